Context: an optimization exercise on an open-source flow, tuned for small area, a short achievable clock period and few clock cycles per item. The choices shown serve that exercise and are no tape-out recipe. RTL that was checked went through simulation tests only; none was proved equivalent to the original. Order is by start time. A run may have started before the one above it ended, and the first run may already hold edits. Not every run is shown, and edits may drop behaviour that the tests do not exercise. For runs 2, 3, 6 to 10, 17, 19 and 24, only the layout was checked, not whether the RTL still works. Power figures rest on the tool's default switching activity, not on a simulated workload.

<file path="flow/run.sh">
#!/bin/bash
# synth_recipe.tcl (not shown) runs the flow's synth.tcl, then flattens the netlist and writes it again
# the make line also repeats each setting of config.mk as NAME=value (left out here)
make -C /OpenROAD-flow-scripts/flow DESIGN_CONFIG=/design/flow/config.mk WORK_HOME=/design/flow/orfs CLKGATE_MAP_FILE= SYNTH_SCRIPT=/design/flow/synth_recipe.tcl finish
</file>
<file path="flow/config.mk">
export PLATFORM = sky130hd
export DESIGN_NAME = muldiv_unit
export DESIGN_NICKNAME = muldiv_unit
export VERILOG_FILES = /design/flow/design.v
export SDC_FILE = /design/flow/constraint.sdc
export NUM_CORES = 4
export LEC_CHECK = 0
export CAP_MARGIN = 20
export CORE_MARGIN = 2
export CORE_UTILIZATION = 40
export SLEW_MARGIN = 20
</file>
<file path="flow/design.v">
`default_nettype none
package rv_m_pkg;
    localparam int unsigned xlen = 32;
    typedef enum logic [2:0] {
        op_mul    = 3'd0,   
        op_mulh   = 3'd1,   
        op_mulhsu = 3'd2,   
        op_mulhu  = 3'd3,   
        op_div    = 3'd4,
        op_divu   = 3'd5,
        op_rem    = 3'd6,
        op_remu   = 3'd7
    } muldiv_op_e;
    localparam int unsigned op_div_bit = 2;
endpackage
`default_nettype wire
`default_nettype none
package muldiv_pkg;
    typedef struct packed {
        logic [2:0]                   op;   
        logic [31:0]                  a;
        logic [31:0]                  b;
    } muldiv_req_t;
    typedef struct packed {
        logic [31:0]                  quotient;
        logic [31:0]                  remainder;
    } div_result_t;
    localparam int unsigned div_iterations = 32;
    localparam int unsigned mul_iterations = 32;
    typedef enum logic [1:0] {
        div_idle, div_init, div_divide, div_finish
    } div_state_e;
    typedef enum logic [1:0] {
        mul_idle, mul_run, mul_finish
    } mul_state_e;
    typedef enum logic [1:0] {
        seq_idle, seq_mul, seq_div
    } seq_state_e;
endpackage
`default_nettype wire
`timescale 1ns/1ps
`default_nettype none
module serial_divider (
    input  logic                           clk,
    input  logic                           reset,
    input  logic                           start,
    input  logic                           is_unsigned,
    input  logic [rv_m_pkg::xlen-1:0]      dividend,
    input  logic [rv_m_pkg::xlen-1:0]      divisor,
    output logic                           done,
    output muldiv_pkg::div_result_t        result
);
    muldiv_pkg::div_state_e state;
    logic [$clog2(muldiv_pkg::div_iterations)-1:0] count;
    logic [rv_m_pkg::xlen-1:0]     abs_dividend;
    logic [rv_m_pkg::xlen-1:0]     abs_divisor;
    logic                          quo_neg;
    logic                          rem_neg;
    logic                          div_zero;
    logic [2*rv_m_pkg::xlen-1:0]   rem;
    logic [2*rv_m_pkg::xlen-1:0]   dvs;   
    logic [rv_m_pkg::xlen-1:0]     quo;
    logic                          dividend_neg;
    logic                          divisor_neg;
    logic                          fits;
    assign dividend_neg = !is_unsigned && dividend[rv_m_pkg::xlen-1];
    assign divisor_neg  = !is_unsigned && divisor[rv_m_pkg::xlen-1];
    assign fits         = (dvs <= rem);
    always_ff @(posedge clk) begin
        if (reset) begin
            state <= muldiv_pkg::div_idle;
            count <= '0;
            done  <= 1'b0;
        end else begin
            done <= 1'b0;
            case (state)
                muldiv_pkg::div_idle: begin
                    if (start)
                        state <= muldiv_pkg::div_init;
                end
                muldiv_pkg::div_init: begin
                    count <= '0;
                    state <= muldiv_pkg::div_divide;
                end
                muldiv_pkg::div_divide: begin
                    count <= count + 1'b1;
                    if (32'(count) == muldiv_pkg::div_iterations - 1)
                        state <= muldiv_pkg::div_finish;
                end
                muldiv_pkg::div_finish: begin
                    done  <= 1'b1;
                    state <= muldiv_pkg::div_idle;
                end
                default: state <= muldiv_pkg::div_idle;
            endcase
        end
    end
    always_ff @(posedge clk) begin
        case (state)
            muldiv_pkg::div_idle: begin
                if (start) begin
                    abs_dividend <= dividend_neg ? -dividend : dividend;
                    abs_divisor  <= divisor_neg ? -divisor : divisor;
                    quo_neg      <= dividend_neg ^ divisor_neg;
                    rem_neg      <= dividend_neg;
                    div_zero     <= (divisor == '0);
                end
            end
            muldiv_pkg::div_init: begin
                rem <= {{rv_m_pkg::xlen{1'b0}}, abs_dividend};
                dvs <= {1'b0, abs_divisor, {(rv_m_pkg::xlen-1){1'b0}}};
                quo <= '0;
            end
            muldiv_pkg::div_divide: begin
                if (fits)
                    rem <= rem - dvs;
                quo <= {quo[rv_m_pkg::xlen-2:0], fits};
                dvs <= dvs >> 1;
            end
            muldiv_pkg::div_finish: begin
                if (div_zero)
                    result.quotient <= '1;
                else
                    result.quotient <= quo_neg ? -quo : quo;
                result.remainder <= rem_neg ? -rem[rv_m_pkg::xlen-1:0]
                                            : rem[rv_m_pkg::xlen-1:0];
            end
            default: ;
        endcase
    end
endmodule
`default_nettype wire
`timescale 1ns/1ps
`default_nettype none
module serial_multiplier (
    input  logic                            clk,
    input  logic                            reset,
    input  logic                            start,
    input  logic                            a_signed,
    input  logic                            b_signed,
    input  logic [rv_m_pkg::xlen-1:0]       a,
    input  logic [rv_m_pkg::xlen-1:0]       b,
    output logic                            done,
    output logic [2*rv_m_pkg::xlen-1:0]     product
);
    muldiv_pkg::mul_state_e state;
    logic [$clog2(muldiv_pkg::mul_iterations)-1:0] count;
    logic [2*rv_m_pkg::xlen-1:0]   mcand;    
    logic [rv_m_pkg::xlen-1:0]     mplier;   
    logic [2*rv_m_pkg::xlen-1:0]   acc;
    logic                          neg;
    logic                          a_neg;
    logic                          b_neg;
    assign a_neg = a_signed && a[rv_m_pkg::xlen-1];
    assign b_neg = b_signed && b[rv_m_pkg::xlen-1];
    always_ff @(posedge clk) begin
        if (reset) begin
            state <= muldiv_pkg::mul_idle;
            count <= '0;
            done  <= 1'b0;
        end else begin
            done <= 1'b0;
            case (state)
                muldiv_pkg::mul_idle: begin
                    count <= '0;
                    if (start)
                        state <= muldiv_pkg::mul_run;
                end
                muldiv_pkg::mul_run: begin
                    count <= count + 1'b1;
                    if (32'(count) == muldiv_pkg::mul_iterations - 1)
                        state <= muldiv_pkg::mul_finish;
                end
                muldiv_pkg::mul_finish: begin
                    done  <= 1'b1;
                    state <= muldiv_pkg::mul_idle;
                end
                default: state <= muldiv_pkg::mul_idle;
            endcase
        end
    end
    always_ff @(posedge clk) begin
        case (state)
            muldiv_pkg::mul_idle: begin
                if (start) begin
                    mcand  <= {{rv_m_pkg::xlen{1'b0}}, (a_neg ? -a : a)};
                    mplier <= b_neg ? -b : b;
                    neg    <= a_neg ^ b_neg;
                    acc    <= '0;
                end
            end
            muldiv_pkg::mul_run: begin
                if (mplier[0])
                    acc <= acc + mcand;
                mcand  <= mcand << 1;
                mplier <= mplier >> 1;
            end
            muldiv_pkg::mul_finish: product <= neg ? -acc : acc;   
            default: ;
        endcase
    end
endmodule
`default_nettype wire
`timescale 1ns/1ps
`default_nettype none
module muldiv_sequencer (
    input  logic                           clk,
    input  logic                           reset,
    input  logic                           req,
    input  muldiv_pkg::muldiv_req_t        req_data,
    output logic                           busy,
    output logic                           result_valid,
    output logic [rv_m_pkg::xlen-1:0]      result,
    output logic                           mul_start,
    output logic                           a_signed,
    output logic                           b_signed,
    output logic                           div_start,
    output logic                           div_unsigned,
    output logic [rv_m_pkg::xlen-1:0]      op_a,
    output logic [rv_m_pkg::xlen-1:0]      op_b,
    input  logic                           mul_done,
    input  logic [2*rv_m_pkg::xlen-1:0]    product,
    input  logic                           div_done,
    input  muldiv_pkg::div_result_t        div_result
);
    muldiv_pkg::seq_state_e state;
    muldiv_pkg::muldiv_req_t req_q;   
    assign busy = (state != muldiv_pkg::seq_idle);
    assign op_a         = req_q.a;
    assign op_b         = req_q.b;
    assign a_signed     = (req_q.op == rv_m_pkg::op_mulh) || (req_q.op == rv_m_pkg::op_mulhsu);
    assign b_signed     = (req_q.op == rv_m_pkg::op_mulh);
    assign div_unsigned = (req_q.op == rv_m_pkg::op_divu) || (req_q.op == rv_m_pkg::op_remu);
    always_ff @(posedge clk) begin
        if (req && !busy)
            req_q <= req_data;
    end
    always_ff @(posedge clk) begin
        if (reset) begin
            state        <= muldiv_pkg::seq_idle;
            mul_start    <= 1'b0;
            div_start    <= 1'b0;
            result_valid <= 1'b0;
            result       <= '0;
        end else begin
            mul_start    <= 1'b0;
            div_start    <= 1'b0;
            result_valid <= 1'b0;
            case (state)
                muldiv_pkg::seq_idle: begin
                    if (req) begin
                        if (req_data.op[rv_m_pkg::op_div_bit]) begin
                            div_start <= 1'b1;
                            state     <= muldiv_pkg::seq_div;
                        end else begin
                            mul_start <= 1'b1;
                            state     <= muldiv_pkg::seq_mul;
                        end
                    end
                end
                muldiv_pkg::seq_mul: begin
                    if (mul_done) begin
                        result       <= (req_q.op == rv_m_pkg::op_mul)
                                        ? product[rv_m_pkg::xlen-1:0]
                                        : product[2*rv_m_pkg::xlen-1:rv_m_pkg::xlen];
                        result_valid <= 1'b1;
                        state        <= muldiv_pkg::seq_idle;
                    end
                end
                muldiv_pkg::seq_div: begin
                    if (div_done) begin
                        result       <= req_q.op[1] ? div_result.remainder
                                                    : div_result.quotient;
                        result_valid <= 1'b1;
                        state        <= muldiv_pkg::seq_idle;
                    end
                end
                default: state <= muldiv_pkg::seq_idle;
            endcase
        end
    end
endmodule
`default_nettype wire
`timescale 1ns/1ps
`default_nettype none
module muldiv_unit (
    input  logic                           clk,
    input  logic                           reset,
    input  logic                           req,
    input  muldiv_pkg::muldiv_req_t        req_data,
    output logic                           busy,
    output logic                           result_valid,
    output logic [rv_m_pkg::xlen-1:0]      result
);
    logic                           mul_start;
    logic                           a_signed;
    logic                           b_signed;
    logic                           div_start;
    logic                           div_unsigned;
    logic [rv_m_pkg::xlen-1:0]      op_a;
    logic [rv_m_pkg::xlen-1:0]      op_b;
    logic                           mul_done;
    logic [2*rv_m_pkg::xlen-1:0]    product;
    logic                           div_done;
    muldiv_pkg::div_result_t        div_result;
    muldiv_sequencer u_sequencer (
        .clk          (clk),
        .reset        (reset),
        .req          (req),
        .req_data     (req_data),
        .busy         (busy),
        .result_valid (result_valid),
        .result       (result),
        .mul_start    (mul_start),
        .a_signed     (a_signed),
        .b_signed     (b_signed),
        .div_start    (div_start),
        .div_unsigned (div_unsigned),
        .op_a         (op_a),
        .op_b         (op_b),
        .mul_done     (mul_done),
        .product      (product),
        .div_done     (div_done),
        .div_result   (div_result)
    );
    serial_multiplier u_multiplier (
        .clk      (clk),
        .reset    (reset),
        .start    (mul_start),
        .a_signed (a_signed),
        .b_signed (b_signed),
        .a        (op_a),
        .b        (op_b),
        .done     (mul_done),
        .product  (product)
    );
    serial_divider u_divider (
        .clk         (clk),
        .reset       (reset),
        .start       (div_start),
        .is_unsigned (div_unsigned),
        .dividend    (op_a),
        .divisor     (op_b),
        .done        (div_done),
        .result      (div_result)
    );
endmodule
`default_nettype wire
</file>
<file path="flow/constraint.sdc">
create_clock -name core_clock -period 5.0 [get_ports {clk}]
set_input_delay 1.0000 -clock core_clock [delete_from_list [all_inputs] [get_ports {clk}]]
set_output_delay 1.0000 -clock core_clock [all_outputs]
set_load 0.01 [all_outputs]
</file>
==> results of run 1 <==
==> Yosys cell counts (19+ instances only) <==
| cell | n | area (µm²) |
|---|---|---|
| sky130_fd_sc_hd__edfxtp_1 | 582 | 17500 |
| sky130_fd_sc_hd__nand2_1 | 328 | 1230 |
| sky130_fd_sc_hd__nor2_1 | 317 | 1190 |
| sky130_fd_sc_hd__a21oi_1 | 230 | 1150 |
| sky130_fd_sc_hd__xnor2_1 | 212 | 1860 |
| sky130_fd_sc_hd__o21ai_0 | 202 | 1010 |
| sky130_fd_sc_hd__clkbuf_1 | 163 | 612 |
| sky130_fd_sc_hd__ha_1 | 142 | 1780 |
| sky130_fd_sc_hd__inv_1 | 122 | 458 |
| sky130_fd_sc_hd__xor2_1 | 117 | 1020 |
| sky130_fd_sc_hd__a211oi_1 | 80 | 601 |
| sky130_fd_sc_hd__nor3_1 | 80 | 400 |
| sky130_fd_sc_hd__and2_1 | 72 | 450 |
| sky130_fd_sc_hd__a21o_1 | 67 | 503 |
| sky130_fd_sc_hd__mux2_2 | 60 | 676 |
| sky130_fd_sc_hd__nand4_1 | 57 | 357 |
| sky130_fd_sc_hd__dfxtp_1 | 53 | 1060 |
| sky130_fd_sc_hd__nor2b_1 | 52 | 325 |
| sky130_fd_sc_hd__mux2i_1 | 45 | 450 |
| sky130_fd_sc_hd__o31ai_1 | 43 | 323 |
| sky130_fd_sc_hd__nand3_1 | 36 | 180 |
| sky130_fd_sc_hd__or3_1 | 35 | 219 |
| sky130_fd_sc_hd__o21bai_1 | 33 | 248 |
| sky130_fd_sc_hd__nand2b_1 | 31 | 194 |
| sky130_fd_sc_hd__o21a_1 | 25 | 188 |
| sky130_fd_sc_hd__or4_1 | 25 | 188 |
| sky130_fd_sc_hd__and3_1 | 21 | 131 |
| sky130_fd_sc_hd__a31oi_1 | 19 | 119 |
==> metal layers <==
layer,vias to the layer above,share of wire (%)
met2,777,45
li1,12703,-
met3,170,5.4
met4,4,4.3
met5,-,0.034
met1,12670,46
==> area by class of cell <==
type	count	area [µm²]
clock buffers	97	2080
clock inverters	39	460
fillers	8490	48900
inverters	122	459
multi-input cells	2517	16500
flip-flops and latches	635	18500
well taps	1176	1470
repair buffers	133	1300
==> logic make-up after synthesis <==
| family | count (synthesis) |
|---|---|
| compound gates | 806 |
| xor+xnor | 329 |
| fa+ha+maj | 144 |
| buf+inv | 293 |
| flops | 635 |
| mux | 105 |
| simple gates | 1133 |
==> critical path, cell delays in order, from the launching register on <==
cell,delay [ns]
sky130_fd_sc_hd__edfxtp_1,0.46
sky130_fd_sc_hd__ha_1,0.44
sky130_fd_sc_hd__nand2_1,0.11
sky130_fd_sc_hd__nor4_1,0.73
sky130_fd_sc_hd__o311a_1,0.40
sky130_fd_sc_hd__o21a_1,0.18
sky130_fd_sc_hd__o21ai_0,0.14
sky130_fd_sc_hd__and2_1,0.23
sky130_fd_sc_hd__a2111oi_0,0.37
sky130_fd_sc_hd__o21ai_0,0.24
sky130_fd_sc_hd__nand3_4,0.43
sky130_fd_sc_hd__buf_4,0.57
==> power by group through the flow <==
stage	clock network (mW)	logic [mW]	registers (mW)
2_1_floorplan	0	4.03	7.24
3_3_place_gp	0	5.53	7.38
3_5_place_dp	0	5.52	7.40
4_1_cts	5.74	5.56	7.30
5_1_grt	5.94	6.16	7.37
6_report	5.63	5.58	7.29
==> worst paths after layout <==
path	to	cells after the start	slack, ns	from
worst min register to register	u_divider.result[0]	0	0.46	u_divider.rem[0]
worst min-delay path	u_divider.result[0]	0	0.46	u_divider.rem[0]
worst max register to register	u_divider.rem[57]	11	0.31	u_divider.rem[13]
worst max-delay path	u_divider.rem[57]	11	0.31	u_divider.rem[13]
==> flip-flops by register name, summed over array words and instances (netlist names), 63 cells and up <==
name and count:
u_multiplier.product 64, u_multiplier.acc 64, u_sequencer.req_q 67, u_divider.dvs 63
u_multiplier.mcand 64, u_divider.rem 64, u_divider.result 64
==> through the flow <==
stage / hold slack (ns) / util (%) / area, µm²
after floorplan: 0.426 / - / 36100
after global placement: 0.429 / 42.6 / 38200
after detailed placement: 0.441 / 42.6 / 38200
after CTS: 0.453 / 45.4 / 40800
after global routing: 0.490 / 45.5 / 40800
final: 0.462 / 45.5 / 40800
==> results.toml, run 1 <==
[clock_tree]
cts_hold_buffers = 0
cts.clk_slew.worst_paths_ns = 0.06
cts-root-to-sink-buffers = 3
numCtsBuffers = 76
clk-insertion-delay-late_ns = 0.64
htree_levels = 3
clock_tree.root_cell = "sky130_fd_sc_hd__clkbuf_16"
cts_sinks = 635
post_cts.resized_instances = 0
tritoncts_clock_tree = "built"
post-cts-setup-buffers = 0

[yosys]
mappedNetlistArea_um2 = 36100
netlist-cell-type-count = 77
ys.warnings.count = 3
synthXorXnorAreaFrac_pct = 7.99
syn-num-nets = 3659
synth_enable_flop_cells = 582
ys_async_sr_fraction_pct = 0
ys_ff_latch = 635
synth_compound_area_share_pct = 14.1
yosys.area_share.adder_pct = 5.04
synthFlopType = "sky130_fd_sc_hd__edfxtp_1"
synthesis.area_per_instance_um2 = 10.5
seq_area_frac_synth_pct = 51.4
post_synth_and_or_nand_nor_area_fraction_pct = 15.3
synth_mux_area_share_pct = 3.12
dominant_combinational_cell_family_by_area_after_synthesis = "simple AND/OR/NAND/NOR gates"
synthCells = 3445

[pwr]
p_leak_nw = 14.4
sw_frac_of_total_pct = 34.4
p_clk_share_pct = 30.4
totalPowerFinal_mw = 18.5
cellPowerDensity_nw_per_um2 = 453
internal-power_mw = 12.1
irDropWorstVdd_mv = 0.283
combinationalPowerShare_pct = 30.2
pwr-share-seq_pct = 39.4
power.switching_mw = 6.37

[critical_path]
timing.critical_path.arrival_ns = 4.95
critical_path_end_type = "flip-flop"
required_ns = 5.26
worstSetupStartpointType = "flip-flop"
critical_path.max_fanout = 39
path_class = "flip-flop to flip-flop"

[global_routing]
wire_length_of_the_first_global_routing_pass_um = 150000
groute.layer.met3.usage_pct = 2.90
globalRoute.busiestLayer = "met2"
via_count_of_the_first_global_routing_pass = 25194
globalRoute.totalOverflow = 0
largest_net_degree_at_the_start_of_global_routing = 175
grt_use_met2_pct = 32.0
grtUsageTotal_pct = 20.7
grt_antenna_before_repair = 6
globalRouteMet1Util_pct = 29.3

[sta]
max_freq_mhz = 213
worst_pin_slew_ns = 1.11
grt_setup_unrepaired = "no"
setup_tns_ns = 0
finalWorstPathRequiredPeriod_ns = 4.69
final.setup.worst_slack_ns = 0.306
clock-skew-final_ns = 0.0456
final_hold_viol_count = 0
final-max-slew-violation-count = 0
period_share_pct = 93.9
slew_headroom_pct = 26.1
finalSetupViolCount = 0

[final_layout]
post_route_cells_drive_above_1_share_pct = 7.39
areaGrowthSynthToFinish_pct = 13.2
layout.cells.most_common = "sky130_fd_sc_hd__edfxtp_1"
num-nets-final = 3699
most_frequent_cells_in_the_layout = "sky130_fd_sc_hd__edfxtp_1 (582), sky130_fd_sc_hd__nand2_1 (326), sky130_fd_sc_hd__nor2_1 (317), sky130_fd_sc_hd__a21oi_1 (230), sky130_fd_sc_hd__xnor2_1 (212)"
insertedDiodeCount = 0
layoutNonFillerInstCount = 4719

[place]
place.detailed.hpwl_um = 72500
numPortBuffers = 103
dpl_worst_slack_ns = 0.411
dpl.cell_count = 4579
routabilityCongestion = 0.936

[die]
std_cell_rows = 110
die_x_um = 304
die_y_um = 304
top_level_ports = 104
coreArea_um2 = 89700
die_area_um2 = 92600
initial_core_util_pct = 40.2

[run]
maxCapViolCount = 0

[route]
totalWireLength_um = 97900
routed_wl_per_cell_um = 20.7
first_pass_iteration_count_of_the_detailed_router = 6
dr_total_vias = 26324
drc = 0
number_of_violations_reported_at_the_end_of_detailed_routing_iteration_0 = 2363
ant_nets = 0
detail_route.vias_per_cell = 5.58

[worst_hold_path]
path_category_of_the_worst_min_delay_check = "flip-flop to flip-flop"

[outcome]
outcome = "complete, no violations"
Testbench counts, summed over its fixed seeds: cycles 87,622, ops 2,400.
==> run 2: changes to the inputs <==
==> flow/design.v (replaced) <==
`default_nettype none
package rv_m_pkg;
    localparam int unsigned xlen = 32;
    typedef enum logic [2:0] {
        op_mul    = 3'd0,   
        op_mulh   = 3'd1,   
        op_mulhsu = 3'd2,   
        op_mulhu  = 3'd3,   
        op_div    = 3'd4,
        op_divu   = 3'd5,
        op_rem    = 3'd6,
        op_remu   = 3'd7
    } muldiv_op_e;
    localparam int unsigned op_div_bit = 2;
endpackage
`default_nettype wire
`default_nettype none
package muldiv_pkg;
    typedef struct packed {
        logic [2:0]                   op;   
        logic [31:0]                  a;
        logic [31:0]                  b;
    } muldiv_req_t;
    typedef struct packed {
        logic [31:0]                  quotient;
        logic [31:0]                  remainder;
    } div_result_t;
    localparam int unsigned div_iterations = 32;
    localparam int unsigned mul_iterations = 32;
    typedef enum logic [1:0] {
        div_idle, div_init, div_divide, div_finish
    } div_state_e;
    typedef enum logic [1:0] {
        mul_idle, mul_run, mul_finish
    } mul_state_e;
    typedef enum logic [1:0] {
        seq_idle, seq_mul, seq_div
    } seq_state_e;
endpackage
`default_nettype wire
`timescale 1ns/1ps
`default_nettype none
module muldiv_unit (
    input  logic                           clk,
    input  logic                           reset,
    input  logic                           req,
    input  muldiv_pkg::muldiv_req_t        req_data,
    output logic                           busy,
    output logic                           result_valid,
    output logic [rv_m_pkg::xlen-1:0]      result
);
    function automatic logic [5:0] bitlen(input logic [31:0] v);
        logic [15:0] v16;
        logic [7:0]  v8;
        logic [3:0]  v4;
        logic [1:0]  v2;
        logic        z16, z8, z4, z2, z1;
        z16 = ~|v[31:16];
        v16 = z16 ? v[15:0] : v[31:16];
        z8  = ~|v16[15:8];
        v8  = z8 ? v16[7:0] : v16[15:8];
        z4  = ~|v8[7:4];
        v4  = z4 ? v8[3:0] : v8[7:4];
        z2  = ~|v4[3:2];
        v2  = z2 ? v4[1:0] : v4[3:2];
        z1  = ~v2[1];
        if (v == 32'b0)
            bitlen = 6'd0;
        else
            bitlen = 6'd32 - {1'b0, z16, z8, z4, z2, z1};
    endfunction
    typedef enum logic [2:0] {
        st_idle, st_mstep, st_mfin, st_div1, st_dstep, st_dfin
    } state_e;
    state_e       state;
    logic [32:0]  x;        
    logic [31:0]  q;        
    logic [32:0]  d;        
    logic [4:0]   cnt;      
    logic [4:0]   nm1;      
    logic         first;    
    logic [2:0]   op;
    logic         a_neg;    
    logic         triv;     
    logic         bz;       
    logic         bth_one, bth_two, bth_neg;   
    logic         rv;
    logic [2:0]   r_op;
    logic [31:0]  r_a, r_b;
    logic         r_div, r_a_signed, r_b_signed;
    logic [5:0]   la, lb;
    logic [6:0]   kdiff;
    logic         r_bz;
    assign r_op = req_data.op;
    assign r_a  = req_data.a;
    assign r_b  = req_data.b;
    assign r_div      = r_op[2];
    assign r_a_signed = !(r_op[0] && (r_op[1] || r_op[2]));       
    assign r_b_signed = (r_op == 3'd0) || (r_op == 3'd1) || (r_op == 3'd4) || (r_op == 3'd6);
    assign la = bitlen(r_a ^ {32{r_a_signed & r_a[31]}});
    assign lb = bitlen(r_b ^ {32{r_b_signed & r_b[31]}});
    assign r_bz  = (r_b == 32'b0);
    logic        r_swap;
    logic [5:0]  lm;
    logic [32:0] r_ax, r_bx;
    assign r_swap = !r_div && (lb < la);
    assign lm     = r_swap ? lb : la;
    assign r_ax   = {r_a_signed & r_a[31], r_a};
    assign r_bx   = {r_b_signed & r_b[31], r_b};
    assign kdiff = {1'b0, la} - {1'b0, lb}
                   + {6'b0, r_a_signed & r_a[31] & !(r_b_signed & r_b[31])};
    logic last, finishing, accept;
    logic is_rem, q_neg, mul_lo;
    assign is_rem = op[1];
    assign mul_lo = (op[1:0] == 2'd0);
    assign q_neg  = a_neg ^ d[32];
    assign last   = (cnt == 5'd0);
    always_comb begin
        case (state)
            st_mfin:  finishing = 1'b1;
            st_div1:  finishing = triv;
            st_dstep: finishing = last && !is_rem && !q_neg;
            st_dfin:  finishing = 1'b1;
            default:  finishing = 1'b0;
        endcase
    end
    assign busy   = !((state == st_idle) || finishing);
    assign accept = req && !busy;
    logic [34:0] add_a, add_b, sum;
    logic        add_cin;
    logic [34:0] dx;
    logic        u_one, u_two, u_neg;
    assign dx = {{2{d[32]}}, d};
    always_comb begin
        add_a = {{2{x[32]}}, x};
        case (state)
            st_mstep: if (first) add_a = '0;
            st_div1:  begin
                if (triv) add_a = is_rem ? {{2{x[32]}}, x} : (bz ? '1 : '0);
                else      add_a = a_neg ? ~{{2{x[32]}}, x} : {{2{x[32]}}, x};
            end
            st_dfin:  begin
                if (is_rem) add_a = a_neg ? ~{{2{x[32]}}, x} : {{2{x[32]}}, x};
                else        add_a = ~{3'b0, q};
            end
            default: ;
        endcase
        u_one = 1'b0;
        u_two = 1'b0;
        u_neg = 1'b0;
        case (state)
            st_mstep: begin u_one = bth_one; u_two = bth_two; u_neg = bth_neg; end
            st_mfin:  u_one = 1'b1;                  
            st_dstep: begin u_one = 1'b1; u_neg = !d[32]; end   
            default: ;
        endcase
        add_b = ({35{u_one}} & dx) | ({35{u_two}} & {dx[33:0], 1'b0});
        add_b = u_neg ? ~add_b : add_b;
        add_cin = u_neg;
        case (state)
            st_div1: add_cin = !triv && a_neg;
            st_dfin: add_cin = is_rem ? a_neg : 1'b1;
            default: ;
        endcase
    end
    assign sum = add_a + add_b + {34'b0, add_cin};
    logic fits;
    assign fits = !sum[34];
    logic [31:0] fh, fl;
    logic [4:0]  fs;
    logic [63:0] fcat;
    logic [94:0] fsh;
    logic [32:0] fun;
    always_comb begin
        if (state == st_div1) begin
            fh = {d[32], d[32:2]};
            fl = {d[1:0], 30'b0};
            fs = cnt;
        end else if (mul_lo) begin
            fh = x[31:0];
            fl = q;
            fs = {nm1[3:0], 1'b0};
        end else begin
            fh = {32{x[31]}};
            fl = x[31:0];
            fs = {nm1[3:0], 1'b0};
        end
    end
    assign fcat = {fh, fl};
    assign fsh  = {31'b0, fcat} << fs;
    assign fun  = fsh[62:30];
    always_ff @(posedge clk) begin
        if (reset) begin
            state <= st_idle;
            rv    <= 1'b0;
        end else begin
            rv <= finishing;
            if (accept) begin
                state <= r_div ? st_div1 : st_mstep;
            end else begin
                case (state)
                    st_mstep: if (last) state <= st_mfin;
                    st_mfin:  state <= st_idle;
                    st_div1:  state <= triv ? st_idle : st_dstep;
                    st_dstep: if (last) state <= finishing ? st_idle : st_dfin;
                    st_dfin:  state <= st_idle;
                    default:  state <= st_idle;
                endcase
            end
        end
    end
    always_ff @(posedge clk) begin
        if (accept) begin
            x       <= r_swap ? r_bx : r_ax;
            d       <= r_swap ? r_ax : r_bx;
            op      <= r_op;
            first   <= 1'b1;
            a_neg   <= r_div & r_a_signed & r_a[31];
            bz      <= r_bz;
            triv    <= r_bz | kdiff[6];
            if (r_div) begin
                cnt <= kdiff[4:0];
                nm1 <= kdiff[4:0];
            end else begin
                cnt <= lm[5] ? 5'd15 : lm[5:1];   
                nm1 <= lm[5:1];
            end
            bth_one <= r_swap ? r_b[0] : r_a[0];
            bth_two <= r_swap ? (r_b[1] & !r_b[0]) : (r_a[1] & !r_a[0]);
            bth_neg <= r_swap ? r_b[1] : r_a[1];
        end else begin
            case (state)
                st_mstep: begin
                    x     <= sum[34:2];
                    first <= 1'b0;
                    cnt   <= cnt - 5'd1;
                    begin : booth_next
                        logic [2:0] t;
                        t = first ? x[3:1] : q[3:1];
                        bth_one <= t[1] ^ t[0];
                        bth_two <= (t == 3'b011) || (t == 3'b100);
                        bth_neg <= t[2];
                    end
                end
                st_div1: begin
                    if (!triv) begin
                        x <= sum[32:0];
                        d <= fun;
                    end
                end
                st_dstep: begin
                    if (fits)
                        x <= sum[32:0];
                    d   <= {d[32], d[32:1]};
                    cnt <= cnt - 5'd1;
                end
                default: ;
            endcase
        end
        case (state)
            st_mstep: q <= {sum[1:0], first ? x[31:2] : q[31:2]};
            st_mfin:  q <= nm1[4] ? sum[31:0] : fun[31:0];
            st_div1:  q <= triv ? sum[31:0] : 32'b0;
            st_dstep: q <= {q[30:0], fits};
            st_dfin:  q <= sum[31:0];
            default: ;
        endcase
    end
    assign result_valid = rv;
    assign result       = q;
endmodule
`default_nettype wire
--- a/flow/config.mk
+++ b/flow/config.mk
@@ -5,7 +5,9 @@
 export SDC_FILE = /design/flow/constraint.sdc
 export NUM_CORES = 4
 export LEC_CHECK = 0
+export ABC_CLOCK_PERIOD_IN_PS = 3000
 export CAP_MARGIN = 20
 export CORE_MARGIN = 2
 export CORE_UTILIZATION = 40
+export SETUP_SLACK_MARGIN = 1.2
 export SLEW_MARGIN = 20
==> run 2 against run 1 <==
Against the previous run:
- now fails the layout checks on negative setup slack
- clock-buffer cell count decreased by 79
- synthesized area fell by 54%
- sequential power down 67%
- utilization is 14 points higher
- die area is 53% lower
- critical path type is now primary input to flip-flop
- critical endpoint is now d[24]
==> results.toml, run 2 <==
[critical_path]
cp_cell_sequence = "buf_6, or3_4, or4_4, o21a_4, buf_4, o311ai_4, o311ai_4, a2bb2o_4, buf_4, a21boi_2, buf_6, ha_4, and4_4, a211oi_4, a21boi_2, a31o_2, o21ai_2, o31ai_4, buf_4, clkbuf_16, buf_4, mux2i_1, a21oi_1"
regToRegEndpoint = "x[18]"
required_ns = 5.19
worst_r2r_startpoint = "triv"
path_class = "primary input to flip-flop"
slowest_stage = "sky130_fd_sc_hd__or4_4"
timing.critical_path.arrival_ns = 5.47
rrSetupSlack_ns = 0.12
critical_path_end_type = "flip-flop"
worstSetupStartpointType = "primary input"
timing.reg2reg.worst_path_depth = 21
critical-path-top-delay-family = "compound AO/OA/AOI/OAI gates"
worst-path-buf-inv = 7
cpMostUsedCell = "sky130_fd_sc_hd__buf_4"
critical_path.max_fanout = 6
worst_path_largest_cell_delay_ns = 0.56

[route]
ant_nets = 0
dr_total_vias = 20372
first_pass_iteration_count_of_the_detailed_router = 6
detail_route.vias_per_cell = 6.66
routed_wl_per_cell_um = 28.1
totalWireLength_um = 86000
drc = 0
number_of_violations_reported_at_the_end_of_detailed_routing_iteration_0 = 2502

[yosys]
syn-num-nets = 2202
synth.top_cell.area_share_pct = 21.0
ys_async_sr_fraction_pct = 0
synth.area.top_cells = "sky130_fd_sc_hd__edfxtp_1 (21%), sky130_fd_sc_hd__mux2i_1 (14%), sky130_fd_sc_hd__a21oi_1 (6.2%)"
mappedNetlistArea_um2 = 16600
ys.warnings.count = 1
synth_most_common_cell = "sky130_fd_sc_hd__mux2i_1"
synthesis.area_per_instance_um2 = 8.00
synthFlopType = "sky130_fd_sc_hd__edfxtp_1"
seq_area_frac_synth_pct = 21.6
synthCells = 2077
ys_ff_latch = 121
yosys-top-cells-count = "sky130_fd_sc_hd__mux2i_1 (239), sky130_fd_sc_hd__nand2_1 (216), sky130_fd_sc_hd__a21oi_1 (206), sky130_fd_sc_hd__clkbuf_1 (138), sky130_fd_sc_hd__nor2_1 (135)"
synth_enable_flop_cells = 116
netlist-cell-type-count = 88
netlist.top_cell.by_area = "sky130_fd_sc_hd__edfxtp_1"

[place]
place_area_um2 = 20900
numPortBuffers = 103
routabilityCongestion = 1.03
place.detailed.hpwl_um = 62800

[clock_tree]
cts_hold_buffers = 0
cts-root-to-sink-buffers = 2
cts.clk_slew.worst_paths_ns = 0.06
cts_sinks = 121
clk-insertion-delay-late_ns = 0.46
clock_tree.root_cell = "sky130_fd_sc_hd__clkbuf_16"
tritoncts_clock_tree = "built"
htree_levels = 4
numCtsBuffers = 17

[final_layout]
final_core_utilization_pct = 59.6
fill_cells = 3599
insertedDiodeCount = 0
post_route_cells_drive_above_1_share_pct = 35.2
num-nets-final = 2641
post_route_standard_cell_area_excluding_fillers_um2 = 24400
areaGrowthSynthToFinish_pct = 46.8
layout.cells.most_common = "sky130_fd_sc_hd__buf_4"
most_frequent_cells_in_the_layout = "sky130_fd_sc_hd__buf_4 (407), sky130_fd_sc_hd__mux2i_1 (217), sky130_fd_sc_hd__nand2_1 (203), sky130_fd_sc_hd__a21oi_1 (165), sky130_fd_sc_hd__nor2_1 (118)"
largest_registers = "d x33, x x33, q x32"

[die]
std_cell_rows = 74
coreArea_um2 = 40900
top_level_ports = 104
die_x_um = 208
die_y_um = 208
die_area_um2 = 43200
initial_core_util_pct = 40.6

[pwr]
internal-power_mw = 6.55
p_leak_nw = 10.4
irDropWorstVdd_mv = 0.308
pwr-share-seq_pct = 18.3
sw_frac_of_total_pct = 50.5
totalPowerFinal_mw = 13.3
power.switching_mw = 6.70
cellPowerDensity_nw_per_um2 = 544
combinationalPowerShare_pct = 72.3
p_clk_share_pct = 9.4

[sta]
period_share_pct = 105
finalSetupViolCount = 80
setup_tns_ns = -13.68
max_freq_mhz = 190
finalWorstPathRequiredPeriod_ns = 5.27
final.setup.worst_slack_ns = -0.273
grt_setup_unrepaired = "yes"
slew_headroom_pct = 16.3
final_hold_viol_count = 0
worst_pin_slew_ns = 1.25
final-max-slew-violation-count = 0
clock-skew-final_ns = 0.0115

[outcome]
violatedChecks = "negative setup slack"
outcome = "finished with violations"

[global_routing]
largest_net_degree_at_the_start_of_global_routing = 65
via_count_of_the_first_global_routing_pass = 19482
globalRoute.totalOverflow = 0
grtUsageTotal_pct = 37.8
wire_length_of_the_first_global_routing_pass_um = 124000
grt_antenna_before_repair = 0

[run]
maxCapViolCount = 0

[worst_hold_path]
min_from = "cnt[0]"
hold_end = "cnt[0]"
path_category_of_the_worst_min_delay_check = "flip-flop to flip-flop"
hold_path_depth = 3
run 2: cell count changes in the layout (fill, tap and decap cells not counted), sizes merged, moves of 75 or more:
cell	change
ha	-90
nor2	-182
mux2i	+194
nand2	-112
xor2	-75
o21ai	-93
xnor2	-189
edfxtp	-466
buf	+462
inv	-82
run 2: worst max-delay path by stage:
stage / endpoint / depth (start not counted) / from / slack, ns
detailed placement: x[18] / 26 / req_data[66] / -1.17
floorplan: triv / 21 / req_data[28] / -0.25
finish: d[24] / 23 / req_data[28] / -0.27
global placement: x[18] / 26 / req_data[66] / -1.14
global route: d[24] / 22 / req_data[28] / -0.40
CTS: cnt[2] / 22 / req_data[28] / -0.17
run 2: routing by layer:
metal  vias up  wire [µm]  GRT usage, %
li1       8814          -             -
met1      9768      32300          48.1
met2      1457      38700          60.4
met3       333       9710          7.99
met4         0       5190          19.0
met5         -          0             0
run 2: cell type report:
class                   instances  area (µm²)  area share (%)
multi-input cells            1738       14100            57.7
repair buffers                595        5320            21.8
flip-flops and latches        121        3590            14.7
well taps                     532         666            2.73
clock buffers                  18         429            1.76
inverters                      43         161           0.662
clock inverters                14         131           0.539
run 2: logic make-up after synthesis:
group / count (synthesis) / synth area share (%)
DFF: 121 / 21.6
xor gates and xnor gates: 65 / 3.43
buffers and inverters: 218 / 5.64
adders and majority gates: 55 / 4.28
muxes: 297 / 18.3
and+or+nand+nor: 610 / 17.6
AOI/OAI and AO/OA: 711 / 29.1
run 2: stage by stage:
step | setup WS (ns) | hold WS (ns) | std cells
floorplan | -0.251 | 0.648 | 2077
global placement | -1.14 | 0.715 | 2914
detailed placement | -1.17 | 0.712 | 2914
CTS | -0.173 | 0.736 | 3021
global route | -0.397 | 0.766 | 3061
finish | -0.273 | 0.755 | 3061
run 2: worst register-to-register path: stages, from the launching register on:
cell and delay [ns]:
sky130_fd_sc_hd__edfxtp_1 0.43, sky130_fd_sc_hd__buf_4 0.21, sky130_fd_sc_hd__nor2_4 0.06, sky130_fd_sc_hd__o211ai_1 0.18, sky130_fd_sc_hd__buf_4 0.19, sky130_fd_sc_hd__buf_12 0.12, sky130_fd_sc_hd__buf_12 0.13, sky130_fd_sc_hd__buf_4 0.12
sky130_fd_sc_hd__buf_4 0.19, sky130_fd_sc_hd__o221ai_1 0.14, sky130_fd_sc_hd__a21o_1 0.18, sky130_fd_sc_hd__ha_1 0.49, sky130_fd_sc_hd__nand4_1 0.36, sky130_fd_sc_hd__nor2_1 0.28, sky130_fd_sc_hd__o21ai_4 0.12, sky130_fd_sc_hd__a31oi_4 0.20
sky130_fd_sc_hd__a311o_1 0.25, sky130_fd_sc_hd__nand2_2 0.09, sky130_fd_sc_hd__a211oi_4 0.30, sky130_fd_sc_hd__or3_4 0.24, sky130_fd_sc_hd__buf_8 0.16, sky130_fd_sc_hd__buf_12 0.15
run 2: power groups by stage:
stage	registers, mW	clock network [mW]	logic [mW]
after floorplan	1.99	0	4.90
after global placement	2.34	0	7.68
after detailed placement	2.34	0	7.77
after CTS	2.33	1.23	8.64
after global routing	2.41	1.27	10.0
final	2.43	1.24	9.58
run 2: repair_timing:
action / CTS / global route
setup endpoints to repair: 146 / 145
pin swaps: 100 / 82
cloned: 9 / 1
resized for setup: 259 / 199
setup buffers: 66 / 39
==> run 3: changes to the inputs <==
--- a/flow/config.mk
+++ b/flow/config.mk
@@ -9,5 +9,4 @@
 export CAP_MARGIN = 20
 export CORE_MARGIN = 2
 export CORE_UTILIZATION = 40
-export SETUP_SLACK_MARGIN = 1.2
 export SLEW_MARGIN = 20
==> run 3 against run 2 <==
Against the previous run:
- critical path depth is 2 lower
- the layout still fails its checks (negative setup slack)
- synthesized cell count stayed put
- sequential cell count stayed put
- routed wire length is 2.7% lower
- critical path type unchanged
- clock skew is 0.0015 ns higher
- clock-buffer cell count is 1 higher
- utilization is 2.8 points lower
- sequential share of layout area is 0.69 points higher
- first-iteration DRC count is 8.8% lower
- critical endpoint is now bth_neg
==> results.toml, run 3 <==
[route]
first_pass_iteration_count_of_the_detailed_router = 7
ant_nets = 0
detail_route.vias_per_cell = 6.59
routed_wl_per_cell_um = 27.7
totalWireLength_um = 83600
dr_total_vias = 19871
drc = 0
number_of_violations_reported_at_the_end_of_detailed_routing_iteration_0 = 2283

[yosys]
ys_async_sr_fraction_pct = 0
synth_enable_flop_cells = 116
synthesis.area_per_instance_um2 = 8.00
synthFlopType = "sky130_fd_sc_hd__edfxtp_1"
syn-num-nets = 2202
yosys-top-cells-count = "sky130_fd_sc_hd__mux2i_1 (239), sky130_fd_sc_hd__nand2_1 (216), sky130_fd_sc_hd__a21oi_1 (206), sky130_fd_sc_hd__clkbuf_1 (138), sky130_fd_sc_hd__nor2_1 (135)"
synthCells = 2077
synth_most_common_cell = "sky130_fd_sc_hd__mux2i_1"
seq_area_frac_synth_pct = 21.6
ys_ff_latch = 121
netlist.top_cell.by_area = "sky130_fd_sc_hd__edfxtp_1"
mappedNetlistArea_um2 = 16600
netlist-cell-type-count = 88
synth.area.top_cells = "sky130_fd_sc_hd__edfxtp_1 (21%), sky130_fd_sc_hd__mux2i_1 (14%), sky130_fd_sc_hd__a21oi_1 (6.2%)"
synth.top_cell.area_share_pct = 21.0
ys.warnings.count = 1

[sta]
slew_headroom_pct = 24.0
worst_pin_slew_ns = 1.14
max_freq_mhz = 193
period_share_pct = 104
final-max-slew-violation-count = 0
final_hold_viol_count = 0
finalSetupViolCount = 76
clock-skew-final_ns = 0.0129
grt_setup_unrepaired = "yes"
finalWorstPathRequiredPeriod_ns = 5.19
final.setup.worst_slack_ns = -0.187

[final_layout]
post_route_cells_drive_above_1_share_pct = 31.1
layout.cells.most_common = "sky130_fd_sc_hd__buf_4"
most_frequent_cells_in_the_layout = "sky130_fd_sc_hd__buf_4 (394), sky130_fd_sc_hd__nand2_1 (210), sky130_fd_sc_hd__mux2i_1 (201), sky130_fd_sc_hd__a21oi_1 (180), sky130_fd_sc_hd__nor2_1 (122)"
post_route_standard_cell_area_excluding_fillers_um2 = 23200
multi_input_area_um2 = 13500
num-nets-final = 2594
areaGrowthSynthToFinish_pct = 39.9
fill_cells = 3768
register_area_um2 = 3580
layoutNonFillerInstCount = 3017
largest_registers = "d x33, x x33, q x32"

[place]
dpl.cell_count = 2918
place_area_um2 = 20700
place.detailed.hpwl_um = 63300
routabilityCongestion = 1.02
numPortBuffers = 103

[global_routing]
globalRoute.totalOverflow = 0
grt_antenna_before_repair = 2
via_count_of_the_first_global_routing_pass = 18777
largest_net_degree_at_the_start_of_global_routing = 71
wire_length_of_the_first_global_routing_pass_um = 121000
grtUsageTotal_pct = 36.6

[pwr]
internal-power_mw = 5.96
irDropWorstVdd_mv = 0.361
sw_frac_of_total_pct = 50.8
p_leak_nw = 9.88
pwr-share-seq_pct = 19.5
p_clk_share_pct = 11.0
power.switching_mw = 6.15
cellPowerDensity_nw_per_um2 = 521
combinationalPowerShare_pct = 69.5

[die]
die_x_um = 208
die_area_um2 = 43200
std_cell_rows = 74
initial_core_util_pct = 40.6
top_level_ports = 104
die_y_um = 208
coreArea_um2 = 40900

[critical_path]
path_class = "primary input to flip-flop"
required_ns = 5.17
critical_path.max_fanout = 7
worstSetupStartpointType = "primary input"
critical_path_end_type = "flip-flop"
timing.critical_path.arrival_ns = 5.36
timing.reg2reg.worst_path_depth = 22

[clock_tree]
clock_tree.root_cell = "sky130_fd_sc_hd__clkbuf_16"
cts.clk_slew.worst_paths_ns = 0.06
tritoncts_clock_tree = "built"
cts-root-to-sink-buffers = 2
numCtsBuffers = 17
clk-insertion-delay-late_ns = 0.45
htree_levels = 4
cts_sinks = 121
cts_hold_buffers = 0

[worst_hold_path]
hold_path_depth = 2
path_category_of_the_worst_min_delay_check = "flip-flop to flip-flop"

[outcome]
violatedChecks = "negative setup slack"
outcome = "finished with violations"

[run]
maxCapViolCount = 0
run 3: cell types whose count changed in the layout (fill, tap and decap cells not counted), moves of 13 or more:
| cell | before | now |
|---|---|---|
| sky130_fd_sc_hd__a21oi_1 | 165 | 180 |
| sky130_fd_sc_hd__buf_4 | 407 | 394 |
| sky130_fd_sc_hd__buf_6 | 62 | 30 |
| sky130_fd_sc_hd__dlymetal6s2s_1 | 29 | 13 |
| sky130_fd_sc_hd__mux2i_1 | 217 | 201 |
| sky130_fd_sc_hd__mux2i_4 | 6 | 19 |
| sky130_fd_sc_hd__o21ai_0 | 66 | 81 |
run 3: power by group through the flow:
stage | clock network, mW | logic, mW | registers (mW)
after floorplan | 0 | 4.70 | 1.99
after global placement | 0 | 7.47 | 2.31
after detailed placement | 0 | 7.53 | 2.31
after CTS | 1.32 | 7.71 | 2.29
after global routing | 1.36 | 8.88 | 2.35
final | 1.33 | 8.42 | 2.36
run 3: per-stage QoR:
stage / TNS [ns] / worst slack [ns] / utilization, % / total power [mW] / hold slack, ns
floorplan: -12.56 / -0.251 / - / 6.69 / 0.648
global route: -22.72 / -0.349 / 56.8 / 12.6 / 0.758
finish: -8.17 / -0.187 / 56.8 / 12.1 / 0.708
global placement: -88.16 / -1.16 / 50.6 / 9.78 / 0.694
CTS: -2.56 / -0.0822 / 54.0 / 11.3 / 0.726
detailed placement: -95.65 / -1.26 / 50.6 / 9.84 / 0.708
run 3: area by class of cell:
type | instances | share of cell area [%]
repair buffers | 548 | 20.5
flip-flops and latches | 121 | 15.4
diodes | 3 | 0.0323
clock inverters | 13 | 0.727
well taps | 532 | 2.86
inverters | 43 | 0.695
clock buffers | 19 | 1.86
multi-input cells | 1738 | 57.9
run 3: kinds of logic after synthesis:
family                   Yosys count  synth area share [%]
XOR/XNOR                          65                  3.43
adder cells (fa/ha/maj)           55                  4.28
buffers and inverters            218                  5.64
flip-flops                       121                  21.6
AO/OA/AOI/OAI                    711                  29.1
multiplexers                     297                  18.3
AND/OR/NAND/NOR                  610                  17.6
run 3: worst max-delay path, cell delays in order:
cell	delay, ns
sky130_fd_sc_hd__clkdlybuf4s50_1	0.51
sky130_fd_sc_hd__or4_4	0.51
sky130_fd_sc_hd__o21a_4	0.21
sky130_fd_sc_hd__buf_6	0.13
sky130_fd_sc_hd__o31a_1	0.26
sky130_fd_sc_hd__o21bai_4	0.18
sky130_fd_sc_hd__o311ai_4	0.29
sky130_fd_sc_hd__a31oi_2	0.14
sky130_fd_sc_hd__nor2_2	0.15
sky130_fd_sc_hd__nor2_4	0.07
sky130_fd_sc_hd__ha_4	0.17
sky130_fd_sc_hd__a211oi_2	0.20
sky130_fd_sc_hd__a21boi_2	0.20
sky130_fd_sc_hd__a31o_2	0.14
sky130_fd_sc_hd__o21ai_2	0.07
sky130_fd_sc_hd__o31ai_4	0.28
sky130_fd_sc_hd__buf_6	0.15
sky130_fd_sc_hd__clkbuf_16	0.18
sky130_fd_sc_hd__buf_12	0.13
sky130_fd_sc_hd__mux2i_4	0.25
sky130_fd_sc_hd__mux2i_1	0.12
run 3: final timing paths:
check,slack (ns),startpoint,to
worst min register to register,0.71,cnt[2],cnt[2]
worst min-delay path,0.71,cnt[2],cnt[2]
worst max-delay path,-0.19,req_data[23],bth_neg
worst max register to register,0.04,triv,x[2]
run 3: repair_timing:
item,in CTS,in global routing
setup buffers,28,30
pin swaps,53,62
setup endpoints to repair,114,124
gates cloned,2,7
resized for setup,186,188
run 3: routing by layer:
layer  vias up  wire (µm)  global-route usage [%]
met5         -         13                       0
met3       227       8330                    6.35
li1       8739          -                       -
met1      9689      33000                    48.5
met4         2       3960                    14.9
met2      1214      38300                    58.8
==> run 4: changes to the inputs <==
==> flow/design.v (replaced) <==
`default_nettype none
package rv_m_pkg;
    localparam int unsigned xlen = 32;
    typedef enum logic [2:0] {
        op_mul    = 3'd0,   
        op_mulh   = 3'd1,   
        op_mulhsu = 3'd2,   
        op_mulhu  = 3'd3,   
        op_div    = 3'd4,
        op_divu   = 3'd5,
        op_rem    = 3'd6,
        op_remu   = 3'd7
    } muldiv_op_e;
    localparam int unsigned op_div_bit = 2;
endpackage
`default_nettype wire
`default_nettype none
package muldiv_pkg;
    typedef struct packed {
        logic [2:0]                   op;   
        logic [31:0]                  a;
        logic [31:0]                  b;
    } muldiv_req_t;
    typedef struct packed {
        logic [31:0]                  quotient;
        logic [31:0]                  remainder;
    } div_result_t;
    localparam int unsigned div_iterations = 32;
    localparam int unsigned mul_iterations = 32;
    typedef enum logic [1:0] {
        div_idle, div_init, div_divide, div_finish
    } div_state_e;
    typedef enum logic [1:0] {
        mul_idle, mul_run, mul_finish
    } mul_state_e;
    typedef enum logic [1:0] {
        seq_idle, seq_mul, seq_div
    } seq_state_e;
endpackage
`default_nettype wire
`timescale 1ns/1ps
`default_nettype none
module muldiv_unit (
    input  logic                           clk,
    input  logic                           reset,
    input  logic                           req,
    input  muldiv_pkg::muldiv_req_t        req_data,
    output logic                           busy,
    output logic                           result_valid,
    output logic [rv_m_pkg::xlen-1:0]      result
);
    function automatic logic [5:0] bitlen(input logic [31:0] v);
        logic [15:0] v16;
        logic [7:0]  v8;
        logic [3:0]  v4;
        logic [1:0]  v2;
        logic        z16, z8, z4, z2, z1;
        z16 = ~|v[31:16];
        v16 = z16 ? v[15:0] : v[31:16];
        z8  = ~|v16[15:8];
        v8  = z8 ? v16[7:0] : v16[15:8];
        z4  = ~|v8[7:4];
        v4  = z4 ? v8[3:0] : v8[7:4];
        z2  = ~|v4[3:2];
        v2  = z2 ? v4[1:0] : v4[3:2];
        z1  = ~v2[1];
        if (v == 32'b0)
            bitlen = 6'd0;
        else
            bitlen = 6'd32 - {1'b0, z16, z8, z4, z2, z1};
    endfunction
    logic s_idle, s_mstep, s_mfin, s_div1, s_dstep, s_dfin;
    logic [32:0]  x;        
    logic [31:0]  q;        
    logic [32:0]  d;        
    logic [4:0]   cnt;      
    logic [5:0]   la, lb;   
    logic         swp;      
    logic         first;    
    logic [2:0]   op;
    logic         a_neg;    
    logic         bz;       
    logic         bth_one, bth_two, bth_neg;   
    logic         rv;
    logic [2:0]   r_op;
    logic [31:0]  r_a, r_b, r_as, r_bs;
    logic         r_div, r_a_signed, r_b_signed, r_swap;
    logic [7:0]   ta, tb;
    assign r_op = req_data.op;
    assign r_a  = req_data.a;
    assign r_b  = req_data.b;
    assign r_div      = r_op[2];
    assign r_a_signed = !(r_op[0] && (r_op[1] || r_op[2]));       
    assign r_b_signed = (r_op == 3'd0) || (r_op == 3'd1) || (r_op == 3'd4) || (r_op == 3'd6);
    assign r_as = r_a ^ {32{r_a_signed & r_a[31]}};
    assign r_bs = r_b ^ {32{r_b_signed & r_b[31]}};
    always_comb begin
        for (int i = 0; i < 8; i++) begin
            ta[i] = |(r_as >> (4 * i));
            tb[i] = |(r_bs >> (4 * i));
        end
    end
    assign r_swap = !r_div && |(ta & ~tb);
    logic        is_rem, mul_lo, q_neg;
    logic [6:0]  kdiff;
    logic [4:0]  k;
    logic        triv;
    logic [5:0]  lm;
    logic [4:0]  mtgt;      
    logic        madd;      
    logic        m_last, d_last, fix;
    logic        finishing, accept;
    assign is_rem = op[1];
    assign mul_lo = (op[1:0] == 2'd0);
    assign q_neg  = a_neg ^ d[32];
    assign kdiff  = {1'b0, la} - {1'b0, lb} + {6'b0, a_neg & !d[32]};
    assign k      = kdiff[4:0];
    assign triv   = bz || kdiff[6];
    assign lm     = swp ? lb : la;
    assign madd   = lm[5];
    assign mtgt   = madd ? 5'd15 : lm[5:1];
    assign m_last = (cnt == mtgt);
    assign d_last = (cnt == 5'd0);
    assign fix    = is_rem && x[32] && a_neg;      
    assign finishing = s_mfin || (s_div1 && triv) || (s_dstep && d_last && !is_rem && !q_neg)
                       || (s_dfin && !fix);
    assign busy   = !(s_idle || finishing);
    assign accept = req && !busy;
    logic [34:0] add_a, add_b, sum, dx;
    logic        ax, aq, ainv, bone, btwo, binv, cin;
    assign dx = {{2{d[32]}}, d};
    always_comb begin
        ax = 1'b0; aq = 1'b0; ainv = 1'b0;
        bone = 1'b0; btwo = 1'b0; binv = 1'b0; cin = 1'b0;
        if (s_mstep) begin
            ax = !first;
            bone = bth_one; btwo = bth_two; binv = bth_neg; cin = bth_neg;
        end
        if (s_mfin) begin                    
            ax = 1'b1; bone = 1'b1;
        end
        if (s_div1) begin                    
            ax = 1'b1; ainv = a_neg; cin = a_neg;
        end
        if (s_dstep) begin                   
            ax = 1'b1; bone = 1'b1;
            binv = !x[32] ^ d[32]; cin = !x[32] ^ d[32];
        end
        if (s_dfin) begin
            if (!is_rem) begin               
                aq = 1'b1; ainv = 1'b1; cin = 1'b1;
            end else if (x[32]) begin        
                ax = 1'b1; bone = 1'b1; binv = d[32]; cin = d[32];
            end else begin                   
                ax = 1'b1; ainv = a_neg; cin = a_neg;
            end
        end
    end
    assign add_a = (({{2{x[32]}}, x} & {35{ax}}) | ({3'b0, q} & {35{aq}})) ^ {35{ainv}};
    assign add_b = (({35{bone}} & dx) | ({35{btwo}} & {dx[33:0], 1'b0})) ^ {35{binv}};
    assign sum   = add_a + add_b + {34'b0, cin};
    logic [31:0] fh, fl;
    logic [4:0]  fs;
    logic [94:0] fsh;
    logic [32:0] fun;
    always_comb begin
        if (s_div1) begin
            fh = {d[32], d[32:2]};
            fl = {d[1:0], 30'b0};
            fs = k;
        end else if (mul_lo) begin
            fh = x[31:0];
            fl = q;
            fs = {mtgt[3:0], 1'b0};
        end else begin
            fh = {32{x[31]}};
            fl = x[31:0];
            fs = {mtgt[3:0], 1'b0};
        end
    end
    assign fsh = {31'b0, fh, fl} << fs;
    assign fun = fsh[62:30];
    always_ff @(posedge clk) begin
        if (reset) begin
            s_idle  <= 1'b1;
            s_mstep <= 1'b0;
            s_mfin  <= 1'b0;
            s_div1  <= 1'b0;
            s_dstep <= 1'b0;
            s_dfin  <= 1'b0;
            rv      <= 1'b0;
        end else begin
            rv      <= finishing;
            s_idle  <= !accept && (s_idle || finishing);
            s_mstep <= accept ? !r_div : (s_mstep && !m_last);
            s_mfin  <= !accept && s_mstep && m_last;
            s_div1  <= accept && r_div;
            s_dstep <= !accept && ((s_div1 && !triv) || (s_dstep && !d_last));
            s_dfin  <= !accept && ((s_dstep && d_last && !finishing) || (s_dfin && fix));
        end
    end
    always_ff @(posedge clk) begin
        if (accept) begin
            x       <= r_swap ? {r_b_signed & r_b[31], r_b} : {r_a_signed & r_a[31], r_a};
            d       <= r_swap ? {r_a_signed & r_a[31], r_a} : {r_b_signed & r_b[31], r_b};
            op      <= r_op;
            swp     <= r_swap;
            first   <= 1'b1;
            a_neg   <= r_div & r_a_signed & r_a[31];
            bz      <= (r_b == 32'b0);
            la      <= bitlen(r_as);
            lb      <= bitlen(r_bs);
            cnt     <= 5'd0;
            bth_one <= r_swap ? r_b[0] : r_a[0];
            bth_two <= r_swap ? (r_b[1] & !r_b[0]) : (r_a[1] & !r_a[0]);
            bth_neg <= r_swap ? r_b[1] : r_a[1];
        end else begin
            if (s_mstep) begin
                x     <= sum[34:2];
                first <= 1'b0;
                cnt   <= cnt + 5'd1;
                begin : booth_next
                    logic [2:0] t;
                    t = first ? x[3:1] : q[3:1];
                    bth_one <= t[1] ^ t[0];
                    bth_two <= (t == 3'b011) || (t == 3'b100);
                    bth_neg <= t[2];
                end
            end
            if (s_div1) begin
                x   <= sum[32:0];
                d   <= fun;
                cnt <= k;
            end
            if (s_dstep) begin
                x   <= sum[32:0];
                cnt <= cnt - 5'd1;
                if (!d_last)
                    d <= {d[32], d[32:1]};
            end
            if (s_dfin)
                x <= sum[32:0];
        end
        if (s_mstep) q <= {sum[1:0], first ? x[31:2] : q[31:2]};
        if (s_mfin)  q <= madd ? sum[31:0] : fun[31:0];
        if (s_div1)  q <= !triv ? 32'b0 : is_rem ? x[31:0] : {32{bz}};
        if (s_dstep) q <= {q[30:0], !sum[32]};
        if (s_dfin)  q <= sum[31:0];
    end
    assign result_valid = rv;
    assign result       = q;
endmodule
`default_nettype wire
--- a/flow/config.mk
+++ b/flow/config.mk
@@ -5,8 +5,8 @@
 export SDC_FILE = /design/flow/constraint.sdc
 export NUM_CORES = 4
 export LEC_CHECK = 0
-export ABC_CLOCK_PERIOD_IN_PS = 3000
 export CAP_MARGIN = 20
 export CORE_MARGIN = 2
 export CORE_UTILIZATION = 40
+export SETUP_SLACK_MARGIN = 0.5
 export SLEW_MARGIN = 20
==> run 4 against run 3 <==
Against the previous run:
- now clean on timing, DRC and antenna
- routed wire length is 5.9% higher
- sequential share of layout area rose by 1.6 points
- fmax grew 18%
- sequential power is 24% lower
- non-clock buffer count shrank 260
- critical endpoint is now x[29]
- largest power group unchanged
==> results.toml, run 4 <==
[outcome]
outcome = "complete, no violations"

[die]
initial_core_util_pct = 40.8
std_cell_rows = 75
top_level_ports = 104
die_x_um = 211
die_y_um = 211
die_area_um2 = 44600
coreArea_um2 = 42100

[critical_path]
rrSetupSlack_ns = 0.59
required_ns = 5.29
timing.reg2reg.worst_path_depth = 16
timing.critical_path.arrival_ns = 4.70
cpMostUsedCell = "sky130_fd_sc_hd__buf_4"
critical_path.max_fanout = 17
worst-path-buf-inv = 4
regToRegEndpoint = "x[29]"
critical_path_end_type = "flip-flop"
critical-path-top-delay-family = "compound AO/OA/AOI/OAI gates"
slowest_stage = "sky130_fd_sc_hd__xor2_1"
cp_cell_sequence = "buf_4, a221o_1, buf_4, buf_4, a22oi_2, xnor2_1, ha_1, and4_2, nand3_1, o211ai_1, a31oi_1, buf_4, o21ai_1, xor2_1, a21oi_1, a22oi_1"
path_class = "flip-flop to flip-flop"
worst_r2r_startpoint = "op[1]"
worst_path_largest_cell_delay_ns = 0.44
worstSetupStartpointType = "flip-flop"

[place]
dpl_worst_slack_ns = -0.0297
routabilityCongestion = 1.06
place.detailed.hpwl_um = 67300
numPortBuffers = 103

[pwr]
power.switching_mw = 2.91
irDropWorstVdd_mv = 0.211
pwr-share-seq_pct = 28.7
internal-power_mw = 3.38
sw_frac_of_total_pct = 46.2
cellPowerDensity_nw_per_um2 = 306
p_clk_share_pct = 19.9
combinationalPowerShare_pct = 51.4
p_leak_nw = 8.31

[yosys]
yosys-top-cells-count = "sky130_fd_sc_hd__mux2i_1 (284), sky130_fd_sc_hd__a21oi_1 (231), sky130_fd_sc_hd__o21ai_0 (141), sky130_fd_sc_hd__clkbuf_1 (132), sky130_fd_sc_hd__nor2_1 (130)"
mappedNetlistArea_um2 = 17200
ys_async_sr_fraction_pct = 0
ys_ff_latch = 131
ys.warnings.count = 1
synthesis.area_per_instance_um2 = 8.00
synthCells = 2146
synth_most_common_cell = "sky130_fd_sc_hd__mux2i_1"
synth.area.top_cells = "sky130_fd_sc_hd__mux2i_1 (17%), sky130_fd_sc_hd__edfxtp_1 (15%), sky130_fd_sc_hd__a21oi_1 (6.7%)"
syn-num-nets = 2269
netlist-cell-type-count = 94
synthFlopType = "sky130_fd_sc_hd__edfxtp_1"
synth.top_cell.area_share_pct = 16.6
synth_enable_flop_cells = 86
netlist.top_cell.by_area = "sky130_fd_sc_hd__mux2i_1"
seq_area_frac_synth_pct = 20.3

[sta]
finalSetupViolCount = 0
final-max-slew-violation-count = 0
worst_pin_slew_ns = 0.985
clock-skew-final_ns = 0.0164
hold-worst-slack_ns = 0.536
slew_headroom_pct = 34.1
final.setup.worst_slack_ns = 0.591
grt_setup_unrepaired = "yes"
final_hold_viol_count = 0
period_share_pct = 88.2
max_freq_mhz = 227
finalWorstPathRequiredPeriod_ns = 4.41

[final_layout]
most_frequent_cells_in_the_layout = "sky130_fd_sc_hd__mux2i_1 (284), sky130_fd_sc_hd__a21oi_1 (226), sky130_fd_sc_hd__buf_4 (168), sky130_fd_sc_hd__o21ai_0 (134), sky130_fd_sc_hd__nor2_1 (124)"
insertedDiodeCount = 0
areaGrowthSynthToFinish_pct = 19.6
layout.cells.most_common = "sky130_fd_sc_hd__mux2i_1"
num-nets-final = 2385
largest_registers = "d x33, x x33, q x32"
post_route_cells_drive_above_1_share_pct = 15.3

[route]
totalWireLength_um = 88600
number_of_violations_reported_at_the_end_of_detailed_routing_iteration_0 = 2891
routed_wl_per_cell_um = 31.5
dr_total_vias = 19562
detail_route.vias_per_cell = 6.95
ant_nets = 0
drc = 0
first_pass_iteration_count_of_the_detailed_router = 9

[global_routing]
globalRoute.totalOverflow = 0
grtUsageTotal_pct = 38.8
via_count_of_the_first_global_routing_pass = 18171
largest_net_degree_at_the_start_of_global_routing = 82
wire_length_of_the_first_global_routing_pass_um = 126000
grt_antenna_before_repair = 5

[clock_tree]
tritoncts_clock_tree = "built"
clock_tree.root_cell = "sky130_fd_sc_hd__clkbuf_16"
clk-insertion-delay-late_ns = 0.46
htree_levels = 4
cts_sinks = 131
numCtsBuffers = 17
cts-root-to-sink-buffers = 2
cts.clk_slew.worst_paths_ns = 0.06

[worst_hold_path]
hold_path_depth = 2
min_from = "first"
hold_end = "first"
path_category_of_the_worst_min_delay_check = "flip-flop to flip-flop"

[run]
maxCapViolCount = 0
## run 4: repair_timing
item,in CTS,in global routing
setup buffers,6,23
setup endpoints to repair,98,99
resized for setup,19,54
pin swaps,4,13
gates cloned,0,2
hold buffers,0,0
## run 4: how the worst max path moves through the flow
stage,from,endpoint,slack [ns],cells after the start
after floorplan,op[1],x[32],0.49,20
after global placement,op[1],x[31],-0.06,17
after detailed placement,op[1],x[31],-0.03,17
after CTS,d[32],busy,0.46,14
after global routing,s_dstep,x[31],0.40,18
final,op[1],x[29],0.59,16
## run 4: power groups by stage
stage / combinational [mW] / clock (mW) / sequential [mW]
6_report: 3.23 / 1.25 / 1.80
3_3_place_gp: 3.01 / 0 / 1.78
4_1_cts: 3.05 / 1.26 / 1.75
2_1_floorplan: 1.86 / 0 / 1.54
3_5_place_dp: 3.01 / 0 / 1.77
5_1_grt: 3.40 / 1.29 / 1.78
## run 4: tightest hold or removal path: stages (launching register included)
cell,delay [ns]
sky130_fd_sc_hd__dfxtp_2,0.32
sky130_fd_sc_hd__inv_1,0.09
sky130_fd_sc_hd__o21ai_0,0.08
## run 4: kinds of logic after synthesis
family / synth area share [%]
adders and majority gates: 3.99
and+or+nand+nor: 14.2
xor gates and xnor gates: 6.02
muxes: 20.2
buffers and inverters: 5.96
DFF: 20.3
AOI/OAI and AO/OA: 29.4
## run 4: final cells by class
class	count	area, µm²
clock buffers	20	447
clock inverters	11	113
fillers	4160	21600
inverters	49	190
multi-input cells	1775	13000
flip-flops and latches	131	3490
well taps	539	674
repair buffers	288	2590
## run 4: through the flow
stage / utilization (%) / instance area [µm²] / total power [mW] / std cells / setup TNS, ns
finish: 48.8 / 20500 / 6.29 / 2813 / 0
global route: 48.8 / 20500 / 6.47 / 2813 / 0
global placement: 46.0 / 19400 / 4.79 / 2750 / -0.0625
floorplan: - / 17200 / 3.41 / 2146 / 0
detailed placement: 46.0 / 19400 / 4.79 / 2750 / -0.0297
CTS: 47.6 / 20100 / 6.05 / 2787 / 0
## run 4: routing by layer
| layer | GRT usage (%) | part of all wire (%) | up-vias | wire length [µm] |
|---|---|---|---|---|
| met1 | 52.8 | 40 | 9343 | 35700 |
| li1 | - | - | 8444 | - |
| met2 | 54.3 | 40 | 1445 | 35600 |
| met3 | 11.7 | 13 | 328 | 11600 |
| met4 | 21.3 | 6.3 | 2 | 5620 |
| met5 | 1.56 | 0.10 | - | 91 |
Testbench counts for the RTL of run 4, summed over its fixed seeds: cycles 18,461, ops 2,400.
==> run 5: changes to the inputs <==
--- a/flow/config.mk
+++ b/flow/config.mk
@@ -8,5 +8,4 @@
 export CAP_MARGIN = 20
 export CORE_MARGIN = 2
 export CORE_UTILIZATION = 40
-export SETUP_SLACK_MARGIN = 0.5
 export SLEW_MARGIN = 20
==> run 5 against run 4 <==
Against the previous run:
- routed wire length is 0.74% lower
- via count is 1.8% lower
- sequential cell count stayed put
- global-route usage is 0.16 points lower
- synthesized cell count stayed put
- total power is 0.63% lower
- sequential power hardly changed
- worst hold slack worse by 0.023 ns
- first-iteration DRC count is 5.7% lower
- combinational power is 2% lower
- sequential share of layout area is 0.36 points higher
- synthesized area stayed put
- largest cell class unchanged
- largest power group unchanged
==> results.toml, run 5 <==
[outcome]
outcome = "complete, no violations"

[place]
numPortBuffers = 103
dpl_worst_slack_ns = -0.0607
place.detailed.hpwl_um = 68200
routabilityCongestion = 1.01
dpl.cell_count = 2760

[clock_tree]
cts_hold_buffers = 0
clock_tree.root_cell = "sky130_fd_sc_hd__clkbuf_16"
numCtsBuffers = 17
tritoncts_clock_tree = "built"
post-cts-setup-buffers = 0
clk-insertion-delay-late_ns = 0.46
cts-root-to-sink-buffers = 2
htree_levels = 4
cts_sinks = 131
cts.clk_slew.worst_paths_ns = 0.06

[die]
std_cell_rows = 75
initial_core_util_pct = 40.8
die_area_um2 = 44600
die_y_um = 211
die_x_um = 211
coreArea_um2 = 42100
top_level_ports = 104

[sta]
final-max-slew-violation-count = 0
finalSetupViolCount = 0
worst_pin_slew_ns = 1.00
grt_setup_unrepaired = "no"
clock-skew-final_ns = 0.0121
max_freq_mhz = 206
finalWorstPathRequiredPeriod_ns = 4.85
hold-worst-slack_ns = 0.513
setup_tns_ns = 0
period_share_pct = 96.9
final_hold_viol_count = 0
final.setup.worst_slack_ns = 0.154
slew_headroom_pct = 33.1

[route]
routed_wl_per_cell_um = 31.5
ant_nets = 0
drc = 0
totalWireLength_um = 88000
dr_total_vias = 19211
number_of_violations_reported_at_the_end_of_detailed_routing_iteration_0 = 2727
detail_route.vias_per_cell = 6.88
first_pass_iteration_count_of_the_detailed_router = 6

[yosys]
netlist.top_cell.by_area = "sky130_fd_sc_hd__mux2i_1"
netlist-cell-type-count = 94
synth.area.top_cells = "sky130_fd_sc_hd__mux2i_1 (17%), sky130_fd_sc_hd__edfxtp_1 (15%), sky130_fd_sc_hd__a21oi_1 (6.7%)"
yosys-top-cells-count = "sky130_fd_sc_hd__mux2i_1 (284), sky130_fd_sc_hd__a21oi_1 (231), sky130_fd_sc_hd__o21ai_0 (141), sky130_fd_sc_hd__clkbuf_1 (132), sky130_fd_sc_hd__nor2_1 (130)"
ys_ff_latch = 131
synth_enable_flop_cells = 86
synthFlopType = "sky130_fd_sc_hd__edfxtp_1"
synth.top_cell.area_share_pct = 16.6
syn-num-nets = 2269
seq_area_frac_synth_pct = 20.3
mappedNetlistArea_um2 = 17200
ys_async_sr_fraction_pct = 0
synth_most_common_cell = "sky130_fd_sc_hd__mux2i_1"
synthCells = 2146
synthesis.area_per_instance_um2 = 8.00
ys.warnings.count = 1

[critical_path]
timing.reg2reg.worst_path_depth = 19
required_ns = 5.19
critical_path_end_type = "flip-flop"
critical_path.max_fanout = 9
timing.critical_path.arrival_ns = 5.04
worstSetupStartpointType = "flip-flop"
path_class = "flip-flop to flip-flop"

[global_routing]
grt_antenna_before_repair = 1
globalRoute.totalOverflow = 0
via_count_of_the_first_global_routing_pass = 18024
wire_length_of_the_first_global_routing_pass_um = 125000
grtUsageTotal_pct = 38.6
largest_net_degree_at_the_start_of_global_routing = 97

[final_layout]
layoutNonFillerInstCount = 2792
most_frequent_cells_in_the_layout = "sky130_fd_sc_hd__mux2i_1 (284), sky130_fd_sc_hd__a21oi_1 (229), sky130_fd_sc_hd__buf_4 (155), sky130_fd_sc_hd__o21ai_0 (137), sky130_fd_sc_hd__nor2_1 (125)"
post_route_cells_drive_above_1_share_pct = 13.0
final_core_utilization_pct = 47.7
insertedDiodeCount = 0
areaGrowthSynthToFinish_pct = 17.1
num-nets-final = 2363
fill_cells = 4155
layout.cells.most_common = "sky130_fd_sc_hd__mux2i_1"
largest_registers = "d x33, x x33, q x32"

[pwr]
cellPowerDensity_nw_per_um2 = 311
irDropWorstVdd_mv = 0.274
p_leak_nw = 8.08

[worst_hold_path]
path_category_of_the_worst_min_delay_check = "flip-flop to flip-flop"
hold_path_depth = 2

[run]
maxCapViolCount = 0
[run 5: cell families after synthesis]
group,Yosys count,synth area share [%]
AOI/OAI and AO/OA,780,29.4
and+or+nand+nor,489,14.2
muxes,334,20.2
buffers and inverters,241,5.96
DFF,131,20.3
xor gates and xnor gates,118,6.02
adders and majority gates,53,3.99
[run 5: per-layer routing]
layer	GRT usage, %	part of all wire, %
met1	52.4	42
met2	56.2	42
met3	10.6	11
met4	19.0	5.3
met5	0	0.019
[run 5: layout make-up]
type                    instances  area, µm²  share of cell area [%]
clock buffers                  18        429                    2.13
inverters                      49        190                   0.946
clock inverters                14        153                   0.759
flip-flops and latches        131       3490                    17.4
repair buffers                267       2370                    11.8
well taps                     539        674                    3.35
multi-input cells            1774      12800                    63.6
[run 5: timing repair]
action | 4_1_cts | 5_1_grt
resized for setup | 1 | 12
endpoints found under the setup margin | 1 | 15
hold endpoints to repair | 0 | 0
[run 5: power breakdown]
group | switching [mW] | total [mW] | leakage (nW) | internal, mW
clock | 0.559 | 1.30 | 0.279 | 0.739
sequential | 0.414 | 1.79 | 1.21 | 1.37
combinational | 1.91 | 3.17 | 6.59 | 1.25
total | 2.88 | 6.25 | 8.08 | 3.37
[run 5: metrics by stage]
| stage | instance area, µm² | total power, mW |
|---|---|---|
| finish | 20100 | 6.25 |
| global route | 20100 | 6.45 |
| detailed placement | 19500 | 4.80 |
| global placement | 19500 | 4.80 |
| CTS | 20100 | 6.09 |
| floorplan | 17200 | 3.41 |
[run 5: path summary, 6_finish.rpt]
kind	startpoint	endpoint	slack [ns]
max	op[1]	x[21]	0.15
min	s_idle	s_idle	0.51
max reg2reg	op[1]	x[21]	0.15
min reg2reg	s_idle	s_idle	0.51
[run 5: worst max-delay path: stages, from the launching register on]
cell,delay (ns)
sky130_fd_sc_hd__edfxtp_1,0.35
sky130_fd_sc_hd__inv_1,0.07
sky130_fd_sc_hd__nor3_1,0.33
sky130_fd_sc_hd__buf_4,0.19
sky130_fd_sc_hd__a21oi_1,0.04
sky130_fd_sc_hd__o22a_2,0.24
sky130_fd_sc_hd__buf_4,0.21
sky130_fd_sc_hd__xor2_1,0.19
sky130_fd_sc_hd__ha_1,0.34
sky130_fd_sc_hd__a211oi_2,0.49
sky130_fd_sc_hd__o21ai_1,0.22
sky130_fd_sc_hd__a21oi_1,0.19
sky130_fd_sc_hd__buf_4,0.17
sky130_fd_sc_hd__o211ai_1,0.17
sky130_fd_sc_hd__buf_4,0.19
sky130_fd_sc_hd__a221oi_1,0.39
sky130_fd_sc_hd__o21ai_0,0.16
sky130_fd_sc_hd__xor2_1,0.23
sky130_fd_sc_hd__a211oi_2,0.34
sky130_fd_sc_hd__a21oi_1,0.07
==> run 6: changes to the inputs <==
--- a/flow/design.v
+++ b/flow/design.v
@@ -80,6 +80,7 @@
     logic [2:0]   op;
     logic         a_neg;    
     logic         bz;       
+    logic         triv;     
     logic         bth_one, bth_two, bth_neg;   
     logic         rv;
     logic [2:0]   r_op;
@@ -101,10 +102,19 @@
         end
     end
     assign r_swap = !r_div && |(ta & ~tb);
+    logic [31:0] r_sm;
+    logic        r_corr, r_triv;
+    always_comb begin
+        r_sm = r_as;
+        for (int i = 1; i < 32; i = i * 2)
+            r_sm = r_sm | (r_sm >> i);
+    end
+    assign r_corr = r_a_signed & r_a[31] & !(r_b_signed & r_b[31]);
+    assign r_triv = (r_b == 32'b0)
+                    || |(r_bs & ~(r_corr ? {r_sm[30:0], 1'b1} : r_sm));
     logic        is_rem, mul_lo, q_neg;
     logic [6:0]  kdiff;
     logic [4:0]  k;
-    logic        triv;
     logic [5:0]  lm;
     logic [4:0]  mtgt;      
     logic        madd;      
@@ -115,7 +125,6 @@
     assign q_neg  = a_neg ^ d[32];
     assign kdiff  = {1'b0, la} - {1'b0, lb} + {6'b0, a_neg & !d[32]};
     assign k      = kdiff[4:0];
-    assign triv   = bz || kdiff[6];
     assign lm     = swp ? lb : la;
     assign madd   = lm[5];
     assign mtgt   = madd ? 5'd15 : lm[5:1];
@@ -128,33 +137,17 @@
     assign accept = req && !busy;
     logic [34:0] add_a, add_b, sum, dx;
     logic        ax, aq, ainv, bone, btwo, binv, cin;
+    logic        c_ax, c_aq, c_ainv, c_one, c_dstep, c_rfin;
     assign dx = {{2{d[32]}}, d};
     always_comb begin
-        ax = 1'b0; aq = 1'b0; ainv = 1'b0;
-        bone = 1'b0; btwo = 1'b0; binv = 1'b0; cin = 1'b0;
-        if (s_mstep) begin
-            ax = !first;
-            bone = bth_one; btwo = bth_two; binv = bth_neg; cin = bth_neg;
-        end
-        if (s_mfin) begin                    
-            ax = 1'b1; bone = 1'b1;
-        end
-        if (s_div1) begin                    
-            ax = 1'b1; ainv = a_neg; cin = a_neg;
-        end
-        if (s_dstep) begin                   
-            ax = 1'b1; bone = 1'b1;
-            binv = !x[32] ^ d[32]; cin = !x[32] ^ d[32];
-        end
-        if (s_dfin) begin
-            if (!is_rem) begin               
-                aq = 1'b1; ainv = 1'b1; cin = 1'b1;
-            end else if (x[32]) begin        
-                ax = 1'b1; bone = 1'b1; binv = d[32]; cin = d[32];
-            end else begin                   
-                ax = 1'b1; ainv = a_neg; cin = a_neg;
-            end
-        end
+        ax   = c_ax;
+        aq   = c_aq;
+        ainv = c_ainv | (c_rfin & !x[32] & a_neg);                  
+        bone = bth_one | c_one | (c_rfin & x[32]);                  
+        btwo = bth_two;
+        binv = bth_neg | (c_dstep & (x[32] ~^ d[32])) | (c_rfin & x[32] & d[32]);
+        cin  = bth_neg | c_ainv | (c_dstep & (x[32] ~^ d[32]))
+               | (c_rfin & (x[32] ? d[32] : a_neg));
     end
     assign add_a = (({{2{x[32]}}, x} & {35{ax}}) | ({3'b0, q} & {35{aq}})) ^ {35{ainv}};
     assign add_b = (({35{bone}} & dx) | ({35{btwo}} & {dx[33:0], 1'b0})) ^ {35{binv}};
@@ -180,6 +173,21 @@
     end
     assign fsh = {31'b0, fh, fl} << fs;
     assign fun = fsh[62:30];
+    logic n_mstep, n_mfin, n_div1, n_dstep, n_dfin, n_first;
+    assign n_mstep = accept ? !r_div : (s_mstep && !m_last);
+    assign n_mfin  = !accept && s_mstep && m_last;
+    assign n_div1  = accept && r_div;
+    assign n_dstep = !accept && ((s_div1 && !triv) || (s_dstep && !d_last));
+    assign n_dfin  = !accept && ((s_dstep && d_last && !finishing) || (s_dfin && fix));
+    assign n_first = accept;
+    always_ff @(posedge clk) begin
+        c_ax    <= (n_mstep && !n_first) || n_mfin || n_div1 || n_dstep || (n_dfin && is_rem);
+        c_aq    <= n_dfin && !is_rem;
+        c_ainv  <= (n_div1 && r_a_signed && r_a[31]) || (n_dfin && !is_rem);
+        c_one   <= n_mfin || n_dstep;
+        c_dstep <= n_dstep;
+        c_rfin  <= n_dfin && is_rem;
+    end
     always_ff @(posedge clk) begin
         if (reset) begin
             s_idle  <= 1'b1;
@@ -192,60 +200,71 @@
         end else begin
             rv      <= finishing;
             s_idle  <= !accept && (s_idle || finishing);
-            s_mstep <= accept ? !r_div : (s_mstep && !m_last);
-            s_mfin  <= !accept && s_mstep && m_last;
-            s_div1  <= accept && r_div;
-            s_dstep <= !accept && ((s_div1 && !triv) || (s_dstep && !d_last));
-            s_dfin  <= !accept && ((s_dstep && d_last && !finishing) || (s_dfin && fix));
-        end
+            s_mstep <= n_mstep;
+            s_mfin  <= n_mfin;
+            s_div1  <= n_div1;
+            s_dstep <= n_dstep;
+            s_dfin  <= n_dfin;
+        end
+    end
+    logic [32:0] ld_x, ld_d, x_n, d_n;
+    logic [31:0] q_n;
+    logic        x_en, d_en, q_en;
+    logic        q_sum, q_fun, q_tx, q_t1;
+    assign ld_x = r_swap ? {r_b_signed & r_b[31], r_b} : {r_a_signed & r_a[31], r_a};
+    assign ld_d = r_swap ? {r_a_signed & r_a[31], r_a} : {r_b_signed & r_b[31], r_b};
+    assign x_en = accept || s_mstep || s_div1 || s_dstep || s_dfin;
+    assign x_n  = accept ? ld_x : (s_mstep ? sum[34:2] : sum[32:0]);
+    assign d_en = accept || s_div1 || (s_dstep && !d_last);
+    assign d_n  = accept ? ld_d : (s_div1 ? fun : {d[32], d[32:1]});
+    assign q_sum = (s_mfin && madd) || s_dfin;
+    assign q_fun = s_mfin && !madd;
+    assign q_tx  = s_div1 && triv && is_rem;
+    assign q_t1  = s_div1 && triv && !is_rem && bz;
+    assign q_en  = s_mstep || s_mfin || s_div1 || s_dstep || s_dfin;
+    assign q_n   = ({32{q_sum}} & sum[31:0])
+                 | ({32{q_fun}} & fun[31:0])
+                 | ({32{s_mstep && first}}  & {sum[1:0], x[31:2]})
+                 | ({32{s_mstep && !first}} & {sum[1:0], q[31:2]})
+                 | ({32{s_dstep}} & {q[30:0], !sum[32]})
+                 | ({32{q_tx}} & x[31:0])
+                 | {32{q_t1}};
+    always_ff @(posedge clk) begin
+        if (x_en) x <= x_n;
+        if (d_en) d <= d_n;
+        if (q_en) q <= q_n;
     end
     always_ff @(posedge clk) begin
         if (accept) begin
-            x       <= r_swap ? {r_b_signed & r_b[31], r_b} : {r_a_signed & r_a[31], r_a};
-            d       <= r_swap ? {r_a_signed & r_a[31], r_a} : {r_b_signed & r_b[31], r_b};
             op      <= r_op;
             swp     <= r_swap;
             first   <= 1'b1;
             a_neg   <= r_div & r_a_signed & r_a[31];
             bz      <= (r_b == 32'b0);
+            triv    <= r_triv;
             la      <= bitlen(r_as);
             lb      <= bitlen(r_bs);
             cnt     <= 5'd0;
-            bth_one <= r_swap ? r_b[0] : r_a[0];
-            bth_two <= r_swap ? (r_b[1] & !r_b[0]) : (r_a[1] & !r_a[0]);
-            bth_neg <= r_swap ? r_b[1] : r_a[1];
+            bth_one <= !r_div && (r_swap ? r_b[0] : r_a[0]);
+            bth_two <= !r_div && (r_swap ? (r_b[1] & !r_b[0]) : (r_a[1] & !r_a[0]));
+            bth_neg <= !r_div && (r_swap ? r_b[1] : r_a[1]);
         end else begin
             if (s_mstep) begin
-                x     <= sum[34:2];
                 first <= 1'b0;
                 cnt   <= cnt + 5'd1;
                 begin : booth_next
                     logic [2:0] t;
                     t = first ? x[3:1] : q[3:1];
-                    bth_one <= t[1] ^ t[0];
-                    bth_two <= (t == 3'b011) || (t == 3'b100);
-                    bth_neg <= t[2];
+                    bth_one <= !m_last && (t[1] ^ t[0]);
+                    bth_two <= !m_last && ((t == 3'b011) || (t == 3'b100));
+                    bth_neg <= !m_last && t[2];
                 end
             end
-            if (s_div1) begin
-                x   <= sum[32:0];
-                d   <= fun;
+            if (s_div1)
                 cnt <= k;
-            end
-            if (s_dstep) begin
-                x   <= sum[32:0];
+            if (s_dstep)
                 cnt <= cnt - 5'd1;
-                if (!d_last)
-                    d <= {d[32], d[32:1]};
-            end
-            if (s_dfin)
-                x <= sum[32:0];
-        end
-        if (s_mstep) q <= {sum[1:0], first ? x[31:2] : q[31:2]};
-        if (s_mfin)  q <= madd ? sum[31:0] : fun[31:0];
-        if (s_div1)  q <= !triv ? 32'b0 : is_rem ? x[31:0] : {32{bz}};
-        if (s_dstep) q <= {q[30:0], !sum[32]};
-        if (s_dfin)  q <= sum[31:0];
+        end
     end
     assign result_valid = rv;
     assign result       = q;
--- a/flow/config.mk
+++ b/flow/config.mk
@@ -8,4 +8,5 @@
 export CAP_MARGIN = 20
 export CORE_MARGIN = 2
 export CORE_UTILIZATION = 40
+export SETUP_SLACK_MARGIN = 1.0
 export SLEW_MARGIN = 20
==> run 6 against run 5 <==
Against the previous run:
- largest power group unchanged
- synthesized area up 3.0%
- via count up 7.9%
- clock skew up 0.0087 ns
- largest cell class unchanged
- sequential power up 11%
==> results.toml, run 6 <==
[final_layout]
largest_registers = "d x33, x x33, q x32"
areaGrowthSynthToFinish_pct = 32.3
insertedDiodeCount = 0
fill_cells = 4136
layout.cells.most_common = "sky130_fd_sc_hd__nand2_1"
num-nets-final = 2576
most_frequent_cells_in_the_layout = "sky130_fd_sc_hd__nand2_1 (252), sky130_fd_sc_hd__a21oi_1 (214), sky130_fd_sc_hd__buf_4 (198), sky130_fd_sc_hd__mux2i_1 (153), sky130_fd_sc_hd__nor2_1 (140)"
post_route_cells_drive_above_1_share_pct = 24.7
layoutNonFillerInstCount = 3062
final_core_utilization_pct = 53.3

[die]
die_x_um = 214
die_area_um2 = 45900
die_y_um = 214
initial_core_util_pct = 40.3
top_level_ports = 104
std_cell_rows = 77
coreArea_um2 = 43900

[critical_path]
critical-path-top-delay-family = "compound AO/OA/AOI/OAI gates"
critical_path_end_type = "flip-flop"
worst-path-buf-inv = 4
timing.critical_path.arrival_ns = 4.44
timing.reg2reg.worst_path_depth = 17
worst_r2r_startpoint = "x[32]"
cp_cell_sequence = "o21ai_2, nor2_4, a311oi_4, buf_12, buf_12, clkbuf_16, buf_4, xor2_1, ha_1, nand4_1, nand2b_2, o41ai_4, nor3_2, o21bai_2, a21oi_2, xnor2_2, a221o_1"
worst_path_largest_cell_delay_ns = 0.47
crit_end = "q[31]"
slowest_stage = "sky130_fd_sc_hd__edfxtp_1"
critical_path_cell_count = 17
critical_path.max_fanout = 5
cpMostUsedCell = "sky130_fd_sc_hd__buf_12"
path_class = "flip-flop to flip-flop"
crit_start = "x[32]"
regToRegEndpoint = "q[31]"
worstSetupStartpointType = "flip-flop"
rrSetupSlack_ns = 0.78
required_ns = 5.22

[route]
totalWireLength_um = 89600
route.top_layer_used = "met5"
dr_wl_met3_um = 9950
met2WireLength_um = 39800
number_of_violations_reported_at_the_end_of_detailed_routing_iteration_0 = 2897
met1_length_um = 33800
first_pass_iteration_count_of_the_detailed_router = 6
drc = 0
detail_route.vias_per_cell = 6.77
ant_nets = 0
dr_total_vias = 20723
routed_wl_per_cell_um = 29.3

[yosys]
synthesis.area_per_instance_um2 = 7.73
synth.top_cell.area_share_pct = 20.2
ys_async_sr_fraction_pct = 0
synth_most_common_cell = "sky130_fd_sc_hd__nand2_1"
syn-num-nets = 2407
netlist-cell-type-count = 97
ys.warnings.count = 1
synth.area.top_cells = "sky130_fd_sc_hd__edfxtp_1 (20%), sky130_fd_sc_hd__mux2i_1 (12%), sky130_fd_sc_hd__a21oi_1 (6.6%)"
ys_ff_latch = 138
synthCells = 2288
synthFlopType = "sky130_fd_sc_hd__edfxtp_1"
netlist.top_cell.by_area = "sky130_fd_sc_hd__edfxtp_1"
yosys-top-cells-count = "sky130_fd_sc_hd__nand2_1 (262), sky130_fd_sc_hd__a21oi_1 (234), sky130_fd_sc_hd__mux2i_1 (209), sky130_fd_sc_hd__nor2_1 (146), sky130_fd_sc_hd__clkbuf_1 (140)"
mappedNetlistArea_um2 = 17700
seq_area_frac_synth_pct = 22.3
synth_enable_flop_cells = 119

[sta]
finalWorstPathRequiredPeriod_ns = 4.22
max_freq_mhz = 237
final_hold_viol_count = 0
clock-skew-final_ns = 0.0208
finalSetupViolCount = 0
final.setup.worst_slack_ns = 0.779
period_share_pct = 84.4
grt_setup_unrepaired = "yes"
hold-worst-slack_ns = 0.605
slew_headroom_pct = 6.35
final-max-slew-violation-count = 0
worst_pin_slew_ns = 1.40

[place]
numPortBuffers = 103
dpl_worst_slack_ns = -0.0968
dpl.cell_count = 2899
routabilityCongestion = 0.996
place.detailed.hpwl_um = 63200

[clock_tree]
tritoncts_clock_tree = "built"
cts-root-to-sink-buffers = 2
htree_levels = 4
clock_tree.root_cell = "sky130_fd_sc_hd__clkbuf_16"
cts_sinks = 138
cts.clk_slew.worst_paths_ns = 0.08
clk-insertion-delay-late_ns = 0.46
numCtsBuffers = 17
cts_hold_buffers = 0

[global_routing]
globalRoute.totalOverflow = 0
largest_net_degree_at_the_start_of_global_routing = 126
grt_antenna_before_repair = 3
via_count_of_the_first_global_routing_pass = 19306
grtUsageTotal_pct = 36.5
wire_length_of_the_first_global_routing_pass_um = 127000

[pwr]
internal-power_mw = 5.15
combinationalPowerShare_pct = 67.8
totalPowerFinal_mw = 10.2
pwr-share-seq_pct = 19.3
sw_frac_of_total_pct = 49.6
p_leak_nw = 9.46
p_clk_share_pct = 12.8
cellPowerDensity_nw_per_um2 = 436
power.switching_mw = 5.06
irDropWorstVdd_mv = 0.292

[worst_hold_path]
min_from = "s_idle"
path_category_of_the_worst_min_delay_check = "flip-flop to flip-flop"

[outcome]
outcome = "complete, no violations"

[run]
maxCapViolCount = 0
-- run 6: cell types whose count changed after synthesis, moves of 19 or more --
cell,before,now
sky130_fd_sc_hd__o211ai_1,17,43
sky130_fd_sc_hd__nand2b_1,26,7
sky130_fd_sc_hd__edfxtp_1,86,119
sky130_fd_sc_hd__o22ai_1,41,12
sky130_fd_sc_hd__xnor2_1,99,37
sky130_fd_sc_hd__nand3_1,32,55
sky130_fd_sc_hd__mux2i_1,284,209
sky130_fd_sc_hd__xor2_1,19,86
sky130_fd_sc_hd__dfxtp_1,45,19
sky130_fd_sc_hd__nand2_1,114,262
-- run 6: worst min-delay path by stage --
stage / end / slack, ns / depth (start not counted)
2_1_floorplan: s_idle / 0.52 / 2
3_5_place_dp: cnt[4] / 0.60 / 2
4_1_cts: s_idle / 0.61 / 2
5_1_grt: cnt[4] / 0.63 / 2
6_report: s_idle / 0.60 / 2
3_3_place_gp: s_idle / 0.56 / 2
-- run 6: layer usage --
layer / up-vias / track usage [%]
met3: 337 / 7.52
met5: - / 0
met4: 2 / 18.7
li1: 8947 / -
met1: 9942 / 47.0
met2: 1495 / 57.9
-- run 6: power groups by stage --
stage | Clock (mW) | Combinational, mW | Sequential, mW
final | 1.31 | 6.93 | 1.98
after detailed placement | 0 | 5.03 | 1.95
after floorplan | 0 | 3.35 | 1.75
after CTS | 1.31 | 5.61 | 1.93
after global placement | 0 | 5.01 | 1.95
after global routing | 1.35 | 7.22 | 1.97
-- run 6: worst min-delay path, cell delays in order (launching register included) --
cell                       delay, ns
sky130_fd_sc_hd__dfxtp_1        0.34
sky130_fd_sc_hd__nor2_1         0.14
sky130_fd_sc_hd__o21bai_1       0.08
-- run 6: kinds of logic after synthesis --
kind of cell / Yosys count / synth area share [%]
AND/OR/NAND/NOR: 645 / 16.8
multiplexers: 245 / 14.2
AO/OA/AOI/OAI: 818 / 30.5
XOR/XNOR: 123 / 6.09
flip-flops: 138 / 22.3
buffers and inverters: 270 / 6.51
adder cells (fa/ha/maj): 49 / 3.59
-- run 6: stage by stage --
step / TNS, ns / cell area, µm²
finish: 0 / 23400
global route: 0 / 23400
CTS: 0 / 21400
detailed placement: -0.0968 / 19700
global placement: 0 / 19700
floorplan: 0 / 17700
-- run 6: cell type report --
type                       count  area, µm²  area share (%)
clock buffer                  21        482            2.06
sequential                   138       3960            16.9
clock inverter                11       96.3           0.412
tap                          592        741            3.16
inverter                      56        215           0.919
multi-input combinational   1884      14400            61.3
timing repair buffer         360       3550            15.2
-- run 6: timing repair --
action	in CTS	in global routing
setup endpoints to repair	107	108
pin swaps	40	99
resized for setup	159	271
setup buffers	31	84
hold endpoints to repair	0	0
cloned	8	7
==> run 7: changes to the inputs <==
--- a/flow/design.v
+++ b/flow/design.v
@@ -81,7 +81,6 @@
     logic         a_neg;    
     logic         bz;       
     logic         triv;     
-    logic         bth_one, bth_two, bth_neg;   
     logic         rv;
     logic [2:0]   r_op;
     logic [31:0]  r_a, r_b, r_as, r_bs;
@@ -136,19 +135,16 @@
     assign busy   = !(s_idle || finishing);
     assign accept = req && !busy;
     logic [34:0] add_a, add_b, sum, dx;
+    logic        c_ax, c_aq, c_ainv, c_one, c_two, c_binv, c_cin;
     logic        ax, aq, ainv, bone, btwo, binv, cin;
-    logic        c_ax, c_aq, c_ainv, c_one, c_dstep, c_rfin;
-    assign dx = {{2{d[32]}}, d};
-    always_comb begin
-        ax   = c_ax;
-        aq   = c_aq;
-        ainv = c_ainv | (c_rfin & !x[32] & a_neg);                  
-        bone = bth_one | c_one | (c_rfin & x[32]);                  
-        btwo = bth_two;
-        binv = bth_neg | (c_dstep & (x[32] ~^ d[32])) | (c_rfin & x[32] & d[32]);
-        cin  = bth_neg | c_ainv | (c_dstep & (x[32] ~^ d[32]))
-               | (c_rfin & (x[32] ? d[32] : a_neg));
-    end
+    assign dx   = {{2{d[32]}}, d};
+    assign ax   = c_ax;
+    assign aq   = c_aq;
+    assign ainv = c_ainv;
+    assign bone = c_one;
+    assign btwo = c_two;
+    assign binv = c_binv;
+    assign cin  = c_cin;
     assign add_a = (({{2{x[32]}}, x} & {35{ax}}) | ({3'b0, q} & {35{aq}})) ^ {35{ainv}};
     assign add_b = (({35{bone}} & dx) | ({35{btwo}} & {dx[33:0], 1'b0})) ^ {35{binv}};
     assign sum   = add_a + add_b + {34'b0, cin};
@@ -180,13 +176,31 @@
     assign n_dstep = !accept && ((s_div1 && !triv) || (s_dstep && !d_last));
     assign n_dfin  = !accept && ((s_dstep && d_last && !finishing) || (s_dfin && fix));
     assign n_first = accept;
-    always_ff @(posedge clk) begin
-        c_ax    <= (n_mstep && !n_first) || n_mfin || n_div1 || n_dstep || (n_dfin && is_rem);
-        c_aq    <= n_dfin && !is_rem;
-        c_ainv  <= (n_div1 && r_a_signed && r_a[31]) || (n_dfin && !is_rem);
-        c_one   <= n_mfin || n_dstep;
-        c_dstep <= n_dstep;
-        c_rfin  <= n_dfin && is_rem;
+    logic [2:0] bt;
+    logic       nb_one, nb_two, nb_neg;
+    logic       nx32;                        
+    always_comb begin
+        if (accept)
+            bt = r_swap ? {r_b[1:0], 1'b0} : {r_a[1:0], 1'b0};
+        else
+            bt = first ? x[3:1] : q[3:1];
+        nb_one = bt[1] ^ bt[0];
+        nb_two = (bt == 3'b011) || (bt == 3'b100);
+        nb_neg = bt[2];
+    end
+    assign nx32 = sum[32];
+    always_ff @(posedge clk) begin
+        c_ax   <= (n_mstep && !accept) || n_mfin || n_div1 || n_dstep || (n_dfin && is_rem);
+        c_aq   <= n_dfin && !is_rem;
+        c_ainv <= (n_div1 && r_a_signed && r_a[31])
+                  || (n_dfin && (!is_rem || (!nx32 && a_neg)));
+        c_one  <= (n_mstep && nb_one) || n_mfin || n_dstep || (n_dfin && is_rem && nx32);
+        c_two  <= n_mstep && nb_two;
+        c_binv <= (n_mstep && nb_neg) || (n_dstep && (nx32 ~^ d[32]))
+                  || (n_dfin && is_rem && nx32 && d[32]);
+        c_cin  <= (n_mstep && nb_neg) || (n_dstep && (nx32 ~^ d[32]))
+                  || (n_div1 && r_a_signed && r_a[31])
+                  || (n_dfin && (!is_rem || (nx32 ? d[32] : a_neg)));
     end
     always_ff @(posedge clk) begin
         if (reset) begin
@@ -245,20 +259,10 @@
             la      <= bitlen(r_as);
             lb      <= bitlen(r_bs);
             cnt     <= 5'd0;
-            bth_one <= !r_div && (r_swap ? r_b[0] : r_a[0]);
-            bth_two <= !r_div && (r_swap ? (r_b[1] & !r_b[0]) : (r_a[1] & !r_a[0]));
-            bth_neg <= !r_div && (r_swap ? r_b[1] : r_a[1]);
         end else begin
             if (s_mstep) begin
                 first <= 1'b0;
                 cnt   <= cnt + 5'd1;
-                begin : booth_next
-                    logic [2:0] t;
-                    t = first ? x[3:1] : q[3:1];
-                    bth_one <= !m_last && (t[1] ^ t[0]);
-                    bth_two <= !m_last && ((t == 3'b011) || (t == 3'b100));
-                    bth_neg <= !m_last && t[2];
-                end
             end
             if (s_div1)
                 cnt <= k;
--- a/flow/config.mk
+++ b/flow/config.mk
@@ -8,5 +8,5 @@
 export CAP_MARGIN = 20
 export CORE_MARGIN = 2
 export CORE_UTILIZATION = 40
-export SETUP_SLACK_MARGIN = 1.0
+export SETUP_SLACK_MARGIN = 0.5
 export SLEW_MARGIN = 20
==> run 7 against run 6 <==
Against the previous run:
- worst setup slack got worse by 0.26 ns
- largest cell class unchanged
- sequential cell count fell by 2
- combinational power fell by 43%
- synthesized cell count fell by 2.5%
- highest routed layer is now met4
- sequential share of layout area rose by 1.5 points
==> results.toml, run 7 <==
[run]
maxCapViolCount = 0

[yosys]
synth.area.top_cells = "sky130_fd_sc_hd__edfxtp_1 (20%), sky130_fd_sc_hd__mux2i_1 (14%), sky130_fd_sc_hd__a21oi_1 (6.1%)"
synthFlopType = "sky130_fd_sc_hd__edfxtp_1"
yosys-top-cells-count = "sky130_fd_sc_hd__mux2i_1 (251), sky130_fd_sc_hd__nand2_1 (228), sky130_fd_sc_hd__a21oi_1 (216), sky130_fd_sc_hd__clkbuf_1 (148), sky130_fd_sc_hd__nor2_1 (138)"
synth.top_cell.area_share_pct = 19.7
netlist.top_cell.by_area = "sky130_fd_sc_hd__edfxtp_1"
synth_most_common_cell = "sky130_fd_sc_hd__mux2i_1"
syn-num-nets = 2349
netlist-cell-type-count = 85
synthesis.area_per_instance_um2 = 7.91
mappedNetlistArea_um2 = 17600
ys_ff_latch = 136
synth_enable_flop_cells = 116
ys.warnings.count = 1
synthCells = 2230
ys_async_sr_fraction_pct = 0
seq_area_frac_synth_pct = 22.0

[sta]
max_freq_mhz = 223
hold-worst-slack_ns = 0.580
final_hold_viol_count = 0
final.setup.worst_slack_ns = 0.519
worst_pin_slew_ns = 1.23
grt_setup_unrepaired = "yes"
period_share_pct = 89.6
slew_headroom_pct = 17.9
setup_tns_ns = 0
final-max-slew-violation-count = 0
finalWorstPathRequiredPeriod_ns = 4.48
finalSetupViolCount = 0
clock-skew-final_ns = 0.0131

[route]
drc = 0
ant_nets = 0
totalWireLength_um = 86800
first_pass_iteration_count_of_the_detailed_router = 6
number_of_violations_reported_at_the_end_of_detailed_routing_iteration_0 = 2472
routed_wl_per_cell_um = 29.3
dr_total_vias = 19816
detail_route.vias_per_cell = 6.69

[global_routing]
globalRoute.totalOverflow = 0
grt_use_met2_pct = 55.8
via_count_of_the_first_global_routing_pass = 18658
globalRouteMet1Util_pct = 47.9
grtUsageTotal_pct = 36.4
groute.layer.met3.usage_pct = 7.12
grt_antenna_before_repair = 1
wire_length_of_the_first_global_routing_pass_um = 125000
globalRoute.busiestLayer = "met2"
largest_net_degree_at_the_start_of_global_routing = 88

[die]
coreArea_um2 = 43300
die_x_um = 214
top_level_ports = 104
initial_core_util_pct = 40.8
std_cell_rows = 76
die_area_um2 = 45800
die_y_um = 214

[final_layout]
layout.cells.most_common = "sky130_fd_sc_hd__mux2i_1"
fill_cells = 4272
largest_registers = "d x33, x x33, q x32"
num-nets-final = 2480
post_route_standard_cell_area_excluding_fillers_um2 = 21100
areaGrowthSynthToFinish_pct = 19.5
most_frequent_cells_in_the_layout = "sky130_fd_sc_hd__mux2i_1 (244), sky130_fd_sc_hd__nand2_1 (227), sky130_fd_sc_hd__a21oi_1 (210), sky130_fd_sc_hd__buf_4 (189), sky130_fd_sc_hd__nor2_1 (135)"
post_route_cells_drive_above_1_share_pct = 15.0

[critical_path]
critical_path_end_type = "flip-flop"
worstSetupStartpointType = "flip-flop"
path_class = "flip-flop to flip-flop"
required_ns = 5.17
critical_path.max_fanout = 14
timing.critical_path.arrival_ns = 4.65

[pwr]
power.switching_mw = 3.40
internal-power_mw = 3.70
pwr-share-seq_pct = 25.0
combinationalPowerShare_pct = 55.9
cellPowerDensity_nw_per_um2 = 337
p_clk_share_pct = 19.0
totalPowerFinal_mw = 7.10
irDropWorstVdd_mv = 0.279
sw_frac_of_total_pct = 47.9
p_leak_nw = 8.19

[clock_tree]
cts-root-to-sink-buffers = 2
numCtsBuffers = 17
tritoncts_clock_tree = "built"
cts_sinks = 136
clock_tree.root_cell = "sky130_fd_sc_hd__clkbuf_16"
cts.clk_slew.worst_paths_ns = 0.08
htree_levels = 4
cts_hold_buffers = 0
clk-insertion-delay-late_ns = 0.47

[place]
place_area_um2 = 20200
numPortBuffers = 103
routabilityCongestion = 1.02
place.detailed.hpwl_um = 64800
dpl_worst_slack_ns = 0.0843

[worst_hold_path]
path_category_of_the_worst_min_delay_check = "flip-flop to flip-flop"

[outcome]
outcome = "complete, no violations"
## run 7: cell types whose count changed in the layout (fill, tap and decap cells not counted), sizes merged, moves of 19 or more
cell,change
o21ai,-20
nand2,-35
a21oi,-19
xnor2,+73
buf,-44
xor2,-75
dlymetal6s2s,-22
mux2i,+42
clkdlybuf4s50,+29
## run 7: critical path: stages, from the launching register on
cell and delay [ns]:
sky130_fd_sc_hd__edfxtp_1 0.43, sky130_fd_sc_hd__inv_2 0.11, sky130_fd_sc_hd__ha_1 0.18, sky130_fd_sc_hd__inv_1 0.05, sky130_fd_sc_hd__ha_1 0.26, sky130_fd_sc_hd__inv_1 0.06
sky130_fd_sc_hd__ha_2 0.18, sky130_fd_sc_hd__inv_1 0.06, sky130_fd_sc_hd__fa_1 0.46, sky130_fd_sc_hd__xnor2_1 0.19, sky130_fd_sc_hd__nand2_2 0.21, sky130_fd_sc_hd__o21ai_4 0.22
sky130_fd_sc_hd__buf_4 0.17, sky130_fd_sc_hd__buf_12 0.14, sky130_fd_sc_hd__mux2i_1 0.26, sky130_fd_sc_hd__mux2i_1 0.14, sky130_fd_sc_hd__mux2i_1 0.31, sky130_fd_sc_hd__a21oi_1 0.26
sky130_fd_sc_hd__a221oi_1 0.29, sky130_fd_sc_hd__o21ai_0 0.18
## run 7: power groups by stage
| stage | registers [mW] | logic (mW) | clock network (mW) |
|---|---|---|---|
| 2_1_floorplan | 1.61 | 2.34 | 0 |
| 3_3_place_gp | 1.78 | 3.69 | 0 |
| 3_5_place_dp | 1.78 | 3.71 | 0 |
| 4_1_cts | 1.75 | 3.74 | 1.35 |
| 5_1_grt | 1.78 | 4.18 | 1.39 |
| 6_report | 1.78 | 3.97 | 1.35 |
## run 7: layer usage
metal | vias up | wire length (µm)
li1 | 8687 | -
met1 | 9535 | 34000
met4 | 0 | 5310
met3 | 258 | 9270
met2 | 1336 | 38100
met5 | - | 0
## run 7: cell type report
type / instances / area (µm²) / area share (%)
multi-input cells: 1842 / 12900 / 61.3
clock buffers: 18 / 450 / 2.14
flip-flops and latches: 136 / 3890 / 18.5
repair buffers: 309 / 2730 / 12.9
clock inverters: 14 / 146 / 0.694
well taps: 585 / 732 / 3.47
diodes: 1 / 2.50 / 0.0119
inverters: 55 / 208 / 0.985
## run 7: cell families (layout without fill, tap and decap cells)
| family | Yosys count | count (layout) | share of synthesized area (%) |
|---|---|---|---|
| xor+xnor | 121 | 121 | 6.00 |
| flops | 136 | 136 | 22.0 |
| mux | 304 | 304 | 17.8 |
| fa+ha+maj | 49 | 49 | 3.60 |
| buf+inv | 253 | 396 | 5.95 |
| compound gates | 772 | 773 | 28.9 |
| other cells | 0 | 1 | 0 |
| simple gates | 595 | 595 | 15.8 |
## run 7: path summary, 6_finish.rpt
path                                to  cells after the start  slack, ns  startpoint
worst max-delay path             q[20]                     19       0.52       d[32]
worst min-delay path            cnt[4]                      2       0.58      cnt[4]
worst max register to register   q[20]                     19       0.52       d[32]
worst min register to register  cnt[4]                      2       0.58      cnt[4]
## run 7: metrics by stage
step	cells	utilization [%]
CTS	2947	48.2
global route	2959	48.7
detailed placement	2910	46.7
global placement	2910	46.7
finish	2960	48.8
floorplan	2230	-
## run 7: repair_timing
action,CTS,global route
setup buffers,5,10
pin swaps,0,1
cloned,0,1
gates resized for setup,3,39
endpoints found under the setup margin,19,46
==> run 8: changes to the inputs <==
--- a/flow/design.v
+++ b/flow/design.v
@@ -178,29 +178,53 @@
     assign n_first = accept;
     logic [2:0] bt;
     logic       nb_one, nb_two, nb_neg;
+    logic       f_one, f_two, f_neg;       
     logic       nx32;                        
+    logic       r_a_neg;
     always_comb begin
-        if (accept)
-            bt = r_swap ? {r_b[1:0], 1'b0} : {r_a[1:0], 1'b0};
-        else
-            bt = first ? x[3:1] : q[3:1];
+        bt = first ? x[3:1] : q[3:1];
         nb_one = bt[1] ^ bt[0];
         nb_two = (bt == 3'b011) || (bt == 3'b100);
         nb_neg = bt[2];
     end
-    assign nx32 = sum[32];
+    assign f_one   = r_swap ? r_b[0] : r_a[0];
+    assign f_two   = r_swap ? (r_b[1] & !r_b[0]) : (r_a[1] & !r_a[0]);
+    assign f_neg   = r_swap ? r_b[1] : r_a[1];
+    assign r_a_neg = r_a_signed && r_a[31];
+    assign nx32    = sum[32];
+    logic k_ax, k_aq, k_ainv, k_one, k_two, k_binv, k_cin;
+    logic k_mstep, k_mfin, k_dstep, k_dfin;
+    assign k_mstep = s_mstep && !m_last;
+    assign k_mfin  = s_mstep && m_last;
+    assign k_dstep = (s_div1 && !triv) || (s_dstep && !d_last);
+    assign k_dfin  = (s_dstep && d_last && !finishing) || (s_dfin && fix);
+    assign k_ax    = k_mstep || k_mfin || k_dstep || (k_dfin && is_rem);
+    assign k_aq    = k_dfin && !is_rem;
+    assign k_ainv  = k_dfin && (!is_rem || (!nx32 && a_neg));
+    assign k_one   = (k_mstep && nb_one) || k_mfin || k_dstep || (k_dfin && is_rem && nx32);
+    assign k_two   = k_mstep && nb_two;
+    assign k_binv  = (k_mstep && nb_neg) || (k_dstep && (nx32 ~^ d[32]))
+                     || (k_dfin && is_rem && nx32 && d[32]);
+    assign k_cin   = (k_mstep && nb_neg) || (k_dstep && (nx32 ~^ d[32]))
+                     || (k_dfin && (!is_rem || (nx32 ? d[32] : a_neg)));
     always_ff @(posedge clk) begin
-        c_ax   <= (n_mstep && !accept) || n_mfin || n_div1 || n_dstep || (n_dfin && is_rem);
-        c_aq   <= n_dfin && !is_rem;
-        c_ainv <= (n_div1 && r_a_signed && r_a[31])
-                  || (n_dfin && (!is_rem || (!nx32 && a_neg)));
-        c_one  <= (n_mstep && nb_one) || n_mfin || n_dstep || (n_dfin && is_rem && nx32);
-        c_two  <= n_mstep && nb_two;
-        c_binv <= (n_mstep && nb_neg) || (n_dstep && (nx32 ~^ d[32]))
-                  || (n_dfin && is_rem && nx32 && d[32]);
-        c_cin  <= (n_mstep && nb_neg) || (n_dstep && (nx32 ~^ d[32]))
-                  || (n_div1 && r_a_signed && r_a[31])
-                  || (n_dfin && (!is_rem || (nx32 ? d[32] : a_neg)));
+        if (accept) begin
+            c_ax   <= r_div;
+            c_aq   <= 1'b0;
+            c_ainv <= r_div && r_a_neg;
+            c_one  <= !r_div && f_one;
+            c_two  <= !r_div && f_two;
+            c_binv <= !r_div && f_neg;
+            c_cin  <= r_div ? r_a_neg : f_neg;
+        end else begin
+            c_ax   <= k_ax;
+            c_aq   <= k_aq;
+            c_ainv <= k_ainv;
+            c_one  <= k_one;
+            c_two  <= k_two;
+            c_binv <= k_binv;
+            c_cin  <= k_cin;
+        end
     end
     always_ff @(posedge clk) begin
         if (reset) begin
--- a/flow/config.mk
+++ b/flow/config.mk
@@ -8,5 +8,5 @@
 export CAP_MARGIN = 20
 export CORE_MARGIN = 2
 export CORE_UTILIZATION = 40
-export SETUP_SLACK_MARGIN = 0.5
+export SETUP_SLACK_MARGIN = 0.7
 export SLEW_MARGIN = 20
==> run 8 against run 7 <==
Against the previous run:
- still clean on timing, DRC and antenna
- clock skew is 0.0013 ns lower
- clock-buffer cell count is 3 higher
- total power is 0.73% lower
- highest routed layer unchanged
==> results.toml, run 8 <==
[global_routing]
largest_net_degree_at_the_start_of_global_routing = 75
wire_length_of_the_first_global_routing_pass_um = 124000
via_count_of_the_first_global_routing_pass = 18571
grt_antenna_before_repair = 0
globalRoute.totalOverflow = 0
grtUsageTotal_pct = 35.4

[sta]
final.setup.worst_slack_ns = 0.746
setup_tns_ns = 0
clock-skew-final_ns = 0.0118
slew_headroom_pct = 24.2
grt_setup_unrepaired = "yes"
worst_pin_slew_ns = 1.14
finalWorstPathRequiredPeriod_ns = 4.25
final-max-slew-violation-count = 0
period_share_pct = 85.1
finalSetupViolCount = 0
max_freq_mhz = 235
final_hold_viol_count = 0

[route]
ant_nets = 0
detail_route.vias_per_cell = 6.74
first_pass_iteration_count_of_the_detailed_router = 6
route.top_layer_used = "met4"
met2WireLength_um = 38600
dr_total_vias = 19943
number_of_violations_reported_at_the_end_of_detailed_routing_iteration_0 = 2913
routed_wl_per_cell_um = 29.3
met1_length_um = 34400
totalWireLength_um = 86600
dr_wl_met3_um = 9100
drc = 0

[yosys]
ys.warnings.count = 1
synth.top_cell.area_share_pct = 19.2
synth_most_common_cell = "sky130_fd_sc_hd__mux2i_1"
yosys-top-cells-count = "sky130_fd_sc_hd__mux2i_1 (270), sky130_fd_sc_hd__a21oi_1 (229), sky130_fd_sc_hd__nand2_1 (176), sky130_fd_sc_hd__clkbuf_1 (173), sky130_fd_sc_hd__xnor2_1 (121)"
ys_async_sr_fraction_pct = 0
netlist-cell-type-count = 88
synthesis.area_per_instance_um2 = 8.04
synthCells = 2261
syn-num-nets = 2380
seq_area_frac_synth_pct = 21.4
netlist.top_cell.by_area = "sky130_fd_sc_hd__edfxtp_1"
synth_enable_flop_cells = 116
synth.area.top_cells = "sky130_fd_sc_hd__edfxtp_1 (19%), sky130_fd_sc_hd__mux2i_1 (15%), sky130_fd_sc_hd__a21oi_1 (6.3%)"
synthFlopType = "sky130_fd_sc_hd__edfxtp_1"
mappedNetlistArea_um2 = 18200
ys_ff_latch = 136

[place]
place.detailed.hpwl_um = 65400
place_area_um2 = 20300
numPortBuffers = 103
routabilityCongestion = 0.996
dpl_worst_slack_ns = 0.327
dpl.cell_count = 2881

[final_layout]
layout.cells.most_common = "sky130_fd_sc_hd__mux2i_1"
post_route_standard_cell_area_excluding_fillers_um2 = 21700
num-nets-final = 2465
layoutNonFillerInstCount = 2959
areaGrowthSynthToFinish_pct = 19.5
insertedDiodeCount = 0
post_route_cells_drive_above_1_share_pct = 16.1
most_frequent_cells_in_the_layout = "sky130_fd_sc_hd__mux2i_1 (242), sky130_fd_sc_hd__a21oi_1 (224), sky130_fd_sc_hd__nand2_1 (176), sky130_fd_sc_hd__buf_4 (165), sky130_fd_sc_hd__xnor2_1 (120)"
largest_registers = "d x33, x x33, q x32"

[worst_hold_path]
hold_path_depth = 2
hold_end = "s_idle"
path_category_of_the_worst_min_delay_check = "flip-flop to flip-flop"
min_from = "s_idle"

[die]
die_area_um2 = 47200
initial_core_util_pct = 40.3
top_level_ports = 104
coreArea_um2 = 45100
die_y_um = 217
die_x_um = 217
std_cell_rows = 78

[critical_path]
rrSetupSlack_ns = 0.75
regToRegEndpoint = "d[30]"
timing.reg2reg.worst_path_depth = 18
cp_cell_sequence = "inv_1, ha_1, inv_1, ha_1, inv_1, ha_2, inv_1, fa_1, nand2b_4, o31ai_4, buf_12, buf_4, mux2i_1, mux2_2, o21bai_1, mux2i_1, o211ai_1, a21boi_0"
slowest_stage = "sky130_fd_sc_hd__fa_1"
path_class = "flip-flop to flip-flop"
required_ns = 5.16
critical_path_end_type = "flip-flop"
cpMostUsedCell = "sky130_fd_sc_hd__inv_1"
worst_path_largest_cell_delay_ns = 0.53
timing.critical_path.arrival_ns = 4.42
worst_r2r_startpoint = "d[32]"
worstSetupStartpointType = "flip-flop"
critical_path.max_fanout = 18

[clock_tree]
clock_tree.root_cell = "sky130_fd_sc_hd__clkbuf_16"
cts-root-to-sink-buffers = 2
tritoncts_clock_tree = "built"
numCtsBuffers = 17
htree_levels = 4
clk-insertion-delay-late_ns = 0.47
cts_hold_buffers = 0
cts.clk_slew.worst_paths_ns = 0.07
cts_sinks = 136

[run]
maxCapViolCount = 0

[pwr]
p_leak_nw = 8.38
totalPowerFinal_mw = 7.05
irDropWorstVdd_mv = 0.302
cellPowerDensity_nw_per_um2 = 324

[outcome]
outcome = "complete, no violations"
==> run 8: stage by stage <==
| step | utilization, % | hold slack (ns) |
|---|---|---|
| 2_1_floorplan | - | 0.511 |
| 5_1_grt | 48.2 | 0.711 |
| 3_3_place_gp | 45.1 | 0.572 |
| 6_report | 48.2 | 0.634 |
| 3_5_place_dp | 45.1 | 0.620 |
| 4_1_cts | 46.7 | 0.629 |
==> run 8: cell families (layout without fill, tap and decap cells) <==
| group | count (synthesis) | in the layout | share of synthesized area [%] |
|---|---|---|---|
| and+or+nand+nor | 558 | 558 | 15.2 |
| buffers and inverters | 268 | 365 | 5.96 |
| xor gates and xnor gates | 135 | 135 | 6.50 |
| DFF | 136 | 136 | 21.4 |
| AOI/OAI and AO/OA | 799 | 800 | 29.6 |
| adders and majority gates | 49 | 49 | 3.50 |
| muxes | 316 | 316 | 17.9 |
==> run 8: cell type report <==
type                       count  area (µm²)
clock buffer                  21         440
clock inverter                11         149
fill                        4416       23300
inverter                      41         160
multi-input combinational   1858       13700
sequential                   136        3900
tap                          600         751
timing repair buffer         291        2680
timing repair inverter         1        7.51
==> run 8: how the worst max path moves through the flow <==
stage                            start    end  slack, ns  cells past startpoint
after global placement    req_data[63]  x[31]       0.36                     11
after detailed placement  req_data[61]  x[31]       0.33                     11
after floorplan                  c_one  x[28]       0.91                     16
after global routing             d[32]  q[25]       0.63                     18
after CTS                         c_ax  x[28]       0.56                     15
final                            d[32]  d[30]       0.75                     18
==> run 8: power breakdown <==
part | internal (mW) | switching (mW)
clock | 0.786 | 0.565
sequential | 1.45 | 0.321
combinational | 1.55 | 2.38
total | 3.78 | 3.27
==> run 8: layer usage <==
| metal | vias up | GRT usage, % |
|---|---|---|
| met3 | 223 | 7.46 |
| met2 | 1283 | 55.9 |
| met1 | 9644 | 46.1 |
| met4 | 0 | 16.6 |
| li1 | 8793 | - |
| met5 | - | 0 |
==> run 8: timing repair <==
action / CTS / global route
gates cloned: 2 / 4
setup buffers: 3 / 37
setup endpoints to repair: 41 / 76
pin swaps: 0 / 11
resized for setup: 15 / 85
==> run 8: worst max-delay path, delay by kind of cell, from the launching register on <==
| kind | cells | cell delay [ns] |
|---|---|---|
| AND/OR/NAND/NOR | 1 | 0.18 |
| flip-flops | 1 | 0.43 |
| buffers and inverters | 6 | 0.69 |
| adder cells (fa/ha/maj) | 4 | 1.15 |
| multiplexers | 3 | 0.76 |
| AO/OA/AOI/OAI | 4 | 0.71 |
==> run 9: changes to the inputs <==
==> flow/flow/run.sh (new file) <==
#!/bin/bash
# Standard layout, with small fast buffers on the ports instead of ORFS's default
# port buffer. ORFS's own logs stay under orfs/logs; make's output goes to standard.log.
set -euo pipefail
export BUFFER_PORTS_ARGS="-buffer_cell sky130_fd_sc_hd__buf_2"
bash standard.sh > standard.log 2>&1
==> flow/standard.sh (new file) <==
#!/bin/bash
# synth_recipe.tcl (not shown) runs the flow's synth.tcl, then flattens the netlist and writes it again
# the make line also repeats each setting of config.mk as NAME=value (left out here)
make -C /OpenROAD-flow-scripts/flow DESIGN_CONFIG=/design/flow/config.mk WORK_HOME=/design/flow/orfs CLKGATE_MAP_FILE= SYNTH_SCRIPT=/design/flow/synth_recipe.tcl "${@:-finish}"
--- a/flow/config.mk
+++ b/flow/config.mk
@@ -8,5 +8,5 @@
 export CAP_MARGIN = 20
 export CORE_MARGIN = 2
 export CORE_UTILIZATION = 40
-export SETUP_SLACK_MARGIN = 0.7
+export SETUP_SLACK_MARGIN = 0.5
 export SLEW_MARGIN = 20
removed: flow/run.sh
==> run 9 against run 8 <==
Against the previous run:
- total power shrank 3.7%
- sequential power is essentially flat
- clock skew grew 0.0069 ns
- design area shrank 4.8%
- register-to-register slack lost 0.16 ns
- combinational power shrank 5.1%
- still clean
- die area is the same
- clock-buffer cell count shrank 4
- largest power group unchanged
- utilization shrank 2.3 points
==> results.toml, run 9 <==
[yosys]
yosys.area_share.adder_pct = 3.50
synthesis.area_per_instance_um2 = 8.04
ys_ff_latch = 136
netlist.top_cell.by_area = "sky130_fd_sc_hd__edfxtp_1"
synthCells = 2261
ys_async_sr_fraction_pct = 0
synth.area.top_cells = "sky130_fd_sc_hd__edfxtp_1 (19%), sky130_fd_sc_hd__mux2i_1 (15%), sky130_fd_sc_hd__a21oi_1 (6.3%)"
yosys-top-cells-count = "sky130_fd_sc_hd__mux2i_1 (270), sky130_fd_sc_hd__a21oi_1 (229), sky130_fd_sc_hd__nand2_1 (176), sky130_fd_sc_hd__clkbuf_1 (173), sky130_fd_sc_hd__xnor2_1 (121)"
synth_mux_area_share_pct = 17.9
synth_compound_area_share_pct = 29.6
ys.warnings.count = 1
synth_enable_flop_cells = 116
synthXorXnorAreaFrac_pct = 6.50
netlist-cell-type-count = 88
synthFlopType = "sky130_fd_sc_hd__edfxtp_1"
seq_area_frac_synth_pct = 21.4
mappedNetlistArea_um2 = 18200
post_synth_and_or_nand_nor_area_fraction_pct = 15.2
dominant_combinational_cell_family_by_area_after_synthesis = "compound AO/OA/AOI/OAI gates"
synth_most_common_cell = "sky130_fd_sc_hd__mux2i_1"
synth.top_cell.area_share_pct = 19.2
syn-num-nets = 2380

[sta]
slew_headroom_pct = 20.8
final-max-slew-violation-count = 0
worst_pin_slew_ns = 1.19
period_share_pct = 88.2
setup_tns_ns = 0
finalSetupViolCount = 0
final_hold_viol_count = 0
hold-worst-slack_ns = 0.604
max_freq_mhz = 227
clock-skew-final_ns = 0.0186
grt_setup_unrepaired = "yes"
finalWorstPathRequiredPeriod_ns = 4.41

[die]
initial_core_util_pct = 40.3
die_area_um2 = 47200
coreArea_um2 = 45100
die_y_um = 217
die_x_um = 217
top_level_ports = 104
std_cell_rows = 78

[clock_tree]
numCtsBuffers = 17
clk-insertion-delay-late_ns = 0.47
cts_sinks = 136
cts.clk_slew.worst_paths_ns = 0.07
htree_levels = 4
cts_hold_buffers = 0
cts-root-to-sink-buffers = 2
tritoncts_clock_tree = "built"
clock_tree.root_cell = "sky130_fd_sc_hd__clkbuf_16"

[final_layout]
register_area_um2 = 3890
largest_registers = "d x33, x x33, q x32"
most_frequent_cells_in_the_layout = "sky130_fd_sc_hd__mux2i_1 (254), sky130_fd_sc_hd__a21oi_1 (227), sky130_fd_sc_hd__nand2_1 (176), sky130_fd_sc_hd__buf_4 (136), sky130_fd_sc_hd__xnor2_1 (120)"
num-nets-final = 2426
insertedDiodeCount = 0
fill_cells = 4557
areaGrowthSynthToFinish_pct = 13.8
layout.cells.most_common = "sky130_fd_sc_hd__mux2i_1"
post_route_cells_drive_above_1_share_pct = 18.4
multi_input_area_um2 = 13500

[critical_path]
regToRegEndpoint = "d[23]"
timing.reg2reg.worst_path_depth = 18
cpMostUsedCell = "sky130_fd_sc_hd__inv_1"
path_class = "flip-flop to flip-flop"
critical_path.max_fanout = 12
worstSetupStartpointType = "flip-flop"
critical_path_end_type = "flip-flop"
timing.critical_path.arrival_ns = 4.71
worst_path_largest_cell_delay_ns = 0.50
worst_r2r_startpoint = "d[32]"
required_ns = 5.30
cp_cell_sequence = "inv_1, ha_1, inv_1, ha_1, inv_1, ha_4, inv_1, fa_1, nand2b_1, o31ai_4, buf_12, buf_4, mux2_2, mux2i_1, mux2i_1, mux2i_1, a211oi_2, a21oi_1"
rrSetupSlack_ns = 0.59
slowest_stage = "sky130_fd_sc_hd__edfxtp_1"
crit_start = "d[32]"
crit_end = "d[23]"

[route]
totalWireLength_um = 87200
drc = 0
number_of_violations_reported_at_the_end_of_detailed_routing_iteration_0 = 2939
dr_total_vias = 20149
first_pass_iteration_count_of_the_detailed_router = 6
ant_nets = 0
detail_route.vias_per_cell = 6.90
routed_wl_per_cell_um = 29.8

[global_routing]
largest_net_degree_at_the_start_of_global_routing = 71
globalRouteMet1Util_pct = 48.1
globalRoute.busiestLayer = "met2"
grtUsageTotal_pct = 36.1
groute.layer.met3.usage_pct = 7.53
grt_antenna_before_repair = 0
globalRoute.totalOverflow = 0
via_count_of_the_first_global_routing_pass = 18704
wire_length_of_the_first_global_routing_pass_um = 126000
grt_use_met2_pct = 54.7

[pwr]
cellPowerDensity_nw_per_um2 = 328
irDropWorstVdd_mv = 0.258
p_leak_nw = 8.19

[worst_hold_path]
path_category_of_the_worst_min_delay_check = "flip-flop to flip-flop"
hold_path_depth = 2

[run]
maxCapViolCount = 0

[place]
routabilityCongestion = 1.04
place.detailed.hpwl_um = 65000
numPortBuffers = 103

[outcome]
outcome = "complete, no violations"
[run 9: cell counts after synthesis]
Identical to the previous run, type by type.
[run 9: cell families after synthesis]
family | Yosys count
compound gates | 799
simple gates | 558
mux | 316
buf+inv | 268
flops | 136
xor+xnor | 135
fa+ha+maj | 49
[run 9: how the worst min path moves through the flow]
| stage | from | end | slack (ns) |
|---|---|---|---|
| CTS | s_idle | s_idle | 0.62 |
| finish | s_idle | s_idle | 0.60 |
| floorplan | s_idle | s_idle | 0.51 |
| global placement | s_idle | s_idle | 0.56 |
| global route | s_idle | s_idle | 0.66 |
| detailed placement | s_idle | s_idle | 0.60 |
[run 9: per-layer routing]
| metal | share of wire, % | vias up |
|---|---|---|
| met1 | 40 | 9729 |
| li1 | - | 8717 |
| met5 | 0 | - |
| met2 | 43 | 1431 |
| met3 | 11 | 272 |
| met4 | 6.1 | 0 |
[run 9: final cells by class]
class                   count  area share, %
repair buffers            253           8.59
clock inverters            15          0.720
clock buffers              17           2.06
flip-flops and latches    136           18.8
inverters                  41          0.774
multi-input cells        1858           65.4
well taps                 600           3.63
[run 9: repair_timing]
action,4_1_cts,5_1_grt
pin swaps,0,6
gates resized for setup,10,43
setup endpoints to repair,32,52
setup buffers,4,19
gates cloned,1,1
[run 9: critical path, delay by kind of cell (launching register included)]
kind / cells / cell delay (ns)
and+or+nand+nor: 1 / 0.21
DFF: 1 / 0.50
buffers and inverters: 6 / 0.74
AOI/OAI and AO/OA: 3 / 0.59
muxes: 4 / 1.15
adders and majority gates: 4 / 1.04
[run 9: power by group]
group | internal, mW | leakage (nW) | switching, mW
registers | 1.44 | 1.28 | 0.297
logic | 1.41 | 6.62 | 2.32
clock network | 0.667 | 0.286 | 0.650
total | 3.52 | 8.19 | 3.27
[run 9: per-stage QoR]
step	total power [mW]	util (%)	instance area, µm²	setup slack, ns	cells
CTS	6.51	45.1	20300	0.442	2899
global route	7.02	45.9	20700	0.410	2920
global placement	5.13	43.6	19600	0.182	2862
floorplan	3.88	-	18200	0.910	2261
detailed placement	5.15	43.6	19600	0.162	2862
finish	6.79	45.9	20700	0.588	2920
==> run 10: changes to the inputs <==
==> flow/run.sh (new file) <==
#!/bin/bash
# synth_recipe.tcl (not shown) runs the flow's synth.tcl, then flattens the netlist and writes it again
# the make line also repeats each setting of config.mk as NAME=value (left out here)
make -C /OpenROAD-flow-scripts/flow DESIGN_CONFIG=/design/flow/config.mk WORK_HOME=/design/flow/orfs CLKGATE_MAP_FILE= SYNTH_SCRIPT=/design/flow/synth_recipe.tcl finish
==> flow/config.mk (replaced) <==
export PLATFORM = sky130hd
export DESIGN_NAME = muldiv_unit
export DESIGN_NICKNAME = muldiv_unit
export VERILOG_FILES = /design/flow/design.v
export SDC_FILE = /design/flow/constraint.sdc
export NUM_CORES = 4
export LEC_CHECK = 0
export CAP_MARGIN = 5
export CORE_MARGIN = 2
export CORE_UTILIZATION = 55
export SETUP_SLACK_MARGIN = 0.5
export SLEW_MARGIN = 5
removed: flow/flow/run.sh
removed: flow/standard.sh
==> run 10 against run 9 <==
Against the previous run:
- largest cell class unchanged
- routed wire length is 0.29% lower
- fmax decreased by 4.4%
- combinational power rose by 4%
- critical path depth is 1 lower
- highest routed layer is now met5
- critical endpoint is now d[21]
==> results.toml, run 10 <==
[yosys]
synth.area.top_cells = "sky130_fd_sc_hd__edfxtp_1 (19%), sky130_fd_sc_hd__mux2i_1 (15%), sky130_fd_sc_hd__a21oi_1 (6.3%)"
seq_area_frac_synth_pct = 21.4
yosys-top-cells-count = "sky130_fd_sc_hd__mux2i_1 (270), sky130_fd_sc_hd__a21oi_1 (229), sky130_fd_sc_hd__nand2_1 (176), sky130_fd_sc_hd__clkbuf_1 (173), sky130_fd_sc_hd__xnor2_1 (121)"
synthCells = 2261
mappedNetlistArea_um2 = 18200
ys_async_sr_fraction_pct = 0
syn-num-nets = 2380
synthFlopType = "sky130_fd_sc_hd__edfxtp_1"
synth.top_cell.area_share_pct = 19.2
ys.warnings.count = 1
ys_ff_latch = 136
synth_enable_flop_cells = 116
synthesis.area_per_instance_um2 = 8.04
synth_most_common_cell = "sky130_fd_sc_hd__mux2i_1"
netlist.top_cell.by_area = "sky130_fd_sc_hd__edfxtp_1"
netlist-cell-type-count = 88

[sta]
grt_setup_unrepaired = "yes"
max_freq_mhz = 217
finalSetupViolCount = 0
clock-skew-final_ns = 0.0218
slew_headroom_pct = 18.3
period_share_pct = 92.3
final_hold_viol_count = 0
setup_tns_ns = 0
finalWorstPathRequiredPeriod_ns = 4.62
final-max-slew-violation-count = 0
worst_pin_slew_ns = 1.23

[route]
drc = 0
ant_nets = 0
detail_route.vias_per_cell = 7.45
routed_wl_per_cell_um = 31.2
number_of_violations_reported_at_the_end_of_detailed_routing_iteration_0 = 3301
totalWireLength_um = 86900
first_pass_iteration_count_of_the_detailed_router = 7
dr_total_vias = 20761

[clock_tree]
clk-insertion-delay-late_ns = 0.47
cts_hold_buffers = 0
tritoncts_clock_tree = "built"
cts_sinks = 136
cts.clk_slew.worst_paths_ns = 0.07
cts-root-to-sink-buffers = 2
htree_levels = 4
clock_tree.root_cell = "sky130_fd_sc_hd__clkbuf_16"
numCtsBuffers = 17

[place]
routabilityCongestion = 1.12
place.detailed.hpwl_um = 63400
numPortBuffers = 103
dpl.cell_count = 2733

[global_routing]
largest_net_degree_at_the_start_of_global_routing = 154
grt_antenna_before_repair = 4
globalRoute.totalOverflow = 0
via_count_of_the_first_global_routing_pass = 19119
grtUsageTotal_pct = 49.2
wire_length_of_the_first_global_routing_pass_um = 125000

[die]
die_area_um2 = 34500
std_cell_rows = 66
top_level_ports = 104
die_y_um = 186
die_x_um = 186
coreArea_um2 = 32500
initial_core_util_pct = 55.9

[final_layout]
largest_registers = "d x33, x x33, q x32"
layoutNonFillerInstCount = 2787
post_route_cells_drive_above_1_share_pct = 14.0
layout.cells.most_common = "sky130_fd_sc_hd__mux2i_1"
final_core_utilization_pct = 64.9
num-nets-final = 2449
most_frequent_cells_in_the_layout = "sky130_fd_sc_hd__mux2i_1 (255), sky130_fd_sc_hd__a21oi_1 (228), sky130_fd_sc_hd__nand2_1 (176), sky130_fd_sc_hd__buf_4 (160), sky130_fd_sc_hd__xnor2_1 (120)"
areaGrowthSynthToFinish_pct = 16.2

[pwr]
p_leak_nw = 8.26
cellPowerDensity_nw_per_um2 = 329
irDropWorstVdd_mv = 0.265

[outcome]
outcome = "complete, no violations"

[critical_path]
cpMostUsedCell = "sky130_fd_sc_hd__inv_1"
timing.critical_path.arrival_ns = 4.92
slowest_stage = "sky130_fd_sc_hd__mux2i_1"
critical_path.max_fanout = 8
path_class = "flip-flop to flip-flop"
required_ns = 5.30
worst_path_largest_cell_delay_ns = 0.61
critical_path_end_type = "flip-flop"
worstSetupStartpointType = "flip-flop"
worst-path-buf-inv = 5
critical-path-top-delay-family = "multiplexers"
cp_cell_sequence = "inv_1, ha_1, inv_1, ha_1, inv_1, ha_2, inv_1, fa_1, nand2b_2, o31ai_4, buf_4, mux2_2, mux2i_1, mux2i_1, mux2i_1, a211oi_1, a21oi_1"

[worst_hold_path]
path_category_of_the_worst_min_delay_check = "flip-flop to flip-flop"

[run]
maxCapViolCount = 0
run 10: changes by cell type in the layout (fill, tap and decap cells not counted), moves of 8 or more:
cell                              delta
sky130_fd_sc_hd__a211oi_2            -8
sky130_fd_sc_hd__buf_2             -103
sky130_fd_sc_hd__a211oi_1            +9
sky130_fd_sc_hd__buf_4              +24
sky130_fd_sc_hd__clkdlybuf4s50_1   +103
run 10: per-layer routing:
| metal | GRT usage (%) | wire, µm | up-vias |
|---|---|---|---|
| met5 | 0 | 13 | - |
| met4 | 32.6 | 7070 | 2 |
| met3 | 18.0 | 12700 | 489 |
| met2 | 72.3 | 36000 | 1773 |
| met1 | 60.2 | 31100 | 9734 |
| li1 | - | - | 8763 |
run 10: cells by family (layout without fill, tap and decap cells):
group                      Yosys count  after routing  share of synthesized area [%]
AOI/OAI and AO/OA                  799            800                           29.6
xor gates and xnor gates           135            135                           6.50
adders and majority gates           49             49                           3.50
buffers and inverters              268            348                           5.96
DFF                                136            136                           21.4
muxes                              316            317                           17.9
other                                0              2                              0
and+or+nand+nor                    558            558                           15.2
run 10: final cells by class:
type                       instances  area [µm²]
multi-input combinational       1859       13500
fill                            2815       11400
sequential                       136        3890
timing repair buffer             274        2450
tap                              442         553
clock buffer                      17         425
inverter                          41         160
clock inverter                    15         158
timing repair inverter             1        7.51
antenna                            2        5.00
run 10: report_power, final:
group	internal [mW]	leakage [nW]	total [mW]	switching, mW
logic	1.46	6.70	3.88	2.42
clock network	0.707	0.280	1.34	0.637
registers	1.44	1.28	1.73	0.288
run 10: what timing repair did:
| action | 4_1_cts | 5_1_grt |
|---|---|---|
| setup buffers | 1 | 15 |
| resized for setup | 9 | 28 |
| endpoints found under the setup margin | 28 | 67 |
| gates cloned | 1 | 3 |
| pin swaps | 0 | 3 |
run 10: stage by stage:
step | cell area, µm² | hold slack, ns | power (mW) | setup slack [ns]
floorplan | 18200 | 0.511 | 3.88 | 0.910
global placement | 20200 | 0.563 | 5.16 | 0.362
detailed placement | 20200 | 0.579 | 5.21 | 0.308
CTS | 20800 | 0.593 | 6.56 | 0.454
global route | 21100 | 0.622 | 7.11 | 0.425
finish | 21100 | 0.589 | 6.95 | 0.385
run 10: worst reg2reg max path, stage by stage, from the launching register on:
cell and delay, ns:
sky130_fd_sc_hd__edfxtp_1 0.49, sky130_fd_sc_hd__inv_1 0.19, sky130_fd_sc_hd__ha_1 0.19, sky130_fd_sc_hd__inv_1 0.06, sky130_fd_sc_hd__ha_1 0.26, sky130_fd_sc_hd__inv_1 0.06
sky130_fd_sc_hd__ha_2 0.17, sky130_fd_sc_hd__inv_1 0.05, sky130_fd_sc_hd__fa_1 0.47, sky130_fd_sc_hd__nand2b_2 0.29, sky130_fd_sc_hd__o31ai_4 0.21, sky130_fd_sc_hd__buf_4 0.32
sky130_fd_sc_hd__mux2_2 0.37, sky130_fd_sc_hd__mux2i_1 0.27, sky130_fd_sc_hd__mux2i_1 0.13, sky130_fd_sc_hd__mux2i_1 0.61, sky130_fd_sc_hd__a211oi_1 0.16, sky130_fd_sc_hd__a21oi_1 0.16
run 10: worst paths after layout:
kind	startpoint	end	slack, ns	cells past startpoint
max	d[32]	d[21]	0.38	17
max reg2reg	d[32]	d[21]	0.38	17
min	s_idle	s_idle	0.59	2
min reg2reg	s_idle	s_idle	0.59	2
==> run 11: changes to the inputs <==
--- a/flow/design.v
+++ b/flow/design.v
@@ -147,7 +147,12 @@
     assign cin  = c_cin;
     assign add_a = (({{2{x[32]}}, x} & {35{ax}}) | ({3'b0, q} & {35{aq}})) ^ {35{ainv}};
     assign add_b = (({35{bone}} & dx) | ({35{btwo}} & {dx[33:0], 1'b0})) ^ {35{binv}};
-    assign sum   = add_a + add_b + {34'b0, cin};
+    muldiv_add35 u_add (
+        .a   (add_a),
+        .b   (add_b),
+        .cin (cin),
+        .s   (sum)
+    );
     logic [31:0] fh, fl;
     logic [4:0]  fs;
     logic [94:0] fsh;
@@ -252,9 +257,13 @@
     assign ld_x = r_swap ? {r_b_signed & r_b[31], r_b} : {r_a_signed & r_a[31], r_a};
     assign ld_d = r_swap ? {r_a_signed & r_a[31], r_a} : {r_b_signed & r_b[31], r_b};
     assign x_en = accept || s_mstep || s_div1 || s_dstep || s_dfin;
-    assign x_n  = accept ? ld_x : (s_mstep ? sum[34:2] : sum[32:0]);
+    assign x_n  = ({33{s_mstep}} & sum[34:2])
+                | ({33{(s_div1 || s_dstep || s_dfin) && !accept}} & sum[32:0])
+                | ({33{accept}} & ld_x);
     assign d_en = accept || s_div1 || (s_dstep && !d_last);
-    assign d_n  = accept ? ld_d : (s_div1 ? fun : {d[32], d[32:1]});
+    assign d_n  = ({33{accept}} & ld_d)
+                | ({33{s_div1 && !accept}} & fun)
+                | ({33{s_dstep && !accept}} & {d[32], d[32:1]});
     assign q_sum = (s_mfin && madd) || s_dfin;
     assign q_fun = s_mfin && !madd;
     assign q_tx  = s_div1 && triv && is_rem;
@@ -297,4 +306,12 @@
     assign result_valid = rv;
     assign result       = q;
 endmodule
+module muldiv_add35 (
+    input  logic [34:0] a,
+    input  logic [34:0] b,
+    input  logic        cin,
+    output logic [34:0] s
+);
+    assign s = a + b + {34'b0, cin};
+endmodule
 `default_nettype wire
==> flow/config.mk (replaced) <==
export PLATFORM = sky130hd
export DESIGN_NAME = muldiv_unit
export DESIGN_NICKNAME = muldiv_unit
export VERILOG_FILES = /design/flow/design.v
export SDC_FILE = /design/flow/constraint.sdc
export NUM_CORES = 4
export LEC_CHECK = 0
export CAP_MARGIN = 20
export CORE_MARGIN = 2
export CORE_UTILIZATION = 40
export SETUP_SLACK_MARGIN = 0.7
export SLEW_MARGIN = 20
export SYNTH_HIERARCHICAL = 1
export SYNTH_MINIMUM_KEEP_SIZE = 0
==> run 11 against run 10 <==
Against the previous run:
- largest power group unchanged
- register-to-register slack better by 0.37 ns
- die area is 35% higher
- clock-buffer cell count is 5 higher
- synthesized area is 1.1% lower
- sequential cell count stayed put
==> results.toml, run 11 <==
[yosys]
synth.area.top_cells = "sky130_fd_sc_hd__edfxtp_1 (19%), sky130_fd_sc_hd__mux2i_1 (8.3%), sky130_fd_sc_hd__xnor2_1 (5.4%)"
netlist.top_cell.by_area = "sky130_fd_sc_hd__edfxtp_1"
synth.top_cell.area_share_pct = 19.4
netlist-cell-type-count = 99
synth_most_common_cell = "sky130_fd_sc_hd__nand2_1"
syn-num-nets = 2341
mappedNetlistArea_um2 = 18000
ys_async_sr_fraction_pct = 0
seq_area_frac_synth_pct = 21.6
synthFlopType = "sky130_fd_sc_hd__edfxtp_1"
synth_enable_flop_cells = 116
synthesis.area_per_instance_um2 = 8.10
synthCells = 2222
yosys-top-cells-count = "sky130_fd_sc_hd__nand2_1 (216), sky130_fd_sc_hd__clkbuf_1 (157), sky130_fd_sc_hd__mux2i_1 (149), sky130_fd_sc_hd__o21ai_0 (139), sky130_fd_sc_hd__edfxtp_1 (116)"
ys_ff_latch = 136
ys.warnings.count = 7

[worst_hold_path]
hold_end = "s_idle"
min_from = "s_idle"
hold_path_depth = 2
path_category_of_the_worst_min_delay_check = "flip-flop to flip-flop"

[final_layout]
most_frequent_cells_in_the_layout = "sky130_fd_sc_hd__nand2_1 (214), sky130_fd_sc_hd__mux2i_1 (145), sky130_fd_sc_hd__o21ai_0 (136), sky130_fd_sc_hd__buf_4 (125), sky130_fd_sc_hd__edfxtp_1 (116)"
num-nets-final = 2375
largest_registers = "d x33, x x33, q x32"
register_area_um2 = 3890
insertedDiodeCount = 0
areaGrowthSynthToFinish_pct = 15.4
post_route_cells_drive_above_1_share_pct = 13.9
multi_input_area_um2 = 13100
fill_cells = 4398
layout.cells.most_common = "sky130_fd_sc_hd__nand2_1"

[route]
routed_wl_per_cell_um = 30.0
first_pass_iteration_count_of_the_detailed_router = 8
number_of_violations_reported_at_the_end_of_detailed_routing_iteration_0 = 2361
drc = 0
detail_route.vias_per_cell = 6.98
dr_total_vias = 19975
totalWireLength_um = 85800
ant_nets = 0

[sta]
finalSetupViolCount = 0
final-max-slew-violation-count = 0
grt_setup_unrepaired = "yes"
period_share_pct = 84.9
final_hold_viol_count = 0
worst_pin_slew_ns = 1.19
final.setup.worst_slack_ns = 0.753
setup_tns_ns = 0
max_freq_mhz = 235
clock-skew-final_ns = 0.0104
finalWorstPathRequiredPeriod_ns = 4.25
slew_headroom_pct = 20.9

[die]
die_x_um = 216
initial_core_util_pct = 40.6
top_level_ports = 104
die_area_um2 = 46700
std_cell_rows = 77
die_y_um = 216
coreArea_um2 = 44300

[global_routing]
via_count_of_the_first_global_routing_pass = 18873
grtUsageTotal_pct = 35.6
globalRoute.totalOverflow = 0
wire_length_of_the_first_global_routing_pass_um = 125000
grt_antenna_before_repair = 1
largest_net_degree_at_the_start_of_global_routing = 100

[critical_path]
worstSetupStartpointType = "flip-flop"
timing.critical_path.arrival_ns = 4.42
worst_path_largest_cell_delay_ns = 0.55
rrSetupSlack_ns = 0.75
critical_path_end_type = "flip-flop"
regToRegEndpoint = "d[22]"
critical_path.max_fanout = 11
path_class = "flip-flop to flip-flop"
cp_cell_sequence = "inv_1, ha_1, inv_1, ha_1, inv_1, ha_2, buf_4, mux2_2, o21ai_0, o21ai_0, mux2i_2, o211ai_1, a32oi_1, o21ai_0"
critical-path-top-delay-family = "compound AO/OA/AOI/OAI gates"
timing.reg2reg.worst_path_depth = 14
worst-path-buf-inv = 4
worst_r2r_startpoint = "d[32]"
required_ns = 5.17
slowest_stage = "sky130_fd_sc_hd__ha_2"

[pwr]
irDropWorstVdd_mv = 0.267
cellPowerDensity_nw_per_um2 = 304
p_leak_nw = 7.79

[clock_tree]
cts_hold_buffers = 0
clock_tree.root_cell = "sky130_fd_sc_hd__clkbuf_16"
clk-insertion-delay-late_ns = 0.45
cts-root-to-sink-buffers = 2
cts.clk_slew.worst_paths_ns = 0.07
htree_levels = 4
tritoncts_clock_tree = "built"
cts_sinks = 136
numCtsBuffers = 17

[place]
routabilityCongestion = 1.05
dpl_worst_slack_ns = 0.157
place.detailed.hpwl_um = 66900
numPortBuffers = 103

[run]
maxCapViolCount = 0

[outcome]
outcome = "complete, no violations"
==> run 11: worst max path at each step <==
stage / startpoint / to / slack, ns / depth (start not counted)
3_3_place_gp: req_data[66] / x[1] / 0.18 / 10
6_report: d[32] / d[22] / 0.75 / 14
4_1_cts: d[32] / d[22] / 0.71 / 15
2_1_floorplan: c_binv / q[0] / 1.03 / 17
3_5_place_dp: req_data[66] / x[1] / 0.16 / 10
5_1_grt: d[32] / d[22] / 0.67 / 14
==> run 11: report_power, final <==
group	internal, mW	switching (mW)
registers	1.39	0.257
logic	1.24	2.15
clock network	0.726	0.542
total	3.36	2.95
==> run 11: area by class of cell <==
| cell class | count | share of cell area, % |
|---|---|---|
| Multi-Input combinational cell | 1813 | 63.2 |
| Inverter | 46 | 0.856 |
| Clock inverter | 10 | 0.362 |
| Clock buffer | 22 | 2.44 |
| Timing Repair Buffer | 242 | 10.8 |
| Tap cell | 592 | 3.57 |
| Sequential cell | 136 | 18.7 |
==> run 11: Yosys stat by module (local to each module, per instance) <==
module,times used,flip-flops and latches,cells inside,area [µm²]
muldiv_add35,1,0,288,2000
muldiv_unit,1,136,1934,16000
==> run 11: routing by layer <==
layer / vias to the layer above / share of wire (%) / global-route usage [%]
met3: 255 / 9.7 / 6.13
met2: 1283 / 44 / 55.5
li1: 8737 / - / -
met4: 2 / 6.7 / 22.0
met1: 9698 / 39 / 45.9
met5: - / 0.015 / 0
==> run 11: logic make-up after synthesis <==
family	count (synthesis)	synth area share (%)
AO/OA/AOI/OAI	786	31.4
XOR/XNOR	130	6.33
adder cells (fa/ha/maj)	49	3.53
buffers and inverters	274	6.32
flip-flops	136	21.6
multiplexers	223	13.8
AND/OR/NAND/NOR	624	17.1
==> run 11: what timing repair did <==
item | in CTS | in global routing
setup buffers | 0 | 6
resized for setup | 6 | 13
setup endpoints to repair | 34 | 54
pin swaps | 0 | 1
cloned | 0 | 1
==> run 11: metrics by stage <==
step / util, % / power (mW) / cells / cell area [µm²] / hold slack, ns
global placement: 45.3 / 4.85 / 2822 / 20100 / 0.565
finish: 46.8 / 6.31 / 2861 / 20800 / 0.593
CTS: 46.6 / 6.14 / 2854 / 20700 / 0.602
global route: 46.8 / 6.52 / 2861 / 20800 / 0.628
detailed placement: 45.3 / 4.86 / 2822 / 20100 / 0.588
floorplan: - / 3.59 / 2222 / 18000 / 0.518
==> run 11: worst min-delay path, delay by kind of cell, from the launching register on <==
kind | cells | cell delay (ns)
and+or+nand+nor | 1 | 0.14
AOI/OAI and AO/OA | 1 | 0.07
DFF | 1 | 0.34
Testbench counts for the RTL of run 11, summed over its fixed seeds: cycles 18,461, ops 2,400.
==> run 12: changes to the inputs <==
--- a/flow/config.mk
+++ b/flow/config.mk
@@ -8,7 +8,7 @@
 export CAP_MARGIN = 20
 export CORE_MARGIN = 2
 export CORE_UTILIZATION = 40
-export SETUP_SLACK_MARGIN = 0.7
+export SETUP_SLACK_MARGIN = 1.0
 export SLEW_MARGIN = 20
 export SYNTH_HIERARCHICAL = 1
 export SYNTH_MINIMUM_KEEP_SIZE = 0
==> run 12 against run 11 <==
Against the previous run:
- routed wire length grew 1.9%
- global-route usage grew 0.17 points
- critical path depth grew 2
- utilization grew 1.9 points
- register-to-register slack gained 0.26 ns
- still clean
- largest power group unchanged
- sequential cell count is the same
- first-iteration DRC count grew 3.2%
- synthesized cell count is the same
- critical path type unchanged
==> results.toml, run 12 <==
[outcome]
outcome = "complete, no violations"

[pwr]
irDropWorstVdd_mv = 0.273
totalPowerFinal_mw = 6.55
cellPowerDensity_nw_per_um2 = 303
p_leak_nw = 8.11

[route]
first_pass_iteration_count_of_the_detailed_router = 6
detail_route.vias_per_cell = 7.01
ant_nets = 0
drc = 0
dr_total_vias = 20345
routed_wl_per_cell_um = 30.1
number_of_violations_reported_at_the_end_of_detailed_routing_iteration_0 = 2437
totalWireLength_um = 87500

[yosys]
mappedNetlistArea_um2 = 18000
netlist.top_cell.by_area = "sky130_fd_sc_hd__edfxtp_1"
syn-num-nets = 2341
synthesis.area_per_instance_um2 = 8.10
synth_enable_flop_cells = 116
seq_area_frac_synth_pct = 21.6
synth_most_common_cell = "sky130_fd_sc_hd__nand2_1"
synth.area.top_cells = "sky130_fd_sc_hd__edfxtp_1 (19%), sky130_fd_sc_hd__mux2i_1 (8.3%), sky130_fd_sc_hd__xnor2_1 (5.4%)"
synthCells = 2222
ys_async_sr_fraction_pct = 0
synthFlopType = "sky130_fd_sc_hd__edfxtp_1"
ys.warnings.count = 7
netlist-cell-type-count = 99
synth.top_cell.area_share_pct = 19.4
ys_ff_latch = 136
yosys-top-cells-count = "sky130_fd_sc_hd__nand2_1 (216), sky130_fd_sc_hd__clkbuf_1 (157), sky130_fd_sc_hd__mux2i_1 (149), sky130_fd_sc_hd__o21ai_0 (139), sky130_fd_sc_hd__edfxtp_1 (116)"

[global_routing]
grt_antenna_before_repair = 2
largest_net_degree_at_the_start_of_global_routing = 100
grtUsageTotal_pct = 35.8
globalRoute.totalOverflow = 0
wire_length_of_the_first_global_routing_pass_um = 125000
via_count_of_the_first_global_routing_pass = 18993

[sta]
finalSetupViolCount = 0
period_share_pct = 79.8
clock-skew-final_ns = 0.0120
final-max-slew-violation-count = 0
setup_tns_ns = 0
worst_pin_slew_ns = 1.19
max_freq_mhz = 251
final_hold_viol_count = 0
slew_headroom_pct = 20.5
final.setup.worst_slack_ns = 1.01
finalWorstPathRequiredPeriod_ns = 3.99
grt_setup_unrepaired = "yes"

[final_layout]
areaGrowthSynthToFinish_pct = 20.2
largest_registers = "d x33, x x33, q x32"
num-nets-final = 2415
layout.cells.most_common = "sky130_fd_sc_hd__nand2_1"
post_route_cells_drive_above_1_share_pct = 18.5
most_frequent_cells_in_the_layout = "sky130_fd_sc_hd__nand2_1 (213), sky130_fd_sc_hd__buf_4 (152), sky130_fd_sc_hd__mux2i_1 (132), sky130_fd_sc_hd__o21ai_0 (127), sky130_fd_sc_hd__edfxtp_1 (116)"
insertedDiodeCount = 0
post_route_standard_cell_area_excluding_fillers_um2 = 21600

[place]
routabilityCongestion = 1.05
place.detailed.hpwl_um = 66900
numPortBuffers = 103
place_area_um2 = 20100
dpl_worst_slack_ns = 0.157

[die]
initial_core_util_pct = 40.6
die_area_um2 = 46700
std_cell_rows = 77
top_level_ports = 104
die_y_um = 216
coreArea_um2 = 44300
die_x_um = 216

[critical_path]
worstSetupStartpointType = "flip-flop"
critical_path.max_fanout = 8
path_class = "flip-flop to flip-flop"
critical_path_end_type = "flip-flop"
timing.critical_path.arrival_ns = 4.17
required_ns = 5.18

[run]
maxCapViolCount = 0

[clock_tree]
cts_hold_buffers = 0
cts_sinks = 136
cts-root-to-sink-buffers = 2
numCtsBuffers = 17
clk-insertion-delay-late_ns = 0.45
tritoncts_clock_tree = "built"
clock_tree.root_cell = "sky130_fd_sc_hd__clkbuf_16"
htree_levels = 4
cts.clk_slew.worst_paths_ns = 0.07

[worst_hold_path]
path_category_of_the_worst_min_delay_check = "flip-flop to flip-flop"
[run 12: cell counts after synthesis]
No cell type changed its count.
[run 12: worst paths after layout]
path / from / end / slack [ns] / cells past startpoint
setup / recovery: d[32] / q[5] / 1.01 / 16
hold / removal: s_idle / s_idle / 0.60 / 2
setup reg to reg: d[32] / q[5] / 1.01 / 16
hold reg to reg: s_idle / s_idle / 0.60 / 2
[run 12: routing by layer]
metal | routed length, µm | vias up | GRT usage [%]
met1 | 34100 | 9902 | 45.9
met4 | 6100 | 2 | 23.0
met2 | 38700 | 1344 | 55.5
met5 | 13 | - | 0
li1 | - | 8820 | -
met3 | 8540 | 277 | 6.34
[run 12: critical path, stage by stage, from the launching register on]
cell	delay, ns
sky130_fd_sc_hd__edfxtp_1	0.44
sky130_fd_sc_hd__inv_1	0.09
sky130_fd_sc_hd__ha_1	0.14
sky130_fd_sc_hd__inv_1	0.04
sky130_fd_sc_hd__ha_1	0.25
sky130_fd_sc_hd__inv_1	0.06
sky130_fd_sc_hd__ha_4	0.17
sky130_fd_sc_hd__fa_2	0.48
sky130_fd_sc_hd__nand2_4	0.10
sky130_fd_sc_hd__o31ai_4	0.17
sky130_fd_sc_hd__buf_12	0.21
sky130_fd_sc_hd__buf_4	0.14
sky130_fd_sc_hd__nand3_1	0.06
sky130_fd_sc_hd__nand2_1	0.16
sky130_fd_sc_hd__o21a_1	0.24
sky130_fd_sc_hd__mux4_2	0.57
sky130_fd_sc_hd__a221o_1	0.39
[run 12: through the flow]
step | utilization [%] | hold slack (ns) | cells
global placement | 45.3 | 0.565 | 2822
CTS | 47.1 | 0.602 | 2866
global route | 48.8 | 0.628 | 2901
detailed placement | 45.3 | 0.588 | 2822
finish | 48.8 | 0.596 | 2901
floorplan | - | 0.518 | 2222
[run 12: power by group]
group          total, mW  internal [mW]  leakage [nW]  switching [mW]
logic               3.63           1.39          6.51            2.24
registers           1.65           1.39          1.31           0.261
clock network       1.27          0.726         0.293           0.540
[run 12: cell type report]
cell class / count / area, µm²
clock inverter: 10 / 75.1
multi-input combinational: 1814 / 13500
timing repair buffer: 281 / 2710
tap: 592 / 741
inverter: 46 / 178
sequential: 136 / 3890
clock buffer: 22 / 507
fill: 4331 / 22700
[run 12: cells by family (layout without fill, tap and decap cells)]
logic type | count (synthesis) | in the layout | share of synthesized area, %
AOI/OAI and AO/OA | 786 | 786 | 31.4
adders and majority gates | 49 | 49 | 3.53
muxes | 223 | 223 | 13.8
and+or+nand+nor | 624 | 626 | 17.1
DFF | 136 | 136 | 21.6
buffers and inverters | 274 | 359 | 6.32
xor gates and xnor gates | 130 | 130 | 6.33
[run 12: Yosys stat by module, one instance, submodules excluded]
module        cells  copies in the design
muldiv_add35    288                     1
muldiv_unit    1934                     1
[run 12: timing repair]
action,CTS,global route
cloned,2,4
resized for setup,34,106
endpoints found under the setup margin,103,97
pin swaps,2,16
endpoints found under the hold margin,0,0
setup buffers,10,31
==> run 13: changes to the inputs <==
==> flow/flow/run.sh (new file) <==
#!/bin/bash
# Standard layout, with small fast buffers on the ports instead of ORFS's default
# port buffer. ORFS's own logs stay under orfs/logs; make's output goes to standard.log.
set -euo pipefail
export BUFFER_PORTS_ARGS="-buffer_cell sky130_fd_sc_hd__buf_2"
bash standard.sh > standard.log 2>&1
==> flow/standard.sh (new file) <==
#!/bin/bash
# synth_recipe.tcl (not shown) runs the flow's synth.tcl, then flattens the netlist and writes it again
# the make line also repeats each setting of config.mk as NAME=value (left out here)
make -C /OpenROAD-flow-scripts/flow DESIGN_CONFIG=/design/flow/config.mk WORK_HOME=/design/flow/orfs CLKGATE_MAP_FILE= SYNTH_SCRIPT=/design/flow/synth_recipe.tcl "${@:-finish}"
--- a/flow/config.mk
+++ b/flow/config.mk
@@ -8,7 +8,7 @@
 export CAP_MARGIN = 20
 export CORE_MARGIN = 2
 export CORE_UTILIZATION = 40
-export SETUP_SLACK_MARGIN = 1.0
+export SETUP_SLACK_MARGIN = 0.7
 export SLEW_MARGIN = 20
 export SYNTH_HIERARCHICAL = 1
 export SYNTH_MINIMUM_KEEP_SIZE = 0
removed: flow/run.sh
==> run 13 against run 12 <==
Against the previous run:
- synthesized cell count stayed put
- worst setup slack lost 0.28 ns
- sequential power hardly changed
- global-route usage rose by 0.96 points
- largest power group unchanged
==> results.toml, run 13 <==
[global_routing]
grt_antenna_before_repair = 3
groute.layer.met3.usage_pct = 5.59
via_count_of_the_first_global_routing_pass = 18622
globalRouteMet1Util_pct = 49.4
globalRoute.totalOverflow = 0
wire_length_of_the_first_global_routing_pass_um = 128000
largest_net_degree_at_the_start_of_global_routing = 76
grt_use_met2_pct = 57.6
grtUsageTotal_pct = 36.7
globalRoute.busiestLayer = "met2"

[route]
first_pass_iteration_count_of_the_detailed_router = 6
ant_nets = 0
drc = 0
number_of_violations_reported_at_the_end_of_detailed_routing_iteration_0 = 2610
totalWireLength_um = 88700
routed_wl_per_cell_um = 31.5
dr_total_vias = 19883
detail_route.vias_per_cell = 7.05

[pwr]
p_leak_nw = 7.52
p_clk_share_pct = 21.0
power.switching_mw = 3.02
pwr-share-seq_pct = 26.1
combinationalPowerShare_pct = 52.9
internal-power_mw = 3.28
cellPowerDensity_nw_per_um2 = 317
totalPowerFinal_mw = 6.29
irDropWorstVdd_mv = 0.271
sw_frac_of_total_pct = 47.9

[final_layout]
largest_registers = "d x33, x x33, q x32"
fill_cells = 4488
num-nets-final = 2332
final_core_utilization_pct = 44.8
most_frequent_cells_in_the_layout = "sky130_fd_sc_hd__nand2_1 (214), sky130_fd_sc_hd__mux2i_1 (147), sky130_fd_sc_hd__o21ai_0 (132), sky130_fd_sc_hd__edfxtp_1 (116), sky130_fd_sc_hd__a21oi_1 (112)"
post_route_cells_drive_above_1_share_pct = 17.1
register_area_um2 = 3890
layout.cells.most_common = "sky130_fd_sc_hd__nand2_1"
areaGrowthSynthToFinish_pct = 10.3
layoutNonFillerInstCount = 2819
multi_input_area_um2 = 13100

[yosys]
synthCells = 2222
seq_area_frac_synth_pct = 21.6
synth_compound_area_share_pct = 31.4
syn-num-nets = 2341
synth_enable_flop_cells = 116
post_synth_and_or_nand_nor_area_fraction_pct = 17.1
synth_mux_area_share_pct = 13.8
netlist-cell-type-count = 99
netlist.top_cell.by_area = "sky130_fd_sc_hd__edfxtp_1"
yosys-top-cells-count = "sky130_fd_sc_hd__nand2_1 (216), sky130_fd_sc_hd__clkbuf_1 (157), sky130_fd_sc_hd__mux2i_1 (149), sky130_fd_sc_hd__o21ai_0 (139), sky130_fd_sc_hd__edfxtp_1 (116)"
synth.top_cell.area_share_pct = 19.4
yosys.area_share.adder_pct = 3.53
synth.area.top_cells = "sky130_fd_sc_hd__edfxtp_1 (19%), sky130_fd_sc_hd__mux2i_1 (8.3%), sky130_fd_sc_hd__xnor2_1 (5.4%)"
synthXorXnorAreaFrac_pct = 6.33
dominant_combinational_cell_family_by_area_after_synthesis = "compound AO/OA/AOI/OAI gates"
ys.warnings.count = 7
synthesis.area_per_instance_um2 = 8.10
synth_most_common_cell = "sky130_fd_sc_hd__nand2_1"
mappedNetlistArea_um2 = 18000
ys_ff_latch = 136
ys_async_sr_fraction_pct = 0
synthFlopType = "sky130_fd_sc_hd__edfxtp_1"

[worst_hold_path]
path_category_of_the_worst_min_delay_check = "flip-flop to flip-flop"

[place]
numPortBuffers = 103
place.detailed.hpwl_um = 68400
dpl.cell_count = 2782
routabilityCongestion = 1.04

[critical_path]
timing.reg2reg.worst_path_depth = 16
worst_r2r_startpoint = "d[32]"
critical_path_end_type = "flip-flop"
critical_path.max_fanout = 19
crit_start = "d[32]"
regToRegEndpoint = "q[21]"
timing.critical_path.arrival_ns = 4.47
required_ns = 5.20
worstSetupStartpointType = "flip-flop"
crit_end = "q[21]"
rrSetupSlack_ns = 0.73
path_class = "flip-flop to flip-flop"

[die]
initial_core_util_pct = 40.6
std_cell_rows = 77
top_level_ports = 104
die_y_um = 216
coreArea_um2 = 44300
die_x_um = 216
die_area_um2 = 46700

[clock_tree]
clk-insertion-delay-late_ns = 0.46
cts_sinks = 136
cts_hold_buffers = 0
htree_levels = 4
clock_tree.root_cell = "sky130_fd_sc_hd__clkbuf_16"
tritoncts_clock_tree = "built"
numCtsBuffers = 17
cts-root-to-sink-buffers = 2
cts.clk_slew.worst_paths_ns = 0.07

[sta]
final_hold_viol_count = 0
final-max-slew-violation-count = 0
slew_headroom_pct = 26.2
hold-worst-slack_ns = 0.593
worst_pin_slew_ns = 1.10
finalWorstPathRequiredPeriod_ns = 4.27
max_freq_mhz = 234
setup_tns_ns = 0
clock-skew-final_ns = 0.0145
grt_setup_unrepaired = "yes"
period_share_pct = 85.4
finalSetupViolCount = 0

[outcome]
outcome = "complete, no violations"

[run]
maxCapViolCount = 0
==> run 13: cell counts after synthesis <==
No cell type changed its count.
==> run 13: worst min path at each step <==
stage	cells after the start	end	start
after floorplan	2	s_idle	s_idle
after global placement	2	s_idle	s_idle
final	2	s_idle	s_idle
after detailed placement	2	s_idle	s_idle
after global routing	2	s_idle	s_idle
after CTS	2	s_idle	s_idle
==> run 13: what timing repair did <==
| item | 4_1_cts | 5_1_grt |
|---|---|---|
| setup buffers | 0 | 3 |
| cloned | 0 | 1 |
| pin swaps | 0 | 4 |
| setup endpoints to repair | 28 | 46 |
| gates resized for setup | 4 | 29 |
==> run 13: critical path, cell delays in order (launching register included) <==
cell and delay (ns):
sky130_fd_sc_hd__edfxtp_1 0.41, sky130_fd_sc_hd__inv_1 0.08, sky130_fd_sc_hd__ha_1 0.14, sky130_fd_sc_hd__inv_1 0.04
sky130_fd_sc_hd__ha_1 0.26, sky130_fd_sc_hd__inv_1 0.04, sky130_fd_sc_hd__ha_2 0.18, sky130_fd_sc_hd__fa_1 0.53
sky130_fd_sc_hd__nand2_1 0.12, sky130_fd_sc_hd__o31ai_4 0.21, sky130_fd_sc_hd__buf_4 0.41, sky130_fd_sc_hd__a211o_1 0.15
sky130_fd_sc_hd__o21ai_0 0.27, sky130_fd_sc_hd__mux2i_2 0.37, sky130_fd_sc_hd__nand2b_1 0.16, sky130_fd_sc_hd__a31oi_1 0.20
sky130_fd_sc_hd__a221o_1 0.41
==> run 13: modules after synthesis, one instance, submodules excluded <==
module / area [µm²] / cells inside
muldiv_add35: 2000 / 288
muldiv_unit: 16000 / 1934
==> run 13: metrics by stage <==
| stage | setup slack, ns | area, µm² |
|---|---|---|
| floorplan | 1.03 | 18000 |
| finish | 0.731 | 19800 |
| global route | 0.654 | 19800 |
| detailed placement | 0.525 | 19100 |
| global placement | 0.518 | 19100 |
| CTS | 0.691 | 19700 |
==> run 13: area by class of cell <==
class	instances	share of cell area (%)
multi-input combinational	1813	66.2
sequential	136	19.6
timing repair buffer	199	6.55
tap	592	3.73
clock buffer	19	2.28
inverter	46	0.896
clock inverter	13	0.662
antenna	1	0.0126
==> run 13: logic make-up (layout without fill, tap and decap cells) <==
kind of cell | Yosys count | count (layout)
AOI/OAI and AO/OA | 786 | 786
xor gates and xnor gates | 130 | 130
buffers and inverters | 274 | 277
other | 0 | 1
muxes | 223 | 223
DFF | 136 | 136
adders and majority gates | 49 | 49
and+or+nand+nor | 624 | 625
==> run 13: per-layer routing <==
metal	part of all wire, %	wire length, µm
met4	5.1	4510
met2	45	39500
met3	9.4	8300
met5	0.011	10
met1	41	36400
==> run 13: power groups by stage <==
| stage | registers, mW | logic, mW | clock network [mW] |
|---|---|---|---|
| floorplan | 1.51 | 2.07 | 0 |
| global placement | 1.64 | 3.16 | 0 |
| detailed placement | 1.64 | 3.15 | 0 |
| CTS | 1.62 | 3.18 | 1.32 |
| global route | 1.64 | 3.48 | 1.36 |
| finish | 1.64 | 3.33 | 1.32 |
==> run 14: changes to the inputs <==
--- a/flow/design.v
+++ b/flow/design.v
@@ -122,7 +122,7 @@
     assign is_rem = op[1];
     assign mul_lo = (op[1:0] == 2'd0);
     assign q_neg  = a_neg ^ d[32];
-    assign kdiff  = {1'b0, la} - {1'b0, lb} + {6'b0, a_neg & !d[32]};
+    assign kdiff  = {1'b0, la} - {1'b0, lb};
     assign k      = kdiff[4:0];
     assign lm     = swp ? lb : la;
     assign madd   = lm[5];
@@ -289,7 +289,7 @@
             a_neg   <= r_div & r_a_signed & r_a[31];
             bz      <= (r_b == 32'b0);
             triv    <= r_triv;
-            la      <= bitlen(r_as);
+            la      <= bitlen((r_div && r_corr) ? {r_as[30:0], 1'b1} : r_as);
             lb      <= bitlen(r_bs);
             cnt     <= 5'd0;
         end else begin
--- a/flow/config.mk
+++ b/flow/config.mk
@@ -7,8 +7,9 @@
 export LEC_CHECK = 0
 export CAP_MARGIN = 20
 export CORE_MARGIN = 2
-export CORE_UTILIZATION = 40
-export SETUP_SLACK_MARGIN = 0.7
+export CORE_UTILIZATION = 45
+export CTS_BUF_LIST = sky130_fd_sc_hd__clkbuf_4 sky130_fd_sc_hd__clkbuf_8
+export SETUP_SLACK_MARGIN = 1.3
 export SLEW_MARGIN = 20
 export SYNTH_HIERARCHICAL = 1
 export SYNTH_MINIMUM_KEEP_SIZE = 0
==> run 14 against run 13 <==
Against the previous run:
- worst hold slack got worse by 0.068 ns
- total power about the same
- final cell count increased by 3.1%
- utilization rose by 9.3 points
- critical path type unchanged
- highest routed layer is now met4
==> results.toml, run 14 <==
[final_layout]
num-nets-final = 2475
most_frequent_cells_in_the_layout = "sky130_fd_sc_hd__nand2_1 (267), sky130_fd_sc_hd__mux2i_1 (144), sky130_fd_sc_hd__buf_4 (126), sky130_fd_sc_hd__o21ai_0 (125)"
layout.cells.most_common = "sky130_fd_sc_hd__nand2_1"
post_route_standard_cell_area_excluding_fillers_um2 = 22000
largest_registers = "d x33, x x33, q x32"
insertedDiodeCount = 0
areaGrowthSynthToFinish_pct = 18.8
multi_input_area_um2 = 14800
register_area_um2 = 3900
fill_cells = 3856
post_route_cells_drive_above_1_share_pct = 26.9

[place]
routabilityCongestion = 1.02
numPortBuffers = 103
place.detailed.hpwl_um = 62100
place_area_um2 = 19400

[clock_tree]
cts_sinks = 136
cts.clk_slew.worst_paths_ns = 0.10
numCtsBuffers = 17
clock_tree.root_cell = "sky130_fd_sc_hd__clkbuf_8"
clk-insertion-delay-late_ns = 0.52
cts_hold_buffers = 0
tritoncts_clock_tree = "built"
htree_levels = 4
cts-root-to-sink-buffers = 2

[pwr]
sw_frac_of_total_pct = 47.7
internal-power_mw = 3.30
p_clk_share_pct = 15.0
cellPowerDensity_nw_per_um2 = 286
pwr-share-seq_pct = 26.0
p_leak_nw = 8.53
power.switching_mw = 3.00
irDropWorstVdd_mv = 0.157
combinationalPowerShare_pct = 59.0

[run]
maxCapViolCount = 0

[critical_path]
critical_path.max_fanout = 8
timing.critical_path.arrival_ns = 4.01
rrSetupSlack_ns = 1.22
worst_r2r_startpoint = "c_ax"
critical_path_end_type = "flip-flop"
path_class = "flip-flop to flip-flop"
crit_start = "c_ax"
regToRegEndpoint = "q[0]"
timing.reg2reg.worst_path_depth = 16
worstSetupStartpointType = "flip-flop"
required_ns = 5.24

[global_routing]
via_count_of_the_first_global_routing_pass = 19172
largest_net_degree_at_the_start_of_global_routing = 76
groute.layer.met3.usage_pct = 7.76
globalRoute.totalOverflow = 0
globalRoute.busiestLayer = "met2"
grt_use_met2_pct = 60.4
wire_length_of_the_first_global_routing_pass_um = 124000
grtUsageTotal_pct = 39.1
globalRouteMet1Util_pct = 51.4
grt_antenna_before_repair = 0

[route]
routed_wl_per_cell_um = 30.3
dr_total_vias = 20978
ant_nets = 0
drc = 0
detail_route.vias_per_cell = 7.22
totalWireLength_um = 88200
number_of_violations_reported_at_the_end_of_detailed_routing_iteration_0 = 3083
first_pass_iteration_count_of_the_detailed_router = 8

[yosys]
yosys-top-cells-count = "sky130_fd_sc_hd__nand2_1 (274), sky130_fd_sc_hd__mux2i_1 (188), sky130_fd_sc_hd__clkbuf_1 (151), sky130_fd_sc_hd__o21ai_0 (141)"
synth_enable_flop_cells = 116
mappedNetlistArea_um2 = 18500
synthFlopType = "sky130_fd_sc_hd__edfxtp_1"
synth.top_cell.area_share_pct = 18.8
synthCells = 2305
netlist-cell-type-count = 106
synthesis.area_per_instance_um2 = 8.04
netlist.top_cell.by_area = "sky130_fd_sc_hd__edfxtp_1"
synth.area.top_cells = "sky130_fd_sc_hd__edfxtp_1 (19%), sky130_fd_sc_hd__mux2i_1 (10%), sky130_fd_sc_hd__mux2_2 (6.1%)"
ys_ff_latch = 136
syn-num-nets = 2420
ys.warnings.count = 7
seq_area_frac_synth_pct = 21.0
synth_most_common_cell = "sky130_fd_sc_hd__nand2_1"
ys_async_sr_fraction_pct = 0

[sta]
hold-worst-slack_ns = 0.526
final-max-slew-violation-count = 0
worst_pin_slew_ns = 1.14
max_freq_mhz = 265
setup_tns_ns = 0
slew_headroom_pct = 23.5
finalSetupViolCount = 0
finalWorstPathRequiredPeriod_ns = 3.78
clock-skew-final_ns = 0.0208
grt_setup_unrepaired = "yes"
final_hold_viol_count = 0
period_share_pct = 75.5

[die]
initial_core_util_pct = 45.5
std_cell_rows = 74
die_x_um = 207
die_y_um = 207
top_level_ports = 104
coreArea_um2 = 40700
die_area_um2 = 42800

[outcome]
outcome = "complete, no violations"

[worst_hold_path]
hold_end = "s_idle"
path_category_of_the_worst_min_delay_check = "flip-flop to flip-flop"
min_from = "s_idle"
hold_path_depth = 2
## run 14: cell count changes in the layout (fill, tap and decap cells not counted), moves of 14 or more
cell,before,now
sky130_fd_sc_hd__mux2i_4,2,22
sky130_fd_sc_hd__a222oi_1,0,15
sky130_fd_sc_hd__nor4_1,28,14
sky130_fd_sc_hd__buf_12,3,17
sky130_fd_sc_hd__nand2_1,214,267
sky130_fd_sc_hd__o211ai_1,58,26
sky130_fd_sc_hd__mux2_2,54,93
sky130_fd_sc_hd__or3b_2,15,1
sky130_fd_sc_hd__ha_1,44,27
sky130_fd_sc_hd__buf_4,87,126
sky130_fd_sc_hd__clkbuf_8,2,18
sky130_fd_sc_hd__mux2i_2,2,24
sky130_fd_sc_hd__a22oi_1,98,82
## run 14: metal layers
| metal | share of wire [%] | vias up |
|---|---|---|
| met5 | 0 | - |
| met4 | 6.8 | 0 |
| met3 | 11 | 361 |
| met2 | 44 | 1606 |
| met1 | 38 | 10039 |
| li1 | - | 8972 |
## run 14: area by class of cell
cell class              count  area share (%)
multi-input cells        1904            67.1
flip-flops and latches    136            17.7
repair buffers            262            9.71
well taps                 532            3.02
clock buffers              17            1.06
inverters                  38           0.688
clock inverters            15           0.654
repair inverters            1          0.0341
## run 14: logic make-up (layout without fill, tap and decap cells)
| kind of cell | after synthesis | count (layout) | share of synthesized area [%] |
|---|---|---|---|
| DFF | 136 | 136 | 21.0 |
| and+or+nand+nor | 685 | 687 | 18.1 |
| buffers and inverters | 271 | 333 | 6.13 |
| muxes | 290 | 290 | 16.5 |
| AOI/OAI and AO/OA | 735 | 739 | 28.5 |
| adders and majority gates | 45 | 45 | 3.16 |
| xor gates and xnor gates | 143 | 143 | 6.76 |
## run 14: what timing repair did
action | 4_1_cts | 5_1_grt
cloned | 8 | 6
resized for setup | 88 | 190
setup buffers | 31 | 53
endpoints found under the setup margin | 140 | 130
pin swaps | 13 | 65
## run 14: worst max-delay path, stage by stage, from the launching register on
cell and delay, ns:
sky130_fd_sc_hd__dfxtp_4 0.47, sky130_fd_sc_hd__buf_12 0.17, sky130_fd_sc_hd__a22oi_1 0.11, sky130_fd_sc_hd__xnor2_1 0.31, sky130_fd_sc_hd__ha_4 0.27, sky130_fd_sc_hd__a21oi_2 0.20, sky130_fd_sc_hd__o21ai_1 0.14, sky130_fd_sc_hd__a211o_1 0.32
sky130_fd_sc_hd__nor3_2 0.21, sky130_fd_sc_hd__nand2_2 0.13, sky130_fd_sc_hd__a41oi_2 0.26, sky130_fd_sc_hd__xnor2_2 0.14, sky130_fd_sc_hd__buf_6 0.16, sky130_fd_sc_hd__inv_2 0.03, sky130_fd_sc_hd__a221o_1 0.31, sky130_fd_sc_hd__a221oi_2 0.16
sky130_fd_sc_hd__o21ai_1 0.09
## run 14: Yosys stat by module (local to each module, per instance)
module / times used / cells inside
muldiv_add35: 1 / 288
muldiv_unit: 1 / 2017
## run 14: how the worst max path moves through the flow
stage,to,cells after the start
final,q[0],16
after global routing,q[0],16
after CTS,q[0],15
after detailed placement,la[1],11
after global placement,la[1],11
after floorplan,lb[1],12
## run 14: power groups by stage
stage / sequential [mW] / clock (mW) / combinational, mW
floorplan: 1.52 / 0 / 2.01
global placement: 1.63 / 0 / 2.93
detailed placement: 1.63 / 0 / 2.94
CTS: 1.60 / 0.949 / 3.18
global route: 1.64 / 0.992 / 3.85
finish: 1.64 / 0.943 / 3.72
## run 14: through the flow
step	setup WS (ns)	utilization (%)	power, mW	cells
6_report	1.22	54.0	6.30	2905
5_1_grt	1.15	54.0	6.48	2905
4_1_cts	1.15	50.6	5.74	2846
3_5_place_dp	0.354	47.7	4.57	2775
3_3_place_gp	0.407	47.7	4.56	2775
2_1_floorplan	1.15	-	3.53	2305
Testbench counts for the RTL of run 14, summed over its fixed seeds: cycles 18,461, ops 2,400.
==> run 15: changes to the inputs <==
--- a/flow/config.mk
+++ b/flow/config.mk
@@ -7,9 +7,9 @@
 export LEC_CHECK = 0
 export CAP_MARGIN = 20
 export CORE_MARGIN = 2
-export CORE_UTILIZATION = 45
+export CORE_UTILIZATION = 50
 export CTS_BUF_LIST = sky130_fd_sc_hd__clkbuf_4 sky130_fd_sc_hd__clkbuf_8
-export SETUP_SLACK_MARGIN = 1.3
+export SETUP_SLACK_MARGIN = 1.0
 export SLEW_MARGIN = 20
 export SYNTH_HIERARCHICAL = 1
 export SYNTH_MINIMUM_KEEP_SIZE = 0
==> run 15 against run 14 <==
Against the previous run:
- clock skew up 0.0043 ns
- largest power group unchanged
- fmax down 4.8%
- critical path depth decreased by 3
- non-clock buffer count is 58 lower
- synthesized cell count stayed put
- clock-buffer cell count increased by 1
- global-route usage up 1.8 points
- sequential cell count did not move
- final cell count shrank 4.4%
==> results.toml, run 15 <==
[route]
detail_route.vias_per_cell = 7.17
first_pass_iteration_count_of_the_detailed_router = 8
routed_wl_per_cell_um = 29.0
number_of_violations_reported_at_the_end_of_detailed_routing_iteration_0 = 2569
dr_total_vias = 19910
totalWireLength_um = 80400
drc = 0
ant_nets = 0

[final_layout]
num-nets-final = 2410
layoutNonFillerInstCount = 2776
final_core_utilization_pct = 55.5
areaGrowthSynthToFinish_pct = 9.35
largest_registers = "d x33, x x33, q x32"
post_route_standard_cell_area_excluding_fillers_um2 = 20300
post_route_cells_drive_above_1_share_pct = 19.2
insertedDiodeCount = 0
most_frequent_cells_in_the_layout = "sky130_fd_sc_hd__nand2_1 (272), sky130_fd_sc_hd__mux2i_1 (184), sky130_fd_sc_hd__o21ai_0 (137), sky130_fd_sc_hd__xnor2_1 (125), sky130_fd_sc_hd__a21oi_1 (122)"
layout.cells.most_common = "sky130_fd_sc_hd__nand2_1"

[clock_tree]
htree_levels = 4
clk-insertion-delay-late_ns = 0.52
cts_sinks = 136
cts-root-to-sink-buffers = 2
clock_tree.root_cell = "sky130_fd_sc_hd__clkbuf_8"
numCtsBuffers = 17
cts.clk_slew.worst_paths_ns = 0.11
tritoncts_clock_tree = "built"

[place]
dpl.cell_count = 2715
place.detailed.hpwl_um = 61400
place_area_um2 = 19300
routabilityCongestion = 1.03
dpl_worst_slack_ns = 0.462
numPortBuffers = 103

[sta]
max_freq_mhz = 252
setup_tns_ns = 0
final-max-slew-violation-count = 0
finalSetupViolCount = 0
period_share_pct = 79.3
final_hold_viol_count = 0
worst_pin_slew_ns = 1.12
grt_setup_unrepaired = "yes"
slew_headroom_pct = 25.3
finalWorstPathRequiredPeriod_ns = 3.97
clock-skew-final_ns = 0.0251
final.setup.worst_slack_ns = 1.03

[yosys]
syn-num-nets = 2420
yosys-top-cells-count = "sky130_fd_sc_hd__nand2_1 (274), sky130_fd_sc_hd__mux2i_1 (188), sky130_fd_sc_hd__clkbuf_1 (151), sky130_fd_sc_hd__o21ai_0 (141)"
ys.warnings.count = 7
ys_async_sr_fraction_pct = 0
synthFlopType = "sky130_fd_sc_hd__edfxtp_1"
seq_area_frac_synth_pct = 21.0
mappedNetlistArea_um2 = 18500
synth_enable_flop_cells = 116
netlist-cell-type-count = 106
synth.top_cell.area_share_pct = 18.8
synthCells = 2305
synth.area.top_cells = "sky130_fd_sc_hd__edfxtp_1 (19%), sky130_fd_sc_hd__mux2i_1 (10%), sky130_fd_sc_hd__mux2_2 (6.1%)"
netlist.top_cell.by_area = "sky130_fd_sc_hd__edfxtp_1"
ys_ff_latch = 136
synth_most_common_cell = "sky130_fd_sc_hd__nand2_1"
synthesis.area_per_instance_um2 = 8.04

[die]
die_area_um2 = 38600
die_x_um = 197
initial_core_util_pct = 50.7
std_cell_rows = 70
die_y_um = 197
top_level_ports = 104
coreArea_um2 = 36500

[pwr]
cellPowerDensity_nw_per_um2 = 288
irDropWorstVdd_mv = 0.191
p_leak_nw = 7.95

[critical_path]
worst_path_largest_cell_delay_ns = 0.50
critical_path_end_type = "flip-flop"
path_class = "flip-flop to flip-flop"
cpMostUsedCell = "sky130_fd_sc_hd__mux2i_1"
worst-path-buf-inv = 3
required_ns = 5.25
critical_path.max_fanout = 21
timing.critical_path.arrival_ns = 4.21
cp_cell_sequence = "ha_2, inv_1, fa_1, nand2_1, o31ai_4, buf_12, buf_4, mux2_2, mux2i_1, mux2i_1, mux2i_1, o21ai_0, a221o_1"
slowest_stage = "sky130_fd_sc_hd__edfxtp_1"
worstSetupStartpointType = "flip-flop"
critical-path-top-delay-family = "multiplexers"

[global_routing]
largest_net_degree_at_the_start_of_global_routing = 65
via_count_of_the_first_global_routing_pass = 18967
grt_antenna_before_repair = 0
wire_length_of_the_first_global_routing_pass_um = 120000
grtUsageTotal_pct = 40.9
globalRoute.totalOverflow = 0

[worst_hold_path]
path_category_of_the_worst_min_delay_check = "flip-flop to flip-flop"

[run]
maxCapViolCount = 0

[outcome]
outcome = "complete, no violations"
[run 15: cell counts after synthesis]
No cell type changed its count.
[run 15: power breakdown]
group          switching [mW]  internal (mW)
Clock                   0.555          0.502
Sequential              0.236           1.40
Combinational            1.96           1.20
Total                    2.75           3.10
[run 15: worst paths after layout]
kind / start / to / slack (ns) / depth (start not counted)
worst max-delay path: lb[0] / d[21] / 1.03 / 13
worst min-delay path: cnt[4] / cnt[4] / 0.53 / 2
worst max register to register: lb[0] / d[21] / 1.03 / 13
worst min register to register: cnt[4] / cnt[4] / 0.53 / 2
[run 15: logic make-up after synthesis]
family                   synth area share (%)
XOR/XNOR                                 6.76
buffers and inverters                    6.13
multiplexers                             16.5
AND/OR/NAND/NOR                          18.1
flip-flops                               21.0
AO/OA/AOI/OAI                            28.5
adder cells (fa/ha/maj)                  3.16
[run 15: worst register-to-register path, delay by kind of cell, from the launching register on]
family / cells / cell delay (ns)
and+or+nand+nor: 1 / 0.09
buffers and inverters: 3 / 0.55
DFF: 1 / 0.50
muxes: 4 / 1.14
AOI/OAI and AO/OA: 3 / 0.70
adders and majority gates: 2 / 0.72
[run 15: area by class of cell]
cell class,instances,area (µm²)
Timing Repair Buffer,204,1440
Tap cell,468,586
Clock inverter,14,175
Inverter,38,143
Clock buffer,18,241
Multi-Input combinational cell,1898,13800
Fill cell,3481,16300
Sequential cell,136,3900
[run 15: metrics by stage]
step	hold WS, ns	total power, mW
floorplan	0.487	3.53
global placement	0.490	4.52
detailed placement	0.512	4.54
CTS	0.535	5.66
global route	0.581	6.06
finish	0.535	5.84
[run 15: repair_timing]
item,4_1_cts,5_1_grt
hold buffers,0,0
setup endpoints to repair,33,70
pin swaps,6,10
setup buffers,13,16
resized for setup,19,48
gates cloned,0,0
[run 15: metal layers]
metal	global-route usage [%]	up-vias	routed length, µm
met5	0	-	0
met4	20.3	0	4360
met3	6.40	228	7950
met2	64.4	1222	35900
met1	54.7	9639	32200
li1	-	8821	-
[run 15: modules after synthesis (local to each module, per instance)]
module	cell area, µm²	cells inside
muldiv_add35	2000	288
muldiv_unit	16500	2017
==> run 16: changes to the inputs <==
--- a/flow/config.mk
+++ b/flow/config.mk
@@ -7,7 +7,7 @@
 export LEC_CHECK = 0
 export CAP_MARGIN = 20
 export CORE_MARGIN = 2
-export CORE_UTILIZATION = 50
+export CORE_UTILIZATION = 45
 export CTS_BUF_LIST = sky130_fd_sc_hd__clkbuf_4 sky130_fd_sc_hd__clkbuf_8
 export SETUP_SLACK_MARGIN = 1.0
 export SLEW_MARGIN = 20
==> run 16 against run 15 <==
Against the previous run:
- worst hold slack worse by 0.011 ns
- synthesized area unchanged
- first-iteration DRC count up 12%
- critical endpoint is now d[22]
==> results.toml, run 16 <==
[pwr]
p_clk_share_pct = 19.5
irDropWorstVdd_mv = 0.164
totalPowerFinal_mw = 5.99
combinationalPowerShare_pct = 53.2
cellPowerDensity_nw_per_um2 = 294
power.switching_mw = 2.80
sw_frac_of_total_pct = 46.8
internal-power_mw = 3.19
p_leak_nw = 8.02
pwr-share-seq_pct = 27.3

[yosys]
synth.area.top_cells = "sky130_fd_sc_hd__edfxtp_1 (19%), sky130_fd_sc_hd__mux2i_1 (10%), sky130_fd_sc_hd__mux2_2 (6.1%)"
netlist.top_cell.by_area = "sky130_fd_sc_hd__edfxtp_1"
yosys-top-cells-count = "sky130_fd_sc_hd__nand2_1 (274), sky130_fd_sc_hd__mux2i_1 (188), sky130_fd_sc_hd__clkbuf_1 (151), sky130_fd_sc_hd__o21ai_0 (141)"
synthCells = 2305
synthFlopType = "sky130_fd_sc_hd__edfxtp_1"
mappedNetlistArea_um2 = 18500
synth_most_common_cell = "sky130_fd_sc_hd__nand2_1"
synth_compound_area_share_pct = 28.5
yosys.area_share.adder_pct = 3.16
syn-num-nets = 2420
ys.warnings.count = 7
post_synth_and_or_nand_nor_area_fraction_pct = 18.1
ys_ff_latch = 136
synth.top_cell.area_share_pct = 18.8
dominant_combinational_cell_family_by_area_after_synthesis = "compound AO/OA/AOI/OAI gates"
netlist-cell-type-count = 106
seq_area_frac_synth_pct = 21.0
synth_enable_flop_cells = 116
synthesis.area_per_instance_um2 = 8.04
ys_async_sr_fraction_pct = 0
synthXorXnorAreaFrac_pct = 6.76
synth_mux_area_share_pct = 16.5

[outcome]
outcome = "complete, no violations"

[worst_hold_path]
path_category_of_the_worst_min_delay_check = "flip-flop to flip-flop"
hold_path_depth = 2

[global_routing]
largest_net_degree_at_the_start_of_global_routing = 76
globalRoute.totalOverflow = 0
grtUsageTotal_pct = 37.9
wire_length_of_the_first_global_routing_pass_um = 121000
grt_antenna_before_repair = 1
via_count_of_the_first_global_routing_pass = 19011

[clock_tree]
htree_levels = 4
tritoncts_clock_tree = "built"
numCtsBuffers = 17
cts-root-to-sink-buffers = 2
cts_hold_buffers = 0
cts_sinks = 136
clk-insertion-delay-late_ns = 0.53
cts.clk_slew.worst_paths_ns = 0.09
clock_tree.root_cell = "sky130_fd_sc_hd__clkbuf_8"

[die]
top_level_ports = 104
die_x_um = 207
coreArea_um2 = 40700
die_y_um = 207
std_cell_rows = 74
die_area_um2 = 42800
initial_core_util_pct = 45.5

[critical_path]
required_ns = 5.28
timing.critical_path.arrival_ns = 4.27
critical_path.max_fanout = 22
timing.reg2reg.worst_path_depth = 12
worstSetupStartpointType = "flip-flop"
path_class = "flip-flop to flip-flop"
critical_path_end_type = "flip-flop"

[sta]
setup_tns_ns = 0
finalWorstPathRequiredPeriod_ns = 3.99
final-max-slew-violation-count = 0
slew_headroom_pct = 23.8
worst_pin_slew_ns = 1.14
clock-skew-final_ns = 0.0238
finalSetupViolCount = 0
max_freq_mhz = 251
grt_setup_unrepaired = "yes"
period_share_pct = 79.8
final_hold_viol_count = 0

[route]
first_pass_iteration_count_of_the_detailed_router = 9
ant_nets = 0
routed_wl_per_cell_um = 29.2
dr_total_vias = 20298
detail_route.vias_per_cell = 7.16
drc = 0
totalWireLength_um = 82800
number_of_violations_reported_at_the_end_of_detailed_routing_iteration_0 = 2887

[place]
routabilityCongestion = 1.03
numPortBuffers = 103
place.detailed.hpwl_um = 61000

[run]
maxCapViolCount = 0

[final_layout]
post_route_cells_drive_above_1_share_pct = 18.9
largest_registers = "d x33, x x33, q x32"
most_frequent_cells_in_the_layout = "sky130_fd_sc_hd__nand2_1 (270), sky130_fd_sc_hd__mux2i_1 (175), sky130_fd_sc_hd__o21ai_0 (134), sky130_fd_sc_hd__xnor2_1 (126), sky130_fd_sc_hd__a21oi_1 (122)"
num-nets-final = 2404
layout.cells.most_common = "sky130_fd_sc_hd__nand2_1"
areaGrowthSynthToFinish_pct = 10.1
[run 16: cell counts after synthesis]
No cell type changed its count.
[run 16: power by group through the flow]
stage          clock network (mW)  logic, mW  registers (mW)
2_1_floorplan                   0       2.01            1.52
3_3_place_gp                    0       2.91            1.64
3_5_place_dp                    0       2.93            1.64
4_1_cts                      1.17       2.98            1.61
5_1_grt                      1.20       3.33            1.64
6_report                     1.17       3.19            1.63
[run 16: routing by layer]
layer  wire length (µm)  part of all wire (%)  vias up  GRT usage, %
li1                   -                     -     8816             -
met1              32600                    39     9710          50.6
met2              36000                    43     1482          57.0
met3               8790                    11      290          5.65
met4               5460                   6.6        0          24.4
met5                  0                     0        -             0
[run 16: path summary, 6_finish.rpt]
path                from  endpoint  slack (ns)
setup / recovery   lb[0]     d[22]        1.01
hold / removal    s_idle    s_idle        0.52
setup reg to reg   lb[0]     d[22]        1.01
hold reg to reg   s_idle    s_idle        0.52
[run 16: cell families after synthesis]
| family | Yosys count |
|---|---|
| buf+inv | 271 |
| flops | 136 |
| fa+ha+maj | 45 |
| compound gates | 735 |
| simple gates | 685 |
| xor+xnor | 143 |
| mux | 290 |
[run 16: final cells by class]
class / count / area, µm²
multi-input combinational: 1900 / 13800
sequential: 136 / 3900
antenna: 1 / 2.50
inverter: 38 / 146
clock buffer: 17 / 234
fill: 3981 / 20300
timing repair buffer: 196 / 1430
clock inverter: 15 / 236
tap: 532 / 666
[run 16: per-module statistics from Yosys (local to each module, per instance)]
module,copies in the design,cells
muldiv_add35,1,288
muldiv_unit,1,2017
[run 16: critical path: stages (launching register included)]
cell	delay, ns
sky130_fd_sc_hd__edfxtp_1	0.52
sky130_fd_sc_hd__ha_1	0.23
sky130_fd_sc_hd__inv_1	0.06
sky130_fd_sc_hd__fa_1	0.48
sky130_fd_sc_hd__nand2_1	0.12
sky130_fd_sc_hd__o31ai_4	0.26
sky130_fd_sc_hd__buf_12	0.28
sky130_fd_sc_hd__mux2_2	0.37
sky130_fd_sc_hd__mux2i_1	0.23
sky130_fd_sc_hd__mux2i_1	0.22
sky130_fd_sc_hd__mux2i_2	0.37
sky130_fd_sc_hd__o21ai_0	0.26
sky130_fd_sc_hd__a221o_1	0.33
[run 16: timing repair]
item | CTS | global route
setup buffers | 9 | 21
pin swaps | 3 | 8
gates cloned | 2 | 2
resized for setup | 11 | 49
endpoints found under the setup margin | 39 | 77
[run 16: metrics by stage]
stage          instance area (µm²)  utilization (%)  hold slack [ns]  worst slack, ns  cells
3_5_place_dp                 19400             47.6            0.511            0.572   2768
6_report                     20400             50.1            0.524             1.01   2835
5_1_grt                      20400             50.1            0.591            0.916   2835
2_1_floorplan                18500                -            0.487             1.02   2305
3_3_place_gp                 19400             47.6            0.490            0.622   2768
4_1_cts                      20000             49.2            0.534            0.949   2811
==> run 17: changes to the inputs <==
--- a/flow/design.v
+++ b/flow/design.v
@@ -252,11 +252,10 @@
     end
     logic [32:0] ld_x, ld_d, x_n, d_n;
     logic [31:0] q_n;
-    logic        x_en, d_en, q_en;
+    logic        d_en;
     logic        q_sum, q_fun, q_tx, q_t1;
     assign ld_x = r_swap ? {r_b_signed & r_b[31], r_b} : {r_a_signed & r_a[31], r_a};
     assign ld_d = r_swap ? {r_a_signed & r_a[31], r_a} : {r_b_signed & r_b[31], r_b};
-    assign x_en = accept || s_mstep || s_div1 || s_dstep || s_dfin;
     assign x_n  = ({33{s_mstep}} & sum[34:2])
                 | ({33{(s_div1 || s_dstep || s_dfin) && !accept}} & sum[32:0])
                 | ({33{accept}} & ld_x);
@@ -268,7 +267,6 @@
     assign q_fun = s_mfin && !madd;
     assign q_tx  = s_div1 && triv && is_rem;
     assign q_t1  = s_div1 && triv && !is_rem && bz;
-    assign q_en  = s_mstep || s_mfin || s_div1 || s_dstep || s_dfin;
     assign q_n   = ({32{q_sum}} & sum[31:0])
                  | ({32{q_fun}} & fun[31:0])
                  | ({32{s_mstep && first}}  & {sum[1:0], x[31:2]})
@@ -277,9 +275,9 @@
                  | ({32{q_tx}} & x[31:0])
                  | {32{q_t1}};
     always_ff @(posedge clk) begin
-        if (x_en) x <= x_n;
+        x <= x_n;
         if (d_en) d <= d_n;
-        if (q_en) q <= q_n;
+        q <= q_n;
     end
     always_ff @(posedge clk) begin
         if (accept) begin
==> run 17 against run 16 <==
Against the previous run:
- synthesized cell count shrank 1.2%
- still clean on timing, DRC and antenna
- highest routed layer is now met5
- non-clock buffer count is the same
- total power shrank 16%
- largest cell class unchanged
- utilization shrank 0.24 points
==> results.toml, run 17 <==
[outcome]
outcome = "complete, no violations"

[yosys]
netlist-cell-type-count = 103
ys_ff_latch = 136
ys.warnings.count = 7
synthesis.area_per_instance_um2 = 7.79
netlist.top_cell.by_area = "sky130_fd_sc_hd__dfxtp_1"
synth.area.top_cells = "sky130_fd_sc_hd__dfxtp_1 (9.6%), sky130_fd_sc_hd__edfxtp_1 (8.6%), sky130_fd_sc_hd__mux2i_1 (8.1%)"
synth_most_common_cell = "sky130_fd_sc_hd__nand2_1"
ys_async_sr_fraction_pct = 0
synth.top_cell.area_share_pct = 9.59
seq_area_frac_synth_pct = 18.2
syn-num-nets = 2391
synthFlopType = "sky130_fd_sc_hd__dfxtp_1"
yosys-top-cells-count = "sky130_fd_sc_hd__nand2_1 (259), sky130_fd_sc_hd__a21oi_1 (151), sky130_fd_sc_hd__clkbuf_1 (149), sky130_fd_sc_hd__mux2i_1 (143), sky130_fd_sc_hd__xnor2_1 (116)"
synth_enable_flop_cells = 51
mappedNetlistArea_um2 = 17700
synthCells = 2277

[global_routing]
globalRoute.totalOverflow = 0
via_count_of_the_first_global_routing_pass = 18607
grtUsageTotal_pct = 39.2
largest_net_degree_at_the_start_of_global_routing = 126
wire_length_of_the_first_global_routing_pass_um = 121000
grt_antenna_before_repair = 6

[route]
totalWireLength_um = 84100
number_of_violations_reported_at_the_end_of_detailed_routing_iteration_0 = 2915
dr_total_vias = 20044
ant_nets = 0
detail_route.vias_per_cell = 7.19
routed_wl_per_cell_um = 30.2
drc = 0
first_pass_iteration_count_of_the_detailed_router = 7

[die]
std_cell_rows = 72
die_x_um = 203
initial_core_util_pct = 45.7
die_area_um2 = 41000
coreArea_um2 = 38800
die_y_um = 203
top_level_ports = 104

[critical_path]
crit_start = "c_binv"
regToRegEndpoint = "c_cin"
critical_path.max_fanout = 24
timing.reg2reg.worst_path_depth = 16
path_class = "flip-flop to flip-flop"
critical_path_cell_count = 16
cp_cell_sequence = "buf_12, xnor2_1, ha_2, a21oi_1, o21ai_1, a211o_1, nor3_1, nand2_1, a41oi_2, xnor2_1, buf_4, xor2_1, o22ai_1, a31oi_1, nor2_1, or3_1"
worst-path-buf-inv = 2
critical-path-top-delay-family = "compound AO/OA/AOI/OAI gates"
worst_path_largest_cell_delay_ns = 0.43
critical_path_end_type = "flip-flop"
timing.critical_path.arrival_ns = 4.36
worst_r2r_startpoint = "c_binv"
required_ns = 5.39
crit_end = "c_cin"
worstSetupStartpointType = "flip-flop"
slowest_stage = "sky130_fd_sc_hd__dfxtp_4"
rrSetupSlack_ns = 1.04
cpMostUsedCell = "sky130_fd_sc_hd__xnor2_1"

[clock_tree]
clock_tree.root_cell = "sky130_fd_sc_hd__clkbuf_8"
numCtsBuffers = 17
tritoncts_clock_tree = "built"
htree_levels = 4
clk-insertion-delay-late_ns = 0.51
cts-root-to-sink-buffers = 2
cts_sinks = 136
cts.clk_slew.worst_paths_ns = 0.09

[place]
place_area_um2 = 18600
routabilityCongestion = 1.06
numPortBuffers = 103
dpl_worst_slack_ns = 0.554
place.detailed.hpwl_um = 62100

[final_layout]
num-nets-final = 2368
fill_cells = 3881
most_frequent_cells_in_the_layout = "sky130_fd_sc_hd__nand2_1 (257), sky130_fd_sc_hd__a21oi_1 (147), sky130_fd_sc_hd__mux2i_1 (137), sky130_fd_sc_hd__xnor2_1 (115)"
post_route_cells_drive_above_1_share_pct = 19.9
largest_registers = "d x33, x x33, q x32"
layout.cells.most_common = "sky130_fd_sc_hd__nand2_1"
areaGrowthSynthToFinish_pct = 9.09
post_route_standard_cell_area_excluding_fillers_um2 = 19400

[sta]
final-max-slew-violation-count = 0
finalWorstPathRequiredPeriod_ns = 3.96
finalSetupViolCount = 0
hold-worst-slack_ns = 0.528
period_share_pct = 79.2
final_hold_viol_count = 0
slew_headroom_pct = 20.6
setup_tns_ns = 0
final.setup.worst_slack_ns = 1.04
worst_pin_slew_ns = 1.19
max_freq_mhz = 252
grt_setup_unrepaired = "yes"
clock-skew-final_ns = 0.0153

[run]
maxCapViolCount = 0

[pwr]
cellPowerDensity_nw_per_um2 = 261
p_leak_nw = 7.53
irDropWorstVdd_mv = 0.173

[worst_hold_path]
path_category_of_the_worst_min_delay_check = "flip-flop to flip-flop"
-- run 17: metrics by stage --
step / instances / utilization (%) / power [mW]
2_1_floorplan: 2277 / - / 3.00
3_3_place_gp: 2733 / 47.9 / 3.86
3_5_place_dp: 2733 / 47.9 / 3.87
4_1_cts: 2766 / 49.0 / 4.87
5_1_grt: 2785 / 49.8 / 5.20
6_report: 2787 / 49.9 / 5.05
-- run 17: power breakdown --
part | total [mW] | leakage [nW] | switching [mW] | internal, mW
logic | 2.55 | 6.13 | 1.61 | 0.937
registers | 1.50 | 1.20 | 0.237 | 1.27
clock network | 0.999 | 0.201 | 0.584 | 0.416
-- run 17: how the worst min path moves through the flow --
stage	cells past startpoint	endpoint	start
2_1_floorplan	2	cnt[4]	cnt[4]
3_3_place_gp	2	s_idle	s_idle
3_5_place_dp	2	s_idle	s_idle
4_1_cts	2	s_idle	s_idle
5_1_grt	2	s_idle	s_idle
6_report	2	s_idle	s_idle
-- run 17: timing repair --
action,CTS,global route
setup buffers,0,16
gates resized for setup,7,37
endpoints found under the setup margin,31,72
pin swaps,0,5
hold buffers,0,0
gates cloned,1,2
-- run 17: cells by family (layout without fill, tap and decap cells) --
logic type	Yosys count	after routing	share of synthesized area, %
other	0	2	0
flip-flops	136	136	18.2
buffers and inverters	284	273	6.93
multiplexers	231	231	14.1
AO/OA/AOI/OAI	803	804	33.3
XOR/XNOR	132	132	6.51
adder cells (fa/ha/maj)	44	44	3.23
AND/OR/NAND/NOR	647	647	17.8
-- run 17: worst reg2reg max path, stage by stage, from the launching register on --
cell and delay, ns:
sky130_fd_sc_hd__dfxtp_4 0.43, sky130_fd_sc_hd__buf_12 0.19, sky130_fd_sc_hd__xnor2_1 0.37, sky130_fd_sc_hd__ha_2 0.42, sky130_fd_sc_hd__a21oi_1 0.28, sky130_fd_sc_hd__o21ai_1 0.14, sky130_fd_sc_hd__a211o_1 0.31, sky130_fd_sc_hd__nor3_1 0.18
sky130_fd_sc_hd__nand2_1 0.15, sky130_fd_sc_hd__a41oi_2 0.23, sky130_fd_sc_hd__xnor2_1 0.14, sky130_fd_sc_hd__buf_4 0.21, sky130_fd_sc_hd__xor2_1 0.17, sky130_fd_sc_hd__o22ai_1 0.10, sky130_fd_sc_hd__a31oi_1 0.17, sky130_fd_sc_hd__nor2_1 0.05
sky130_fd_sc_hd__or3_1 0.31
-- run 17: Yosys stat by module, one instance, submodules excluded --
module	flip-flops and latches	cell area [µm²]	cells
muldiv_unit	136	15800	1989
muldiv_add35	0	2000	288
-- run 17: area by class of cell --
type | instances | area [µm²] | area share [%]
diodes | 2 | 5.00 | 0.0259
clock buffers | 17 | 234 | 1.21
clock inverters | 15 | 156 | 0.808
inverters | 45 | 169 | 0.872
multi-input cells | 1858 | 13500 | 69.8
flip-flops and latches | 136 | 3260 | 16.8
well taps | 518 | 648 | 3.35
repair buffers | 196 | 1380 | 7.13
-- run 17: layer usage --
metal  vias to the layer above  track usage [%]  share of wire, %
met5                         -                0             0.052
met4                         6             23.1               6.7
met3                       320             8.28                12
met2                      1410             59.6                43
met1                      9580             51.2                39
li1                       8728                -                 -
==> run 18: changes to the inputs <==
--- a/flow/design.v
+++ b/flow/design.v
@@ -80,7 +80,6 @@
     logic [2:0]   op;
     logic         a_neg;    
     logic         bz;       
-    logic         triv;     
     logic         rv;
     logic [2:0]   r_op;
     logic [31:0]  r_a, r_b, r_as, r_bs;
@@ -101,16 +100,8 @@
         end
     end
     assign r_swap = !r_div && |(ta & ~tb);
-    logic [31:0] r_sm;
-    logic        r_corr, r_triv;
-    always_comb begin
-        r_sm = r_as;
-        for (int i = 1; i < 32; i = i * 2)
-            r_sm = r_sm | (r_sm >> i);
-    end
+    logic        r_corr;
     assign r_corr = r_a_signed & r_a[31] & !(r_b_signed & r_b[31]);
-    assign r_triv = (r_b == 32'b0)
-                    || |(r_bs & ~(r_corr ? {r_sm[30:0], 1'b1} : r_sm));
     logic        is_rem, mul_lo, q_neg;
     logic [6:0]  kdiff;
     logic [4:0]  k;
@@ -124,6 +115,8 @@
     assign q_neg  = a_neg ^ d[32];
     assign kdiff  = {1'b0, la} - {1'b0, lb};
     assign k      = kdiff[4:0];
+    logic        triv;
+    assign triv   = bz || kdiff[6];
     assign lm     = swp ? lb : la;
     assign madd   = lm[5];
     assign mtgt   = madd ? 5'd15 : lm[5:1];
@@ -286,7 +279,6 @@
             first   <= 1'b1;
             a_neg   <= r_div & r_a_signed & r_a[31];
             bz      <= (r_b == 32'b0);
-            triv    <= r_triv;
             la      <= bitlen((r_div && r_corr) ? {r_as[30:0], 1'b1} : r_as);
             lb      <= bitlen(r_bs);
             cnt     <= 5'd0;
==> run 18 against run 17 <==
Against the previous run:
- still clean
- non-clock buffer count decreased by 10
- die area shrank 2.8%
- sequential power about the same
- worst setup slack got worse by 0.086 ns
- register-to-register slack lost 0.09 ns
- combinational power down 5%
- first-iteration DRC count down 11%
- design area decreased by 2.4%
- synthesized area fell by 2.9%
- largest cell class unchanged
==> results.toml, run 18 <==
[final_layout]
num-nets-final = 2293
layoutNonFillerInstCount = 2701
largest_registers = "d x33, x x33, q x32"
post_route_cells_drive_above_1_share_pct = 18.3
fill_cells = 3845
insertedDiodeCount = 0
most_frequent_cells_in_the_layout = "sky130_fd_sc_hd__nand2_1 (175), sky130_fd_sc_hd__a21oi_1 (166), sky130_fd_sc_hd__o21ai_0 (156), sky130_fd_sc_hd__mux2i_1 (136), sky130_fd_sc_hd__xnor2_1 (113)"
areaGrowthSynthToFinish_pct = 9.58
layout.cells.most_common = "sky130_fd_sc_hd__nand2_1"

[yosys]
synthesis.area_per_instance_um2 = 7.83
ys_async_sr_fraction_pct = 0
ys_ff_latch = 135
syn-num-nets = 2317
synthCells = 2201
yosys-top-cells-count = "sky130_fd_sc_hd__nand2_1 (175), sky130_fd_sc_hd__clkbuf_1 (173), sky130_fd_sc_hd__a21oi_1 (171), sky130_fd_sc_hd__o21ai_0 (158), sky130_fd_sc_hd__mux2i_1 (138)"
synthFlopType = "sky130_fd_sc_hd__dfxtp_1"
seq_area_frac_synth_pct = 18.6
synth_most_common_cell = "sky130_fd_sc_hd__nand2_1"
netlist-cell-type-count = 96
ys.warnings.count = 7
synth_enable_flop_cells = 50
synth.area.top_cells = "sky130_fd_sc_hd__dfxtp_1 (9.9%), sky130_fd_sc_hd__edfxtp_1 (8.7%), sky130_fd_sc_hd__mux2i_1 (8.0%)"
netlist.top_cell.by_area = "sky130_fd_sc_hd__dfxtp_1"
mappedNetlistArea_um2 = 17200
synth.top_cell.area_share_pct = 9.87

[place]
routabilityCongestion = 1.06
numPortBuffers = 103
place.detailed.hpwl_um = 63700
dpl.cell_count = 2656

[critical_path]
worstSetupStartpointType = "flip-flop"
required_ns = 5.20
critical_path_end_type = "flip-flop"
critical_path.max_fanout = 27
timing.critical_path.arrival_ns = 4.25
path_class = "flip-flop to flip-flop"

[route]
ant_nets = 0
first_pass_iteration_count_of_the_detailed_router = 8
drc = 0
totalWireLength_um = 82500
dr_total_vias = 19401
detail_route.vias_per_cell = 7.18
number_of_violations_reported_at_the_end_of_detailed_routing_iteration_0 = 2606
routed_wl_per_cell_um = 30.6

[clock_tree]
htree_levels = 4
clock_tree.root_cell = "sky130_fd_sc_hd__clkbuf_8"
numCtsBuffers = 17
cts.clk_slew.worst_paths_ns = 0.10
clk-insertion-delay-late_ns = 0.49
tritoncts_clock_tree = "built"
cts-root-to-sink-buffers = 2
cts_sinks = 135

[sta]
final-max-slew-violation-count = 0
clock-skew-final_ns = 0.0264
grt_setup_unrepaired = "yes"
final_hold_viol_count = 0
worst_pin_slew_ns = 1.15
finalSetupViolCount = 0
slew_headroom_pct = 23.5
finalWorstPathRequiredPeriod_ns = 4.05
period_share_pct = 81.0
setup_tns_ns = 0
max_freq_mhz = 247

[outcome]
outcome = "complete, no violations"

[die]
top_level_ports = 104
die_y_um = 200
std_cell_rows = 71
initial_core_util_pct = 45.8
die_area_um2 = 39900
die_x_um = 200
coreArea_um2 = 37700

[global_routing]
globalRoute.totalOverflow = 0
grtUsageTotal_pct = 40.7
largest_net_degree_at_the_start_of_global_routing = 77
via_count_of_the_first_global_routing_pass = 18075
wire_length_of_the_first_global_routing_pass_um = 120000
grt_antenna_before_repair = 1

[run]
maxCapViolCount = 0

[worst_hold_path]
path_category_of_the_worst_min_delay_check = "flip-flop to flip-flop"

[pwr]
p_leak_nw = 6.85
irDropWorstVdd_mv = 0.205
cellPowerDensity_nw_per_um2 = 260
[run 18: cell count changes in the layout (fill, tap and decap cells not counted), moves of 20 or more]
cell,before,now
sky130_fd_sc_hd__a222oi_1,30,1
sky130_fd_sc_hd__nor2_1,113,73
sky130_fd_sc_hd__o21ai_0,113,156
sky130_fd_sc_hd__mux4_2,6,27
sky130_fd_sc_hd__a211oi_1,57,34
sky130_fd_sc_hd__mux2_2,79,36
sky130_fd_sc_hd__nand3_1,49,72
sky130_fd_sc_hd__a221o_1,49,22
sky130_fd_sc_hd__o221a_2,21,1
sky130_fd_sc_hd__o211ai_1,34,109
sky130_fd_sc_hd__nand2_1,257,175
[run 18: what timing repair did]
item / in CTS / in global routing
endpoints found under the setup margin: 46 / 72
cloned: 1 / 1
setup buffers: 3 / 8
hold buffers: 0 / 0
resized for setup: 17 / 52
hold endpoints to repair: 0 / 0
pin swaps: 1 / 6
[run 18: critical path, stage by stage (launching register included)]
cell and delay, ns:
sky130_fd_sc_hd__edfxtp_1 0.59, sky130_fd_sc_hd__ha_4 0.19, sky130_fd_sc_hd__inv_1 0.05, sky130_fd_sc_hd__fa_1 0.41, sky130_fd_sc_hd__xor2_1 0.17, sky130_fd_sc_hd__nor2_1 0.06
sky130_fd_sc_hd__buf_4 0.18, sky130_fd_sc_hd__nor2_4 0.23, sky130_fd_sc_hd__buf_4 0.42, sky130_fd_sc_hd__mux2i_1 0.19, sky130_fd_sc_hd__mux2i_1 0.36, sky130_fd_sc_hd__mux2i_1 0.24
sky130_fd_sc_hd__a221oi_1 0.56, sky130_fd_sc_hd__a31oi_1 0.09
[run 18: final timing paths]
check,to,slack [ns],depth (start not counted),start
worst max-delay path,d[1],0.95,13,lb[0]
worst min-delay path,q[19],0.62,2,x[19]
worst max register to register,d[1],0.95,13,lb[0]
worst min register to register,q[19],0.62,2,x[19]
[run 18: metrics by stage]
stage	util [%]	setup slack [ns]	power [mW]	area [µm²]	hold slack (ns)
2_1_floorplan	-	1.22	2.97	17200	0.487
3_3_place_gp	48.1	0.366	3.77	18100	0.606
3_5_place_dp	48.1	0.436	3.78	18100	0.597
4_1_cts	49.4	0.978	4.75	18600	0.614
5_1_grt	50.2	0.974	5.10	18900	0.639
6_report	50.2	0.952	4.92	18900	0.619
[run 18: cell families after synthesis]
group                    share of synthesized area, %
flip-flops                                       18.6
AO/OA/AOI/OAI                                    35.3
multiplexers                                     13.9
AND/OR/NAND/NOR                                  16.0
adder cells (fa/ha/maj)                          3.47
buffers and inverters                            6.31
XOR/XNOR                                         6.45
[run 18: final cells by class]
type                            instances  area, µm²  share of cell area [%]
Clock buffer                           17        234                    1.24
Clock inverter                         15        153                   0.808
Inverter                               44        170                   0.901
Multi-Input combinational cell       1793      13300                    70.1
Sequential cell                       135       3230                    17.1
Tap cell                              511        639                    3.38
Timing Repair Buffer                  186       1220                    6.44
[run 18: per-module statistics from Yosys (local to each module, per instance)]
| module | cells | flops+latches | cell area [µm²] | times used |
|---|---|---|---|---|
| muldiv_unit | 1913 | 135 | 15200 | 1 |
| muldiv_add35 | 288 | 0 | 2000 | 1 |
[run 18: power breakdown]
group / internal [mW] / switching, mW / leakage, nW
Clock: 0.444 / 0.524 / 0.188
Combinational: 0.906 / 1.53 / 5.48
Sequential: 1.26 / 0.259 / 1.19
Total: 2.61 / 2.31 / 6.85
[run 18: routing by layer]
metal / wire (µm) / share of wire, % / vias up / global-route usage [%]
met5: 0 / 0 / - / 0
met4: 3940 / 4.8 / 0 / 16.6
met3: 9200 / 11 / 208 / 8.11
met2: 35800 / 43 / 1300 / 62.3
met1: 33600 / 41 / 9343 / 56.1
li1: - / - / 8550 / -
Testbench counts for the RTL of run 18, summed over its fixed seeds: cycles 18,461, ops 2,400.
==> run 19: changes to the inputs <==
--- a/flow/design.v
+++ b/flow/design.v
@@ -198,13 +198,20 @@
     assign k_dfin  = (s_dstep && d_last && !finishing) || (s_dfin && fix);
     assign k_ax    = k_mstep || k_mfin || k_dstep || (k_dfin && is_rem);
     assign k_aq    = k_dfin && !is_rem;
-    assign k_ainv  = k_dfin && (!is_rem || (!nx32 && a_neg));
-    assign k_one   = (k_mstep && nb_one) || k_mfin || k_dstep || (k_dfin && is_rem && nx32);
+    logic k_ainv0, k_ainv1, k_one0, k_one1, k_binv0, k_binv1, k_cin0, k_cin1;
+    assign k_ainv0 = k_dfin && (!is_rem || a_neg);
+    assign k_ainv1 = k_dfin && !is_rem;
+    assign k_one0  = (k_mstep && nb_one) || k_mfin || k_dstep;
+    assign k_one1  = k_one0 || (k_dfin && is_rem);
+    assign k_binv0 = (k_mstep && nb_neg) || (k_dstep && !d[32]);
+    assign k_binv1 = (k_mstep && nb_neg) || (k_dstep && d[32]) || (k_dfin && is_rem && d[32]);
+    assign k_cin0  = (k_mstep && nb_neg) || (k_dstep && !d[32]) || (k_dfin && (!is_rem || a_neg));
+    assign k_cin1  = (k_mstep && nb_neg) || (k_dstep && d[32]) || (k_dfin && (!is_rem || d[32]));
+    assign k_ainv  = nx32 ? k_ainv1 : k_ainv0;
+    assign k_one   = nx32 ? k_one1 : k_one0;
     assign k_two   = k_mstep && nb_two;
-    assign k_binv  = (k_mstep && nb_neg) || (k_dstep && (nx32 ~^ d[32]))
-                     || (k_dfin && is_rem && nx32 && d[32]);
-    assign k_cin   = (k_mstep && nb_neg) || (k_dstep && (nx32 ~^ d[32]))
-                     || (k_dfin && (!is_rem || (nx32 ? d[32] : a_neg)));
+    assign k_binv  = nx32 ? k_binv1 : k_binv0;
+    assign k_cin   = nx32 ? k_cin1 : k_cin0;
     always_ff @(posedge clk) begin
         if (accept) begin
             c_ax   <= r_div;
@@ -260,13 +267,15 @@
     assign q_fun = s_mfin && !madd;
     assign q_tx  = s_div1 && triv && is_rem;
     assign q_t1  = s_div1 && triv && !is_rem && bz;
-    assign q_n   = ({32{q_sum}} & sum[31:0])
+    logic [31:0] q_o;       
+    assign q_o   = ({32{q_sum}} & sum[31:0])
                  | ({32{q_fun}} & fun[31:0])
                  | ({32{s_mstep && first}}  & {sum[1:0], x[31:2]})
                  | ({32{s_mstep && !first}} & {sum[1:0], q[31:2]})
-                 | ({32{s_dstep}} & {q[30:0], !sum[32]})
+                 | ({32{s_dstep}} & {q[30:0], 1'b0})
                  | ({32{q_tx}} & x[31:0])
                  | {32{q_t1}};
+    assign q_n   = {q_o[31:1], s_dstep ? !sum[32] : q_o[0]};
     always_ff @(posedge clk) begin
         x <= x_n;
         if (d_en) d <= d_n;
==> run 19 against run 18 <==
Against the previous run:
- still clean
- die area fell by 1.7%
- combinational power is 7% higher
- fmax up 1.8%
- sequential power is essentially flat
- first-iteration DRC count decreased by 2.5%
- total power rose by 3.2%
- final cell count is 2.1% lower
- global-route usage fell by 1.9 points
- sequential cell count unchanged
- synthesized cell count is 3.4% lower
- largest cell class unchanged
- largest power group unchanged
==> results.toml, run 19 <==
[outcome]
outcome = "complete, no violations"

[global_routing]
largest_net_degree_at_the_start_of_global_routing = 96
wire_length_of_the_first_global_routing_pass_um = 114000
grtUsageTotal_pct = 38.8
globalRoute.totalOverflow = 0
via_count_of_the_first_global_routing_pass = 17415
grt_antenna_before_repair = 2

[place]
numPortBuffers = 103
dpl_worst_slack_ns = 0.391
place.detailed.hpwl_um = 58500
dpl.cell_count = 2598
routabilityCongestion = 0.986

[final_layout]
layout.cells.most_common = "sky130_fd_sc_hd__mux2i_1"
final_core_utilization_pct = 49.1
register_area_um2 = 3220
num-nets-final = 2236
layoutNonFillerInstCount = 2643
largest_registers = "d x33, x x33, q x32"
fill_cells = 3738
multi_input_area_um2 = 12800
most_frequent_cells_in_the_layout = "sky130_fd_sc_hd__mux2i_1 (240), sky130_fd_sc_hd__a21oi_1 (210), sky130_fd_sc_hd__nand2_1 (142), sky130_fd_sc_hd__o21ai_0 (121), sky130_fd_sc_hd__xnor2_1 (106)"
insertedDiodeCount = 0
areaGrowthSynthToFinish_pct = 8.49
post_route_cells_drive_above_1_share_pct = 16.5

[pwr]
sw_frac_of_total_pct = 47.2
totalPowerFinal_mw = 5.08
p_clk_share_pct = 19.3
power.switching_mw = 2.40
p_leak_nw = 6.94
cellPowerDensity_nw_per_um2 = 276
combinationalPowerShare_pct = 51.1
pwr-share-seq_pct = 29.6
irDropWorstVdd_mv = 0.197
internal-power_mw = 2.68

[critical_path]
path_class = "flip-flop to flip-flop"
worstSetupStartpointType = "flip-flop"
regToRegEndpoint = "d[11]"
critical_path_end_type = "flip-flop"
slowest_stage = "sky130_fd_sc_hd__edfxtp_1"
timing.reg2reg.worst_path_depth = 13
critical_path.max_fanout = 11
critical-path-top-delay-family = "multiplexers"
required_ns = 5.24
cp_cell_sequence = "inv_1, ha_2, inv_1, fa_1, and2_2, a31o_4, buf_4, mux2i_1, mux2i_1, mux2_2, mux2_2, a221oi_1, a21oi_1"
rrSetupSlack_ns = 1.02
worst-path-buf-inv = 3
worst_path_largest_cell_delay_ns = 0.53
timing.critical_path.arrival_ns = 4.21
worst_r2r_startpoint = "la[0]"

[yosys]
mappedNetlistArea_um2 = 16900
ys_ff_latch = 135
synth_enable_flop_cells = 50
yosys-top-cells-count = "sky130_fd_sc_hd__mux2i_1 (243), sky130_fd_sc_hd__a21oi_1 (214), sky130_fd_sc_hd__nand2_1 (144), sky130_fd_sc_hd__clkbuf_1 (131), sky130_fd_sc_hd__o21ai_0 (124)"
synthFlopType = "sky130_fd_sc_hd__dfxtp_1"
seq_area_frac_synth_pct = 18.9
synthesis.area_per_instance_um2 = 7.97
synth.area.top_cells = "sky130_fd_sc_hd__mux2i_1 (14%), sky130_fd_sc_hd__dfxtp_1 (10%), sky130_fd_sc_hd__edfxtp_1 (8.9%)"
synth.top_cell.area_share_pct = 14.4
synthCells = 2126
ys_async_sr_fraction_pct = 0
synth_most_common_cell = "sky130_fd_sc_hd__mux2i_1"
syn-num-nets = 2243
netlist.top_cell.by_area = "sky130_fd_sc_hd__mux2i_1"
ys.warnings.count = 7
netlist-cell-type-count = 103

[route]
routed_wl_per_cell_um = 29.5
detail_route.vias_per_cell = 7.05
number_of_violations_reported_at_the_end_of_detailed_routing_iteration_0 = 2542
totalWireLength_um = 78000
first_pass_iteration_count_of_the_detailed_router = 7
drc = 0
ant_nets = 0
dr_total_vias = 18632

[clock_tree]
cts_hold_buffers = 0
tritoncts_clock_tree = "built"
cts.clk_slew.worst_paths_ns = 0.09
htree_levels = 4
clk-insertion-delay-late_ns = 0.52
numCtsBuffers = 17
cts-root-to-sink-buffers = 2
clock_tree.root_cell = "sky130_fd_sc_hd__clkbuf_8"
cts_sinks = 135

[sta]
setup_tns_ns = 0
final-max-slew-violation-count = 0
worst_pin_slew_ns = 1.17
slew_headroom_pct = 22.0
clock-skew-final_ns = 0.0296
finalSetupViolCount = 0
period_share_pct = 79.5
grt_setup_unrepaired = "yes"
finalWorstPathRequiredPeriod_ns = 3.98
final.setup.worst_slack_ns = 1.02
max_freq_mhz = 252
final_hold_viol_count = 0

[worst_hold_path]
hold_end = "s_mfin"
min_from = "s_mstep"
path_category_of_the_worst_min_delay_check = "flip-flop to flip-flop"
hold_path_depth = 2

[die]
std_cell_rows = 71
coreArea_um2 = 37400
initial_core_util_pct = 45.3
die_y_um = 198
die_area_um2 = 39200
die_x_um = 198
top_level_ports = 104

[run]
maxCapViolCount = 0
==> run 19: cell types whose count changed in the layout (fill, tap and decap cells not counted), moves of 27 or more <==
cell / previous run / this run
sky130_fd_sc_hd__nand2_1: 175 / 142
sky130_fd_sc_hd__o21ai_1: 11 / 38
sky130_fd_sc_hd__nand3_1: 72 / 30
sky130_fd_sc_hd__o211ai_1: 109 / 50
sky130_fd_sc_hd__mux2i_1: 136 / 240
sky130_fd_sc_hd__a21oi_1: 166 / 210
sky130_fd_sc_hd__o21ai_0: 156 / 121
==> run 19: area by class of cell <==
type | instances | share of cell area (%)
well taps | 511 | 3.48
repair buffers | 179 | 6.22
multi-input cells | 1738 | 69.7
repair inverters | 1 | 0.0272
flip-flops and latches | 135 | 17.5
clock inverters | 12 | 0.674
clock buffers | 20 | 1.43
inverters | 47 | 0.987
==> run 19: worst reg2reg max path, stage by stage, from the launching register on <==
cell                       delay [ns]
sky130_fd_sc_hd__edfxtp_1        0.53
sky130_fd_sc_hd__inv_1           0.11
sky130_fd_sc_hd__ha_2            0.17
sky130_fd_sc_hd__inv_1           0.05
sky130_fd_sc_hd__fa_1            0.48
sky130_fd_sc_hd__and2_2          0.27
sky130_fd_sc_hd__a31o_4          0.27
sky130_fd_sc_hd__buf_4           0.16
sky130_fd_sc_hd__mux2i_1         0.39
sky130_fd_sc_hd__mux2i_1         0.22
sky130_fd_sc_hd__mux2_2          0.30
sky130_fd_sc_hd__mux2_2          0.35
sky130_fd_sc_hd__a221oi_1        0.33
sky130_fd_sc_hd__a21oi_1         0.08
==> run 19: per-layer routing <==
metal  routed length (µm)  GRT usage, %  vias to the layer above
met2                34100          60.4                     1306
met5                   23             0                        -
li1                     -             -                     8152
met1                31100          50.9                     8906
met4                 4410          20.3                        4
met3                 8380          7.77                      264
==> run 19: per-module statistics from Yosys (local to each module, per instance) <==
module / cell area, µm² / flip-flops and latches / cells inside / copies in the design
muldiv_unit: 14900 / 135 / 1838 / 1
muldiv_add35: 2000 / 0 / 288 / 1
==> run 19: worst max path at each step <==
stage / startpoint / endpoint / slack, ns / cells past startpoint
after CTS: c_ax / c_cin / 0.96 / 18
after detailed placement: req_data[66] / la[4] / 0.39 / 12
final: la[0] / d[11] / 1.02 / 13
after global routing: la[0] / d[10] / 0.96 / 13
after floorplan: req_data[66] / la[4] / 1.29 / 16
after global placement: req_data[66] / la[4] / 0.42 / 12
==> run 19: power groups by stage <==
stage | logic [mW] | clock network (mW) | registers, mW
4_1_cts | 2.47 | 0.983 | 1.48
3_5_place_dp | 2.45 | 0 | 1.50
2_1_floorplan | 1.74 | 0 | 1.38
5_1_grt | 2.73 | 1.02 | 1.50
6_report | 2.59 | 0.981 | 1.50
3_3_place_gp | 2.43 | 0 | 1.50
==> run 19: what timing repair did <==
item                       CTS  global route
setup buffers                2             8
gates resized for setup     11            29
pin swaps                    1             2
cloned                       1             2
setup endpoints to repair   44            61
==> run 19: per-stage QoR <==
| step | hold slack, ns | area [µm²] |
|---|---|---|
| CTS | 0.575 | 18200 |
| global placement | 0.564 | 17700 |
| finish | 0.582 | 18400 |
| detailed placement | 0.572 | 17700 |
| global route | 0.619 | 18400 |
| floorplan | 0.500 | 16900 |
==> run 19: logic make-up (layout without fill, tap and decap cells) <==
family          count (synthesis)  after routing  share of synthesized area, %
xor+xnor                      120            120                          6.21
buf+inv                       255            259                          6.66
simple gates                  464            465                          14.5
mux                           291            291                          18.1
flops                         135            135                          18.9
compound gates                814            815                          32.1
fa+ha+maj                      47             47                          3.61
==> run 20: changes to the inputs <==
--- a/flow/design.v
+++ b/flow/design.v
@@ -80,6 +80,7 @@
     logic [2:0]   op;
     logic         a_neg;    
     logic         bz;       
+    logic         corr;     
     logic         rv;
     logic [2:0]   r_op;
     logic [31:0]  r_a, r_b, r_as, r_bs;
@@ -113,7 +114,7 @@
     assign is_rem = op[1];
     assign mul_lo = (op[1:0] == 2'd0);
     assign q_neg  = a_neg ^ d[32];
-    assign kdiff  = {1'b0, la} - {1'b0, lb};
+    assign kdiff  = {1'b0, la} - {1'b0, lb} + {6'b0, corr};
     assign k      = kdiff[4:0];
     logic        triv;
     assign triv   = bz || kdiff[6];
@@ -288,7 +289,8 @@
             first   <= 1'b1;
             a_neg   <= r_div & r_a_signed & r_a[31];
             bz      <= (r_b == 32'b0);
-            la      <= bitlen((r_div && r_corr) ? {r_as[30:0], 1'b1} : r_as);
+            la      <= bitlen(r_as);
+            corr    <= r_div && r_corr;
             lb      <= bitlen(r_bs);
             cnt     <= 5'd0;
         end else begin
==> run 20 against run 19 <==
Against the previous run:
- clock power decreased by 2.0%
- clock skew decreased by 0.0084 ns
- synthesized area is 3.1% lower
- die area fell by 3.0%
- via count down 0.20%
- register-to-register slack improved by 0.02 ns
- still clean on timing, DRC and antenna
- total power grew 4.5%
- synthesized cell count is 2.2% lower
==> results.toml, run 20 <==
[yosys]
synthXorXnorAreaFrac_pct = 6.30
ys_ff_latch = 136
synth_most_common_cell = "sky130_fd_sc_hd__nand2_1"
synth.top_cell.area_share_pct = 11.5
synth.area.top_cells = "sky130_fd_sc_hd__mux2i_1 (12%), sky130_fd_sc_hd__dfxtp_1 (10%), sky130_fd_sc_hd__edfxtp_1 (9.3%)"
ys_async_sr_fraction_pct = 0
synth_mux_area_share_pct = 14.1
seq_area_frac_synth_pct = 19.7
synth_compound_area_share_pct = 33.3
yosys.area_share.adder_pct = 4.18
post_synth_and_or_nand_nor_area_fraction_pct = 15.9
netlist.top_cell.by_area = "sky130_fd_sc_hd__mux2i_1"
syn-num-nets = 2203
mappedNetlistArea_um2 = 16400
yosys-top-cells-count = "sky130_fd_sc_hd__nand2_1 (191), sky130_fd_sc_hd__mux2i_1 (189), sky130_fd_sc_hd__a21oi_1 (181), sky130_fd_sc_hd__clkbuf_1 (118), sky130_fd_sc_hd__xnor2_1 (98)"
synth_enable_flop_cells = 51
dominant_combinational_cell_family_by_area_after_synthesis = "compound AO/OA/AOI/OAI gates"
netlist-cell-type-count = 86
synthCells = 2080
synthesis.area_per_instance_um2 = 7.89
synthFlopType = "sky130_fd_sc_hd__dfxtp_1"
ys.warnings.count = 7

[sta]
final_hold_viol_count = 0
slew_headroom_pct = 32.4
clock-skew-final_ns = 0.0212
finalSetupViolCount = 0
grt_setup_unrepaired = "yes"
period_share_pct = 79.1
final-max-slew-violation-count = 0
worst_pin_slew_ns = 1.01
setup_tns_ns = 0
finalWorstPathRequiredPeriod_ns = 3.96
max_freq_mhz = 253

[final_layout]
multi_input_area_um2 = 12400
largest_registers = "d x33, x x33, q x32"
register_area_um2 = 3240
layoutNonFillerInstCount = 2586
fill_cells = 3546
post_route_cells_drive_above_1_share_pct = 16.0
most_frequent_cells_in_the_layout = "sky130_fd_sc_hd__nand2_1 (189), sky130_fd_sc_hd__mux2i_1 (188), sky130_fd_sc_hd__a21oi_1 (171), sky130_fd_sc_hd__buf_2 (103), sky130_fd_sc_hd__xnor2_1 (96)"
num-nets-final = 2235
post_route_standard_cell_area_excluding_fillers_um2 = 18200
insertedDiodeCount = 0
areaGrowthSynthToFinish_pct = 10.8
final_core_utilization_pct = 50.9
layout.cells.most_common = "sky130_fd_sc_hd__nand2_1"

[critical_path]
timing.reg2reg.worst_path_depth = 13
worst_r2r_startpoint = "lb[0]"
regToRegEndpoint = "d[5]"
timing.critical_path.arrival_ns = 4.22
worstSetupStartpointType = "flip-flop"
path_class = "flip-flop to flip-flop"
required_ns = 5.26
critical_path_end_type = "flip-flop"
rrSetupSlack_ns = 1.04
critical_path.max_fanout = 5

[route]
dr_total_vias = 18595
route.top_layer_used = "met5"
met2WireLength_um = 34000
dr_wl_met3_um = 9970
drc = 0
number_of_violations_reported_at_the_end_of_detailed_routing_iteration_0 = 2764
ant_nets = 0
first_pass_iteration_count_of_the_detailed_router = 8
routed_wl_per_cell_um = 31.2
totalWireLength_um = 80600
met1_length_um = 32700
detail_route.vias_per_cell = 7.19

[die]
coreArea_um2 = 35700
std_cell_rows = 69
initial_core_util_pct = 45.9
top_level_ports = 104
die_area_um2 = 38000
die_x_um = 195
die_y_um = 195

[clock_tree]
cts.clk_slew.worst_paths_ns = 0.09
cts_sinks = 136
cts-root-to-sink-buffers = 2
tritoncts_clock_tree = "built"
cts_hold_buffers = 0
clk-insertion-delay-late_ns = 0.53
clock_tree.root_cell = "sky130_fd_sc_hd__clkbuf_8"
numCtsBuffers = 17
htree_levels = 4

[worst_hold_path]
hold_end = "cnt[4]"
min_from = "cnt[4]"
hold_path_depth = 2
path_category_of_the_worst_min_delay_check = "flip-flop to flip-flop"

[pwr]
p_clk_share_pct = 18.1
combinationalPowerShare_pct = 52.8
power.switching_mw = 2.64
internal-power_mw = 2.67
p_leak_nw = 6.90
cellPowerDensity_nw_per_um2 = 292
irDropWorstVdd_mv = 0.204
sw_frac_of_total_pct = 49.7
pwr-share-seq_pct = 29.1
totalPowerFinal_mw = 5.31

[run]
maxCapViolCount = 0

[global_routing]
largest_net_degree_at_the_start_of_global_routing = 79
grtUsageTotal_pct = 41.1
grt_antenna_before_repair = 2
globalRoute.totalOverflow = 0
via_count_of_the_first_global_routing_pass = 17076
wire_length_of_the_first_global_routing_pass_um = 116000

[place]
routabilityCongestion = 1.10
dpl.cell_count = 2526
place.detailed.hpwl_um = 62500
place_area_um2 = 17400
numPortBuffers = 103

[outcome]
outcome = "complete, no violations"
==> run 20: changes by cell type after synthesis, sizes merged, moves of 21 or more <==
| cell | previous run | this run |
|---|---|---|
| mux2 | 41 | 15 |
| o221ai | 5 | 34 |
| nor3 | 37 | 61 |
| a211o | 6 | 45 |
| nand3 | 30 | 53 |
| o21ai | 164 | 108 |
| a21oi | 215 | 181 |
| inv | 45 | 66 |
| nand2 | 144 | 192 |
| mux2i | 243 | 189 |
| a211oi | 54 | 85 |
==> run 20: layer usage <==
layer,global-route usage [%],up-vias
met3,11.0,210
met5,0,-
met1,55.8,9021
li1,-,8116
met4,17.3,2
met2,61.5,1246
==> run 20: layout make-up <==
cell class	instances	area share (%)
multi-input cells	1695	68.3
flip-flops and latches	136	17.8
repair buffers	196	7.26
well taps	461	3.17
inverters	66	1.38
clock buffers	19	1.37
clock inverters	13	0.729
==> run 20: power groups by stage <==
stage / Clock, mW / Sequential, mW / Combinational (mW)
finish: 0.961 / 1.54 / 2.80
global route: 0.996 / 1.54 / 2.93
CTS: 0.957 / 1.51 / 2.60
detailed placement: 0 / 1.54 / 2.54
global placement: 0 / 1.54 / 2.54
floorplan: 0 / 1.39 / 1.70
==> run 20: kinds of logic (layout without fill, tap and decap cells) <==
group / after synthesis / in the layout
compound gates: 778 / 781
fa+ha+maj: 53 / 53
xor+xnor: 118 / 118
simple gates: 528 / 528
buf+inv: 252 / 294
mux: 215 / 215
flops: 136 / 136
==> run 20: critical path, cell delays in order (launching register included) <==
cell and delay, ns:
sky130_fd_sc_hd__edfxtp_1 0.37, sky130_fd_sc_hd__ha_1 0.29, sky130_fd_sc_hd__inv_2 0.05, sky130_fd_sc_hd__ha_4 0.15, sky130_fd_sc_hd__fa_2 0.38, sky130_fd_sc_hd__xor2_1 0.19, sky130_fd_sc_hd__nand2_2 0.19, sky130_fd_sc_hd__a21boi_4 0.28
sky130_fd_sc_hd__buf_4 0.18, sky130_fd_sc_hd__a211oi_1 0.46, sky130_fd_sc_hd__a211oi_1 0.15, sky130_fd_sc_hd__a21oi_1 0.56, sky130_fd_sc_hd__a211oi_1 0.24, sky130_fd_sc_hd__a2bb2oi_1 0.18
==> run 20: how the worst max path moves through the flow <==
stage                      start  endpoint  slack, ns  cells past startpoint
finish                     lb[0]      d[5]       1.04                     13
CTS                        lb[0]      d[8]       0.94                     13
detailed placement         lb[0]      d[8]       0.42                     13
floorplan           req_data[66]     lb[4]       1.20                     13
global route               lb[0]      busy       0.97                     11
global placement           lb[0]      d[8]       0.43                     13
==> run 20: Yosys stat by module, one instance, submodules excluded <==
module        flip-flops and latches  cells inside  cell area [µm²]
muldiv_add35                       0           288             2000
muldiv_unit                      136          1792            14400
==> run 20: through the flow <==
step / worst slack (ns) / hold slack [ns]
global placement: 0.432 / 0.513
detailed placement: 0.422 / 0.518
CTS: 0.942 / 0.531
global route: 0.973 / 0.598
finish: 1.04 / 0.528
floorplan: 1.20 / 0.487
==> run 20: timing repair <==
item / in CTS / in global routing
gates cloned: 1 / 2
pin swaps: 4 / 13
endpoints found under the setup margin: 67 / 92
gates resized for setup: 17 / 36
setup buffers: 5 / 20
Testbench counts for the RTL of run 20, summed over its fixed seeds: cycles 18,461, ops 2,400.
==> run 21: changes to the inputs <==
==> flow/flow/run.sh (replaced) <==
#!/bin/bash
# Standard layout, with small fast buffers on the ports instead of ORFS's default
# port buffer. ORFS's own logs stay under orfs/logs; make's output goes to standard.log.
set -euo pipefail
export BUFFER_PORTS_ARGS="-buffer_cell sky130_fd_sc_hd__buf_1"
bash standard.sh > standard.log 2>&1
==> run 21 against run 20 <==
Against the previous run:
- still clean
- clock skew up 0.0090 ns
- critical path depth down 1
- die area unchanged
- final cell count about the same
- global-route usage up 0.69 points
- routed wire length up 2.1%
- non-clock buffer count up 2
- clock-buffer cell count down 2
- clock power about the same
- worst setup slack worse by 0.064 ns
- worst hold slack better by 0.027 ns
- largest cell class unchanged
- highest routed layer unchanged
==> results.toml, run 21 <==
[outcome]
outcome = "complete, no violations"

[sta]
slew_headroom_pct = 30.1
max_freq_mhz = 249
finalSetupViolCount = 0
clock-skew-final_ns = 0.0303
period_share_pct = 80.4
final_hold_viol_count = 0
setup_tns_ns = 0
grt_setup_unrepaired = "yes"
final-max-slew-violation-count = 0
finalWorstPathRequiredPeriod_ns = 4.02
worst_pin_slew_ns = 1.04

[critical_path]
timing.reg2reg.worst_path_depth = 12
worst_path_largest_cell_delay_ns = 0.56
required_ns = 5.35
critical-path-top-delay-family = "compound AO/OA/AOI/OAI gates"
worst-path-buf-inv = 2
critical_path_cell_count = 12
timing.critical_path.arrival_ns = 4.37
path_class = "flip-flop to flip-flop"
cp_cell_sequence = "inv_1, ha_1, ha_1, a21o_1, a21oi_1, xor2_2, a21oi_4, buf_4, a211oi_1, nor2_1, a211oi_1, a2bb2oi_1"
critical_path.max_fanout = 20
slowest_stage = "sky130_fd_sc_hd__a211oi_1"
worstSetupStartpointType = "flip-flop"
critical_path_end_type = "flip-flop"

[route]
ant_nets = 0
first_pass_iteration_count_of_the_detailed_router = 8
detail_route.vias_per_cell = 7.29
totalWireLength_um = 82300
routed_wl_per_cell_um = 31.8
dr_total_vias = 18865
number_of_violations_reported_at_the_end_of_detailed_routing_iteration_0 = 2876
drc = 0

[final_layout]
num-nets-final = 2236
most_frequent_cells_in_the_layout = "sky130_fd_sc_hd__nand2_1 (190), sky130_fd_sc_hd__mux2i_1 (184), sky130_fd_sc_hd__a21oi_1 (176), sky130_fd_sc_hd__buf_1 (101), sky130_fd_sc_hd__xnor2_1 (96)"
post_route_standard_cell_area_excluding_fillers_um2 = 18100
areaGrowthSynthToFinish_pct = 10.2
layout.cells.most_common = "sky130_fd_sc_hd__nand2_1"
fill_cells = 3556
insertedDiodeCount = 0
largest_registers = "d x33, x x33, q x32"
post_route_cells_drive_above_1_share_pct = 10.9
layoutNonFillerInstCount = 2587

[clock_tree]
cts_sinks = 136
clock_tree.root_cell = "sky130_fd_sc_hd__clkbuf_8"
clk-insertion-delay-late_ns = 0.52
cts-root-to-sink-buffers = 2
cts.clk_slew.worst_paths_ns = 0.10
numCtsBuffers = 17
htree_levels = 4
tritoncts_clock_tree = "built"
cts_hold_buffers = 0

[yosys]
ys_ff_latch = 136
seq_area_frac_synth_pct = 19.7
ys.warnings.count = 7
synthesis.area_per_instance_um2 = 7.89
synthCells = 2080
synth.top_cell.area_share_pct = 11.5
synthFlopType = "sky130_fd_sc_hd__dfxtp_1"
synth_enable_flop_cells = 51
netlist-cell-type-count = 86
ys_async_sr_fraction_pct = 0
synth.area.top_cells = "sky130_fd_sc_hd__mux2i_1 (12%), sky130_fd_sc_hd__dfxtp_1 (10%), sky130_fd_sc_hd__edfxtp_1 (9.3%)"
netlist.top_cell.by_area = "sky130_fd_sc_hd__mux2i_1"
synth_most_common_cell = "sky130_fd_sc_hd__nand2_1"
yosys-top-cells-count = "sky130_fd_sc_hd__nand2_1 (191), sky130_fd_sc_hd__mux2i_1 (189), sky130_fd_sc_hd__a21oi_1 (181), sky130_fd_sc_hd__clkbuf_1 (118), sky130_fd_sc_hd__xnor2_1 (98)"
syn-num-nets = 2203
mappedNetlistArea_um2 = 16400

[die]
die_y_um = 195
die_x_um = 195
coreArea_um2 = 35700
die_area_um2 = 38000
initial_core_util_pct = 45.9
top_level_ports = 104
std_cell_rows = 69

[global_routing]
grtUsageTotal_pct = 41.8
grt_antenna_before_repair = 2
via_count_of_the_first_global_routing_pass = 17133
globalRoute.totalOverflow = 0
largest_net_degree_at_the_start_of_global_routing = 70
wire_length_of_the_first_global_routing_pass_um = 118000

[place]
routabilityCongestion = 1.02
place_area_um2 = 17300
numPortBuffers = 103
dpl.cell_count = 2536
place.detailed.hpwl_um = 63500

[pwr]
cellPowerDensity_nw_per_um2 = 296
p_leak_nw = 6.59
irDropWorstVdd_mv = 0.239

[run]
maxCapViolCount = 0

[worst_hold_path]
path_category_of_the_worst_min_delay_check = "flip-flop to flip-flop"
hold_path_depth = 2
[run 21: cell count changes in the layout (fill, tap and decap cells not counted), moves of 2 or more]
cell / change
sky130_fd_sc_hd__o21ai_0: +2
sky130_fd_sc_hd__buf_1: +101
sky130_fd_sc_hd__mux2i_2: +5
sky130_fd_sc_hd__clkinv_8: +2
sky130_fd_sc_hd__a21o_2: -2
sky130_fd_sc_hd__nor2_2: -2
sky130_fd_sc_hd__a21oi_2: -5
sky130_fd_sc_hd__mux2i_1: -4
sky130_fd_sc_hd__clkbuf_4: -2
sky130_fd_sc_hd__clkinv_4: -3
sky130_fd_sc_hd__buf_8: +2
sky130_fd_sc_hd__inv_8: +3
sky130_fd_sc_hd__buf_2: -103
sky130_fd_sc_hd__a21oi_1: +5
[run 21: area by class of cell]
type | count | area, µm² | share of cell area, %
inverters | 66 | 250 | 1.38
flip-flops and latches | 136 | 3250 | 17.9
repair buffers | 198 | 1250 | 6.94
well taps | 461 | 577 | 3.19
clock buffers | 17 | 234 | 1.29
clock inverters | 15 | 149 | 0.823
multi-input cells | 1694 | 12400 | 68.4
[run 21: modules after synthesis, one instance, submodules excluded]
module / flops+latches / area, µm²
muldiv_add35: 0 / 2000
muldiv_unit: 136 / 14400
[run 21: metal layers]
layer	part of all wire, %	track usage, %	vias to the layer above
met2	41	61.4	1432
met4	4.5	16.3	2
met5	0.016	0	-
met1	40	57.8	9088
li1	-	-	8127
met3	14	11.7	216
[run 21: logic make-up after synthesis]
group	Yosys count	synth area share, %
AO/OA/AOI/OAI	778	33.3
XOR/XNOR	118	6.30
buffers and inverters	252	6.52
adder cells (fa/ha/maj)	53	4.18
flip-flops	136	19.7
AND/OR/NAND/NOR	528	15.9
multiplexers	215	14.1
[run 21: path summary, 6_finish.rpt]
check | from | endpoint | slack (ns)
worst max-delay path | lb[1] | d[17] | 0.98
worst min-delay path | cnt[4] | cnt[4] | 0.56
worst max register to register | lb[1] | d[17] | 0.98
worst min register to register | cnt[4] | cnt[4] | 0.56
[run 21: metrics by stage]
step                hold slack (ns)  power [mW]  setup slack, ns  utilization (%)
floorplan                     0.487        3.10             1.20                -
global placement              0.529        4.14            0.525             48.5
detailed placement            0.542        4.14            0.512             48.5
CTS                           0.556        5.10            0.991             49.7
global route                  0.614        5.50            0.937             50.6
finish                        0.555        5.35            0.980             50.6
[run 21: power by group]
part	switching [mW]	internal, mW	total (mW)
logic	1.88	0.960	2.84
clock network	0.587	0.372	0.959
registers	0.278	1.27	1.55
total	2.74	2.61	5.35
[run 21: worst reg2reg max path, cell delays in order (launching register included)]
cell and delay [ns]:
sky130_fd_sc_hd__edfxtp_1 0.44, sky130_fd_sc_hd__inv_1 0.07, sky130_fd_sc_hd__ha_1 0.31, sky130_fd_sc_hd__ha_1 0.29, sky130_fd_sc_hd__a21o_1 0.16, sky130_fd_sc_hd__a21oi_1 0.22
sky130_fd_sc_hd__xor2_2 0.49, sky130_fd_sc_hd__a21oi_4 0.24, sky130_fd_sc_hd__buf_4 0.29, sky130_fd_sc_hd__a211oi_1 0.37, sky130_fd_sc_hd__nor2_1 0.19, sky130_fd_sc_hd__a211oi_1 0.57
sky130_fd_sc_hd__a2bb2oi_1 0.23
[run 21: timing repair]
item,4_1_cts,5_1_grt
cloned,1,2
pin swaps,2,4
endpoints found under the setup margin,9,86
resized for setup,13,36
setup buffers,1,15
==> run 22: changes to the inputs <==
==> flow/flow/run.sh (replaced) <==
#!/bin/bash
# Standard layout, with small fast buffers on the ports instead of ORFS's default
# port buffer. ORFS's own logs stay under orfs/logs; make's output goes to standard.log.
set -euo pipefail
export BUFFER_PORTS_ARGS="-buffer_cell sky130_fd_sc_hd__buf_2"
bash standard.sh > standard.log 2>&1
--- a/flow/config.mk
+++ b/flow/config.mk
@@ -9,7 +9,7 @@
 export CORE_MARGIN = 2
 export CORE_UTILIZATION = 45
 export CTS_BUF_LIST = sky130_fd_sc_hd__clkbuf_4 sky130_fd_sc_hd__clkbuf_8
-export SETUP_SLACK_MARGIN = 1.0
+export SETUP_SLACK_MARGIN = 1.15
 export SLEW_MARGIN = 20
 export SYNTH_HIERARCHICAL = 1
 export SYNTH_MINIMUM_KEEP_SIZE = 0
==> run 22 against run 21 <==
Against the previous run:
- still clean
- synthesized cell count is the same
- non-clock buffer count increased by 28
- clock power barely moved
- global-route usage down 0.56 points
- die area unchanged
- largest cell class unchanged
==> results.toml, run 22 <==
[outcome]
outcome = "complete, no violations"

[route]
drc = 0
totalWireLength_um = 82400
routed_wl_per_cell_um = 31.5
first_pass_iteration_count_of_the_detailed_router = 9
ant_nets = 0
number_of_violations_reported_at_the_end_of_detailed_routing_iteration_0 = 2769
dr_total_vias = 18894
detail_route.vias_per_cell = 7.21

[place]
routabilityCongestion = 1.10
place_area_um2 = 17400
numPortBuffers = 103
place.detailed.hpwl_um = 62500

[clock_tree]
tritoncts_clock_tree = "built"
numCtsBuffers = 17
cts_hold_buffers = 0
clk-insertion-delay-late_ns = 0.52
cts_sinks = 136
cts.clk_slew.worst_paths_ns = 0.10
cts-root-to-sink-buffers = 2
clock_tree.root_cell = "sky130_fd_sc_hd__clkbuf_8"
htree_levels = 4

[pwr]
combinationalPowerShare_pct = 53.9
p_leak_nw = 7.09
totalPowerFinal_mw = 5.42
power.switching_mw = 2.69
cellPowerDensity_nw_per_um2 = 290
pwr-share-seq_pct = 28.4
internal-power_mw = 2.73
irDropWorstVdd_mv = 0.204
sw_frac_of_total_pct = 49.7
p_clk_share_pct = 17.7

[critical_path]
critical-path-top-delay-family = "compound AO/OA/AOI/OAI gates"
critical_path_end_type = "flip-flop"
slowest_stage = "sky130_fd_sc_hd__xor2_1"
worst_r2r_startpoint = "lb[0]"
required_ns = 5.42
timing.critical_path.arrival_ns = 4.43
path_class = "flip-flop to flip-flop"
timing.reg2reg.worst_path_depth = 11
regToRegEndpoint = "q[3]"
rrSetupSlack_ns = 0.99
worstSetupStartpointType = "flip-flop"
critical_path.max_fanout = 14
cp_cell_sequence = "ha_1, inv_2, ha_4, fa_2, a21oi_2, o21ai_2, xor2_1, a21oi_4, a211oi_1, a21oi_1, a221o_1"
worst-path-buf-inv = 1
worst_path_largest_cell_delay_ns = 0.76

[global_routing]
grt_antenna_before_repair = 2
grtUsageTotal_pct = 41.3
wire_length_of_the_first_global_routing_pass_um = 116000
via_count_of_the_first_global_routing_pass = 17193
largest_net_degree_at_the_start_of_global_routing = 79
globalRoute.totalOverflow = 0

[worst_hold_path]
hold_path_depth = 2
path_category_of_the_worst_min_delay_check = "flip-flop to flip-flop"
min_from = "cnt[4]"
hold_end = "cnt[4]"

[sta]
slew_headroom_pct = 26.0
final-max-slew-violation-count = 0
max_freq_mhz = 249
finalSetupViolCount = 0
grt_setup_unrepaired = "yes"
hold-worst-slack_ns = 0.526
period_share_pct = 80.2
worst_pin_slew_ns = 1.10
clock-skew-final_ns = 0.0213
setup_tns_ns = 0
finalWorstPathRequiredPeriod_ns = 4.01
final_hold_viol_count = 0

[yosys]
synth_enable_flop_cells = 51
yosys-top-cells-count = "sky130_fd_sc_hd__nand2_1 (191), sky130_fd_sc_hd__mux2i_1 (189), sky130_fd_sc_hd__a21oi_1 (181), sky130_fd_sc_hd__clkbuf_1 (118), sky130_fd_sc_hd__xnor2_1 (98)"
synth.area.top_cells = "sky130_fd_sc_hd__mux2i_1 (12%), sky130_fd_sc_hd__dfxtp_1 (10%), sky130_fd_sc_hd__edfxtp_1 (9.3%)"
netlist-cell-type-count = 86
post_synth_and_or_nand_nor_area_fraction_pct = 15.9
ys.warnings.count = 7
synthCells = 2080
ys_ff_latch = 136
synth_compound_area_share_pct = 33.3
synthFlopType = "sky130_fd_sc_hd__dfxtp_1"
synthXorXnorAreaFrac_pct = 6.30
synth_mux_area_share_pct = 14.1
netlist.top_cell.by_area = "sky130_fd_sc_hd__mux2i_1"
syn-num-nets = 2203
ys_async_sr_fraction_pct = 0
synth_most_common_cell = "sky130_fd_sc_hd__nand2_1"
synthesis.area_per_instance_um2 = 7.89
synth.top_cell.area_share_pct = 11.5
mappedNetlistArea_um2 = 16400
yosys.area_share.adder_pct = 4.18
seq_area_frac_synth_pct = 19.7
dominant_combinational_cell_family_by_area_after_synthesis = "compound AO/OA/AOI/OAI gates"

[final_layout]
largest_registers = "d x33, x x33, q x32"
num-nets-final = 2268
areaGrowthSynthToFinish_pct = 13.7
layout.cells.most_common = "sky130_fd_sc_hd__nand2_1"
insertedDiodeCount = 0
most_frequent_cells_in_the_layout = "sky130_fd_sc_hd__nand2_1 (189), sky130_fd_sc_hd__mux2i_1 (176), sky130_fd_sc_hd__a21oi_1 (171), sky130_fd_sc_hd__buf_2 (103), sky130_fd_sc_hd__buf_4 (101)"
post_route_standard_cell_area_excluding_fillers_um2 = 18700
post_route_cells_drive_above_1_share_pct = 18.3
fill_cells = 3536

[die]
std_cell_rows = 69
die_area_um2 = 38000
initial_core_util_pct = 45.9
coreArea_um2 = 35700
die_y_um = 195
top_level_ports = 104
die_x_um = 195

[run]
maxCapViolCount = 0
## run 22: routing by layer
layer  routed length (µm)  vias up  GRT usage [%]  share of wire [%]
met1                33000     9119           55.6                 40
met5                    7        -              0             0.0085
met2                34800     1330           61.9                 42
met4                 4240        2           17.5                5.1
li1                     -     8204              -                  -
met3                10200      239           11.3                 12
## run 22: kinds of logic after synthesis
group | Yosys count
adder cells (fa/ha/maj) | 53
AND/OR/NAND/NOR | 528
XOR/XNOR | 118
multiplexers | 215
AO/OA/AOI/OAI | 778
buffers and inverters | 252
flip-flops | 136
## run 22: Yosys stat by module, one instance, submodules excluded
| module | cells inside | flops+latches | area (µm²) | copies in the design |
|---|---|---|---|---|
| muldiv_unit | 1792 | 136 | 14400 | 1 |
| muldiv_add35 | 288 | 0 | 2000 | 1 |
## run 22: worst max path at each step
stage	start	endpoint	cells after the start
6_report	lb[0]	q[3]	11
3_3_place_gp	lb[0]	d[8]	13
5_1_grt	lb[0]	d[8]	13
2_1_floorplan	req_data[66]	lb[4]	13
3_5_place_dp	lb[0]	d[8]	13
4_1_cts	c_one	x[27]	13
## run 22: repair_timing
item                       4_1_cts  5_1_grt
resized for setup               29       62
cloned                           2        5
setup endpoints to repair      102       75
setup buffers                   13       41
pin swaps                       10       11
## run 22: final cells by class
type	instances	area, µm²	area share, %
timing repair buffer	226	1640	8.77
sequential	136	3240	17.4
inverter	66	250	1.34
clock buffer	19	249	1.33
clock inverter	13	133	0.710
multi-input combinational	1698	12600	67.4
tap	461	577	3.09
## run 22: tightest hold or removal path, cell delays in order, from the launching register on
cell                      delay, ns
sky130_fd_sc_hd__dfxtp_1       0.35
sky130_fd_sc_hd__o21ai_0       0.08
sky130_fd_sc_hd__a21oi_1       0.06
## run 22: power groups by stage
stage | Sequential [mW] | Clock (mW) | Combinational, mW
floorplan | 1.39 | 0 | 1.70
global placement | 1.54 | 0 | 2.54
detailed placement | 1.54 | 0 | 2.54
CTS | 1.51 | 0.957 | 2.62
global route | 1.53 | 0.995 | 3.05
finish | 1.54 | 0.960 | 2.92
## run 22: per-stage QoR
stage / worst slack, ns / std cells / utilization (%)
finish: 0.991 / 2619 / 52.2
global route: 0.933 / 2619 / 52.2
detailed placement: 0.422 / 2526 / 48.5
floorplan: 1.20 / 2080 / -
global placement: 0.432 / 2526 / 48.5
CTS: 1.06 / 2573 / 50.3
==> run 23: changes to the inputs <==
--- a/flow/config.mk
+++ b/flow/config.mk
@@ -9,7 +9,8 @@
 export CORE_MARGIN = 2
 export CORE_UTILIZATION = 45
 export CTS_BUF_LIST = sky130_fd_sc_hd__clkbuf_4 sky130_fd_sc_hd__clkbuf_8
-export SETUP_SLACK_MARGIN = 1.15
+export PLACE_DENSITY = 0.7
+export SETUP_SLACK_MARGIN = 1.0
 export SLEW_MARGIN = 20
 export SYNTH_HIERARCHICAL = 1
 export SYNTH_MINIMUM_KEEP_SIZE = 0
==> run 23 against run 22 <==
Against the previous run:
- synthesized cell count did not move
- final cell count is 1.5% lower
- worst setup slack better by 0.0046 ns
- sequential power hardly changed
- clock-buffer cell count increased by 2
- sequential share of layout area up 0.46 points
- design area down 2.6%
- critical path type unchanged
- largest power group unchanged
==> results.toml, run 23 <==
[route]
number_of_violations_reported_at_the_end_of_detailed_routing_iteration_0 = 2991
totalWireLength_um = 79900
detail_route.vias_per_cell = 7.34
drc = 0
dr_total_vias = 18927
first_pass_iteration_count_of_the_detailed_router = 8
ant_nets = 0
routed_wl_per_cell_um = 31.0

[die]
initial_core_util_pct = 45.9
die_area_um2 = 38000
die_x_um = 195
die_y_um = 195
coreArea_um2 = 35700
top_level_ports = 104
std_cell_rows = 69

[critical_path]
path_class = "flip-flop to flip-flop"
worst_r2r_startpoint = "lb[1]"
worstSetupStartpointType = "flip-flop"
critical_path_end_type = "flip-flop"
rrSetupSlack_ns = 1.0
timing.reg2reg.worst_path_depth = 11
timing.critical_path.arrival_ns = 4.23
critical_path.max_fanout = 4
regToRegEndpoint = "d[30]"
required_ns = 5.22

[sta]
finalSetupViolCount = 0
setup_tns_ns = 0
hold-worst-slack_ns = 0.540
slew_headroom_pct = 30.6
final-max-slew-violation-count = 0
clock-skew-final_ns = 0.0176
max_freq_mhz = 250
finalWorstPathRequiredPeriod_ns = 4.00
worst_pin_slew_ns = 1.04
final_hold_viol_count = 0
grt_setup_unrepaired = "yes"
period_share_pct = 80.1

[pwr]
cellPowerDensity_nw_per_um2 = 295
p_leak_nw = 6.88
irDropWorstVdd_mv = 0.185
totalPowerFinal_mw = 5.36

[final_layout]
largest_registers = "d x33, x x33, q x32"
areaGrowthSynthToFinish_pct = 10.8
num-nets-final = 2227
most_frequent_cells_in_the_layout = "sky130_fd_sc_hd__nand2_1 (189), sky130_fd_sc_hd__mux2i_1 (188), sky130_fd_sc_hd__a21oi_1 (174), sky130_fd_sc_hd__buf_2 (103), sky130_fd_sc_hd__xnor2_1 (97)"
final_core_utilization_pct = 50.9
post_route_standard_cell_area_excluding_fillers_um2 = 18200
layout.cells.most_common = "sky130_fd_sc_hd__nand2_1"
post_route_cells_drive_above_1_share_pct = 15.5

[yosys]
synthesis.area_per_instance_um2 = 7.89
ys_ff_latch = 136
post_synth_and_or_nand_nor_area_fraction_pct = 15.9
synth_enable_flop_cells = 51
netlist-cell-type-count = 86
dominant_combinational_cell_family_by_area_after_synthesis = "compound AO/OA/AOI/OAI gates"
syn-num-nets = 2203
synth_most_common_cell = "sky130_fd_sc_hd__nand2_1"
yosys-top-cells-count = "sky130_fd_sc_hd__nand2_1 (191), sky130_fd_sc_hd__mux2i_1 (189), sky130_fd_sc_hd__a21oi_1 (181), sky130_fd_sc_hd__clkbuf_1 (118), sky130_fd_sc_hd__xnor2_1 (98)"
yosys.area_share.adder_pct = 4.18
synthCells = 2080
ys.warnings.count = 7
synth_compound_area_share_pct = 33.3
seq_area_frac_synth_pct = 19.7
synth_mux_area_share_pct = 14.1
mappedNetlistArea_um2 = 16400
synth.area.top_cells = "sky130_fd_sc_hd__mux2i_1 (12%), sky130_fd_sc_hd__dfxtp_1 (10%), sky130_fd_sc_hd__edfxtp_1 (9.3%)"
ys_async_sr_fraction_pct = 0
netlist.top_cell.by_area = "sky130_fd_sc_hd__mux2i_1"
synthXorXnorAreaFrac_pct = 6.30
synthFlopType = "sky130_fd_sc_hd__dfxtp_1"
synth.top_cell.area_share_pct = 11.5

[place]
numPortBuffers = 103
place_area_um2 = 17400
place.detailed.hpwl_um = 60500
routabilityCongestion = 1.11

[worst_hold_path]
hold_end = "cnt[4]"
path_category_of_the_worst_min_delay_check = "flip-flop to flip-flop"
hold_path_depth = 2
min_from = "cnt[4]"

[global_routing]
grtUsageTotal_pct = 40.2
globalRoute.totalOverflow = 0
grt_antenna_before_repair = 2
largest_net_degree_at_the_start_of_global_routing = 61
via_count_of_the_first_global_routing_pass = 17743
wire_length_of_the_first_global_routing_pass_um = 115000

[clock_tree]
tritoncts_clock_tree = "built"
cts_hold_buffers = 0
cts.clk_slew.worst_paths_ns = 0.08
cts-root-to-sink-buffers = 2
clk-insertion-delay-late_ns = 0.49
clock_tree.root_cell = "sky130_fd_sc_hd__clkbuf_8"
cts_sinks = 136
htree_levels = 4
numCtsBuffers = 17

[outcome]
outcome = "complete, no violations"

[run]
maxCapViolCount = 0
-- run 23: cell types whose count changed in the layout (fill, tap and decap cells not counted), sizes merged, moves of 2 or more --
cell | previous run | this run
buf | 225 | 188
bufinv | 1 | 3
clkinv | 3 | 5
clkbuf | 20 | 22
o21ai | 110 | 108
inv | 75 | 68
-- run 23: critical path: stages (launching register included) --
cell	delay, ns
sky130_fd_sc_hd__edfxtp_1	0.45
sky130_fd_sc_hd__inv_1	0.07
sky130_fd_sc_hd__ha_1	0.33
sky130_fd_sc_hd__fa_2	0.43
sky130_fd_sc_hd__xor2_1	0.17
sky130_fd_sc_hd__nand2_1	0.19
sky130_fd_sc_hd__a21boi_4	0.38
sky130_fd_sc_hd__mux4_2	0.65
sky130_fd_sc_hd__and2_1	0.20
sky130_fd_sc_hd__a211oi_1	0.53
sky130_fd_sc_hd__a311oi_1	0.14
sky130_fd_sc_hd__a2bb2oi_1	0.20
-- run 23: what timing repair did --
action,in CTS,in global routing
pin swaps,0,6
setup endpoints to repair,24,41
gates resized for setup,13,36
cloned,0,3
setup buffers,0,14
-- run 23: kinds of logic (layout without fill, tap and decap cells) --
family | count (synthesis) | after routing
multiplexers | 215 | 215
flip-flops | 136 | 136
other | 0 | 1
buffers and inverters | 252 | 287
XOR/XNOR | 118 | 118
adder cells (fa/ha/maj) | 53 | 53
AND/OR/NAND/NOR | 528 | 528
AO/OA/AOI/OAI | 778 | 780
-- run 23: metrics by stage --
step / setup WS [ns] / std cells
floorplan: 1.20 / 2080
global placement: 0.634 / 2529
detailed placement: 0.632 / 2529
CTS: 0.939 / 2561
global route: 0.950 / 2578
finish: 0.995 / 2579
-- run 23: power breakdown --
part / total, mW / internal (mW) / leakage (nW) / switching (mW)
logic: 2.79 / 0.967 / 5.47 / 1.82
clock network: 1.04 / 0.525 / 0.215 / 0.511
registers: 1.54 / 1.27 / 1.20 / 0.265
-- run 23: area by class of cell --
type | instances | area [µm²]
diodes | 1 | 2.50
clock buffers | 21 | 270
clock inverters | 11 | 149
fillers | 3553 | 17600
inverters | 66 | 248
multi-input cells | 1694 | 12400
flip-flops and latches | 136 | 3240
well taps | 461 | 577
repair buffers | 189 | 1290
-- run 23: Yosys stat by module, one instance, submodules excluded --
module	copies in the design	flops+latches	cells inside
muldiv_unit	1	136	1792
muldiv_add35	1	0	288
-- run 23: how the worst max path moves through the flow --
| stage | from | end | slack [ns] | cells past startpoint |
|---|---|---|---|---|
| after floorplan | req_data[66] | lb[4] | 1.20 | 13 |
| after global placement | req_data[66] | lb[4] | 0.63 | 13 |
| after detailed placement | req_data[66] | d[18] | 0.63 | 11 |
| after CTS | c_ainv | c_cin | 0.94 | 16 |
| after global routing | c_ax | c_cin | 0.95 | 17 |
| final | lb[1] | d[30] | 1.0 | 11 |
-- run 23: metal layers --
metal | GRT usage, % | vias to the layer above | routed length [µm]
li1 | - | 8109 | -
met3 | 11.6 | 307 | 11000
met2 | 60.7 | 1482 | 33800
met5 | 0 | - | 13
met1 | 51.7 | 9027 | 29800
met4 | 21.8 | 2 | 5320
==> run 24: changes to the inputs <==
--- a/flow/design.v
+++ b/flow/design.v
@@ -117,7 +117,7 @@
     assign kdiff  = {1'b0, la} - {1'b0, lb} + {6'b0, corr};
     assign k      = kdiff[4:0];
     logic        triv;
-    assign triv   = bz || kdiff[6];
+    assign triv   = bz || (corr ? ({1'b0, lb} > {1'b0, la} + 7'd1) : (lb > la));
     assign lm     = swp ? lb : la;
     assign madd   = lm[5];
     assign mtgt   = madd ? 5'd15 : lm[5:1];
@@ -254,7 +254,7 @@
     logic [32:0] ld_x, ld_d, x_n, d_n;
     logic [31:0] q_n;
     logic        d_en;
-    logic        q_sum, q_fun, q_tx, q_t1;
+    logic        q_sum, q_fun;
     assign ld_x = r_swap ? {r_b_signed & r_b[31], r_b} : {r_a_signed & r_a[31], r_a};
     assign ld_d = r_swap ? {r_a_signed & r_a[31], r_a} : {r_b_signed & r_b[31], r_b};
     assign x_n  = ({33{s_mstep}} & sum[34:2])
@@ -266,16 +266,15 @@
                 | ({33{s_dstep && !accept}} & {d[32], d[32:1]});
     assign q_sum = (s_mfin && madd) || s_dfin;
     assign q_fun = s_mfin && !madd;
-    assign q_tx  = s_div1 && triv && is_rem;
-    assign q_t1  = s_div1 && triv && !is_rem && bz;
+    logic [31:0] q_triv;
+    assign q_triv = is_rem ? x[31:0] : {32{bz}};
     logic [31:0] q_o;       
     assign q_o   = ({32{q_sum}} & sum[31:0])
                  | ({32{q_fun}} & fun[31:0])
                  | ({32{s_mstep && first}}  & {sum[1:0], x[31:2]})
                  | ({32{s_mstep && !first}} & {sum[1:0], q[31:2]})
                  | ({32{s_dstep}} & {q[30:0], 1'b0})
-                 | ({32{q_tx}} & x[31:0])
-                 | {32{q_t1}};
+                 | ({32{s_div1 && triv}} & q_triv);
     assign q_n   = {q_o[31:1], s_dstep ? !sum[32] : q_o[0]};
     always_ff @(posedge clk) begin
         x <= x_n;
--- a/flow/config.mk
+++ b/flow/config.mk
@@ -9,7 +9,6 @@
 export CORE_MARGIN = 2
 export CORE_UTILIZATION = 45
 export CTS_BUF_LIST = sky130_fd_sc_hd__clkbuf_4 sky130_fd_sc_hd__clkbuf_8
-export PLACE_DENSITY = 0.7
 export SETUP_SLACK_MARGIN = 1.0
 export SLEW_MARGIN = 20
 export SYNTH_HIERARCHICAL = 1
==> run 24 against run 23 <==
Against the previous run:
- still clean on timing, DRC and antenna
- sequential share of layout area decreased by 0.54 points
- via count is 0.94% lower
- combinational power grew 14%
- worst setup slack better by 0.052 ns
- routed wire length increased by 0.65%
- first-iteration DRC count fell by 14%
- clock power decreased by 5%
- fmax is 1.3% higher
- global-route usage is 0.49 points higher
- worst hold slack improved by 0.0044 ns
- highest routed layer unchanged
==> results.toml, run 24 <==
[outcome]
outcome = "complete, no violations"

[die]
coreArea_um2 = 36500
top_level_ports = 104
die_x_um = 196
std_cell_rows = 70
die_y_um = 196
initial_core_util_pct = 45.6
die_area_um2 = 38600

[place]
place.detailed.hpwl_um = 63200
dpl.cell_count = 2549
numPortBuffers = 103
place_area_um2 = 17700
routabilityCongestion = 1.03
dpl_worst_slack_ns = 0.587

[sta]
worst_pin_slew_ns = 1.15
finalWorstPathRequiredPeriod_ns = 3.95
setup_tns_ns = 0
period_share_pct = 79.1
slew_headroom_pct = 23.4
hold-worst-slack_ns = 0.545
grt_setup_unrepaired = "yes"
final-max-slew-violation-count = 0
finalSetupViolCount = 0
clock-skew-final_ns = 0.0252
final_hold_viol_count = 0
final.setup.worst_slack_ns = 1.05
max_freq_mhz = 253

[yosys]
ys_async_sr_fraction_pct = 0
synth.area.top_cells = "sky130_fd_sc_hd__dfxtp_1 (10%), sky130_fd_sc_hd__mux2i_1 (9.8%), sky130_fd_sc_hd__edfxtp_1 (9.2%)"
yosys-top-cells-count = "sky130_fd_sc_hd__mux2i_1 (164), sky130_fd_sc_hd__o21ai_0 (162), sky130_fd_sc_hd__a21oi_1 (150)"
synthesis.area_per_instance_um2 = 8.05
ys.warnings.count = 7
synthCells = 2070
syn-num-nets = 2201
netlist.top_cell.by_area = "sky130_fd_sc_hd__dfxtp_1"
mappedNetlistArea_um2 = 16700
seq_area_frac_synth_pct = 19.4
synth.top_cell.area_share_pct = 10.2
synth_most_common_cell = "sky130_fd_sc_hd__mux2i_1"
ys_ff_latch = 136
synthFlopType = "sky130_fd_sc_hd__dfxtp_1"
netlist-cell-type-count = 95
synth_enable_flop_cells = 51

[route]
route.top_layer_used = "met5"
number_of_violations_reported_at_the_end_of_detailed_routing_iteration_0 = 2562
drc = 0
ant_nets = 0
met2WireLength_um = 33400
dr_total_vias = 18750
totalWireLength_um = 80500
met1_length_um = 32400
detail_route.vias_per_cell = 7.18
dr_wl_met3_um = 9220
routed_wl_per_cell_um = 30.8
first_pass_iteration_count_of_the_detailed_router = 12

[pwr]
combinationalPowerShare_pct = 55.5
irDropWorstVdd_mv = 0.193
internal-power_mw = 2.92
p_leak_nw = 7.03
p_clk_share_pct = 17.2
sw_frac_of_total_pct = 49.0
cellPowerDensity_nw_per_um2 = 305
totalPowerFinal_mw = 5.73
pwr-share-seq_pct = 27.2
power.switching_mw = 2.81

[critical_path]
timing.critical_path.arrival_ns = 4.30
required_ns = 5.35
crit_end = "x[29]"
crit_start = "d[0]"
regToRegEndpoint = "x[29]"
rrSetupSlack_ns = 1.05
worstSetupStartpointType = "flip-flop"
critical_path_end_type = "flip-flop"
timing.reg2reg.worst_path_depth = 12
critical_path.max_fanout = 4
worst_r2r_startpoint = "d[0]"
path_class = "flip-flop to flip-flop"

[global_routing]
grtUsageTotal_pct = 40.7
largest_net_degree_at_the_start_of_global_routing = 70
globalRoute.totalOverflow = 0
wire_length_of_the_first_global_routing_pass_um = 116000
via_count_of_the_first_global_routing_pass = 17296
grt_antenna_before_repair = 2

[clock_tree]
clock_tree.root_cell = "sky130_fd_sc_hd__clkbuf_8"
numCtsBuffers = 17
cts_hold_buffers = 0
cts.clk_slew.worst_paths_ns = 0.10
clk-insertion-delay-late_ns = 0.51
cts-root-to-sink-buffers = 2
cts_sinks = 136
htree_levels = 4
tritoncts_clock_tree = "built"

[final_layout]
num-nets-final = 2263
layout.cells.most_common = "sky130_fd_sc_hd__o21ai_0"
post_route_standard_cell_area_excluding_fillers_um2 = 18800
insertedDiodeCount = 0
largest_registers = "d x33, x x33, q x32"
areaGrowthSynthToFinish_pct = 12.6
post_route_cells_drive_above_1_share_pct = 21.3
most_frequent_cells_in_the_layout = "sky130_fd_sc_hd__o21ai_0 (155), sky130_fd_sc_hd__mux2i_1 (152), sky130_fd_sc_hd__a21oi_1 (148), sky130_fd_sc_hd__nand2_1 (123), sky130_fd_sc_hd__a22oi_1 (122)"
layoutNonFillerInstCount = 2613
final_core_utilization_pct = 51.4

[run]
maxCapViolCount = 0

[worst_hold_path]
path_category_of_the_worst_min_delay_check = "flip-flop to flip-flop"
[run 24: cell types whose count changed in the layout (fill, tap and decap cells not counted), moves of 32 or more]
cell / before / now
sky130_fd_sc_hd__a211oi_1: 82 / 28
sky130_fd_sc_hd__a22oi_1: 88 / 122
sky130_fd_sc_hd__nor2_1: 56 / 101
sky130_fd_sc_hd__mux2_2: 15 / 60
sky130_fd_sc_hd__nor3_1: 60 / 23
sky130_fd_sc_hd__o21ai_0: 91 / 155
sky130_fd_sc_hd__buf_4: 72 / 104
sky130_fd_sc_hd__mux2i_1: 188 / 152
sky130_fd_sc_hd__nand2_1: 189 / 123
[run 24: critical path: stages, from the launching register on]
cell                       delay (ns)
sky130_fd_sc_hd__edfxtp_1        0.50
sky130_fd_sc_hd__a22oi_1         0.23
sky130_fd_sc_hd__xnor2_1         0.18
sky130_fd_sc_hd__ha_1            0.28
sky130_fd_sc_hd__a21oi_1         0.55
sky130_fd_sc_hd__nor2_1          0.22
sky130_fd_sc_hd__o211ai_2        0.28
sky130_fd_sc_hd__a31oi_2         0.23
sky130_fd_sc_hd__a311o_1         0.41
sky130_fd_sc_hd__a21oi_2         0.17
sky130_fd_sc_hd__xnor2_1         0.15
sky130_fd_sc_hd__a22oi_2         0.41
sky130_fd_sc_hd__o211ai_1        0.19
[run 24: how the worst min path moves through the flow]
stage / from / end / depth (start not counted)
finish: s_idle / s_idle / 2
CTS: s_idle / s_idle / 2
detailed placement: s_idle / s_idle / 2
floorplan: s_mstep / s_mfin / 2
global route: s_idle / s_idle / 2
global placement: s_idle / s_idle / 2
[run 24: layout make-up]
cell class              count  area [µm²]
fillers                  3627       17800
multi-input cells        1703       12800
flip-flops and latches    136        3250
repair buffers            224        1550
well taps                 468         586
clock buffers              17         234
inverters                  50         194
clock inverters            15         164
[run 24: logic make-up (layout without fill, tap and decap cells)]
| group | count (synthesis) | count (layout) | synth area share (%) |
|---|---|---|---|
| muxes | 233 | 233 | 15.1 |
| xor gates and xnor gates | 123 | 123 | 6.46 |
| AOI/OAI and AO/OA | 794 | 794 | 33.0 |
| adders and majority gates | 61 | 61 | 4.71 |
| and+or+nand+nor | 492 | 492 | 15.3 |
| DFF | 136 | 136 | 19.4 |
| buffers and inverters | 231 | 306 | 6.05 |
[run 24: power groups by stage]
stage                     Sequential (mW)  Clock [mW]  Combinational, mW
after floorplan                      1.41           0               1.98
after global placement               1.56           0               2.90
after detailed placement             1.55           0               2.90
after CTS                            1.53        1.00               2.95
after global routing                 1.56        1.04               3.36
final                                1.56       0.987               3.18
[run 24: layer usage]
metal / track usage [%] / vias up
met4: 23.5 / 2
met3: 9.36 / 222
li1: - / 8239
met5: 0 / -
met1: 54.5 / 8990
met2: 59.9 / 1297
[run 24: timing repair]
action,CTS,global route
setup endpoints to repair,52,64
resized for setup,17,76
setup buffers,10,22
pin swaps,1,16
[run 24: Yosys stat by module, one instance, submodules excluded]
| module | area, µm² | copies in the design |
|---|---|---|
| muldiv_add35 | 2010 | 1 |
| muldiv_unit | 14700 | 1 |
==> run 25: changes to the inputs <==
--- a/flow/design.v
+++ b/flow/design.v
@@ -117,7 +117,7 @@
     assign kdiff  = {1'b0, la} - {1'b0, lb} + {6'b0, corr};
     assign k      = kdiff[4:0];
     logic        triv;
-    assign triv   = bz || (corr ? ({1'b0, lb} > {1'b0, la} + 7'd1) : (lb > la));
+    assign triv   = bz || kdiff[6];
     assign lm     = swp ? lb : la;
     assign madd   = lm[5];
     assign mtgt   = madd ? 5'd15 : lm[5:1];
@@ -208,11 +208,13 @@
     assign k_binv1 = (k_mstep && nb_neg) || (k_dstep && d[32]) || (k_dfin && is_rem && d[32]);
     assign k_cin0  = (k_mstep && nb_neg) || (k_dstep && !d[32]) || (k_dfin && (!is_rem || a_neg));
     assign k_cin1  = (k_mstep && nb_neg) || (k_dstep && d[32]) || (k_dfin && (!is_rem || d[32]));
-    assign k_ainv  = nx32 ? k_ainv1 : k_ainv0;
-    assign k_one   = nx32 ? k_one1 : k_one0;
+    muldiv_pick4 u_pick (
+        .sel (nx32),
+        .a1  ({k_ainv1, k_one1, k_binv1, k_cin1}),
+        .a0  ({k_ainv0, k_one0, k_binv0, k_cin0}),
+        .y   ({k_ainv, k_one, k_binv, k_cin})
+    );
     assign k_two   = k_mstep && nb_two;
-    assign k_binv  = nx32 ? k_binv1 : k_binv0;
-    assign k_cin   = nx32 ? k_cin1 : k_cin0;
     always_ff @(posedge clk) begin
         if (accept) begin
             c_ax   <= r_div;
@@ -254,7 +256,7 @@
     logic [32:0] ld_x, ld_d, x_n, d_n;
     logic [31:0] q_n;
     logic        d_en;
-    logic        q_sum, q_fun;
+    logic        q_sum, q_fun, q_tx, q_t1;
     assign ld_x = r_swap ? {r_b_signed & r_b[31], r_b} : {r_a_signed & r_a[31], r_a};
     assign ld_d = r_swap ? {r_a_signed & r_a[31], r_a} : {r_b_signed & r_b[31], r_b};
     assign x_n  = ({33{s_mstep}} & sum[34:2])
@@ -266,15 +268,16 @@
                 | ({33{s_dstep && !accept}} & {d[32], d[32:1]});
     assign q_sum = (s_mfin && madd) || s_dfin;
     assign q_fun = s_mfin && !madd;
-    logic [31:0] q_triv;
-    assign q_triv = is_rem ? x[31:0] : {32{bz}};
+    assign q_tx  = s_div1 && triv && is_rem;
+    assign q_t1  = s_div1 && triv && !is_rem && bz;
     logic [31:0] q_o;       
     assign q_o   = ({32{q_sum}} & sum[31:0])
                  | ({32{q_fun}} & fun[31:0])
                  | ({32{s_mstep && first}}  & {sum[1:0], x[31:2]})
                  | ({32{s_mstep && !first}} & {sum[1:0], q[31:2]})
                  | ({32{s_dstep}} & {q[30:0], 1'b0})
-                 | ({32{s_div1 && triv}} & q_triv);
+                 | ({32{q_tx}} & x[31:0])
+                 | {32{q_t1}};
     assign q_n   = {q_o[31:1], s_dstep ? !sum[32] : q_o[0]};
     always_ff @(posedge clk) begin
         x <= x_n;
@@ -306,6 +309,14 @@
     assign result_valid = rv;
     assign result       = q;
 endmodule
+module muldiv_pick4 (
+    input  logic       sel,
+    input  logic [3:0] a1,
+    input  logic [3:0] a0,
+    output logic [3:0] y
+);
+    assign y = sel ? a1 : a0;
+endmodule
 module muldiv_add35 (
     input  logic [34:0] a,
     input  logic [34:0] b,
==> run 25 against run 24 <==
Against the previous run:
- sequential power hardly changed
- routed wire length fell by 7.8%
- critical path depth fell by 1
- worst hold slack hardly changed
- worst setup slack got worse by 0.032 ns
- final cell count fell by 4.8%
- register-to-register slack worse by 0.03 ns
- clock power is 5% higher
- synthesized cell count decreased by 3.4%
- combinational power decreased by about 20%
- critical path type unchanged
- sequential share of layout area rose by 1.1 points
==> results.toml, run 25 <==
[final_layout]
final_core_utilization_pct = 49.7
fill_cells = 3577
largest_registers = "d x33, x x33, q x32"
post_route_cells_drive_above_1_share_pct = 17.2
most_frequent_cells_in_the_layout = "sky130_fd_sc_hd__mux2i_1 (222), sky130_fd_sc_hd__o21ai_0 (172), sky130_fd_sc_hd__a21oi_1 (146), sky130_fd_sc_hd__nand2_1 (137), sky130_fd_sc_hd__a22oi_1 (106)"
areaGrowthSynthToFinish_pct = 8.61
layout.cells.most_common = "sky130_fd_sc_hd__mux2i_1"
num-nets-final = 2136
layoutNonFillerInstCount = 2487
insertedDiodeCount = 0

[critical_path]
timing.critical_path.arrival_ns = 4.23
critical_path.max_fanout = 17
path_class = "flip-flop to flip-flop"
critical_path_end_type = "flip-flop"
timing.reg2reg.worst_path_depth = 11
worstSetupStartpointType = "flip-flop"
required_ns = 5.25

[yosys]
synth_most_common_cell = "sky130_fd_sc_hd__mux2i_1"
synth.top_cell.area_share_pct = 14.0
synth.area.top_cells = "sky130_fd_sc_hd__mux2i_1 (14%), sky130_fd_sc_hd__dfxtp_1 (10%), sky130_fd_sc_hd__edfxtp_1 (9.4%)"
netlist-cell-type-count = 102
mappedNetlistArea_um2 = 16300
ys_async_sr_fraction_pct = 0
netlist.top_cell.by_area = "sky130_fd_sc_hd__mux2i_1"
ys_ff_latch = 136
synthesis.area_per_instance_um2 = 8.15
seq_area_frac_synth_pct = 19.9
synth_enable_flop_cells = 51
ys.warnings.count = 7
synthCells = 1999
synthFlopType = "sky130_fd_sc_hd__dfxtp_1"
yosys-top-cells-count = "sky130_fd_sc_hd__mux2i_1 (227), sky130_fd_sc_hd__o21ai_0 (176), sky130_fd_sc_hd__a21oi_1 (148), sky130_fd_sc_hd__nand2_1 (137), sky130_fd_sc_hd__a22oi_1 (106)"
syn-num-nets = 2122

[clock_tree]
htree_levels = 4
cts.clk_slew.worst_paths_ns = 0.10
tritoncts_clock_tree = "built"
clock_tree.root_cell = "sky130_fd_sc_hd__clkbuf_8"
cts_hold_buffers = 0
cts-root-to-sink-buffers = 2
cts_sinks = 136
clk-insertion-delay-late_ns = 0.52
numCtsBuffers = 17

[die]
top_level_ports = 104
coreArea_um2 = 35600
die_area_um2 = 37700
initial_core_util_pct = 45.8
die_x_um = 194
die_y_um = 194
std_cell_rows = 69

[route]
routed_wl_per_cell_um = 29.8
detail_route.vias_per_cell = 7.10
totalWireLength_um = 74200
drc = 0
number_of_violations_reported_at_the_end_of_detailed_routing_iteration_0 = 2281
dr_total_vias = 17651
first_pass_iteration_count_of_the_detailed_router = 7
ant_nets = 0

[sta]
hold-worst-slack_ns = 0.545
period_share_pct = 79.7
finalWorstPathRequiredPeriod_ns = 3.98
max_freq_mhz = 251
final-max-slew-violation-count = 0
setup_tns_ns = 0
finalSetupViolCount = 0
grt_setup_unrepaired = "yes"
final_hold_viol_count = 0
clock-skew-final_ns = 0.0224
worst_pin_slew_ns = 1.23
slew_headroom_pct = 16.8

[worst_hold_path]
hold_path_depth = 2
path_category_of_the_worst_min_delay_check = "flip-flop to flip-flop"

[global_routing]
largest_net_degree_at_the_start_of_global_routing = 78
wire_length_of_the_first_global_routing_pass_um = 109000
via_count_of_the_first_global_routing_pass = 16566
grt_antenna_before_repair = 0
grtUsageTotal_pct = 37.9
globalRoute.totalOverflow = 0

[place]
routabilityCongestion = 1.02
numPortBuffers = 103
place.detailed.hpwl_um = 56700
dpl.cell_count = 2449

[run]
maxCapViolCount = 0

[pwr]
cellPowerDensity_nw_per_um2 = 290
irDropWorstVdd_mv = 0.179
p_leak_nw = 6.79

[outcome]
outcome = "complete, no violations"
## run 25: cell type report
class | instances | area [µm²] | share of cell area [%]
clock buffers | 17 | 234 | 1.32
clock inverters | 15 | 188 | 1.06
inverters | 35 | 134 | 0.757
multi-input cells | 1661 | 12300 | 69.4
flip-flops and latches | 136 | 3250 | 18.3
well taps | 461 | 577 | 3.26
repair buffers | 162 | 1040 | 5.88
## run 25: logic make-up after synthesis
kind of cell             synth area share [%]
flip-flops                               19.9
XOR/XNOR                                 6.02
buffers and inverters                    5.48
AO/OA/AOI/OAI                            31.6
adder cells (fa/ha/maj)                  4.21
multiplexers                             18.1
AND/OR/NAND/NOR                          14.8
## run 25: modules after synthesis (local to each module, per instance)
| module | cell area (µm²) | times used | flip-flops and latches | cells inside |
|---|---|---|---|---|
| muldiv_add35 | 2000 | 1 | 0 | 288 |
| muldiv_unit | 14200 | 1 | 136 | 1707 |
| muldiv_pick4 | 45.0 | 1 | 0 | 4 |
## run 25: worst max-delay path: stages (launching register included)
cell and delay, ns:
sky130_fd_sc_hd__edfxtp_1 0.41, sky130_fd_sc_hd__ha_1 0.36, sky130_fd_sc_hd__ha_1 0.29, sky130_fd_sc_hd__a21o_1 0.17, sky130_fd_sc_hd__a21oi_1 0.24, sky130_fd_sc_hd__xor2_2 0.46, sky130_fd_sc_hd__mux2_2 0.64, sky130_fd_sc_hd__buf_4 0.29
sky130_fd_sc_hd__mux2i_1 0.08, sky130_fd_sc_hd__mux2_2 0.30, sky130_fd_sc_hd__o211ai_1 0.31, sky130_fd_sc_hd__a22oi_1 0.15
## run 25: final timing paths
check,slack [ns],startpoint,to
min reg2reg,0.55,s_dstep,cnt[4]
min,0.55,s_dstep,cnt[4]
max reg2reg,1.02,la[1],d[31]
max,1.02,la[1],d[31]
## run 25: layer usage
layer  wire [µm]  GRT usage [%]
met5           0              0
met4        3120           16.0
met3        7480           7.08
met2       32100           57.0
met1       31400           52.9
## run 25: what timing repair did
action	CTS	global route
resized for setup	6	29
cloned	0	2
endpoints found under the setup margin	13	52
endpoints found under the hold margin	0	0
pin swaps	6	2
setup buffers	4	0
## run 25: power by group
part / internal [mW] / total, mW / switching, mW
sequential: 1.29 / 1.55 / 0.256
combinational: 0.926 / 2.55 / 1.63
clock: 0.465 / 1.04 / 0.573
## run 25: through the flow
stage / area (µm²) / total power, mW / setup slack [ns]
finish: 17700 / 5.14 / 1.02
global route: 17700 / 5.33 / 0.920
CTS: 17600 / 5.00 / 1.01
detailed placement: 17100 / 3.96 / 0.773
global placement: 17100 / 3.96 / 0.804
floorplan: 16300 / 3.10 / 1.17
Testbench counts for the RTL of run 25, summed over its fixed seeds: cycles 18,461, ops 2,400.
==> run 26: changes to the inputs <==
--- a/flow/config.mk
+++ b/flow/config.mk
@@ -7,7 +7,7 @@
 export LEC_CHECK = 0
 export CAP_MARGIN = 20
 export CORE_MARGIN = 2
-export CORE_UTILIZATION = 45
+export CORE_UTILIZATION = 52
 export CTS_BUF_LIST = sky130_fd_sc_hd__clkbuf_4 sky130_fd_sc_hd__clkbuf_8
 export SETUP_SLACK_MARGIN = 1.0
 export SLEW_MARGIN = 20
==> run 26 against run 25 <==
Against the previous run:
- synthesized area stayed put
- fmax is 1.8% lower
- die area is 13% lower
- sequential share of layout area is 0.13 points lower
- critical endpoint is now d[17]
- largest cell class unchanged
==> results.toml, run 26 <==
[outcome]
outcome = "complete, no violations"

[place]
routabilityCongestion = 1.06
place.detailed.hpwl_um = 56000
numPortBuffers = 103

[clock_tree]
tritoncts_clock_tree = "built"
clock_tree.root_cell = "sky130_fd_sc_hd__clkbuf_8"
htree_levels = 4
cts-root-to-sink-buffers = 2
cts_sinks = 136
cts_hold_buffers = 0
clk-insertion-delay-late_ns = 0.49
cts.clk_slew.worst_paths_ns = 0.09
numCtsBuffers = 17

[pwr]
cellPowerDensity_nw_per_um2 = 289
p_leak_nw = 6.93
irDropWorstVdd_mv = 0.196

[sta]
period_share_pct = 81.2
finalWorstPathRequiredPeriod_ns = 4.06
final_hold_viol_count = 0
finalSetupViolCount = 0
slew_headroom_pct = 23.4
grt_setup_unrepaired = "yes"
worst_pin_slew_ns = 1.14
final-max-slew-violation-count = 0
setup_tns_ns = 0
clock-skew-final_ns = 0.0182
max_freq_mhz = 246

[global_routing]
grt_antenna_before_repair = 2
globalRoute.totalOverflow = 0
via_count_of_the_first_global_routing_pass = 16529
wire_length_of_the_first_global_routing_pass_um = 108000
largest_net_degree_at_the_start_of_global_routing = 78
grtUsageTotal_pct = 43.6

[yosys]
synth_most_common_cell = "sky130_fd_sc_hd__mux2i_1"
synth.top_cell.area_share_pct = 14.0
mappedNetlistArea_um2 = 16300
yosys-top-cells-count = "sky130_fd_sc_hd__mux2i_1 (227), sky130_fd_sc_hd__o21ai_0 (176), sky130_fd_sc_hd__a21oi_1 (148), sky130_fd_sc_hd__nand2_1 (137), sky130_fd_sc_hd__a22oi_1 (106)"
synth.area.top_cells = "sky130_fd_sc_hd__mux2i_1 (14%), sky130_fd_sc_hd__dfxtp_1 (10%), sky130_fd_sc_hd__edfxtp_1 (9.4%)"
netlist.top_cell.by_area = "sky130_fd_sc_hd__mux2i_1"
syn-num-nets = 2122
seq_area_frac_synth_pct = 19.9
netlist-cell-type-count = 102
synth_enable_flop_cells = 51
ys.warnings.count = 7
synthFlopType = "sky130_fd_sc_hd__dfxtp_1"
ys_async_sr_fraction_pct = 0
synthesis.area_per_instance_um2 = 8.15
synthCells = 1999
ys_ff_latch = 136

[critical_path]
critical_path.max_fanout = 13
crit_start = "lb[1]"
rrSetupSlack_ns = 0.94
timing.critical_path.arrival_ns = 4.26
worstSetupStartpointType = "flip-flop"
path_class = "flip-flop to flip-flop"
required_ns = 5.20
critical_path_end_type = "flip-flop"
worst_r2r_startpoint = "lb[1]"

[die]
coreArea_um2 = 30700
die_y_um = 181
initial_core_util_pct = 53.0
std_cell_rows = 64
top_level_ports = 104
die_x_um = 181
die_area_um2 = 32800

[route]
ant_nets = 0
routed_wl_per_cell_um = 30.3
first_pass_iteration_count_of_the_detailed_router = 9
dr_total_vias = 18251
totalWireLength_um = 74100
number_of_violations_reported_at_the_end_of_detailed_routing_iteration_0 = 2886
detail_route.vias_per_cell = 7.46
drc = 0

[final_layout]
areaGrowthSynthToFinish_pct = 9.36
most_frequent_cells_in_the_layout = "sky130_fd_sc_hd__mux2i_1 (225), sky130_fd_sc_hd__o21ai_0 (176), sky130_fd_sc_hd__a21oi_1 (146), sky130_fd_sc_hd__nand2_1 (137), sky130_fd_sc_hd__a22oi_1 (106)"
num-nets-final = 2162
insertedDiodeCount = 0
final_core_utilization_pct = 57.9
layout.cells.most_common = "sky130_fd_sc_hd__mux2i_1"
post_route_cells_drive_above_1_share_pct = 18.3
largest_registers = "d x33, x x33, q x32"

[run]
maxCapViolCount = 0

[worst_hold_path]
min_from = "s_dstep"
path_category_of_the_worst_min_delay_check = "flip-flop to flip-flop"
==> run 26: where the power goes <==
part           internal (mW)  total, mW  switching, mW
Clock                  0.467      0.990          0.523
Combinational          0.961       2.60           1.64
Sequential              1.29       1.55          0.258
Total                   2.72       5.14           2.42
==> run 26: worst max-delay path: stages (launching register included) <==
cell and delay, ns:
sky130_fd_sc_hd__edfxtp_1 0.33, sky130_fd_sc_hd__buf_4 0.16, sky130_fd_sc_hd__inv_1 0.06, sky130_fd_sc_hd__ha_1 0.33, sky130_fd_sc_hd__ha_1 0.29, sky130_fd_sc_hd__a21o_1 0.15, sky130_fd_sc_hd__a21oi_1 0.24, sky130_fd_sc_hd__xor2_2 0.53
sky130_fd_sc_hd__mux2i_2 0.46, sky130_fd_sc_hd__nand2_1 0.23, sky130_fd_sc_hd__nand2_1 0.23, sky130_fd_sc_hd__a222oi_1 0.61, sky130_fd_sc_hd__mux2i_1 0.15
==> run 26: area by class of cell <==
cell class	instances	area [µm²]
Clock inverter	12	144
Inverter	35	131
Fill cell	2899	12900
Sequential cell	136	3240
Timing Repair Buffer	189	1250
Clock buffer	20	256
Multi-Input combinational cell	1660	12300
Tap cell	396	495
==> run 26: worst paths after layout <==
kind              endpoint  cells past startpoint
setup / recovery     d[17]                     12
hold / removal      cnt[4]                      2
setup reg to reg     d[17]                     12
hold reg to reg     cnt[4]                      2
==> run 26: through the flow <==
stage | power [mW] | hold slack [ns] | cells | area, µm² | worst slack [ns]
after global routing | 5.30 | 0.572 | 2448 | 17800 | 0.887
after floorplan | 3.10 | 0.506 | 1999 | 16300 | 1.17
final | 5.14 | 0.555 | 2448 | 17800 | 0.941
after CTS | 4.95 | 0.552 | 2432 | 17600 | 1.01
after detailed placement | 3.97 | 0.537 | 2398 | 17200 | 0.572
after global placement | 3.96 | 0.530 | 2397 | 17100 | 0.670
==> run 26: modules after synthesis, one instance, submodules excluded <==
module / cells inside / times used / area, µm²
muldiv_unit: 1707 / 1 / 14200
muldiv_add35: 288 / 1 / 2000
muldiv_pick4: 4 / 1 / 45.0
==> run 26: logic make-up after synthesis <==
group / after synthesis / share of synthesized area, %
multiplexers: 280 / 18.1
adder cells (fa/ha/maj): 53 / 4.21
AO/OA/AOI/OAI: 760 / 31.6
buffers and inverters: 204 / 5.48
flip-flops: 136 / 19.9
AND/OR/NAND/NOR: 454 / 14.8
XOR/XNOR: 112 / 6.02
==> run 26: repair_timing <==
action                     in CTS  in global routing
setup endpoints to repair      13                 54
setup buffers                   1                 16
hold endpoints to repair        0                  0
cloned                          1                  0
pin swaps                       2                  3
resized for setup               4                 20
==> run 26: routing by layer <==
metal | wire, µm | GRT usage [%]
met5 | 27 | 0
met4 | 4800 | 21.8
met3 | 9500 | 11.2
met2 | 31000 | 65.9
met1 | 28700 | 57.6

-- static timing again, ports no longer ideal --
Ports are ideal in the flow. The routed layouts listed here were re-timed in OpenROAD. Step 1 sets driving cells, clkbuf_16 on the clock port and buf_2 on the other inputs (assumed; they add their load-dependent delay and slew). Step 2, shift: input delay + t, output delay - t, t = (earliest + latest rising clock arrival at the registers) / 2. This alone moves slack from input paths to output paths. Three values: ideal, step 1, step 2; two values: the first two.
run	t (ns)	slack for setup (ns)	slew at the worst register clock pin (ns)	worst data-port slew with drivers (ns)	pins driven straight from the clock port
run 1	0.685	0.306 / 0.306 / 0.306	0.07 / 0.07	0.13	1
run 2	0.506	-0.273 / -0.249 / -0.755	0.07 / 0.07	0.05	1
run 3	0.498	-0.187 / -0.173 / -0.672	0.07 / 0.07	0.06	1
run 4	0.504	0.591 / 0.591 / 0.155	0.07 / 0.07	0.04	1
run 5	0.503	0.154 / 0.154 / -0.101	0.07 / 0.07	0.05	1
run 6	0.510	0.779 / 0.779 / 0.499	0.08 / 0.08	0.05	1
run 7	0.518	0.519 / 0.519 / 0.173	0.08 / 0.08	0.06	1
run 8	0.522	0.746 / 0.746 / 0.344	0.08 / 0.08	0.06	1
run 9	0.520	0.588 / 0.588 / 0.197	0.08 / 0.08	0.04	1
run 10	0.514	0.385 / 0.385 / 0.134	0.09 / 0.09	0.08	1
run 11	0.495	0.753 / 0.753 / 0.377	0.07 / 0.07	0.04	1
run 12	0.499	1.009 / 1.009 / 0.598	0.07 / 0.07	0.04	1
run 13	0.510	0.731 / 0.731 / 0.425	0.07 / 0.07	0.04	1
run 14	0.554	1.225 / 1.225 / 0.807	0.10 / 0.10	0.05	1
run 15	0.551	1.034 / 1.034 / 0.625	0.11 / 0.11	0.04	1
run 16	0.565	1.009 / 1.009 / 0.564	0.11 / 0.11	0.06	1
run 17	0.546	1.038 / 1.038 / 0.512	0.10 / 0.10	0.07	1
run 18	0.532	0.952 / 0.952 / 0.610	0.10 / 0.10	0.04	1
run 19	0.551	1.024 / 1.019 / 0.572	0.11 / 0.11	0.06	1
run 20	0.571	1.044 / 1.031 / 0.636	0.10 / 0.10	0.04	1
run 21	0.565	0.980 / 0.977 / 0.515	0.12 / 0.12	0.06	1
run 22	0.570	0.991 / 0.991 / 0.649	0.10 / 0.10	0.05	1
run 23	0.535	0.995 / 0.995 / 0.676	0.09 / 0.09	0.04	1
run 24	0.548	1.047 / 1.021 / 0.531	0.11 / 0.11	0.04	1
run 25	0.559	1.016 / 1.016 / 0.667	0.10 / 0.10	0.04	1
run 26	0.522	0.941 / 0.941 / 0.699	0.10 / 0.10	0.04	1
Met with ideal ports but missed after step 2: setup timing in run 5. The setup slack of run 17, which loses most, moves by 0.000 ns with the drivers and by -0.526 ns with both steps.
